What follows belongs to an exercise in optimizing a design on an open flow for small area, a short achievable clock period and few clock cycles; a production flow would make more cautious choices.
RTL that was checked went through simulation tests only; none was proved equivalent to the original.
The runs stand in the order in which they began. Some may have run side by side, so a run need not build on the results above it, and the first need not be the original design.
Not every run is shown, and edits may drop behaviour that the tests do not exercise.
No functional check of the RTL was part of runs 2 to 6, 15 to 21, 25, 27 and 29.

File: flow/run.sh
#!/bin/bash
# synth_recipe.tcl (not shown) runs the flow's synth.tcl, then flattens the netlist and writes it again
# the make line also repeats each setting of config.mk as NAME=value (left out here)
make -C /OpenROAD-flow-scripts/flow DESIGN_CONFIG=/design/flow/config.mk WORK_HOME=/design/flow/orfs CLKGATE_MAP_FILE= SYNTH_SCRIPT=/design/flow/synth_recipe.tcl finish
File: flow/config.mk
export PLATFORM = sky130hd
export DESIGN_NAME = dda_line_rasterizer
export DESIGN_NICKNAME = dda_line_rasterizer
export VERILOG_FILES = /design/flow/design.v
export SDC_FILE = /design/flow/constraint.sdc
export NUM_CORES = 4
export LEC_CHECK = 0
export CAP_MARGIN = 20
export CORE_MARGIN = 2
export CORE_UTILIZATION = 40
export SLEW_MARGIN = 20
File: flow/constraint.sdc
create_clock -name core_clock -period 8.0 [get_ports {clk_i}]
set_input_delay 1.6000 -clock core_clock [delete_from_list [all_inputs] [get_ports {clk_i}]]
set_output_delay 1.6000 -clock core_clock [all_outputs]
set_load 0.01 [all_outputs]
File: flow/design.v
`default_nettype none
package dlr_pkg;
  localparam int DEFAULT_FRAC_BITS   = 16;
  localparam int DEFAULT_COORD_BITS  = 14;
  localparam int DEFAULT_QUEUE_DEPTH = 4;
  localparam int CFG_W   = 13;
  localparam int IDX_W   = 24;
  localparam int COLOR_W = 32;
  localparam logic [CFG_W-1:0] RESET_SCREEN_WIDTH  = 13'd1280;
  localparam logic [CFG_W-1:0] RESET_SCREEN_HEIGHT = 13'd720;
  typedef enum logic {
    ACT_START   = 1'b0,
    ACT_ADVANCE = 1'b1
  } action_e;
  typedef enum logic {
    CFG_SCREEN_WIDTH  = 1'b0,
    CFG_SCREEN_HEIGHT = 1'b1
  } cfg_reg_e;
endpackage
`default_nettype wire
`default_nettype none
module dlr_fifo #(
  parameter int WIDTH = 8,
  parameter int DEPTH = 4
) (
  input  wire logic             clk_i,
  input  wire logic             rst_ni,
  input  wire logic             push_i,
  input  wire logic [WIDTH-1:0] push_data_i,
  output      logic             full_o,
  input  wire logic             pop_i,
  output      logic [WIDTH-1:0] pop_data_o,
  output      logic             empty_o
);
  localparam int AW = (DEPTH > 1) ? $clog2(DEPTH) : 1;
  localparam int NW = $clog2(DEPTH + 1);
  logic [WIDTH-1:0] mem_q [DEPTH];
  logic [AW-1:0]    wr_ptr_q, wr_ptr_d, rd_ptr_q, rd_ptr_d;
  logic [NW-1:0]    fill_q, fill_d;
  logic             do_push, do_pop;
  assign full_o     = (fill_q == NW'(DEPTH));
  assign empty_o    = (fill_q == '0);
  assign do_push    = push_i && !full_o;
  assign do_pop     = pop_i && !empty_o;
  assign pop_data_o = mem_q[rd_ptr_q];
  always_comb begin
    wr_ptr_d = wr_ptr_q;
    rd_ptr_d = rd_ptr_q;
    fill_d   = fill_q;
    if (do_push) begin
      wr_ptr_d = (wr_ptr_q == AW'(DEPTH - 1)) ? '0 : wr_ptr_q + AW'(1);
    end
    if (do_pop) begin
      rd_ptr_d = (rd_ptr_q == AW'(DEPTH - 1)) ? '0 : rd_ptr_q + AW'(1);
    end
    if (do_push && !do_pop) begin
      fill_d = fill_q + NW'(1);
    end else if (do_pop && !do_push) begin
      fill_d = fill_q - NW'(1);
    end
  end
  always_ff @(posedge clk_i or negedge rst_ni) begin
    if (!rst_ni) begin
      wr_ptr_q <= '0;
      rd_ptr_q <= '0;
      fill_q   <= '0;
    end else begin
      wr_ptr_q <= wr_ptr_d;
      rd_ptr_q <= rd_ptr_d;
      fill_q   <= fill_d;
    end
  end
  always_ff @(posedge clk_i) begin
    if (do_push) begin
      mem_q[wr_ptr_q] <= push_data_i;
    end
  end
endmodule
`default_nettype wire
`default_nettype none
module dlr_front #(
  parameter int FRAC_BITS  = 16,
  parameter int COORD_BITS = 14,
  parameter int ENTRY_W    = 128
) (
  input  wire logic                         clk_i,
  input  wire logic                         rst_ni,
  input  wire logic                         in_valid_i,
  output      logic                         in_stall_o,
  input  wire logic                         action_i,
  input  wire logic signed [COORD_BITS-1:0] x_start_i,
  input  wire logic signed [COORD_BITS-1:0] y_start_i,
  input  wire logic signed [COORD_BITS-1:0] x_end_i,
  input  wire logic signed [COORD_BITS-1:0] y_end_i,
  input  wire logic [dlr_pkg::COLOR_W-1:0]  line_color_i,
  output      logic                         push_o,
  output      logic [ENTRY_W-1:0]           push_data_o,
  input  wire logic                         full_i
);
  localparam int CW    = COORD_BITS;
  localparam int SW    = FRAC_BITS + 2;
  localparam int QW    = FRAC_BITS + 1;
  localparam int CNT_W = $clog2(FRAC_BITS + 1);
  typedef enum logic [3:0] {
    FE_IDLE = 4'b0001,
    FE_LEN  = 4'b0010,
    FE_DIV  = 4'b0100,
    FE_PUSH = 4'b1000
  } fe_state_e;
  fe_state_e state_q, state_d;
  logic                accept;
  logic signed [CW:0]  dx, dy;
  logic [CW:0]         abs_x, abs_y;
  logic                neg_x_q, neg_y_q;
  logic [CW-1:0]       mag_x_q, mag_y_q;
  logic [CW-1:0]       len_q, len_d;
  logic [CW:0]         rem_x_q, rem_x_d, rem_y_q, rem_y_d;
  logic [QW-1:0]       quo_x_q, quo_x_d, quo_y_q, quo_y_d;
  logic [CNT_W-1:0]    cnt_q, cnt_d;
  logic signed [CW-1:0] x0_q, y0_q;
  logic [dlr_pkg::COLOR_W-1:0]  color_q;
  logic [CW:0]         try_x, try_y;
  logic                ge_x, ge_y;
  logic                up_x, up_y;
  logic [SW-1:0]       smag_x, smag_y;
  logic signed [SW-1:0] step_x, step_y;
  logic [CW:0]         count;
  logic [ENTRY_W-1:0]  setup_entry, advance_entry;
  assign accept     = in_valid_i && !in_stall_o;
  assign in_stall_o = (state_q != FE_IDLE) || full_i;
  assign dx    = (CW+1)'(x_end_i) - (CW+1)'(x_start_i);
  assign dy    = (CW+1)'(y_end_i) - (CW+1)'(y_start_i);
  assign abs_x = dx[CW] ? -dx : dx;
  assign abs_y = dy[CW] ? -dy : dy;
  assign try_x = (cnt_q == '0) ? rem_x_q : {rem_x_q[CW-1:0], 1'b0};
  assign try_y = (cnt_q == '0) ? rem_y_q : {rem_y_q[CW-1:0], 1'b0};
  assign ge_x  = try_x >= {1'b0, len_q};
  assign ge_y  = try_y >= {1'b0, len_q};
  assign up_x   = {rem_x_q, 1'b0} >= {2'b00, len_q};
  assign up_y   = {rem_y_q, 1'b0} >= {2'b00, len_q};
  assign smag_x = SW'(quo_x_q) + SW'(up_x);
  assign smag_y = SW'(quo_y_q) + SW'(up_y);
  always_comb begin
    step_x = '0;
    step_y = '0;
    if (len_q != '0) begin
      step_x = neg_x_q ? -$signed(smag_x) : $signed(smag_x);
      step_y = neg_y_q ? -$signed(smag_y) : $signed(smag_y);
    end
  end
  assign count         = (CW+1)'(len_q) + (CW+1)'(1);
  assign setup_entry   = {dlr_pkg::ACT_START, color_q, y0_q, x0_q, count, step_y, step_x};
  assign advance_entry = {dlr_pkg::ACT_ADVANCE, {(ENTRY_W-1){1'b0}}};
  assign push_o      = (state_q == FE_IDLE && accept && action_i == dlr_pkg::ACT_ADVANCE) ||
                       (state_q == FE_PUSH && !full_i);
  assign push_data_o = (state_q == FE_PUSH) ? setup_entry : advance_entry;
  always_comb begin
    state_d = state_q;
    len_d   = len_q;
    rem_x_d = rem_x_q;
    rem_y_d = rem_y_q;
    quo_x_d = quo_x_q;
    quo_y_d = quo_y_q;
    cnt_d   = cnt_q;
    case (state_q)
      FE_IDLE: begin
        if (accept && action_i == dlr_pkg::ACT_START) begin
          state_d = FE_LEN;
        end
      end
      FE_LEN: begin
        len_d   = (mag_x_q > mag_y_q) ? mag_x_q : mag_y_q;
        rem_x_d = {1'b0, mag_x_q};
        rem_y_d = {1'b0, mag_y_q};
        quo_x_d = '0;
        quo_y_d = '0;
        cnt_d   = '0;
        state_d = FE_DIV;
      end
      FE_DIV: begin
        rem_x_d = ge_x ? try_x - {1'b0, len_q} : try_x;
        rem_y_d = ge_y ? try_y - {1'b0, len_q} : try_y;
        quo_x_d = {quo_x_q[QW-2:0], ge_x};
        quo_y_d = {quo_y_q[QW-2:0], ge_y};
        cnt_d   = cnt_q + CNT_W'(1);
        if (cnt_q == CNT_W'(FRAC_BITS)) begin
          state_d = FE_PUSH;
        end
      end
      FE_PUSH: begin
        if (!full_i) begin
          state_d = FE_IDLE;
        end
      end
      default: state_d = FE_IDLE;
    endcase
  end
  always_ff @(posedge clk_i or negedge rst_ni) begin
    if (!rst_ni) begin
      state_q <= FE_IDLE;
      cnt_q   <= '0;
    end else begin
      state_q <= state_d;
      cnt_q   <= cnt_d;
    end
  end
  always_ff @(posedge clk_i) begin
    len_q   <= len_d;
    rem_x_q <= rem_x_d;
    rem_y_q <= rem_y_d;
    quo_x_q <= quo_x_d;
    quo_y_q <= quo_y_d;
    if (state_q == FE_IDLE && accept && action_i == dlr_pkg::ACT_START) begin
      neg_x_q <= dx[CW];
      neg_y_q <= dy[CW];
      mag_x_q <= abs_x[CW-1:0];
      mag_y_q <= abs_y[CW-1:0];
      x0_q    <= x_start_i;
      y0_q    <= y_start_i;
      color_q <= line_color_i;
    end
  end
endmodule
`default_nettype wire
`default_nettype none
module dlr_back #(
  parameter int FRAC_BITS  = 16,
  parameter int COORD_BITS = 14,
  parameter int ENTRY_W    = 128
) (
  input  wire logic                         clk_i,
  input  wire logic                         rst_ni,
  input  wire logic [ENTRY_W-1:0]           cmd_i,
  input  wire logic                         empty_i,
  output      logic                         pop_o,
  input  wire logic [dlr_pkg::CFG_W-1:0]    screen_width_i,
  input  wire logic [dlr_pkg::CFG_W-1:0]    screen_height_i,
  output      logic                         out_valid_o,
  input  wire logic                         out_stall_i,
  output      logic signed [COORD_BITS-1:0] pixel_x_o,
  output      logic signed [COORD_BITS-1:0] pixel_y_o,
  output      logic [dlr_pkg::IDX_W-1:0]    pixel_addr_o,
  output      logic [dlr_pkg::COLOR_W-1:0]  pixel_color_o,
  output      logic                         write_enable_o,
  output      logic                         last_pixel_o
);
  localparam int CW     = COORD_BITS;
  localparam int SW     = FRAC_BITS + 2;
  localparam int PW     = COORD_BITS + FRAC_BITS + 2;
  localparam int RW     = COORD_BITS + 2;
  localparam int CMP_W  = (RW > dlr_pkg::CFG_W + 1) ? RW : dlr_pkg::CFG_W + 1;
  localparam int PROD_W = 2 * dlr_pkg::CFG_W;
  localparam int O_SY   = SW;
  localparam int O_CNT  = 2 * SW;
  localparam int O_X0   = 2 * SW + CW + 1;
  localparam int O_Y0   = O_X0 + CW;
  localparam int O_COL  = O_Y0 + CW;
  localparam int O_KIND = O_COL + dlr_pkg::COLOR_W;
  logic                  cmd_kind;
  logic signed [SW-1:0]  cmd_step_x, cmd_step_y;
  logic [CW:0]           cmd_count;
  logic signed [CW-1:0]  cmd_x0, cmd_y0;
  logic [dlr_pkg::COLOR_W-1:0]    cmd_color;
  logic                  active_q;
  logic signed [PW-1:0]  pos_x_q, pos_y_q;
  logic signed [SW-1:0]  step_x_q, step_y_q;
  logic [CW:0]           left_q;
  logic [dlr_pkg::COLOR_W-1:0]    color_q;
  logic                  va_q;
  logic signed [RW-1:0]  rx_a_q, ry_a_q;
  logic                  last_a_q;
  logic [dlr_pkg::COLOR_W-1:0]    col_a_q;
  logic                  move_b, emit;
  logic signed [PW-1:0]  half_c, sum_x, sum_y;
  logic                  vis;
  logic [CMP_W-1:0]      ux, uy;
  logic [dlr_pkg::CFG_W-1:0]      x13, y13;
  logic [PROD_W-1:0]     prod, lin;
  assign cmd_kind   = cmd_i[O_KIND];
  assign cmd_step_x = cmd_i[SW-1:0];
  assign cmd_step_y = cmd_i[O_SY +: SW];
  assign cmd_count  = cmd_i[O_CNT +: CW+1];
  assign cmd_x0     = cmd_i[O_X0 +: CW];
  assign cmd_y0     = cmd_i[O_Y0 +: CW];
  assign cmd_color  = cmd_i[O_COL +: dlr_pkg::COLOR_W];
  assign move_b = !out_valid_o || !out_stall_i;
  assign pop_o  = !empty_i && (!va_q || move_b);
  assign emit   = pop_o && cmd_kind == dlr_pkg::ACT_ADVANCE && active_q;
  assign half_c = {{(PW-FRAC_BITS){1'b0}}, 1'b1, {(FRAC_BITS-1){1'b0}}};
  assign sum_x  = pos_x_q + half_c - PW'({1'b0, pos_x_q[PW-1]});
  assign sum_y  = pos_y_q + half_c - PW'({1'b0, pos_y_q[PW-1]});
  assign ux   = CMP_W'($unsigned(rx_a_q));
  assign uy   = CMP_W'($unsigned(ry_a_q));
  assign vis  = !rx_a_q[RW-1] && !ry_a_q[RW-1] &&
                (ux < CMP_W'(screen_width_i)) && (uy < CMP_W'(screen_height_i));
  assign x13  = dlr_pkg::CFG_W'(ux);
  assign y13  = dlr_pkg::CFG_W'(uy);
  assign prod = PROD_W'(y13) * PROD_W'(screen_width_i);
  assign lin  = prod + PROD_W'(x13);
  always_ff @(posedge clk_i or negedge rst_ni) begin
    if (!rst_ni) begin
      active_q    <= 1'b0;
      va_q        <= 1'b0;
      out_valid_o <= 1'b0;
    end else begin
      if (pop_o && cmd_kind == dlr_pkg::ACT_START) begin
        active_q <= 1'b1;
      end else if (emit && left_q == (CW+1)'(1)) begin
        active_q <= 1'b0;
      end
      if (emit) begin
        va_q <= 1'b1;
      end else if (move_b) begin
        va_q <= 1'b0;
      end
      if (move_b) begin
        out_valid_o <= va_q;
      end
    end
  end
  always_ff @(posedge clk_i) begin
    if (pop_o && cmd_kind == dlr_pkg::ACT_START) begin
      pos_x_q  <= PW'(cmd_x0) <<< FRAC_BITS;
      pos_y_q  <= PW'(cmd_y0) <<< FRAC_BITS;
      step_x_q <= cmd_step_x;
      step_y_q <= cmd_step_y;
      left_q   <= cmd_count;
      color_q  <= cmd_color;
    end else if (emit) begin
      pos_x_q  <= pos_x_q + PW'(step_x_q);
      pos_y_q  <= pos_y_q + PW'(step_y_q);
      left_q   <= left_q - (CW+1)'(1);
    end
    if (emit) begin
      rx_a_q   <= sum_x[PW-1:FRAC_BITS];
      ry_a_q   <= sum_y[PW-1:FRAC_BITS];
      last_a_q <= (left_q == (CW+1)'(1));
      col_a_q  <= color_q;
    end
    if (move_b && va_q) begin
      pixel_x_o      <= rx_a_q[CW-1:0];
      pixel_y_o      <= ry_a_q[CW-1:0];
      pixel_addr_o   <= vis ? lin[dlr_pkg::IDX_W-1:0] : '0;
      pixel_color_o  <= col_a_q;
      write_enable_o <= vis;
      last_pixel_o   <= last_a_q;
    end
  end
endmodule
`default_nettype wire
`default_nettype none
module dda_line_rasterizer #(
  parameter int FRAC_BITS   = dlr_pkg::DEFAULT_FRAC_BITS,
  parameter int COORD_BITS  = dlr_pkg::DEFAULT_COORD_BITS,
  parameter int QUEUE_DEPTH = dlr_pkg::DEFAULT_QUEUE_DEPTH
) (
  input  wire logic                         clk_i,
  input  wire logic                         rst_ni,
  input  wire logic                         cfg_we_i,
  input  wire logic                         cfg_index_i,
  input  wire logic [dlr_pkg::CFG_W-1:0]    cfg_wdata_i,
  input  wire logic                         in_valid_i,
  output      logic                         in_stall_o,
  input  wire logic                         action_i,
  input  wire logic signed [COORD_BITS-1:0] x_start_i,
  input  wire logic signed [COORD_BITS-1:0] y_start_i,
  input  wire logic signed [COORD_BITS-1:0] x_end_i,
  input  wire logic signed [COORD_BITS-1:0] y_end_i,
  input  wire logic [dlr_pkg::COLOR_W-1:0]  line_color_i,
  output      logic                         out_valid_o,
  input  wire logic                         out_stall_i,
  output      logic signed [COORD_BITS-1:0] pixel_x_o,
  output      logic signed [COORD_BITS-1:0] pixel_y_o,
  output      logic [dlr_pkg::IDX_W-1:0]    pixel_addr_o,
  output      logic [dlr_pkg::COLOR_W-1:0]  pixel_color_o,
  output      logic                         write_enable_o,
  output      logic                         last_pixel_o
);
  localparam int ENTRY_W = 2 * (FRAC_BITS + 2) + (COORD_BITS + 1) + 2 * COORD_BITS +
                           dlr_pkg::COLOR_W + 1;
  logic [dlr_pkg::CFG_W-1:0]   screen_width_q, screen_height_q;
  logic               push, full, pop, empty;
  logic [ENTRY_W-1:0] push_data, pop_data;
  always_ff @(posedge clk_i or negedge rst_ni) begin
    if (!rst_ni) begin
      screen_width_q  <= dlr_pkg::RESET_SCREEN_WIDTH;
      screen_height_q <= dlr_pkg::RESET_SCREEN_HEIGHT;
    end else if (cfg_we_i) begin
      case (cfg_index_i)
        dlr_pkg::CFG_SCREEN_WIDTH:  screen_width_q  <= cfg_wdata_i;
        dlr_pkg::CFG_SCREEN_HEIGHT: screen_height_q <= cfg_wdata_i;
        default: ;
      endcase
    end
  end
  dlr_front #(
    .FRAC_BITS  (FRAC_BITS),
    .COORD_BITS (COORD_BITS),
    .ENTRY_W    (ENTRY_W)
  ) u_front (
    .clk_i        (clk_i),
    .rst_ni       (rst_ni),
    .in_valid_i   (in_valid_i),
    .in_stall_o   (in_stall_o),
    .action_i     (action_i),
    .x_start_i    (x_start_i),
    .y_start_i    (y_start_i),
    .x_end_i      (x_end_i),
    .y_end_i      (y_end_i),
    .line_color_i (line_color_i),
    .push_o       (push),
    .push_data_o  (push_data),
    .full_i       (full)
  );
  dlr_fifo #(
    .WIDTH (ENTRY_W),
    .DEPTH (QUEUE_DEPTH)
  ) u_queue (
    .clk_i       (clk_i),
    .rst_ni      (rst_ni),
    .push_i      (push),
    .push_data_i (push_data),
    .full_o      (full),
    .pop_i       (pop),
    .pop_data_o  (pop_data),
    .empty_o     (empty)
  );
  dlr_back #(
    .FRAC_BITS  (FRAC_BITS),
    .COORD_BITS (COORD_BITS),
    .ENTRY_W    (ENTRY_W)
  ) u_back (
    .clk_i           (clk_i),
    .rst_ni          (rst_ni),
    .cmd_i           (pop_data),
    .empty_i         (empty),
    .pop_o           (pop),
    .screen_width_i  (screen_width_q),
    .screen_height_i (screen_height_q),
    .out_valid_o     (out_valid_o),
    .out_stall_i     (out_stall_i),
    .pixel_x_o       (pixel_x_o),
    .pixel_y_o       (pixel_y_o),
    .pixel_addr_o    (pixel_addr_o),
    .pixel_color_o   (pixel_color_o),
    .write_enable_o  (write_enable_o),
    .last_pixel_o    (last_pixel_o)
  );
endmodule
`default_nettype wire
==> results of run 1 <==
[metrics by stage]
step | setup WS [ns] | instance area, um2 | instances | util (%) | hold WS [ns]
floorplan | 1.87 | 52500 | 4135 | - | 0.400
finish | 1.35 | 60000 | 6157 | 46.2 | 0.401
CTS | 1.37 | 60000 | 6156 | 46.2 | 0.404
detailed placement | 1.36 | 56500 | 5963 | 43.5 | 0.405
global placement | 1.45 | 56500 | 5963 | 43.5 | 0.400
global route | 1.00 | 60000 | 6157 | 46.2 | 0.415
[worst max-delay path by stage]
stage | start | to | slack (ns) | cells after the start
finish | u_back.ry_a_q[5] | u_back.pixel_addr_o[23] | 1.35 | 21
global route | u_back.ry_a_q[6] | u_back.pixel_addr_o[23] | 1.00 | 23
CTS | u_back.ry_a_q[5] | u_back.pixel_addr_o[23] | 1.37 | 21
detailed placement | u_back.ry_a_q[5] | u_back.pixel_addr_o[23] | 1.36 | 23
global placement | u_back.ry_a_q[5] | u_back.pixel_addr_o[23] | 1.45 | 21
floorplan | u_back.ry_a_q[7] | u_back.pixel_addr_o[23] | 1.87 | 24
[critical path, stage by stage (launching register included)]
cell	delay, ns
edfxtp_1	0.68
and2_1	0.31
fa_1	0.53
inv_1	0.05
fa_1	0.53
inv_1	0.05
fa_1	0.50
fa_1	0.44
fa_1	0.49
inv_1	0.05
fa_1	0.48
inv_1	0.04
ha_1	0.33
a21oi_1	0.27
o22ai_1	0.14
o21a_1	0.18
a311o_1	0.39
a221oi_2	0.38
o2111ai_1	0.18
a21oi_1	0.19
xnor2_1	0.13
nor2_1	0.05
[layout by cell type, fill, tap and decap left out, types with 32 or more instances in the layout]
| cell type | count |
|---|---|
| xnor2_1 | 166 |
| and3_1 | 123 |
| ha_1 | 341 |
| dfxtp_1 | 32 |
| mux2_2 | 61 |
| and2_1 | 100 |
| nand3_1 | 55 |
| inv_1 | 369 |
| clkdlybuf4s50_1 | 194 |
| nor3_1 | 54 |
| fa_1 | 136 |
| xor2_1 | 86 |
| a21o_1 | 66 |
| mux4_2 | 112 |
| o21ai_0 | 200 |
| clkbuf_16 | 106 |
| nand2b_1 | 32 |
| nand2_1 | 301 |
| a21oi_1 | 174 |
| dfrtp_1 | 36 |
| edfxtp_1 | 882 |
| nand4_1 | 35 |
| nor2_1 | 188 |
[metal layers]
metal / routed length [um] / vias up / share of wire (%)
met5: 12 / - / 0.010
met1: 54800 / 16011 / 46
met4: 2790 / 2 / 2.3
met3: 5930 / 173 / 5.0
li1: - / 15586 / -
met2: 55700 / 761 / 47
[registers in the layout (all words and copies together) (netlist names), 16 cells and up]
register	count
u_back.pos_x_q	32
u_back.rx_a_q	16
u_front.quo_y_q	17
u_back.ry_a_q	16
u_back.pixel_addr_o	24
u_queue.mem_q	448
u_front.color_q	32
u_front.quo_x_q	17
u_back.step_x_q	18
u_back.pixel_color_o	32
u_back.col_a_q	32
u_back.step_y_q	18
u_back.color_q	32
u_back.pos_y_q	32
[cell usage after synthesis (all sizes together), types with 32 or more instances]
cell type | n | share of area [%]
o21ai | 218 | 2.1
nand2b | 32 | 0.38
and2 | 104 | 1.2
nand3 | 56 | 0.53
a21o | 66 | 0.94
edfxtp | 882 | 50
nor3 | 54 | 0.51
dfxtp | 32 | 1.2
mux4 | 112 | 4.8
xnor2 | 166 | 2.8
inv | 370 | 2.6
nand2 | 302 | 2.2
clkbuf | 117 | 0.84
fa | 136 | 5.2
nor2 | 191 | 1.4
nand4 | 35 | 0.42
dfrtp | 38 | 1.8
xor2 | 86 | 1.4
mux2 | 62 | 1.3
a21oi | 174 | 1.7
and3 | 123 | 1.5
ha | 341 | 8.1
[area by class of cell]
cell class                 instances  area, um2
antenna                            1       2.50
clock buffer                     127       2780
clock inverter                    66        734
fill                           11674      69800
inverter                         374       1410
multi-input combinational       2662      22400
sequential                       959      28300
tap                             1742       2180
timing repair buffer             226       2240
[cell families (layout without fill, tap and decap cells)]
logic type / Yosys count / after routing / share of synthesized area, %
AND/OR/NAND/NOR: 1014 / 1014 / 9.65
flip-flops: 959 / 959 / 53.8
AO/OA/AOI/OAI: 720 / 720 / 8.68
buffers and inverters: 514 / 793 / 3.69
adder cells (fa/ha/maj): 477 / 477 / 13.3
XOR/XNOR: 252 / 252 / 4.20
multiplexers: 199 / 199 / 6.61
other: 0 / 1 / 0
==> run summary, run 1 <==
CTS tree: built
Post-cts sizing count: 0
Die area: 134000 um2
CTS Root Cell: clkbuf_16
Post-layout minimum cycle time: 6.65 ns
Count of pins over their slew limit: 0
Arr. time, crit path: 7.06 ns
Drt initial violations: 2237
Num ports: 196
DIE WIDTH: 366 um
Final hold violations: 0
GRT met2 Usage: 28.7%
Worst R2R Start: u_back.ry_a_q[5]
Critical path class: reg -> reg
Main synth FF type: edfxtp_1
Later-pin clock latency in the skew report: 0.73 ns
DRT antenna net count: 0
GPL Wtd Cong: 0.888
Worst min path class: reg -> reg
Drt total wl: 119 mm
Setup violations, final: 0
Die height: 366 um
Actual slew at the worst max-slew pin: 1.02 ns
Syn_area_per_cell: 12.7 um2
Synthesis-stage register bit count: 959
Vias in the first global route: 32564
DR WL/cell: 19.4 um
Post-Syn Instances: 4135
Hold Buf Count CTS: 0
Post-Syn Area: 52500 um2
Worst clock skew: 0.0550 ns
Worst Hold Path EP: u_back.pixel_color_o[20]
First drt pass iteration count: 6
HP Start: u_back.col_a_q[20]
Wire length of the first global-routing pass: 186 mm
Share of cells above drive strength 1: 9.45%
Total grt overflow: 0
Row cnt: 132
Syn Nets: 4720
CP endpoint kind: register
Total CTS buffers: 104
Async S/R FF share, synth: 4.69%
Worst hold path depth: 0
Nets@finish: 4912
Required time of the critical path: 8.42 ns
Vias per inst: 5.28
DR vias: 32533
FF-to-FF path depth: 21
Input/output buffers: 195
Most Crowded Layer GR: met2
Initial Util: 40.4%
Fin Setup TNS: 0 ns
GRT Resource Usage Total: 17.6%
Met3 Use GR: 2.82%
Clk buf depth: 3
Worst Path Max Fanout: 15
Synth warn: 4
Slew margin rel.: 31.6%
Worst R2R Setup Slack: 1.35 ns
RSZ-0062 raised after global routing: no
Worst R2R End: u_back.pixel_addr_o[23]
Max-cap violations: 0
Setup Buffers After CTS: 0
Count of cell types in the netlist: 93
Largest net degree at the start of global routing: 113
Run status: finished clean
Achievable frequency: 150 MHz
Clock-pin slew on the worst setup and hold paths: 0.06 ns
Core area: 130000 um2
H-Tree Depth: 3
Residual DRC: 0
Fraction of met1 tracks used by global routing: 24.4%
Seq/Total Area, Yosys: 53.8%
Layout area overhead: 14.3%
CTS sink count: 959
Antenna violations before repair: 5
Post-synth EDFFs: 882
Post-DP HPWL: 82.8 mm
Final cycle utilization of the critical path: 83.1%
Crit path launch type: register
Testbench counts, summed over its fixed seeds: cycles 122,711.
Power of run 1 is not shown: the default activity estimate is doubtful for this run.
==> run 2, diff against run 1 <==
==> flow/design.v (replaced) <==
`default_nettype none
package dlr_pkg;
  localparam int DEFAULT_FRAC_BITS   = 16;
  localparam int DEFAULT_COORD_BITS  = 14;
  localparam int DEFAULT_QUEUE_DEPTH = 4;
  localparam int CFG_W   = 13;
  localparam int IDX_W   = 24;
  localparam int COLOR_W = 32;
  localparam logic [CFG_W-1:0] RESET_SCREEN_WIDTH  = 13'd1280;
  localparam logic [CFG_W-1:0] RESET_SCREEN_HEIGHT = 13'd720;
  typedef enum logic {
    ACT_START   = 1'b0,
    ACT_ADVANCE = 1'b1
  } action_e;
  typedef enum logic {
    CFG_SCREEN_WIDTH  = 1'b0,
    CFG_SCREEN_HEIGHT = 1'b1
  } cfg_reg_e;
endpackage
`default_nettype wire
`default_nettype none
module dda_line_rasterizer #(
  parameter int FRAC_BITS   = dlr_pkg::DEFAULT_FRAC_BITS,
  parameter int COORD_BITS  = dlr_pkg::DEFAULT_COORD_BITS,
  parameter int QUEUE_DEPTH = dlr_pkg::DEFAULT_QUEUE_DEPTH
) (
  input  wire logic                         clk_i,
  input  wire logic                         rst_ni,
  input  wire logic                         cfg_we_i,
  input  wire logic                         cfg_index_i,
  input  wire logic [dlr_pkg::CFG_W-1:0]    cfg_wdata_i,
  input  wire logic                         in_valid_i,
  output      logic                         in_stall_o,
  input  wire logic                         action_i,
  input  wire logic signed [COORD_BITS-1:0] x_start_i,
  input  wire logic signed [COORD_BITS-1:0] y_start_i,
  input  wire logic signed [COORD_BITS-1:0] x_end_i,
  input  wire logic signed [COORD_BITS-1:0] y_end_i,
  input  wire logic [dlr_pkg::COLOR_W-1:0]  line_color_i,
  output      logic                         out_valid_o,
  input  wire logic                         out_stall_i,
  output      logic signed [COORD_BITS-1:0] pixel_x_o,
  output      logic signed [COORD_BITS-1:0] pixel_y_o,
  output      logic [dlr_pkg::IDX_W-1:0]    pixel_addr_o,
  output      logic [dlr_pkg::COLOR_W-1:0]  pixel_color_o,
  output      logic                         write_enable_o,
  output      logic                         last_pixel_o
);
  localparam int CRW     = 6;                        
  localparam int CR_STOP = (1 << CRW) - 3;           
  localparam int PH_RDY  = 19;                       
  logic [12:0] w_q, h_q;
  always_ff @(posedge clk_i or negedge rst_ni) begin
    if (!rst_ni) begin
      w_q <= dlr_pkg::RESET_SCREEN_WIDTH;
      h_q <= dlr_pkg::RESET_SCREEN_HEIGHT;
    end else if (cfg_we_i) begin
      if (cfg_index_i) h_q <= cfg_wdata_i;
      else             w_q <= cfg_wdata_i;
    end
  end
  logic            in_stall_q;
  logic            ir_v;                  
  logic            n_v;                   
  logic            a_act;                 
  logic            a_first;               
  logic [CRW-1:0]  cr_n, cr_a;            
  logic [4:0]      n_ph;                  
  logic signed [13:0] ir_xs, ir_ys, ir_xe, ir_ye;
  logic [31:0]        ir_col;
  logic signed [13:0] n_xs, n_ys;
  logic [31:0]        n_col;
  logic [14:0]        n_ra, n_rb;         
  logic               n_sx, n_sy, n_xmaj;
  logic [16:0]        n_q;                
  logic [23:0]        n_acc;              
  logic signed [13:0] a_x, a_y;           
  logic [23:0]        a_yw;               
  logic [15:0]        a_g;                
  logic               a_mv;               
  logic               a_z;                
  logic [13:0]        a_cnt;              
  logic [15:0]        a_qx;               
  logic               a_cin, a_neg, a_sx, a_sy, a_xmaj;
  logic acc_w, st_w, adv_w;
  assign in_stall_o = in_stall_q;
  assign acc_w = in_valid_i & ~in_stall_q;
  assign st_w  = acc_w & ~action_i;
  assign adv_w = acc_w & action_i;
  always_ff @(posedge clk_i) begin
    if (!ir_v) begin
      ir_xs  <= x_start_i;
      ir_ys  <= y_start_i;
      ir_xe  <= x_end_i;
      ir_ye  <= y_end_i;
      ir_col <= line_color_i;
    end
  end
  logic        n_rdy, ld;
  logic        n_neg;
  logic [15:0] n_qx;
  logic        n_cin;
  logic [14:0] dx_w, dy_w, rem2;
  logic        ge;
  logic        wbit;
  assign n_rdy = (n_ph == 5'(PH_RDY));
  assign ld    = ir_v & ~n_v & ~(a_act & a_first);
  assign n_neg = n_xmaj ? n_sy : n_sx;
  assign n_qx  = n_q[16:1] ^ {16{n_neg}};
  assign n_cin = n_q[0] ^ n_neg;
  assign dx_w = {ir_xe[13], ir_xe} - {ir_xs[13], ir_xs};
  assign dy_w = {ir_ye[13], ir_ye} - {ir_ys[13], ir_ys};
  assign rem2 = {n_rb[13:0], 1'b0};
  assign ge   = rem2 >= {1'b0, n_ra[13:0]};
  assign wbit = w_q[4'(5'd12 - n_ph)];
  always_ff @(posedge clk_i) begin
    if (ld) begin
      n_ph  <= '0;
      n_xs  <= ir_xs;
      n_ys  <= ir_ys;
      n_col <= ir_col;
      n_ra  <= dx_w;
      n_rb  <= dy_w;
      n_acc <= '0;
    end else begin
      if (!n_rdy) n_ph <= n_ph + 5'd1;
      if (n_ph <= 5'd12) begin
        n_acc <= {n_acc[22:0], 1'b0} + (wbit ? {{10{n_ys[13]}}, n_ys} : 24'd0);
      end
      if (n_ph == 5'd0) begin
        n_sx <= n_ra[14];
        n_sy <= n_rb[14];
        n_ra <= n_ra[14] ? -n_ra : n_ra;
        n_rb <= n_rb[14] ? -n_rb : n_rb;
      end else if (n_ph == 5'd1) begin
        n_xmaj <= (n_ra >= n_rb);
        n_ra   <= (n_ra >= n_rb) ? n_ra : n_rb;
        n_rb   <= (n_ra >= n_rb) ? n_rb : n_ra;
      end else if (!n_rdy) begin
        n_rb <= ge ? (rem2 - {1'b0, n_ra[13:0]}) : rem2;
        n_q  <= {n_q[15:0], ge};
      end
    end
  end
  logic        b_free, a_emit, a_last, newer, aband, load_sel, a_en, xfer;
  logic [15:0] g_in, q_in;
  logic        c_in, neg_in;
  logic [16:0] gsum;
  logic        a_tie, r_le0;
  logic signed [13:0] x_out, y_out;
  logic        vis;
  logic [23:0] addr_w;
  logic signed [13:0] x_step, y_step;
  logic [23:0] yw_step;
  logic        y_moves;
  assign b_free   = ~out_valid_o | ~out_stall_i;
  assign a_last   = (a_cnt == 14'd0);
  assign newer    = n_v | ir_v;
  assign aband    = a_act & (cr_a == '0) & newer;
  assign a_emit   = a_act & (cr_a != '0) & b_free;
  assign load_sel = ~a_act | a_last | aband;
  assign a_en     = a_emit | ~a_act | aband;
  assign xfer     = a_en & load_sel & n_v & n_rdy;
  assign g_in   = load_sel ? 16'h8000 : a_g;
  assign q_in   = load_sel ? n_qx : a_qx;
  assign c_in   = load_sel ? n_cin : a_cin;
  assign neg_in = load_sel ? n_neg : a_neg;
  assign gsum   = {1'b0, g_in} + {1'b0, q_in} + 17'(c_in);
  assign y_moves = a_xmaj ? a_mv : 1'b1;
  assign x_step  = (a_xmaj | a_mv) ? (a_sx ? a_x - 14'sd1 : a_x + 14'sd1) : a_x;
  assign y_step  = y_moves ? (a_sy ? a_y - 14'sd1 : a_y + 14'sd1) : a_y;
  assign yw_step = y_moves ? (a_sy ? a_yw - {11'd0, w_q} : a_yw + {11'd0, w_q}) : a_yw;
  always_ff @(posedge clk_i) begin
    if (a_en) begin
      if (load_sel) begin
        a_x    <= n_xs;
        a_y    <= n_ys;
        a_yw   <= n_acc;
        a_z    <= 1'b0;
        a_cnt  <= n_ra[13:0];
        a_qx   <= n_qx;
        a_cin  <= n_cin;
        a_neg  <= n_neg;
        a_sx   <= n_sx;
        a_sy   <= n_sy;
        a_xmaj <= n_xmaj;
      end else begin
        a_x    <= x_step;
        a_y    <= y_step;
        a_yw   <= yw_step;
        a_z    <= (a_g == 16'd0);
        a_cnt  <= a_cnt - 14'd1;
      end
      a_g  <= gsum[15:0];
      a_mv <= gsum[16] ^ neg_in;
    end
  end
  assign r_le0 = a_xmaj ? (a_y[13] | (a_y == 14'sd0)) : (a_x[13] | (a_x == 14'sd0));
  assign a_tie = a_z & r_le0;
  assign x_out = (a_tie & ~a_xmaj) ? a_x - 14'sd1 : a_x;
  assign y_out = (a_tie &  a_xmaj) ? a_y - 14'sd1 : a_y;
  assign vis   = ~a_tie & ~a_x[13] & ~a_y[13] &
                 (a_x[12:0] < w_q) & (a_y[12:0] < h_q);
  assign addr_w = vis ? (a_yw + {11'd0, a_x[12:0]}) : 24'd0;
  always_ff @(posedge clk_i) begin
    if (a_emit) begin
      pixel_x_o      <= x_out;
      pixel_y_o      <= y_out;
      pixel_addr_o   <= addr_w;
      write_enable_o <= vis;
      last_pixel_o   <= a_last;
      if (a_first) pixel_color_o <= n_col;
    end
  end
  logic            n_v_d, ir_v_d;
  logic [CRW-1:0]  cr_n_d, cr_a_d;
  logic            adv_n, adv_a;
  assign adv_n  = adv_w & n_v;
  assign adv_a  = adv_w & ~n_v & a_act;
  assign n_v_d  = (n_v & ~xfer) | ld;
  assign ir_v_d = (ir_v & ~ld) | st_w;
  always_comb begin
    cr_n_d = cr_n + CRW'(adv_n);
    cr_a_d = cr_a - CRW'(a_emit) + CRW'(adv_a);
    if (xfer) begin
      cr_a_d = cr_n_d;
      cr_n_d = '0;
    end else if (a_en & load_sel) begin
      cr_a_d = '0;
    end
    if (ld) cr_n_d = '0;
  end
  always_ff @(posedge clk_i or negedge rst_ni) begin
    if (!rst_ni) begin
      in_stall_q  <= 1'b0;
      ir_v        <= 1'b0;
      n_v         <= 1'b0;
      a_act       <= 1'b0;
      a_first     <= 1'b0;
      cr_n        <= '0;
      cr_a        <= '0;
      out_valid_o <= 1'b0;
    end else begin
      ir_v        <= ir_v_d;
      n_v         <= n_v_d;
      cr_n        <= cr_n_d;
      cr_a        <= cr_a_d;
      in_stall_q  <= ir_v_d | (n_v ? (cr_n >= CRW'(CR_STOP)) : (cr_a >= CRW'(CR_STOP)));
      out_valid_o <= a_emit | (out_valid_o & out_stall_i);
      if (a_en & load_sel) begin
        a_act   <= n_v & n_rdy;
        a_first <= 1'b1;
      end else if (a_emit) begin
        a_first <= 1'b0;
      end
    end
  end
endmodule
`default_nettype wire
==> run summary, run 2 <==
Core area: 64000 um2 (-51%)
Vias per inst: 5.45 (+3.1%)
Yosys top cell by area: edfxtp_1
Post-cts sizing count: 0 (unchanged)
Crit path launch type: register
Initial Util: 40.2% (-0.21 points)
HP Start: n_col[27]
DIE WIDTH: 258 um (-30%)
Fin Setup TNS: 0 ns (unchanged)
Met3 WL: 3.45 mm (-42%)
CTS sink count: 462 (-52%)
Critical path class: reg -> reg
Syn_area_per_cell: 11.0 um2 (-13%)
Final cycle utilization of the critical path: 60.9% (-22 points)
Hold Buf Count CTS: 0 (unchanged)
Count of pins over their slew limit: 0 (unchanged)
DR vias: 18684 (-43%)
Largest net degree at the start of global routing: 116 (+2.7%)
Share of cells above drive strength 1: 6.88% (-2.6 points)
CTS Root Cell: clkbuf_16
Max-cap violations: 0 (unchanged)
Met2 routed WL: 31.8 mm (-43%)
Worst R2R Start: n_ph[0]
Clock-pin slew on the worst setup and hold paths: 0.06 ns (about the same)
GPL Wtd Cong: 0.917 (+3.3%)
Count of cell types in the netlist: 97 (+4.3%)
Post-Syn Instances: 2337 (-43%)
Die area: 66400 um2 (-50%)
Most common cell after layout, fill and taps aside: edfxtp_1
Residual DRC: 0 (unchanged)
DRT antenna net count: 0 (unchanged)
Layout area overhead: 18.0%
Drt initial violations: 1348 (-40%)
Required time of the critical path: 8.47 ns (+0.05 ns)
Input/output buffers: 195 (unchanged)
FF-to-FF path depth: 16 (-24%)
Achievable frequency: 205 MHz (+36%)
Final hold violations: 0 (unchanged)
Leading cell types in the layout, fill and taps excluded: 389 x edfxtp_1, 194 x clkdlybuf4s50_1, 180 x nor2_1, 179 x ha_1, 164 x nand2_1
Worst hold path depth: 0 (unchanged)
Die height: 258 um (-30%)
Nets@finish: 2828 (-42%)
Worst R2R Setup Slack: 3.13 ns (+1.77 ns)
Clk buf depth: 3 (unchanged)
Worst clock skew: 0.0481 ns (-0.00690 ns)
Arr. time, crit path: 5.34 ns (-1.72 ns)
Worst R2R End: n_acc[23]
CP endpoint kind: register
Run status: finished clean
Actual slew at the worst max-slew pin: 1.06 ns (+0.0423 ns)
Seq/Total Area, Yosys: 51.9% (-1.9 points)
Share of the synthesized area in the top cell type: 45.4% (-5.1 points)
Total CTS buffers: 52 (-50%)
Post-synth EDFFs: 389 (-56%)
Uppermost layer routed: met4
Post-Syn Area: 25700 um2 (-51%)
H-Tree Depth: 2 (-1)
Worst Path Max Fanout: 14 (-1)
Drt total wl: 66.7 mm (-44%)
Syn Nets: 2633 (-44%)
First drt pass iteration count: 5 (-1)
Later-pin clock latency in the skew report: 0.63 ns (-0.10 ns)
Count leader, synth: edfxtp_1
Synth warn: 1 (-3)
Commonest cells in the netlist: 389 x edfxtp_1, 184 x nor2_1, 179 x ha_1, 164 x nand2_1, 158 x o21ai_0
Worst min path class: reg -> reg
Setup violations, final: 0 (unchanged)
CTS tree: built
Main area contributors after synthesis: edfxtp_1 45%, ha_1 8.7%, xnor2_1 4.2%
DR WL/cell: 19.5 um (+0.49%)
Num ports: 196 (unchanged)
Post-DP HPWL: 49.9 mm (-40%)
Largest registers: ir_col (32), n_col (32), pixel_color_o (32)
RSZ-0062 raised after global routing: no
Synthesis-stage register bit count: 462 (-52%)
Wire length of the first global-routing pass: 103 mm (-44%)
Antenna violations before repair: 1 (-4)
Slew margin rel.: 28.7% (-2.9 points)
Wl on met1: 29.6 mm (-46%)
Row cnt: 93 (-30%)
Total grt overflow: 0 (unchanged)
Main synth FF type: edfxtp_1
Vias in the first global route: 18249 (-44%)
Async S/R FF share, synth: 9.52% (+4.8 points)
Post-layout minimum cycle time: 4.87 ns (-1.77 ns)
Worst Hold Path EP: pixel_color_o[27]
GRT Resource Usage Total: 19.8% (+2.2 points)
Setup Buffers After CTS: 0 (unchanged)
run 2: changes by cell type after synthesis, sizes merged, moves of 46 or more:
cell,delta
a21oi,-48
o21ai,-49
edfxtp,-493
mux4,-109
nand2,-138
mux2,-46
inv,-221
fa,-127
ha,-162
and2,-62
clkbuf,-69
and3,-109
run 2: kinds of logic after synthesis:
logic type / after synthesis / synth area share, %
mux: 30 / 1.40
compound gates: 540 / 13.4
xor+xnor: 213 / 7.25
simple gates: 681 / 13.2
flops: 462 / 51.9
buf+inv: 223 / 3.37
fa+ha+maj: 188 / 9.40
run 2: final cells by class:
cell class	instances	area (um2)
antenna	2	5.00
clock buffer	60	1330
clock inverter	34	377
fill	5876	33600
inverter	149	563
multi-input combinational	1652	11500
sequential	462	13400
tap	855	1070
timing repair buffer	215	2120
run 2: worst max path at each step:
stage,slack (ns),from,end,cells after the start
after floorplan,2.43,out_stall_i,a_y[0],5
after global placement,3.36,n_ph[0],n_acc[23],16
after detailed placement,3.18,n_ph[0],n_acc[23],16
after CTS,3.14,n_ph[0],n_acc[23],16
after global routing,2.75,n_ph[0],n_acc[23],15
final,3.13,n_ph[0],n_acc[23],16
run 2: metal layers:
metal | GRT usage [%] | up-vias
li1 | - | 8965
met1 | 26.7 | 9097
met2 | 32.9 | 517
met3 | 2.95 | 105
met4 | 6.13 | 0
met5 | 0 | -
run 2: through the flow:
stage	hold WS (ns)	utilization, %	cells	instance area, um2	setup WS, ns
6_report	0.415	47.5	3429	30400	3.13
5_1_grt	0.423	47.5	3428	30400	2.75
4_1_cts	0.418	47.4	3426	30300	3.14
3_5_place_dp	0.405	44.7	3332	28600	3.18
3_3_place_gp	0.401	44.7	3332	28600	3.36
2_1_floorplan	0.400	-	2337	25700	2.43
run 2: worst max-delay path, stage by stage, from the launching register on:
cell	delay [ns]
dfxtp_1	0.53
inv_1	0.13
ha_1	0.42
mux4_1	0.57
mux2i_1	0.16
mux2i_1	0.33
and2_1	0.29
ha_1	0.21
fa_1	0.41
a21o_1	0.21
a22oi_1	0.26
a211o_1	0.19
a21boi_0	0.11
o21a_1	0.24
a311o_1	0.38
xnor2_1	0.16
a21oi_1	0.08
Power of run 2 is not shown: the default activity estimate is doubtful for this run.
==> run 3, diff against run 2 <==
--- a/flow/config.mk
+++ b/flow/config.mk
@@ -5,7 +5,9 @@
 export SDC_FILE = /design/flow/constraint.sdc
 export NUM_CORES = 4
 export LEC_CHECK = 0
+export ABC_CLOCK_PERIOD_IN_PS = 3000
 export CAP_MARGIN = 20
 export CORE_MARGIN = 2
 export CORE_UTILIZATION = 40
+export SETUP_SLACK_MARGIN = 5
 export SLEW_MARGIN = 20
==> run summary, run 3 <==
Count leader, synth: edfxtp_1
CTS sink count: 462 (unchanged)
DRT antenna net count: 0 (unchanged)
N_diodes: 0 (-2)
Largest net degree at the start of global routing: 111 (-4.3%)
H-Tree Depth: 2 (unchanged)
Largest registers: ir_col (32), n_col (32), pixel_color_o (32)
RSZ-0062 raised after global routing: yes
Max stage delay on crit path: 0.50 ns (-0.07 ns)
Slew margin rel.: 47.6% (+19 points)
Post-synth EDFFs: 389 (unchanged)
Post-DP HPWL: 49.7 mm (-0.39%)
FF-to-FF path depth: 19 (+3)
Clk buf depth: 3 (unchanged)
DR WL/cell: 20.6 um (+5.8%)
Die height: 258 um (unchanged)
Required time of the critical path: 8.49 ns (+0.02 ns)
Total grt overflow: 0 (unchanged)
Final cycle utilization of the critical path: 49.3% (-12 points)
Syn_area_per_cell: 11.0 um2 (unchanged)
Total CTS buffers: 53 (+1.9%)
Crit-path cells: inv_2 -> ha_4 -> mux4_2 -> mux2i_1 -> mux2i_1 -> buf_4 -> and2_4 -> ha_4 -> fa_2 -> a21o_1 -> a22oi_2 -> a211o_1 -> a21boi_2 -> o21a_1 -> buf_4 -> buf_6 -> o21ai_4 -> nand3b_1 -> nand3_1
GRT Resource Usage Total: 21.4% (+1.6 points)
Run status: finished clean
Setup violations, final: 0 (unchanged)
Wire length of the first global-routing pass: 111 mm (+7.8%)
Count of cell types in the netlist: 97 (unchanged)
Actual slew at the worst max-slew pin: 0.787 ns (-0.277 ns)
Syn Nets: 2633 (unchanged)
Seq/Total Area, Yosys: 51.9% (unchanged)
Most common cell after layout, fill and taps aside: edfxtp_1
First drt pass iteration count: 9 (+4)
Num ports: 196 (unchanged)
CP endpoint kind: register
Leading cell types in the layout, fill and taps excluded: 389 x edfxtp_1, 195 x buf_4, 166 x nor2_1, 153 x nand2_1, 139 x ha_1
Fill cells: 5442 (-7.4%)
Worst min path class: reg -> reg
Later-pin clock latency in the skew report: 0.65 ns (+0.02 ns)
Main area contributors after synthesis: edfxtp_1 45%, ha_1 8.7%, xnor2_1 4.2%
Async S/R FF share, synth: 9.52% (unchanged)
Share of cells above drive strength 1: 23.9% (+17 points)
Residual DRC: 0 (unchanged)
Max-cap violations: 0 (unchanged)
Worst R2R Start: n_ph[1]
Worst R2R Setup Slack: 4.06 ns (+0.93 ns)
Worst setup path endpoint: n_acc[21]
Hold Buf Count CTS: 0 (unchanged)
Slowest-stage cell, CP: mux4_2
Fin Setup TNS: 0 ns (unchanged)
Vias per inst: 5.49 (+0.81%)
HP Start: n_col[26]
Die area: 66400 um2 (unchanged)
Synthesis-stage register bit count: 462 (unchanged)
Nets@finish: 3076 (+8.8%)
Commonest cells in the netlist: 389 x edfxtp_1, 184 x nor2_1, 179 x ha_1, 164 x nand2_1, 158 x o21ai_0
Hold_ws: 0.415 ns (+0.000703 ns)
CP startpoint: n_ph[1]
DIE WIDTH: 258 um (unchanged)
Crit path launch type: register
Achievable frequency: 254 MHz (+24%)
Input/output buffers: 195 (unchanged)
Worst R2R End: n_acc[21]
Row cnt: 93 (unchanged)
DR vias: 20209 (+8.2%)
Drt initial violations: 1623 (+20%)
Initial Util: 40.2% (unchanged)
Synth warn: 1 (unchanged)
Yosys top cell by area: edfxtp_1
Clock-pin slew on the worst setup and hold paths: 0.06 ns (about the same)
Count of pins over their slew limit: 0 (unchanged)
Post-Syn Instances: 2337 (unchanged)
Final hold violations: 0 (unchanged)
Finished Core Util: 53.7% (+6.3 points)
CTS Root Cell: clkbuf_16
Antenna violations before repair: 0 (-1)
Worst Path Max Fanout: 4 (-10)
Main synth FF type: edfxtp_1
Core area: 64000 um2 (unchanged)
CTS tree: built
Vias in the first global route: 19630 (+7.6%)
Layout area overhead: 33.6%
Drt total wl: 75.8 mm (+14%)
Worst clock skew: 0.0467 ns (-0.00137 ns)
Critical path class: reg -> reg
Post-Syn Area: 25700 um2 (unchanged)
Post-layout minimum cycle time: 3.94 ns (-0.927 ns)
Arr. time, crit path: 4.43 ns (-0.91 ns)
GPL Wtd Cong: 0.923 (+0.62%)
Share of the synthesized area in the top cell type: 45.4% (unchanged)
-- run 3: cell counts after synthesis --
No cell type changed its count.
-- run 3: worst min-delay path by stage --
stage,cells past startpoint,slack (ns),endpoint
floorplan,0,0.40,n_col[0]
global placement,0,0.40,pixel_color_o[20]
detailed placement,0,0.40,n_col[8]
CTS,0,0.41,pixel_color_o[27]
global route,0,0.42,pixel_color_o[27]
finish,0,0.42,pixel_color_o[26]
-- run 3: critical path, delay by kind of cell (launching register included) --
family                   cells  cell delay (ns)
multiplexers                 3             0.81
adder cells (fa/ha/maj)      3             0.79
flip-flops                   1             0.33
AO/OA/AOI/OAI                6             1.04
buffers and inverters        4             0.49
AND/OR/NAND/NOR              3             0.33
-- run 3: cells by family (layout without fill, tap and decap cells) --
kind of cell	count (synthesis)	after routing	synth area share, %
AO/OA/AOI/OAI	540	540	13.4
multiplexers	30	30	1.40
XOR/XNOR	213	213	7.25
AND/OR/NAND/NOR	681	684	13.2
buffers and inverters	223	707	3.37
flip-flops	462	462	51.9
adder cells (fa/ha/maj)	188	188	9.40
-- run 3: routing by layer --
| metal | part of all wire, % | GRT usage (%) |
|---|---|---|
| met5 | 0 | 0 |
| met4 | 4.0 | 8.12 |
| met3 | 5.6 | 2.74 |
| met2 | 49 | 36.3 |
| met1 | 42 | 28.0 |
-- run 3: what timing repair did --
item | 4_1_cts | 5_1_grt
pin swaps | 146 | 94
setup buffers | 166 | 69
cloned | 8 | 9
gates resized for setup | 286 | 139
endpoints found under the setup margin | 457 | 210
-- run 3: per-stage QoR --
step                cells  area [um2]  setup WS, ns
global route         3679       34400          3.91
finish               3679       34400          4.06
detailed placement   3328       29100          2.66
floorplan            2337       26400          3.91
CTS                  3601       33000          4.02
global placement     3328       29100          2.76
-- run 3: area by class of cell --
type                       count  area, um2  area share (%)
clock buffer                  67       1400            4.07
timing repair inverter         5       32.5          0.0946
tap                          855       1070            3.11
clock inverter                32        353            1.03
inverter                     149        604            1.76
multi-input combinational   1655      13300            38.7
timing repair buffer         454       4240            12.3
sequential                   462      13400            38.9
Power of run 3 is not shown: the default activity estimate is doubtful for this run.
==> run 4, diff against run 3 <==
--- a/flow/config.mk
+++ b/flow/config.mk
@@ -5,9 +5,8 @@
 export SDC_FILE = /design/flow/constraint.sdc
 export NUM_CORES = 4
 export LEC_CHECK = 0
-export ABC_CLOCK_PERIOD_IN_PS = 3000
 export CAP_MARGIN = 20
 export CORE_MARGIN = 2
 export CORE_UTILIZATION = 40
-export SETUP_SLACK_MARGIN = 5
+export SETUP_SLACK_MARGIN = 4.5
 export SLEW_MARGIN = 20
==> run summary, run 4 <==
Residual DRC: 0 (unchanged)
GPL Wtd Cong: 0.894 (-3.2%)
Share of the synthesized area in the top cell type: 45.4% (unchanged)
DR WL/cell: 19.9 um (-3.5%)
Syn Nets: 2633 (unchanged)
Input/output buffers: 195 (unchanged)
DIE WIDTH: 258 um (unchanged)
Most common cell after layout, fill and taps aside: edfxtp_1
Vias in the first global route: 19179 (-2.3%)
Later-pin clock latency in the skew report: 0.64 ns (about the same)
Actual slew at the worst max-slew pin: 1.18 ns (+0.397 ns)
Total CTS buffers: 51 (-3.8%)
Post-Syn Area: 25700 um2 (unchanged)
Slew margin rel.: 20.8% (-27 points)
Clock-pin slew on the worst setup and hold paths: 0.06 ns (about the same)
Largest registers: ir_col (32), n_col (32), pixel_color_o (32)
N_diodes: 0 (unchanged)
Synth warn: 1 (unchanged)
CTS tree: built
Seq/Total Area, Yosys: 51.9% (unchanged)
Finished Layout Cells: 3558 (-3.3%)
Count of cell types in the netlist: 97 (unchanged)
Final hold violations: 0 (unchanged)
Layout area overhead: 27.1%
Drt total wl: 70.7 mm (-6.7%)
Core area: 64000 um2 (unchanged)
Post-DP HPWL: 49.2 mm (-1.1%)
DRT antenna net count: 0 (unchanged)
Critical path class: reg -> reg
Max stage delay on crit path: 0.48 ns (-0.02 ns)
Main synth FF type: edfxtp_1
Final cycle utilization of the critical path: 47.5% (-1.8 points)
DR vias: 19346 (-4.3%)
Drt initial violations: 1676 (+3.3%)
Clk buf depth: 3 (unchanged)
Arr. time, crit path: 4.30 ns (-0.13 ns)
Nets@finish: 2957 (-3.9%)
Share of cells above drive strength 1: 17.5% (-6.3 points)
Main area contributors after synthesis: edfxtp_1 45%, ha_1 8.7%, xnor2_1 4.2%
Yosys top cell by area: edfxtp_1
Initial Util: 40.2% (unchanged)
Synthesis-stage register bit count: 462 (unchanged)
Post-layout minimum cycle time: 3.80 ns (-0.141 ns)
Total grt overflow: 0 (unchanged)
Largest net degree at the start of global routing: 116 (+4.5%)
Fin Setup TNS: 0 ns (unchanged)
Vias per inst: 5.44 (-1.0%)
CP endpoint kind: register
H-Tree Depth: 2 (unchanged)
Max-cap violations: 0 (unchanged)
Hold Buf Count CTS: 0 (unchanged)
Post-synth EDFFs: 389 (unchanged)
First drt pass iteration count: 7 (-2)
Syn_area_per_cell: 11.0 um2 (unchanged)
Post-Syn Instances: 2337 (unchanged)
Worst clock skew: 0.0423 ns (-0.00447 ns)
CTS Root Cell: clkbuf_16
Setup violations, final: 0 (unchanged)
Commonest cells in the netlist: 389 x edfxtp_1, 184 x nor2_1, 179 x ha_1, 164 x nand2_1, 158 x o21ai_0
Crit-path cells: inv_4 -> ha_4 -> mux4_2 -> mux2i_1 -> mux2i_1 -> buf_4 -> and2_4 -> ha_4 -> fa_2 -> a21o_1 -> a22oi_2 -> a211o_1 -> a21boi_2 -> o21a_1 -> a311o_1 -> xnor2_1 -> a21oi_1
Post-route cell area: 32700 um2 (-4.9%)
Post-DP Area: 28900 um2 (-0.82%)
Crit path launch type: register
Number of cells after detailed placement: 3330 (+0.060%)
Wire length of the first global-routing pass: 107 mm (-3.8%)
Required time of the critical path: 8.49 ns (about the same)
Run status: finished clean
Count leader, synth: edfxtp_1
Leading cell types in the layout, fill and taps excluded: 389 x edfxtp_1, 191 x clkdlybuf4s50_1, 172 x nor2_1, 158 x nand2_1, 149 x ha_1
Achievable frequency: 263 MHz (+3.7%)
Async S/R FF share, synth: 9.52% (unchanged)
Slowest-stage cell, CP: mux4_2
GRT Resource Usage Total: 20.5% (-0.96 points)
Num ports: 196 (unchanged)
Antenna violations before repair: 2 (+2)
CTS sink count: 462 (unchanged)
Row cnt: 93 (unchanged)
Finished Core Util: 51.1% (-2.6 points)
Worst min path class: reg -> reg
Count of pins over their slew limit: 0 (unchanged)
Worst Path Max Fanout: 7 (+3)
RSZ-0062 raised after global routing: yes
Die height: 258 um (unchanged)
Die area: 66400 um2 (unchanged)
run 4: cell counts after synthesis:
No cell type changed its count.
run 4: cell type report:
type	count	area (um2)
inverter	149	579
tap	855	1070
multi-input combinational	1654	12700
fill	5611	31300
sequential	462	13400
clock buffer	61	1340
timing repair inverter	6	37.5
clock inverter	34	447
timing repair buffer	337	3160
run 4: metal layers:
layer	share of wire, %	vias to the layer above	global-route usage, %
met4	3.4	0	7.61
met5	0	-	0
met3	5.3	124	2.91
met2	48	566	34.3
met1	43	9438	27.0
li1	-	9218	-
run 4: metrics by stage:
stage / setup WS [ns] / hold WS [ns]
detailed placement: 2.68 / 0.405
finish: 4.20 / 0.416
CTS: 4.14 / 0.419
floorplan: 3.91 / 0.400
global placement: 2.76 / 0.401
global route: 4.06 / 0.420
run 4: timing repair:
item                                    in CTS  in global routing
gates resized for setup                    102                117
pin swaps                                   74                 90
cloned                                       8                  0
setup buffers                               79                 46
hold endpoints to repair                     0                  0
endpoints found under the setup margin     288                 86
run 4: logic make-up after synthesis:
kind of cell	Yosys count	share of synthesized area, %
AO/OA/AOI/OAI	540	13.4
XOR/XNOR	213	7.25
adder cells (fa/ha/maj)	188	9.40
buffers and inverters	223	3.37
flip-flops	462	51.9
multiplexers	30	1.40
AND/OR/NAND/NOR	681	13.2
run 4: final timing paths:
path	from	endpoint	slack, ns	cells past startpoint
worst max-delay path	n_ph[0]	n_acc[23]	4.20	17
worst min-delay path	n_col[30]	pixel_color_o[30]	0.42	0
worst max register to register	n_ph[0]	n_acc[23]	4.20	17
worst min register to register	n_col[30]	pixel_color_o[30]	0.42	0
max in group asynchronous	rst_ni	w_q[12]	6.44	2
min in group asynchronous	rst_ni	a_first	1.08	2
run 4: worst max-delay path, delay by kind of cell, from the launching register on:
kind / cells / cell delay, ns
AO/OA/AOI/OAI: 7 / 1.28
XOR/XNOR: 1 / 0.16
adder cells (fa/ha/maj): 3 / 0.80
buffers and inverters: 2 / 0.22
flip-flops: 1 / 0.36
multiplexers: 3 / 0.73
AND/OR/NAND/NOR: 1 / 0.15
Power of run 4 is not shown: the default activity estimate is doubtful for this run.
==> run 5, diff against run 4 <==
--- a/flow/design.v
+++ b/flow/design.v
@@ -80,6 +80,7 @@
   logic               a_mv;               
   logic               a_z;                
   logic [13:0]        a_cnt;              
+  logic               a_lst;              
   logic [15:0]        a_qx;               
   logic               a_cin, a_neg, a_sx, a_sy, a_xmaj;
   logic acc_w, st_w, adv_w;
@@ -102,7 +103,7 @@
   logic        n_cin;
   logic [14:0] dx_w, dy_w, rem2;
   logic        ge;
-  logic        wbit;
+  logic        wbit_q;
   assign n_rdy = (n_ph == 5'(PH_RDY));
   assign ld    = ir_v & ~n_v & ~(a_act & a_first);
   assign n_neg = n_xmaj ? n_sy : n_sx;
@@ -111,8 +112,9 @@
   assign dx_w = {ir_xe[13], ir_xe} - {ir_xs[13], ir_xs};
   assign dy_w = {ir_ye[13], ir_ye} - {ir_ys[13], ir_ys};
   assign rem2 = {n_rb[13:0], 1'b0};
-  assign ge   = rem2 >= {1'b0, n_ra[13:0]};
-  assign wbit = w_q[4'(5'd12 - n_ph)];
+  logic [15:0] diff;
+  assign diff = {1'b0, rem2} - {2'b00, n_ra[13:0]};
+  assign ge   = ~diff[15];
   always_ff @(posedge clk_i) begin
     if (ld) begin
       n_ph  <= '0;
@@ -122,11 +124,13 @@
       n_ra  <= dx_w;
       n_rb  <= dy_w;
       n_acc <= '0;
+      wbit_q <= w_q[12];
     end else begin
       if (!n_rdy) n_ph <= n_ph + 5'd1;
       if (n_ph <= 5'd12) begin
-        n_acc <= {n_acc[22:0], 1'b0} + (wbit ? {{10{n_ys[13]}}, n_ys} : 24'd0);
-      end
+        n_acc <= {n_acc[22:0], 1'b0} + (wbit_q ? {{10{n_ys[13]}}, n_ys} : 24'd0);
+      end
+      wbit_q <= (n_ph <= 5'd11) ? w_q[4'(5'd11 - n_ph)] : 1'b0;
       if (n_ph == 5'd0) begin
         n_sx <= n_ra[14];
         n_sy <= n_rb[14];
@@ -137,7 +141,7 @@
         n_ra   <= (n_ra >= n_rb) ? n_ra : n_rb;
         n_rb   <= (n_ra >= n_rb) ? n_rb : n_ra;
       end else if (!n_rdy) begin
-        n_rb <= ge ? (rem2 - {1'b0, n_ra[13:0]}) : rem2;
+        n_rb <= ge ? {1'b0, diff[13:0]} : rem2;
         n_q  <= {n_q[15:0], ge};
       end
     end
@@ -154,7 +158,7 @@
   logic [23:0] yw_step;
   logic        y_moves;
   assign b_free   = ~out_valid_o | ~out_stall_i;
-  assign a_last   = (a_cnt == 14'd0);
+  assign a_last   = a_lst;
   assign newer    = n_v | ir_v;
   assign aband    = a_act & (cr_a == '0) & newer;
   assign a_emit   = a_act & (cr_a != '0) & b_free;
@@ -169,7 +173,7 @@
   assign y_moves = a_xmaj ? a_mv : 1'b1;
   assign x_step  = (a_xmaj | a_mv) ? (a_sx ? a_x - 14'sd1 : a_x + 14'sd1) : a_x;
   assign y_step  = y_moves ? (a_sy ? a_y - 14'sd1 : a_y + 14'sd1) : a_y;
-  assign yw_step = y_moves ? (a_sy ? a_yw - {11'd0, w_q} : a_yw + {11'd0, w_q}) : a_yw;
+  assign yw_step = a_yw + ({24{y_moves}} & ({11'd0, w_q} ^ {24{a_sy}})) + 24'(y_moves & a_sy);
   always_ff @(posedge clk_i) begin
     if (a_en) begin
       if (load_sel) begin
@@ -178,6 +182,7 @@
         a_yw   <= n_acc;
         a_z    <= 1'b0;
         a_cnt  <= n_ra[13:0];
+        a_lst  <= (n_ra[13:0] == 14'd0);
         a_qx   <= n_qx;
         a_cin  <= n_cin;
         a_neg  <= n_neg;
@@ -190,6 +195,7 @@
         a_yw   <= yw_step;
         a_z    <= (a_g == 16'd0);
         a_cnt  <= a_cnt - 14'd1;
+        a_lst  <= (a_cnt == 14'd1);
       end
       a_g  <= gsum[15:0];
       a_mv <= gsum[16] ^ neg_in;
--- a/flow/config.mk
+++ b/flow/config.mk
@@ -7,6 +7,6 @@
 export LEC_CHECK = 0
 export CAP_MARGIN = 20
 export CORE_MARGIN = 2
-export CORE_UTILIZATION = 40
-export SETUP_SLACK_MARGIN = 4.5
+export CORE_UTILIZATION = 60
+export SETUP_SLACK_MARGIN = 5
 export SLEW_MARGIN = 20
==> run summary, run 5 <==
Number of cells after detailed placement: 2972 (-11%)
Post-DP HPWL: 44.4 mm (-9.8%)
CP endpoint kind: register
DIE WIDTH: 210 um (-19%)
Post-Syn Area: 25400 um2 (-1.3%)
DRT antenna net count: 0 (unchanged)
Count of pins over their slew limit: 0 (unchanged)
Crit path launch type: register
Num ports: 196 (unchanged)
Drt total wl: 68.2 mm (-3.5%)
Antenna violations before repair: 0 (-2)
Count leader, synth: edfxtp_1
Yosys top cell by area: edfxtp_1
Setup violations, final: 0 (unchanged)
Worst Path Max Fanout: 3 (-4)
DR vias: 19605 (+1.3%)
Share of the synthesized area in the top cell type: 46.1% (+0.74 points)
CTS Root Cell: clkbuf_16
FF-to-FF path depth: 26 (+9)
Final hold violations: 0 (unchanged)
Slew margin rel.: 32.8% (+12 points)
Critical path class: reg -> reg
Synth warn: 1 (unchanged)
Nets@finish: 2944 (-0.44%)
N_diodes: 0 (unchanged)
Vias per inst: 6.08 (+12%)
Worst hold path depth: 0 (unchanged)
Max-cap violations: 0 (unchanged)
Actual slew at the worst max-slew pin: 1.00 ns (-0.182 ns)
RSZ-0062 raised after global routing: yes
Fin Setup TNS: 0 ns (unchanged)
First drt pass iteration count: 6 (-1)
Post-layout minimum cycle time: 3.83 ns (+0.0289 ns)
Total grt overflow: 0 (unchanged)
Post-synth EDFFs: 390 (+0.26%)
Finished Layout Cells: 3224 (-9.4%)
Vias in the first global route: 18637 (-2.8%)
Seq/Total Area, Yosys: 52.8% (+0.90 points)
Layout area overhead: 26.8%
Initial Util: 60.7% (+20 points)
CTS sink count: 464 (+0.43%)
Largest net degree at the start of global routing: 86 (-26%)
Async S/R FF share, synth: 9.48% (-0.041 points)
Run status: finished clean
Row cnt: 75 (-19%)
Commonest cells in the netlist: 390 x edfxtp_1, 204 x nand2_1, 180 x ha_1, 162 x nor2_1, 140 x inv_1
GRT Resource Usage Total: 29.4% (+9.0 points)
H-Tree Depth: 2 (unchanged)
Input/output buffers: 195 (unchanged)
Later-pin clock latency in the skew report: 0.62 ns (-0.02 ns)
Total CTS buffers: 49 (-3.9%)
Achievable frequency: 261 MHz (-0.75%)
Count of cell types in the netlist: 83 (-14%)
Post-Syn Instances: 2295 (-1.8%)
Largest registers: ir_col (32), n_col (32), pixel_color_o (32)
Clk buf depth: 3 (unchanged)
DR WL/cell: 21.2 um (+6.5%)
Required time of the critical path: 8.48 ns (about the same)
Worst clock skew: 0.0204 ns (-0.0219 ns)
Final cycle utilization of the critical path: 47.9% (+0.36 points)
Most common cell after layout, fill and taps aside: edfxtp_1
Drt initial violations: 2142 (+28%)
Worst min path class: reg -> reg
Residual DRC: 0 (unchanged)
Synthesis-stage register bit count: 464 (+0.43%)
Main area contributors after synthesis: edfxtp_1 46%, ha_1 8.9%, xnor2_1 4.6%
Clock-pin slew on the worst setup and hold paths: 0.06 ns (about the same)
Syn Nets: 2593 (-1.5%)
Arr. time, crit path: 4.31 ns (about the same)
Wire length of the first global-routing pass: 101 mm (-5.7%)
GPL Wtd Cong: 0.943 (+5.5%)
Core area: 41900 um2 (-35%)
CTS tree: built
Die area: 44000 um2 (-34%)
Die height: 210 um (-19%)
Leading cell types in the layout, fill and taps excluded: 390 x edfxtp_1, 195 x nand2_1, 158 x ha_1, 144 x nor2_1, 131 x buf_4
Share of cells above drive strength 1: 17.8% (+0.23 points)
Main synth FF type: edfxtp_1
Syn_area_per_cell: 11.1 um2 (+0.46%)
run 5: final timing paths:
kind	start	to	slack, ns
min reg2reg	ir_col[17]	n_col[17]	0.42
max reg2reg	cr_a[2]	cr_a[5]	4.17
min in group asynchronous	rst_ni	a_first	0.98
max in group asynchronous	rst_ni	n_v	6.60
min	ir_col[17]	n_col[17]	0.42
max	cr_a[2]	cr_a[5]	4.17
run 5: critical path, cell delays in order (launching register included):
cell and delay, ns:
dfrtp_1 0.37, inv_2 0.07, buf_4 0.13, buf_4 0.12, buf_4 0.12, buf_4 0.12
buf_4 0.12, buf_4 0.12, buf_4 0.12, buf_4 0.12, buf_4 0.13, buf_4 0.13
buf_4 0.12, buf_4 0.12, buf_4 0.13, buf_4 0.13, buf_4 0.12, buf_4 0.12
buf_4 0.12, buf_4 0.12, buf_6 0.11, ha_4 0.23, a21oi_4 0.18, o21bai_1 0.11
a21oi_2 0.20, xnor2_1 0.14, o22ai_1 0.08
run 5: logic make-up after synthesis:
kind of cell | after synthesis | synth area share [%]
fa+ha+maj | 190 | 9.66
xor+xnor | 218 | 7.52
compound gates | 497 | 12.2
simple gates | 678 | 12.9
mux | 34 | 1.62
buf+inv | 214 | 3.20
flops | 464 | 52.8
run 5: timing repair:
item | in CTS | in global routing
pin swaps | 72 | 97
endpoints found under the hold margin | 0 | 0
setup buffers | 91 | 62
hold buffers | 0 | 0
cloned | 5 | 4
setup endpoints to repair | 382 | 246
resized for setup | 206 | 137
run 5: per-layer routing:
metal  vias to the layer above  global-route usage, %  part of all wire (%)
met2                       916                   47.9                    46
li1                       9088                      -                     -
met4                         0                   11.2                   4.7
met1                      9421                   39.9                    41
met3                       180                   4.95                   8.0
met5                         -                      0                     0
run 5: stage by stage:
| step | worst slack, ns | cell area [um2] | util, % | hold WS [ns] |
|---|---|---|---|---|
| 3_5_place_dp | 3.27 | 28000 | 67.0 | 0.405 |
| 3_3_place_gp | 3.45 | 28000 | 67.0 | 0.400 |
| 6_report | 4.17 | 32200 | 76.9 | 0.417 |
| 4_1_cts | 4.25 | 31000 | 74.0 | 0.418 |
| 5_1_grt | 4.05 | 32200 | 76.9 | 0.422 |
| 2_1_floorplan | 3.49 | 25600 | - | 0.400 |
run 5: layout make-up:
| cell class | instances | area [um2] |
|---|---|---|
| tap | 539 | 674 |
| clock inverter | 33 | 399 |
| fill | 2697 | 9660 |
| timing repair buffer | 365 | 3410 |
| multi-input combinational | 1622 | 12400 |
| clock buffer | 57 | 1300 |
| sequential | 464 | 13400 |
| inverter | 144 | 556 |
Power of run 5 is not shown: the default activity estimate is doubtful for this run.
==> run 6, diff against run 5 <==
--- a/flow/config.mk
+++ b/flow/config.mk
@@ -7,6 +7,6 @@
 export LEC_CHECK = 0
 export CAP_MARGIN = 20
 export CORE_MARGIN = 2
-export CORE_UTILIZATION = 60
-export SETUP_SLACK_MARGIN = 5
+export CORE_UTILIZATION = 40
+export SETUP_SLACK_MARGIN = 4.5
 export SLEW_MARGIN = 20
==> run summary, run 6 <==
Run status: finished clean
CTS Root Cell: clkbuf_16
Setup violations, final: 0 (unchanged)
CP startpoint: cr_a[2]
Worst clock skew: 0.0173 ns (-0.00303 ns)
Input/output buffers: 195 (unchanged)
Worst min path class: reg -> reg
Drt total wl: 68.6 mm (+0.50%)
Vias in the first global route: 18588 (-0.26%)
Actual slew at the worst max-slew pin: 1.03 ns (+0.0262 ns)
DIE WIDTH: 256 um (+22%)
Die height: 256 um (+22%)
Worst R2R Start: cr_a[2]
Drt initial violations: 1521 (-29%)
Row cnt: 92 (+23%)
Die area: 65500 um2 (+49%)
DR vias: 18596 (-5.1%)
Yosys top cell by area: edfxtp_1
Worst R2R Setup Slack: 4.22 ns (+0.05 ns)
Leading cell types in the layout, fill and taps excluded: 390 x edfxtp_1, 200 x nand2_1, 194 x clkdlybuf4s50_1, 175 x ha_1, 153 x nor2_1
Residual DRC: 0 (unchanged)
Final cycle utilization of the critical path: 47.3% (-0.65 points)
Antenna violations before repair: 1 (+1)
Count of pins over their slew limit: 0 (unchanged)
GPL Wtd Cong: 0.900 (-4.5%)
Required time of the critical path: 8.36 ns (-0.12 ns)
Worst hold path depth: 0 (unchanged)
Syn_area_per_cell: 11.1 um2 (unchanged)
Async S/R FF share, synth: 9.48% (unchanged)
Commonest cells in the netlist: 390 x edfxtp_1, 204 x nand2_1, 180 x ha_1, 162 x nor2_1, 140 x inv_1
Worst R2R End: a_g[14]
Total grt overflow: 0 (unchanged)
HP Start: n_col[28]
Count leader, synth: edfxtp_1
Post-DP HPWL: 49.0 mm (+11%)
DRT antenna net count: 0 (unchanged)
Num ports: 196 (unchanged)
Post-layout minimum cycle time: 3.78 ns (-0.0518 ns)
Synth warn: 1 (unchanged)
H-Tree Depth: 2 (unchanged)
Hold Buf Count CTS: 0 (unchanged)
Post-Syn Area: 25400 um2 (unchanged)
Count of cell types in the netlist: 83 (unchanged)
Total CTS buffers: 53 (+8.2%)
CTS tree: built
DR WL/cell: 19.9 um (-6.1%)
N_diodes: 0 (unchanged)
First drt pass iteration count: 6 (unchanged)
Syn Nets: 2593 (unchanged)
Initial Util: 40.3% (-20 points)
Layout area overhead: 22.0%
Slew margin rel.: 31.1% (-1.8 points)
RSZ-0062 raised after global routing: yes
Critical path class: reg -> reg
Post-synth EDFFs: 390 (unchanged)
Synthesis-stage register bit count: 464 (unchanged)
Crit path launch type: register
Achievable frequency: 265 MHz (+1.4%)
Core area: 63000 um2 (+50%)
GRT Resource Usage Total: 20.7% (-8.8 points)
Clk buf depth: 3 (unchanged)
CTS sink count: 464 (unchanged)
Arr. time, crit path: 4.14 ns (-0.17 ns)
Main area contributors after synthesis: edfxtp_1 46%, ha_1 8.9%, xnor2_1 4.6%
Share of cells above drive strength 1: 10.7% (-7.1 points)
Later-pin clock latency in the skew report: 0.61 ns (about the same)
Wire length of the first global-routing pass: 106 mm (+5.0%)
Nets@finish: 2858 (-2.9%)
Finished Core Util: 49.2% (-28 points)
Final hold violations: 0 (unchanged)
Largest registers: ir_col (32), n_col (32), pixel_color_o (32)
Max-cap violations: 0 (unchanged)
Worst Path Max Fanout: 5 (+2)
Fin Setup TNS: 0 ns (unchanged)
Max stage delay on crit path: 0.41 ns (+0.04 ns)
Post-Syn Instances: 2295 (unchanged)
Largest net degree at the start of global routing: 74 (-14%)
Share of the synthesized area in the top cell type: 46.1% (unchanged)
Crit-path cells: inv_2 -> ha_4 -> nand2_4 -> o31ai_4 -> buf_6 -> a21oi_4 -> buf_12 -> nor2_2 -> a21oi_2 -> fa_2 -> fa_2 -> nor2b_1 -> o21a_1 -> o21ai_2 -> a211o_1 -> a31oi_4 -> buf_6 -> a21o_1 -> a21oi_2 -> xnor2_1
Main synth FF type: edfxtp_1
Most common cell after layout, fill and taps aside: edfxtp_1
Worst Hold Path EP: pixel_color_o[28]
Clock-pin slew on the worst setup and hold paths: 0.06 ns (about the same)
Vias per inst: 5.39 (-11%)
Seq/Total Area, Yosys: 52.8% (unchanged)
Slowest-stage cell, CP: fa_2
CP endpoint kind: register
FF-to-FF path depth: 20 (-23%)
## run 6: worst max-delay path, delay by kind of cell, from the launching register on
kind / cells / cell delay (ns)
buffers and inverters: 4 / 0.52
adder cells (fa/ha/maj): 3 / 0.91
AND/OR/NAND/NOR: 3 / 0.29
flip-flops: 1 / 0.39
AO/OA/AOI/OAI: 9 / 1.31
XOR/XNOR: 1 / 0.12
## run 6: layer usage
metal	up-vias	track usage, %	routed length [um]
met5	-	0	13
met4	2	7.65	2380
met3	133	3.88	4920
met2	623	33.7	31500
met1	8916	27.4	29700
li1	8922	-	-
## run 6: kinds of logic after synthesis
logic type / share of synthesized area, %
compound gates: 12.2
xor+xnor: 7.52
fa+ha+maj: 9.66
buf+inv: 3.20
flops: 52.8
mux: 1.62
simple gates: 12.9
## run 6: metrics by stage
stage / setup slack (ns) / hold WS [ns] / area (um2) / std cells
detailed placement: 3.59 / 0.405 / 28400 / 3280
CTS: 4.16 / 0.416 / 30700 / 3429
floorplan: 3.49 / 0.400 / 25600 / 2295
finish: 4.22 / 0.411 / 31000 / 3450
global route: 4.08 / 0.420 / 31000 / 3450
global placement: 3.74 / 0.401 / 28400 / 3280
## run 6: what timing repair did
item | 4_1_cts | 5_1_grt
resized for setup | 55 | 24
setup buffers | 44 | 21
hold endpoints to repair | 0 | 0
endpoints found under the setup margin | 156 | 66
pin swaps | 30 | 20
cloned | 6 | 0
## run 6: worst max path at each step
stage	end	cells past startpoint
2_1_floorplan	a_g[15]	17
3_3_place_gp	a_g[15]	20
3_5_place_dp	a_g[15]	20
4_1_cts	a_mv	21
5_1_grt	a_mv	21
6_report	a_g[14]	20
## run 6: layout make-up
class | count | area (um2)
fillers | 5631 | 32000
flip-flops and latches | 464 | 13400
multi-input cells | 1620 | 11600
repair buffers | 276 | 2690
clock buffers | 79 | 1540
well taps | 846 | 1060
inverters | 144 | 551
clock inverters | 20 | 131
repair inverters | 1 | 5.00
Power of run 6 is not shown: the default activity estimate is doubtful for this run.
==> run 7, diff against run 6 <==
--- a/flow/design.v
+++ b/flow/design.v
@@ -149,7 +149,9 @@
   logic        b_free, a_emit, a_last, newer, aband, load_sel, a_en, xfer;
   logic [15:0] g_in, q_in;
   logic        c_in, neg_in;
+  logic [17:0] gsum_x;
   logic [16:0] gsum;
+  logic [24:0] yw_x;
   logic        a_tie, r_le0;
   logic signed [13:0] x_out, y_out;
   logic        vis;
@@ -169,11 +171,13 @@
   assign q_in   = load_sel ? n_qx : a_qx;
   assign c_in   = load_sel ? n_cin : a_cin;
   assign neg_in = load_sel ? n_neg : a_neg;
-  assign gsum   = {1'b0, g_in} + {1'b0, q_in} + 17'(c_in);
+  assign gsum_x = {1'b0, g_in, c_in} + {1'b0, q_in, c_in};
+  assign gsum   = gsum_x[17:1];
   assign y_moves = a_xmaj ? a_mv : 1'b1;
   assign x_step  = (a_xmaj | a_mv) ? (a_sx ? a_x - 14'sd1 : a_x + 14'sd1) : a_x;
   assign y_step  = y_moves ? (a_sy ? a_y - 14'sd1 : a_y + 14'sd1) : a_y;
-  assign yw_step = a_yw + ({24{y_moves}} & ({11'd0, w_q} ^ {24{a_sy}})) + 24'(y_moves & a_sy);
+  assign yw_x    = {a_yw, 1'b1} + {({24{y_moves}} & ({11'd0, w_q} ^ {24{a_sy}})), y_moves & a_sy};
+  assign yw_step = yw_x[24:1];
   always_ff @(posedge clk_i) begin
     if (a_en) begin
       if (load_sel) begin
@@ -225,16 +229,17 @@
   assign adv_a  = adv_w & ~n_v & a_act;
   assign n_v_d  = (n_v & ~xfer) | ld;
   assign ir_v_d = (ir_v & ~ld) | st_w;
+  logic [CRW-1:0]  cr_n_p1, cr_a_p1, cr_a_m1;
+  assign cr_n_p1 = cr_n + CRW'(1);
+  assign cr_a_p1 = cr_a + CRW'(1);
+  assign cr_a_m1 = cr_a - CRW'(1);
   always_comb begin
-    cr_n_d = cr_n + CRW'(adv_n);
-    cr_a_d = cr_a - CRW'(a_emit) + CRW'(adv_a);
-    if (xfer) begin
-      cr_a_d = cr_n_d;
-      cr_n_d = '0;
-    end else if (a_en & load_sel) begin
-      cr_a_d = '0;
-    end
-    if (ld) cr_n_d = '0;
+    if (xfer)                  cr_a_d = adv_n ? cr_n_p1 : cr_n;
+    else if (a_en & load_sel)  cr_a_d = '0;
+    else if (adv_a & ~a_emit)  cr_a_d = cr_a_p1;
+    else if (a_emit & ~adv_a)  cr_a_d = cr_a_m1;
+    else                       cr_a_d = cr_a;
+    cr_n_d = (xfer | ld) ? '0 : (adv_n ? cr_n_p1 : cr_n);
   end
   always_ff @(posedge clk_i or negedge rst_ni) begin
     if (!rst_ni) begin
--- a/flow/config.mk
+++ b/flow/config.mk
@@ -5,8 +5,9 @@
 export SDC_FILE = /design/flow/constraint.sdc
 export NUM_CORES = 4
 export LEC_CHECK = 0
+export ABC_CLOCK_PERIOD_IN_PS = 2500
 export CAP_MARGIN = 20
 export CORE_MARGIN = 2
 export CORE_UTILIZATION = 40
-export SETUP_SLACK_MARGIN = 4.5
+export SETUP_SLACK_MARGIN = 5
 export SLEW_MARGIN = 20
==> run summary, run 7 <==
Setup violations, final: 0 (unchanged)
Worst clock skew: 0.0262 ns (+0.00885 ns)
Xor/xnor share of the synthesized area: 7.13% (-0.39 points)
Crit path buf inv count: 3 (-1)
Post-layout minimum cycle time: 3.25 ns (-0.535 ns)
Synth warn: 1 (unchanged)
CTS tree: built
CTS sink count: 464 (unchanged)
Drt total wl: 73.3 mm (+6.9%)
Mux cell area share after synthesis: 1.35% (-0.27 points)
Slew margin rel.: 45.6% (+15 points)
Share of cells above drive strength 1: 16.7% (+6.0 points)
Post-synth EDFFs: 390 (unchanged)
Syn Nets: 2692 (+3.8%)
Simple-Gate Fraction of Synth Area: 13.6% (+0.71 points)
Final cycle utilization of the critical path: 40.6% (-6.7 points)
Vias per inst: 5.54 (+2.8%)
Arr. time, crit path: 3.60 ns (-0.54 ns)
Required time of the critical path: 8.36 ns (about the same)
Largest registers: ir_col (32), n_col (32), pixel_color_o (32)
Total CTS buffers: 53 (unchanged)
Die height: 259 um (+1.0%)
First drt pass iteration count: 6 (unchanged)
Synthesis-stage register bit count: 464 (unchanged)
Yosys top cell by area: edfxtp_1
DR vias: 20112 (+8.2%)
Count of cell types in the netlist: 78 (-6.0%)
Adder and majority gate portion of the synthesized area: 9.21% (-0.44 points)
Critical path class: reg -> reg
FF-to-FF path depth: 15 (-25%)
Number of cells after detailed placement: 3382 (+3.1%)
Compound-gate portion of the synthesized area: 13.6% (+1.4 points)
Total grt overflow: 0 (unchanged)
Drt initial violations: 1486 (-2.3%)
Crit-path cells: nor4_4 -> buf_6 -> buf_12 -> a31o_4 -> buf_4 -> a21oi_2 -> ha_4 -> o21a_1 -> nor2_2 -> nor4_4 -> a21oi_2 -> o311a_1 -> o21bai_1 -> a21oi_1 -> xnor2_1
Actual slew at the worst max-slew pin: 0.816 ns (-0.213 ns)
Count of pins over their slew limit: 0 (unchanged)
Worst Path Max Fanout: 7 (+2)
Clock-pin slew on the worst setup and hold paths: 0.06 ns (about the same)
Share of the synthesized area in the top cell type: 45.2% (-0.92 points)
Layout area overhead: 26.6%
Main area contributors after synthesis: edfxtp_1 45%, ha_1 8.6%, xnor2_1 4.1%
Vias in the first global route: 19825 (+6.7%)
GRT Resource Usage Total: 21.4% (+0.75 points)
Commonest cells in the netlist: 390 x edfxtp_1, 201 x nand2_1, 178 x ha_1, 178 x nor2_1, 162 x o21ai_0
Finished Core Util: 51.1% (+1.9 points)
Residual DRC: 0 (unchanged)
Later-pin clock latency in the skew report: 0.63 ns (+0.02 ns)
Antenna violations before repair: 2 (+1)
Count leader, synth: edfxtp_1
Num ports: 196 (unchanged)
Fin Setup TNS: 0 ns (unchanged)
Row cnt: 93 (+1.1%)
Post-DP Area: 29000 um2 (+2.2%)
H-Tree Depth: 2 (unchanged)
Crit path launch type: register
Max-cap violations: 0 (unchanged)
Run status: finished clean
Core area: 64200 um2 (+2.0%)
Input/output buffers: 195 (unchanged)
CP endpoint kind: register
GPL Wtd Cong: 0.885 (-1.6%)
Async S/R FF share, synth: 9.48% (unchanged)
Clk buf depth: 3 (unchanged)
DR WL/cell: 20.2 um (+1.6%)
Largest net degree at the start of global routing: 78 (+5.4%)
Slowest-stage cell, CP: dfrtp_1
Nets@finish: 3021 (+5.7%)
Syn_area_per_cell: 10.8 um2 (-2.3%)
Worst min path class: reg -> reg
Die area: 66800 um2 (+2.0%)
Final hold violations: 0 (unchanged)
Leading cell types in the layout, fill and taps excluded: 390 x edfxtp_1, 193 x nand2_1, 167 x nor2_1, 157 x ha_1, 136 x o21ai_0
DIE WIDTH: 259 um (+1.0%)
RSZ-0062 raised after global routing: yes
Largest family of logic cells by synthesized area: simple AND/OR/NAND/NOR gates
Worst hold path depth: 0 (unchanged)
Multi-input gate area: 12700 um2 (+9.4%)
Main synth FF type: edfxtp_1
Achievable frequency: 308 MHz (+16%)
Max stage delay on crit path: 0.41 ns (about the same)
Post-route cell area: 32800 um2 (+5.9%)
Family with the most delay on the worst path: compound AO/OA/AOI/OAI gates
Initial Util: 40.3% (about the same)
Post-Syn Area: 25900 um2 (+2.0%)
Wire length of the first global-routing pass: 112 mm (+5.8%)
WP depth: 15 (-25%)
CTS Root Cell: clkbuf_16
Post-Syn Instances: 2398 (+4.5%)
Post-DP HPWL: 49.3 mm (+0.52%)
DRT antenna net count: 0 (unchanged)
Hold Buf Count CTS: 0 (unchanged)
Finished Layout Cells: 3628 (+5.2%)
Fill cells: 5731 (+1.8%)
Seq/Total Area, Yosys: 51.8% (-1.1 points)
Storage cell area: 13400 um2 (about the same)
Most common cell after layout, fill and taps aside: edfxtp_1
==> run 7: changes by cell type in the layout (fill, tap and decap cells not counted), moves of 18 or more <==
cell | previous run | this run
buf_4 | 67 | 125
clkdlybuf4s50_1 | 194 | 103
dlygate4sd2_1 | 0 | 86
ha_1 | 175 | 157
o21ai_0 | 76 | 136
o21ai_1 | 70 | 20
xnor2_1 | 134 | 116
==> run 7: worst paths after layout <==
path / slack [ns] / start / endpoint
setup / recovery: 4.75 / cr_a[5] / a_mv
hold / removal: 0.42 / ir_col[6] / n_col[6]
setup reg to reg: 4.75 / cr_a[5] / a_mv
hold reg to reg: 0.42 / ir_col[6] / n_col[6]
max in group asynchronous: 6.54 / rst_ni / n_v
min in group asynchronous: 1.00 / rst_ni / cr_a[0]
==> run 7: layout make-up <==
type / instances / share of cell area [%]
Timing Repair inverter: 1 / 0.0153
Tap cell: 855 / 3.26
Multi-Input combinational cell: 1716 / 38.7
Antenna cell: 1 / 0.00763
Clock buffer: 64 / 4.20
Timing Repair Buffer: 350 / 10.1
Sequential cell: 464 / 40.9
Clock inverter: 36 / 1.14
Inverter: 141 / 1.68
==> run 7: layer usage <==
layer / vias up / global-route usage, % / share of wire, %
met2: 670 / 35.9 / 48
met5: - / 0 / 0.033
met3: 151 / 3.55 / 6.2
li1: 9498 / - / -
met4: 4 / 8.96 / 4.2
met1: 9789 / 27.5 / 42
==> run 7: cells by family after synthesis <==
| group | Yosys count |
|---|---|
| xor gates and xnor gates | 211 |
| buffers and inverters | 222 |
| AOI/OAI and AO/OA | 562 |
| adders and majority gates | 186 |
| and+or+nand+nor | 725 |
| muxes | 28 |
| DFF | 464 |
==> run 7: per-stage QoR <==
step | setup slack, ns | hold WS [ns]
after floorplan | 4.59 | 0.400
after global placement | 3.60 | 0.401
after global routing | 4.59 | 0.422
after CTS | 4.83 | 0.418
after detailed placement | 3.53 | 0.405
final | 4.75 | 0.416
==> run 7: what timing repair did <==
item	4_1_cts	5_1_grt
gates resized for setup	210	96
setup buffers	85	49
endpoints found under the hold margin	0	0
pin swaps	62	60
cloned	8	3
endpoints found under the setup margin	406	123
Testbench counts for the RTL of run 7, summed over its fixed seeds: cycles 107,989.
Power of run 7 is not shown: the default activity estimate is doubtful for this run.
==> run 8, diff against run 7 <==
--- a/flow/config.mk
+++ b/flow/config.mk
@@ -5,7 +5,6 @@
 export SDC_FILE = /design/flow/constraint.sdc
 export NUM_CORES = 4
 export LEC_CHECK = 0
-export ABC_CLOCK_PERIOD_IN_PS = 2500
 export CAP_MARGIN = 20
 export CORE_MARGIN = 2
 export CORE_UTILIZATION = 40
==> run summary, run 8 <==
Vias in the first global route: 19825 (unchanged)
Setup violations, final: 0 (unchanged)
Slew margin rel.: 45.6% (unchanged)
Final cycle utilization of the critical path: 40.6% (unchanged)
Fin Setup TNS: 0 ns (unchanged)
Async S/R FF share, synth: 9.48% (unchanged)
DR WL/cell: 20.2 um (unchanged)
Commonest cells in the netlist: 390 x edfxtp_1, 201 x nand2_1, 178 x ha_1, 178 x nor2_1, 162 x o21ai_0
CTS sink count: 464 (unchanged)
Post-route cell area: 32800 um2 (unchanged)
Share of cells above drive strength 1: 16.7% (unchanged)
Main area contributors after synthesis: edfxtp_1 45%, ha_1 8.6%, xnor2_1 4.1%
Share of the synthesized area in the top cell type: 45.2% (unchanged)
Syn Nets: 2692 (unchanged)
Clock-pin slew on the worst setup and hold paths: 0.06 ns (about the same)
Die height: 259 um (unchanged)
DRT antenna net count: 0 (unchanged)
Total CTS buffers: 53 (unchanged)
Drt total wl: 73.3 mm (unchanged)
Count leader, synth: edfxtp_1
Actual slew at the worst max-slew pin: 0.816 ns (unchanged)
Layout area overhead: 26.6% (unchanged)
Row cnt: 93 (unchanged)
Core area: 64200 um2 (unchanged)
Post-layout minimum cycle time: 3.25 ns (unchanged)
Main synth FF type: edfxtp_1
Max stage delay on crit path: 0.41 ns (about the same)
DIE WIDTH: 259 um (unchanged)
Clk buf depth: 3 (unchanged)
Crit path launch type: register
Nets@finish: 3021 (unchanged)
Most common cell after layout, fill and taps aside: edfxtp_1
Worst Path Max Fanout: 7 (unchanged)
First drt pass iteration count: 6 (unchanged)
RSZ-0062 raised after global routing: yes
Count of cell types in the netlist: 78 (unchanged)
Critical path class: reg -> reg
Hold Buf Count CTS: 0 (unchanged)
Post-Syn Area: 25900 um2 (unchanged)
Post-synth EDFFs: 390 (unchanged)
Wire length of the first global-routing pass: 112 mm (unchanged)
Initial Util: 40.3% (unchanged)
Required time of the critical path: 8.36 ns (about the same)
CTS Root Cell: clkbuf_16
Vias per inst: 5.54 (unchanged)
Leading cell types in the layout, fill and taps excluded: 390 x edfxtp_1, 193 x nand2_1, 167 x nor2_1, 157 x ha_1, 136 x o21ai_0
Arr. time, crit path: 3.60 ns (about the same)
Yosys top cell by area: edfxtp_1
Total grt overflow: 0 (unchanged)
Worst min path class: reg -> reg
Largest registers: ir_col (32), n_col (32), pixel_color_o (32)
GPL Wtd Cong: 0.885 (unchanged)
Run status: finished clean
Synth warn: 1 (unchanged)
Later-pin clock latency in the skew report: 0.63 ns (about the same)
Synthesis-stage register bit count: 464 (unchanged)
Crit path buf inv count: 3 (unchanged)
Post-DP HPWL: 49.3 mm (unchanged)
Die area: 66800 um2 (unchanged)
Family with the most delay on the worst path: compound AO/OA/AOI/OAI gates
Residual DRC: 0 (unchanged)
Drt initial violations: 1486 (unchanged)
H-Tree Depth: 2 (unchanged)
Seq/Total Area, Yosys: 51.8% (unchanged)
CTS tree: built
Input/output buffers: 195 (unchanged)
Crit-path cells: nor4_4 -> buf_6 -> buf_12 -> a31o_4 -> buf_4 -> a21oi_2 -> ha_4 -> o21a_1 -> nor2_2 -> nor4_4 -> a21oi_2 -> o311a_1 -> o21bai_1 -> a21oi_1 -> xnor2_1
GRT Resource Usage Total: 21.4% (unchanged)
Slowest-stage cell, CP: dfrtp_1
Final hold violations: 0 (unchanged)
Count of pins over their slew limit: 0 (unchanged)
Max-cap violations: 0 (unchanged)
Num ports: 196 (unchanged)
CP endpoint kind: register
Achievable frequency: 308 MHz (unchanged)
DR vias: 20112 (unchanged)
Largest net degree at the start of global routing: 78 (unchanged)
Worst clock skew: 0.0262 ns (unchanged)
Post-Syn Instances: 2398 (unchanged)
Post-DP Area: 29000 um2 (unchanged)
Antenna violations before repair: 2 (unchanged)
Syn_area_per_cell: 10.8 um2 (unchanged)
## run 8: cell counts after synthesis
Identical to the previous run, type by type.
## run 8: worst paths after layout
kind                                 from  cells after the start  endpoint  slack (ns)
worst max-delay path              cr_a[5]                     15      a_mv        4.75
worst min-delay path            ir_col[6]                      0  n_col[6]        0.42
worst max register to register    cr_a[5]                     15      a_mv        4.75
worst min register to register  ir_col[6]                      0  n_col[6]        0.42
max in group asynchronous          rst_ni                      1       n_v        6.54
min in group asynchronous          rst_ni                      1   cr_a[0]        1.00
## run 8: repair_timing
action	CTS	global route
setup endpoints to repair	406	123
setup buffers	85	49
gates cloned	8	3
pin swaps	62	60
resized for setup	210	96
## run 8: final cells by class
type	instances	area, um2
Antenna cell	1	2.50
Fill cell	5731	31400
Clock buffer	64	1380
Tap cell	855	1070
Clock inverter	36	373
Inverter	141	552
Multi-Input combinational cell	1716	12700
Sequential cell	464	13400
Timing Repair inverter	1	5.00
Timing Repair Buffer	350	3310
## run 8: logic make-up after synthesis
group	after synthesis	share of synthesized area (%)
and+or+nand+nor	725	13.6
AOI/OAI and AO/OA	562	13.6
DFF	464	51.8
buffers and inverters	222	3.26
xor gates and xnor gates	211	7.13
adders and majority gates	186	9.21
muxes	28	1.35
## run 8: layer usage
layer	vias up	GRT usage, %	part of all wire (%)
li1	9498	-	-
met1	9789	27.5	42
met2	670	35.9	48
met3	151	3.55	6.2
met4	4	8.96	4.2
met5	-	0	0.033
## run 8: through the flow
stage          setup WS, ns  cells  util (%)  hold slack (ns)
6_report               4.75   3628      51.1            0.416
5_1_grt                4.59   3627      51.1            0.422
4_1_cts                4.83   3575      49.8            0.418
3_5_place_dp           3.53   3382      45.2            0.405
3_3_place_gp           3.60   3382      45.2            0.401
2_1_floorplan          4.59   2398         -            0.400
Power of run 8 is not shown: the default activity estimate is doubtful for this run.
==> run 9, diff against run 8 <==
--- a/flow/design.v
+++ b/flow/design.v
@@ -46,7 +46,7 @@
   output      logic                         write_enable_o,
   output      logic                         last_pixel_o
 );
-  localparam int CRW     = 6;                        
+  localparam int CRW     = 5;                        
   localparam int CR_STOP = (1 << CRW) - 3;           
   localparam int PH_RDY  = 19;                       
   logic [12:0] w_q, h_q;
@@ -78,7 +78,7 @@
   logic [23:0]        a_yw;               
   logic [15:0]        a_g;                
   logic               a_mv;               
-  logic               a_z;                
+  logic               a_tie;              
   logic [13:0]        a_cnt;              
   logic               a_lst;              
   logic [15:0]        a_qx;               
@@ -107,8 +107,8 @@
   assign n_rdy = (n_ph == 5'(PH_RDY));
   assign ld    = ir_v & ~n_v & ~(a_act & a_first);
   assign n_neg = n_xmaj ? n_sy : n_sx;
-  assign n_qx  = n_q[16:1] ^ {16{n_neg}};
-  assign n_cin = n_q[0] ^ n_neg;
+  assign n_qx  = n_q[16:1];
+  assign n_cin = n_q[0];
   assign dx_w = {ir_xe[13], ir_xe} - {ir_xs[13], ir_xs};
   assign dy_w = {ir_ye[13], ir_ye} - {ir_ys[13], ir_ys};
   assign rem2 = {n_rb[13:0], 1'b0};
@@ -142,7 +142,7 @@
         n_rb   <= (n_ra >= n_rb) ? n_rb : n_ra;
       end else if (!n_rdy) begin
         n_rb <= ge ? {1'b0, diff[13:0]} : rem2;
-        n_q  <= {n_q[15:0], ge};
+        n_q  <= {n_q[15:0], ge ^ n_neg};    
       end
     end
   end
@@ -152,7 +152,9 @@
   logic [17:0] gsum_x;
   logic [16:0] gsum;
   logic [24:0] yw_x;
-  logic        a_tie, r_le0;
+  logic        r_le0, r_le1, r_neg, r_nxt_le0, tie_nxt;
+  logic signed [13:0] a_min;
+  logic [23:0] yw_plus;
   logic signed [13:0] x_out, y_out;
   logic        vis;
   logic [23:0] addr_w;
@@ -164,8 +166,8 @@
   assign newer    = n_v | ir_v;
   assign aband    = a_act & (cr_a == '0) & newer;
   assign a_emit   = a_act & (cr_a != '0) & b_free;
-  assign load_sel = ~a_act | a_last | aband;
-  assign a_en     = a_emit | ~a_act | aband;
+  assign load_sel = ~a_act | a_last;
+  assign a_en     = a_emit | ~a_act;
   assign xfer     = a_en & load_sel & n_v & n_rdy;
   assign g_in   = load_sel ? 16'h8000 : a_g;
   assign q_in   = load_sel ? n_qx : a_qx;
@@ -176,15 +178,22 @@
   assign y_moves = a_xmaj ? a_mv : 1'b1;
   assign x_step  = (a_xmaj | a_mv) ? (a_sx ? a_x - 14'sd1 : a_x + 14'sd1) : a_x;
   assign y_step  = y_moves ? (a_sy ? a_y - 14'sd1 : a_y + 14'sd1) : a_y;
-  assign yw_x    = {a_yw, 1'b1} + {({24{y_moves}} & ({11'd0, w_q} ^ {24{a_sy}})), y_moves & a_sy};
-  assign yw_step = yw_x[24:1];
+  assign yw_x    = {a_yw, 1'b1} + {({11'd0, w_q} ^ {24{a_sy}}), a_sy};
+  assign yw_plus = yw_x[24:1];
+  assign yw_step = y_moves ? yw_plus : a_yw;
+  assign a_min     = a_xmaj ? a_y : a_x;
+  assign r_neg     = a_min[13];
+  assign r_le0     = r_neg | (a_min == 14'sd0);
+  assign r_le1     = r_le0 | (a_min == 14'sd1);
+  assign r_nxt_le0 = a_mv ? (a_neg ? r_le1 : r_neg) : r_le0;
+  assign tie_nxt   = (a_g == 16'd0) & r_nxt_le0;
   always_ff @(posedge clk_i) begin
     if (a_en) begin
       if (load_sel) begin
         a_x    <= n_xs;
         a_y    <= n_ys;
         a_yw   <= n_acc;
-        a_z    <= 1'b0;
+        a_tie  <= 1'b0;
         a_cnt  <= n_ra[13:0];
         a_lst  <= (n_ra[13:0] == 14'd0);
         a_qx   <= n_qx;
@@ -197,7 +206,7 @@
         a_x    <= x_step;
         a_y    <= y_step;
         a_yw   <= yw_step;
-        a_z    <= (a_g == 16'd0);
+        a_tie  <= tie_nxt;
         a_cnt  <= a_cnt - 14'd1;
         a_lst  <= (a_cnt == 14'd1);
       end
@@ -205,8 +214,6 @@
       a_mv <= gsum[16] ^ neg_in;
     end
   end
-  assign r_le0 = a_xmaj ? (a_y[13] | (a_y == 14'sd0)) : (a_x[13] | (a_x == 14'sd0));
-  assign a_tie = a_z & r_le0;
   assign x_out = (a_tie & ~a_xmaj) ? a_x - 14'sd1 : a_x;
   assign y_out = (a_tie &  a_xmaj) ? a_y - 14'sd1 : a_y;
   assign vis   = ~a_tie & ~a_x[13] & ~a_y[13] &
@@ -235,7 +242,7 @@
   assign cr_a_m1 = cr_a - CRW'(1);
   always_comb begin
     if (xfer)                  cr_a_d = adv_n ? cr_n_p1 : cr_n;
-    else if (a_en & load_sel)  cr_a_d = '0;
+    else if ((a_en & load_sel) | aband) cr_a_d = '0;
     else if (adv_a & ~a_emit)  cr_a_d = cr_a_p1;
     else if (a_emit & ~adv_a)  cr_a_d = cr_a_m1;
     else                       cr_a_d = cr_a;
@@ -261,6 +268,8 @@
       if (a_en & load_sel) begin
         a_act   <= n_v & n_rdy;
         a_first <= 1'b1;
+      end else if (aband) begin
+        a_act   <= 1'b0;
       end else if (a_emit) begin
         a_first <= 1'b0;
       end
==> run summary, run 9 <==
Met3 WL: 3.70 mm (-19%)
DR WL/cell: 20.2 um (-0.18%)
Uppermost layer routed: met4
Syn_area_per_cell: 11.0 um2 (+1.6%)
Crit path launch type: register
Fill cells: 5773 (+0.73%)
Post-layout minimum cycle time: 2.95 ns (-0.294 ns)
Yosys top cell by area: edfxtp_1
Drt initial violations: 1360 (-8.5%)
Mux cell area share after synthesis: 1.39% (+0.041 points)
Post-Syn Instances: 2364 (-1.4%)
Worst R2R End: a_yw[12]
Fin Setup TNS: 0 ns (unchanged)
Required time of the critical path: 8.36 ns (about the same)
Total grt overflow: 0 (unchanged)
Count of cell types in the netlist: 113 (+45%)
Slew margin rel.: 33.1% (-13 points)
First drt pass iteration count: 6 (unchanged)
Layout area overhead: 21.9%
Arr. time, crit path: 3.31 ns (-0.29 ns)
Row cnt: 93 (unchanged)
Largest registers: ir_col (32), n_col (32), pixel_color_o (32)
Main synth FF type: edfxtp_1
DR vias: 19563 (-2.7%)
Vias per inst: 5.54 (about the same)
Most common cell after layout, fill and taps aside: edfxtp_1
Die area: 66900 um2 (+0.14%)
Largest net degree at the start of global routing: 69 (-12%)
Core area: 64300 um2 (+0.18%)
Post-DP HPWL: 50.9 mm (+3.2%)
Main area contributors after synthesis: edfxtp_1 45%, ha_1 8.4%, xnor2_1 3.9%
Final cycle utilization of the critical path: 36.9% (-3.7 points)
Die height: 259 um (about the same)
DIE WIDTH: 259 um (about the same)
CTS sink count: 462 (-0.43%)
Wl on met1: 29.8 mm (-2.3%)
Antenna violations before repair: 1 (-1)
Max-cap violations: 0 (unchanged)
Leading cell types in the layout, fill and taps excluded: 390 x edfxtp_1, 238 x nand2_1, 160 x ha_1, 151 x o21ai_0, 150 x nor2_1
Total CTS buffers: 53 (unchanged)
Critical path class: reg -> reg
Drt total wl: 71.2 mm (-2.8%)
GRT Resource Usage Total: 20.7% (-0.70 points)
GPL Wtd Cong: 0.903 (+2.0%)
CTS tree: built
DRT antenna net count: 0 (unchanged)
Compound-gate portion of the synthesized area: 15.2% (+1.5 points)
Worst hold path depth: 0 (unchanged)
Largest family of logic cells by synthesized area: compound AO/OA/AOI/OAI gates
Run status: finished clean
Clock-pin slew on the worst setup and hold paths: 0.06 ns (about the same)
Worst Hold Path EP: n_col[5]
Worst clock skew: 0.0412 ns (+0.0150 ns)
HP Start: ir_col[5]
Clk buf depth: 3 (unchanged)
Xor/xnor share of the synthesized area: 6.85% (-0.28 points)
Worst Path Max Fanout: 15 (+8)
Nets@finish: 2921 (-3.3%)
Post-synth EDFFs: 390 (unchanged)
Commonest cells in the netlist: 390 x edfxtp_1, 242 x nand2_1, 174 x ha_1, 154 x o21ai_0, 152 x nor2_1
CTS Root Cell: clkbuf_16
RSZ-0062 raised after global routing: yes
Seq/Total Area, Yosys: 51.5% (-0.27 points)
Share of cells above drive strength 1: 12.3% (-4.4 points)
Setup violations, final: 0 (unchanged)
Num ports: 196 (unchanged)
Residual DRC: 0 (unchanged)
Post-Syn Area: 26000 um2 (+0.14%)
N_diodes: 0 (-1)
CP endpoint kind: register
Count leader, synth: edfxtp_1
Actual slew at the worst max-slew pin: 0.994 ns (+0.178 ns)
H-Tree Depth: 2 (unchanged)
Achievable frequency: 339 MHz (+10%)
Input/output buffers: 195 (unchanged)
Worst R2R Start: a_sy
Adder and majority gate portion of the synthesized area: 8.93% (-0.28 points)
Initial Util: 40.3% (about the same)
Share of the synthesized area in the top cell type: 45.1% (-0.065 points)
Async S/R FF share, synth: 9.09% (-0.39 points)
Worst min path class: reg -> reg
Vias in the first global route: 19158 (-3.4%)
Later-pin clock latency in the skew report: 0.64 ns (about the same)
Final hold violations: 0 (unchanged)
Met2 routed WL: 34.8 mm (-0.92%)
Wire length of the first global-routing pass: 109 mm (-3.0%)
Worst R2R Setup Slack: 5.05 ns (+0.29 ns)
Syn Nets: 2653 (-1.4%)
Simple-Gate Fraction of Synth Area: 13.0% (-0.67 points)
FF-to-FF path depth: 10 (-5)
Hold Buf Count CTS: 0 (unchanged)
Count of pins over their slew limit: 0 (unchanged)
Synth warn: 1 (unchanged)
Synthesis-stage register bit count: 462 (-0.43%)
[run 9: how the worst max path moves through the flow]
stage                            from  endpoint  slack (ns)  cells after the start
after floorplan           out_stall_i    a_y[0]        4.56                      3
after global placement    out_stall_i  a_yw[22]        3.93                      5
after detailed placement  out_stall_i  a_yw[21]        3.92                      5
after CTS                       a_act  n_ra[12]        4.95                     10
after global routing             a_sy  a_yw[10]        4.92                     10
final                            a_sy  a_yw[12]        5.05                     10
[run 9: kinds of logic (layout without fill, tap and decap cells)]
group / count (synthesis) / in the layout
buf+inv: 207 / 516
mux: 29 / 29
fa+ha+maj: 181 / 181
compound gates: 589 / 590
xor+xnor: 203 / 203
flops: 462 / 462
simple gates: 693 / 696
[run 9: final cells by class]
type	count	area [um2]	area share (%)
multi-input cells	1699	12200	38.4
clock inverters	36	419	1.32
repair buffers	287	2720	8.60
inverters	129	503	1.59
clock buffers	64	1400	4.42
well taps	855	1070	3.38
flip-flops and latches	462	13400	42.3
[run 9: critical path, stage by stage (launching register included)]
cell,delay [ns]
edfxtp_1,0.43
buf_12,0.19
xor2_1,0.17
ha_1,0.32
a21o_1,0.21
a311oi_2,0.39
o211ai_2,0.23
a31oi_1,0.19
o21bai_1,0.09
xor2_1,0.15
mux2_2,0.26
[run 9: through the flow]
stage	cell area (um2)	hold WS (ns)	instances	utilization, %	worst slack (ns)
after floorplan	26100	0.400	2364	-	4.56
after global placement	28800	0.401	3351	44.8	3.93
after detailed placement	28800	0.405	3351	44.8	3.92
after CTS	31000	0.416	3482	48.2	4.95
after global routing	31600	0.417	3532	49.2	4.92
final	31600	0.412	3532	49.2	5.05
[run 9: repair_timing]
item	in CTS	in global routing
resized for setup	127	50
setup endpoints to repair	230	118
pin swaps	18	34
setup buffers	24	48
hold endpoints to repair	0	0
gates cloned	7	2
[run 9: routing by layer]
metal	vias to the layer above	track usage [%]
met5	-	0
met3	162	2.66
met4	0	8.53
met1	9476	26.2
li1	9288	-
met2	637	35.9
Testbench counts for the RTL of run 9, summed over its fixed seeds: cycles 107,989.
Power of run 9 is not shown: the default activity estimate is doubtful for this run.
==> run 10, diff against run 9 <==
--- a/flow/config.mk
+++ b/flow/config.mk
@@ -8,5 +8,7 @@
 export CAP_MARGIN = 20
 export CORE_MARGIN = 2
 export CORE_UTILIZATION = 40
+export CTS_CLUSTER_DIAMETER = 120
+export CTS_CLUSTER_SIZE = 24
 export SETUP_SLACK_MARGIN = 5
 export SLEW_MARGIN = 20
==> run summary, run 10 <==
RSZ-0062 raised after global routing: yes
Clk buf depth: 3 (unchanged)
CP endpoint kind: register
Achievable frequency: 337 MHz (-0.58%)
Mux cell area share after synthesis: 1.39% (unchanged)
Worst min path class: reg -> reg
Nets@finish: 2898 (-0.79%)
Most common cell after layout, fill and taps aside: edfxtp_1
Xor/xnor share of the synthesized area: 6.85% (unchanged)
CTS Root Cell: clkbuf_16
Fill cells: 5827 (+0.94%)
Largest family of logic cells by synthesized area: compound AO/OA/AOI/OAI gates
GPL Wtd Cong: 0.903 (unchanged)
Crit path launch type: register
Largest registers: ir_col (32), n_col (32), pixel_color_o (32)
Adder and majority gate portion of the synthesized area: 8.93% (unchanged)
Residual DRC: 0 (unchanged)
Vias in the first global route: 18686 (-2.5%)
Post-synth EDFFs: 390 (unchanged)
Critical path class: reg -> reg
Actual slew at the worst max-slew pin: 1.02 ns (+0.0265 ns)
Max-cap violations: 0 (unchanged)
Yosys top cell by area: edfxtp_1
Fraction of met1 tracks used by global routing: 26.0% (-0.18 points)
Syn_area_per_cell: 11.0 um2 (unchanged)
GRT met2 Usage: 35.1% (-0.74 points)
Die area: 66900 um2 (unchanged)
Main area contributors after synthesis: edfxtp_1 45%, ha_1 8.4%, xnor2_1 3.9%
Leading cell types in the layout, fill and taps excluded: 390 x edfxtp_1, 236 x nand2_1, 158 x ha_1, 150 x o21ai_0, 150 x nor2_1
Main synth FF type: edfxtp_1
Clock-pin slew on the worst setup and hold paths: 0.10 ns (+0.04 ns)
Post-Syn Instances: 2364 (unchanged)
H-Tree Depth: 1 (-1)
Seq/Total Area, Yosys: 51.5% (unchanged)
Count of cell types in the netlist: 113 (unchanged)
DR WL/cell: 20.3 um (+0.78%)
Initial Util: 40.3% (unchanged)
Die height: 259 um (unchanged)
Total grt overflow: 0 (unchanged)
Share of cells above drive strength 1: 11.5% (-0.79 points)
Count of pins over their slew limit: 0 (unchanged)
CTS sink count: 462 (unchanged)
Final cycle utilization of the critical path: 37.1% (+0.21 points)
Share of the synthesized area in the top cell type: 45.1% (unchanged)
Compound-gate portion of the synthesized area: 15.2% (unchanged)
Worst Path Max Fanout: 7 (-8)
Run status: finished clean
Final hold violations: 0 (unchanged)
Setup violations, final: 0 (unchanged)
DIE WIDTH: 259 um (unchanged)
Drt initial violations: 1437 (+5.7%)
DRT antenna net count: 0 (unchanged)
Simple-Gate Fraction of Synth Area: 13.0% (unchanged)
Required time of the critical path: 8.34 ns (-0.02 ns)
Arr. time, crit path: 3.30 ns (about the same)
Most Crowded Layer GR: met2
Slew margin rel.: 31.3% (-1.8 points)
Layout area overhead: 18.5%
Wire length of the first global-routing pass: 106 mm (-2.5%)
Drt total wl: 70.7 mm (-0.65%)
Commonest cells in the netlist: 390 x edfxtp_1, 242 x nand2_1, 174 x ha_1, 154 x o21ai_0, 152 x nor2_1
First drt pass iteration count: 6 (unchanged)
Vias per inst: 5.55 (+0.27%)
Total CTS buffers: 24 (-55%)
Later-pin clock latency in the skew report: 0.59 ns (-0.05 ns)
Syn Nets: 2653 (unchanged)
Post-DP HPWL: 50.9 mm (unchanged)
HP Start: ir_col[27]
N_diodes: 0 (unchanged)
Input/output buffers: 195 (unchanged)
Post-layout minimum cycle time: 2.97 ns (+0.0171 ns)
Async S/R FF share, synth: 9.09% (unchanged)
DR vias: 19338 (-1.2%)
Worst clock skew: 0.0290 ns (-0.0121 ns)
Worst R2R Start: a_sy
CP startpoint: a_sy
Fin Setup TNS: 0 ns (unchanged)
Hold Buf Count CTS: 0 (unchanged)
Met3 Use GR: 2.04% (-0.62 points)
Synth warn: 1 (unchanged)
Antenna violations before repair: 2 (+1)
CTS tree: built
Core area: 64300 um2 (unchanged)
Largest net degree at the start of global routing: 92 (+33%)
GRT Resource Usage Total: 20.1% (-0.66 points)
Post-Syn Area: 26000 um2 (unchanged)
Synthesis-stage register bit count: 462 (unchanged)
Row cnt: 93 (unchanged)
Num ports: 196 (unchanged)
Count leader, synth: edfxtp_1
-- run 10: cell counts after synthesis --
No cell type changed its count.
-- run 10: cell type report --
class / count / area (um2) / share of cell area, %
clock buffers: 40 / 681 / 2.21
clock inverters: 4 / 58.8 / 0.191
inverters: 129 / 499 / 1.62
multi-input cells: 1699 / 12300 / 39.9
flip-flops and latches: 462 / 13400 / 43.5
well taps: 855 / 1070 / 3.48
repair buffers: 293 / 2780 / 9.04
-- run 10: cells by family (layout without fill, tap and decap cells) --
kind of cell    count (synthesis)  in the layout
simple gates                  693            696
buf+inv                       207            466
xor+xnor                      203            203
mux                            29             29
flops                         462            462
compound gates                589            590
fa+ha+maj                     181            181
-- run 10: critical path: stages (launching register included) --
cell,delay (ns)
edfxtp_1,0.43
buf_6,0.15
buf_12,0.14
xor2_2,0.14
ha_1,0.33
a21o_1,0.23
a311oi_2,0.36
o211ai_2,0.22
a31oi_1,0.19
o21bai_1,0.09
xor2_1,0.15
mux2_2,0.26
-- run 10: path summary, 6_finish.rpt --
| kind | to | slack, ns | cells past startpoint |
|---|---|---|---|
| hold / removal | n_col[27] | 0.42 | 0 |
| hold reg to reg | n_col[27] | 0.42 | 0 |
| min in group asynchronous | cr_n[0] | 1.05 | 1 |
| setup reg to reg | a_yw[12] | 5.03 | 11 |
| setup / recovery | a_yw[12] | 5.03 | 11 |
| max in group asynchronous | a_act | 6.45 | 1 |
-- run 10: what timing repair did --
item                       CTS  global route
setup endpoints to repair  240           139
pin swaps                   19            48
cloned                       4             6
setup buffers               23            54
resized for setup          132            72
-- run 10: layer usage --
| layer | vias up | part of all wire [%] | wire [um] |
|---|---|---|---|
| met5 | - | 0.018 | 13 |
| met4 | 2 | 3.4 | 2390 |
| met3 | 132 | 4.7 | 3310 |
| met2 | 590 | 49 | 34800 |
| met1 | 9422 | 43 | 30200 |
| li1 | 9192 | - | - |
-- run 10: stage by stage --
step	cells	cell area (um2)	setup slack (ns)	hold WS, ns	util [%]
after floorplan	2364	26100	4.56	0.400	-
after global placement	3351	28800	3.93	0.401	44.8
after detailed placement	3351	28800	3.92	0.405	44.8
after CTS	3422	29800	4.98	0.426	46.4
after global routing	3482	30700	4.87	0.431	47.8
final	3482	30700	5.03	0.423	47.8
Power of run 10 is not shown: the default activity estimate is doubtful for this run.
==> run 11, diff against run 10 <==
==> flow/flow/run.sh (new file) <==
#!/bin/bash
# Standard layout, with the port buffers chosen explicitly and a tighter
# setup repair target.
export BUFFER_PORTS_ARGS="-buffer_cell sky130_fd_sc_hd__buf_2"
bash standard.sh SETUP_SLACK_MARGIN=5.3 finish > standard.log 2>&1
==> flow/standard.sh (new file) <==
#!/bin/bash
# synth_recipe.tcl (not shown) runs the flow's synth.tcl, then flattens the netlist and writes it again
# the make line also repeats each setting of config.mk as NAME=value (left out here)
make -C /OpenROAD-flow-scripts/flow DESIGN_CONFIG=/design/flow/config.mk WORK_HOME=/design/flow/orfs CLKGATE_MAP_FILE= SYNTH_SCRIPT=/design/flow/synth_recipe.tcl "${@:-finish}"
removed: flow/run.sh
==> run summary, run 11 <==
Die area: 66900 um2 (unchanged)
DR WL/cell: 20.4 um (+0.35%)
Largest net degree at the start of global routing: 88 (-4.3%)
DIE WIDTH: 259 um (unchanged)
Worst R2R End: a_yw[23]
CTS tree: built
Total grt overflow: 0 (unchanged)
Worst Path Max Fanout: 8 (+1)
Row cnt: 93 (unchanged)
Core area: 64300 um2 (unchanged)
Post-layout minimum cycle time: 2.90 ns (-0.0706 ns)
Largest registers: ir_col (32), n_col (32), pixel_color_o (32)
CTS sink count: 462 (unchanged)
Crit path launch type: register
Slowest-stage cell, CP: edfxtp_1
Num ports: 196 (unchanged)
Setup ws final: 5.10 ns (+0.0706 ns)
Crit-path cells: buf_12 -> buf_4 -> ha_1 -> and4_2 -> nand2_1 -> nor3b_2 -> a211oi_2 -> a211oi_2 -> nor3_2 -> o31a_1
Clk buf depth: 3 (unchanged)
Max-cap violations: 0 (unchanged)
Worst slack, placed: 4.17 ns (+0.244 ns)
DRT antenna net count: 0 (unchanged)
Share of cells above drive strength 1: 26.8% (+15 points)
Worst R2R Start: a_sy
CP endpoint kind: register
Commonest cells in the netlist: 390 x edfxtp_1, 242 x nand2_1, 174 x ha_1, 154 x o21ai_0, 152 x nor2_1
Clock-pin slew on the worst setup and hold paths: 0.10 ns (about the same)
Most common cell on crit path: a211oi_2
Main area contributors after synthesis: edfxtp_1 45%, ha_1 8.4%, xnor2_1 3.9%
Nets@finish: 3000 (+3.5%)
CTS Root Cell: clkbuf_16
Worst R2R Setup Slack: 5.10 ns (+0.07 ns)
Arr. time, crit path: 3.25 ns (-0.05 ns)
Vias in the first global route: 19401 (+3.8%)
Vias per inst: 5.55 (-0.11%)
Drt total wl: 73.1 mm (+3.3%)
Later-pin clock latency in the skew report: 0.60 ns (about the same)
Run status: finished clean
Leading cell types in the layout, fill and taps excluded: 390 x edfxtp_1, 228 x nand2_1, 190 x buf_2, 151 x buf_4, 147 x nor2_1
DR vias: 19889 (+2.8%)
RSZ-0062 raised after global routing: yes
Setup violations, final: 0 (unchanged)
GRT met2 Usage: 36.1% (+0.93 points)
Post-Syn Instances: 2364 (unchanged)
First drt pass iteration count: 6 (unchanged)
Hold Buf Count CTS: 0 (unchanged)
Final hold violations: 0 (unchanged)
Most Crowded Layer GR: met2
Antenna violations before repair: 4 (+2)
Die height: 259 um (unchanged)
Total CTS buffers: 24 (unchanged)
Input/output buffers: 195 (unchanged)
Most common cell after layout, fill and taps aside: edfxtp_1
Worst hold path depth: 0 (unchanged)
H-Tree Depth: 1 (unchanged)
Worst clock skew: 0.0390 ns (+0.00998 ns)
Initial Util: 40.3% (unchanged)
Critical path class: reg -> reg
Post-Syn Area: 26000 um2 (unchanged)
Share of the synthesized area in the top cell type: 45.1% (unchanged)
Count leader, synth: edfxtp_1
Max stage delay on crit path: 0.47 ns (+0.04 ns)
Worst setup path endpoint: a_yw[23]
GRT Resource Usage Total: 20.8% (+0.75 points)
Post-synth EDFFs: 390 (unchanged)
Count of cell types in the netlist: 113 (unchanged)
GPL Wtd Cong: 0.898 (-0.52%)
Actual slew at the worst max-slew pin: 0.913 ns (-0.107 ns)
Achievable frequency: 345 MHz (+2.4%)
Async S/R FF share, synth: 9.09% (unchanged)
Drt initial violations: 1388 (-3.4%)
Worst min path class: reg -> reg
Synthesis-stage register bit count: 462 (unchanged)
Syn Nets: 2653 (unchanged)
Synth warn: 1 (unchanged)
Slew margin rel.: 39.1% (+7.8 points)
Required time of the critical path: 8.35 ns (about the same)
Count of pins over their slew limit: 0 (unchanged)
Fill cells: 5702 (-2.1%)
HP Start: n_col[27]
Yosys top cell by area: edfxtp_1
Layout area overhead: 22.3%
Final cycle utilization of the critical path: 36.2% (-0.88 points)
Fin Setup TNS: 0 ns (unchanged)
FF-to-FF path depth: 10 (-1)
Residual DRC: 0 (unchanged)
Post-DP HPWL: 50.1 mm (-1.5%)
Finished Core Util: 49.3% (+1.6 points)
Syn_area_per_cell: 11.0 um2 (unchanged)
CP startpoint: a_sy
Met3 Use GR: 2.69% (+0.65 points)
Wire length of the first global-routing pass: 110 mm (+3.9%)
Main synth FF type: edfxtp_1
Seq/Total Area, Yosys: 51.5% (unchanged)
Fraction of met1 tracks used by global routing: 27.0% (+0.98 points)
## run 11: cell counts after synthesis
No cell type changed its count.
## run 11: cell type report
cell class	instances	area (um2)	area share (%)
Inverter	129	507	1.60
Sequential cell	462	13400	42.1
Multi-Input combinational cell	1704	13300	41.9
Tap cell	855	1070	3.37
Clock inverter	4	58.8	0.185
Timing Repair Buffer	390	2750	8.66
Clock buffer	40	671	2.11
Antenna cell	1	2.50	0.00788
## run 11: logic make-up after synthesis
group           share of synthesized area (%)
flops                                    51.5
simple gates                             13.0
compound gates                           15.2
fa+ha+maj                                8.93
mux                                      1.39
buf+inv                                  3.18
xor+xnor                                 6.85
## run 11: routing by layer
| layer | vias to the layer above | share of wire, % |
|---|---|---|
| met2 | 697 | 49 |
| met5 | - | 0.068 |
| met1 | 9613 | 42 |
| met3 | 164 | 5.8 |
| li1 | 9407 | - |
| met4 | 8 | 3.4 |
## run 11: critical path, delay by kind of cell, from the launching register on
kind / cells / cell delay [ns]
buffers and inverters: 2 / 0.34
AND/OR/NAND/NOR: 4 / 0.75
AO/OA/AOI/OAI: 3 / 0.62
adder cells (fa/ha/maj): 1 / 0.47
flip-flops: 1 / 0.47
## run 11: worst min-delay path by stage
stage,to,slack [ns]
after floorplan,n_col[0],0.40
after global placement,n_col[18],0.40
after detailed placement,n_col[16],0.40
after CTS,pixel_color_o[27],0.42
after global routing,pixel_color_o[25],0.42
final,pixel_color_o[27],0.41
## run 11: timing repair
action	CTS	global route
gates cloned	12	0
gates resized for setup	149	171
endpoints found under the setup margin	284	230
setup buffers	110	68
pin swaps	72	126
## run 11: through the flow
step	hold WS, ns	instances	instance area (um2)
final	0.413	3585	31800
after global routing	0.424	3584	31700
after CTS	0.417	3516	30400
after detailed placement	0.405	3350	28000
after global placement	0.401	3350	28000
after floorplan	0.400	2364	26300
Power of run 11 is not shown: the default activity estimate is doubtful for this run.
==> run 12, diff against run 11 <==
==> flow/flow/run.sh (replaced) <==
#!/bin/bash
# Standard layout, with the port buffers chosen explicitly.
export BUFFER_PORTS_ARGS="-buffer_cell sky130_fd_sc_hd__buf_1"
bash standard.sh > standard.log 2>&1
==> run summary, run 12 <==
Run status: finished clean
Fin Setup TNS: 0 ns (unchanged)
Antenna violations before repair: 2 (-2)
DIE WIDTH: 259 um (unchanged)
Die area: 66900 um2 (unchanged)
Post-Syn Instances: 2364 (unchanged)
Count leader, synth: edfxtp_1
Required time of the critical path: 8.34 ns (about the same)
CP startpoint: a_sy
Layout area overhead: 12.9%
Share of cells above drive strength 1: 9.67% (-17 points)
Commonest cells in the netlist: 390 x edfxtp_1, 242 x nand2_1, 174 x ha_1, 154 x o21ai_0, 152 x nor2_1
RSZ-0062 raised after global routing: yes
Critical path class: reg -> reg
Largest registers: ir_col (32), n_col (32), pixel_color_o (32)
Vias per inst: 5.55 (about the same)
Max-cap violations: 0 (unchanged)
Largest net degree at the start of global routing: 69 (-22%)
Drt initial violations: 1573 (+13%)
Worst min path class: reg -> reg
Later-pin clock latency in the skew report: 0.61 ns (about the same)
Post-Syn Area: 26000 um2 (unchanged)
Arr. time, crit path: 3.27 ns (+0.02 ns)
Post-route cell area: 29300 um2 (-7.7%)
Clock-pin slew on the worst setup and hold paths: 0.10 ns (about the same)
Total CTS buffers: 24 (unchanged)
Core area: 64300 um2 (unchanged)
Count of pins over their slew limit: 0 (unchanged)
Final hold violations: 0 (unchanged)
Leading cell types in the layout, fill and taps excluded: 390 x edfxtp_1, 241 x nand2_1, 193 x buf_1, 163 x ha_1
DR WL/cell: 20.5 um (+0.48%)
Worst R2R Start: a_sy
Actual slew at the worst max-slew pin: 0.960 ns (+0.0465 ns)
HP Start: ir_col[18]
Count of cell types in the netlist: 113 (unchanged)
Worst clock skew: 0.0310 ns (-0.00804 ns)
CTS sink count: 462 (unchanged)
Slew margin rel.: 35.4% (-3.7 points)
Clk buf depth: 3 (unchanged)
Syn Nets: 2653 (unchanged)
Wire length of the first global-routing pass: 109 mm (-1.4%)
Input/output buffers: 195 (unchanged)
GPL Wtd Cong: 0.955 (+6.3%)
First drt pass iteration count: 6 (unchanged)
Synth warn: 1 (unchanged)
Main synth FF type: edfxtp_1
CTS Root Cell: clkbuf_16
Die height: 259 um (unchanged)
CP endpoint kind: register
Residual DRC: 0 (unchanged)
Finished Layout Cells: 3462 (-3.4%)
Crit path launch type: register
Final cycle utilization of the critical path: 36.7% (+0.42 points)
Drt total wl: 70.9 mm (-3.0%)
DRT antenna net count: 0 (unchanged)
Post-DP HPWL: 51.9 mm (+3.7%)
Row cnt: 93 (unchanged)
Number of cells after detailed placement: 3350 (unchanged)
Main area contributors after synthesis: edfxtp_1 45%, ha_1 8.4%, xnor2_1 3.9%
Setup violations, final: 0 (unchanged)
Async S/R FF share, synth: 9.09% (unchanged)
Post-layout minimum cycle time: 2.93 ns (+0.0339 ns)
GRT Resource Usage Total: 20.6% (-0.17 points)
H-Tree Depth: 1 (unchanged)
Achievable frequency: 341 MHz (-1.2%)
CTS tree: built
Initial Util: 40.3% (unchanged)
Most common cell after layout, fill and taps aside: edfxtp_1
Fill cells: 5995 (+5.1%)
Syn_area_per_cell: 11.0 um2 (unchanged)
Nets@finish: 2876 (-4.1%)
Share of the synthesized area in the top cell type: 45.1% (unchanged)
Seq/Total Area, Yosys: 51.5% (unchanged)
Post-synth EDFFs: 390 (unchanged)
Worst Path Max Fanout: 18 (+10)
Synthesis-stage register bit count: 462 (unchanged)
DR vias: 19207 (-3.4%)
Num ports: 196 (unchanged)
Yosys top cell by area: edfxtp_1
Total grt overflow: 0 (unchanged)
Post-DP Area: 27600 um2 (-1.3%)
Vias in the first global route: 18961 (-2.3%)
-- run 12: routing by layer --
layer | wire length (um) | track usage, % | vias up
li1 | - | - | 9158
met1 | 30500 | 27.2 | 9345
met2 | 34300 | 35.3 | 587
met3 | 3550 | 2.35 | 117
met4 | 2620 | 7.10 | 0
met5 | 0 | 0 | -
-- run 12: cell type report --
type	count	area, um2	share of cell area (%)
tap	855	1070	3.65
clock inverter	5	83.8	0.286
sequential	462	13400	45.7
timing repair buffer	271	1480	5.04
inverter	129	492	1.68
multi-input combinational	1699	12100	41.4
antenna	2	5.00	0.0171
clock buffer	39	667	2.28
-- run 12: worst paths after layout --
| path | slack [ns] | to | cells after the start |
|---|---|---|---|
| setup / recovery | 5.07 | a_yw[10] | 10 |
| hold / removal | 0.42 | n_col[18] | 0 |
| setup reg to reg | 5.07 | a_yw[10] | 10 |
| hold reg to reg | 0.42 | n_col[18] | 0 |
| max in group asynchronous | 6.42 | a_act | 2 |
| min in group asynchronous | 1.09 | n_v | 2 |
-- run 12: critical path, cell delays in order (launching register included) --
cell      delay (ns)
edfxtp_1        0.44
buf_12          0.19
xor2_1          0.17
ha_1            0.32
a21o_1          0.21
a311oi_2        0.37
o211ai_2        0.21
a31o_1          0.26
a21oi_1         0.19
xor2_1          0.21
o21ai_1         0.07
-- run 12: stage by stage --
stage	setup WS [ns]	utilization [%]	hold WS, ns
6_report	5.07	45.5	0.421
5_1_grt	4.92	45.5	0.431
4_1_cts	4.99	44.7	0.423
3_5_place_dp	4.06	42.9	0.405
3_3_place_gp	4.07	42.9	0.401
2_1_floorplan	4.56	-	0.400
-- run 12: timing repair --
item	CTS	global route
hold buffers	0	0
setup endpoints to repair	120	75
setup buffers	23	35
gates resized for setup	22	44
endpoints found under the hold margin	0	0
cloned	6	2
pin swaps	5	22
-- run 12: logic make-up (layout without fill, tap and decap cells) --
logic type,count (synthesis),in the layout,share of synthesized area [%]
adders and majority gates,181,181,8.93
and+or+nand+nor,693,696,13.0
muxes,29,29,1.39
buffers and inverters,207,444,3.18
DFF,462,462,51.5
AOI/OAI and AO/OA,589,590,15.2
other,0,2,0
xor gates and xnor gates,203,203,6.85
Power of run 12 is not shown: the default activity estimate is doubtful for this run.
==> run 13, diff against run 12 <==
--- a/flow/config.mk
+++ b/flow/config.mk
@@ -10,5 +10,5 @@
 export CORE_UTILIZATION = 40
 export CTS_CLUSTER_DIAMETER = 120
 export CTS_CLUSTER_SIZE = 24
-export SETUP_SLACK_MARGIN = 5
+export SETUP_SLACK_MARGIN = 4.7
 export SLEW_MARGIN = 20
==> run summary, run 13 <==
Required time of the critical path: 8.31 ns (-0.03 ns)
Antenna violations before repair: 2 (unchanged)
Post-layout minimum cycle time: 3.16 ns (+0.232 ns)
Largest registers: ir_col (32), n_col (32), pixel_color_o (32)
DR vias: 18760 (-2.3%)
Row cnt: 93 (unchanged)
Count of pins over their slew limit: 0 (unchanged)
Slew margin rel.: 29.3% (-6.1 points)
Wire length of the first global-routing pass: 104 mm (-4.3%)
Worst clock skew: 0.0212 ns (-0.00979 ns)
Actual slew at the worst max-slew pin: 1.05 ns (+0.0919 ns)
DRT antenna net count: 0 (unchanged)
Synthesis-stage register bit count: 462 (unchanged)
Final hold violations: 0 (unchanged)
Main synth FF type: edfxtp_1
Setup violations, final: 0 (unchanged)
Worst min path class: reg -> reg
Synth warn: 1 (unchanged)
Die area: 66900 um2 (unchanged)
GPL Wtd Cong: 0.907 (-5.1%)
Drt initial violations: 1404 (-11%)
Residual DRC: 0 (unchanged)
Syn Nets: 2653 (unchanged)
Post-Syn Area: 26000 um2 (unchanged)
Count leader, synth: edfxtp_1
Share of the synthesized area in the top cell type: 45.1% (unchanged)
Run status: finished clean
Layout area overhead: 9.94%
Post-DP HPWL: 50.2 mm (-3.4%)
Most common cell after layout, fill and taps aside: edfxtp_1
Final cycle utilization of the critical path: 39.6% (+2.9 points)
Arr. time, crit path: 3.48 ns (+0.21 ns)
Initial Util: 40.3% (unchanged)
Count of cell types in the netlist: 113 (unchanged)
RSZ-0062 raised after global routing: no
Worst Path Max Fanout: 15 (-3)
Total CTS buffers: 24 (unchanged)
Crit path launch type: register
Main area contributors after synthesis: edfxtp_1 45%, ha_1 8.4%, xnor2_1 3.9%
Share of cells above drive strength 1: 6.35% (-3.3 points)
CP endpoint kind: register
DR WL/cell: 19.7 um (-3.9%)
Vias per inst: 5.51 (-0.72%)
DIE WIDTH: 259 um (unchanged)
Total grt overflow: 0 (unchanged)
Fin Setup TNS: 0 ns (unchanged)
CTS tree: built
Hold Buf Count CTS: 0 (unchanged)
Later-pin clock latency in the skew report: 0.59 ns (-0.02 ns)
Clk buf depth: 3 (unchanged)
Max-cap violations: 0 (unchanged)
Vias in the first global route: 18666 (-1.6%)
Core area: 64300 um2 (unchanged)
H-Tree Depth: 1 (unchanged)
Fill cells: 6041 (+0.77%)
CTS Root Cell: clkbuf_16
Input/output buffers: 195 (unchanged)
Leading cell types in the layout, fill and taps excluded: 390 x edfxtp_1, 241 x nand2_1, 194 x buf_1, 173 x ha_1, 154 x o21ai_0
CTS sink count: 462 (unchanged)
Drt total wl: 67.0 mm (-5.5%)
Post-synth EDFFs: 390 (unchanged)
Syn_area_per_cell: 11.0 um2 (unchanged)
Nets@finish: 2822 (-1.9%)
Commonest cells in the netlist: 390 x edfxtp_1, 242 x nand2_1, 174 x ha_1, 154 x o21ai_0, 152 x nor2_1
Achievable frequency: 316 MHz (-7.3%)
Post-Syn Instances: 2364 (unchanged)
N_diodes: 0 (-2)
Seq/Total Area, Yosys: 51.5% (unchanged)
Yosys top cell by area: edfxtp_1
Worst R2R Setup Slack: 4.84 ns (-0.23 ns)
First drt pass iteration count: 5 (-1)
GRT Resource Usage Total: 19.5% (-1.2 points)
Die height: 259 um (unchanged)
Clock-pin slew on the worst setup and hold paths: 0.09 ns (about the same)
Largest net degree at the start of global routing: 95 (+38%)
Critical path class: reg -> reg
Async S/R FF share, synth: 9.09% (unchanged)
Num ports: 196 (unchanged)
==> run 13: cell counts after synthesis <==
Identical to the previous run, type by type.
==> run 13: path summary, 6_finish.rpt <==
path                           start                 to  depth (start not counted)
min reg2reg                n_col[21]  pixel_color_o[21]                          0
max reg2reg                   a_x[2]   pixel_addr_o[23]                          7
min in group asynchronous     rst_ni            cr_a[0]                          2
min                        n_col[21]  pixel_color_o[21]                          0
max in group asynchronous     rst_ni              a_act                          2
max                           a_x[2]   pixel_addr_o[23]                          7
==> run 13: stage by stage <==
stage | utilization [%] | hold slack (ns) | instances | area (um2) | worst slack (ns)
final | 44.3 | 0.420 | 3406 | 28500 | 4.84
after floorplan | - | 0.400 | 2364 | 26000 | 4.56
after detailed placement | 42.9 | 0.405 | 3350 | 27600 | 4.28
after global placement | 42.9 | 0.401 | 3350 | 27600 | 4.31
after CTS | 44.1 | 0.421 | 3394 | 28400 | 4.68
after global routing | 44.3 | 0.428 | 3406 | 28500 | 4.70
==> run 13: repair_timing <==
item,in CTS,in global routing
setup endpoints to repair,45,46
resized for setup,7,11
gates cloned,0,3
setup buffers,0,9
pin swaps,0,3
==> run 13: layout make-up <==
type	count	area [um2]	share of cell area [%]
Clock buffer	39	667	2.34
Clock inverter	5	65.1	0.228
Inverter	129	488	1.71
Multi-Input combinational cell	1698	11900	41.8
Sequential cell	462	13400	46.9
Tap cell	855	1070	3.75
Timing Repair Buffer	218	951	3.33
==> run 13: per-layer routing <==
metal	wire, um	up-vias	track usage, %
met2	32500	514	33.5
met3	3070	98	2.09
met5	0	-	0
met4	1750	0	5.31
li1	-	9049	-
met1	29700	9099	26.1
==> run 13: cells by family (layout without fill, tap and decap cells) <==
| logic type | after synthesis | in the layout | synth area share, % |
|---|---|---|---|
| and+or+nand+nor | 693 | 695 | 13.0 |
| AOI/OAI and AO/OA | 589 | 590 | 15.2 |
| DFF | 462 | 462 | 51.5 |
| buffers and inverters | 207 | 391 | 3.18 |
| xor gates and xnor gates | 203 | 203 | 6.85 |
| adders and majority gates | 181 | 181 | 8.93 |
| muxes | 29 | 29 | 1.39 |
==> run 13: worst max-delay path: stages (launching register included) <==
cell,delay [ns]
edfxtp_1,0.68
ha_1,0.47
a21o_1,0.24
a2111oi_4,0.12
o31ai_1,0.89
o2111ai_1,0.22
xor2_1,0.20
nor2_1,0.06
Power of run 13 is not shown: the default activity estimate is doubtful for this run.
==> run 14, diff against run 13 <==
--- a/flow/config.mk
+++ b/flow/config.mk
@@ -7,8 +7,8 @@
 export LEC_CHECK = 0
 export CAP_MARGIN = 20
 export CORE_MARGIN = 2
-export CORE_UTILIZATION = 40
+export CORE_UTILIZATION = 55
 export CTS_CLUSTER_DIAMETER = 120
 export CTS_CLUSTER_SIZE = 24
-export SETUP_SLACK_MARGIN = 4.7
+export SETUP_SLACK_MARGIN = 5
 export SLEW_MARGIN = 20
==> run summary, run 14 <==
Die height: 221 um (-14%)
Row cnt: 79 (-15%)
Worst clock skew: 0.0281 ns (+0.00689 ns)
Commonest cells in the netlist: 390 x edfxtp_1, 242 x nand2_1, 174 x ha_1, 154 x o21ai_0, 152 x nor2_1
DR vias: 19085 (+1.7%)
Critical path class: in -> reg
Largest registers: ir_col (32), n_col (32), pixel_color_o (32)
Main area contributors after synthesis: edfxtp_1 45%, ha_1 8.4%, xnor2_1 3.9%
Count of pins over their slew limit: 0 (unchanged)
Setup violations, final: 0 (unchanged)
Total CTS buffers: 23 (-4.2%)
Seq/Total Area, Yosys: 51.5% (unchanged)
Total grt overflow: 0 (unchanged)
Family with the most delay on the worst path: adder cells
Residual DRC: 0 (unchanged)
Post-Syn Instances: 2364 (unchanged)
Initial Util: 55.7% (+15 points)
Finished Layout Cells: 3184 (-6.5%)
Antenna violations before repair: 0 (-2)
Crit path launch type: primary input
Post-Syn Area: 26000 um2 (unchanged)
Num ports: 196 (unchanged)
N_diodes: 0 (unchanged)
DR WL/cell: 20.7 um (+5.3%)
Slew margin rel.: 32.1% (+2.8 points)
Vias per inst: 5.99 (+8.8%)
Yosys top cell by area: edfxtp_1
Synth warn: 1 (unchanged)
Final cycle utilization of the critical path: 37.2% (-2.3 points)
RSZ-0062 raised after global routing: yes
Later-pin clock latency in the skew report: 0.59 ns (about the same)
Hold_ws: 0.417 ns (-0.00274 ns)
CTS sink count: 462 (unchanged)
DIE WIDTH: 221 um (-14%)
Post-synth EDFFs: 390 (unchanged)
Worst min path class: reg -> reg
H-Tree Depth: 1 (unchanged)
Slowest-stage cell, CP: fa_2
Share of the synthesized area in the top cell type: 45.1% (unchanged)
CTS tree: built
Core area: 46600 um2 (-28%)
Count leader, synth: edfxtp_1
Wire length of the first global-routing pass: 102 mm (-2.1%)
Number of cells after detailed placement: 3103 (-7.4%)
Async S/R FF share, synth: 9.09% (unchanged)
Actual slew at the worst max-slew pin: 1.01 ns (-0.0385 ns)
Input/output buffers: 195 (unchanged)
Arr. time, crit path: 3.43 ns (-0.05 ns)
Max stage delay on crit path: 0.35 ns (-0.54 ns)
DRT antenna net count: 0 (unchanged)
Crit-path cells: buf_1 -> nor2b_4 -> nand2_1 -> nor3_2 -> ha_2 -> inv_2 -> fa_2 -> a21o_1 -> a21oi_2 -> xnor2_1 -> nor2_1 -> xnor2_1 -> o22ai_1
Share of cells above drive strength 1: 9.08% (+2.7 points)
GPL Wtd Cong: 0.890 (-1.8%)
Achievable frequency: 336 MHz (+6.3%)
Post-DP HPWL: 47.9 mm (-4.6%)
Syn_area_per_cell: 11.0 um2 (unchanged)
CP endpoint kind: register
Die area: 48900 um2 (-27%)
Count of cell types in the netlist: 113 (unchanged)
Required time of the critical path: 8.46 ns (+0.15 ns)
Crit path buf inv count: 2 (+2)
Clock-pin slew on the worst setup and hold paths: 0.10 ns (about the same)
Run status: finished clean
Leading cell types in the layout, fill and taps excluded: 390 x edfxtp_1, 239 x nand2_1, 193 x buf_1, 162 x ha_1, 151 x nor2_1
Vias in the first global route: 18439 (-1.2%)
CTS Root Cell: clkbuf_16
GRT Resource Usage Total: 26.1% (+6.6 points)
Syn Nets: 2653 (unchanged)
Nets@finish: 2857 (+1.2%)
Fin Setup TNS: 0 ns (unchanged)
Layout area overhead: 10.7%
Synthesis-stage register bit count: 462 (unchanged)
Fill cells: 3876 (-36%)
Drt initial violations: 1468 (+4.6%)
First drt pass iteration count: 8 (+3)
Most common cell after layout, fill and taps aside: edfxtp_1
Final hold violations: 0 (unchanged)
Most common cell on crit path: xnor2_1
Drt total wl: 66.0 mm (-1.6%)
Worst Path Max Fanout: 4 (-11)
Post-layout minimum cycle time: 2.98 ns (-0.186 ns)
Max-cap violations: 0 (unchanged)
Main synth FF type: edfxtp_1
Clk buf depth: 3 (unchanged)
Largest net degree at the start of global routing: 91 (-4.2%)
==> run 14: changes by cell type in the layout (fill, tap and decap cells not counted), moves of 6 or more <==
| cell | delta |
|---|---|
| o21ai_2 | +6 |
| a21oi_1 | -7 |
| ha_1 | -11 |
| ha_4 | +7 |
| a21oi_2 | +7 |
| buf_4 | +32 |
==> run 14: logic make-up (layout without fill, tap and decap cells) <==
family | after synthesis | in the layout | synth area share [%]
AOI/OAI and AO/OA | 589 | 590 | 15.2
xor gates and xnor gates | 203 | 203 | 6.85
adders and majority gates | 181 | 181 | 8.93
buffers and inverters | 207 | 416 | 3.18
DFF | 462 | 462 | 51.5
muxes | 29 | 29 | 1.39
and+or+nand+nor | 693 | 696 | 13.0
==> run 14: stage by stage <==
step	setup WS (ns)	util, %	area [um2]
final	5.02	61.7	28700
after global routing	4.92	61.7	28700
after CTS	4.97	60.7	28200
after detailed placement	4.11	58.7	27300
after global placement	4.19	58.7	27300
after floorplan	4.56	-	26100
==> run 14: path summary, 6_finish.rpt <==
| check | from | end | slack, ns | cells after the start |
|---|---|---|---|---|
| max reg2reg | a_lst | a_g[8] | 5.06 | 13 |
| max | in_valid_i | cr_a[4] | 5.02 | 13 |
| min | n_col[24] | pixel_color_o[24] | 0.42 | 0 |
| min in group asynchronous | rst_ni | in_stall_q | 1.13 | 2 |
| min reg2reg | n_col[24] | pixel_color_o[24] | 0.42 | 0 |
| max in group asynchronous | rst_ni | a_act | 6.42 | 2 |
==> run 14: area by class of cell <==
type	count	area, um2	area share (%)
tap	607	759	2.64
multi-input combinational	1699	12200	42.4
inverter	129	497	1.73
timing repair buffer	253	1260	4.40
clock inverter	2	28.8	0.100
clock buffer	32	609	2.12
sequential	462	13400	46.6
==> run 14: layer usage <==
metal  vias to the layer above  share of wire (%)  track usage, %  routed length [um]
met5                         -                  0               0                   0
met4                         0                2.3            5.85                1510
met3                        86                5.3            3.13                3530
met2                       572                 49            45.0               32500
met1                      9303                 43            35.5               28400
li1                       9124                  -               -                   -
==> run 14: what timing repair did <==
item / 4_1_cts / 5_1_grt
pin swaps: 11 / 17
cloned: 4 / 2
setup buffers: 14 / 27
hold buffers: 0 / 0
setup endpoints to repair: 122 / 88
gates resized for setup: 24 / 51
Power of run 14 is not shown: the default activity estimate is doubtful for this run.
==> run 15, diff against run 14 <==
--- a/flow/design.v
+++ b/flow/design.v
@@ -73,7 +73,7 @@
   logic [14:0]        n_ra, n_rb;         
   logic               n_sx, n_sy, n_xmaj;
   logic [16:0]        n_q;                
-  logic [23:0]        n_acc;              
+  logic [27:0]        n_acc;              
   logic signed [13:0] a_x, a_y;           
   logic [23:0]        a_yw;               
   logic [15:0]        a_g;                
@@ -104,7 +104,9 @@
   logic [14:0] dx_w, dy_w, rem2;
   logic        ge;
   logic        wbit_q;
+  logic [14:0] mul_s;
   assign n_rdy = (n_ph == 5'(PH_RDY));
+  assign mul_s = n_acc[27:13] + (wbit_q ? {n_ys[13], n_ys} : 15'd0);
   assign ld    = ir_v & ~n_v & ~(a_act & a_first);
   assign n_neg = n_xmaj ? n_sy : n_sx;
   assign n_qx  = n_q[16:1];
@@ -124,13 +126,13 @@
       n_ra  <= dx_w;
       n_rb  <= dy_w;
       n_acc <= '0;
-      wbit_q <= w_q[12];
+      wbit_q <= w_q[0];
     end else begin
       if (!n_rdy) n_ph <= n_ph + 5'd1;
       if (n_ph <= 5'd12) begin
-        n_acc <= {n_acc[22:0], 1'b0} + (wbit_q ? {{10{n_ys[13]}}, n_ys} : 24'd0);
-      end
-      wbit_q <= (n_ph <= 5'd11) ? w_q[4'(5'd11 - n_ph)] : 1'b0;
+        n_acc <= {mul_s[14], mul_s, n_acc[12:1]};
+      end
+      wbit_q <= (n_ph <= 5'd11) ? w_q[4'(n_ph + 5'd1)] : 1'b0;
       if (n_ph == 5'd0) begin
         n_sx <= n_ra[14];
         n_sy <= n_rb[14];
@@ -155,7 +157,7 @@
   logic        r_le0, r_le1, r_neg, r_nxt_le0, tie_nxt;
   logic signed [13:0] a_min;
   logic [23:0] yw_plus;
-  logic signed [13:0] x_out, y_out;
+  logic signed [13:0] x_out, y_out, minor_dec;
   logic        vis;
   logic [23:0] addr_w;
   logic signed [13:0] x_step, y_step;
@@ -176,8 +178,8 @@
   assign gsum_x = {1'b0, g_in, c_in} + {1'b0, q_in, c_in};
   assign gsum   = gsum_x[17:1];
   assign y_moves = a_xmaj ? a_mv : 1'b1;
-  assign x_step  = (a_xmaj | a_mv) ? (a_sx ? a_x - 14'sd1 : a_x + 14'sd1) : a_x;
-  assign y_step  = y_moves ? (a_sy ? a_y - 14'sd1 : a_y + 14'sd1) : a_y;
+  assign x_step  = a_x + {{13{(a_xmaj | a_mv) & a_sx}}, a_xmaj | a_mv};
+  assign y_step  = a_y + {{13{y_moves & a_sy}}, y_moves};
   assign yw_x    = {a_yw, 1'b1} + {({11'd0, w_q} ^ {24{a_sy}}), a_sy};
   assign yw_plus = yw_x[24:1];
   assign yw_step = y_moves ? yw_plus : a_yw;
@@ -192,7 +194,7 @@
       if (load_sel) begin
         a_x    <= n_xs;
         a_y    <= n_ys;
-        a_yw   <= n_acc;
+        a_yw   <= n_acc[23:0];
         a_tie  <= 1'b0;
         a_cnt  <= n_ra[13:0];
         a_lst  <= (n_ra[13:0] == 14'd0);
@@ -214,8 +216,9 @@
       a_mv <= gsum[16] ^ neg_in;
     end
   end
-  assign x_out = (a_tie & ~a_xmaj) ? a_x - 14'sd1 : a_x;
-  assign y_out = (a_tie &  a_xmaj) ? a_y - 14'sd1 : a_y;
+  assign minor_dec = a_min - 14'sd1;
+  assign x_out = (a_tie & ~a_xmaj) ? minor_dec : a_x;
+  assign y_out = (a_tie &  a_xmaj) ? minor_dec : a_y;
   assign vis   = ~a_tie & ~a_x[13] & ~a_y[13] &
                  (a_x[12:0] < w_q) & (a_y[12:0] < h_q);
   assign addr_w = vis ? (a_yw + {11'd0, a_x[12:0]}) : 24'd0;
--- a/flow/config.mk
+++ b/flow/config.mk
@@ -7,7 +7,7 @@
 export LEC_CHECK = 0
 export CAP_MARGIN = 20
 export CORE_MARGIN = 2
-export CORE_UTILIZATION = 55
+export CORE_UTILIZATION = 40
 export CTS_CLUSTER_DIAMETER = 120
 export CTS_CLUSTER_SIZE = 24
 export SETUP_SLACK_MARGIN = 5
==> run summary, run 15 <==
Clk buf depth: 3 (unchanged)
H-Tree Depth: 1 (unchanged)
Drt initial violations: 1345 (-8.4%)
Later-pin clock latency in the skew report: 0.58 ns (about the same)
Commonest cells in the netlist: 390 x edfxtp_1, 277 x nand2_1, 188 x ha_1, 157 x nor2_1, 140 x o21ai_0
Most common cell after layout, fill and taps aside: edfxtp_1
Share of the synthesized area in the top cell type: 46.0% (+0.92 points)
DR vias: 18595 (-2.6%)
Count of cell types in the netlist: 89 (-21%)
Final cycle utilization of the critical path: 39.7% (+2.5 points)
Post-Syn Instances: 2284 (-3.4%)
Largest registers: ir_col (32), n_col (32), pixel_color_o (32)
GRT Resource Usage Total: 20.2% (-5.9 points)
Layout area overhead: 18.1%
Num ports: 196 (unchanged)
Count of pins over their slew limit: 0 (unchanged)
GPL Wtd Cong: 0.898 (+0.83%)
CTS sink count: 465 (+0.65%)
Worst min path class: reg -> reg
Async S/R FF share, synth: 9.03% (-0.059 points)
Slew margin rel.: 31.3% (-0.83 points)
Seq/Total Area, Yosys: 52.8% (+1.3 points)
Post-synth EDFFs: 390 (unchanged)
Actual slew at the worst max-slew pin: 1.03 ns (+0.0142 ns)
Clock-pin slew on the worst setup and hold paths: 0.10 ns (about the same)
Achievable frequency: 314 MHz (-6.4%)
Share of cells above drive strength 1: 15.3% (+6.2 points)
Nets@finish: 2897 (+1.4%)
Input/output buffers: 195 (unchanged)
Required time of the critical path: 8.33 ns (-0.13 ns)
Crit path launch type: register
Main area contributors after synthesis: edfxtp_1 46%, ha_1 9.2%, nand2_1 4.1%
Drt total wl: 69.1 mm (+4.8%)
Worst Path Max Fanout: 14 (+10)
Total CTS buffers: 23 (unchanged)
Count leader, synth: edfxtp_1
Fin Setup TNS: 0 ns (unchanged)
Post-layout minimum cycle time: 3.18 ns (+0.202 ns)
Largest net degree at the start of global routing: 81 (-11%)
Post-Syn Area: 25400 um2 (-2.0%)
Core area: 63000 um2 (+35%)
DIE WIDTH: 256 um (+16%)
Critical path class: reg -> reg
Synth warn: 1 (unchanged)
Yosys top cell by area: edfxtp_1
Post-DP HPWL: 46.7 mm (-2.4%)
DRT antenna net count: 0 (unchanged)
Die height: 256 um (+16%)
Worst R2R Setup Slack: 4.82 ns (-0.24 ns)
Worst clock skew: 0.0276 ns (-0.000457 ns)
CTS tree: built
CP endpoint kind: register
Wire length of the first global-routing pass: 105 mm (+3.4%)
RSZ-0062 raised after global routing: yes
Leading cell types in the layout, fill and taps excluded: 390 x edfxtp_1, 268 x nand2_1, 193 x buf_1, 170 x ha_1, 154 x nor2_1
Antenna violations before repair: 1 (+1)
Arr. time, crit path: 3.51 ns (+0.08 ns)
N_diodes: 0 (unchanged)
Hold Buf Count CTS: 0 (unchanged)
Row cnt: 92 (+16%)
Syn Nets: 2589 (-2.4%)
Initial Util: 40.4% (-15 points)
Syn_area_per_cell: 11.1 um2 (+1.4%)
Vias per inst: 5.38 (-10%)
Vias in the first global route: 18436 (-0.016%)
Main synth FF type: edfxtp_1
First drt pass iteration count: 5 (-3)
CTS Root Cell: clkbuf_16
Die area: 65600 um2 (+34%)
Residual DRC: 0 (unchanged)
Total grt overflow: 0 (unchanged)
Max-cap violations: 0 (unchanged)
Setup violations, final: 0 (unchanged)
Run status: finished clean
Final hold violations: 0 (unchanged)
Synthesis-stage register bit count: 465 (+0.65%)
DR WL/cell: 20.0 um (-3.4%)
run 15: cell types whose count changed in the layout (fill, tap and decap cells not counted), moves of 19 or more:
cell	change
nand2_1	+29
a21o_1	-19
a21oi_2	+22
buf_4	+62
nand4_1	-24
o21ai_0	-37
a21oi_1	-23
run 15: cell type report:
| type | count | area, um2 |
|---|---|---|
| clock inverters | 2 | 21.3 |
| repair inverters | 2 | 13.8 |
| multi-input cells | 1633 | 12300 |
| flip-flops and latches | 465 | 13400 |
| clock buffers | 39 | 636 |
| well taps | 846 | 1060 |
| repair buffers | 336 | 2090 |
| inverters | 131 | 510 |
| fillers | 5781 | 32900 |
run 15: worst max-delay path: stages, from the launching register on:
cell       delay (ns)
edfxtp_1         0.49
buf_4            0.18
buf_4            0.13
bufbuf_16        0.28
xor2_1           0.18
ha_1             0.34
nor2b_1          0.15
o21ai_0          0.29
o31ai_4          0.15
a21o_1           0.21
o41ai_2          0.26
mux2i_1          0.22
nand2_1          0.06
run 15: what timing repair did:
action	4_1_cts	5_1_grt
resized for setup	71	122
gates cloned	10	4
setup buffers	59	64
setup endpoints to repair	187	106
pin swaps	44	122
run 15: kinds of logic (layout without fill, tap and decap cells):
family | after synthesis | after routing | share of synthesized area (%)
simple gates | 718 | 722 | 13.3
compound gates | 479 | 480 | 12.5
flops | 465 | 465 | 52.8
xor+xnor | 200 | 200 | 6.89
fa+ha+maj | 197 | 197 | 9.96
buf+inv | 191 | 510 | 2.99
mux | 34 | 34 | 1.57
run 15: final timing paths:
| check | startpoint | end | cells past startpoint |
|---|---|---|---|
| worst min-delay path | n_col[12] | pixel_color_o[12] | 0 |
| worst max register to register | a_sy | a_yw[22] | 12 |
| min in group asynchronous | rst_ni | a_first | 2 |
| max in group asynchronous | rst_ni | a_act | 2 |
| worst min register to register | n_col[12] | pixel_color_o[12] | 0 |
| worst max-delay path | a_sy | a_yw[22] | 12 |
run 15: stage by stage:
step	worst slack [ns]	cells	hold WS, ns	area, um2	utilization [%]
floorplan	4.06	2284	0.400	25900	-
global placement	3.89	3275	0.400	27300	43.4
detailed placement	3.91	3275	0.405	27300	43.4
CTS	4.70	3385	0.422	28900	46.0
global route	4.71	3454	0.430	30000	47.7
finish	4.82	3454	0.420	30000	47.7
run 15: layer usage:
metal | part of all wire, % | routed length [um] | vias up | GRT usage [%]
met5 | 0 | 0 | - | 0
met4 | 3.4 | 2320 | 0 | 5.80
met3 | 5.0 | 3480 | 116 | 2.00
met2 | 47 | 32400 | 535 | 33.2
met1 | 45 | 30900 | 9057 | 28.4
li1 | - | - | 8887 | -
Power of run 15 is not shown: the default activity estimate is doubtful for this run.
==> run 16, diff against run 15 <==
--- a/flow/design.v
+++ b/flow/design.v
@@ -178,8 +178,8 @@
   assign gsum_x = {1'b0, g_in, c_in} + {1'b0, q_in, c_in};
   assign gsum   = gsum_x[17:1];
   assign y_moves = a_xmaj ? a_mv : 1'b1;
-  assign x_step  = a_x + {{13{(a_xmaj | a_mv) & a_sx}}, a_xmaj | a_mv};
-  assign y_step  = a_y + {{13{y_moves & a_sy}}, y_moves};
+  assign x_step  = (a_xmaj | a_mv) ? (a_sx ? a_x - 14'sd1 : a_x + 14'sd1) : a_x;
+  assign y_step  = y_moves ? (a_sy ? a_y - 14'sd1 : a_y + 14'sd1) : a_y;
   assign yw_x    = {a_yw, 1'b1} + {({11'd0, w_q} ^ {24{a_sy}}), a_sy};
   assign yw_plus = yw_x[24:1];
   assign yw_step = y_moves ? yw_plus : a_yw;
==> run summary, run 16 <==
Crit-path cells: buf_12 -> xor2_1 -> ha_1 -> a211oi_2 -> o21ai_2 -> a211oi_2 -> nor2_2 -> o41ai_2 -> nand2b_1 -> o31a_1 -> nand4b_1 -> o211ai_1
CP endpoint kind: register
Total grt overflow: 0 (unchanged)
Fin Setup TNS: 0 ns (unchanged)
Slew margin rel.: 34.3% (+3.0 points)
Worst clock skew: 0.0297 ns (+0.00206 ns)
Share of cells above drive strength 1: 13.9% (-1.4 points)
Count of pins over their slew limit: 0 (unchanged)
Leading cell types in the layout, fill and taps excluded: 390 x edfxtp_1, 262 x nand2_1, 193 x buf_1, 170 x ha_1, 128 x o21ai_0
Max-cap violations: 0 (unchanged)
Die area: 64900 um2 (-1.0%)
Actual slew at the worst max-slew pin: 0.981 ns (-0.0464 ns)
Nets@finish: 2876 (-0.72%)
Slowest-stage cell, CP: edfxtp_1
Num ports: 196 (unchanged)
Layout area overhead: 17.9%
Largest registers: ir_col (32), n_col (32), pixel_color_o (32)
Main area contributors after synthesis: edfxtp_1 47%, ha_1 9.2%, nand2_1 4.2%
Met2 routed WL: 33.5 mm (+3.3%)
Vias in the first global route: 18493 (+0.31%)
Synthesis-stage register bit count: 465 (unchanged)
Count leader, synth: edfxtp_1
Post-Syn Instances: 2280 (-0.18%)
Clk buf depth: 3 (unchanged)
Later-pin clock latency in the skew report: 0.60 ns (+0.02 ns)
First drt pass iteration count: 6 (+1)
Wl on met1: 28.9 mm (-6.6%)
Count of cell types in the netlist: 79 (-11%)
Drt initial violations: 1335 (-0.74%)
Worst min path class: reg -> reg
CTS sink count: 465 (unchanged)
Post-synth EDFFs: 390 (unchanged)
Final hold violations: 0 (unchanged)
Row cnt: 91 (-1.1%)
Drt total wl: 67.7 mm (-2.1%)
Max stage delay on crit path: 0.48 ns (about the same)
CTS tree: built
Required time of the critical path: 8.35 ns (+0.02 ns)
Arr. time, crit path: 3.51 ns (about the same)
Crit path launch type: register
Post-DP HPWL: 46.5 mm (-0.50%)
Commonest cells in the netlist: 390 x edfxtp_1, 281 x nand2_1, 186 x ha_1, 156 x o21ai_0, 147 x a21oi_1
Finished Core Util: 47.9% (+0.20 points)
Antenna violations before repair: 2 (+1)
Share of the synthesized area in the top cell type: 46.5% (+0.48 points)
Met3 WL: 3.19 mm (-8.2%)
Most common cell on crit path: a211oi_2
GRT Resource Usage Total: 20.4% (+0.19 points)
Largest net degree at the start of global routing: 68 (-16%)
Synth warn: 1 (unchanged)
RSZ-0062 raised after global routing: yes
Total CTS buffers: 23 (unchanged)
Syn Nets: 2583 (-0.23%)
Critical path class: reg -> reg
Core area: 61900 um2 (-1.6%)
Most common cell after layout, fill and taps aside: edfxtp_1
Achievable frequency: 316 MHz (+0.40%)
DIE WIDTH: 255 um (-0.51%)
Input/output buffers: 195 (unchanged)
GPL Wtd Cong: 0.886 (-1.3%)
Die height: 255 um (-0.51%)
Uppermost layer routed: met4
Clock-pin slew on the worst setup and hold paths: 0.11 ns (about the same)
Run status: finished clean
Initial Util: 40.6% (+0.24 points)
Setup violations, final: 0 (unchanged)
DRT antenna net count: 0 (unchanged)
Vias per inst: 5.42 (+0.63%)
DR vias: 18565 (-0.16%)
Post-Syn Area: 25200 um2 (-1.0%)
Hold Buf Count CTS: 0 (unchanged)
CTS Root Cell: clkbuf_16
Seq/Total Area, Yosys: 53.4% (+0.55 points)
Yosys top cell by area: edfxtp_1
Post-layout minimum cycle time: 3.17 ns (-0.0126 ns)
Wire length of the first global-routing pass: 103 mm (-1.8%)
Main synth FF type: edfxtp_1
DR WL/cell: 19.8 um (-1.3%)
Worst Path Max Fanout: 11 (-3)
N_diodes: 0 (unchanged)
Async S/R FF share, synth: 9.03% (unchanged)
Final cycle utilization of the critical path: 39.6% (-0.16 points)
H-Tree Depth: 1 (unchanged)
Syn_area_per_cell: 11.0 um2 (-0.86%)
Residual DRC: 0 (unchanged)
run 16: cell count changes after synthesis, moves of 7 or more:
cell / previous run / this run
nor2_1: 157 / 122
a21oi_1: 128 / 147
o21ai_0: 140 / 156
a21o_1: 29 / 44
or2_2: 19 / 6
clkbuf_1: 44 / 54
o21ai_1: 4 / 11
run 16: worst paths after layout:
check | cells past startpoint | from | end | slack, ns
max | 12 | a_sy | a_yw[22] | 4.83
min | 0 | ir_col[23] | n_col[23] | 0.42
max reg2reg | 12 | a_sy | a_yw[22] | 4.83
min reg2reg | 0 | ir_col[23] | n_col[23] | 0.42
max in group asynchronous | 1 | rst_ni | h_q[3] | 6.51
min in group asynchronous | 1 | rst_ni | out_valid_o | 1.03
run 16: critical path: cells and delay by family (launching register included):
kind	cells	cell delay, ns
compound gates	6	1.39
fa+ha+maj	1	0.34
buf+inv	1	0.19
simple gates	3	0.35
flops	1	0.48
xor+xnor	1	0.16
run 16: cell families after synthesis:
family / count (synthesis) / synth area share (%)
compound gates: 517 / 12.7
xor+xnor: 204 / 7.10
fa+ha+maj: 195 / 9.96
buf+inv: 199 / 3.01
flops: 465 / 53.4
mux: 29 / 1.39
simple gates: 671 / 12.4
run 16: what timing repair did:
action / 4_1_cts / 5_1_grt
cloned: 13 / 1
setup buffers: 63 / 47
resized for setup: 100 / 74
endpoints found under the setup margin: 235 / 88
pin swaps: 45 / 56
run 16: routing by layer:
| layer | vias up | track usage (%) |
|---|---|---|
| met1 | 9105 | 26.8 |
| li1 | 8830 | - |
| met5 | - | 0 |
| met4 | 0 | 6.38 |
| met3 | 104 | 1.91 |
| met2 | 526 | 35.5 |
run 16: final cells by class:
cell class / instances / area, um2
repair inverters: 1 / 5.00
repair buffers: 327 / 2120
well taps: 837 / 1050
clock inverters: 3 / 41.3
inverters: 135 / 532
clock buffers: 39 / 636
fillers: 5665 / 32300
multi-input cells: 1620 / 11900
flip-flops and latches: 465 / 13400
run 16: through the flow:
stage               setup WS (ns)  instance area (um2)  cells  hold WS [ns]
floorplan                    4.04                25500   2280         0.400
detailed placement           3.99                27100   3261         0.405
finish                       4.83                29700   3427         0.417
CTS                          4.87                29000   3379         0.419
global route                 4.70                29700   3427         0.425
global placement             4.04                27100   3261         0.401
Power of run 16 is not shown: the default activity estimate is doubtful for this run.
==> run 17, diff against run 16 <==
--- a/flow/design.v
+++ b/flow/design.v
@@ -61,6 +61,8 @@
   end
   logic            in_stall_q;
   logic            ir_v;                  
+  logic            ir_cdone;              
+  logic            n_colok;               
   logic            n_v;                   
   logic            a_act;                 
   logic            a_first;               
@@ -97,7 +99,7 @@
       ir_col <= line_color_i;
     end
   end
-  logic        n_rdy, ld;
+  logic        n_rdy, ld, ld_col;
   logic        n_neg;
   logic [15:0] n_qx;
   logic        n_cin;
@@ -107,7 +109,8 @@
   logic [14:0] mul_s;
   assign n_rdy = (n_ph == 5'(PH_RDY));
   assign mul_s = n_acc[27:13] + (wbit_q ? {n_ys[13], n_ys} : 15'd0);
-  assign ld    = ir_v & ~n_v & ~(a_act & a_first);
+  assign ld     = ir_v & ~ir_cdone & (~n_v | xfer);
+  assign ld_col = ir_v & ir_cdone & ~(a_act & a_first);
   assign n_neg = n_xmaj ? n_sy : n_sx;
   assign n_qx  = n_q[16:1];
   assign n_cin = n_q[0];
@@ -118,11 +121,13 @@
   assign diff = {1'b0, rem2} - {2'b00, n_ra[13:0]};
   assign ge   = ~diff[15];
   always_ff @(posedge clk_i) begin
+    if (ld_col) n_col <= ir_col;
+  end
+  always_ff @(posedge clk_i) begin
     if (ld) begin
       n_ph  <= '0;
       n_xs  <= ir_xs;
       n_ys  <= ir_ys;
-      n_col <= ir_col;
       n_ra  <= dx_w;
       n_rb  <= dy_w;
       n_acc <= '0;
@@ -170,7 +175,7 @@
   assign a_emit   = a_act & (cr_a != '0) & b_free;
   assign load_sel = ~a_act | a_last;
   assign a_en     = a_emit | ~a_act;
-  assign xfer     = a_en & load_sel & n_v & n_rdy;
+  assign xfer     = a_en & load_sel & n_v & n_rdy & n_colok;
   assign g_in   = load_sel ? 16'h8000 : a_g;
   assign q_in   = load_sel ? n_qx : a_qx;
   assign c_in   = load_sel ? n_cin : a_cin;
@@ -238,7 +243,7 @@
   assign adv_n  = adv_w & n_v;
   assign adv_a  = adv_w & ~n_v & a_act;
   assign n_v_d  = (n_v & ~xfer) | ld;
-  assign ir_v_d = (ir_v & ~ld) | st_w;
+  assign ir_v_d = (ir_v & ~ld_col) | st_w;
   logic [CRW-1:0]  cr_n_p1, cr_a_p1, cr_a_m1;
   assign cr_n_p1 = cr_n + CRW'(1);
   assign cr_a_p1 = cr_a + CRW'(1);
@@ -255,6 +260,8 @@
     if (!rst_ni) begin
       in_stall_q  <= 1'b0;
       ir_v        <= 1'b0;
+      ir_cdone    <= 1'b0;
+      n_colok     <= 1'b0;
       n_v         <= 1'b0;
       a_act       <= 1'b0;
       a_first     <= 1'b0;
@@ -263,6 +270,10 @@
       out_valid_o <= 1'b0;
     end else begin
       ir_v        <= ir_v_d;
+      if (ld)          ir_cdone <= 1'b1;
+      else if (ld_col) ir_cdone <= 1'b0;
+      if (ld)          n_colok  <= 1'b0;
+      else if (ld_col) n_colok  <= 1'b1;
       n_v         <= n_v_d;
       cr_n        <= cr_n_d;
       cr_a        <= cr_a_d;
==> run summary, run 17 <==
Run status: finished clean
Arr. time, crit path: 3.55 ns (+0.04 ns)
Post-synth EDFFs: 390 (unchanged)
Vias in the first global route: 18505 (+0.065%)
Max-cap violations: 0 (unchanged)
Main area contributors after synthesis: edfxtp_1 46%, ha_1 9.2%, nand2_1 4.1%
Commonest cells in the netlist: 390 x edfxtp_1, 280 x nand2_1, 186 x ha_1, 154 x nor2_1, 146 x o21ai_0
Die area: 65600 um2 (+1.0%)
Most common cell after layout, fill and taps aside: edfxtp_1
Max stage delay on crit path: 0.49 ns (about the same)
Worst clock skew: 0.0461 ns (+0.0164 ns)
Share of cells above drive strength 1: 14.9% (+1.1 points)
Synth warn: 1 (unchanged)
DIE WIDTH: 256 um (+0.50%)
Nets@finish: 2933 (+2.0%)
Syn Nets: 2629 (+1.8%)
DR WL/cell: 19.9 um (+0.61%)
Finished Layout Cells: 3495 (+2.0%)
Layout area overhead: 18.8%
CP endpoint kind: register
Input/output buffers: 195 (unchanged)
Required time of the critical path: 8.34 ns (about the same)
Worst Path Max Fanout: 5 (-6)
First drt pass iteration count: 5 (-1)
Vias per inst: 5.39 (-0.47%)
Total CTS buffers: 24 (+4.3%)
CTS Root Cell: clkbuf_16
Worst min path class: reg -> reg
Seq/Total Area, Yosys: 53.0% (-0.34 points)
Syn_area_per_cell: 10.9 um2 (-0.98%)
GPL Wtd Cong: 0.913 (+3.0%)
Actual slew at the worst max-slew pin: 1.03 ns (+0.0492 ns)
Largest registers: ir_col (32), n_col (32), pixel_color_o (32)
Main synth FF type: edfxtp_1
Achievable frequency: 311 MHz (-1.5%)
H-Tree Depth: 1 (unchanged)
Initial Util: 40.4% (-0.25 points)
Wire length of the first global-routing pass: 106 mm (+2.7%)
Share of the synthesized area in the top cell type: 46.1% (-0.47 points)
Setup violations, final: 0 (unchanged)
Synthesis-stage register bit count: 467 (+0.43%)
DRT antenna net count: 0 (unchanged)
Row cnt: 92 (+1.1%)
Post-Syn Instances: 2326 (+2.0%)
RSZ-0062 raised after global routing: yes
DR vias: 18845 (+1.5%)
Post-layout minimum cycle time: 3.21 ns (+0.0473 ns)
Residual DRC: 0 (unchanged)
Fin Setup TNS: 0 ns (unchanged)
Die height: 256 um (+0.50%)
Post-Syn Area: 25400 um2 (+1.0%)
Final cycle utilization of the critical path: 40.2% (+0.59 points)
Slew margin rel.: 30.9% (-3.4 points)
Post-DP HPWL: 47.7 mm (+2.6%)
Count leader, synth: edfxtp_1
Leading cell types in the layout, fill and taps excluded: 390 x edfxtp_1, 266 x nand2_1, 193 x buf_1, 164 x ha_1, 147 x nor2_1
CTS tree: built
Total grt overflow: 0 (unchanged)
Core area: 63000 um2 (+1.7%)
Antenna violations before repair: 2 (unchanged)
Yosys top cell by area: edfxtp_1
Clk buf depth: 3 (unchanged)
Final hold violations: 0 (unchanged)
Largest net degree at the start of global routing: 74 (+8.8%)
GRT Resource Usage Total: 20.4% (about the same)
Critical path class: reg -> reg
Clock-pin slew on the worst setup and hold paths: 0.10 ns (about the same)
Num ports: 196 (unchanged)
Count of pins over their slew limit: 0 (unchanged)
Drt initial violations: 1527 (+14%)
Slowest-stage cell, CP: edfxtp_1
Later-pin clock latency in the skew report: 0.62 ns (+0.02 ns)
Count of cell types in the netlist: 74 (-6.3%)
CTS sink count: 467 (+0.43%)
Crit path launch type: register
Drt total wl: 69.5 mm (+2.6%)
Crit-path cells: inv_2 -> ha_4 -> a21o_1 -> a211o_1 -> nor3_1 -> a21oi_4 -> a2111oi_4 -> buf_4 -> buf_6 -> o21ai_2 -> a222oi_1 -> a21oi_1
Async S/R FF share, synth: 9.42% (+0.39 points)
Number of cells after detailed placement: 3319 (+1.8%)
run 17: cell types whose count changed after synthesis, sizes merged, moves of 8 or more:
cell / before / now
o221ai: 10 / 1
nand4: 8 / 19
o21a: 17 / 31
a21oi: 148 / 138
o31ai: 6 / 14
xor2: 89 / 97
nor2: 123 / 154
xnor2: 115 / 91
run 17: metrics by stage:
| step | instance area [um2] | worst slack [ns] | util, % | hold WS (ns) |
|---|---|---|---|---|
| floorplan | 25700 | 4.66 | - | 0.400 |
| global placement | 27300 | 3.76 | 43.4 | 0.400 |
| detailed placement | 27300 | 3.73 | 43.4 | 0.405 |
| CTS | 29300 | 4.78 | 46.5 | 0.423 |
| global route | 30200 | 4.68 | 48.0 | 0.429 |
| finish | 30200 | 4.79 | 48.0 | 0.424 |
run 17: final timing paths:
kind	endpoint	start	slack [ns]	cells past startpoint
worst max-delay path	n_rb[9]	n_ra[8]	4.79	12
worst min-delay path	n_col[8]	ir_col[8]	0.42	0
worst max register to register	n_rb[9]	n_ra[8]	4.79	12
worst min register to register	n_col[8]	ir_col[8]	0.42	0
max in group asynchronous	cr_a[0]	rst_ni	6.49	2
min in group asynchronous	h_q[1]	rst_ni	1.07	2
run 17: cells by family (layout without fill, tap and decap cells):
logic type / after synthesis / after routing / share of synthesized area (%)
AO/OA/AOI/OAI: 521 / 521 / 12.8
AND/OR/NAND/NOR: 712 / 715 / 13.0
multiplexers: 38 / 38 / 1.74
adder cells (fa/ha/maj): 195 / 195 / 9.86
buffers and inverters: 205 / 524 / 3.09
flip-flops: 467 / 467 / 53.0
XOR/XNOR: 188 / 188 / 6.48
other: 0 / 1 / 0
run 17: worst max-delay path, delay by kind of cell, from the launching register on:
kind                     cells  cell delay (ns)
adder cells (fa/ha/maj)      1             0.21
AO/OA/AOI/OAI                7             1.49
flip-flops                   1             0.49
buffers and inverters        3             0.43
AND/OR/NAND/NOR              1             0.31
run 17: layout make-up:
| cell class | count | area (um2) |
|---|---|---|
| Timing Repair Buffer | 341 | 2190 |
| Fill cell | 5695 | 32800 |
| Tap cell | 846 | 1060 |
| Antenna cell | 1 | 2.50 |
| Inverter | 139 | 537 |
| Clock inverter | 5 | 73.8 |
| Multi-Input combinational cell | 1657 | 12200 |
| Clock buffer | 39 | 657 |
| Sequential cell | 467 | 13500 |
run 17: repair_timing:
item                       CTS  global route
setup endpoints to repair  122           105
gates resized for setup    109           115
pin swaps                   67            87
setup buffers               67            50
cloned                      12             2
hold buffers                 0             0
run 17: metal layers:
metal	share of wire (%)	global-route usage (%)
met1	43	27.0
met2	50	35.7
met3	5.0	2.46
met4	2.3	4.48
met5	0	0
Power of run 17 is not shown: the default activity estimate is doubtful for this run.
==> run 18, diff against run 17 <==
--- a/flow/design.v
+++ b/flow/design.v
@@ -75,7 +75,7 @@
   logic [14:0]        n_ra, n_rb;         
   logic               n_sx, n_sy, n_xmaj;
   logic [16:0]        n_q;                
-  logic [27:0]        n_acc;              
+  logic [23:0]        n_acc;              
   logic signed [13:0] a_x, a_y;           
   logic [23:0]        a_yw;               
   logic [15:0]        a_g;                
@@ -106,9 +106,7 @@
   logic [14:0] dx_w, dy_w, rem2;
   logic        ge;
   logic        wbit_q;
-  logic [14:0] mul_s;
   assign n_rdy = (n_ph == 5'(PH_RDY));
-  assign mul_s = n_acc[27:13] + (wbit_q ? {n_ys[13], n_ys} : 15'd0);
   assign ld     = ir_v & ~ir_cdone & (~n_v | xfer);
   assign ld_col = ir_v & ir_cdone & ~(a_act & a_first);
   assign n_neg = n_xmaj ? n_sy : n_sx;
@@ -131,13 +129,13 @@
       n_ra  <= dx_w;
       n_rb  <= dy_w;
       n_acc <= '0;
-      wbit_q <= w_q[0];
+      wbit_q <= w_q[12];
     end else begin
       if (!n_rdy) n_ph <= n_ph + 5'd1;
       if (n_ph <= 5'd12) begin
-        n_acc <= {mul_s[14], mul_s, n_acc[12:1]};
-      end
-      wbit_q <= (n_ph <= 5'd11) ? w_q[4'(n_ph + 5'd1)] : 1'b0;
+        n_acc <= {n_acc[22:0], 1'b0} + (wbit_q ? {{10{n_ys[13]}}, n_ys} : 24'd0);
+      end
+      wbit_q <= (n_ph <= 5'd11) ? w_q[4'(5'd11 - n_ph)] : 1'b0;
       if (n_ph == 5'd0) begin
         n_sx <= n_ra[14];
         n_sy <= n_rb[14];
@@ -158,11 +156,13 @@
   logic        c_in, neg_in;
   logic [17:0] gsum_x;
   logic [16:0] gsum;
-  logic [24:0] yw_x;
+  logic [14:0] yw_lo;
+  logic [13:0] ad_lo;
+  logic [10:0] yw_hi_inc, yw_hi_dec, yw_hi_nx;
   logic        r_le0, r_le1, r_neg, r_nxt_le0, tie_nxt;
   logic signed [13:0] a_min;
   logic [23:0] yw_plus;
-  logic signed [13:0] x_out, y_out, minor_dec;
+  logic signed [13:0] x_out, y_out;
   logic        vis;
   logic [23:0] addr_w;
   logic signed [13:0] x_step, y_step;
@@ -185,8 +185,11 @@
   assign y_moves = a_xmaj ? a_mv : 1'b1;
   assign x_step  = (a_xmaj | a_mv) ? (a_sx ? a_x - 14'sd1 : a_x + 14'sd1) : a_x;
   assign y_step  = y_moves ? (a_sy ? a_y - 14'sd1 : a_y + 14'sd1) : a_y;
-  assign yw_x    = {a_yw, 1'b1} + {({11'd0, w_q} ^ {24{a_sy}}), a_sy};
-  assign yw_plus = yw_x[24:1];
+  assign yw_hi_inc = a_yw[23:13] + 11'd1;
+  assign yw_hi_dec = a_yw[23:13] - 11'd1;
+  assign yw_lo     = {1'b0, a_yw[12:0], 1'b1} + {1'b0, w_q ^ {13{a_sy}}, a_sy};
+  assign yw_hi_nx  = (yw_lo[14] ^ a_sy) ? (a_sy ? yw_hi_dec : yw_hi_inc) : a_yw[23:13];
+  assign yw_plus   = {yw_hi_nx, yw_lo[13:1]};
   assign yw_step = y_moves ? yw_plus : a_yw;
   assign a_min     = a_xmaj ? a_y : a_x;
   assign r_neg     = a_min[13];
@@ -199,7 +202,7 @@
       if (load_sel) begin
         a_x    <= n_xs;
         a_y    <= n_ys;
-        a_yw   <= n_acc[23:0];
+        a_yw   <= n_acc;
         a_tie  <= 1'b0;
         a_cnt  <= n_ra[13:0];
         a_lst  <= (n_ra[13:0] == 14'd0);
@@ -221,12 +224,12 @@
       a_mv <= gsum[16] ^ neg_in;
     end
   end
-  assign minor_dec = a_min - 14'sd1;
-  assign x_out = (a_tie & ~a_xmaj) ? minor_dec : a_x;
-  assign y_out = (a_tie &  a_xmaj) ? minor_dec : a_y;
+  assign x_out = (a_tie & ~a_xmaj) ? a_x - 14'sd1 : a_x;
+  assign y_out = (a_tie &  a_xmaj) ? a_y - 14'sd1 : a_y;
   assign vis   = ~a_tie & ~a_x[13] & ~a_y[13] &
                  (a_x[12:0] < w_q) & (a_y[12:0] < h_q);
-  assign addr_w = vis ? (a_yw + {11'd0, a_x[12:0]}) : 24'd0;
+  assign ad_lo  = {1'b0, a_yw[12:0]} + {1'b0, a_x[12:0]};
+  assign addr_w = vis ? {(ad_lo[13] ? yw_hi_inc : a_yw[23:13]), ad_lo[12:0]} : 24'd0;
   always_ff @(posedge clk_i) begin
     if (a_emit) begin
       pixel_x_o      <= x_out;
==> run summary, run 18 <==
Antenna violations before repair: 2 (unchanged)
Main area contributors after synthesis: edfxtp_1 47%, ha_1 8.2%, xnor2_1 3.9%
Crit-path cells: and2b_4 -> nand2_2 -> nand2_2 -> ha_4 -> o21ai_2 -> nand2_1 -> a41o_1 -> a2111oi_4 -> o31ai_4 -> or4b_1 -> a31oi_1 -> xnor2_1
Row cnt: 91 (-1.1%)
Achievable frequency: 311 MHz (-0.17%)
Post-DP HPWL: 47.0 mm (-1.5%)
Fin Setup TNS: 0 ns (unchanged)
Post-synth EDFFs: 390 (unchanged)
Slew margin rel.: 47.8% (+17 points)
Actual slew at the worst max-slew pin: 0.783 ns (-0.247 ns)
Family with the most delay on the worst path: compound AO/OA/AOI/OAI gates
RSZ-0062 raised after global routing: yes
Core area: 61900 um2 (-1.6%)
Syn Nets: 2591 (-1.4%)
Final cycle utilization of the critical path: 40.3% (+0.067 points)
Async S/R FF share, synth: 9.48% (+0.061 points)
DIE WIDTH: 255 um (-0.48%)
Clk buf depth: 3 (unchanged)
Largest registers: ir_col (32), n_col (32), pixel_color_o (32)
Layout area overhead: 17.3%
GRT Resource Usage Total: 20.2% (-0.14 points)
Count of cell types in the netlist: 87 (+18%)
DR WL/cell: 19.8 um (-0.26%)
Share of the synthesized area in the top cell type: 46.5% (+0.46 points)
Commonest cells in the netlist: 390 x edfxtp_1, 252 x nand2_1, 166 x ha_1, 150 x inv_1, 149 x nor2_1
Run status: finished clean
Total grt overflow: 0 (unchanged)
Arr. time, crit path: 3.56 ns (about the same)
Leading cell types in the layout, fill and taps excluded: 390 x edfxtp_1, 238 x nand2_1, 193 x buf_1, 157 x ha_1, 142 x nor2_1
CTS Root Cell: clkbuf_16
Seq/Total Area, Yosys: 53.3% (+0.29 points)
CP endpoint kind: register
Count of pins over their slew limit: 0 (unchanged)
Syn_area_per_cell: 10.9 um2 (-0.29%)
Final hold violations: 0 (unchanged)
DR vias: 18583 (-1.4%)
Crit path launch type: register
Clock-pin slew on the worst setup and hold paths: 0.10 ns (about the same)
GPL Wtd Cong: 0.902 (-1.2%)
CTS tree: built
Wire length of the first global-routing pass: 103 mm (-3.3%)
Count leader, synth: edfxtp_1
Die area: 65000 um2 (-0.97%)
Die height: 255 um (-0.48%)
Setup violations, final: 0 (unchanged)
Max stage delay on crit path: 0.48 ns (about the same)
Max-cap violations: 0 (unchanged)
Most common cell after layout, fill and taps aside: edfxtp_1
Residual DRC: 0 (unchanged)
Worst min path class: reg -> reg
Drt initial violations: 1534 (+0.46%)
Initial Util: 40.6% (+0.27 points)
Most common cell on crit path: nand2_2
Synth warn: 1 (unchanged)
Worst Path Max Fanout: 6 (+1)
Critical path class: reg -> reg
Worst clock skew: 0.0221 ns (-0.0240 ns)
Synthesis-stage register bit count: 464 (-0.64%)
Num ports: 196 (unchanged)
Post-layout minimum cycle time: 3.22 ns (+0.00539 ns)
Vias per inst: 5.42 (+0.57%)
Post-Syn Area: 25200 um2 (-0.98%)
Crit path buf inv count: 0 (-3)
First drt pass iteration count: 5 (unchanged)
Main synth FF type: edfxtp_1
Drt total wl: 68.0 mm (-2.2%)
Slowest-stage cell, CP: or4b_1
Required time of the critical path: 8.34 ns (about the same)
CTS sink count: 464 (-0.64%)
Input/output buffers: 195 (unchanged)
Nets@finish: 2853 (-2.7%)
Post-Syn Instances: 2310 (-0.69%)
DRT antenna net count: 0 (unchanged)
Later-pin clock latency in the skew report: 0.59 ns (-0.03 ns)
Total CTS buffers: 23 (-4.2%)
Vias in the first global route: 18044 (-2.5%)
Largest net degree at the start of global routing: 99 (+34%)
Yosys top cell by area: edfxtp_1
Share of cells above drive strength 1: 13.9% (-0.97 points)
H-Tree Depth: 1 (unchanged)
-- run 18: logic make-up (layout without fill, tap and decap cells) --
group	Yosys count	after routing	synth area share [%]
flip-flops	464	464	53.3
other	0	1	0
XOR/XNOR	203	203	7.06
AND/OR/NAND/NOR	707	715	13.3
multiplexers	25	25	1.26
adder cells (fa/ha/maj)	173	173	8.81
AO/OA/AOI/OAI	497	497	12.6
buffers and inverters	241	512	3.65
-- run 18: layout make-up --
cell class                 count  area [um2]
antenna                        1        2.50
clock buffer                  39         657
inverter                     156         627
tap                          837        1050
timing repair buffer         313        1870
timing repair inverter         1        8.76
clock inverter                 3        25.0
multi-input combinational   1613       11900
fill                        5692       32400
sequential                   464       13400
-- run 18: path summary, 6_finish.rpt --
| check | endpoint | slack [ns] | startpoint | cells after the start |
|---|---|---|---|---|
| min in group asynchronous | h_q[12] | 1.11 | rst_ni | 2 |
| min | pixel_color_o[1] | 0.42 | n_col[1] | 0 |
| max in group asynchronous | a_act | 6.38 | rst_ni | 2 |
| max reg2reg | a_mv | 4.78 | a_lst | 12 |
| max | a_mv | 4.78 | a_lst | 12 |
| min reg2reg | pixel_color_o[1] | 0.42 | n_col[1] | 0 |
-- run 18: layer usage --
layer / track usage, % / wire length [um] / vias to the layer above / part of all wire [%]
met1: 27.8 / 30400 / 9019 / 45
met5: 0 / 11 / - / 0.016
li1: - / - / 8898 / -
met3: 2.47 / 3430 / 105 / 5.1
met4: 4.64 / 1680 / 2 / 2.5
met2: 34.2 / 32500 / 559 / 48
-- run 18: repair_timing --
item,4_1_cts,5_1_grt
resized for setup,82,79
hold buffers,0,0
setup buffers,60,38
endpoints found under the setup margin,223,96
pin swaps,32,61
cloned,13,3
-- run 18: metrics by stage --
stage	worst slack [ns]	utilization (%)	std cells	hold WS (ns)	cell area, um2
after floorplan	4.39	-	2310	0.400	25700
after global placement	3.04	43.8	3270	0.400	27100
after detailed placement	2.92	43.8	3270	0.405	27100
after CTS	4.75	46.5	3385	0.425	28800
after global routing	4.69	47.7	3427	0.431	29500
final	4.78	47.7	3427	0.422	29500
Power of run 18 is not shown: the default activity estimate is doubtful for this run.
==> run 19, diff against run 18 <==
--- a/flow/design.v
+++ b/flow/design.v
@@ -152,10 +152,11 @@
     end
   end
   logic        b_free, a_emit, a_last, newer, aband, load_sel, a_en, xfer;
-  logic [15:0] g_in, q_in;
-  logic        c_in, neg_in;
   logic [17:0] gsum_x;
   logic [16:0] gsum;
+  logic [16:0] g1_x;
+  logic [15:0] g1;
+  logic        c1;
   logic [14:0] yw_lo;
   logic [13:0] ad_lo;
   logic [10:0] yw_hi_inc, yw_hi_dec, yw_hi_nx;
@@ -176,11 +177,10 @@
   assign load_sel = ~a_act | a_last;
   assign a_en     = a_emit | ~a_act;
   assign xfer     = a_en & load_sel & n_v & n_rdy & n_colok;
-  assign g_in   = load_sel ? 16'h8000 : a_g;
-  assign q_in   = load_sel ? n_qx : a_qx;
-  assign c_in   = load_sel ? n_cin : a_cin;
-  assign neg_in = load_sel ? n_neg : a_neg;
-  assign gsum_x = {1'b0, g_in, c_in} + {1'b0, q_in, c_in};
+  assign g1_x = {1'b0, ~n_qx[15], n_qx[14:0]} + 17'(n_cin);
+  assign g1   = g1_x[15:0];
+  assign c1   = n_qx[15] | g1_x[16];
+  assign gsum_x = {1'b0, a_g, a_cin} + {1'b0, a_qx, a_cin};
   assign gsum   = gsum_x[17:1];
   assign y_moves = a_xmaj ? a_mv : 1'b1;
   assign x_step  = (a_xmaj | a_mv) ? (a_sx ? a_x - 14'sd1 : a_x + 14'sd1) : a_x;
@@ -220,8 +220,8 @@
         a_cnt  <= a_cnt - 14'd1;
         a_lst  <= (a_cnt == 14'd1);
       end
-      a_g  <= gsum[15:0];
-      a_mv <= gsum[16] ^ neg_in;
+      a_g  <= load_sel ? g1 : gsum[15:0];
+      a_mv <= load_sel ? (c1 ^ n_neg) : (gsum[16] ^ a_neg);
     end
   end
   assign x_out = (a_tie & ~a_xmaj) ? a_x - 14'sd1 : a_x;
==> run summary, run 19 <==
Run status: finished clean
DR vias: 18439 (-0.77%)
Syn Nets: 2591 (unchanged)
WP depth: 10 (-2)
Simple-Gate Fraction of Synth Area: 12.7% (-0.68 points)
Total CTS buffers: 23 (unchanged)
Final cycle utilization of the critical path: 39.0% (-1.3 points)
FF-to-FF path depth: 10 (-2)
Slowest-stage cell, CP: edfxtp_1
Core area: 62900 um2 (+1.5%)
Largest family of logic cells by synthesized area: compound AO/OA/AOI/OAI gates
Count of cell types in the netlist: 77 (-11%)
Synth warn: 1 (unchanged)
Clk buf depth: 3 (unchanged)
Most common cell after layout, fill and taps aside: edfxtp_1
Antenna violations before repair: 2 (unchanged)
Post-Syn Instances: 2308 (-0.087%)
Fin Setup TNS: 0 ns (unchanged)
RSZ-0062 raised after global routing: yes
Post-route cell area: 28800 um2 (-2.4%)
Adder and majority gate portion of the synthesized area: 8.86% (+0.053 points)
CTS sink count: 464 (unchanged)
GPL Wtd Cong: 0.900 (-0.24%)
Vias in the first global route: 17728 (-1.8%)
Required time of the critical path: 8.33 ns (about the same)
Commonest cells in the netlist: 390 x edfxtp_1, 238 x nand2_1, 172 x o21ai_0, 168 x ha_1, 146 x inv_1
Worst min path class: reg -> reg
Share of cells above drive strength 1: 9.71% (-4.2 points)
CP endpoint kind: register
Share of the synthesized area in the top cell type: 46.3% (-0.24 points)
Wl on met1: 29.1 mm (-4.0%)
Clock-pin slew on the worst setup and hold paths: 0.11 ns (about the same)
Achievable frequency: 321 MHz (+3.3%)
Leading cell types in the layout, fill and taps excluded: 390 x edfxtp_1, 235 x nand2_1, 193 x buf_1, 160 x ha_1, 157 x o21ai_0
CTS Root Cell: clkbuf_16
Critical path class: reg -> reg
Die area: 65300 um2 (+0.51%)
Family with the most delay on the worst path: compound AO/OA/AOI/OAI gates
Crit-path cells: buf_6 -> ha_4 -> nor2b_4 -> o31a_1 -> o41ai_2 -> o21ai_2 -> o21ai_4 -> a21oi_2 -> o41a_1 -> a211o_1
Post-DP HPWL: 48.9 mm (+4.2%)
Worst clock skew: 0.0217 ns (-0.000356 ns)
Initial Util: 40.3% (-0.38 points)
Vias per inst: 5.42 (about the same)
Count leader, synth: edfxtp_1
Crit path buf inv count: 1 (+1)
Async S/R FF share, synth: 9.48% (unchanged)
Die height: 256 um (+0.26%)
Total grt overflow: 0 (unchanged)
Post-synth EDFFs: 390 (unchanged)
Post-Syn Area: 25300 um2 (+0.52%)
Setup violations, final: 0 (unchanged)
Yosys top cell by area: edfxtp_1
Residual DRC: 0 (unchanged)
Mux cell area share after synthesis: 1.55% (+0.29 points)
Main synth FF type: edfxtp_1
Arr. time, crit path: 3.45 ns (-0.11 ns)
Seq/Total Area, Yosys: 53.0% (-0.28 points)
Drt total wl: 67.4 mm (-0.83%)
Num ports: 196 (unchanged)
Slew margin rel.: 30.8% (-17 points)
GRT Resource Usage Total: 19.9% (-0.36 points)
Worst Path Max Fanout: 4 (-2)
Max stage delay on crit path: 0.53 ns (+0.05 ns)
Xor/xnor share of the synthesized area: 7.37% (+0.31 points)
H-Tree Depth: 1 (unchanged)
Largest registers: ir_col (32), n_col (32), pixel_color_o (32)
Row cnt: 92 (+1.1%)
Actual slew at the worst max-slew pin: 1.04 ns (+0.252 ns)
Count of pins over their slew limit: 0 (unchanged)
Later-pin clock latency in the skew report: 0.59 ns (about the same)
DR WL/cell: 19.8 um (about the same)
DIE WIDTH: 256 um (+0.26%)
First drt pass iteration count: 7 (+2)
DRT antenna net count: 0 (unchanged)
Met3 WL: 4.10 mm (+19%)
CTS tree: built
Hold Buf Count CTS: 0 (unchanged)
Synthesis-stage register bit count: 464 (unchanged)
Final hold violations: 0 (unchanged)
Crit path launch type: register
Largest net degree at the start of global routing: 106 (+7.1%)
Wire length of the first global-routing pass: 103 mm (unchanged)
Compound-gate portion of the synthesized area: 13.0% (+0.46 points)
Fill cells: 5878 (+3.3%)
Met2 routed WL: 32.6 mm (+0.40%)
Drt initial violations: 1542 (+0.52%)
Post-layout minimum cycle time: 3.12 ns (-0.102 ns)
Input/output buffers: 195 (unchanged)
Uppermost layer routed: met5
Nets@finish: 2819 (-1.2%)
Main area contributors after synthesis: edfxtp_1 46%, ha_1 8.3%, xnor2_1 3.8%
Worst hold path depth: 0 (unchanged)
Max-cap violations: 0 (unchanged)
Layout area overhead: 13.9%
Post-DP Area: 27000 um2 (-0.53%)
Syn_area_per_cell: 11.0 um2 (+0.61%)
run 19: changes by cell type after synthesis, moves of 14 or more:
cell / previous run / this run
o21ai_0: 88 / 172
o21ai_1: 59 / 4
a221oi_1: 22 / 6
nand2_1: 252 / 238
nand3_1: 42 / 57
nor2_1: 149 / 135
and2_1: 35 / 19
run 19: area by class of cell:
cell class              count  area (um2)  area share (%)
clock buffers              38         632            2.19
repair buffers            283        1610            5.57
diodes                      1        2.50         0.00868
repair inverters            1        8.76          0.0304
clock inverters             4        30.0           0.104
well taps                 846        1060            3.67
inverters                 146         571            1.98
flip-flops and latches    464       13400            46.6
multi-input cells        1617       11500            39.9
run 19: stage by stage:
stage          setup WS (ns)  util (%)  hold slack (ns)  std cells
2_1_floorplan           4.31         -            0.400       2308
3_3_place_gp            3.57      43.0            0.400       3280
3_5_place_dp            3.54      43.0            0.405       3280
4_1_cts                 4.93      45.0            0.426       3359
5_1_grt                 4.87      45.9            0.429       3400
6_report                4.88      45.9            0.423       3400
run 19: per-layer routing:
layer	global-route usage, %	vias to the layer above
met3	2.31	96
met4	4.48	2
met1	27.1	8925
met5	0	-
li1	-	8834
met2	34.0	582
run 19: worst register-to-register path: cells and delay by family (launching register included):
| kind | cells | cell delay [ns] |
|---|---|---|
| compound gates | 7 | 1.84 |
| flops | 1 | 0.53 |
| fa+ha+maj | 1 | 0.20 |
| buf+inv | 1 | 0.19 |
| simple gates | 1 | 0.12 |
run 19: logic make-up after synthesis:
kind of cell	after synthesis
DFF	464
adders and majority gates	175
xor gates and xnor gates	213
muxes	32
AOI/OAI and AO/OA	523
and+or+nand+nor	674
buffers and inverters	227
run 19: final timing paths:
check | from | endpoint | slack (ns)
worst max-delay path | n_rb[0] | n_rb[13] | 4.88
worst min-delay path | ir_col[14] | n_col[14] | 0.42
worst max register to register | n_rb[0] | n_rb[13] | 4.88
worst min register to register | ir_col[14] | n_col[14] | 0.42
max in group asynchronous | rst_ni | h_q[3] | 6.46
min in group asynchronous | rst_ni | cr_n[0] | 1.10
run 19: repair_timing:
item	4_1_cts	5_1_grt
pin swaps	11	29
gates resized for setup	39	57
setup buffers	33	40
endpoints found under the setup margin	153	96
cloned	4	0
Power of run 19 is not shown: the default activity estimate is doubtful for this run.
==> run 20, diff against run 19 <==
--- a/flow/design.v
+++ b/flow/design.v
@@ -61,8 +61,6 @@
   end
   logic            in_stall_q;
   logic            ir_v;                  
-  logic            ir_cdone;              
-  logic            n_colok;               
   logic            n_v;                   
   logic            a_act;                 
   logic            a_first;               
@@ -99,7 +97,7 @@
       ir_col <= line_color_i;
     end
   end
-  logic        n_rdy, ld, ld_col;
+  logic        n_rdy, ld;
   logic        n_neg;
   logic [15:0] n_qx;
   logic        n_cin;
@@ -107,8 +105,7 @@
   logic        ge;
   logic        wbit_q;
   assign n_rdy = (n_ph == 5'(PH_RDY));
-  assign ld     = ir_v & ~ir_cdone & (~n_v | xfer);
-  assign ld_col = ir_v & ir_cdone & ~(a_act & a_first);
+  assign ld    = ir_v & ~n_v & ~(a_act & a_first);
   assign n_neg = n_xmaj ? n_sy : n_sx;
   assign n_qx  = n_q[16:1];
   assign n_cin = n_q[0];
@@ -119,13 +116,11 @@
   assign diff = {1'b0, rem2} - {2'b00, n_ra[13:0]};
   assign ge   = ~diff[15];
   always_ff @(posedge clk_i) begin
-    if (ld_col) n_col <= ir_col;
-  end
-  always_ff @(posedge clk_i) begin
     if (ld) begin
       n_ph  <= '0;
       n_xs  <= ir_xs;
       n_ys  <= ir_ys;
+      n_col <= ir_col;
       n_ra  <= dx_w;
       n_rb  <= dy_w;
       n_acc <= '0;
@@ -176,7 +171,7 @@
   assign a_emit   = a_act & (cr_a != '0) & b_free;
   assign load_sel = ~a_act | a_last;
   assign a_en     = a_emit | ~a_act;
-  assign xfer     = a_en & load_sel & n_v & n_rdy & n_colok;
+  assign xfer     = a_en & load_sel & n_v & n_rdy;
   assign g1_x = {1'b0, ~n_qx[15], n_qx[14:0]} + 17'(n_cin);
   assign g1   = g1_x[15:0];
   assign c1   = n_qx[15] | g1_x[16];
@@ -246,7 +241,7 @@
   assign adv_n  = adv_w & n_v;
   assign adv_a  = adv_w & ~n_v & a_act;
   assign n_v_d  = (n_v & ~xfer) | ld;
-  assign ir_v_d = (ir_v & ~ld_col) | st_w;
+  assign ir_v_d = (ir_v & ~ld) | st_w;
   logic [CRW-1:0]  cr_n_p1, cr_a_p1, cr_a_m1;
   assign cr_n_p1 = cr_n + CRW'(1);
   assign cr_a_p1 = cr_a + CRW'(1);
@@ -263,8 +258,6 @@
     if (!rst_ni) begin
       in_stall_q  <= 1'b0;
       ir_v        <= 1'b0;
-      ir_cdone    <= 1'b0;
-      n_colok     <= 1'b0;
       n_v         <= 1'b0;
       a_act       <= 1'b0;
       a_first     <= 1'b0;
@@ -273,10 +266,6 @@
       out_valid_o <= 1'b0;
     end else begin
       ir_v        <= ir_v_d;
-      if (ld)          ir_cdone <= 1'b1;
-      else if (ld_col) ir_cdone <= 1'b0;
-      if (ld)          n_colok  <= 1'b0;
-      else if (ld_col) n_colok  <= 1'b1;
       n_v         <= n_v_d;
       cr_n        <= cr_n_d;
       cr_a        <= cr_a_d;
==> run summary, run 20 <==
Yosys top cell by area: edfxtp_1
Drt initial violations: 1369 (-11%)
Wire length of the first global-routing pass: 99.3 mm (-3.3%)
Fill cells: 5807 (-1.2%)
Drt total wl: 65.0 mm (-3.5%)
DRT antenna net count: 0 (unchanged)
Crit path launch type: register
Post-synth EDFFs: 390 (unchanged)
Largest registers: ir_col (32), n_col (32), pixel_color_o (32)
Mux cell area share after synthesis: 1.35% (-0.20 points)
Worst Hold Path EP: pixel_color_o[18]
Post-layout minimum cycle time: 3.04 ns (-0.0777 ns)
CP endpoint kind: register
Worst Path Max Fanout: 5 (+1)
Worst clock skew: 0.0277 ns (+0.00600 ns)
Count of pins over their slew limit: 0 (unchanged)
Die area: 64800 um2 (-0.73%)
Die height: 255 um (-0.37%)
Storage cell area: 13400 um2 (-0.37%)
GPL Wtd Cong: 0.898 (-0.18%)
Worst R2R Setup Slack: 4.96 ns (+0.08 ns)
RSZ-0062 raised after global routing: yes
Final cycle utilization of the critical path: 38.0% (-0.97 points)
Multi-input gate area: 11300 um2 (-1.4%)
Syn Nets: 2553 (-1.5%)
CTS Root Cell: clkbuf_16
DIE WIDTH: 255 um (-0.37%)
CTS sink count: 462 (-0.43%)
Post-Syn Instances: 2270 (-1.6%)
Hold Buf Count CTS: 0 (unchanged)
Run status: finished clean
Worst R2R End: n_rb[1]
Worst hold path depth: 0 (unchanged)
Row cnt: 91 (-1.1%)
Setup violations, final: 0 (unchanged)
Fraction of met1 tracks used by global routing: 26.1% (-0.95 points)
Critical path class: reg -> reg
H-Tree Depth: 1 (unchanged)
GRT met2 Usage: 33.5% (-0.52 points)
Leading cell types in the layout, fill and taps excluded: 390 x edfxtp_1, 225 x nand2_1, 193 x buf_1, 163 x ha_1, 149 x o21ai_0
Total CTS buffers: 23 (unchanged)
Largest family of logic cells by synthesized area: compound AO/OA/AOI/OAI gates
Most Crowded Layer GR: met2
Later-pin clock latency in the skew report: 0.60 ns (about the same)
Vias in the first global route: 17636 (-0.52%)
Main area contributors after synthesis: edfxtp_1 47%, ha_1 8.4%, xnor2_1 4.8%
Largest net degree at the start of global routing: 90 (-15%)
Syn_area_per_cell: 11.1 um2 (+0.92%)
Compound-gate portion of the synthesized area: 12.9% (-0.16 points)
Required time of the critical path: 8.33 ns (about the same)
Slew margin rel.: 35.9% (+5.1 points)
Total grt overflow: 0 (unchanged)
Core area: 61900 um2 (-1.4%)
HP Start: n_col[18]
Main synth FF type: edfxtp_1
Synthesis-stage register bit count: 462 (-0.43%)
Final hold violations: 0 (unchanged)
Nets@finish: 2780 (-1.4%)
GRT Resource Usage Total: 19.5% (-0.36 points)
Synth warn: 1 (unchanged)
Post-DP HPWL: 46.7 mm (-4.6%)
Arr. time, crit path: 3.37 ns (-0.08 ns)
Share of cells above drive strength 1: 9.07% (-0.64 points)
Xor/xnor share of the synthesized area: 7.98% (+0.61 points)
Layout area overhead: 13.3%
Clk buf depth: 3 (unchanged)
DR vias: 18103 (-1.8%)
Adder and majority gate portion of the synthesized area: 8.93% (+0.066 points)
Commonest cells in the netlist: 390 x edfxtp_1, 229 x nand2_1, 168 x ha_1, 155 x o21ai_0, 141 x nor2_1
Simple-Gate Fraction of Synth Area: 12.3% (-0.35 points)
Input/output buffers: 195 (unchanged)
Vias per inst: 5.40 (-0.39%)
Met3 Use GR: 2.05% (-0.26 points)
Seq/Total Area, Yosys: 53.2% (+0.20 points)
Async S/R FF share, synth: 9.09% (-0.39 points)
Clock-pin slew on the worst setup and hold paths: 0.12 ns (about the same)
Count of cell types in the netlist: 86 (+12%)
Worst R2R Start: n_rb[0]
Fin Setup TNS: 0 ns (unchanged)
Achievable frequency: 329 MHz (+2.6%)
Most common cell after layout, fill and taps aside: edfxtp_1
Antenna violations before repair: 1 (-1)
Max-cap violations: 0 (unchanged)
DR WL/cell: 19.4 um (-2.1%)
Residual DRC: 0 (unchanged)
Actual slew at the worst max-slew pin: 0.961 ns (-0.0742 ns)
Post-Syn Area: 25100 um2 (-0.74%)
Count leader, synth: edfxtp_1
Num ports: 196 (unchanged)
Worst min path class: reg -> reg
Initial Util: 40.6% (+0.29 points)
Share of the synthesized area in the top cell type: 46.6% (+0.35 points)
FF-to-FF path depth: 12 (+2)
CTS tree: built
First drt pass iteration count: 8 (+1)
run 20: logic make-up (layout without fill, tap and decap cells):
group | Yosys count | after routing
multiplexers | 27 | 27
buffers and inverters | 218 | 456
XOR/XNOR | 229 | 229
AO/OA/AOI/OAI | 501 | 502
AND/OR/NAND/NOR | 658 | 662
other | 0 | 1
adder cells (fa/ha/maj) | 175 | 175
flip-flops | 462 | 462
run 20: how the worst max path moves through the flow:
stage               end  cells past startpoint         from
2_1_floorplan  n_rb[10]                      8         ir_v
3_3_place_gp    cr_a[4]                     13  out_stall_i
3_5_place_dp    cr_a[4]                     13  out_stall_i
4_1_cts         cr_a[4]                     12   in_valid_i
5_1_grt         n_rb[1]                     12      n_rb[0]
6_report        n_rb[1]                     12      n_rb[0]
run 20: routing by layer:
metal	part of all wire, %	vias to the layer above
met2	49	541
met4	3.0	0
met1	43	8768
li1	-	8700
met5	0	-
met3	5.2	94
run 20: what timing repair did:
item / 4_1_cts / 5_1_grt
setup buffers: 13 / 51
endpoints found under the setup margin: 123 / 115
gates resized for setup: 32 / 47
gates cloned: 5 / 4
pin swaps: 13 / 36
run 20: worst max-delay path, cell delays in order (launching register included):
cell and delay (ns):
edfxtp_1 0.49, buf_6 0.18, ha_4 0.25, nor2b_4 0.14, o31a_4 0.16, o31ai_4 0.10, a2111oi_4 0.56, nor3_4 0.10
buf_6 0.14, nor2_4 0.21, mux2i_1 0.23, a21o_1 0.13, o211ai_1 0.07
run 20: layout make-up:
type                            count  area share, %
Antenna cell                        1        0.00879
Clock buffer                       38           2.22
Timing Repair inverter              1         0.0176
Clock inverter                      3          0.149
Sequential cell                   462           47.0
Multi-Input combinational cell   1595           39.8
Inverter                          137           1.92
Tap cell                          837           3.68
Timing Repair Buffer              277           5.21
run 20: through the flow:
| step | util (%) | area, um2 | hold WS (ns) | setup slack (ns) | cells |
|---|---|---|---|---|---|
| after floorplan | - | 25300 | 0.400 | 4.01 | 2270 |
| after global placement | 43.4 | 26900 | 0.401 | 3.96 | 3236 |
| after detailed placement | 43.4 | 26900 | 0.405 | 3.88 | 3236 |
| after CTS | 45.0 | 27900 | 0.420 | 5.00 | 3295 |
| after global routing | 45.9 | 28500 | 0.431 | 4.85 | 3350 |
| final | 45.9 | 28500 | 0.419 | 4.96 | 3351 |
Power of run 20 is not shown: the default activity estimate is doubtful for this run.
==> run 21, diff against run 20 <==
--- a/flow/design.v
+++ b/flow/design.v
@@ -61,6 +61,8 @@
   end
   logic            in_stall_q;
   logic            ir_v;                  
+  logic            ir_cdone;              
+  logic            n_colok;               
   logic            n_v;                   
   logic            a_act;                 
   logic            a_first;               
@@ -97,7 +99,7 @@
       ir_col <= line_color_i;
     end
   end
-  logic        n_rdy, ld;
+  logic        n_rdy, ld, ld_col;
   logic        n_neg;
   logic [15:0] n_qx;
   logic        n_cin;
@@ -105,22 +107,26 @@
   logic        ge;
   logic        wbit_q;
   assign n_rdy = (n_ph == 5'(PH_RDY));
-  assign ld    = ir_v & ~n_v & ~(a_act & a_first);
+  assign ld     = ir_v & ~ir_cdone & ~n_v;
+  assign ld_col = ir_v & ir_cdone & ~(a_act & a_first);
   assign n_neg = n_xmaj ? n_sy : n_sx;
   assign n_qx  = n_q[16:1];
   assign n_cin = n_q[0];
   assign dx_w = {ir_xe[13], ir_xe} - {ir_xs[13], ir_xs};
   assign dy_w = {ir_ye[13], ir_ye} - {ir_ys[13], ir_ys};
-  assign rem2 = {n_rb[13:0], 1'b0};
-  logic [15:0] diff;
-  assign diff = {1'b0, rem2} - {2'b00, n_ra[13:0]};
-  assign ge   = ~diff[15];
+  logic [16:0] nr_x;
+  assign nr_x = {n_rb[14:0], 1'b0, 1'b1} +
+                {({2'b00, n_ra[13:0]} ^ {16{~n_rb[14]}}), ~n_rb[14]};
+  assign rem2 = nr_x[15:1];
+  assign ge   = ~nr_x[16];
+  always_ff @(posedge clk_i) begin
+    if (ld_col) n_col <= ir_col;
+  end
   always_ff @(posedge clk_i) begin
     if (ld) begin
       n_ph  <= '0;
       n_xs  <= ir_xs;
       n_ys  <= ir_ys;
-      n_col <= ir_col;
       n_ra  <= dx_w;
       n_rb  <= dy_w;
       n_acc <= '0;
@@ -141,7 +147,7 @@
         n_ra   <= (n_ra >= n_rb) ? n_ra : n_rb;
         n_rb   <= (n_ra >= n_rb) ? n_rb : n_ra;
       end else if (!n_rdy) begin
-        n_rb <= ge ? {1'b0, diff[13:0]} : rem2;
+        n_rb <= rem2;
         n_q  <= {n_q[15:0], ge ^ n_neg};    
       end
     end
@@ -171,7 +177,7 @@
   assign a_emit   = a_act & (cr_a != '0) & b_free;
   assign load_sel = ~a_act | a_last;
   assign a_en     = a_emit | ~a_act;
-  assign xfer     = a_en & load_sel & n_v & n_rdy;
+  assign xfer     = a_en & load_sel & n_v & n_rdy & n_colok;
   assign g1_x = {1'b0, ~n_qx[15], n_qx[14:0]} + 17'(n_cin);
   assign g1   = g1_x[15:0];
   assign c1   = n_qx[15] | g1_x[16];
@@ -241,7 +247,7 @@
   assign adv_n  = adv_w & n_v;
   assign adv_a  = adv_w & ~n_v & a_act;
   assign n_v_d  = (n_v & ~xfer) | ld;
-  assign ir_v_d = (ir_v & ~ld) | st_w;
+  assign ir_v_d = (ir_v & ~ld_col) | st_w;
   logic [CRW-1:0]  cr_n_p1, cr_a_p1, cr_a_m1;
   assign cr_n_p1 = cr_n + CRW'(1);
   assign cr_a_p1 = cr_a + CRW'(1);
@@ -258,6 +264,8 @@
     if (!rst_ni) begin
       in_stall_q  <= 1'b0;
       ir_v        <= 1'b0;
+      ir_cdone    <= 1'b0;
+      n_colok     <= 1'b0;
       n_v         <= 1'b0;
       a_act       <= 1'b0;
       a_first     <= 1'b0;
@@ -266,6 +274,10 @@
       out_valid_o <= 1'b0;
     end else begin
       ir_v        <= ir_v_d;
+      if (ld)          ir_cdone <= 1'b1;
+      else if (ld_col) ir_cdone <= 1'b0;
+      if (ld)          n_colok  <= 1'b0;
+      else if (ld_col) n_colok  <= 1'b1;
       n_v         <= n_v_d;
       cr_n        <= cr_n_d;
       cr_a        <= cr_a_d;
==> run summary, run 21 <==
Run status: finished clean
Seq/Total Area, Yosys: 52.6% (-0.67 points)
Worst Path Max Fanout: 4 (-1)
Num ports: 196 (unchanged)
Wire length of the first global-routing pass: 102 mm (+2.6%)
CTS Root Cell: clkbuf_16
Clk buf depth: 3 (unchanged)
Core area: 63100 um2 (+1.8%)
CP endpoint kind: register
Arr. time, crit path: 3.51 ns (+0.14 ns)
CTS sink count: 464 (+0.43%)
N_diodes: 0 (-1)
Commonest cells in the netlist: 390 x edfxtp_1, 238 x nand2_1, 170 x ha_1, 170 x o21ai_0, 135 x nor2_1
Count leader, synth: edfxtp_1
DR WL/cell: 19.8 um (+2.3%)
DR vias: 18300 (+1.1%)
Most common cell after layout, fill and taps aside: edfxtp_1
Worst hold path depth: 0 (unchanged)
Largest net degree at the start of global routing: 89 (-1.1%)
Worst R2R Start: cr_a[0]
Achievable frequency: 331 MHz (+0.72%)
Fin Setup TNS: 0 ns (unchanged)
Required time of the critical path: 8.50 ns (+0.17 ns)
RSZ-0062 raised after global routing: yes
Vias per inst: 5.45 (+0.91%)
Clock-pin slew on the worst setup and hold paths: 0.09 ns (-0.03 ns)
Share of cells above drive strength 1: 8.52% (-0.55 points)
Drt total wl: 66.6 mm (+2.4%)
DIE WIDTH: 257 um (+0.81%)
Largest registers: ir_col (32), n_col (32), pixel_color_o (32)
Die height: 257 um (+0.81%)
Syn Nets: 2600 (+1.8%)
Vias in the first global route: 18025 (+2.2%)
Later-pin clock latency in the skew report: 0.62 ns (+0.02 ns)
Main synth FF type: edfxtp_1
GPL Wtd Cong: 0.928 (+3.3%)
Hold_ws: 0.419 ns (+0.000550 ns)
Die area: 65900 um2 (+1.6%)
Share of the synthesized area in the top cell type: 45.9% (-0.76 points)
Worst min path class: reg -> reg
Total grt overflow: 0 (unchanged)
Setup violations, final: 0 (unchanged)
Post-synth EDFFs: 390 (unchanged)
Residual DRC: 0 (unchanged)
Final cycle utilization of the critical path: 37.7% (-0.27 points)
Input/output buffers: 195 (unchanged)
Count of pins over their slew limit: 0 (unchanged)
Critical path class: in -> reg
Max-cap violations: 0 (unchanged)
Worst R2R Setup Slack: 4.99 ns (+0.03 ns)
CTS tree: built
Initial Util: 40.5% (-0.075 points)
Synth warn: 1 (unchanged)
FF-to-FF path depth: 13 (+1)
Total CTS buffers: 23 (unchanged)
Actual slew at the worst max-slew pin: 1.01 ns (+0.0484 ns)
Syn_area_per_cell: 11.0 um2 (-0.37%)
Main area contributors after synthesis: edfxtp_1 46%, ha_1 8.3%, xnor2_1 4.3%
First drt pass iteration count: 6 (-2)
Worst clock skew: 0.0409 ns (+0.0132 ns)
HP Start: n_col[5]
Drt initial violations: 1382 (+0.95%)
Crit path launch type: primary input
Nets@finish: 2778 (-0.072%)
Post-DP HPWL: 48.9 mm (+4.7%)
Post-Syn Instances: 2316 (+2.0%)
Leading cell types in the layout, fill and taps excluded: 390 x edfxtp_1, 229 x nand2_1, 193 x buf_1, 166 x ha_1, 153 x o21ai_0
Async S/R FF share, synth: 9.48% (+0.39 points)
Antenna violations before repair: 1 (unchanged)
DRT antenna net count: 0 (unchanged)
Final hold violations: 0 (unchanged)
GRT Resource Usage Total: 19.3% (-0.18 points)
Slew margin rel.: 32.4% (-3.5 points)
Synthesis-stage register bit count: 464 (+0.43%)
Count of cell types in the netlist: 94 (+9.3%)
Row cnt: 92 (+1.1%)
Layout area overhead: 12.0%
Worst R2R End: cr_a[4]
H-Tree Depth: 1 (unchanged)
Post-Syn Area: 25500 um2 (+1.7%)
Worst Hold Path EP: pixel_color_o[5]
Post-layout minimum cycle time: 3.02 ns (-0.0218 ns)
Yosys top cell by area: edfxtp_1
## run 21: worst max-delay path, cell delays in order
cell,delay [ns]
buf_4,0.11
nand2_8,0.06
and2_4,0.18
nand2_4,0.09
ha_4,0.16
inv_4,0.05
fa_2,0.33
a21o_1,0.17
a21oi_2,0.14
xnor2_1,0.09
or3b_4,0.37
a21oi_2,0.12
nor2_1,0.04
## run 21: cell families after synthesis
logic type,share of synthesized area [%]
DFF,52.6
muxes,1.42
xor gates and xnor gates,7.79
and+or+nand+nor,12.9
adders and majority gates,8.80
buffers and inverters,3.18
AOI/OAI and AO/OA,13.4
## run 21: cell type report
cell class                 count  area [um2]
clock buffer                  38         653
fill                        5938       34500
multi-input combinational   1647       11800
sequential                   464       13400
tap                          846        1060
clock inverter                 4        37.5
timing repair buffer         238        1180
inverter                     119         473
timing repair inverter         1        5.00
## run 21: repair_timing
action                     4_1_cts  5_1_grt
setup endpoints to repair      110       82
gates cloned                     1        6
hold buffers                     0        0
setup buffers                   11       15
resized for setup               13       36
pin swaps                       10       10
## run 21: worst max path at each step
stage	slack (ns)	endpoint	cells past startpoint	from
2_1_floorplan	4.48	cr_a[4]	11	in_valid_i
3_3_place_gp	4.21	a_yw[21]	6	out_stall_i
3_5_place_dp	4.19	a_yw[20]	6	out_stall_i
4_1_cts	4.94	a_yw[17]	12	a_sy
5_1_grt	4.86	cr_a[4]	13	cr_a[1]
6_report	4.98	cr_a[4]	13	out_stall_i
## run 21: metrics by stage
step           utilization (%)  setup slack (ns)  area (um2)  cells
3_5_place_dp              43.4              4.19       27400   3282
4_1_cts                   44.7              4.94       28200   3336
2_1_floorplan                -              4.48       25900   2316
3_3_place_gp              43.4              4.21       27400   3282
6_report                  45.3              4.98       28600   3357
5_1_grt                   45.3              4.86       28600   3357
## run 21: layer usage
layer,track usage [%],share of wire (%)
met1,27.1,45
met2,31.6,47
met3,2.00,5.2
met4,5.80,3.2
met5,0,0
Power of run 21 is not shown: the default activity estimate is doubtful for this run.
==> run 22, diff against run 21 <==
--- a/flow/design.v
+++ b/flow/design.v
@@ -61,8 +61,6 @@
   end
   logic            in_stall_q;
   logic            ir_v;                  
-  logic            ir_cdone;              
-  logic            n_colok;               
   logic            n_v;                   
   logic            a_act;                 
   logic            a_first;               
@@ -99,7 +97,7 @@
       ir_col <= line_color_i;
     end
   end
-  logic        n_rdy, ld, ld_col;
+  logic        n_rdy, ld;
   logic        n_neg;
   logic [15:0] n_qx;
   logic        n_cin;
@@ -107,8 +105,7 @@
   logic        ge;
   logic        wbit_q;
   assign n_rdy = (n_ph == 5'(PH_RDY));
-  assign ld     = ir_v & ~ir_cdone & ~n_v;
-  assign ld_col = ir_v & ir_cdone & ~(a_act & a_first);
+  assign ld    = ir_v & ~n_v & ~(a_act & a_first);
   assign n_neg = n_xmaj ? n_sy : n_sx;
   assign n_qx  = n_q[16:1];
   assign n_cin = n_q[0];
@@ -120,13 +117,11 @@
   assign rem2 = nr_x[15:1];
   assign ge   = ~nr_x[16];
   always_ff @(posedge clk_i) begin
-    if (ld_col) n_col <= ir_col;
-  end
-  always_ff @(posedge clk_i) begin
     if (ld) begin
       n_ph  <= '0;
       n_xs  <= ir_xs;
       n_ys  <= ir_ys;
+      n_col <= ir_col;
       n_ra  <= dx_w;
       n_rb  <= dy_w;
       n_acc <= '0;
@@ -177,7 +172,7 @@
   assign a_emit   = a_act & (cr_a != '0) & b_free;
   assign load_sel = ~a_act | a_last;
   assign a_en     = a_emit | ~a_act;
-  assign xfer     = a_en & load_sel & n_v & n_rdy & n_colok;
+  assign xfer     = a_en & load_sel & n_v & n_rdy;
   assign g1_x = {1'b0, ~n_qx[15], n_qx[14:0]} + 17'(n_cin);
   assign g1   = g1_x[15:0];
   assign c1   = n_qx[15] | g1_x[16];
@@ -247,7 +242,7 @@
   assign adv_n  = adv_w & n_v;
   assign adv_a  = adv_w & ~n_v & a_act;
   assign n_v_d  = (n_v & ~xfer) | ld;
-  assign ir_v_d = (ir_v & ~ld_col) | st_w;
+  assign ir_v_d = (ir_v & ~ld) | st_w;
   logic [CRW-1:0]  cr_n_p1, cr_a_p1, cr_a_m1;
   assign cr_n_p1 = cr_n + CRW'(1);
   assign cr_a_p1 = cr_a + CRW'(1);
@@ -264,8 +259,6 @@
     if (!rst_ni) begin
       in_stall_q  <= 1'b0;
       ir_v        <= 1'b0;
-      ir_cdone    <= 1'b0;
-      n_colok     <= 1'b0;
       n_v         <= 1'b0;
       a_act       <= 1'b0;
       a_first     <= 1'b0;
@@ -274,10 +267,6 @@
       out_valid_o <= 1'b0;
     end else begin
       ir_v        <= ir_v_d;
-      if (ld)          ir_cdone <= 1'b1;
-      else if (ld_col) ir_cdone <= 1'b0;
-      if (ld)          n_colok  <= 1'b0;
-      else if (ld_col) n_colok  <= 1'b1;
       n_v         <= n_v_d;
       cr_n        <= cr_n_d;
       cr_a        <= cr_a_d;
==> run summary, run 22 <==
Post-Syn Instances: 2350 (+1.5%)
Share of the synthesized area in the top cell type: 45.9% (about the same)
CP startpoint: n_ra[0]
Required time of the critical path: 8.29 ns (-0.21 ns)
Crit path buf inv count: 1 (-1)
Synth warn: 1 (unchanged)
Post-layout minimum cycle time: 2.95 ns (-0.0659 ns)
Fin Setup TNS: 0 ns (unchanged)
Setup violations, final: 0 (unchanged)
Core area: 63100 um2 (unchanged)
Drt initial violations: 1301 (-5.9%)
Worst R2R End: n_ra[13]
Largest registers: ir_col (32), n_col (32), pixel_color_o (32)
HP Start: ir_col[27]
Input/output buffers: 195 (unchanged)
Largest net degree at the start of global routing: 113 (+27%)
Syn Nets: 2634 (+1.3%)
Family with the most delay on the worst path: compound AO/OA/AOI/OAI gates
Share of cells above drive strength 1: 8.10% (-0.43 points)
Final hold violations: 0 (unchanged)
Crit path launch type: register
Max-cap violations: 0 (unchanged)
Multi-input gate area: 11700 um2 (-0.46%)
Hold Buf Count CTS: 0 (unchanged)
Row cnt: 92 (unchanged)
Layout area overhead: 12.1%
Later-pin clock latency in the skew report: 0.60 ns (-0.02 ns)
Final cycle utilization of the critical path: 36.9% (-0.82 points)
H-Tree Depth: 1 (unchanged)
Worst Path Max Fanout: 13 (+9)
CTS Root Cell: clkbuf_16
Most common cell after layout, fill and taps aside: edfxtp_1
Async S/R FF share, synth: 9.09% (-0.39 points)
Max stage delay on crit path: 0.49 ns (+0.12 ns)
GPL Wtd Cong: 0.905 (-2.5%)
Commonest cells in the netlist: 390 x edfxtp_1, 223 x nand2_1, 170 x ha_1, 160 x nor2_1, 132 x xnor2_1
Total CTS buffers: 24 (+4.3%)
CTS tree: built
Worst min path class: reg -> reg
Worst clock skew: 0.0356 ns (-0.00537 ns)
DR WL/cell: 19.6 um (-1.3%)
Main area contributors after synthesis: edfxtp_1 46%, ha_1 8.3%, xnor2_1 4.5%
DIE WIDTH: 257 um (about the same)
Antenna violations before repair: 1 (unchanged)
Worst R2R Start: n_ra[0]
Count leader, synth: edfxtp_1
Count of pins over their slew limit: 0 (unchanged)
First drt pass iteration count: 6 (unchanged)
Leading cell types in the layout, fill and taps excluded: 390 x edfxtp_1, 217 x nand2_1, 194 x buf_1, 166 x ha_1, 155 x nor2_1
Run status: finished clean
Residual DRC: 0 (unchanged)
Critical path class: reg -> reg
Crit-path cells: inv_1 -> ha_1 -> nand2b_1 -> a21o_1 -> a21oi_1 -> o22ai_1 -> o31ai_1 -> a21oi_1 -> o31ai_1 -> or2_4
Vias in the first global route: 18139 (+0.63%)
CTS sink count: 462 (-0.43%)
Die height: 257 um (about the same)
Seq/Total Area, Yosys: 52.4% (-0.20 points)
Actual slew at the worst max-slew pin: 0.901 ns (-0.108 ns)
Nets@finish: 2823 (+1.6%)
Synthesis-stage register bit count: 462 (-0.43%)
Post-Syn Area: 25500 um2 (about the same)
DRT antenna net count: 0 (unchanged)
Clk buf depth: 3 (unchanged)
Slew margin rel.: 39.9% (+7.5 points)
Worst hold path depth: 0 (unchanged)
Post-synth EDFFs: 390 (unchanged)
Achievable frequency: 339 MHz (+2.2%)
Yosys top cell by area: edfxtp_1
Arr. time, crit path: 3.24 ns (-0.27 ns)
Vias per inst: 5.45 (about the same)
CP endpoint kind: register
Clock-pin slew on the worst setup and hold paths: 0.10 ns (about the same)
Fill cells: 6029 (+1.5%)
Worst R2R Setup Slack: 5.05 ns (+0.06 ns)
Main synth FF type: edfxtp_1
RSZ-0062 raised after global routing: yes
Die area: 65900 um2 (about the same)
Drt total wl: 66.7 mm (about the same)
Total grt overflow: 0 (unchanged)
DR vias: 18545 (+1.3%)
Initial Util: 40.5% (about the same)
GRT Resource Usage Total: 19.4% (+0.045 points)
Finished Core Util: 45.4% (+0.060 points)
Wire length of the first global-routing pass: 102 mm (+0.23%)
Worst Hold Path EP: n_col[27]
Slowest-stage cell, CP: edfxtp_1
Storage cell area: 13400 um2 (-0.37%)
FF-to-FF path depth: 10 (-3)
Num ports: 196 (unchanged)
Syn_area_per_cell: 10.9 um2 (-1.4%)
Post-DP HPWL: 49.3 mm (+0.89%)
Count of cell types in the netlist: 86 (-8.5%)
==> run 22: cell types whose count changed after synthesis, moves of 9 or more <==
cell,before,now
nor3b_1,7,19
nor3_1,54,73
nand2_1,238,223
buf_2,12,3
nor2_1,135,160
o21ai_0,170,113
inv_1,116,126
nand3_1,46,55
nand4_1,25,14
a21o_1,47,36
clkbuf_1,65,76
o21ai_1,8,61
==> run 22: logic make-up (layout without fill, tap and decap cells) <==
kind of cell / after synthesis / in the layout / share of synthesized area, %
flops: 462 / 462 / 52.4
buf+inv: 220 / 426 / 3.28
compound gates: 526 / 527 / 13.0
other cells: 0 / 1 / 0
simple gates: 711 / 711 / 13.5
mux: 28 / 28 / 1.37
fa+ha+maj: 176 / 176 / 8.80
xor+xnor: 227 / 227 / 7.78
==> run 22: routing by layer <==
layer	track usage [%]	share of wire, %
met5	0	0
met4	5.52	2.9
met3	2.29	4.3
met2	33.4	49
met1	25.7	44
==> run 22: cell type report <==
| class | instances | area share (%) |
|---|---|---|
| clock inverter | 4 | 0.227 |
| clock buffer | 40 | 2.31 |
| antenna | 1 | 0.00874 |
| timing repair inverter | 1 | 0.0175 |
| inverter | 129 | 1.82 |
| tap | 846 | 3.70 |
| timing repair buffer | 252 | 4.31 |
| multi-input combinational | 1669 | 40.9 |
| sequential | 462 | 46.7 |
==> run 22: metrics by stage <==
step / cell area (um2) / std cells / hold slack [ns] / setup slack [ns]
2_1_floorplan: 25800 / 2350 / 0.400 / 4.70
3_3_place_gp: 27200 / 3312 / 0.401 / 4.26
3_5_place_dp: 27200 / 3312 / 0.405 / 4.21
4_1_cts: 28200 / 3370 / 0.426 / 5.01
5_1_grt: 28600 / 3403 / 0.433 / 4.89
6_report: 28600 / 3404 / 0.422 / 5.05
==> run 22: timing repair <==
item	4_1_cts	5_1_grt
pin swaps	6	19
hold endpoints to repair	0	0
setup buffers	13	31
endpoints found under the setup margin	100	88
resized for setup	15	40
gates cloned	1	2
==> run 22: worst max-delay path by stage <==
stage,slack (ns),to,depth (start not counted)
floorplan,4.70,cr_a[4],11
global placement,4.26,n_rb[14],10
detailed placement,4.21,n_rb[12],9
CTS,5.01,n_rb[14],11
global route,4.89,n_acc[22],10
finish,5.05,n_ra[13],10
Testbench counts for the RTL of run 22, summed over its fixed seeds: cycles 107,989.
Power of run 22 is not shown: the default activity estimate is doubtful for this run.
==> run 23, diff against run 22 <==
==> flow/flow/run.sh (replaced) <==
#!/bin/bash
export BUFFER_PORTS_ARGS="-buffer_cell sky130_fd_sc_hd__buf_1"
bash standard.sh SETUP_SLACK_MARGIN=5.15 finish > standard.log 2>&1
==> run summary, run 23 <==
Die height: 257 um (unchanged)
Setup violations, final: 0 (unchanged)
Post-route cell area: 29400 um2 (+2.6%)
Commonest cells in the netlist: 390 x edfxtp_1, 223 x nand2_1, 170 x ha_1, 160 x nor2_1, 132 x xnor2_1
Async S/R FF share, synth: 9.09% (unchanged)
Count of pins over their slew limit: 0 (unchanged)
Synthesis-stage register bit count: 462 (unchanged)
DR WL/cell: 20.2 um (+3.3%)
Xor/xnor share of the synthesized area: 7.78% (unchanged)
Row cnt: 92 (unchanged)
Hold Buf Count CTS: 0 (unchanged)
Num ports: 196 (unchanged)
Nets@finish: 2869 (+1.6%)
Antenna violations before repair: 1 (unchanged)
Hold_ws: 0.423 ns (+0.00123 ns)
Critical path class: in -> reg
CTS tree: built
Post-Syn Area: 25500 um2 (unchanged)
Vias per inst: 5.51 (+1.2%)
Largest registers: ir_col (32), n_col (32), pixel_color_o (32)
Count of cell types in the netlist: 86 (unchanged)
Achievable frequency: 341 MHz (+0.74%)
Most common cell after layout, fill and taps aside: edfxtp_1
Slew margin rel.: 42.7% (+2.8 points)
First drt pass iteration count: 7 (+1)
Drt total wl: 69.8 mm (+4.6%)
Post-DP HPWL: 49.7 mm (+0.89%)
Adder and majority gate portion of the synthesized area: 8.80% (unchanged)
Uppermost layer routed: met4
Post-synth EDFFs: 390 (unchanged)
Final hold violations: 0 (unchanged)
CP endpoint kind: register
Simple-Gate Fraction of Synth Area: 13.5% (unchanged)
N_diodes: 0 (-1)
Total CTS buffers: 23 (-4.2%)
Met3 WL: 3.75 mm (+30%)
Layout area overhead: 15.1%
DRT antenna net count: 0 (unchanged)
Leading cell types in the layout, fill and taps excluded: 390 x edfxtp_1, 216 x nand2_1, 194 x buf_1, 157 x ha_1, 153 x nor2_1
Final cycle utilization of the critical path: 36.6% (-0.27 points)
Worst min path class: reg -> reg
Post-layout minimum cycle time: 2.93 ns (-0.0217 ns)
Die area: 65900 um2 (unchanged)
Clk buf depth: 3 (unchanged)
Main synth FF type: edfxtp_1
Post-Syn Instances: 2350 (unchanged)
Seq/Total Area, Yosys: 52.4% (unchanged)
RSZ-0062 raised after global routing: yes
Later-pin clock latency in the skew report: 0.58 ns (-0.02 ns)
Share of cells above drive strength 1: 11.3% (+3.2 points)
Core area: 63100 um2 (unchanged)
Wire length of the first global-routing pass: 105 mm (+3.0%)
Drt initial violations: 1514 (+16%)
Largest net degree at the start of global routing: 113 (unchanged)
Arr. time, crit path: 3.38 ns (+0.14 ns)
Worst clock skew: 0.0306 ns (-0.00494 ns)
Compound-gate portion of the synthesized area: 13.0% (unchanged)
CTS sink count: 462 (unchanged)
Input/output buffers: 195 (unchanged)
CTS Root Cell: clkbuf_16
Met2 routed WL: 34.1 mm (+5.0%)
DIE WIDTH: 257 um (unchanged)
DR vias: 19005 (+2.5%)
Clock-pin slew on the worst setup and hold paths: 0.10 ns (about the same)
Wl on met1: 29.7 mm (+1.1%)
Yosys top cell by area: edfxtp_1
Total grt overflow: 0 (unchanged)
Actual slew at the worst max-slew pin: 0.860 ns (-0.0413 ns)
Vias in the first global route: 18343 (+1.1%)
Residual DRC: 0 (unchanged)
Mux cell area share after synthesis: 1.37% (unchanged)
Synth warn: 1 (unchanged)
Run status: finished clean
Post-DP Area: 27300 um2 (+0.18%)
Required time of the critical path: 8.45 ns (+0.16 ns)
Count leader, synth: edfxtp_1
Syn Nets: 2634 (unchanged)
GRT Resource Usage Total: 20.1% (+0.74 points)
GPL Wtd Cong: 0.901 (-0.52%)
Fin Setup TNS: 0 ns (unchanged)
Initial Util: 40.5% (unchanged)
Main area contributors after synthesis: edfxtp_1 46%, ha_1 8.3%, xnor2_1 4.5%
Worst Path Max Fanout: 4 (-9)
Largest family of logic cells by synthesized area: simple AND/OR/NAND/NOR gates
Syn_area_per_cell: 10.9 um2 (unchanged)
Max-cap violations: 0 (unchanged)
Crit path launch type: primary input
H-Tree Depth: 1 (unchanged)
Share of the synthesized area in the top cell type: 45.9% (unchanged)
-- run 23: cell counts after synthesis --
Identical to the previous run, type by type.
-- run 23: cells by family after synthesis --
| kind of cell | count (synthesis) |
|---|---|
| compound gates | 526 |
| simple gates | 711 |
| flops | 462 |
| mux | 28 |
| buf+inv | 220 |
| fa+ha+maj | 176 |
| xor+xnor | 227 |
-- run 23: layout make-up --
| type | instances | area [um2] |
|---|---|---|
| clock inverters | 2 | 25.0 |
| repair buffers | 294 | 1640 |
| fillers | 5875 | 33700 |
| inverters | 129 | 524 |
| clock buffers | 40 | 661 |
| repair inverters | 2 | 13.8 |
| flip-flops and latches | 462 | 13400 |
| multi-input cells | 1673 | 12100 |
| well taps | 846 | 1060 |
-- run 23: routing by layer --
metal | track usage (%) | up-vias
li1 | - | 9068
met1 | 27.1 | 9244
met2 | 34.0 | 586
met3 | 2.19 | 107
met4 | 6.25 | 0
met5 | 0 | -
-- run 23: path summary, 6_finish.rpt --
path	startpoint	end	slack, ns	cells past startpoint
hold reg to reg	n_col[30]	pixel_color_o[30]	0.42	0
hold / removal	n_col[30]	pixel_color_o[30]	0.42	0
min in group asynchronous	rst_ni	in_stall_q	1.10	2
setup reg to reg	n_rb[14]	n_rb[12]	5.09	10
setup / recovery	in_valid_i	cr_a[4]	5.07	12
max in group asynchronous	rst_ni	w_q[7]	6.41	2
-- run 23: worst max-delay path, stage by stage --
cell     delay [ns]
buf_1          0.06
nor2b_4        0.14
and4b_1        0.25
ha_4           0.17
inv_4          0.05
fa_2           0.36
a21o_1         0.18
a21oi_2        0.13
xnor2_1        0.13
nor2_1         0.08
xnor2_1        0.16
o22ai_1        0.08
-- run 23: per-stage QoR --
step,cells,setup slack [ns],util [%]
final,3448,5.07,46.6
after global routing,3448,4.97,46.6
after CTS,3390,5.10,45.4
after detailed placement,3313,4.38,43.3
after global placement,3313,4.40,43.3
after floorplan,2350,4.71,-
-- run 23: timing repair --
item	in CTS	in global routing
setup buffers	29	54
pin swaps	22	56
setup endpoints to repair	113	121
gates cloned	6	4
resized for setup	54	65
Power of run 23 is not shown: the default activity estimate is doubtful for this run.
==> run 24, diff against run 23 <==
==> flow/flow/run.sh (replaced) <==
#!/bin/bash
# Standard layout, with the port buffers chosen explicitly.
export BUFFER_PORTS_ARGS="-buffer_cell sky130_fd_sc_hd__buf_1"
bash standard.sh > standard.log 2>&1
--- a/flow/config.mk
+++ b/flow/config.mk
@@ -12,3 +12,4 @@
 export CTS_CLUSTER_SIZE = 24
 export SETUP_SLACK_MARGIN = 5
 export SLEW_MARGIN = 20
+export TNS_END_PERCENT = 5
==> run summary, run 24 <==
Die height: 257 um (unchanged)
Max-cap violations: 0 (unchanged)
Vias per inst: 5.45 (-1.2%)
Slew margin rel.: 35.7% (-7.0 points)
Vias in the first global route: 17993 (-1.9%)
Share of the synthesized area in the top cell type: 45.9% (unchanged)
Syn Nets: 2634 (unchanged)
Seq/Total Area, Yosys: 52.4% (unchanged)
Wire length of the first global-routing pass: 101 mm (-3.6%)
Storage cell area: 13400 um2 (about the same)
Async S/R FF share, synth: 9.09% (unchanged)
Achievable frequency: 316 MHz (-7.3%)
Wl on met1: 28.6 mm (-3.7%)
N_diodes: 0 (unchanged)
Synth warn: 1 (unchanged)
Commonest cells in the netlist: 390 x edfxtp_1, 223 x nand2_1, 170 x ha_1, 160 x nor2_1, 132 x xnor2_1
GRT Resource Usage Total: 19.2% (-0.93 points)
Crit-path cells: buf_8 -> xnor2_1 -> ha_1 -> or3b_1 -> a211oi_4 -> a211oi_1 -> nor2_1 -> nand3_1 -> a31o_1 -> a221o_1
Worst Path Max Fanout: 21 (+17)
Main synth FF type: edfxtp_1
Post-synth EDFFs: 390 (unchanged)
Multi-input gate area: 11500 um2 (-5.3%)
Share of cells above drive strength 1: 4.85% (-6.4 points)
Post-DP HPWL: 49.1 mm (-1.3%)
Worst min path class: reg -> reg
Slowest-stage cell, CP: or3b_1
Uppermost layer routed: met4
First drt pass iteration count: 8 (+1)
Fill cells: 6055 (+3.1%)
Most common cell after layout, fill and taps aside: edfxtp_1
Nets@finish: 2783 (-3.0%)
DRT antenna net count: 0 (unchanged)
DR WL/cell: 19.4 um (-4.0%)
Post-Syn Instances: 2350 (unchanged)
Initial Util: 40.5% (unchanged)
GPL Wtd Cong: 0.910 (+1.0%)
Input/output buffers: 195 (unchanged)
Total CTS buffers: 23 (unchanged)
Arr. time, crit path: 3.53 ns (+0.15 ns)
Final cycle utilization of the critical path: 39.5% (+2.9 points)
DIE WIDTH: 257 um (unchanged)
Critical path class: reg -> reg
CTS sink count: 462 (unchanged)
Synthesis-stage register bit count: 462 (unchanged)
Actual slew at the worst max-slew pin: 0.964 ns (+0.105 ns)
Post-Syn Area: 25500 um2 (unchanged)
Required time of the critical path: 8.36 ns (-0.09 ns)
RSZ-0062 raised after global routing: yes
Syn_area_per_cell: 10.9 um2 (unchanged)
Run status: finished clean
CTS Root Cell: clkbuf_16
Post-layout minimum cycle time: 3.16 ns (+0.232 ns)
CTS tree: built
Antenna violations before repair: 1 (unchanged)
Met2 routed WL: 31.9 mm (-6.3%)
Core area: 63100 um2 (unchanged)
Row cnt: 92 (unchanged)
Crit path launch type: register
Setup violations, final: 0 (unchanged)
Residual DRC: 0 (unchanged)
Later-pin clock latency in the skew report: 0.60 ns (+0.02 ns)
DR vias: 18310 (-3.7%)
Largest registers: ir_col (32), n_col (32), pixel_color_o (32)
Drt total wl: 65.3 mm (-6.4%)
Count of cell types in the netlist: 86 (unchanged)
Yosys top cell by area: edfxtp_1
Leading cell types in the layout, fill and taps excluded: 390 x edfxtp_1, 220 x nand2_1, 194 x buf_1, 169 x ha_1, 156 x nor2_1
H-Tree Depth: 1 (unchanged)
Worst clock skew: 0.0202 ns (-0.0104 ns)
Max stage delay on crit path: 0.42 ns (+0.06 ns)
Met3 WL: 3.28 mm (-12%)
Layout area overhead: 9.59%
Final hold violations: 0 (unchanged)
Num ports: 196 (unchanged)
CP endpoint kind: register
Fin Setup TNS: 0 ns (unchanged)
Count leader, synth: edfxtp_1
Die area: 65900 um2 (unchanged)
Total grt overflow: 0 (unchanged)
Clock-pin slew on the worst setup and hold paths: 0.10 ns (about the same)
Count of pins over their slew limit: 0 (unchanged)
Largest net degree at the start of global routing: 100 (-12%)
Drt initial violations: 1183 (-22%)
Main area contributors after synthesis: edfxtp_1 46%, ha_1 8.3%, xnor2_1 4.5%
Clk buf depth: 3 (unchanged)
run 24: cell counts after synthesis:
Identical to the previous run, type by type.
run 24: cell type report:
class / instances / share of cell area, %
Timing Repair inverter: 1 / 0.0179
Sequential cell: 462 / 47.8
Clock inverter: 4 / 0.152
Inverter: 129 / 1.80
Clock buffer: 38 / 2.26
Tap cell: 846 / 3.78
Multi-Input combinational cell: 1669 / 40.9
Timing Repair Buffer: 213 / 3.29
run 24: critical path, delay by kind of cell, from the launching register on:
kind,cells,cell delay (ns)
AO/OA/AOI/OAI,4,1.05
flip-flops,1,0.41
AND/OR/NAND/NOR,3,0.76
buffers and inverters,1,0.19
adder cells (fa/ha/maj),1,0.33
XOR/XNOR,1,0.16
run 24: through the flow:
stage | hold WS (ns) | setup slack [ns] | instances | utilization (%) | instance area [um2]
finish | 0.416 | 4.84 | 3362 | 44.4 | 28000
floorplan | 0.400 | 4.69 | 2350 | - | 25700
CTS | 0.424 | 4.84 | 3359 | 44.3 | 27900
global placement | 0.401 | 4.29 | 3312 | 43.1 | 27200
detailed placement | 0.405 | 4.12 | 3312 | 43.1 | 27200
global route | 0.429 | 4.69 | 3362 | 44.4 | 28000
run 24: final timing paths:
kind | startpoint | endpoint | slack, ns | cells after the start
worst max-delay path | n_rb[14] | n_rb[12] | 4.84 | 10
worst max register to register | n_rb[14] | n_rb[12] | 4.84 | 10
worst min register to register | n_col[10] | pixel_color_o[10] | 0.42 | 0
min in group asynchronous | rst_ni | in_stall_q | 1.07 | 2
worst min-delay path | n_col[10] | pixel_color_o[10] | 0.42 | 0
max in group asynchronous | rst_ni | w_q[0] | 6.44 | 2
run 24: per-layer routing:
| metal | GRT usage (%) | vias up |
|---|---|---|
| met5 | 0 | - |
| met4 | 4.49 | 0 |
| met3 | 1.88 | 79 |
| met2 | 33.2 | 506 |
| met1 | 25.9 | 8860 |
| li1 | - | 8865 |
run 24: kinds of logic (layout without fill, tap and decap cells):
group           count (synthesis)  after routing  share of synthesized area (%)
fa+ha+maj                     176            176                           8.80
xor+xnor                      227            227                           7.78
simple gates                  711            712                           13.5
flops                         462            462                           52.4
compound gates                526            526                           13.0
buf+inv                       220            385                           3.28
mux                            28             28                           1.37
run 24: what timing repair did:
action,CTS,global route
pin swaps,3,2
setup endpoints to repair,143,130
resized for setup,12,5
hold buffers,0,0
setup buffers,4,2
cloned,1,1
Power of run 24 is not shown: the default activity estimate is doubtful for this run.
==> run 25, diff against run 24 <==
--- a/flow/design.v
+++ b/flow/design.v
@@ -61,6 +61,8 @@
   end
   logic            in_stall_q;
   logic            ir_v;                  
+  logic            ir_cdone;              
+  logic            n_colok;               
   logic            n_v;                   
   logic            a_act;                 
   logic            a_first;               
@@ -73,7 +75,7 @@
   logic [14:0]        n_ra, n_rb;         
   logic               n_sx, n_sy, n_xmaj;
   logic [16:0]        n_q;                
-  logic [23:0]        n_acc;              
+  logic [27:0]        n_acc;              
   logic signed [13:0] a_x, a_y;           
   logic [23:0]        a_yw;               
   logic [15:0]        a_g;                
@@ -97,15 +99,18 @@
       ir_col <= line_color_i;
     end
   end
-  logic        n_rdy, ld;
+  logic        n_rdy, ld, ld_col;
   logic        n_neg;
   logic [15:0] n_qx;
   logic        n_cin;
   logic [14:0] dx_w, dy_w, rem2;
   logic        ge;
   logic        wbit_q;
+  logic [14:0] mul_s;
   assign n_rdy = (n_ph == 5'(PH_RDY));
-  assign ld    = ir_v & ~n_v & ~(a_act & a_first);
+  assign mul_s = n_acc[27:13] + (wbit_q ? {n_ys[13], n_ys} : 15'd0);
+  assign ld     = ir_v & ~ir_cdone & ~n_v;
+  assign ld_col = ir_v & ir_cdone & ~(a_act & a_first);
   assign n_neg = n_xmaj ? n_sy : n_sx;
   assign n_qx  = n_q[16:1];
   assign n_cin = n_q[0];
@@ -117,21 +122,23 @@
   assign rem2 = nr_x[15:1];
   assign ge   = ~nr_x[16];
   always_ff @(posedge clk_i) begin
+    if (ld_col) n_col <= ir_col;
+  end
+  always_ff @(posedge clk_i) begin
     if (ld) begin
       n_ph  <= '0;
       n_xs  <= ir_xs;
       n_ys  <= ir_ys;
-      n_col <= ir_col;
       n_ra  <= dx_w;
       n_rb  <= dy_w;
       n_acc <= '0;
-      wbit_q <= w_q[12];
+      wbit_q <= w_q[0];
     end else begin
       if (!n_rdy) n_ph <= n_ph + 5'd1;
       if (n_ph <= 5'd12) begin
-        n_acc <= {n_acc[22:0], 1'b0} + (wbit_q ? {{10{n_ys[13]}}, n_ys} : 24'd0);
-      end
-      wbit_q <= (n_ph <= 5'd11) ? w_q[4'(5'd11 - n_ph)] : 1'b0;
+        n_acc <= {mul_s[14], mul_s, n_acc[12:1]};
+      end
+      wbit_q <= (n_ph <= 5'd11) ? w_q[4'(n_ph + 5'd1)] : 1'b0;
       if (n_ph == 5'd0) begin
         n_sx <= n_ra[14];
         n_sy <= n_rb[14];
@@ -172,7 +179,7 @@
   assign a_emit   = a_act & (cr_a != '0) & b_free;
   assign load_sel = ~a_act | a_last;
   assign a_en     = a_emit | ~a_act;
-  assign xfer     = a_en & load_sel & n_v & n_rdy;
+  assign xfer     = a_en & load_sel & n_v & n_rdy & n_colok;
   assign g1_x = {1'b0, ~n_qx[15], n_qx[14:0]} + 17'(n_cin);
   assign g1   = g1_x[15:0];
   assign c1   = n_qx[15] | g1_x[16];
@@ -198,7 +205,7 @@
       if (load_sel) begin
         a_x    <= n_xs;
         a_y    <= n_ys;
-        a_yw   <= n_acc;
+        a_yw   <= n_acc[23:0];
         a_tie  <= 1'b0;
         a_cnt  <= n_ra[13:0];
         a_lst  <= (n_ra[13:0] == 14'd0);
@@ -242,7 +249,7 @@
   assign adv_n  = adv_w & n_v;
   assign adv_a  = adv_w & ~n_v & a_act;
   assign n_v_d  = (n_v & ~xfer) | ld;
-  assign ir_v_d = (ir_v & ~ld) | st_w;
+  assign ir_v_d = (ir_v & ~ld_col) | st_w;
   logic [CRW-1:0]  cr_n_p1, cr_a_p1, cr_a_m1;
   assign cr_n_p1 = cr_n + CRW'(1);
   assign cr_a_p1 = cr_a + CRW'(1);
@@ -259,6 +266,8 @@
     if (!rst_ni) begin
       in_stall_q  <= 1'b0;
       ir_v        <= 1'b0;
+      ir_cdone    <= 1'b0;
+      n_colok     <= 1'b0;
       n_v         <= 1'b0;
       a_act       <= 1'b0;
       a_first     <= 1'b0;
@@ -267,6 +276,10 @@
       out_valid_o <= 1'b0;
     end else begin
       ir_v        <= ir_v_d;
+      if (ld)          ir_cdone <= 1'b1;
+      else if (ld_col) ir_cdone <= 1'b0;
+      if (ld)          n_colok  <= 1'b0;
+      else if (ld_col) n_colok  <= 1'b1;
       n_v         <= n_v_d;
       cr_n        <= cr_n_d;
       cr_a        <= cr_a_d;
--- a/flow/config.mk
+++ b/flow/config.mk
@@ -12,4 +12,3 @@
 export CTS_CLUSTER_SIZE = 24
 export SETUP_SLACK_MARGIN = 5
 export SLEW_MARGIN = 20
-export TNS_END_PERCENT = 5
==> run summary, run 25 <==
Run status: finished clean
Num ports: 196 (unchanged)
Commonest cells in the netlist: 390 x edfxtp_1, 245 x nand2_1, 159 x ha_1, 158 x o21ai_0, 127 x nor2_1
Initial Util: 40.4% (-0.045 points)
DRT antenna net count: 0 (unchanged)
Syn_area_per_cell: 10.9 um2 (+0.69%)
Achievable frequency: 331 MHz (+4.8%)
Crit path buf inv count: 3 (+2)
Post-DP Area: 27200 um2 (about the same)
Fin Setup TNS: 0 ns (unchanged)
First drt pass iteration count: 5 (-3)
Crit-path cells: buf_12 -> buf_4 -> xor2_1 -> ha_1 -> o21a_1 -> a21oi_2 -> a311oi_4 -> o21ai_2 -> a32o_1 -> xor2_2 -> a21boi_4 -> buf_12
Share of the synthesized area in the top cell type: 46.0% (+0.14 points)
Drt total wl: 66.1 mm (+1.2%)
Row cnt: 92 (unchanged)
Actual slew at the worst max-slew pin: 1.04 ns (+0.0723 ns)
CTS tree: built
H-Tree Depth: 1 (unchanged)
Count leader, synth: edfxtp_1
Max-cap violations: 0 (unchanged)
Residual DRC: 0 (unchanged)
Later-pin clock latency in the skew report: 0.58 ns (-0.02 ns)
Syn Nets: 2600 (-1.3%)
Seq/Total Area, Yosys: 52.9% (+0.59 points)
Core area: 63000 um2 (-0.18%)
Wire length of the first global-routing pass: 102 mm (+0.37%)
Worst R2R Setup Slack: 4.98 ns (+0.14 ns)
Input/output buffers: 195 (unchanged)
Largest registers: ir_col (32), n_col (32), pixel_color_o (32)
Vias per inst: 5.46 (+0.21%)
Die area: 65700 um2 (-0.29%)
GRT Resource Usage Total: 19.3% (+0.16 points)
Largest net degree at the start of global routing: 112 (+12%)
Most common cell on crit path: buf_12
Antenna violations before repair: 2 (+1)
Worst clock skew: 0.0242 ns (+0.00403 ns)
Most common cell after layout, fill and taps aside: edfxtp_1
GPL Wtd Cong: 0.885 (-2.7%)
DR WL/cell: 19.4 um (about the same)
Drt initial violations: 1355 (+15%)
Post-layout minimum cycle time: 3.02 ns (-0.144 ns)
Max stage delay on crit path: 0.47 ns (+0.05 ns)
Worst Path Max Fanout: 11 (-48%)
Clock-pin slew on the worst setup and hold paths: 0.10 ns (about the same)
Nets@finish: 2807 (+0.86%)
Post-DP HPWL: 47.6 mm (-3.1%)
Crit path launch type: register
Critical path class: reg -> reg
Post-Syn Area: 25500 um2 (-0.29%)
Family with the most delay on the worst path: compound AO/OA/AOI/OAI gates
Main area contributors after synthesis: edfxtp_1 46%, ha_1 7.8%, xnor2_1 3.8%
Post-Syn Instances: 2327 (-0.98%)
Main synth FF type: edfxtp_1
Hold_ws: 0.416 ns (-0.000336 ns)
Fill cells: 5772 (-4.7%)
Post-synth EDFFs: 390 (unchanged)
DR vias: 18550 (+1.3%)
Total CTS buffers: 23 (unchanged)
Die height: 256 um (-0.15%)
Vias in the first global route: 18143 (+0.83%)
DIE WIDTH: 256 um (-0.15%)
Count of cell types in the netlist: 81 (-5.8%)
Hold Buf Count CTS: 0 (unchanged)
Slowest-stage cell, CP: edfxtp_1
Post-route cell area: 28800 um2 (+2.7%)
Worst min path class: reg -> reg
Required time of the critical path: 8.30 ns (-0.06 ns)
Total grt overflow: 0 (unchanged)
Share of cells above drive strength 1: 9.13% (+4.3 points)
Synthesis-stage register bit count: 467 (+1.1%)
Slew margin rel.: 30.6% (-5.1 points)
Leading cell types in the layout, fill and taps excluded: 390 x edfxtp_1, 240 x nand2_1, 194 x buf_1, 156 x ha_1, 142 x o21ai_0
CP endpoint kind: register
CTS sink count: 467 (+1.1%)
Async S/R FF share, synth: 9.42% (+0.33 points)
Clk buf depth: 3 (unchanged)
Yosys top cell by area: edfxtp_1
Count of pins over their slew limit: 0 (unchanged)
CTS Root Cell: clkbuf_16
Arr. time, crit path: 3.32 ns (-0.21 ns)
Final cycle utilization of the critical path: 37.7% (-1.8 points)
Layout area overhead: 12.9%
Final hold violations: 0 (unchanged)
RSZ-0062 raised after global routing: yes
Synth warn: 1 (unchanged)
Setup violations, final: 0 (unchanged)
## run 25: changes by cell type after synthesis, moves of 10 or more
cell      previous run  this run
ha_1               170       159
inv_1              126       116
nand2_1            223       245
nand2b_1            22        35
nand3_1             55        68
nor2_1             160       127
nor3_1              73        47
nor3b_1             19         9
o21a_1              20        33
o21ai_0            113       158
o21ai_1             61         6
xnor2_1            132       111
## run 25: final cells by class
| type | count | area [um2] | share of cell area (%) |
|---|---|---|---|
| clock inverter | 2 | 25.0 | 0.0870 |
| inverter | 116 | 462 | 1.61 |
| timing repair inverter | 1 | 5.00 | 0.0174 |
| tap | 846 | 1060 | 3.68 |
| multi-input combinational | 1644 | 11600 | 40.3 |
| sequential | 467 | 13500 | 46.9 |
| clock buffer | 40 | 639 | 2.22 |
| antenna | 2 | 5.00 | 0.0174 |
| timing repair buffer | 281 | 1500 | 5.23 |
## run 25: final timing paths
check                            from   endpoint  depth (start not counted)
setup / recovery                 a_sy   a_yw[13]                         12
hold / removal             ir_col[31]  n_col[31]                          0
hold reg to reg            ir_col[31]  n_col[31]                          0
setup reg to reg                 a_sy   a_yw[13]                         12
max in group asynchronous      rst_ni    cr_a[3]                          2
min in group asynchronous      rst_ni     w_q[7]                          2
## run 25: timing repair
item,in CTS,in global routing
hold endpoints to repair,0,0
pin swaps,5,27
setup buffers,23,44
cloned,1,4
gates resized for setup,23,43
setup endpoints to repair,103,65
## run 25: worst register-to-register path, delay by kind of cell (launching register included)
kind,cells,cell delay (ns)
compound gates,6,1.18
buf+inv,3,0.48
flops,1,0.47
xor+xnor,2,0.30
fa+ha+maj,1,0.30
## run 25: per-layer routing
layer | wire length [um] | GRT usage, % | up-vias
li1 | - | - | 8931
met1 | 29400 | 26.2 | 8973
met2 | 31500 | 32.8 | 547
met3 | 3020 | 1.95 | 99
met4 | 2170 | 5.88 | 0
met5 | 0 | 0 | -
## run 25: stage by stage
| step | std cells | setup slack (ns) | util, % |
|---|---|---|---|
| after floorplan | 2327 | 4.12 | - |
| after global placement | 3283 | 4.24 | 43.2 |
| after detailed placement | 3283 | 4.27 | 43.2 |
| after CTS | 3349 | 4.98 | 44.7 |
| after global routing | 3399 | 4.85 | 45.7 |
| final | 3399 | 4.98 | 45.7 |
## run 25: cell families after synthesis
| logic type | share of synthesized area [%] |
|---|---|
| compound gates | 13.3 |
| flops | 52.9 |
| fa+ha+maj | 8.28 |
| simple gates | 13.6 |
| buf+inv | 3.23 |
| xor+xnor | 6.98 |
| mux | 1.64 |
Power of run 25 is not shown: the default activity estimate is doubtful for this run.
==> run 26, diff against run 25 <==
--- a/flow/design.v
+++ b/flow/design.v
@@ -61,8 +61,6 @@
   end
   logic            in_stall_q;
   logic            ir_v;                  
-  logic            ir_cdone;              
-  logic            n_colok;               
   logic            n_v;                   
   logic            a_act;                 
   logic            a_first;               
@@ -99,7 +97,7 @@
       ir_col <= line_color_i;
     end
   end
-  logic        n_rdy, ld, ld_col;
+  logic        n_rdy, ld;
   logic        n_neg;
   logic [15:0] n_qx;
   logic        n_cin;
@@ -109,8 +107,7 @@
   logic [14:0] mul_s;
   assign n_rdy = (n_ph == 5'(PH_RDY));
   assign mul_s = n_acc[27:13] + (wbit_q ? {n_ys[13], n_ys} : 15'd0);
-  assign ld     = ir_v & ~ir_cdone & ~n_v;
-  assign ld_col = ir_v & ir_cdone & ~(a_act & a_first);
+  assign ld    = ir_v & ~n_v & ~(a_act & a_first);
   assign n_neg = n_xmaj ? n_sy : n_sx;
   assign n_qx  = n_q[16:1];
   assign n_cin = n_q[0];
@@ -122,13 +119,11 @@
   assign rem2 = nr_x[15:1];
   assign ge   = ~nr_x[16];
   always_ff @(posedge clk_i) begin
-    if (ld_col) n_col <= ir_col;
-  end
-  always_ff @(posedge clk_i) begin
     if (ld) begin
       n_ph  <= '0;
       n_xs  <= ir_xs;
       n_ys  <= ir_ys;
+      n_col <= ir_col;
       n_ra  <= dx_w;
       n_rb  <= dy_w;
       n_acc <= '0;
@@ -179,7 +174,7 @@
   assign a_emit   = a_act & (cr_a != '0) & b_free;
   assign load_sel = ~a_act | a_last;
   assign a_en     = a_emit | ~a_act;
-  assign xfer     = a_en & load_sel & n_v & n_rdy & n_colok;
+  assign xfer     = a_en & load_sel & n_v & n_rdy;
   assign g1_x = {1'b0, ~n_qx[15], n_qx[14:0]} + 17'(n_cin);
   assign g1   = g1_x[15:0];
   assign c1   = n_qx[15] | g1_x[16];
@@ -249,7 +244,7 @@
   assign adv_n  = adv_w & n_v;
   assign adv_a  = adv_w & ~n_v & a_act;
   assign n_v_d  = (n_v & ~xfer) | ld;
-  assign ir_v_d = (ir_v & ~ld_col) | st_w;
+  assign ir_v_d = (ir_v & ~ld) | st_w;
   logic [CRW-1:0]  cr_n_p1, cr_a_p1, cr_a_m1;
   assign cr_n_p1 = cr_n + CRW'(1);
   assign cr_a_p1 = cr_a + CRW'(1);
@@ -266,8 +261,6 @@
     if (!rst_ni) begin
       in_stall_q  <= 1'b0;
       ir_v        <= 1'b0;
-      ir_cdone    <= 1'b0;
-      n_colok     <= 1'b0;
       n_v         <= 1'b0;
       a_act       <= 1'b0;
       a_first     <= 1'b0;
@@ -276,10 +269,6 @@
       out_valid_o <= 1'b0;
     end else begin
       ir_v        <= ir_v_d;
-      if (ld)          ir_cdone <= 1'b1;
-      else if (ld_col) ir_cdone <= 1'b0;
-      if (ld)          n_colok  <= 1'b0;
-      else if (ld_col) n_colok  <= 1'b1;
       n_v         <= n_v_d;
       cr_n        <= cr_n_d;
       cr_a        <= cr_a_d;
==> run summary, run 26 <==
Run status: finished clean
Vias in the first global route: 17341 (-4.4%)
CTS Root Cell: clkbuf_16
Fin Setup TNS: 0 ns (unchanged)
RSZ-0062 raised after global routing: yes
Total grt overflow: 0 (unchanged)
Later-pin clock latency in the skew report: 0.59 ns (about the same)
Residual DRC: 0 (unchanged)
Post-Syn Area: 25000 um2 (-1.7%)
Initial Util: 40.5% (+0.051 points)
H-Tree Depth: 1 (unchanged)
Post-layout minimum cycle time: 2.95 ns (-0.0679 ns)
Arr. time, crit path: 3.41 ns (+0.09 ns)
DR WL/cell: 19.2 um (-1.4%)
DR vias: 17590 (-5.2%)
Max-cap violations: 0 (unchanged)
Critical path class: in -> reg
Required time of the critical path: 8.46 ns (+0.16 ns)
Share of the synthesized area in the top cell type: 46.8% (+0.79 points)
Achievable frequency: 339 MHz (+2.3%)
Main synth FF type: edfxtp_1
Commonest cells in the netlist: 390 x edfxtp_1, 234 x nand2_1, 159 x ha_1, 139 x o21ai_0, 136 x nor2_1
Actual slew at the worst max-slew pin: 0.825 ns (-0.212 ns)
Largest registers: ir_col (32), n_col (32), pixel_color_o (32)
Final hold violations: 0 (unchanged)
CP endpoint kind: register
Multi-input gate area: 11000 um2 (-5.0%)
GPL Wtd Cong: 0.881 (-0.44%)
Post-Syn Instances: 2251 (-3.3%)
Synth warn: 1 (unchanged)
CTS tree: built
Die area: 64600 um2 (-1.7%)
Drt initial violations: 1194 (-12%)
Leading cell types in the layout, fill and taps excluded: 390 x edfxtp_1, 232 x nand2_1, 194 x buf_1, 157 x ha_1, 135 x o21ai_0
Die height: 254 um (-0.83%)
Crit path launch type: primary input
Total CTS buffers: 24 (+4.3%)
Fill cells: 5809 (+0.64%)
Setup violations, final: 0 (unchanged)
N_diodes: 0 (-2)
Async S/R FF share, synth: 9.03% (-0.39 points)
Input/output buffers: 195 (unchanged)
Main area contributors after synthesis: edfxtp_1 47%, ha_1 7.9%, xnor2_1 4.1%
Num ports: 196 (unchanged)
Largest net degree at the start of global routing: 85 (-24%)
Slew margin rel.: 45.0% (+14 points)
Count of cell types in the netlist: 89 (+9.9%)
Worst clock skew: 0.0382 ns (+0.0140 ns)
Clock-pin slew on the worst setup and hold paths: 0.10 ns (about the same)
Post-DP HPWL: 46.7 mm (-1.9%)
Clk buf depth: 3 (unchanged)
Syn_area_per_cell: 11.1 um2 (+1.6%)
Core area: 61800 um2 (-1.8%)
Seq/Total Area, Yosys: 53.6% (+0.71 points)
Count of pins over their slew limit: 0 (unchanged)
Worst min path class: reg -> reg
Final cycle utilization of the critical path: 36.9% (-0.85 points)
Share of cells above drive strength 1: 6.63% (-2.5 points)
DIE WIDTH: 254 um (-0.83%)
Most common cell after layout, fill and taps aside: edfxtp_1
Yosys top cell by area: edfxtp_1
Vias per inst: 5.36 (-1.7%)
First drt pass iteration count: 5 (unchanged)
Layout area overhead: 10.7%
Nets@finish: 2698 (-3.9%)
Post-synth EDFFs: 390 (unchanged)
GRT Resource Usage Total: 19.1% (-0.28 points)
Antenna violations before repair: 0 (-2)
CTS sink count: 465 (-0.43%)
DRT antenna net count: 0 (unchanged)
Storage cell area: 13400 um2 (-0.35%)
Synthesis-stage register bit count: 465 (-0.43%)
Drt total wl: 62.9 mm (-4.8%)
Syn Nets: 2524 (-2.9%)
Wire length of the first global-routing pass: 96.6 mm (-5.1%)
Count leader, synth: edfxtp_1
Row cnt: 91 (-1.1%)
Worst Path Max Fanout: 4 (-7)
-- run 26: path summary, 6_finish.rpt --
| path | startpoint | end | slack [ns] | cells after the start |
|---|---|---|---|---|
| setup / recovery | in_valid_i | cr_a[4] | 5.05 | 12 |
| hold / removal | n_col[17] | pixel_color_o[17] | 0.42 | 0 |
| setup reg to reg | ir_ys[0] | n_rb[14] | 5.11 | 9 |
| hold reg to reg | n_col[17] | pixel_color_o[17] | 0.42 | 0 |
| max in group asynchronous | rst_ni | h_q[1] | 6.50 | 2 |
| min in group asynchronous | rst_ni | cr_a[1] | 1.06 | 2 |
-- run 26: final cells by class --
cell class              count  area share [%]
flip-flops and latches    465            48.5
multi-input cells        1582            39.7
repair buffers            236            3.83
well taps                 837            3.78
clock buffers              40            2.38
inverters                 116            1.62
clock inverters             4           0.217
-- run 26: worst max-delay path, stage by stage --
cell     delay, ns
buf_1         0.07
nor2b_4       0.14
and4b_1       0.20
ha_2          0.19
inv_2         0.07
fa_2          0.36
a21o_1        0.19
a21oi_2       0.15
xnor2_1       0.13
nor2_1        0.07
xnor2_1       0.16
o22ai_1       0.08
-- run 26: stage by stage --
step,cells,cell area [um2],worst slack [ns],utilization (%),hold slack (ns)
floorplan,2251,25100,4.68,-,0.400
global placement,3213,26700,4.47,43.1,0.401
detailed placement,3213,26700,4.45,43.1,0.405
CTS,3260,27500,5.00,44.4,0.425
global route,3280,27700,4.89,44.8,0.425
finish,3280,27700,5.05,44.8,0.423
-- run 26: cells by family (layout without fill, tap and decap cells) --
family	count (synthesis)	in the layout	synth area share, %
AND/OR/NAND/NOR	659	660	12.9
AO/OA/AOI/OAI	501	501	12.5
flip-flops	465	465	53.6
XOR/XNOR	224	224	7.84
buffers and inverters	205	396	3.17
adder cells (fa/ha/maj)	165	165	8.43
multiplexers	32	32	1.50
-- run 26: repair_timing --
item,in CTS,in global routing
resized for setup,9,29
setup buffers,2,20
pin swaps,1,5
endpoints found under the setup margin,70,81
cloned,1,0
hold buffers,0,0
-- run 26: metal layers --
layer	GRT usage (%)	routed length (um)
met5	0	0
met4	5.45	1670
met3	2.09	2870
met2	33.6	31000
met1	24.8	27300
Testbench counts for the RTL of run 26, summed over its fixed seeds: cycles 107,989.
Power of run 26 is not shown: the default activity estimate is doubtful for this run.
==> run 27, diff against run 26 <==
--- a/flow/design.v
+++ b/flow/design.v
@@ -137,8 +137,8 @@
       if (n_ph == 5'd0) begin
         n_sx <= n_ra[14];
         n_sy <= n_rb[14];
-        n_ra <= n_ra[14] ? -n_ra : n_ra;
-        n_rb <= n_rb[14] ? -n_rb : n_rb;
+        n_ra <= (n_ra ^ {15{n_ra[14]}}) + 15'(n_ra[14]);
+        n_rb <= (n_rb ^ {15{n_rb[14]}}) + 15'(n_rb[14]);
       end else if (n_ph == 5'd1) begin
         n_xmaj <= (n_ra >= n_rb);
         n_ra   <= (n_ra >= n_rb) ? n_ra : n_rb;
@@ -161,7 +161,7 @@
   logic        r_le0, r_le1, r_neg, r_nxt_le0, tie_nxt;
   logic signed [13:0] a_min;
   logic [23:0] yw_plus;
-  logic signed [13:0] x_out, y_out;
+  logic signed [13:0] x_out, y_out, minor_dec;
   logic        vis;
   logic [23:0] addr_w;
   logic signed [13:0] x_step, y_step;
@@ -222,8 +222,9 @@
       a_mv <= load_sel ? (c1 ^ n_neg) : (gsum[16] ^ a_neg);
     end
   end
-  assign x_out = (a_tie & ~a_xmaj) ? a_x - 14'sd1 : a_x;
-  assign y_out = (a_tie &  a_xmaj) ? a_y - 14'sd1 : a_y;
+  assign minor_dec = a_min - 14'sd1;
+  assign x_out = (a_tie & ~a_xmaj) ? minor_dec : a_x;
+  assign y_out = (a_tie &  a_xmaj) ? minor_dec : a_y;
   assign vis   = ~a_tie & ~a_x[13] & ~a_y[13] &
                  (a_x[12:0] < w_q) & (a_y[12:0] < h_q);
   assign ad_lo  = {1'b0, a_yw[12:0]} + {1'b0, a_x[12:0]};
==> run summary, run 27 <==
Required time of the critical path: 8.43 ns (-0.03 ns)
Vias per inst: 5.51 (+2.7%)
Crit path buf inv count: 2 (unchanged)
Crit-path cells: buf_1 -> nor2b_4 -> nand2_2 -> nor3_4 -> ha_4 -> inv_2 -> ha_1 -> a21o_1 -> a21oi_2 -> xnor2_1 -> nor2_1 -> xnor2_1 -> o22ai_1
Clock-pin slew on the worst setup and hold paths: 0.10 ns (about the same)
Final hold violations: 0 (unchanged)
Seq/Total Area, Yosys: 51.0% (-2.6 points)
Antenna violations before repair: 1 (+1)
Die area: 67900 um2 (+5.1%)
Synthesis-stage register bit count: 465 (unchanged)
Leading cell types in the layout, fill and taps excluded: 390 x edfxtp_1, 241 x nand2_1, 193 x buf_1, 181 x ha_1, 179 x o21ai_0
Drt initial violations: 1546 (+29%)
Critical path class: in -> reg
Post-Syn Area: 26300 um2 (+5.1%)
CTS sink count: 465 (unchanged)
Achievable frequency: 338 MHz (-0.20%)
Count of pins over their slew limit: 0 (unchanged)
Fin Setup TNS: 0 ns (unchanged)
Slew margin rel.: 28.6% (-16 points)
Setup violations, final: 0 (unchanged)
Worst min path class: reg -> reg
Vias in the first global route: 18725 (+8.0%)
Syn_area_per_cell: 10.7 um2 (-3.5%)
Nets@finish: 2930 (+8.6%)
Most common cell on crit path: xnor2_1
Post-DP HPWL: 49.7 mm (+6.5%)
Max-cap violations: 0 (unchanged)
Row cnt: 94 (+3.3%)
GPL Wtd Cong: 0.905 (+2.6%)
Post-Syn Instances: 2452 (+8.9%)
RSZ-0062 raised after global routing: yes
Share of cells above drive strength 1: 7.10% (+0.47 points)
Post-layout minimum cycle time: 2.96 ns (+0.00580 ns)
Synth warn: 1 (unchanged)
H-Tree Depth: 1 (unchanged)
Share of the synthesized area in the top cell type: 44.5% (-2.3 points)
GRT Resource Usage Total: 19.7% (+0.66 points)
Arr. time, crit path: 3.39 ns (-0.02 ns)
DIE WIDTH: 261 um (+2.5%)
Post-synth EDFFs: 390 (unchanged)
Most common cell after layout, fill and taps aside: edfxtp_1
Total grt overflow: 0 (unchanged)
Slowest-stage cell, CP: ha_1
Count of cell types in the netlist: 85 (-4.5%)
Run status: finished clean
Residual DRC: 0 (unchanged)
Later-pin clock latency in the skew report: 0.60 ns (about the same)
Layout area overhead: 11.2%
Wire length of the first global-routing pass: 105 mm (+8.7%)
Drt total wl: 68.6 mm (+9.2%)
Initial Util: 40.2% (-0.31 points)
Family with the most delay on the worst path: simple AND/OR/NAND/NOR gates
Total CTS buffers: 23 (-4.2%)
DRT antenna net count: 0 (unchanged)
First drt pass iteration count: 5 (unchanged)
Syn Nets: 2752 (+9.0%)
DR vias: 19334 (+9.9%)
Final cycle utilization of the critical path: 37.0% (+0.072 points)
Worst Path Max Fanout: 4 (unchanged)
Worst clock skew: 0.0402 ns (+0.00196 ns)
Commonest cells in the netlist: 390 x edfxtp_1, 248 x nand2_1, 184 x ha_1, 183 x o21ai_0, 159 x nor2_1
Die height: 261 um (+2.5%)
CP endpoint kind: register
Count leader, synth: edfxtp_1
Largest registers: ir_col (32), n_col (32), pixel_color_o (32)
Main synth FF type: edfxtp_1
Crit path launch type: primary input
CTS tree: built
Core area: 65500 um2 (+6.0%)
Max stage delay on crit path: 0.32 ns (-0.04 ns)
Yosys top cell by area: edfxtp_1
Async S/R FF share, synth: 9.03% (unchanged)
Largest net degree at the start of global routing: 89 (+4.7%)
Actual slew at the worst max-slew pin: 1.07 ns (+0.245 ns)
Input/output buffers: 195 (unchanged)
Num ports: 196 (unchanged)
CTS Root Cell: clkbuf_16
Main area contributors after synthesis: edfxtp_1 44%, ha_1 8.7%, xnor2_1 4.3%
DR WL/cell: 19.5 um (+1.9%)
Clk buf depth: 3 (unchanged)
## run 27: cell count changes in the layout (fill, tap and decap cells not counted), moves of 12 or more
cell     previous run  this run
o21ai_1            23         4
o21ai_0           135       179
a21oi_1           109       131
inv_1             111       123
ha_1              157       181
nor2_1            132       156
## run 27: final cells by class
cell class	count	area (um2)
flip-flops and latches	465	13400
fillers	6144	36200
repair inverters	2	23.8
multi-input cells	1762	12400
clock buffers	39	636
inverters	129	520
clock inverters	3	28.8
diodes	1	2.50
well taps	864	1080
repair buffers	247	1190
## run 27: kinds of logic (layout without fill, tap and decap cells)
group / count (synthesis) / count (layout) / share of synthesized area, %
AOI/OAI and AO/OA: 582 / 582 / 13.9
xor gates and xnor gates: 224 / 224 / 7.45
adders and majority gates: 192 / 192 / 9.35
buffers and inverters: 225 / 420 / 3.28
DFF: 465 / 465 / 51.0
muxes: 41 / 41 / 1.80
other: 0 / 1 / 0
and+or+nand+nor: 723 / 723 / 13.2
## run 27: path summary, 6_finish.rpt
kind,start,end,slack (ns),cells after the start
hold / removal,n_col[31],pixel_color_o[31],0.42,0
hold reg to reg,n_col[31],pixel_color_o[31],0.42,0
max in group asynchronous,rst_ni,w_q[12],6.56,1
setup reg to reg,cr_a[0],cr_a[4],5.10,13
min in group asynchronous,rst_ni,in_stall_q,1.00,1
setup / recovery,in_valid_i,cr_a[4],5.04,13
## run 27: stage by stage
stage | hold slack [ns] | worst slack [ns] | cells | util, % | instance area [um2]
3_3_place_gp | 0.401 | 4.23 | 3433 | 42.9 | 28100
3_5_place_dp | 0.405 | 4.22 | 3433 | 42.9 | 28100
2_1_floorplan | 0.400 | 4.66 | 2452 | - | 26700
5_1_grt | 0.434 | 4.93 | 3511 | 44.7 | 29300
4_1_cts | 0.423 | 4.94 | 3486 | 44.2 | 28900
6_report | 0.418 | 5.04 | 3512 | 44.7 | 29300
## run 27: metal layers
metal  part of all wire (%)  global-route usage [%]  vias to the layer above
met2                     49                    34.1                      490
met1                     44                    26.3                     9431
met5                      0                       0                        -
li1                       -                       -                     9316
met3                    4.5                    1.90                       97
met4                    2.9                    5.90                        0
## run 27: what timing repair did
item                       in CTS  in global routing
resized for setup              14                 30
pin swaps                       1                 12
hold buffers                    0                  0
setup buffers                   9                 24
hold endpoints to repair        0                  0
setup endpoints to repair     134                104
cloned                          2                  1
Power of run 27 is not shown: the default activity estimate is doubtful for this run.
==> run 28, diff against run 27 <==
--- a/flow/design.v
+++ b/flow/design.v
@@ -137,8 +137,8 @@
       if (n_ph == 5'd0) begin
         n_sx <= n_ra[14];
         n_sy <= n_rb[14];
-        n_ra <= (n_ra ^ {15{n_ra[14]}}) + 15'(n_ra[14]);
-        n_rb <= (n_rb ^ {15{n_rb[14]}}) + 15'(n_rb[14]);
+        n_ra <= n_ra[14] ? -n_ra : n_ra;
+        n_rb <= n_rb[14] ? -n_rb : n_rb;
       end else if (n_ph == 5'd1) begin
         n_xmaj <= (n_ra >= n_rb);
         n_ra   <= (n_ra >= n_rb) ? n_ra : n_rb;
@@ -161,7 +161,7 @@
   logic        r_le0, r_le1, r_neg, r_nxt_le0, tie_nxt;
   logic signed [13:0] a_min;
   logic [23:0] yw_plus;
-  logic signed [13:0] x_out, y_out, minor_dec;
+  logic signed [13:0] x_out, y_out;
   logic        vis;
   logic [23:0] addr_w;
   logic signed [13:0] x_step, y_step;
@@ -222,9 +222,8 @@
       a_mv <= load_sel ? (c1 ^ n_neg) : (gsum[16] ^ a_neg);
     end
   end
-  assign minor_dec = a_min - 14'sd1;
-  assign x_out = (a_tie & ~a_xmaj) ? minor_dec : a_x;
-  assign y_out = (a_tie &  a_xmaj) ? minor_dec : a_y;
+  assign x_out = (a_tie & ~a_xmaj) ? a_x - 14'sd1 : a_x;
+  assign y_out = (a_tie &  a_xmaj) ? a_y - 14'sd1 : a_y;
   assign vis   = ~a_tie & ~a_x[13] & ~a_y[13] &
                  (a_x[12:0] < w_q) & (a_y[12:0] < h_q);
   assign ad_lo  = {1'b0, a_yw[12:0]} + {1'b0, a_x[12:0]};
--- a/flow/config.mk
+++ b/flow/config.mk
@@ -7,7 +7,7 @@
 export LEC_CHECK = 0
 export CAP_MARGIN = 20
 export CORE_MARGIN = 2
-export CORE_UTILIZATION = 40
+export CORE_UTILIZATION = 50
 export CTS_CLUSTER_DIAMETER = 120
 export CTS_CLUSTER_SIZE = 24
 export SETUP_SLACK_MARGIN = 5
==> run summary, run 28 <==
Run status: finished clean
Slowest-stage cell, CP: fa_2
Hold Buf Count CTS: 0 (unchanged)
Simple-Gate Fraction of Synth Area: 12.9% (-0.30 points)
Die height: 228 um (-13%)
Share of the synthesized area in the top cell type: 46.8% (+2.3 points)
Count of cell types in the netlist: 89 (+4.7%)
Total grt overflow: 0 (unchanged)
Drt initial violations: 1314 (-15%)
Main area contributors after synthesis: edfxtp_1 47%, ha_1 7.9%, xnor2_1 4.1%
Post-route cell area: 27400 um2 (-6.3%)
Fin Setup TNS: 0 ns (unchanged)
CP endpoint kind: register
Worst min path class: reg -> reg
Worst clock skew: 0.0291 ns (-0.0110 ns)
Arr. time, crit path: 3.37 ns (-0.02 ns)
Met3 WL: 2.49 mm (-18%)
Worst slack, placed: 4.49 ns (+0.271 ns)
Vias per inst: 5.65 (+2.6%)
Drt total wl: 62.6 mm (-8.7%)
CTS tree: built
Post-layout minimum cycle time: 2.93 ns (-0.0305 ns)
Leading cell types in the layout, fill and taps excluded: 390 x edfxtp_1, 231 x nand2_1, 194 x buf_1, 156 x ha_1, 136 x o21ai_0
Final hold violations: 0 (unchanged)
H-Tree Depth: 1 (unchanged)
Met2 routed WL: 30.9 mm (-8.0%)
Family with the most delay on the worst path: adder cells
Vias in the first global route: 17562 (-6.2%)
Count leader, synth: edfxtp_1
Largest family of logic cells by synthesized area: simple AND/OR/NAND/NOR gates
Residual DRC: 0 (unchanged)
N_diodes: 0 (-1)
Worst Path Max Fanout: 4 (unchanged)
Nets@finish: 2690 (-8.2%)
Final cycle utilization of the critical path: 36.6% (-0.38 points)
DRT antenna net count: 0 (unchanged)
Largest net degree at the start of global routing: 114 (+28%)
Crit path buf inv count: 2 (unchanged)
Uppermost layer routed: met4
Xor/xnor share of the synthesized area: 7.84% (+0.38 points)
Commonest cells in the netlist: 390 x edfxtp_1, 234 x nand2_1, 159 x ha_1, 139 x o21ai_0, 136 x nor2_1
Actual slew at the worst max-slew pin: 0.810 ns (-0.259 ns)
Required time of the critical path: 8.44 ns (about the same)
Synthesis-stage register bit count: 465 (unchanged)
Clock-pin slew on the worst setup and hold paths: 0.10 ns (about the same)
CTS Root Cell: clkbuf_16
Input/output buffers: 195 (unchanged)
Post-synth EDFFs: 390 (unchanged)
Slew margin rel.: 45.8% (+17 points)
Later-pin clock latency in the skew report: 0.60 ns (about the same)
Syn Nets: 2524 (-8.3%)
Wl on met1: 27.7 mm (-7.8%)
Crit-path cells: buf_1 -> nor2b_4 -> and4b_1 -> ha_4 -> inv_4 -> fa_2 -> a21o_1 -> a21oi_2 -> xnor2_1 -> nor2_1 -> xnor2_1 -> o22ai_1
Max stage delay on crit path: 0.35 ns (+0.03 ns)
Count of pins over their slew limit: 0 (unchanged)
Layout area overhead: 9.61%
Row cnt: 82 (-13%)
Achievable frequency: 342 MHz (+1.0%)
Setup ws final: 5.07 ns (+0.0305 ns)
Seq/Total Area, Yosys: 53.6% (+2.6 points)
Post-DP HPWL: 46.7 mm (-6.1%)
Core area: 49800 um2 (-24%)
Critical path class: in -> reg
Antenna violations before repair: 0 (-1)
Initial Util: 50.3% (+10 points)
Total CTS buffers: 23 (unchanged)
GRT Resource Usage Total: 23.8% (+4.1 points)
Num ports: 196 (unchanged)
Post-Syn Area: 25000 um2 (-4.9%)
Max-cap violations: 0 (unchanged)
RSZ-0062 raised after global routing: yes
CTS sink count: 465 (unchanged)
DR vias: 17546 (-9.2%)
Synth warn: 1 (unchanged)
First drt pass iteration count: 5 (unchanged)
Die area: 51900 um2 (-24%)
Most common cell after layout, fill and taps aside: edfxtp_1
Wire length of the first global-routing pass: 98.3 mm (-6.3%)
DIE WIDTH: 228 um (-13%)
Largest registers: ir_col (32), n_col (32), pixel_color_o (32)
Setup violations, final: 0 (unchanged)
Adder and majority gate portion of the synthesized area: 8.43% (-0.93 points)
Async S/R FF share, synth: 9.03% (unchanged)
GPL Wtd Cong: 0.902 (-0.33%)
Post-Syn Instances: 2251 (-8.2%)
Clk buf depth: 3 (unchanged)
Post-DP Area: 26500 um2 (-5.9%)
Finished Core Util: 55.1% (+10 points)
Syn_area_per_cell: 11.1 um2 (+3.6%)
Share of cells above drive strength 1: 6.29% (-0.82 points)
Most common cell on crit path: xnor2_1
Main synth FF type: edfxtp_1
Crit path launch type: primary input
Compound-gate portion of the synthesized area: 12.5% (-1.4 points)
DR WL/cell: 20.2 um (+3.2%)
Mux cell area share after synthesis: 1.50% (-0.29 points)
Yosys top cell by area: edfxtp_1
==> run 28: changes by cell type in the layout (fill, tap and decap cells not counted), moves of 8 or more <==
| cell | change |
|---|---|
| ha_1 | -25 |
| nor3_1 | -8 |
| o211ai_1 | -11 |
| nor2_1 | -23 |
| buf_4 | -17 |
| o21ai_0 | -43 |
| nand2_1 | -10 |
| xor2_1 | +11 |
| o21ai_1 | +17 |
| xnor2_1 | -10 |
| a211oi_1 | -10 |
| inv_1 | -12 |
| a21oi_1 | -24 |
==> run 28: logic make-up (layout without fill, tap and decap cells) <==
family / count (synthesis) / in the layout
and+or+nand+nor: 659 / 660
AOI/OAI and AO/OA: 501 / 501
DFF: 465 / 465
xor gates and xnor gates: 224 / 224
buffers and inverters: 205 / 387
adders and majority gates: 165 / 165
muxes: 32 / 32
==> run 28: worst paths after layout <==
check                        endpoint        from  cells past startpoint  slack, ns
setup reg to reg              n_q[14]     n_ph[0]                      7       5.07
min in group asynchronous  in_stall_q      rst_ni                      1       1.04
setup / recovery              cr_a[4]  in_valid_i                     12       5.07
hold reg to reg             n_col[17]  ir_col[17]                      0       0.42
max in group asynchronous      w_q[2]      rst_ni                      1       6.51
hold / removal              n_col[17]  ir_col[17]                      0       0.42
==> run 28: what timing repair did <==
| item | 4_1_cts | 5_1_grt |
|---|---|---|
| setup buffers | 2 | 14 |
| setup endpoints to repair | 51 | 82 |
| gates cloned | 0 | 1 |
| pin swaps | 3 | 9 |
| gates resized for setup | 6 | 33 |
==> run 28: metrics by stage <==
stage	hold slack (ns)	cells
3_3_place_gp	0.401	3046
2_1_floorplan	0.400	2251
4_1_cts	0.424	3090
5_1_grt	0.433	3106
3_5_place_dp	0.405	3046
6_report	0.423	3106
==> run 28: area by class of cell <==
cell class	instances	area [um2]
Clock buffer	40	639
Timing Repair Buffer	229	1040
Inverter	116	449
Tap cell	672	841
Sequential cell	465	13400
Clock inverter	2	25.0
Multi-Input combinational cell	1582	11000
Fill cell	4328	22300
==> run 28: metal layers <==
| metal | global-route usage [%] | vias to the layer above |
|---|---|---|
| li1 | - | 8525 |
| met1 | 32.0 | 8545 |
| met2 | 41.8 | 388 |
| met3 | 2.29 | 88 |
| met4 | 5.74 | 0 |
| met5 | 0 | - |
Testbench counts for the RTL of run 28, summed over its fixed seeds: cycles 107,989.
Power of run 28 is not shown: the default activity estimate is doubtful for this run.
==> run 29, diff against run 28 <==
--- a/flow/design.v
+++ b/flow/design.v
@@ -161,7 +161,7 @@
   logic        r_le0, r_le1, r_neg, r_nxt_le0, tie_nxt;
   logic signed [13:0] a_min;
   logic [23:0] yw_plus;
-  logic signed [13:0] x_out, y_out;
+  logic signed [13:0] x_out, y_out, minor_dec;
   logic        vis;
   logic [23:0] addr_w;
   logic signed [13:0] x_step, y_step;
@@ -222,8 +222,9 @@
       a_mv <= load_sel ? (c1 ^ n_neg) : (gsum[16] ^ a_neg);
     end
   end
-  assign x_out = (a_tie & ~a_xmaj) ? a_x - 14'sd1 : a_x;
-  assign y_out = (a_tie &  a_xmaj) ? a_y - 14'sd1 : a_y;
+  assign minor_dec = a_min - 14'sd1;
+  assign x_out = (a_tie & ~a_xmaj) ? minor_dec : a_x;
+  assign y_out = (a_tie &  a_xmaj) ? minor_dec : a_y;
   assign vis   = ~a_tie & ~a_x[13] & ~a_y[13] &
                  (a_x[12:0] < w_q) & (a_y[12:0] < h_q);
   assign ad_lo  = {1'b0, a_yw[12:0]} + {1'b0, a_x[12:0]};
--- a/flow/config.mk
+++ b/flow/config.mk
@@ -7,7 +7,7 @@
 export LEC_CHECK = 0
 export CAP_MARGIN = 20
 export CORE_MARGIN = 2
-export CORE_UTILIZATION = 50
+export CORE_UTILIZATION = 40
 export CTS_CLUSTER_DIAMETER = 120
 export CTS_CLUSTER_SIZE = 24
 export SETUP_SLACK_MARGIN = 5
==> run summary, run 29 <==
Run status: finished clean
Critical path class: in -> reg
Vias per inst: 5.47 (-3.1%)
CP endpoint kind: register
DR vias: 18408 (+4.9%)
Die area: 66100 um2 (+28%)
Most common cell after layout, fill and taps aside: edfxtp_1
CTS Root Cell: clkbuf_16
Worst R2R Setup Slack: 5.06 ns (about the same)
DIE WIDTH: 257 um (+13%)
Count of cell types in the netlist: 85 (-4.5%)
Main synth FF type: edfxtp_1
Crit path launch type: primary input
First drt pass iteration count: 6 (+1)
Count leader, synth: edfxtp_1
Total CTS buffers: 23 (unchanged)
Arr. time, crit path: 3.40 ns (+0.03 ns)
GRT met2 Usage: 32.8% (-9.0 points)
Row cnt: 92 (+12%)
Antenna violations before repair: 1 (+1)
Slowest-stage cell, CP: fa_2
Worst clock skew: 0.0201 ns (-0.00907 ns)
Initial Util: 40.6% (-9.7 points)
Synth warn: 1 (unchanged)
Fin Setup TNS: 0 ns (unchanged)
Post-DP HPWL: 48.7 mm (+4.4%)
Achievable frequency: 339 MHz (-0.74%)
CTS sink count: 465 (unchanged)
Main area contributors after synthesis: edfxtp_1 46%, ha_1 8.9%, xnor2_1 3.8%
Later-pin clock latency in the skew report: 0.59 ns (about the same)
Yosys top cell by area: edfxtp_1
Required time of the critical path: 8.45 ns (about the same)
Post-Syn Area: 25600 um2 (+2.4%)
RSZ-0062 raised after global routing: yes
Post-synth EDFFs: 390 (unchanged)
CP startpoint: in_valid_i
Most common cell on crit path: xnor2_1
Largest registers: ir_col (32), n_col (32), pixel_color_o (32)
Slew margin rel.: 43.7% (-2.1 points)
Clk buf depth: 3 (unchanged)
Fraction of met1 tracks used by global routing: 26.0% (-6.0 points)
Most Crowded Layer GR: met2
Final cycle utilization of the critical path: 36.9% (+0.27 points)
Max stage delay on crit path: 0.35 ns (about the same)
Input/output buffers: 195 (unchanged)
Die height: 257 um (+13%)
Drt total wl: 65.7 mm (+4.9%)
DR WL/cell: 19.5 um (-3.1%)
Drt initial violations: 1373 (+4.5%)
H-Tree Depth: 1 (unchanged)
Worst R2R Start: n_ra[1]
Synthesis-stage register bit count: 465 (unchanged)
Layout area overhead: 10.5%
Worst setup path endpoint: cr_a[4]
Worst Path Max Fanout: 4 (unchanged)
Commonest cells in the netlist: 390 x edfxtp_1, 223 x nand2_1, 182 x ha_1, 155 x o21ai_0
N_diodes: 0 (unchanged)
Nets@finish: 2798 (+4.0%)
Max-cap violations: 0 (unchanged)
FF-to-FF path depth: 9 (+2)
Clock-pin slew on the worst setup and hold paths: 0.10 ns (about the same)
Count of pins over their slew limit: 0 (unchanged)
Actual slew at the worst max-slew pin: 0.844 ns (+0.0334 ns)
Syn_area_per_cell: 11.0 um2 (-0.75%)
Worst min path class: reg -> reg
Total grt overflow: 0 (unchanged)
Vias in the first global route: 18204 (+3.7%)
Crit-path cells: buf_1 -> nor2b_4 -> nand2_1 -> nor3_2 -> ha_4 -> inv_2 -> fa_2 -> a21o_1 -> a21oi_2 -> xnor2_1 -> nor2_1 -> xnor2_1 -> o22ai_1
Async S/R FF share, synth: 9.03% (unchanged)
Post-Syn Instances: 2323 (+3.2%)
Worst R2R End: n_rb[12]
Wire length of the first global-routing pass: 102 mm (+3.8%)
CTS tree: built
DRT antenna net count: 0 (unchanged)
Share of the synthesized area in the top cell type: 45.7% (-1.1 points)
Core area: 63200 um2 (+27%)
GRT Resource Usage Total: 19.4% (-4.4 points)
Leading cell types in the layout, fill and taps excluded: 390 x edfxtp_1, 221 x nand2_1, 194 x buf_1, 180 x ha_1, 152 x o21ai_0
Finished Core Util: 44.9% (-10 points)
Setup violations, final: 0 (unchanged)
GPL Wtd Cong: 0.907 (+0.61%)
Num ports: 196 (unchanged)
Syn Nets: 2621 (+3.8%)
Seq/Total Area, Yosys: 52.4% (-1.3 points)
Met3 Use GR: 2.59% (+0.30 points)
Residual DRC: 0 (unchanged)
Final hold violations: 0 (unchanged)
Largest net degree at the start of global routing: 93 (-18%)
HP Start: ir_col[19]
Share of cells above drive strength 1: 6.00% (-0.29 points)
Post-layout minimum cycle time: 2.95 ns (+0.0217 ns)
run 29: changes by cell type after synthesis, moves of 13 or more:
cell      delta
a21oi_1     +24
clkbuf_1    -26
ha_1        +23
inv_1       +22
nand3_1     -20
o21ai_0     +16
o21ai_1     -19
xor2_1      -13
run 29: cell families (layout without fill, tap and decap cells):
group,after synthesis,in the layout,share of synthesized area [%]
and+or+nand+nor,652,653,12.4
AOI/OAI and AO/OA,562,562,13.9
muxes,36,36,1.63
DFF,465,465,52.4
buffers and inverters,213,406,3.22
adders and majority gates,190,190,9.50
xor gates and xnor gates,205,205,7.00
run 29: cell type report:
| class | count | area (um2) |
|---|---|---|
| timing repair buffer | 226 | 1030 |
| clock inverter | 4 | 28.8 |
| clock buffer | 38 | 632 |
| fill | 5867 | 34800 |
| sequential | 465 | 13400 |
| tap | 846 | 1060 |
| multi-input combinational | 1646 | 11600 |
| inverter | 138 | 532 |
run 29: per-stage QoR:
step / instance area, um2 / cells / setup WS [ns] / hold WS (ns)
final: 28300 / 3363 / 5.05 / 0.425
after global routing: 28300 / 3363 / 4.88 / 0.433
after floorplan: 25800 / 2323 / 4.67 / 0.400
after global placement: 27400 / 3305 / 4.28 / 0.400
after detailed placement: 27400 / 3305 / 4.23 / 0.405
after CTS: 28200 / 3357 / 5.03 / 0.427
run 29: worst min path at each step:
stage | to | slack (ns) | cells past startpoint
6_report | n_col[19] | 0.43 | 0
4_1_cts | n_col[28] | 0.43 | 0
5_1_grt | pixel_color_o[3] | 0.43 | 0
3_5_place_dp | n_col[28] | 0.40 | 0
2_1_floorplan | n_col[0] | 0.40 | 0
3_3_place_gp | n_col[10] | 0.40 | 0
run 29: routing by layer:
layer	part of all wire (%)	wire, um
met1	44	29000
met2	48	31300
met3	5.0	3300
met4	3.2	2100
met5	0	0
run 29: repair_timing:
item | in CTS | in global routing
hold buffers | 0 | 0
endpoints found under the setup margin | 110 | 66
resized for setup | 17 | 21
setup buffers | 9 | 5
gates cloned | 1 | 1
pin swaps | 7 | 6
run 29: worst max-delay path: cells and delay by family:
family	cells	cell delay [ns]
adders and majority gates	2	0.52
AOI/OAI and AO/OA	3	0.41
buffers and inverters	2	0.15
xor gates and xnor gates	2	0.27
and+or+nand+nor	4	0.45
Power of run 29 is not shown: the default activity estimate is doubtful for this run.

## static timing again, ports no longer ideal
No port has a modelled driver above. Below, the same layouts with a new extraction and two added sets of constraints.
Step 1, drivers: a clkbuf_16 drives clk_i and a buf_2 each remaining input, both assumed.
Step 2 moves the port delays by t, midway between the first and last clock arrival at a register: inputs arrive t later, outputs are due t later. That takes back most of the time a late clock gives input paths.
Three values: ideal, step 1, step 2; two values: the first two.
run | shift t [ns] | setup WS [ns] | hold slack, ns | worst setup path after step 2
run 1 | 0.768 | 1.354 / 1.354 / 1.354 | 0.401 / 0.401 / 0.401 | register to register
run 2 | 0.670 | 3.129 / 3.129 / 3.129 | 0.415 / 0.415 / 0.415 | register to register
run 3 | 0.688 | 4.056 / 4.056 / 4.056 | 0.415 / 0.415 / 0.415 | register to register
run 4 | 0.679 | 4.197 / 4.197 / 4.164 | 0.416 / 0.416 / 0.416 | input to register
run 5 | 0.664 | 4.168 / 4.168 / 3.974 | 0.417 / 0.417 / 0.417 | input to register
run 6 | 0.667 | 4.219 / 4.219 / 4.041 | 0.411 / 0.411 / 0.411 | input to register
run 7 | 0.675 | 4.754 / 4.754 / 4.405 | 0.416 / 0.416 / 0.416 | input to register
run 8 | 0.675 | 4.754 / 4.754 / 4.405 | 0.416 / 0.416 / 0.416 | input to register
run 9 | 0.686 | 5.048 / 4.992 / 4.422 | 0.412 / 0.412 / 0.412 | input to register
run 10 | 0.639 | 5.031 / 5.022 / 4.464 | 0.423 / 0.423 / 0.423 | input to register
run 11 | 0.645 | 5.102 / 5.046 / 4.523 | 0.413 / 0.413 / 0.413 | input to register
run 12 | 0.655 | 5.068 / 5.062 / 4.465 | 0.421 / 0.421 / 0.421 | input to register
run 13 | 0.642 | 4.836 / 4.836 / 4.267 | 0.420 / 0.420 / 0.420 | input to register
run 14 | 0.633 | 5.022 / 5.057 / 4.427 | 0.417 / 0.417 / 0.417 | input to register
run 15 | 0.631 | 4.820 / 4.820 / 4.472 | 0.420 / 0.420 / 0.420 | input to register
run 16 | 0.645 | 4.833 / 4.833 / 4.456 | 0.417 / 0.417 / 0.417 | input to register
run 17 | 0.661 | 4.785 / 4.785 / 4.423 | 0.424 / 0.424 / 0.424 | input to register
run 18 | 0.638 | 4.780 / 4.780 / 4.386 | 0.422 / 0.422 / 0.422 | input to register
run 19 | 0.637 | 4.882 / 4.882 / 4.286 | 0.423 / 0.423 / 0.423 | input to register
run 20 | 0.653 | 4.959 / 4.959 / 4.433 | 0.419 / 0.419 / 0.419 | input to register
run 21 | 0.657 | 4.981 / 4.991 / 4.356 | 0.419 / 0.419 / 0.419 | input to register
run 22 | 0.643 | 5.047 / 5.047 / 4.471 | 0.422 / 0.422 / 0.422 | input to register
run 23 | 0.630 | 5.069 / 5.087 / 4.478 | 0.423 / 0.423 / 0.423 | input to register
run 24 | 0.655 | 4.837 / 4.837 / 4.469 | 0.416 / 0.416 / 0.416 | input to register
run 25 | 0.639 | 4.980 / 4.980 / 4.412 | 0.416 / 0.416 / 0.416 | input to register
run 26 | 0.635 | 5.048 / 5.082 / 4.447 | 0.423 / 0.423 / 0.423 | input to register
run 27 | 0.641 | 5.043 / 5.074 / 4.433 | 0.418 / 0.418 / 0.418 | input to register
run 28 | 0.642 | 5.073 / 5.075 / 4.469 | 0.423 / 0.423 / 0.423 | input to register
run 29 | 0.641 | 5.051 / 5.060 / 4.444 | 0.425 / 0.425 / 0.425 | input to register
After both steps setup and hold are still met in every run listed. The setup slack of run 9, which loses most, moves by -0.056 ns with the drivers and by -0.626 ns with both steps.
